This is an optimization exercise on Yosys and OpenROAD, whose aim is small area, a short achievable clock period and few clock cycles per item, not a production implementation.
RTL that was checked went through simulation tests only; none was proved equivalent to the original.
Runs are listed by start time; runs that overlapped did not see each other's results, and the first one shown may already differ from the original design.
The series may have gaps, and a smaller design here may also do less where the tests do not look.
The RTL of runs 4 to 9, 13, 17 to 25, 29, 31, 38 and 39 was laid out without a check of its function.
Power figures rest on the tool's default switching activity, not on a simulated workload.

File: design/flow/design.v
package vector_floating_point_divide_unit_iterative_pkg;
  localparam logic [2:0] ZERO   = 3'd0;
  localparam logic [2:0] NORMAL = 3'd1;
  localparam logic [2:0] INF    = 3'd2;
  localparam logic [2:0] QNAN   = 3'd3;
  localparam logic [2:0] SNAN   = 3'd4;
  localparam int FF_NV = 4;
  localparam int FF_DZ = 3;
  localparam int FF_OF = 2;
  localparam int FF_UF = 1;
  localparam int FF_NX = 0;
  localparam logic [1:0] IDLE   = 2'd0;
  localparam logic [1:0] DIVIDE = 2'd1;
  localparam logic [1:0] ROUND  = 2'd2;
  localparam logic [1:0] DONE   = 2'd3;
  localparam logic [31:0] FP32_CANONICAL_NAN  = 32'h7FC00000;
  localparam int          FP32_BIAS           = 127;
  localparam int          FP32_DIV_ITERATIONS = 26;
  function automatic logic [2:0] fp32_classify(input logic [31:0] x);
    logic [2:0] c;
    if (x[30:23] == 8'h00)      c = ZERO;
    else if (x[30:23] == 8'hFF) c = (x[22:0] == 23'd0) ? INF :
                                    (x[22] ? QNAN : SNAN);
    else                        c = NORMAL;
    fp32_classify = c;
  endfunction
endpackage
module fp32_divide_lane (
  input  logic        clock,
  input  logic        reset,
  input  logic        start,
  input  logic        step,
  input  logic        round_en,
  input  logic [31:0] op_a,
  input  logic [31:0] op_b,
  output logic [31:0] result,
  output logic [4:0]  flags
);
  localparam logic [2:0] ZERO = vector_floating_point_divide_unit_iterative_pkg::ZERO;
  localparam logic [2:0] INF  = vector_floating_point_divide_unit_iterative_pkg::INF;
  localparam logic [2:0] QNAN = vector_floating_point_divide_unit_iterative_pkg::QNAN;
  localparam logic [2:0] SNAN = vector_floating_point_divide_unit_iterative_pkg::SNAN;
  localparam int NV = vector_floating_point_divide_unit_iterative_pkg::FF_NV;
  localparam int DZ = vector_floating_point_divide_unit_iterative_pkg::FF_DZ;
  localparam int OF = vector_floating_point_divide_unit_iterative_pkg::FF_OF;
  localparam int UF = vector_floating_point_divide_unit_iterative_pkg::FF_UF;
  localparam int NX = vector_floating_point_divide_unit_iterative_pkg::FF_NX;
  localparam logic [31:0] CNAN = vector_floating_point_divide_unit_iterative_pkg::FP32_CANONICAL_NAN;
  localparam int BIAS = vector_floating_point_divide_unit_iterative_pkg::FP32_BIAS;
  logic [31:0] a, b;
  logic [2:0]  ca, cb;
  logic        s;
  assign a  = op_a;
  assign b  = op_b;
  assign ca = vector_floating_point_divide_unit_iterative_pkg::fp32_classify(a);
  assign cb = vector_floating_point_divide_unit_iterative_pkg::fp32_classify(b);
  assign s  = a[31] ^ b[31];
  logic        sp;
  logic [31:0] sp_res;
  logic [4:0]  sp_flags;
  always_comb begin
    sp       = 1'b1;
    sp_res   = {s, 31'd0};
    sp_flags = '0;
    if (ca == QNAN || ca == SNAN || cb == QNAN || cb == SNAN) begin
      sp_res       = CNAN;
      sp_flags[NV] = (ca == SNAN) || (cb == SNAN);
    end else if ((ca == ZERO && cb == ZERO) || (ca == INF && cb == INF)) begin
      sp_res       = CNAN;
      sp_flags[NV] = 1'b1;
    end else if (ca == INF) begin
      sp_res = {s, 8'hFF, 23'd0};
    end else if (cb == ZERO) begin
      sp_res       = {s, 8'hFF, 23'd0};
      sp_flags[DZ] = 1'b1;
    end else if (ca == ZERO || cb == INF) begin
      sp_res = {s, 31'd0};
    end else begin
      sp = 1'b0;
    end
  end
  logic        sign_q;
  logic [9:0]  exp_q;      
  logic [23:0] mb_q;
  logic [24:0] rem_q;
  logic [25:0] quo_q;
  logic        sp_q;
  logic [31:0] sp_res_q;
  logic [4:0]  sp_flags_q;
  logic [25:0] diff;
  assign diff = {1'b0, rem_q} - {2'b00, mb_q};
  logic        norm, rbit, sticky, up, inexact;
  logic [25:0] m_full;
  logic [23:0] mant;
  logic [24:0] mant_r;
  logic [22:0] frac;
  logic [9:0]  e_pre, e_fin;
  logic [31:0] rnd_res;
  logic [4:0]  rnd_flags;
  always_comb begin
    norm      = quo_q[25];
    m_full    = norm ? quo_q : {quo_q[24:0], 1'b0};
    e_pre     = exp_q - {9'd0, ~norm};
    mant      = m_full[25:2];
    rbit      = m_full[1];
    sticky    = m_full[0] | (|rem_q);
    up        = rbit & (sticky | mant[0]);
    mant_r    = {1'b0, mant} + {24'd0, up};
    e_fin     = e_pre + {9'd0, mant_r[24]};
    frac      = mant_r[24] ? mant_r[23:1] : mant_r[22:0];
    inexact   = rbit | sticky;
    rnd_flags = '0;
    if ($signed(e_fin) >= 10'sd255) begin
      rnd_res       = {sign_q, 8'hFF, 23'd0};
      rnd_flags[OF] = 1'b1;
      rnd_flags[NX] = 1'b1;
    end else if ($signed(e_fin) <= 10'sd0) begin
      rnd_res       = {sign_q, 31'd0};
      rnd_flags[UF] = 1'b1;
      rnd_flags[NX] = 1'b1;
    end else begin
      rnd_res       = {sign_q, e_fin[7:0], frac};
      rnd_flags[NX] = inexact;
    end
  end
  always_ff @(posedge clock or posedge reset) begin
    if (reset) begin
      sign_q     <= 1'b0;
      exp_q      <= '0;
      mb_q       <= '0;
      rem_q      <= '0;
      quo_q      <= '0;
      sp_q       <= 1'b0;
      sp_res_q   <= '0;
      sp_flags_q <= '0;
      result     <= '0;
      flags      <= '0;
    end else if (start) begin
      sign_q     <= s;
      exp_q      <= {2'b00, a[30:23]} - {2'b00, b[30:23]} + 10'(BIAS);
      mb_q       <= {1'b1, b[22:0]};
      rem_q      <= {2'b01, a[22:0]};
      quo_q      <= '0;
      sp_q       <= sp;
      sp_res_q   <= sp_res;
      sp_flags_q <= sp_flags;
    end else if (step) begin
      if (!diff[25]) begin
        rem_q <= {diff[23:0], 1'b0};
        quo_q <= {quo_q[24:0], 1'b1};
      end else begin
        rem_q <= {rem_q[23:0], 1'b0};
        quo_q <= {quo_q[24:0], 1'b0};
      end
    end else if (round_en) begin
      result <= sp_q ? sp_res_q   : rnd_res;
      flags  <= sp_q ? sp_flags_q : rnd_flags;
    end
  end
endmodule
module vector_floating_point_divide_unit_iterative #(
  parameter int VLEN = 128,
  parameter int SEW  = 32
) (
  input  logic            clock,
  input  logic            reset,
  input  logic            flush,
  input  logic            in_valid,
  output logic            in_ready,
  input  logic            reverse,
  input  logic [VLEN-1:0] vs2,
  input  logic [VLEN-1:0] vs1,
  output logic            out_valid,
  input  logic            out_ready,
  output logic [VLEN-1:0] vd,
  output logic [4:0]      fflags
);
  localparam logic [1:0] IDLE   = vector_floating_point_divide_unit_iterative_pkg::IDLE;
  localparam logic [1:0] DIVIDE = vector_floating_point_divide_unit_iterative_pkg::DIVIDE;
  localparam logic [1:0] ROUND  = vector_floating_point_divide_unit_iterative_pkg::ROUND;
  localparam logic [1:0] DONE   = vector_floating_point_divide_unit_iterative_pkg::DONE;
  localparam int ITERS = vector_floating_point_divide_unit_iterative_pkg::FP32_DIV_ITERATIONS;
  localparam int NUM_LANES = VLEN / SEW;
  if (SEW != 32) begin : g_sew_chk
    $error("vector divider supports SEW=32 only");
  end
  if (VLEN % 32 != 0) begin : g_vlen_chk
    $error("VLEN must be a multiple of 32");
  end
  logic [1:0]    state_q, state_d;
  logic [4:0]    iter_q;
  logic          ready_q;
  logic          start_stb, step_stb, round_stb;
  always_ff @(posedge clock or posedge reset) begin
    if (reset) ready_q <= 1'b0;
    else       ready_q <= 1'b1;
  end
  always_ff @(posedge clock or posedge reset) begin
    if (reset) begin
      state_q <= IDLE;
      iter_q  <= '0;
    end else begin
      state_q <= state_d;
      iter_q  <= (state_q == DIVIDE) ? iter_q + 5'd1 : 5'd0;
    end
  end
  always_comb begin
    state_d   = state_q;
    start_stb = 1'b0;
    step_stb  = 1'b0;
    round_stb = 1'b0;
    case (state_q)
      IDLE: if (in_valid && ready_q) begin
        start_stb = 1'b1;
        state_d   = DIVIDE;
      end
      DIVIDE: begin
        step_stb = 1'b1;
        if (iter_q == 5'(ITERS - 1)) state_d = ROUND;
      end
      ROUND: begin
        round_stb = 1'b1;
        state_d   = DONE;
      end
      DONE: if (out_ready) state_d = IDLE;
      default: state_d = IDLE;
    endcase
    if (flush) begin
      state_d   = IDLE;
      start_stb = 1'b0;
      step_stb  = 1'b0;
      round_stb = 1'b0;
    end
  end
  assign in_ready  = ready_q && (state_q == IDLE);
  assign out_valid = (state_q == DONE);
  logic [NUM_LANES-1:0][31:0] op_a, op_b, lane_res;
  logic [NUM_LANES-1:0][4:0]  lane_flags;
  for (genvar i = 0; i < NUM_LANES; i++) begin : g_lane
    assign op_a[i] = reverse ? vs1[32*i +: 32] : vs2[32*i +: 32];
    assign op_b[i] = reverse ? vs2[32*i +: 32] : vs1[32*i +: 32];
    assign vd[32*i +: 32] = lane_res[i];
    fp32_divide_lane u_lane (
      .clock    (clock),
      .reset    (reset),
      .start    (start_stb),
      .step     (step_stb),
      .round_en (round_stb),
      .op_a     (op_a[i]),
      .op_b     (op_b[i]),
      .result   (lane_res[i]),
      .flags    (lane_flags[i])
    );
  end
  always_comb begin
    fflags = '0;
    for (int i = 0; i < NUM_LANES; i++) fflags = fflags | lane_flags[i];
  end
endmodule
File: design/flow/run.sh
#!/bin/bash
# synth_recipe.tcl (not shown) runs the flow's synth.tcl, then flattens the netlist and writes it again
# the make line also repeats each setting of config.mk as NAME=value (left out here)
make -C /OpenROAD-flow-scripts/flow DESIGN_CONFIG=/design/flow/config.mk WORK_HOME=/design/flow/orfs CLKGATE_MAP_FILE= SYNTH_SCRIPT=/design/flow/synth_recipe.tcl finish
File: design/flow/config.mk
export PLATFORM = sky130hd
export DESIGN_NAME = vector_floating_point_divide_unit_iterative
export DESIGN_NICKNAME = vector_floating_point_divide_unit_iterative
export VERILOG_FILES = /design/flow/design.v
export SDC_FILE = /design/flow/constraint.sdc
export NUM_CORES = 4
export LEC_CHECK = 0
export CAP_MARGIN = 20
export CORE_MARGIN = 2
export CORE_UTILIZATION = 40
export SLEW_MARGIN = 20
File: design/flow/constraint.sdc
create_clock -name core_clock -period 5.5 [get_ports {clock}]
set_input_delay 1.1000 -clock core_clock [delete_from_list [all_inputs] [get_ports {clock}]]
set_output_delay 1.1000 -clock core_clock [all_outputs]
set_load 0.01 [all_outputs]
==> qor.csv, run 1 <==
metric,value,unit
status,no timing/DRC/antenna violations,
dpl cells,5989,
reg2reg path depth,21,
Residual DRC,0,
FF/Latch Area,13040,um2
Non-Filler Instances,6117,
Root Driver,clkbuf_16,
crit start category,flip-flop,
cts bufs inserted,67,
grt ovf,0,
Initial Util,40.17,%
average instance area after synthesis,8.387,um2
PwrDens,530.7,nW/um2
Vias/cell,5.565,
worst slew pin tran,1.141,ns
fraction of final layout cells with drive strength greater than 1,6.291,%
Area Overhead vs Synth,19.73,%
worst rel slew slack,23.26,%
Die ar.,97460,um2
total negative setup slack,0,ns
"commonest non-fill, non-tap cell in the layout",nand2_1,
GPL Wtd Cong,0.9181,
Synth Register Bits,521,
"Slowest-stage cell, CP",or3_4,
power share of the combinational group,56.3,%
Mapped Cells,4530,
hold-critical path endpoint,g_lane[3].u_lane.flags[3]$_DFFE_PP0P_,
R2R Setup Slk,0.39,ns
chip height,312.2,um
Crit Path Max Fanout,6,
largest net degree at the start of global routing,135,
RSZ-0062 raised after global routing,false,
"EDFF count, synth",0,
Max Slew Vio Count,0,
Routed Antenna Nets,0,
Synth top area share,34.32,%
H-Tree Depth,3,
area occupied by multi-input gates,23110,um2
number of cell rows,113,
syn_nets,4987,
Min-Delay Startpoint,g_lane[3].u_lane.flags[3]$_DFFE_PP0P_,
Final Hold Vio Count,0,
routed vias,34043,
number of global-route vias before repair,32775,
top_reg_cell synth,dfrtp_1,
Netlist Area Pre-Place,37990,um2
Skew-Pair Late Insertion Delay,0.62,ns
Clock power frac,18.2,%
setup violators final,0,
Crit. End Element,flip-flop,
IO Pins,397,
worst setup path class,flip-flop to flip-flop,
TritonRoute pass-1 iters,5,
"wirelength, routed",115400,um
clk slew on worst S/H paths,0.06,ns
placed wire-length estimate,86290,um
Nets,5257,
worst path required time,6.02,ns
Iteration-0 DRC Markers,2161,
sequential element share of the synthesized area,34.32,%
VDD IR max,0.3170,mV
Placed Instance Area,43170,um2
"Distinct cells, synth",100,
initial antenna violation count,6,
data arrival time of the worst path,5.62,ns
Fmax achieved,195.9,MHz
total power,24140,uW
Critical R2R Launch,g_lane[3].u_lane.quo_q[25]$_DFFE_PP0N_,
fillers,9216,
Final Cycle Share,92.82,%
sw power,10700,uW
Synth warnings,2,
asr flop ratio synth,100.0,%
worst-case clock buffer depth,3,
Reg power frac,25.4,%
leading area contributor after synthesis,dfrtp_1,
max incr delay on CP,0.45,ns
minimum clock period,5.105,ns
sw frac,44.31,%
Final Cell Area,45490,um2
synth top area cells,"dfrtp_1 (34%), mux2i_1 (8.3%), nand2_1 (6.5%)",
max-cap viol count,0,
cells along the critical path,nand2b_1 -> a21boi_1 -> ha_1 -> and3_1 -> nand4_1 -> nor4_4 -> nand3b_1 -> or3_4 -> inv_2 -> ha_1 -> inv_1 -> fa_1 -> nor2b_1 -> o21ai_0 -> a21oi_2 -> o31a_1 -> o21ai_0 -> nor3b_1 -> o21ba_2 -> or2_1 -> o41ai_2,
HP Class,flip-flop to flip-flop,
R2R Path End,g_lane[3].u_lane.result[17]$_DFFE_PP0P_,
All-Layer GR Usage,23.20,%
clock skew,0.01559,ns
Pint,13440,uW
worst hold stages,2,
first-pass GRT wire length,183500,um
IO Port Bufs,396,
"commonest non-fill, non-tap cells in the layout","nand2_1 (652), dfrtp_1 (519), clkdlybuf4s50_1 (395), o21ai_0 (324)",
Die Wd,312.2,um
total core area,94590,um2
Avg WL per Cell,18.87,um
CTS tree,built,
Leak,0.01987,uW
clock sink count,521,
cells by family (layout without fill, tap and decap cells):
| kind of cell | Yosys count | count (layout) | synth area share [%] |
|---|---|---|---|
| buffers and inverters | 520 | 837 | 5.358 |
| and+or+nand+nor | 1534 | 1535 | 18.96 |
| xor gates and xnor gates | 202 | 202 | 4.657 |
| DFF | 521 | 521 | 34.32 |
| adders and majority gates | 195 | 195 | 6.659 |
| muxes | 363 | 363 | 9.752 |
| other | 1 | 5 | 0.009871 |
| AOI/OAI and AO/OA | 1194 | 1194 | 20.29 |
cell type report:
cell class	instances	share of cell area, %
multi-input combinational	3490	50.80
sequential	521	28.67
clock inverter	30	0.7344
clock buffer	87	4.005
timing repair buffer	473	10.24
tap	1265	3.480
antenna	4	0.02201
inverter	247	2.046
state kept, by name, indices dropped and copies added (netlist names):
signal                    count
ready_q                       1
g_lane.u_lane.quo_q         104
g_lane.u_lane.flags          20
g_lane.u_lane.rem_q         100
g_lane.u_lane.sp_flags_q      8
g_lane.u_lane.sign_q          4
g_lane.u_lane.mb_q           93
iter_q                        5
state_q                       2
g_lane.u_lane.result        128
g_lane.u_lane.sp_res_q       12
g_lane.u_lane.exp_q          40
g_lane.u_lane.sp_q            4
cell usage after synthesis (13+ instances only):
| master | count |
|---|---|
| nor4_1 | 83 |
| nor2_1 | 261 |
| mux2i_1 | 315 |
| a21boi_0 | 30 |
| and2_1 | 29 |
| o211ai_1 | 22 |
| dfrtp_1 | 521 |
| o31ai_1 | 37 |
| xor2_1 | 79 |
| and3_1 | 48 |
| buf_1 | 22 |
| nand2_1 | 653 |
| o221ai_1 | 61 |
| clkbuf_1 | 199 |
| or4_1 | 18 |
| mux2_2 | 47 |
| nor3b_1 | 13 |
| or2_2 | 14 |
| nand2b_1 | 43 |
| o21bai_1 | 13 |
| o21a_1 | 35 |
| xnor2_1 | 123 |
| a211oi_1 | 39 |
| a22o_1 | 57 |
| o21ai_0 | 324 |
| nor3_1 | 62 |
| a31oi_1 | 47 |
| nand4_1 | 46 |
| ha_1 | 183 |
| inv_1 | 244 |
| a21o_1 | 60 |
| or3_1 | 18 |
| a21oi_1 | 318 |
| nor2b_1 | 47 |
| nand3_1 | 157 |
| buf_2 | 41 |
how the worst max path moves through the flow:
stage                                      startpoint                                       to  slack (ns)  cells after the start
2_1_floorplan                                   reset    g_lane[0].u_lane.exp_q[0]$_DFFE_PP0P_       -2.68                      1
6_report       g_lane[3].u_lane.quo_q[25]$_DFFE_PP0N_  g_lane[3].u_lane.result[17]$_DFFE_PP0P_        0.39                     21
3_3_place_gp   g_lane[3].u_lane.quo_q[25]$_DFFE_PP0N_   g_lane[3].u_lane.result[5]$_DFFE_PP0P_        0.14                     21
4_1_cts        g_lane[3].u_lane.quo_q[25]$_DFFE_PP0N_  g_lane[3].u_lane.result[14]$_DFFE_PP0P_        0.03                     22
3_5_place_dp   g_lane[3].u_lane.quo_q[25]$_DFFE_PP0N_  g_lane[3].u_lane.result[13]$_DFFE_PP0P_       -0.04                     21
5_1_grt        g_lane[0].u_lane.quo_q[25]$_DFFE_PP0N_  g_lane[0].u_lane.result[19]$_DFFE_PP0P_        0.02                     22
routing by layer:
metal	up-vias	global-route usage [%]	share of wire, %
met4	6	5.474	1.8
met3	124	3.344	5.0
met5	-	0	0.032
met2	805	37.26	46
met1	16282	32.92	48
li1	16826	-	-
metrics by stage:
step	util (%)	setup WS, ns	hold WS, ns
after floorplan	-	-2.678	0.4301
after global placement	45.64	0.1378	0.4466
after detailed placement	45.64	-0.03658	0.4478
after CTS	47.94	0.03225	0.4609
after global routing	48.09	0.01775	0.4908
final	48.09	0.3948	0.4542
timing repair:
action	4_1_cts	5_1_grt
hold endpoints to repair	0	0
gates resized for setup	0	21
setup buffers	1	5
hold buffers	0	0
endpoints found under the setup margin	10	111
gates cloned	0	1
pin swaps	1	7
power groups by stage:
stage | combinational [uW] | clock [uW] | sequential [uW]
finish | 13600 | 4400 | 6140
global route | 15300 | 4700 | 6310
CTS | 13400 | 4540 | 6140
detailed placement | 13300 | 0 | 6200
global placement | 13200 | 0 | 6170
floorplan | 10200 | 0 | 5810
critical path: cells and delay by family (launching register included):
| kind | cells | cell delay [ns] |
|---|---|---|
| AND/OR/NAND/NOR | 9 | 2.08 |
| adder cells (fa/ha/maj) | 3 | 0.85 |
| buffers and inverters | 2 | 0.21 |
| flip-flops | 1 | 0.44 |
| AO/OA/AOI/OAI | 7 | 1.42 |
Testbench counts, summed over its fixed seeds: cycles 55,688, items 1,920.
==> inputs of run 2 (changes only) <==
==> design/flow/design.v (replaced) <==
package vector_floating_point_divide_unit_iterative_pkg;
  localparam logic [2:0] ZERO   = 3'd0;
  localparam logic [2:0] NORMAL = 3'd1;
  localparam logic [2:0] INF    = 3'd2;
  localparam logic [2:0] QNAN   = 3'd3;
  localparam logic [2:0] SNAN   = 3'd4;
  localparam int FF_NV = 4;
  localparam int FF_DZ = 3;
  localparam int FF_OF = 2;
  localparam int FF_UF = 1;
  localparam int FF_NX = 0;
  localparam logic [1:0] IDLE   = 2'd0;
  localparam logic [1:0] DIVIDE = 2'd1;
  localparam logic [1:0] ROUND  = 2'd2;
  localparam logic [1:0] DONE   = 2'd3;
  localparam logic [31:0] FP32_CANONICAL_NAN  = 32'h7FC00000;
  localparam int          FP32_BIAS           = 127;
  localparam int          FP32_DIV_ITERATIONS = 26;
  function automatic logic [2:0] fp32_classify(input logic [31:0] x);
    logic [2:0] c;
    if (x[30:23] == 8'h00)      c = ZERO;
    else if (x[30:23] == 8'hFF) c = (x[22:0] == 23'd0) ? INF :
                                    (x[22] ? QNAN : SNAN);
    else                        c = NORMAL;
    fp32_classify = c;
  endfunction
endpackage
module fp32_divide_lane (
  input  logic        clock,
  input  logic        load,
  input  logic        pre,
  input  logic        step,
  input  logic        round,
  input  logic [30:0] op_a,
  input  logic [30:0] op_b,
  input  logic        sign_in,
  output logic [31:0] result,
  output logic [4:0]  flags
);
  localparam int NV = vector_floating_point_divide_unit_iterative_pkg::FF_NV;
  localparam int DZ = vector_floating_point_divide_unit_iterative_pkg::FF_DZ;
  localparam int OF = vector_floating_point_divide_unit_iterative_pkg::FF_OF;
  localparam int UF = vector_floating_point_divide_unit_iterative_pkg::FF_UF;
  localparam int NX = vector_floating_point_divide_unit_iterative_pkg::FF_NX;
  logic [24:0] x_q;
  logic [22:0] d_q;        
  logic [25:0] d3_q;       
  logic [23:0] q_q;        
  logic [15:0] ex_q;       
  logic [7:0]  ea_q, eb_q;
  logic [9:0]  e_q;        
  assign ea_q = ex_q[15:8];
  assign eb_q = ex_q[7:0];
  assign e_q  = ex_q[9:0];
  logic        s_q;
  logic        sp_nan_q, sp_inf_q, sp_zero_q, sp_nv_q, sp_dz_q;
  logic        rs_q;
  logic [7:0]  re_q;
  logic [23:0] md;
  assign md = {1'b1, d_q};
  logic [27:0] x4, t1, t2, t3;
  assign x4 = {1'b0, x_q, 2'b00};
  assign t1 = x4 - {3'b000, md, 1'b0};
  assign t2 = x4 - {2'b00, md, 2'b00};
  assign t3 = x4 - {1'b0, d3_q, 1'b0};
  logic n1, n2, n3;
  assign n1 = t1[27];
  assign n2 = t2[27];
  assign n3 = t3[27];
  logic [24:0] x_step, x_pre;
  always_comb begin
    if (!n3)      x_step = t3[24:0];
    else if (!n2) x_step = t2[24:0];
    else if (!n1) x_step = t1[24:0];
    else          x_step = x4[24:0];
  end
  assign x_pre = n2 ? t1[24:0] : t2[25:1];
  logic a_zero, a_inf, a_nan, a_snan, b_zero, b_inf, b_nan, b_snan;
  logic a_ff, b_ff, a_fz, b_fz;
  assign a_ff   = &ea_q;
  assign b_ff   = &eb_q;
  assign a_fz   = ~|x_q[22:0];
  assign b_fz   = ~|d_q;
  assign a_zero = ~|ea_q;
  assign b_zero = ~|eb_q;
  assign a_inf  = a_ff & a_fz;
  assign b_inf  = b_ff & b_fz;
  assign a_nan  = a_ff & ~a_fz;
  assign b_nan  = b_ff & ~b_fz;
  assign a_snan = a_nan & ~x_q[22];
  assign b_snan = b_nan & ~d_q[22];
  logic p_nan, p_inf, p_zero, p_nv, p_dz, p_invalid;
  assign p_invalid = (a_zero & b_zero) | (a_inf & b_inf);
  assign p_nan  = a_nan | b_nan | p_invalid;
  assign p_nv   = a_snan | b_snan | p_invalid;
  assign p_inf  = ~p_nan & (a_inf | b_zero);
  assign p_dz   = ~p_nan & ~a_inf & b_zero;
  assign p_zero = ~p_nan & ~a_inf & ~b_zero & (a_zero | b_inf);
  logic [9:0] e_pre;
  assign e_pre = {2'b00, ea_q} - {2'b00, eb_q} + 10'd126 + {9'd0, ~n2};
  logic        sticky, up, inexact;
  logic [22:0] fr, fr_inc;
  logic        c_inc, c;
  logic [9:0]  e_fin, e_inc;
  logic        ovf, unf, ovf0, unf0, ovf1, unf1;
  logic [31:0] rnd_res;
  logic [4:0]  rnd_flags;
  always_comb begin
    sticky  = |x_q;
    up      = q_q[0] & (sticky | q_q[1]);
    inexact = q_q[0] | sticky;
    {c_inc, fr_inc} = {1'b0, q_q[23:1]} + 24'd1;
    fr      = up ? fr_inc : q_q[23:1];
    c       = up & c_inc;
    e_inc   = e_q + 10'd1;
    ovf0    = ($signed(e_q) >= 10'sd255);
    unf0    = ($signed(e_q) <= 10'sd0);
    ovf1    = ($signed(e_inc) >= 10'sd255);
    unf1    = ($signed(e_inc) <= 10'sd0);
    e_fin   = c ? e_inc : e_q;
    ovf     = c ? ovf1 : ovf0;
    unf     = c ? unf1 : unf0;
    rnd_flags = '0;
    if (sp_nan_q) begin
      rnd_res       = 32'h7FC00000;
      rnd_flags[NV] = sp_nv_q;
    end else if (sp_inf_q) begin
      rnd_res       = {s_q, 8'hFF, 23'd0};
      rnd_flags[DZ] = sp_dz_q;
    end else if (sp_zero_q) begin
      rnd_res       = {s_q, 31'd0};
    end else if (ovf) begin
      rnd_res       = {s_q, 8'hFF, 23'd0};
      rnd_flags[OF] = 1'b1;
      rnd_flags[NX] = 1'b1;
    end else if (unf) begin
      rnd_res       = {s_q, 31'd0};
      rnd_flags[UF] = 1'b1;
      rnd_flags[NX] = 1'b1;
    end else begin
      rnd_res       = {s_q, e_fin[7:0], fr};
      rnd_flags[NX] = inexact;
    end
  end
  assign flags = rnd_flags;
  always_ff @(posedge clock) begin
    if (load) begin
      x_q  <= {2'b01, op_a[22:0]};
      d_q  <= op_b[22:0];
      ex_q <= {op_a[30:23], op_b[30:23]};
      s_q  <= sign_in;
    end else if (pre) begin
      x_q       <= x_pre;
      ex_q[9:0] <= e_pre;
      sp_nan_q  <= p_nan;
      sp_inf_q  <= p_inf;
      sp_zero_q <= p_zero;
      sp_nv_q   <= p_nv;
      sp_dz_q   <= p_dz;
    end else if (step) begin
      x_q <= x_step;
      q_q <= {q_q[21:0], ~n2, ~n3 | (n2 & ~n1)};
    end
    if (round) begin
      q_q[23:1] <= rnd_res[22:0];
      re_q      <= rnd_res[30:23];
      rs_q      <= rnd_res[31];
    end
    d3_q <= {1'b0, md, 1'b0} + {2'b00, md};
  end
  assign result = {rs_q, re_q, q_q[23:1]};
endmodule
module vector_floating_point_divide_unit_iterative #(
  parameter int VLEN = 128,
  parameter int SEW  = 32
) (
  input  logic            clock,
  input  logic            reset,
  input  logic            flush,
  input  logic            in_valid,
  output logic            in_ready,
  input  logic            reverse,
  input  logic [VLEN-1:0] vs2,
  input  logic [VLEN-1:0] vs1,
  output logic            out_valid,
  input  logic            out_ready,
  output logic [VLEN-1:0] vd,
  output logic [4:0]      fflags
);
  localparam int NUM_LANES = VLEN / SEW;
  localparam int STEPS     = 12;
  if (SEW != 32) begin : g_sew_chk
    $error("vector divider supports SEW=32 only");
  end
  if (VLEN % 32 != 0) begin : g_vlen_chk
    $error("VLEN must be a multiple of 32");
  end
  logic       ld_q;       
  logic       pre_q;
  logic       it_q;
  logic       rnd_q;
  logic [3:0] cnt_q;
  logic       ov_q;
  logic       accept, step_en, last, it_d;
  assign in_ready  = ld_q;
  assign out_valid = ov_q;
  assign accept    = ld_q & in_valid & ~flush;
  assign step_en   = it_q & ~ov_q;
  assign last      = (cnt_q == 4'(STEPS - 1));
  assign it_d      = pre_q | (it_q & ~(step_en & last));
  always_ff @(posedge clock or posedge reset) begin
    if (reset) begin
      ld_q  <= 1'b0;
      pre_q <= 1'b0;
      it_q  <= 1'b0;
      rnd_q <= 1'b0;
      cnt_q <= '0;
      ov_q  <= 1'b0;
    end else if (flush) begin
      ld_q  <= 1'b1;
      pre_q <= 1'b0;
      it_q  <= 1'b0;
      rnd_q <= 1'b0;
      cnt_q <= '0;
      ov_q  <= 1'b0;
    end else begin
      pre_q <= accept;
      it_q  <= it_d;
      if (step_en) cnt_q <= last ? 4'd0 : cnt_q + 4'd1;
      rnd_q <= step_en & last;
      ld_q  <= ~accept & ~it_d;
      if (rnd_q)          ov_q <= 1'b1;
      else if (out_ready) ov_q <= 1'b0;
    end
  end
  logic [NUM_LANES-1:0][31:0] lane_res;
  logic [NUM_LANES-1:0][4:0]  lane_flags;
  logic [4:0]                 flags_or;
  for (genvar i = 0; i < NUM_LANES; i++) begin : g_lane
    logic [30:0] op_a, op_b;
    assign op_a = reverse ? vs1[32*i +: 31] : vs2[32*i +: 31];
    assign op_b = reverse ? vs2[32*i +: 31] : vs1[32*i +: 31];
    assign vd[32*i +: 32] = lane_res[i];
    fp32_divide_lane u_lane (
      .clock    (clock),
      .load     (ld_q),
      .pre      (pre_q),
      .step     (step_en),
      .round    (rnd_q),
      .op_a     (op_a),
      .op_b     (op_b),
      .sign_in  (vs1[32*i+31] ^ vs2[32*i+31]),
      .result   (lane_res[i]),
      .flags    (lane_flags[i])
    );
  end
  always_comb begin
    flags_or = '0;
    for (int i = 0; i < NUM_LANES; i++) flags_or = flags_or | lane_flags[i];
  end
  always_ff @(posedge clock) begin
    if (rnd_q) fflags <= flags_or;
  end
endmodule
==> run 2 against run 1 <==
Critical path depth decreased by 8; still clean; final cell count increased by 26%; highest routed layer unchanged; fmax increased by 13%; first-iteration DRC count increased by 100%; synthesized cell count rose by 27%; clock skew rose by 0.020 ns; flip-flop and latch count is 9 higher; area after synthesis rose by 32%.
==> qor.csv, run 2 <==
metric,value,unit
CTS tree,built,
IO Port Bufs,396,
XOR/XNOR share of the synthesized area,7.508,%
placed wire-length estimate,131500,um
worst-case clock buffer depth,3,
highest routed layer,met5,
status,no timing/DRC/antenna violations,
CTS resizes,0,
Area Overhead vs Synth,14.85,%
Residual DRC,0,
Die ar.,127900,um2
routed vias,44962,
syn_nets,6495,
worst slew pin tran,1.111,ns
largest family of logic cells by synthesized area,compound AO/OA/AOI/OAI gates,
Fmax achieved,220.6,MHz
# Post-CTS Setup Buffers,0,
first-pass GRT wire length,255500,um
Synth top area share,24.54,%
"EDFF count, synth",409,
max-cap viol count,0,
Initial Util,40.37,%
top_reg_cell synth,edfxtp_1,
"commonest non-fill, non-tap cell in the layout",ha_1,
Top reg by flops,g_lane.u_lane.d3_q,
HP Class,flip-flop to flip-flop,
leading area contributor after synthesis,edfxtp_1,
worst path required time,5.88,ns
crit start category,flip-flop,
chip height,357.7,um
Largest register FFs,104,
"Distinct cells, synth",110,
Avg WL per Cell,22.06,um
average instance area after synthesis,8.718,um2
top post-synthesis cells by count,"ha_1 (473), nor2_1 (454), inv_1 (419)",
Netlist Area Pre-Place,50040,um2
Leak,0.02325,uW
clock sink count,530,
fillers,12054,
CP bufs+invs,2,
cts bufs inserted,72,
Synth Register Bits,530,
Crit Path Max Fanout,48,
data arrival time of the worst path,4.92,ns
"commonest non-fill, non-tap cells in the layout","ha_1 (473), nor2_1 (452), inv_1 (416), a21oi_1 (410), edfxtp_1 (409)",
WL met2,73960,um
Crit path top cell by count,o21ai_1,
Routed Antenna Nets,0,
number of global-route vias before repair,42228,
worst hold slack,0.4794,ns
Crit. End Element,flip-flop,
Mapped Cells,5740,
PwrDens,526.8,nW/um2
worst setup path class,flip-flop to flip-flop,
asr flop ratio synth,1.698,%
clk slew on worst S/H paths,0.06,ns
total power,30280,uW
Skew-Pair Late Insertion Delay,0.66,ns
hold buffers post-CTS,0,
DP Worst Slack,1.050,ns
compound-cell area share of the yosys netlist,21.61,%
Top Registers,"g_lane.u_lane.d3_q x104, g_lane.u_lane.x_q x100, g_lane.u_lane.q_q x96",
setup violators final,0,
Synth warnings,2,
total core area,124000,um2
Max Slew Vio Count,0,
total negative setup slack,0,ns
reg2reg path depth,13,
met3 routed WL,12270,um
WP depth,13,
clock skew,0.03560,ns
RSZ-0062 raised after global routing,false,
largest net degree at the start of global routing,98,
minimum clock period,4.532,ns
worst hold stages,1,
most numerous cell in the Yosys netlist,ha_1,
simple-gate share of the synthesized area,15.84,%
initial antenna violation count,8,
All-Layer GR Usage,25.70,%
Iteration-0 DRC Markers,4328,
crit-path leading delay family,compound AO/OA/AOI/OAI gates,
post-synthesis mux area share,6.846,%
VDD IR max,0.2521,mV
worst rel slew slack,25.63,%
Root Driver,clkbuf_16,
Nets,6744,
fraction of final layout cells with drive strength greater than 1,6.465,%
H-Tree Depth,3,
"wirelength, routed",169600,um
sequential element share of the synthesized area,29.47,%
TritonRoute pass-1 iters,8,
Adder-Cell Fraction of Synth Area,12.63,%
number of cell rows,129,
synth top area cells,"edfxtp_1 (25%), ha_1 (12%), xnor2_1 (5.4%)",
GPL Wtd Cong,0.9518,
Die Wd,357.7,um
metal1 wirelength,78740,um
Vias/cell,5.849,
max incr delay on CP,0.49,ns
final setup margin,0.9676,ns
IO Pins,397,
Final Hold Vio Count,0,
"Slowest-stage cell, CP",edfxtp_1,
Final Cycle Share,82.41,%
grt ovf,0,
cells along the critical path,inv_1 -> ha_1 -> nor2b_1 -> o31a_1 -> o41ai_1 -> o211ai_1 -> a21oi_1 -> o21ai_1 -> a21oi_4 -> buf_4 -> mux2_2 -> a222oi_1 -> o21ai_1,
-- run 2: cell families (layout without fill, tap and decap cells) --
kind of cell,Yosys count,in the layout
compound gates,1638,1638
buf+inv,696,1004
mux,323,323
other cells,0,2
fa+ha+maj,493,493
simple gates,1631,1631
flops,530,530
xor+xnor,429,429
-- run 2: final cells by class --
cell class	instances	area (um2)	area share (%)
clock inverter	33	294.0	0.5116
sequential	530	14760	25.67
clock buffer	100	2073	3.607
multi-input combinational	4514	32320	56.23
tap	1637	2048	3.564
timing repair buffer	446	4382	7.624
antenna	2	5.005	0.008708
inverter	425	1600	2.784
-- run 2: path summary, 6_finish.rpt --
| check | from | end | slack (ns) |
|---|---|---|---|
| max | g_lane[3].u_lane.d_q[1]$_DFFE_PP_ | g_lane[3].u_lane.x_q[9]$_DFFE_PP_ | 0.97 |
| min reg2reg | g_lane[3].u_lane.d_q[22]$_DFFE_PP_ | g_lane[3].u_lane.d3_q[24]$_DFF_P_ | 0.48 |
| min in group asynchronous | reset | cnt_q[3]$_DFFE_PP0P_ | 0.72 |
| min | g_lane[3].u_lane.d_q[22]$_DFFE_PP_ | g_lane[3].u_lane.d3_q[24]$_DFF_P_ | 0.48 |
| max reg2reg | g_lane[3].u_lane.d_q[1]$_DFFE_PP_ | g_lane[3].u_lane.x_q[9]$_DFFE_PP_ | 0.97 |
| max in group asynchronous | reset | rnd_q$_DFF_PP0_ | 4.47 |
-- run 2: routing by layer --
metal | GRT usage (%) | vias to the layer above
li1 | - | 21642
met1 | 36.90 | 21490
met2 | 39.99 | 1606
met3 | 3.573 | 218
met4 | 7.623 | 6
met5 | 0 | -
-- run 2: through the flow --
step / utilization (%) / cell area [um2] / instances
2_1_floorplan: - / 50040 / 5740
3_5_place_dp: 44.45 / 55100 / 7552
5_1_grt: 46.36 / 57470 / 7685
3_3_place_gp: 44.45 / 55090 / 7552
4_1_cts: 46.36 / 57470 / 7685
6_report: 46.37 / 57480 / 7687
-- run 2: worst reg2reg max path: cells and delay by family, from the launching register on --
family                   cells  cell delay, ns
AO/OA/AOI/OAI                8            2.27
buffers and inverters        2            0.66
adder cells (fa/ha/maj)      1            0.25
multiplexers                 1            0.46
flip-flops                   1            0.49
AND/OR/NAND/NOR              1            0.14
-- run 2: report_power, final --
part,switching (uW),internal [uW]
combinational,11100,7740
sequential,1170,5430
clock,1990,2830
Testbench counts for the RTL of run 2, summed over its fixed seeds: cycles 26,904, items 1,920.
==> inputs of run 3 (changes only) <==
--- a/design/flow/config.mk
+++ b/design/flow/config.mk
@@ -7,2 +7,3 @@
 export LEC_CHECK = 0
+export ABC_CLOCK_PERIOD_IN_PS = 2500
 export CAP_MARGIN = 20
@@ -10,2 +11,3 @@
 export CORE_UTILIZATION = 40
+export SETUP_SLACK_MARGIN = 2.8
 export SLEW_MARGIN = 20
==> run 3 against run 2 <==
Non-clock buffer count increased by 695; wire length increased by 15%; power increased by 29%; still clean on timing, DRC and antenna; worst setup slack improved by 0.98 ns.
==> qor.csv, run 3 <==
metric,value,unit
hold buffers post-CTS,0,
Netlist Area Pre-Place,50040,um2
"Slowest-stage cell, CP",edfxtp_1,
max-cap viol count,0,
top_reg_cell synth,edfxtp_1,
Nets,7466,
crit start category,flip-flop,
Skew-Pair Late Insertion Delay,0.68,ns
RSZ-0062 raised after global routing,true,
GPL Wtd Cong,0.9296,
"commonest non-fill, non-tap cells in the layout","buf_4 (520), edfxtp_1 (409), nor2_1 (404), ha_1 (370), nand2_1 (364)",
data arrival time of the worst path,3.93,ns
Die Wd,357.7,um
Vias/cell,5.874,
Top reg by flops,g_lane.u_lane.d3_q,
clk slew on worst S/H paths,0.06,ns
Area Overhead vs Synth,39.94,%
largest net degree at the start of global routing,98,
sequential element share of the synthesized area,29.47,%
PwrDens,558.8,nW/um2
DP Worst Slack,1.380,ns
number of cell rows,129,
grt ovf,0,
asr flop ratio synth,1.698,%
routed vias,49426,
HP Class,flip-flop to flip-flop,
All-Layer GR Usage,28.61,%
worst setup path class,flip-flop to flip-flop,
Crit. End Element,flip-flop,
number of global-route vias before repair,47445,
Iteration-0 DRC Markers,4347,
IO Pins,397,
"EDFF count, synth",409,
Final Hold Vio Count,0,
Initial Util,40.37,%
Synth Register Bits,530,
top post-synthesis cells by count,"ha_1 (473), nor2_1 (454), inv_1 (419)",
fillers,10711,
total negative setup slack,0,ns
Synth top area share,24.54,%
R2R Setup Slk,1.95,ns
Final Cycle Share,64.52,%
initial antenna violation count,19,
leading area contributor after synthesis,edfxtp_1,
Avg WL per Cell,23.24,um
Max Slew Vio Count,0,
Largest register FFs,104,
Crit path top cell by count,buf_6,
clock skew,0.02400,ns
chip height,357.7,um
TritonRoute pass-1 iters,6,
"commonest non-fill, non-tap cell in the layout",buf_4,
average instance area after synthesis,8.718,um2
fraction of final layout cells with drive strength greater than 1,27.69,%
placed wire-length estimate,131300,um
Fmax achieved,281.8,MHz
worst slew pin tran,1.182,ns
cells along the critical path,buf_4 -> buf_6 -> ha_4 -> a21o_1 -> or3_4 -> o221a_4 -> o31ai_4 -> o21ai_4 -> a221oi_4 -> o21a_4 -> buf_6 -> nor2_4 -> a21oi_2 -> o311ai_2,
most numerous cell in the Yosys netlist,ha_1,
Residual DRC,0,
Top Registers,"g_lane.u_lane.d3_q x104, g_lane.u_lane.x_q x100, g_lane.u_lane.q_q x96",
Die ar.,127900,um2
CTS tree,built,
Routed Antenna Nets,0,
synth top area cells,"edfxtp_1 (25%), ha_1 (12%), xnor2_1 (5.4%)",
first-pass GRT wire length,282600,um
"wirelength, routed",195600,um
H-Tree Depth,3,
syn_nets,6495,
Synth warnings,2,
Root Driver,clkbuf_16,
setup violators final,0,
VDD IR max,0.2936,mV
final setup margin,1.951,ns
max incr delay on CP,0.47,ns
"Distinct cells, synth",110,
worst rel slew slack,21.20,%
worst path required time,5.88,ns
status,no timing/DRC/antenna violations,
Crit Path Max Fanout,7,
IO Port Bufs,396,
Mapped Cells,5740,
cts bufs inserted,72,
total core area,124000,um2
minimum clock period,3.549,ns
worst-case clock buffer depth,3,
clock sink count,530,
Leak,0.02846,uW
-- run 3: cell type report --
class | instances | area, um2 | area share (%)
inverter | 425 | 1682 | 2.401
multi-input combinational | 4534 | 37850 | 54.04
clock inverter | 40 | 382.9 | 0.5467
sequential | 530 | 14760 | 21.07
antenna | 6 | 15.01 | 0.02144
timing repair buffer | 1141 | 11200 | 16.00
tap | 1637 | 2048 | 2.925
clock buffer | 94 | 1997 | 2.852
timing repair inverter | 7 | 98.84 | 0.1411
-- run 3: path summary, 6_finish.rpt --
path | cells past startpoint | startpoint | end
setup / recovery | 14 | g_lane[0].u_lane.x_q[3]$_DFFE_PP_ | g_lane[0].u_lane.x_q[1]$_DFFE_PP_
hold / removal | 1 | g_lane[3].u_lane.d_q[22]$_DFFE_PP_ | g_lane[3].u_lane.d3_q[24]$_DFF_P_
setup reg to reg | 14 | g_lane[0].u_lane.x_q[3]$_DFFE_PP_ | g_lane[0].u_lane.x_q[1]$_DFFE_PP_
hold reg to reg | 1 | g_lane[3].u_lane.d_q[22]$_DFFE_PP_ | g_lane[3].u_lane.d3_q[24]$_DFF_P_
max in group asynchronous | 2 | reset | ld_q$_DFF_PP0_
min in group asynchronous | 2 | reset | cnt_q[1]$_DFFE_PP0P_
-- run 3: timing repair --
action,4_1_cts,5_1_grt
endpoints found under the setup margin,581,418
resized for setup,892,444
setup buffers,478,197
gates cloned,48,9
pin swaps,314,331
hold endpoints to repair,0,0
-- run 3: kinds of logic (layout without fill, tap and decap cells) --
group | after synthesis | count (layout) | share of synthesized area (%)
adders and majority gates | 493 | 493 | 12.63
AOI/OAI and AO/OA | 1638 | 1642 | 21.61
buffers and inverters | 696 | 1707 | 6.093
DFF | 530 | 530 | 29.47
muxes | 323 | 323 | 6.846
xor gates and xnor gates | 429 | 429 | 7.508
and+or+nand+nor | 1631 | 1647 | 15.84
other | 0 | 6 | 0
-- run 3: critical path, delay by kind of cell, from the launching register on --
kind | cells | cell delay [ns]
AOI/OAI and AO/OA | 8 | 1.79
adders and majority gates | 1 | 0.15
DFF | 1 | 0.47
and+or+nand+nor | 2 | 0.41
buffers and inverters | 3 | 0.44
-- run 3: routing by layer --
| metal | global-route usage (%) | share of wire [%] | vias up |
|---|---|---|---|
| li1 | - | - | 23198 |
| met4 | 11.45 | 4.8 | 20 |
| met2 | 46.12 | 45 | 2031 |
| met3 | 5.384 | 8.3 | 491 |
| met1 | 37.77 | 42 | 23686 |
| met5 | 0 | 0.061 | - |
-- run 3: stage by stage --
| step | hold slack, ns | util [%] | cells | total power, uW | area (um2) |
|---|---|---|---|---|---|
| final | 0.4812 | 56.49 | 8414 | 39130 | 70030 |
| after global routing | 0.5035 | 56.49 | 8410 | 41420 | 70020 |
| after CTS | 0.4878 | 53.43 | 8202 | 36060 | 66230 |
| after detailed placement | 0.4895 | 45.12 | 7542 | 25690 | 55930 |
| after global placement | 0.4750 | 45.12 | 7542 | 25570 | 55930 |
| after floorplan | 0.4453 | - | 5740 | 21280 | 51240 |
-- run 3: power by group --
| group | switching [uW] | leakage, uW | internal (uW) |
|---|---|---|---|
| clock network | 2040 | 0.00117 | 2810 |
| registers | 1020 | 0.00504 | 5420 |
| logic | 15000 | 0.0222 | 12800 |
| total | 18100 | 0.0285 | 21100 |
==> inputs of run 4 (changes only) <==
--- a/design/flow/design.v
+++ b/design/flow/design.v
@@ -30,4 +30,5 @@
   input  logic        load,
-  input  logic        pre,
   input  logic        step,
+  input  logic        first,
+  input  logic        last,
   input  logic        round,
@@ -44,13 +45,7 @@
   localparam int NX = vector_floating_point_divide_unit_iterative_pkg::FF_NX;
-  logic [24:0] x_q;
+  logic [24:0] x_q;        
   logic [22:0] d_q;        
-  logic [25:0] d3_q;       
-  logic [23:0] q_q;        
-  logic [15:0] ex_q;       
+  logic [24:0] q_q;        
   logic [7:0]  ea_q, eb_q;
-  logic [9:0]  e_q;        
-  assign ea_q = ex_q[15:8];
-  assign eb_q = ex_q[7:0];
-  assign e_q  = ex_q[9:0];
-  logic        s_q;
+  logic        s_q, norm_q;
   logic        sp_nan_q, sp_inf_q, sp_zero_q, sp_nv_q, sp_dz_q;
@@ -58,21 +53,5 @@
   logic [7:0]  re_q;
-  logic [23:0] md;
-  assign md = {1'b1, d_q};
-  logic [27:0] x4, t1, t2, t3;
-  assign x4 = {1'b0, x_q, 2'b00};
-  assign t1 = x4 - {3'b000, md, 1'b0};
-  assign t2 = x4 - {2'b00, md, 2'b00};
-  assign t3 = x4 - {1'b0, d3_q, 1'b0};
-  logic n1, n2, n3;
-  assign n1 = t1[27];
-  assign n2 = t2[27];
-  assign n3 = t3[27];
-  logic [24:0] x_step, x_pre;
-  always_comb begin
-    if (!n3)      x_step = t3[24:0];
-    else if (!n2) x_step = t2[24:0];
-    else if (!n1) x_step = t1[24:0];
-    else          x_step = x4[24:0];
-  end
-  assign x_pre = n2 ? t1[24:0] : t2[25:1];
+  logic [24:0] diff;
+  logic        ge;
+  assign {ge, diff} = {1'b1, x_q} - {2'b01, d_q};
   logic a_zero, a_inf, a_nan, a_snan, b_zero, b_inf, b_nan, b_snan;
@@ -98,4 +77,2 @@
   assign p_zero = ~p_nan & ~a_inf & ~b_zero & (a_zero | b_inf);
-  logic [9:0] e_pre;
-  assign e_pre = {2'b00, ea_q} - {2'b00, eb_q} + 10'd126 + {9'd0, ~n2};
   logic        sticky, up, inexact;
@@ -103,4 +80,4 @@
   logic        c_inc, c;
-  logic [9:0]  e_fin, e_inc;
-  logic        ovf, unf, ovf0, unf0, ovf1, unf1;
+  logic [9:0]  e0, e1, e_fin;
+  logic        ovf, unf;
   logic [31:0] rnd_res;
@@ -114,10 +91,7 @@
     c       = up & c_inc;
-    e_inc   = e_q + 10'd1;
-    ovf0    = ($signed(e_q) >= 10'sd255);
-    unf0    = ($signed(e_q) <= 10'sd0);
-    ovf1    = ($signed(e_inc) >= 10'sd255);
-    unf1    = ($signed(e_inc) <= 10'sd0);
-    e_fin   = c ? e_inc : e_q;
-    ovf     = c ? ovf1 : ovf0;
-    unf     = c ? unf1 : unf0;
+    e0      = {2'b00, ea_q} - {2'b00, eb_q} + 10'd126 + {9'd0, norm_q};
+    e1      = e0 + 10'd1;
+    e_fin   = c ? e1 : e0;
+    ovf     = c ? ($signed(e1) >= 10'sd255) : ($signed(e0) >= 10'sd255);
+    unf     = c ? ($signed(e1) <= 10'sd0)   : ($signed(e0) <= 10'sd0);
     rnd_flags = '0;
@@ -149,7 +123,11 @@
       d_q  <= op_b[22:0];
-      ex_q <= {op_a[30:23], op_b[30:23]};
+      ea_q <= op_a[30:23];
+      eb_q <= op_b[30:23];
       s_q  <= sign_in;
-    end else if (pre) begin
-      x_q       <= x_pre;
-      ex_q[9:0] <= e_pre;
+    end else if (step && !(last && norm_q)) begin
+      x_q <= ge ? {diff[23:0], 1'b0} : {x_q[23:0], 1'b0};
+      q_q <= {q_q[23:0], ge};
+    end
+    if (first) begin
+      norm_q    <= ge;
       sp_nan_q  <= p_nan;
@@ -159,5 +137,2 @@
       sp_dz_q   <= p_dz;
-    end else if (step) begin
-      x_q <= x_step;
-      q_q <= {q_q[21:0], ~n2, ~n3 | (n2 & ~n1)};
     end
@@ -168,3 +143,2 @@
     end
-    d3_q <= {1'b0, md, 1'b0} + {2'b00, md};
   end
@@ -190,3 +164,2 @@
   localparam int NUM_LANES = VLEN / SEW;
-  localparam int STEPS     = 12;
   if (SEW != 32) begin : g_sew_chk
@@ -197,9 +170,8 @@
   end
-  logic       ld_q;       
-  logic       pre_q;
+  logic       ld_q;
   logic       it_q;
   logic       rnd_q;
-  logic [3:0] cnt_q;
+  logic [4:0] cnt_q;      
   logic       ov_q;
-  logic       accept, step_en, last, it_d;
+  logic       accept, step_en, first, last, it_d;
   assign in_ready  = ld_q;
@@ -207,5 +179,6 @@
   assign accept    = ld_q & in_valid & ~flush;
-  assign step_en   = it_q & ~ov_q;
-  assign last      = (cnt_q == 4'(STEPS - 1));
-  assign it_d      = pre_q | (it_q & ~(step_en & last));
+  assign step_en   = it_q & (~ov_q | out_ready);
+  assign first     = step_en & (cnt_q == 5'd0);
+  assign last      = (cnt_q == 5'd25);
+  assign it_d      = accept | (it_q & ~(step_en & last));
   always_ff @(posedge clock or posedge reset) begin
@@ -213,3 +186,2 @@
       ld_q  <= 1'b0;
-      pre_q <= 1'b0;
       it_q  <= 1'b0;
@@ -220,3 +192,2 @@
       ld_q  <= 1'b1;
-      pre_q <= 1'b0;
       it_q  <= 1'b0;
@@ -226,7 +197,6 @@
     end else begin
-      pre_q <= accept;
       it_q  <= it_d;
-      if (step_en) cnt_q <= last ? 4'd0 : cnt_q + 4'd1;
+      if (step_en) cnt_q <= last ? 5'd0 : cnt_q + 5'd1;
       rnd_q <= step_en & last;
-      ld_q  <= ~accept & ~it_d;
+      ld_q  <= ~it_d;
       if (rnd_q)          ov_q <= 1'b1;
@@ -246,4 +216,5 @@
       .load     (ld_q),
-      .pre      (pre_q),
       .step     (step_en),
+      .first    (first),
+      .last     (last),
       .round    (rnd_q),
--- a/design/flow/config.mk
+++ b/design/flow/config.mk
@@ -7,3 +7,2 @@
 export LEC_CHECK = 0
-export ABC_CLOCK_PERIOD_IN_PS = 2500
 export CAP_MARGIN = 20
@@ -11,3 +10,2 @@
 export CORE_UTILIZATION = 40
-export SETUP_SLACK_MARGIN = 2.8
 export SLEW_MARGIN = 20
==> run 4 against run 3 <==
Non-clock buffer count fell by 709; still clean; worst setup slack got worse by 1.3 ns; critical path type unchanged; largest cell class unchanged; flip-flop and latch count fell by 100.
==> qor.csv, run 4 <==
metric,value,unit
dpl cells,4509,
minimum clock period,4.844,ns
number of global-route vias before repair,24470,
power share of the combinational group,38.5,%
Crit Path Max Fanout,23,
Adder-Cell Fraction of Synth Area,6.300,%
Non-Filler Instances,4607,
Vias/cell,5.506,
total negative setup slack,0,ns
number of cell rows,104,
max-cap viol count,0,
H-Tree Depth,2,
total power,12610,uW
sw power,4476,uW
IO Port Bufs,396,
Initial Util,40.39,%
clk slew on worst S/H paths,0.06,ns
Die Wd,289.2,um
cells along the critical path,ha_1 -> fa_1 -> ha_1 -> xnor3_1 -> nand3_1 -> or2_1 -> nor3_2 -> a21oi_2 -> a21oi_1 -> xor2_1 -> nor4b_1 -> o22ai_2 -> nand4_4 -> o22a_1 -> buf_4,
Final Hold Vio Count,0,
Nets,3926,
compound-cell area share of the yosys netlist,16.02,%
Critical R2R Launch,g_lane[0].u_lane.eb_q[0]$_DFFE_PP_,
Area Overhead vs Synth,18.51,%
worst path required time,5.77,ns
Top Registers,"g_lane.u_lane.x_q x100, g_lane.u_lane.q_q x96, g_lane.u_lane.d_q x92",
Pint,8136,uW
routed vias,25364,
R2R Setup Slk,0.66,ns
"commonest non-fill, non-tap cells in the layout","edfxtp_1 (413), clkdlybuf4s50_1 (395), inv_1 (228), nand2_1 (219), nor2_1 (204)",
hold buffers post-CTS,0,
Reg power frac,34.6,%
Leak,0.01454,uW
Final Cycle Share,88.07,%
Mapped Cells,3230,
worst setup path class,flip-flop to flip-flop,
Fmax achieved,206.4,MHz
TritonRoute pass-1 iters,5,
fraction of final layout cells with drive strength greater than 1,11.20,%
leading area contributor after synthesis,edfxtp_1,
Routed Antenna Nets,0,
HP Class,flip-flop to flip-flop,
data arrival time of the worst path,5.11,ns
cts bufs inserted,53,
most numerous cell in the Yosys netlist,edfxtp_1,
Synth warnings,2,
"EDFF count, synth",413,
initial antenna violation count,4,
Max Slew Vio Count,0,
top_reg_cell synth,edfxtp_1,
synth top area cells,"edfxtp_1 (38%), mux2_2 (6.0%), ha_1 (5.8%)",
post-synthesis mux area share,11.61,%
sequential element share of the synthesized area,39.30,%
sw frac,35.49,%
hold-critical path endpoint,g_lane[2].u_lane.x_q[24]$_SDFFE_PP0P_,
syn_nets,3651,
# Post-CTS Setup Buffers,0,
CTS resizes,0,
worst hold stages,2,
IO Pins,397,
Min-Delay Startpoint,g_lane[2].u_lane.x_q[24]$_SDFFE_PP0P_,
XOR/XNOR share of the synthesized area,5.477,%
largest family of logic cells by synthesized area,compound AO/OA/AOI/OAI gates,
Avg WL per Cell,19.14,um
"wirelength, routed",88190,um
CTS tree,built,
worst hold slack,0.5107,ns
simple-gate share of the synthesized area,14.67,%
Clock power frac,26.9,%
"Slowest-stage cell, CP",fa_1,
Iteration-0 DRC Markers,1698,
Largest register FFs,100,
top post-synthesis cells by count,"edfxtp_1 (413), inv_1 (229), nand2_1 (219)",
GPL Wtd Cong,0.8796,
R2R Path End,g_lane[0].u_lane.q_q[7]$_DFFE_PP_,
Residual DRC,0,
fillers,7559,
area occupied by multi-input gates,17640,um2
crit start category,flip-flop,
Netlist Area Pre-Place,32530,um2
largest net degree at the start of global routing,110,
Crit. End Element,flip-flop,
worst slew pin tran,1.085,ns
clock sink count,430,
Skew-Pair Late Insertion Delay,0.60,ns
asr flop ratio synth,2.093,%
Die ar.,83630,um2
worst-case clock buffer depth,3,
Synth top area share,38.12,%
placed wire-length estimate,67490,um
Crit path top cell by count,ha_1,
first-pass GRT wire length,135500,um
PwrDens,327.1,nW/um2
clock skew,0.01515,ns
grt ovf,0,
FF/Latch Area,12790,um2
average instance area after synthesis,10.07,um2
All-Layer GR Usage,20.44,%
Root Driver,clkbuf_16,
"Distinct cells, synth",113,
Synth Register Bits,430,
chip height,289.2,um
setup violators final,0,
"commonest non-fill, non-tap cell in the layout",edfxtp_1,
reg2reg path depth,15,
worst rel slew slack,27.16,%
max incr delay on CP,0.48,ns
status,no timing/DRC/antenna violations,
RSZ-0062 raised after global routing,false,
Top reg by flops,g_lane.u_lane.x_q,
VDD IR max,0.2473,mV
total core area,80550,um2
-- run 4: cell types whose count changed after synthesis, moves of 50 or more --
cell / before / now
a21o_1: 115 / 33
a21oi_1: 411 / 131
dfxtp_1: 112 / 8
ha_1: 473 / 151
inv_1: 419 / 229
nand2_1: 405 / 219
nand3_1: 152 / 102
nor2_1: 454 / 204
nor3_1: 128 / 74
o211ai_1: 96 / 20
o21ai_0: 273 / 111
o21ai_1: 58 / 3
xnor2_1: 310 / 128
xor2_1: 119 / 59
-- run 4: worst max-delay path: cells and delay by family (launching register included) --
kind | cells | cell delay (ns)
and+or+nand+nor | 5 | 1.38
AOI/OAI and AO/OA | 4 | 0.75
adders and majority gates | 3 | 1.04
DFF | 1 | 0.42
xor gates and xnor gates | 2 | 0.60
buffers and inverters | 1 | 0.31
-- run 4: area by class of cell --
| class | count | area share (%) |
|---|---|---|
| Clock buffer | 71 | 3.803 |
| Inverter | 231 | 2.249 |
| Sequential cell | 430 | 33.19 |
| Antenna cell | 2 | 0.01298 |
| Tap cell | 1060 | 3.440 |
| Timing Repair Buffer | 432 | 11.05 |
| Multi-Input combinational cell | 2357 | 45.76 |
| Clock inverter | 24 | 0.5063 |
-- run 4: power by group through the flow --
| stage | combinational (uW) | clock [uW] | sequential (uW) |
|---|---|---|---|
| 2_1_floorplan | 3700 | 0 | 4320 |
| 3_3_place_gp | 4800 | 0 | 4430 |
| 3_5_place_dp | 4810 | 0 | 4430 |
| 4_1_cts | 4840 | 3500 | 4370 |
| 5_1_grt | 5390 | 3610 | 4420 |
| 6_report | 4850 | 3390 | 4370 |
-- run 4: metal layers --
layer	GRT usage [%]	share of wire [%]	up-vias
met2	32.63	45	623
met1	28.60	47	12057
met3	2.709	5.2	126
met4	6.765	3.2	6
met5	0	0.041	-
li1	-	-	12552
-- run 4: logic make-up (layout without fill, tap and decap cells) --
family	after synthesis	after routing
xor gates and xnor gates	195	195
other	0	2
AOI/OAI and AO/OA	710	710
muxes	355	355
DFF	430	430
buffers and inverters	443	758
adders and majority gates	159	159
and+or+nand+nor	938	938
-- run 4: worst max-delay path by stage --
stage,to,slack (ns),depth (start not counted),startpoint
2_1_floorplan,g_lane[2].u_lane.x_q[0]$_SDFFCE_PN0P_,0.36,4,ld_q$_DFF_PP0_
3_3_place_gp,g_lane[0].u_lane.q_q[7]$_DFFE_PP_,0.71,15,g_lane[0].u_lane.eb_q[0]$_DFFE_PP_
3_5_place_dp,g_lane[3].u_lane.q_q[11]$_DFFE_PP_,0.70,14,g_lane[3].u_lane.eb_q[0]$_DFFE_PP_
4_1_cts,g_lane[3].u_lane.q_q[15]$_DFFE_PP_,0.68,14,g_lane[3].u_lane.eb_q[0]$_DFFE_PP_
5_1_grt,g_lane[3].u_lane.q_q[10]$_DFFE_PP_,0.33,14,g_lane[3].u_lane.eb_q[0]$_DFFE_PP_
6_report,g_lane[0].u_lane.q_q[7]$_DFFE_PP_,0.66,15,g_lane[0].u_lane.eb_q[0]$_DFFE_PP_
-- run 4: through the flow --
stage,util [%],setup slack (ns),cell area [um2]
after floorplan,-,0.3583,32530
after global placement,45.76,0.7068,36860
after detailed placement,45.76,0.7030,36860
after CTS,47.83,0.6768,38520
after global routing,47.86,0.3346,38550
final,47.87,0.6560,38550
==> inputs of run 5 (changes only) <==
--- a/design/flow/design.v
+++ b/design/flow/design.v
@@ -31,4 +31,2 @@
   input  logic        step,
-  input  logic        first,
-  input  logic        last,
   input  logic        round,
@@ -45,7 +43,8 @@
   localparam int NX = vector_floating_point_divide_unit_iterative_pkg::FF_NX;
-  logic [24:0] x_q;        
+  logic [26:0] s_q, c_q;   
   logic [22:0] d_q;        
-  logic [24:0] q_q;        
-  logic [7:0]  ea_q, eb_q;
-  logic        s_q, norm_q;
+  logic [25:0] q_q;        
+  logic [9:0]  e_q;        
+  logic        h_q;        
+  logic        s_sign_q;
   logic        sp_nan_q, sp_inf_q, sp_zero_q, sp_nv_q, sp_dz_q;
@@ -53,13 +52,10 @@
   logic [7:0]  re_q;
-  logic [24:0] diff;
-  logic        ge;
-  assign {ge, diff} = {1'b1, x_q} - {2'b01, d_q};
   logic a_zero, a_inf, a_nan, a_snan, b_zero, b_inf, b_nan, b_snan;
   logic a_ff, b_ff, a_fz, b_fz;
-  assign a_ff   = &ea_q;
-  assign b_ff   = &eb_q;
-  assign a_fz   = ~|x_q[22:0];
-  assign b_fz   = ~|d_q;
-  assign a_zero = ~|ea_q;
-  assign b_zero = ~|eb_q;
+  assign a_ff   = &op_a[30:23];
+  assign b_ff   = &op_b[30:23];
+  assign a_fz   = ~|op_a[22:0];
+  assign b_fz   = ~|op_b[22:0];
+  assign a_zero = ~|op_a[30:23];
+  assign b_zero = ~|op_b[30:23];
   assign a_inf  = a_ff & a_fz;
@@ -68,4 +64,4 @@
   assign b_nan  = b_ff & ~b_fz;
-  assign a_snan = a_nan & ~x_q[22];
-  assign b_snan = b_nan & ~d_q[22];
+  assign a_snan = a_nan & ~op_a[22];
+  assign b_snan = b_nan & ~op_b[22];
   logic p_nan, p_inf, p_zero, p_nv, p_dz, p_invalid;
@@ -77,7 +73,51 @@
   assign p_zero = ~p_nan & ~a_inf & ~b_zero & (a_zero | b_inf);
-  logic        sticky, up, inexact;
-  logic [22:0] fr, fr_inc;
+  logic [9:0] e_in;
+  assign e_in = {2'b00, op_a[30:23]} - {2'b00, op_b[30:23]} + 10'd126;
+  logic h_in;
+  assign h_in = (op_a[22:20] <= op_b[22:20]);
+  logic [7:0] est;
+  assign est = s_q[26:19] + c_q[26:19];
+  logic signed [7:0] m2, m1, m0, mm1;
+  always_comb begin
+    case (d_q[22:20])
+      3'd0: begin m2 = 8'sd24; m1 = 8'sd6;  m0 = -8'sd10; mm1 = -8'sd26; end
+      3'd1: begin m2 = 8'sd27; m1 = 8'sd7;  m0 = -8'sd12; mm1 = -8'sd30; end
+      3'd2: begin m2 = 8'sd30; m1 = 8'sd8;  m0 = -8'sd13; mm1 = -8'sd33; end
+      3'd3: begin m2 = 8'sd32; m1 = 8'sd8;  m0 = -8'sd14; mm1 = -8'sd36; end
+      3'd4: begin m2 = 8'sd35; m1 = 8'sd9;  m0 = -8'sd16; mm1 = -8'sd40; end
+      3'd5: begin m2 = 8'sd38; m1 = 8'sd10; m0 = -8'sd17; mm1 = -8'sd43; end
+      3'd6: begin m2 = 8'sd40; m1 = 8'sd10; m0 = -8'sd18; mm1 = -8'sd46; end
+      default: begin m2 = 8'sd43; m1 = 8'sd11; m0 = -8'sd20; mm1 = -8'sd50; end
+    endcase
+  end
+  logic ge2, ge1, ge0, gem1;
+  assign ge2  = ($signed(est) >= m2);
+  assign ge1  = ($signed(est) >= m1);
+  assign ge0  = ($signed(est) >= m0);
+  assign gem1 = ($signed(est) >= mm1);
+  logic qpos, qneg, qone, qtwo;
+  assign qpos = ge1;                        
+  assign qneg = ~ge0;                       
+  assign qtwo = ge2 | ~gem1;                
+  assign qone = (ge1 & ~ge2) | (gem1 & ~ge0);  
+  logic [26:0] mag, addend;
+  assign mag    = ({27{qone}} & {3'b000, 1'b1, d_q}) | ({27{qtwo}} & {2'b00, 1'b1, d_q, 1'b0});
+  assign addend = qpos ? ~mag : mag;
+  logic [26:0] sum, cy;
+  assign sum = s_q ^ c_q ^ addend;
+  assign cy  = (s_q & c_q) | (s_q & addend) | (c_q & addend);
+  logic [25:0] q_dec;
+  logic [1:0]  dig;
+  assign q_dec = q_q - 26'd1;
+  assign dig   = {qtwo | (qone & qneg), qone};
+  logic        neg, nz;
+  logic [26:0] wsum;
+  assign wsum = s_q + c_q;
+  assign neg  = wsum[26];
+  assign nz   = ((s_q ^ c_q) != {(s_q[25:0] | c_q[25:0]), 1'b0});
+  logic        lead1, norm, r, xb, lsb, up, inexact;
+  logic [22:0] frac, fr, fr_inc;
   logic        c_inc, c;
-  logic [9:0]  e0, e1, e_fin;
-  logic        ovf, unf;
+  logic [9:0]  e0, e_inc, e_fin;
+  logic        ovf, unf, ovf0, unf0, ovf1, unf1;
   logic [31:0] rnd_res;
@@ -85,13 +125,22 @@
   always_comb begin
-    sticky  = |x_q;
-    up      = q_q[0] & (sticky | q_q[1]);
-    inexact = q_q[0] | sticky;
-    {c_inc, fr_inc} = {1'b0, q_q[23:1]} + 24'd1;
-    fr      = up ? fr_inc : q_q[23:1];
+    lead1   = q_q[25];
+    norm    = ~h_q | lead1;
+    frac    = lead1 ? q_q[24:2] : q_q[23:1];
+    r       = lead1 ? q_q[1]    : q_q[0];
+    xb      = lead1 & q_q[0];
+    lsb     = frac[0];
+    up      = r & (xb | (~neg & (lsb | nz)));
+    inexact = r | xb | nz;
+    {c_inc, fr_inc} = {1'b0, frac} + 24'd1;
+    fr      = up ? fr_inc : frac;
     c       = up & c_inc;
-    e0      = {2'b00, ea_q} - {2'b00, eb_q} + 10'd126 + {9'd0, norm_q};
-    e1      = e0 + 10'd1;
-    e_fin   = c ? e1 : e0;
-    ovf     = c ? ($signed(e1) >= 10'sd255) : ($signed(e0) >= 10'sd255);
-    unf     = c ? ($signed(e1) <= 10'sd0)   : ($signed(e0) <= 10'sd0);
+    e0      = e_q + {9'd0, norm};
+    e_inc   = e0 + 10'd1;
+    ovf0    = ($signed(e0) >= 10'sd255);
+    unf0    = ($signed(e0) <= 10'sd0);
+    ovf1    = ($signed(e_inc) >= 10'sd255);
+    unf1    = ($signed(e_inc) <= 10'sd0);
+    e_fin   = c ? e_inc : e0;
+    ovf     = c ? ovf1 : ovf0;
+    unf     = c ? unf1 : unf0;
     rnd_flags = '0;
@@ -101,8 +150,8 @@
     end else if (sp_inf_q) begin
-      rnd_res       = {s_q, 8'hFF, 23'd0};
+      rnd_res       = {s_sign_q, 8'hFF, 23'd0};
       rnd_flags[DZ] = sp_dz_q;
     end else if (sp_zero_q) begin
-      rnd_res       = {s_q, 31'd0};
+      rnd_res       = {s_sign_q, 31'd0};
     end else if (ovf) begin
-      rnd_res       = {s_q, 8'hFF, 23'd0};
+      rnd_res       = {s_sign_q, 8'hFF, 23'd0};
       rnd_flags[OF] = 1'b1;
@@ -110,3 +159,3 @@
     end else if (unf) begin
-      rnd_res       = {s_q, 31'd0};
+      rnd_res       = {s_sign_q, 31'd0};
       rnd_flags[UF] = 1'b1;
@@ -114,3 +163,3 @@
     end else begin
-      rnd_res       = {s_q, e_fin[7:0], fr};
+      rnd_res       = {s_sign_q, e_fin[7:0], fr};
       rnd_flags[NX] = inexact;
@@ -121,13 +170,8 @@
     if (load) begin
-      x_q  <= {2'b01, op_a[22:0]};
-      d_q  <= op_b[22:0];
-      ea_q <= op_a[30:23];
-      eb_q <= op_b[30:23];
-      s_q  <= sign_in;
-    end else if (step && !(last && norm_q)) begin
-      x_q <= ge ? {diff[23:0], 1'b0} : {x_q[23:0], 1'b0};
-      q_q <= {q_q[23:0], ge};
-    end
-    if (first) begin
-      norm_q    <= ge;
+      s_q       <= h_in ? {2'b00, 1'b1, op_a[22:0], 1'b0} : {3'b000, 1'b1, op_a[22:0]};
+      c_q       <= '0;
+      d_q       <= op_b[22:0];
+      e_q       <= e_in;
+      h_q       <= h_in;
+      s_sign_q  <= sign_in;
       sp_nan_q  <= p_nan;
@@ -137,5 +181,9 @@
       sp_dz_q   <= p_dz;
+    end else if (step) begin
+      s_q <= {sum[24:0], 2'b00};
+      c_q <= {cy[23:0], qpos, 2'b00};
+      q_q <= qneg ? {q_dec[23:0], dig} : {q_q[23:0], dig};
     end
     if (round) begin
-      q_q[23:1] <= rnd_res[22:0];
+      q_q[22:0] <= rnd_res[22:0];
       re_q      <= rnd_res[30:23];
@@ -144,3 +192,3 @@
   end
-  assign result = {rs_q, re_q, q_q[23:1]};
+  assign result = {rs_q, re_q, q_q[22:0]};
 endmodule
@@ -164,2 +212,3 @@
   localparam int NUM_LANES = VLEN / SEW;
+  localparam int STEPS     = 13;
   if (SEW != 32) begin : g_sew_chk
@@ -170,8 +219,8 @@
   end
-  logic       ld_q;
+  logic       ld_q;       
   logic       it_q;
   logic       rnd_q;
-  logic [4:0] cnt_q;      
+  logic [3:0] cnt_q;
   logic       ov_q;
-  logic       accept, step_en, first, last, it_d;
+  logic       accept, step_en, last, it_d;
   assign in_ready  = ld_q;
@@ -180,4 +229,3 @@
   assign step_en   = it_q & (~ov_q | out_ready);
-  assign first     = step_en & (cnt_q == 5'd0);
-  assign last      = (cnt_q == 5'd25);
+  assign last      = (cnt_q == 4'(STEPS - 1));
   assign it_d      = accept | (it_q & ~(step_en & last));
@@ -198,5 +246,5 @@
       it_q  <= it_d;
-      if (step_en) cnt_q <= last ? 5'd0 : cnt_q + 5'd1;
+      if (step_en) cnt_q <= last ? 4'd0 : cnt_q + 4'd1;
       rnd_q <= step_en & last;
-      ld_q  <= ~it_d;
+      ld_q  <= ~accept & ~it_d;
       if (rnd_q)          ov_q <= 1'b1;
@@ -217,4 +265,2 @@
       .step     (step_en),
-      .first    (first),
-      .last     (last),
       .round    (rnd_q),
==> run 5 against run 4 <==
Worst hold slack got worse by 0.034 ns; sequential share of layout area decreased by 6.0 points; clock power is 38% higher; clock skew rose by 0.019 ns; via count grew 50%; first-iteration DRC count rose by 76%; largest cell class unchanged; die area up 43%; still clean; flip-flop and latch count is 91 higher; wire length increased by 64%.
==> qor.csv, run 5 <==
metric,value,unit
chip height,345.4,um
Vias/cell,5.615,
number of global-route vias before repair,36832,
total negative setup slack,0,ns
"EDFF count, synth",413,
Synth Register Bits,521,
Max Slew Vio Count,0,
total core area,115900,um2
Synth warnings,2,
Die ar.,119300,um2
max-cap viol count,0,
H-Tree Depth,3,
largest net degree at the start of global routing,102,
initial antenna violation count,8,
VDD IR max,0.4269,mV
number of cell rows,125,
worst path required time,5.94,ns
RSZ-0062 raised after global routing,false,
"commonest non-fill, non-tap cell in the layout",edfxtp_1,
Nets,5923,
cts bufs inserted,69,
IO Port Bufs,396,
dpl cells,6659,
All-Layer GR Usage,23.62,%
"commonest non-fill, non-tap cells in the layout","edfxtp_1 (413), clkdlybuf4s50_1 (395), inv_1 (360), ha_1 (359), nor2_1 (348)",
Initial Util,40.23,%
Final Hold Vio Count,0,
fraction of final layout cells with drive strength greater than 1,6.957,%
sequential element share of the synthesized area,31.32,%
setup violators final,0,
leading area contributor after synthesis,edfxtp_1,
# Post-CTS Setup Buffers,0,
worst setup path class,flip-flop to flip-flop,
HP Class,flip-flop to flip-flop,
minimum clock period,4.853,ns
Crit. End Element,flip-flop,
Iteration-0 DRC Markers,2985,
worst rel slew slack,35.51,%
"Distinct cells, synth",90,
Root Driver,clkbuf_16,
Residual DRC,0,
TritonRoute pass-1 iters,10,
Skew-Pair Late Insertion Delay,0.65,ns
CTS resizes,0,
"wirelength, routed",144700,um
routed vias,38102,
Top Registers,"g_lane.u_lane.s_q x108, g_lane.u_lane.q_q x104, g_lane.u_lane.c_q x100",
Leak,0.02073,uW
Non-Filler Instances,6786,
Netlist Area Pre-Place,46630,um2
data arrival time of the worst path,5.29,ns
Synth top area share,26.60,%
syn_nets,5765,
clk slew on worst S/H paths,0.06,ns
Top reg by flops,g_lane.u_lane.s_q,
FF/Latch Area,14610,um2
Area Overhead vs Synth,15.27,%
Largest register FFs,108,
final setup margin,0.6473,ns
Routed Antenna Nets,0,
GPL Wtd Cong,0.9112,
grt ovf,0,
Fmax achieved,206.1,MHz
top post-synthesis cells by count,"edfxtp_1 (413), inv_1 (360), ha_1 (359)",
Mapped Cells,5048,
average instance area after synthesis,9.237,um2
hold buffers post-CTS,0,
IO Pins,397,
Die Wd,345.4,um
clock sink count,521,
worst-case clock buffer depth,3,
most numerous cell in the Yosys netlist,edfxtp_1,
top_reg_cell synth,edfxtp_1,
synth top area cells,"edfxtp_1 (27%), ha_1 (9.6%), xnor2_1 (6.4%)",
Final Cycle Share,88.23,%
clock skew,0.03399,ns
area occupied by multi-input gates,28970,um2
fillers,10988,
status,no timing/DRC/antenna violations,
first-pass GRT wire length,221700,um
CTS tree,built,
asr flop ratio synth,1.536,%
Avg WL per Cell,21.32,um
Crit Path Max Fanout,22,
PwrDens,432.9,nW/um2
placed wire-length estimate,110900,um
worst slew pin tran,0.9471,ns
crit start category,flip-flop,
DP Worst Slack,0.6969,ns
==> run 5: kinds of logic after synthesis <==
logic type | count (synthesis) | share of synthesized area (%)
flops | 521 | 31.32
simple gates | 1433 | 15.59
xor+xnor | 506 | 9.504
mux | 416 | 9.279
buf+inv | 743 | 6.840
fa+ha+maj | 455 | 13.75
compound gates | 974 | 13.71
==> run 5: final cells by class <==
type	count	area share, %
Antenna cell	1	0.004656
Clock buffer	98	3.664
Clock inverter	28	0.5959
Inverter	362	2.533
Multi-Input combinational cell	3784	53.90
Sequential cell	521	27.18
Tap cell	1524	3.548
Timing Repair Buffer	468	8.576
==> run 5: worst paths after layout <==
check,start,end,slack (ns),cells past startpoint
max reg2reg,g_lane[2].u_lane.c_q[23]$_SDFFE_PP0P_,g_lane[2].u_lane.q_q[5]$_DFFE_PP_,0.65,12
min in group asynchronous,reset,cnt_q[2]$_DFFE_PP0P_,0.72,2
min reg2reg,g_lane[0].u_lane.c_q[3]$_SDFFE_PP0P_,g_lane[0].u_lane.c_q[3]$_SDFFE_PP0P_,0.48,2
max in group asynchronous,reset,ld_q$_DFF_PP0_,4.52,2
max,g_lane[2].u_lane.c_q[23]$_SDFFE_PP0P_,g_lane[2].u_lane.q_q[5]$_DFFE_PP_,0.65,12
min,g_lane[0].u_lane.c_q[3]$_SDFFE_PP0P_,g_lane[0].u_lane.c_q[3]$_SDFFE_PP0P_,0.48,2
==> run 5: power by group <==
| part | internal (uW) | switching [uW] |
|---|---|---|
| registers | 5220 | 659 |
| logic | 5300 | 7410 |
| clock network | 2780 | 1880 |
==> run 5: metal layers <==
layer	track usage (%)	part of all wire, %
met1	33.88	47
met2	36.88	44
met3	3.238	5.9
met4	6.946	2.6
met5	0	0.050
==> run 5: stage by stage <==
step / total power [uW] / instance area [um2] / utilization, % / hold WS, ns
after floorplan: 14810 / 46640 / - / 0.4536
after global placement: 18300 / 51450 / 44.40 / 0.4689
after detailed placement: 18470 / 51450 / 44.40 / 0.4693
after CTS: 23290 / 53740 / 46.37 / 0.4777
after global routing: 25050 / 53750 / 46.38 / 0.5059
final: 23270 / 53750 / 46.38 / 0.4770
==> run 5: worst max-delay path: stages, from the launching register on <==
cell and delay (ns):
dfxtp_1 0.35, inv_1 0.08, ha_1 0.44, nand4_2 0.20, nor4_2 0.37, nand4_1 0.24
o221ai_1 0.32, xnor2_1 0.10, o32a_1 0.59, or4_4 0.75, mux2_2 0.31, nand3_2 0.45
o32ai_1 0.43
==> inputs of run 6 (changes only) <==
--- a/design/flow/config.mk
+++ b/design/flow/config.mk
@@ -7,2 +7,3 @@
 export LEC_CHECK = 0
+export ABC_CLOCK_PERIOD_IN_PS = 3200
 export CAP_MARGIN = 20
==> run 6 against run 5 <==
Still clean; worst setup slack did not move; first-iteration DRC count is the same; final cell count did not move; critical path type unchanged; largest cell class unchanged.
==> qor.csv, run 6 <==
metric,value,unit
WP depth,12,
Root Driver,clkbuf_16,
# Post-CTS Setup Buffers,0,
first-pass GRT wire length,221700,um
dpl cells,6659,
syn_nets,5765,
Top reg by flops,g_lane.u_lane.s_q,
"EDFF count, synth",413,
Routed Antenna Nets,0,
initial antenna violation count,8,
"commonest non-fill, non-tap cells in the layout","edfxtp_1 (413), clkdlybuf4s50_1 (395), inv_1 (360), ha_1 (359), nor2_1 (348)",
largest net degree at the start of global routing,102,
total core area,115900,um2
clk slew on worst S/H paths,0.06,ns
worst path required time,5.94,ns
RSZ-0062 raised after global routing,false,
Synth warnings,2,
IO Port Bufs,396,
grt ovf,0,
Synth Register Bits,521,
status,no timing/DRC/antenna violations,
Max Slew Vio Count,0,
sw frac,42.78,%
H-Tree Depth,3,
Vias/cell,5.615,
worst hold stages,2,
worst-case clock buffer depth,3,
"Slowest-stage cell, CP",or4_4,
average instance area after synthesis,9.237,um2
cells along the critical path,inv_1 -> ha_1 -> nand4_2 -> nor4_2 -> nand4_1 -> o221ai_1 -> xnor2_1 -> o32a_1 -> or4_4 -> mux2_2 -> nand3_2 -> o32ai_1,
Die ar.,119300,um2
sequential element share of the synthesized area,31.32,%
Iteration-0 DRC Markers,2985,
cts bufs inserted,69,
Fmax achieved,206.1,MHz
setup violators final,0,
CTS tree,built,
VDD IR max,0.4269,mV
Top Registers,"g_lane.u_lane.s_q x108, g_lane.u_lane.q_q x104, g_lane.u_lane.c_q x100",
synth top area cells,"edfxtp_1 (27%), ha_1 (9.6%), xnor2_1 (6.4%)",
asr flop ratio synth,1.536,%
"Distinct cells, synth",90,
reg2reg path depth,12,
max incr delay on CP,0.75,ns
Netlist Area Pre-Place,46630,um2
routed vias,38102,
R2R Setup Slk,0.65,ns
Nets,5923,
Avg WL per Cell,21.32,um
Crit Path Max Fanout,22,
Pint,13310,uW
Initial Util,40.23,%
crit start category,flip-flop,
All-Layer GR Usage,23.62,%
minimum clock period,4.853,ns
PwrDens,432.9,nW/um2
Mapped Cells,5048,
Residual DRC,0,
fillers,10988,
clock skew,0.03399,ns
Die Wd,345.4,um
leading area contributor after synthesis,edfxtp_1,
total negative setup slack,0,ns
placed wire-length estimate,110900,um
max-cap viol count,0,
Non-Filler Instances,6786,
number of global-route vias before repair,36832,
IO Pins,397,
sw power,9954,uW
Clock power frac,20.1,%
most numerous cell in the Yosys netlist,edfxtp_1,
GPL Wtd Cong,0.9112,
crit-path leading delay family,simple AND/OR/NAND/NOR gates,
Synth top area share,26.60,%
fraction of final layout cells with drive strength greater than 1,6.957,%
worst slew pin tran,0.9471,ns
power share of the combinational group,54.7,%
Area Overhead vs Synth,15.27,%
worst rel slew slack,35.51,%
CP bufs+invs,1,
Crit. End Element,flip-flop,
Final Cycle Share,88.23,%
worst setup path class,flip-flop to flip-flop,
Reg power frac,25.3,%
Leak,0.02073,uW
Final Hold Vio Count,0,
HP Class,flip-flop to flip-flop,
Skew-Pair Late Insertion Delay,0.65,ns
clock sink count,521,
Placed Instance Area,51450,um2
data arrival time of the worst path,5.29,ns
CTS resizes,0,
Final Cell Area,53750,um2
chip height,345.4,um
top_reg_cell synth,edfxtp_1,
top post-synthesis cells by count,"edfxtp_1 (413), inv_1 (360), ha_1 (359)",
"wirelength, routed",144700,um
"commonest non-fill, non-tap cell in the layout",edfxtp_1,
Largest register FFs,108,
TritonRoute pass-1 iters,10,
number of cell rows,125,
hold buffers post-CTS,0,
run 6: cell counts in the layout (fill, tap and decap cells not counted):
No cell type changed its count.
run 6: layout make-up:
class	count	area [um2]	share of cell area, %
clock buffers	98	1969	3.664
diodes	1	2.502	0.004656
flip-flops and latches	521	14610	27.18
inverters	362	1361	2.533
clock inverters	28	320.3	0.5959
multi-input cells	3784	28970	53.90
repair buffers	468	4609	8.576
well taps	1524	1907	3.548
run 6: per-layer routing:
metal / up-vias / part of all wire [%] / track usage [%]
met5: - / 0.050 / 0
met4: 10 / 2.6 / 6.946
met3: 165 / 5.9 / 3.238
met2: 1086 / 44 / 36.88
met1: 18419 / 47 / 33.88
li1: 18422 / - / -
run 6: stage by stage:
| stage | hold slack (ns) | setup slack, ns | power (uW) | utilization (%) |
|---|---|---|---|---|
| floorplan | 0.4536 | 0.5559 | 14810 | - |
| global placement | 0.4689 | 0.8409 | 18300 | 44.40 |
| detailed placement | 0.4693 | 0.6969 | 18470 | 44.40 |
| CTS | 0.4777 | 0.6687 | 23290 | 46.37 |
| global route | 0.5059 | 0.3670 | 25050 | 46.38 |
| finish | 0.4770 | 0.6473 | 23270 | 46.38 |
run 6: path summary, 6_finish.rpt:
check                                                            from                                    to
worst min register to register   g_lane[0].u_lane.c_q[3]$_SDFFE_PP0P_  g_lane[0].u_lane.c_q[3]$_SDFFE_PP0P_
worst max-delay path            g_lane[2].u_lane.c_q[23]$_SDFFE_PP0P_     g_lane[2].u_lane.q_q[5]$_DFFE_PP_
worst min-delay path             g_lane[0].u_lane.c_q[3]$_SDFFE_PP0P_  g_lane[0].u_lane.c_q[3]$_SDFFE_PP0P_
min in group asynchronous                                       reset                  cnt_q[2]$_DFFE_PP0P_
worst max register to register  g_lane[2].u_lane.c_q[23]$_SDFFE_PP0P_     g_lane[2].u_lane.q_q[5]$_DFFE_PP_
max in group asynchronous                                       reset                        ld_q$_DFF_PP0_
run 6: tightest hold or removal path, stage by stage (launching register included):
cell     delay (ns)
dfxtp_1        0.32
nand2_1        0.06
a21oi_1        0.05
run 6: cells by family after synthesis:
group           synth area share [%]
compound gates                 13.71
xor+xnor                       9.504
fa+ha+maj                      13.75
buf+inv                        6.840
flops                          31.32
mux                            9.279
simple gates                   15.59
run 6: power groups by stage:
stage / registers [uW] / logic (uW) / clock network (uW)
floorplan: 5630 / 9180 / 0
global placement: 5930 / 12400 / 0
detailed placement: 5950 / 12500 / 0
CTS: 5870 / 12700 / 4770
global route: 5970 / 14200 / 4910
finish: 5880 / 12700 / 4670
==> inputs of run 7 (changes only) <==
--- a/design/flow/config.mk
+++ b/design/flow/config.mk
@@ -7,3 +7,3 @@
 export LEC_CHECK = 0
-export ABC_CLOCK_PERIOD_IN_PS = 3200
+export ABC_CLOCK_PERIOD_IN_PS = 2500
 export CAP_MARGIN = 20
==> run 7 against run 6 <==
Largest cell class unchanged; still clean; critical path depth unchanged; clock power is essentially flat; cell area did not move; critical path type unchanged; via count stayed put.
==> qor.csv, run 7 <==
metric,value,unit
number of global-route vias before repair,36832,
Top Registers,"g_lane.u_lane.s_q x108, g_lane.u_lane.q_q x104, g_lane.u_lane.c_q x100",
Min-Delay Startpoint,g_lane[0].u_lane.c_q[3]$_SDFFE_PP0P_,
IO Pins,397,
routed vias,38102,
Critical R2R Launch,g_lane[2].u_lane.c_q[23]$_SDFFE_PP0P_,
Routed Antenna Nets,0,
max incr delay on CP,0.75,ns
fraction of final layout cells with drive strength greater than 1,6.957,%
simple-gate share of the synthesized area,15.59,%
total core area,115900,um2
Final Hold Vio Count,0,
hold buffers post-CTS,0,
cts bufs inserted,69,
worst slew pin tran,0.9471,ns
Top reg by flops,g_lane.u_lane.s_q,
R2R Setup Slk,0.65,ns
worst path required time,5.94,ns
worst hold slack,0.4770,ns
"Distinct cells, synth",90,
Fmax achieved,206.1,MHz
Largest register FFs,108,
Die Wd,345.4,um
All-Layer GR Usage,23.62,%
Root Driver,clkbuf_16,
asr flop ratio synth,1.536,%
grt ovf,0,
Leak,0.02073,uW
initial antenna violation count,8,
number of cell rows,125,
Skew-Pair Late Insertion Delay,0.65,ns
GPL Wtd Cong,0.9112,
status,no timing/DRC/antenna violations,
HP Class,flip-flop to flip-flop,
VDD IR max,0.4269,mV
top_reg_cell synth,edfxtp_1,
largest family of logic cells by synthesized area,simple AND/OR/NAND/NOR gates,
H-Tree Depth,3,
largest net degree at the start of global routing,102,
placed wire-length estimate,110900,um
Area Overhead vs Synth,15.27,%
setup violators final,0,
Final Cycle Share,88.23,%
crit start category,flip-flop,
CTS resizes,0,
Mapped Cells,5048,
clock sink count,521,
max-cap viol count,0,
Adder-Cell Fraction of Synth Area,13.75,%
worst setup path class,flip-flop to flip-flop,
"wirelength, routed",144700,um
hold-critical path endpoint,g_lane[0].u_lane.c_q[3]$_SDFFE_PP0P_,
Synth Register Bits,521,
"Slowest-stage cell, CP",or4_4,
chip height,345.4,um
# Post-CTS Setup Buffers,0,
Iteration-0 DRC Markers,2985,
Residual DRC,0,
top post-synthesis cells by count,"edfxtp_1 (413), inv_1 (360), ha_1 (359)",
crit-path leading delay family,simple AND/OR/NAND/NOR gates,
Initial Util,40.23,%
Crit Path Max Fanout,22,
"commonest non-fill, non-tap cells in the layout","edfxtp_1 (413), clkdlybuf4s50_1 (395), inv_1 (360), ha_1 (359), nor2_1 (348)",
"EDFF count, synth",413,
compound-cell area share of the yosys netlist,13.71,%
syn_nets,5765,
first-pass GRT wire length,221700,um
XOR/XNOR share of the synthesized area,9.504,%
worst-case clock buffer depth,3,
R2R Path End,g_lane[2].u_lane.q_q[5]$_DFFE_PP_,
PwrDens,432.9,nW/um2
data arrival time of the worst path,5.29,ns
most numerous cell in the Yosys netlist,edfxtp_1,
Vias/cell,5.615,
average instance area after synthesis,9.237,um2
Synth warnings,2,
total negative setup slack,0,ns
minimum clock period,4.853,ns
TritonRoute pass-1 iters,10,
Crit. End Element,flip-flop,
RSZ-0062 raised after global routing,false,
CP bufs+invs,1,
sequential element share of the synthesized area,31.32,%
Avg WL per Cell,21.32,um
worst rel slew slack,35.51,%
worst hold stages,2,
clk slew on worst S/H paths,0.06,ns
IO Port Bufs,396,
Nets,5923,
synth top area cells,"edfxtp_1 (27%), ha_1 (9.6%), xnor2_1 (6.4%)",
reg2reg path depth,12,
"commonest non-fill, non-tap cell in the layout",edfxtp_1,
leading area contributor after synthesis,edfxtp_1,
Max Slew Vio Count,0,
Die ar.,119300,um2
Synth top area share,26.60,%
post-synthesis mux area share,9.279,%
CTS tree,built,
clock skew,0.03399,ns
Netlist Area Pre-Place,46630,um2
cells along the critical path,inv_1 -> ha_1 -> nand4_2 -> nor4_2 -> nand4_1 -> o221ai_1 -> xnor2_1 -> o32a_1 -> or4_4 -> mux2_2 -> nand3_2 -> o32ai_1,
==> run 7: cell counts after synthesis <==
No cell type changed its count.
==> run 7: logic make-up (layout without fill, tap and decap cells) <==
logic type	after synthesis	count (layout)
compound gates	974	974
xor+xnor	506	506
fa+ha+maj	455	455
buf+inv	743	956
flops	521	521
mux	416	416
other cells	0	1
simple gates	1433	1433
==> run 7: metrics by stage <==
stage / cells / util (%) / total power (uW) / setup slack (ns) / instance area [um2]
after detailed placement: 6659 / 44.40 / 18470 / 0.6969 / 51450
after CTS: 6785 / 46.37 / 23290 / 0.6687 / 53740
after global placement: 6659 / 44.40 / 18300 / 0.8409 / 51450
after global routing: 6785 / 46.38 / 25050 / 0.3670 / 53750
final: 6786 / 46.38 / 23270 / 0.6473 / 53750
after floorplan: 5048 / - / 14810 / 0.5559 / 46640
==> run 7: area by class of cell <==
class | count | area (um2)
clock buffer | 98 | 1969
inverter | 362 | 1361
sequential | 521 | 14610
fill | 10988 | 62140
tap | 1524 | 1907
clock inverter | 28 | 320.3
antenna | 1 | 2.502
multi-input combinational | 3784 | 28970
timing repair buffer | 468 | 4609
==> run 7: report_power, final <==
part           leakage [uW]  internal [uW]  switching (uW)
Clock               0.00112           2780            1880
Sequential          0.00498           5220             659
Combinational        0.0146           5300            7410
==> run 7: worst max path at each step <==
stage	startpoint	endpoint	slack [ns]	cells after the start
final	g_lane[2].u_lane.c_q[23]$_SDFFE_PP0P_	g_lane[2].u_lane.q_q[5]$_DFFE_PP_	0.65	12
after global routing	g_lane[2].u_lane.c_q[23]$_SDFFE_PP0P_	g_lane[2].u_lane.q_q[11]$_DFFE_PP_	0.37	12
after CTS	g_lane[2].u_lane.c_q[23]$_SDFFE_PP0P_	g_lane[2].u_lane.q_q[11]$_DFFE_PP_	0.67	12
after detailed placement	g_lane[2].u_lane.c_q[23]$_SDFFE_PP0P_	g_lane[2].u_lane.q_q[5]$_DFFE_PP_	0.70	12
after global placement	g_lane[2].u_lane.c_q[23]$_SDFFE_PP0P_	g_lane[2].u_lane.q_q[14]$_DFFE_PP_	0.84	12
after floorplan	reverse	g_lane[1].u_lane.s_q[2]$_DFFE_PP_	0.56	14
==> run 7: per-layer routing <==
layer / up-vias / GRT usage [%] / routed length, um
met5: - / 0 / 72
met1: 18419 / 33.88 / 68080
met3: 165 / 3.238 / 8479
met2: 1086 / 36.88 / 64270
met4: 10 / 6.946 / 3792
li1: 18422 / - / -
==> run 7: worst register-to-register path, delay by kind of cell (launching register included) <==
kind	cells	cell delay [ns]
buffers and inverters	1	0.08
flip-flops	1	0.35
AND/OR/NAND/NOR	5	2.03
XOR/XNOR	1	0.10
multiplexers	1	0.31
AO/OA/AOI/OAI	3	1.35
adder cells (fa/ha/maj)	1	0.44
==> inputs of run 8 (changes only) <==
--- a/design/flow/design.v
+++ b/design/flow/design.v
@@ -77,15 +77,15 @@
   assign h_in = (op_a[22:20] <= op_b[22:20]);
-  logic [7:0] est;
-  assign est = s_q[26:19] + c_q[26:19];
-  logic signed [7:0] m2, m1, m0, mm1;
+  logic [6:0] est;
+  assign est = s_q[26:20] + c_q[26:20];
+  logic signed [6:0] m2, m1, m0, mm1;
   always_comb begin
     case (d_q[22:20])
-      3'd0: begin m2 = 8'sd24; m1 = 8'sd6;  m0 = -8'sd10; mm1 = -8'sd26; end
-      3'd1: begin m2 = 8'sd27; m1 = 8'sd7;  m0 = -8'sd12; mm1 = -8'sd30; end
-      3'd2: begin m2 = 8'sd30; m1 = 8'sd8;  m0 = -8'sd13; mm1 = -8'sd33; end
-      3'd3: begin m2 = 8'sd32; m1 = 8'sd8;  m0 = -8'sd14; mm1 = -8'sd36; end
-      3'd4: begin m2 = 8'sd35; m1 = 8'sd9;  m0 = -8'sd16; mm1 = -8'sd40; end
-      3'd5: begin m2 = 8'sd38; m1 = 8'sd10; m0 = -8'sd17; mm1 = -8'sd43; end
-      3'd6: begin m2 = 8'sd40; m1 = 8'sd10; m0 = -8'sd18; mm1 = -8'sd46; end
-      default: begin m2 = 8'sd43; m1 = 8'sd11; m0 = -8'sd20; mm1 = -8'sd50; end
+      3'd0: begin m2 = 7'sd12; m1 = 7'sd3; m0 = -7'sd5;  mm1 = -7'sd13; end
+      3'd1: begin m2 = 7'sd14; m1 = 7'sd4; m0 = -7'sd6;  mm1 = -7'sd15; end
+      3'd2: begin m2 = 7'sd15; m1 = 7'sd4; m0 = -7'sd6;  mm1 = -7'sd16; end
+      3'd3: begin m2 = 7'sd16; m1 = 7'sd4; m0 = -7'sd7;  mm1 = -7'sd18; end
+      3'd4: begin m2 = 7'sd18; m1 = 7'sd5; m0 = -7'sd8;  mm1 = -7'sd20; end
+      3'd5: begin m2 = 7'sd19; m1 = 7'sd5; m0 = -7'sd8;  mm1 = -7'sd21; end
+      3'd6: begin m2 = 7'sd20; m1 = 7'sd5; m0 = -7'sd9;  mm1 = -7'sd23; end
+      default: begin m2 = 7'sd22; m1 = 7'sd6; m0 = -7'sd10; mm1 = -7'sd25; end
     endcase
--- a/design/flow/config.mk
+++ b/design/flow/config.mk
@@ -7,3 +7,2 @@
 export LEC_CHECK = 0
-export ABC_CLOCK_PERIOD_IN_PS = 2500
 export CAP_MARGIN = 20
@@ -11,2 +10,3 @@
 export CORE_UTILIZATION = 40
+export SETUP_SLACK_MARGIN = 1.5
 export SLEW_MARGIN = 20
==> run 8 against run 7 <==
Now fails the layout checks on max-capacitance violations, max-slew violations; combinational power increased by 17%; die area down 0.39%; cell area increased by 4.6%; flip-flop and latch count unchanged; worst setup slack improved by 0.69 ns; clock power down 3%; critical path type unchanged; via count grew 1.3%; clock skew down 0.0075 ns; non-clock buffer count up 119.
==> qor.csv, run 8 <==
metric,value,unit
top_reg_cell synth,edfxtp_1,
"commonest non-fill, non-tap cells in the layout","edfxtp_1 (413), clkdlybuf4s50_1 (395), inv_1 (355), nand2_1 (342), ha_1 (325)",
Synth warnings,2,
reg2reg path depth,15,
initial antenna violation count,18,
DP Worst Slack,0.7220,ns
fillers,10725,
Non-Filler Instances,6863,
Die Wd,344.8,um
worst slew pin tran,1.517,ns
chip height,344.8,um
crit start category,flip-flop,
Root Driver,clkbuf_16,
average instance area after synthesis,9.304,um2
final setup margin,1.336,ns
Residual DRC,0,
Netlist Area Pre-Place,46440,um2
Max Slew Vio Count,8,
clk slew on worst S/H paths,0.06,ns
H-Tree Depth,3,
fraction of final layout cells with drive strength greater than 1,13.66,%
"wirelength, routed",143600,um
grt ovf,0,
worst path required time,5.86,ns
layout violations,"max-capacitance violations, max-slew violations",
Fmax achieved,240.1,MHz
IO Port Bufs,396,
Top reg by flops,g_lane.u_lane.s_q,
worst-case clock buffer depth,3,
placed wire-length estimate,105500,um
worst rel slew slack,-1.880,%
Final Cycle Share,75.72,%
TritonRoute pass-1 iters,6,
IO Pins,397,
Area Overhead vs Synth,21.01,%
setup violators final,0,
R2R Setup Slk,1.34,ns
status,"complete, but fails checks",
"EDFF count, synth",413,
Placed Instance Area,51320,um2
Mapped Cells,4992,
All-Layer GR Usage,23.20,%
clock skew,0.02647,ns
worst setup path class,flip-flop to flip-flop,
Routed Antenna Nets,0,
VDD IR max,0.3528,mV
data arrival time of the worst path,4.53,ns
CTS tree,built,
asr flop ratio synth,1.536,%
cts bufs inserted,70,
max-cap viol count,1,
Crit Path Max Fanout,7,
total negative setup slack,0,ns
top post-synthesis cells by count,"edfxtp_1 (413), inv_1 (358), ha_1 (347)",
Final Cell Area,56200,um2
Largest register FFs,108,
most numerous cell in the Yosys netlist,edfxtp_1,
first-pass GRT wire length,215400,um
crit path capture,g_lane[2].u_lane.s_q[13]$_DFFE_PP_,
"Distinct cells, synth",107,
syn_nets,5697,
RSZ-0062 raised after global routing,true,
largest net degree at the start of global routing,81,
clock sink count,521,
Final Hold Vio Count,0,
number of global-route vias before repair,36844,
"commonest non-fill, non-tap cell in the layout",edfxtp_1,
Die ar.,118900,um2
worst hold slack,0.4779,ns
number of cell rows,125,
Leak,0.02160,uW
Vias/cell,5.624,
area occupied by multi-input gates,30170,um2
Nets,5976,
Crit. End Element,flip-flop,
FF/Latch Area,14620,um2
dpl cells,6614,
routed vias,38596,
total core area,115700,um2
GPL Wtd Cong,0.9103,
Initial Util,40.13,%
Avg WL per Cell,20.92,um
Critical R2R Launch,g_lane[2].u_lane.s_q[20]$_DFFE_PP_,
hold buffers post-CTS,0,
Top Registers,"g_lane.u_lane.s_q x108, g_lane.u_lane.q_q x104, g_lane.u_lane.c_q x100",
synth top area cells,"edfxtp_1 (27%), ha_1 (9.3%), mux2i_1 (6.0%)",
R2R Path End,g_lane[2].u_lane.s_q[13]$_DFFE_PP_,
sequential element share of the synthesized area,31.44,%
Synth Register Bits,521,
HP Class,flip-flop to flip-flop,
leading area contributor after synthesis,edfxtp_1,
Synth top area share,26.70,%
Iteration-0 DRC Markers,3368,
PwrDens,451.4,nW/um2
Skew-Pair Late Insertion Delay,0.64,ns
minimum clock period,4.164,ns
worst setup path start,g_lane[2].u_lane.s_q[20]$_DFFE_PP_,
-- run 8: changes by cell type after synthesis, moves of 32 or more --
cell      before  now
a21oi_1      222  175
buf_2         23   55
clkbuf_1     227  180
nand2_1      310  345
nand3_1      146  113
nor2_1       349  304
xnor2_1      340  237
xor2_1       166  270
-- run 8: how the worst min path moves through the flow --
stage                                               from                                   end  slack (ns)  depth (start not counted)
finish              g_lane[0].u_lane.c_q[2]$_SDFFE_PP0P_  g_lane[0].u_lane.c_q[2]$_SDFFE_PP0P_        0.48                          2
global placement    g_lane[0].u_lane.c_q[2]$_SDFFE_PP0P_  g_lane[0].u_lane.c_q[2]$_SDFFE_PP0P_        0.46                          2
detailed placement  g_lane[2].u_lane.c_q[4]$_SDFFE_PP0P_  g_lane[2].u_lane.c_q[4]$_SDFFE_PP0P_        0.47                          2
global route        g_lane[0].u_lane.c_q[2]$_SDFFE_PP0P_  g_lane[0].u_lane.c_q[2]$_SDFFE_PP0P_        0.49                          2
floorplan           g_lane[0].u_lane.c_q[2]$_SDFFE_PP0P_  g_lane[0].u_lane.c_q[2]$_SDFFE_PP0P_        0.45                          2
CTS                 g_lane[2].u_lane.c_q[4]$_SDFFE_PP0P_  g_lane[2].u_lane.c_q[4]$_SDFFE_PP0P_        0.48                          2
-- run 8: timing repair --
action	in CTS	in global routing
cloned	8	7
endpoints found under the setup margin	305	299
setup buffers	49	45
gates resized for setup	142	200
pin swaps	30	88
-- run 8: critical path, stage by stage, from the launching register on --
cell,delay [ns]
edfxtp_1,0.44
ha_4,0.20
fa_2,0.62
ha_4,0.23
a21o_1,0.19
a21oi_2,0.19
a21oi_4,0.09
a2111oi_4,0.39
nand2_2,0.12
o22ai_4,0.20
buf_6,0.18
buf_12,0.16
a22oi_2,0.08
xor2_1,0.17
fa_2,0.57
o21ai_1,0.06
-- run 8: layer usage --
layer | vias to the layer above | track usage (%) | share of wire (%)
li1 | 18453 | - | -
met1 | 18639 | 33.54 | 46
met2 | 1312 | 34.71 | 43
met3 | 182 | 4.623 | 7.9
met4 | 10 | 7.134 | 2.6
met5 | - | 0 | 0.038
-- run 8: power by group --
| group | switching (uW) | internal, uW | total (uW) |
|---|---|---|---|
| clock network | 1940 | 2600 | 4540 |
| logic | 8290 | 6640 | 14900 |
| registers | 658 | 5240 | 5900 |
| total | 10900 | 14500 | 25400 |
-- run 8: layout make-up --
| type | count | area share, % |
|---|---|---|
| well taps | 1524 | 3.393 |
| clock inverters | 47 | 0.6322 |
| flip-flops and latches | 521 | 26.01 |
| multi-input cells | 3731 | 53.69 |
| clock buffers | 82 | 3.346 |
| inverters | 360 | 2.409 |
| diodes | 11 | 0.04898 |
| repair buffers | 587 | 10.48 |
-- run 8: logic make-up (layout without fill, tap and decap cells) --
group | count (synthesis) | after routing | share of synthesized area [%]
simple gates | 1395 | 1400 | 15.36
compound gates | 971 | 972 | 13.86
fa+ha+maj | 443 | 443 | 13.49
buf+inv | 746 | 1076 | 7.115
xor+xnor | 508 | 508 | 9.596
mux | 408 | 408 | 9.138
other cells | 0 | 11 | 0
flops | 521 | 521 | 31.44
-- run 8: per-stage QoR --
stage          util [%]  power, uW
2_1_floorplan         -      14460
4_1_cts           47.34      24080
3_5_place_dp      44.34      17900
6_report          48.56      25370
3_3_place_gp      44.33      17640
5_1_grt           48.56      27250
==> inputs of run 9 (changes only) <==
--- a/design/flow/config.mk
+++ b/design/flow/config.mk
@@ -10,3 +10,2 @@
 export CORE_UTILIZATION = 40
-export SETUP_SLACK_MARGIN = 1.5
 export SLEW_MARGIN = 20
==> run 9 against run 8 <==
Critical path depth is 3 higher; area after synthesis unchanged; fmax shrank 12%; critical endpoint is now g_lane[2].u_lane.s_q[19]$_DFFE_PP_; now clean on timing, DRC and antenna; first-iteration DRC count fell by 7.4%; critical path type unchanged; clock power rose by 7.7%.
==> qor.csv, run 9 <==
metric,value,unit
CTS tree,built,
Iteration-0 DRC Markers,3118,
leading area contributor after synthesis,edfxtp_1,
Non-Filler Instances,6728,
"commonest non-fill, non-tap cell in the layout",edfxtp_1,
Routed Antenna Nets,0,
crit start category,flip-flop,
Fmax achieved,210.4,MHz
Vias/cell,5.614,
fraction of final layout cells with drive strength greater than 1,7.402,%
Crit. End Element,flip-flop,
Nets,5850,
dpl cells,6598,
"wirelength, routed",143000,um
H-Tree Depth,3,
grt ovf,0,
number of cell rows,125,
highest routed layer,met5,
worst hold stages,2,
worst rel slew slack,23.40,%
clock sink count,521,
routed vias,37773,
# Post-CTS Setup Buffers,0,
RSZ-0062 raised after global routing,false,
TritonRoute pass-1 iters,6,
Leak,0.02067,uW
hold buffers post-CTS,0,
clk slew on worst S/H paths,0.06,ns
Die Wd,344.8,um
IO Pins,397,
status,no timing/DRC/antenna violations,
reg2reg path depth,18,
VDD IR max,0.2941,mV
top_reg_cell synth,edfxtp_1,
Synth warnings,2,
clock skew,0.02711,ns
first-pass GRT wire length,219500,um
data arrival time of the worst path,5.11,ns
Root Driver,clkbuf_16,
Residual DRC,0,
Final Hold Vio Count,0,
"commonest non-fill, non-tap cells in the layout","edfxtp_1 (413), clkdlybuf4s50_1 (395), inv_1 (358), ha_1 (347), nand2_1 (345)",
WL met2,60480,um
Die ar.,118900,um2
worst setup path class,flip-flop to flip-flop,
worst slew pin tran,1.139,ns
"Distinct cells, synth",107,
Synth top area share,26.70,%
syn_nets,5697,
setup violators final,0,
Crit Path Max Fanout,25,
largest net degree at the start of global routing,103,
minimum clock period,4.752,ns
Max Slew Vio Count,0,
GPL Wtd Cong,0.8948,
fillers,11056,
max-cap viol count,0,
total core area,115700,um2
initial antenna violation count,5,
placed wire-length estimate,109400,um
post-layout util,46.27,%
top post-synthesis cells by count,"edfxtp_1 (413), inv_1 (358), ha_1 (347)",
Mapped Cells,4992,
sequential element share of the synthesized area,31.44,%
worst path required time,5.86,ns
R2R Setup Slk,0.75,ns
worst-case clock buffer depth,3,
asr flop ratio synth,1.536,%
synth top area cells,"edfxtp_1 (27%), ha_1 (9.3%), mux2i_1 (6.0%)",
most numerous cell in the Yosys netlist,edfxtp_1,
Largest register FFs,108,
met3 routed WL,9918,um
"EDFF count, synth",413,
cts bufs inserted,69,
Top reg by flops,g_lane.u_lane.s_q,
Avg WL per Cell,21.25,um
Area Overhead vs Synth,15.30,%
Top Registers,"g_lane.u_lane.s_q x108, g_lane.u_lane.q_q x104, g_lane.u_lane.c_q x100",
Skew-Pair Late Insertion Delay,0.65,ns
average instance area after synthesis,9.304,um2
HP Class,flip-flop to flip-flop,
Synth Register Bits,521,
chip height,344.8,um
CTS resizes,0,
Final Cycle Share,86.40,%
IO Port Bufs,396,
total negative setup slack,0,ns
Initial Util,40.13,%
number of global-route vias before repair,36364,
PwrDens,427.0,nW/um2
All-Layer GR Usage,23.64,%
Netlist Area Pre-Place,46440,um2
metal1 wirelength,70160,um
## run 9: stage by stage
| step | hold slack [ns] | power [uW] | cell area (um2) | setup slack (ns) |
|---|---|---|---|---|
| after floorplan | 0.4536 | 14370 | 46450 | 0.7129 |
| after detailed placement | 0.4775 | 17920 | 51130 | 0.3238 |
| final | 0.4806 | 22870 | 53550 | 0.7479 |
| after CTS | 0.4832 | 22930 | 53550 | 0.7962 |
| after global placement | 0.4676 | 17700 | 51100 | 0.4023 |
| after global routing | 0.5058 | 24710 | 53550 | 0.3414 |
## run 9: layout make-up
cell class              instances  area [um2]  share of cell area, %
clock inverters                43       583.1                  1.089
diodes                          3       7.507                0.01402
inverters                     360        1351                  2.523
multi-input cells            3725       28670                  53.53
well taps                    1524        1907                  3.561
clock buffers                  84        1834                  3.425
repair buffers                468        4592                  8.575
flip-flops and latches        521       14610                  27.28
## run 9: worst max-delay path: stages, from the launching register on
cell and delay [ns]:
edfxtp_1 0.39, ha_1 0.22, fa_1 0.41, a21oi_1 0.15, nor2_1 0.08, nor2_1 0.11, xor2_1 0.26, inv_1 0.12
ha_1 0.33, nand2_1 0.08, a21oi_1 0.04, a2111oi_0 0.62, nand2_1 0.15, o22ai_2 0.19, buf_4 0.33, a22oi_1 0.16
xor2_1 0.19, fa_1 0.53, o21ai_0 0.08
## run 9: logic make-up after synthesis
group | count (synthesis) | synth area share, %
adders and majority gates | 443 | 13.49
buffers and inverters | 746 | 7.115
AOI/OAI and AO/OA | 971 | 13.86
DFF | 521 | 31.44
xor gates and xnor gates | 508 | 9.596
and+or+nand+nor | 1395 | 15.36
muxes | 408 | 9.138
## run 9: worst paths after layout
check,start,to
max,g_lane[2].u_lane.s_q[20]$_DFFE_PP_,g_lane[2].u_lane.s_q[19]$_DFFE_PP_
min,g_lane[0].u_lane.c_q[4]$_SDFFE_PP0P_,g_lane[0].u_lane.c_q[4]$_SDFFE_PP0P_
max reg2reg,g_lane[2].u_lane.s_q[20]$_DFFE_PP_,g_lane[2].u_lane.s_q[19]$_DFFE_PP_
min reg2reg,g_lane[0].u_lane.c_q[4]$_SDFFE_PP0P_,g_lane[0].u_lane.c_q[4]$_SDFFE_PP0P_
max in group asynchronous,reset,rnd_q$_DFF_PP0_
min in group asynchronous,reset,it_q$_DFF_PP0_
## run 9: where the power goes
part / switching (uW) / internal (uW) / total, uW
logic: 7140 / 4940 / 12100
clock network: 1930 / 2960 / 4890
registers: 657 / 5240 / 5900
## run 9: per-layer routing
layer,GRT usage [%],vias up
met5,0,-
met2,34.96,1186
met4,4.545,4
li1,-,18176
met1,36.01,18281
met3,4.018,126
==> inputs of run 10 (changes only) <==
--- a/design/flow/design.v
+++ b/design/flow/design.v
@@ -77,27 +77,945 @@
   assign h_in = (op_a[22:20] <= op_b[22:20]);
-  logic [6:0] est;
-  assign est = s_q[26:20] + c_q[26:20];
-  logic signed [6:0] m2, m1, m0, mm1;
-  always_comb begin
-    case (d_q[22:20])
-      3'd0: begin m2 = 7'sd12; m1 = 7'sd3; m0 = -7'sd5;  mm1 = -7'sd13; end
-      3'd1: begin m2 = 7'sd14; m1 = 7'sd4; m0 = -7'sd6;  mm1 = -7'sd15; end
-      3'd2: begin m2 = 7'sd15; m1 = 7'sd4; m0 = -7'sd6;  mm1 = -7'sd16; end
-      3'd3: begin m2 = 7'sd16; m1 = 7'sd4; m0 = -7'sd7;  mm1 = -7'sd18; end
-      3'd4: begin m2 = 7'sd18; m1 = 7'sd5; m0 = -7'sd8;  mm1 = -7'sd20; end
-      3'd5: begin m2 = 7'sd19; m1 = 7'sd5; m0 = -7'sd8;  mm1 = -7'sd21; end
-      3'd6: begin m2 = 7'sd20; m1 = 7'sd5; m0 = -7'sd9;  mm1 = -7'sd23; end
-      default: begin m2 = 7'sd22; m1 = 7'sd6; m0 = -7'sd10; mm1 = -7'sd25; end
+  function automatic logic [3:0] sel_digit(input logic [2:0] dh, input logic [6:0] e);
+    logic [3:0] r;
+    case ({dh, e})
+      10'd3: r = 4'b0100;
+      10'd4: r = 4'b0100;
+      10'd5: r = 4'b0100;
+      10'd6: r = 4'b0100;
+      10'd7: r = 4'b0100;
+      10'd8: r = 4'b0100;
+      10'd9: r = 4'b0100;
+      10'd10: r = 4'b0100;
+      10'd11: r = 4'b0100;
+      10'd12: r = 4'b1000;
+      10'd13: r = 4'b1000;
+      10'd14: r = 4'b1000;
+      10'd15: r = 4'b1000;
+      10'd16: r = 4'b1000;
+      10'd17: r = 4'b1000;
+      10'd18: r = 4'b1000;
+      10'd19: r = 4'b1000;
+      10'd20: r = 4'b1000;
+      10'd21: r = 4'b1000;
+      10'd22: r = 4'b1000;
+      10'd23: r = 4'b1000;
+      10'd24: r = 4'b1000;
+      10'd25: r = 4'b1000;
+      10'd26: r = 4'b1000;
+      10'd27: r = 4'b1000;
+      10'd28: r = 4'b1000;
+      10'd29: r = 4'b1000;
+      10'd30: r = 4'b1000;
+      10'd31: r = 4'b1000;
+      10'd32: r = 4'b1000;
+      10'd33: r = 4'b1000;
+      10'd34: r = 4'b1000;
+      10'd35: r = 4'b1000;
+      10'd36: r = 4'b1000;
+      10'd37: r = 4'b1000;
+      10'd38: r = 4'b1000;
+      10'd39: r = 4'b1000;
+      10'd40: r = 4'b1000;
+      10'd41: r = 4'b1000;
+      10'd42: r = 4'b1000;
+      10'd43: r = 4'b1000;
+      10'd44: r = 4'b1000;
+      10'd45: r = 4'b1000;
+      10'd46: r = 4'b1000;
+      10'd47: r = 4'b1000;
+      10'd48: r = 4'b1000;
+      10'd49: r = 4'b1000;
+      10'd50: r = 4'b1000;
+      10'd51: r = 4'b1000;
+      10'd52: r = 4'b1000;
+      10'd53: r = 4'b1000;
+      10'd54: r = 4'b1000;
+      10'd55: r = 4'b1000;
+      10'd56: r = 4'b1000;
+      10'd57: r = 4'b1000;
+      10'd58: r = 4'b1000;
+      10'd59: r = 4'b1000;
+      10'd60: r = 4'b1000;
+      10'd61: r = 4'b1000;
+      10'd62: r = 4'b1000;
+      10'd63: r = 4'b1000;
+      10'd64: r = 4'b0001;
+      10'd65: r = 4'b0001;
+      10'd66: r = 4'b0001;
+      10'd67: r = 4'b0001;
+      10'd68: r = 4'b0001;
+      10'd69: r = 4'b0001;
+      10'd70: r = 4'b0001;
+      10'd71: r = 4'b0001;
+      10'd72: r = 4'b0001;
+      10'd73: r = 4'b0001;
+      10'd74: r = 4'b0001;
+      10'd75: r = 4'b0001;
+      10'd76: r = 4'b0001;
+      10'd77: r = 4'b0001;
+      10'd78: r = 4'b0001;
+      10'd79: r = 4'b0001;
+      10'd80: r = 4'b0001;
+      10'd81: r = 4'b0001;
+      10'd82: r = 4'b0001;
+      10'd83: r = 4'b0001;
+      10'd84: r = 4'b0001;
+      10'd85: r = 4'b0001;
+      10'd86: r = 4'b0001;
+      10'd87: r = 4'b0001;
+      10'd88: r = 4'b0001;
+      10'd89: r = 4'b0001;
+      10'd90: r = 4'b0001;
+      10'd91: r = 4'b0001;
+      10'd92: r = 4'b0001;
+      10'd93: r = 4'b0001;
+      10'd94: r = 4'b0001;
+      10'd95: r = 4'b0001;
+      10'd96: r = 4'b0001;
+      10'd97: r = 4'b0001;
+      10'd98: r = 4'b0001;
+      10'd99: r = 4'b0001;
+      10'd100: r = 4'b0001;
+      10'd101: r = 4'b0001;
+      10'd102: r = 4'b0001;
+      10'd103: r = 4'b0001;
+      10'd104: r = 4'b0001;
+      10'd105: r = 4'b0001;
+      10'd106: r = 4'b0001;
+      10'd107: r = 4'b0001;
+      10'd108: r = 4'b0001;
+      10'd109: r = 4'b0001;
+      10'd110: r = 4'b0001;
+      10'd111: r = 4'b0001;
+      10'd112: r = 4'b0001;
+      10'd113: r = 4'b0001;
+      10'd114: r = 4'b0001;
+      10'd115: r = 4'b0010;
+      10'd116: r = 4'b0010;
+      10'd117: r = 4'b0010;
+      10'd118: r = 4'b0010;
+      10'd119: r = 4'b0010;
+      10'd120: r = 4'b0010;
+      10'd121: r = 4'b0010;
+      10'd122: r = 4'b0010;
+      10'd132: r = 4'b0100;
+      10'd133: r = 4'b0100;
+      10'd134: r = 4'b0100;
+      10'd135: r = 4'b0100;
+      10'd136: r = 4'b0100;
+      10'd137: r = 4'b0100;
+      10'd138: r = 4'b0100;
+      10'd139: r = 4'b0100;
+      10'd140: r = 4'b0100;
+      10'd141: r = 4'b0100;
+      10'd142: r = 4'b1000;
+      10'd143: r = 4'b1000;
+      10'd144: r = 4'b1000;
+      10'd145: r = 4'b1000;
+      10'd146: r = 4'b1000;
+      10'd147: r = 4'b1000;
+      10'd148: r = 4'b1000;
+      10'd149: r = 4'b1000;
+      10'd150: r = 4'b1000;
+      10'd151: r = 4'b1000;
+      10'd152: r = 4'b1000;
+      10'd153: r = 4'b1000;
+      10'd154: r = 4'b1000;
+      10'd155: r = 4'b1000;
+      10'd156: r = 4'b1000;
+      10'd157: r = 4'b1000;
+      10'd158: r = 4'b1000;
+      10'd159: r = 4'b1000;
+      10'd160: r = 4'b1000;
+      10'd161: r = 4'b1000;
+      10'd162: r = 4'b1000;
+      10'd163: r = 4'b1000;
+      10'd164: r = 4'b1000;
+      10'd165: r = 4'b1000;
+      10'd166: r = 4'b1000;
+      10'd167: r = 4'b1000;
+      10'd168: r = 4'b1000;
+      10'd169: r = 4'b1000;
+      10'd170: r = 4'b1000;
+      10'd171: r = 4'b1000;
+      10'd172: r = 4'b1000;
+      10'd173: r = 4'b1000;
+      10'd174: r = 4'b1000;
+      10'd175: r = 4'b1000;
+      10'd176: r = 4'b1000;
+      10'd177: r = 4'b1000;
+      10'd178: r = 4'b1000;
+      10'd179: r = 4'b1000;
+      10'd180: r = 4'b1000;
+      10'd181: r = 4'b1000;
+      10'd182: r = 4'b1000;
+      10'd183: r = 4'b1000;
+      10'd184: r = 4'b1000;
+      10'd185: r = 4'b1000;
+      10'd186: r = 4'b1000;
+      10'd187: r = 4'b1000;
+      10'd188: r = 4'b1000;
+      10'd189: r = 4'b1000;
+      10'd190: r = 4'b1000;
+      10'd191: r = 4'b1000;
+      10'd192: r = 4'b0001;
+      10'd193: r = 4'b0001;
+      10'd194: r = 4'b0001;
+      10'd195: r = 4'b0001;
+      10'd196: r = 4'b0001;
+      10'd197: r = 4'b0001;
+      10'd198: r = 4'b0001;
+      10'd199: r = 4'b0001;
+      10'd200: r = 4'b0001;
+      10'd201: r = 4'b0001;
+      10'd202: r = 4'b0001;
+      10'd203: r = 4'b0001;
+      10'd204: r = 4'b0001;
+      10'd205: r = 4'b0001;
+      10'd206: r = 4'b0001;
+      10'd207: r = 4'b0001;
+      10'd208: r = 4'b0001;
+      10'd209: r = 4'b0001;
+      10'd210: r = 4'b0001;
+      10'd211: r = 4'b0001;
+      10'd212: r = 4'b0001;
+      10'd213: r = 4'b0001;
+      10'd214: r = 4'b0001;
+      10'd215: r = 4'b0001;
+      10'd216: r = 4'b0001;
+      10'd217: r = 4'b0001;
+      10'd218: r = 4'b0001;
+      10'd219: r = 4'b0001;
+      10'd220: r = 4'b0001;
+      10'd221: r = 4'b0001;
+      10'd222: r = 4'b0001;
+      10'd223: r = 4'b0001;
+      10'd224: r = 4'b0001;
+      10'd225: r = 4'b0001;
+      10'd226: r = 4'b0001;
+      10'd227: r = 4'b0001;
+      10'd228: r = 4'b0001;
+      10'd229: r = 4'b0001;
+      10'd230: r = 4'b0001;
+      10'd231: r = 4'b0001;
+      10'd232: r = 4'b0001;
+      10'd233: r = 4'b0001;
+      10'd234: r = 4'b0001;
+      10'd235: r = 4'b0001;
+      10'd236: r = 4'b0001;
+      10'd237: r = 4'b0001;
+      10'd238: r = 4'b0001;
+      10'd239: r = 4'b0001;
+      10'd240: r = 4'b0001;
+      10'd241: r = 4'b0010;
+      10'd242: r = 4'b0010;
+      10'd243: r = 4'b0010;
+      10'd244: r = 4'b0010;
+      10'd245: r = 4'b0010;
+      10'd246: r = 4'b0010;
+      10'd247: r = 4'b0010;
+      10'd248: r = 4'b0010;
+      10'd249: r = 4'b0010;
+      10'd260: r = 4'b0100;
+      10'd261: r = 4'b0100;
+      10'd262: r = 4'b0100;
+      10'd263: r = 4'b0100;
+      10'd264: r = 4'b0100;
+      10'd265: r = 4'b0100;
+      10'd266: r = 4'b0100;
+      10'd267: r = 4'b0100;
+      10'd268: r = 4'b0100;
+      10'd269: r = 4'b0100;
+      10'd270: r = 4'b0100;
+      10'd271: r = 4'b1000;
+      10'd272: r = 4'b1000;
+      10'd273: r = 4'b1000;
+      10'd274: r = 4'b1000;
+      10'd275: r = 4'b1000;
+      10'd276: r = 4'b1000;
+      10'd277: r = 4'b1000;
+      10'd278: r = 4'b1000;
+      10'd279: r = 4'b1000;
+      10'd280: r = 4'b1000;
+      10'd281: r = 4'b1000;
+      10'd282: r = 4'b1000;
+      10'd283: r = 4'b1000;
+      10'd284: r = 4'b1000;
+      10'd285: r = 4'b1000;
+      10'd286: r = 4'b1000;
+      10'd287: r = 4'b1000;
+      10'd288: r = 4'b1000;
+      10'd289: r = 4'b1000;
+      10'd290: r = 4'b1000;
+      10'd291: r = 4'b1000;
+      10'd292: r = 4'b1000;
+      10'd293: r = 4'b1000;
+      10'd294: r = 4'b1000;
+      10'd295: r = 4'b1000;
+      10'd296: r = 4'b1000;
+      10'd297: r = 4'b1000;
+      10'd298: r = 4'b1000;
+      10'd299: r = 4'b1000;
+      10'd300: r = 4'b1000;
+      10'd301: r = 4'b1000;
+      10'd302: r = 4'b1000;
+      10'd303: r = 4'b1000;
+      10'd304: r = 4'b1000;
+      10'd305: r = 4'b1000;
+      10'd306: r = 4'b1000;
+      10'd307: r = 4'b1000;
+      10'd308: r = 4'b1000;
+      10'd309: r = 4'b1000;
+      10'd310: r = 4'b1000;
+      10'd311: r = 4'b1000;
+      10'd312: r = 4'b1000;
+      10'd313: r = 4'b1000;
+      10'd314: r = 4'b1000;
+      10'd315: r = 4'b1000;
+      10'd316: r = 4'b1000;
+      10'd317: r = 4'b1000;
+      10'd318: r = 4'b1000;
+      10'd319: r = 4'b1000;
+      10'd320: r = 4'b0001;
+      10'd321: r = 4'b0001;
+      10'd322: r = 4'b0001;
+      10'd323: r = 4'b0001;
+      10'd324: r = 4'b0001;
+      10'd325: r = 4'b0001;
+      10'd326: r = 4'b0001;
+      10'd327: r = 4'b0001;
+      10'd328: r = 4'b0001;
+      10'd329: r = 4'b0001;
+      10'd330: r = 4'b0001;
+      10'd331: r = 4'b0001;
+      10'd332: r = 4'b0001;
+      10'd333: r = 4'b0001;
+      10'd334: r = 4'b0001;
+      10'd335: r = 4'b0001;
+      10'd336: r = 4'b0001;
+      10'd337: r = 4'b0001;
+      10'd338: r = 4'b0001;
+      10'd339: r = 4'b0001;
+      10'd340: r = 4'b0001;
+      10'd341: r = 4'b0001;
+      10'd342: r = 4'b0001;
+      10'd343: r = 4'b0001;
+      10'd344: r = 4'b0001;
+      10'd345: r = 4'b0001;
+      10'd346: r = 4'b0001;
+      10'd347: r = 4'b0001;
+      10'd348: r = 4'b0001;
+      10'd349: r = 4'b0001;
+      10'd350: r = 4'b0001;
+      10'd351: r = 4'b0001;
+      10'd352: r = 4'b0001;
+      10'd353: r = 4'b0001;
+      10'd354: r = 4'b0001;
+      10'd355: r = 4'b0001;
+      10'd356: r = 4'b0001;
+      10'd357: r = 4'b0001;
+      10'd358: r = 4'b0001;
+      10'd359: r = 4'b0001;
+      10'd360: r = 4'b0001;
+      10'd361: r = 4'b0001;
+      10'd362: r = 4'b0001;
+      10'd363: r = 4'b0001;
+      10'd364: r = 4'b0001;
+      10'd365: r = 4'b0001;
+      10'd366: r = 4'b0001;
+      10'd367: r = 4'b0001;
+      10'd368: r = 4'b0010;
+      10'd369: r = 4'b0010;
+      10'd370: r = 4'b0010;
+      10'd371: r = 4'b0010;
+      10'd372: r = 4'b0010;
+      10'd373: r = 4'b0010;
+      10'd374: r = 4'b0010;
+      10'd375: r = 4'b0010;
+      10'd376: r = 4'b0010;
+      10'd377: r = 4'b0010;
+      10'd388: r = 4'b0100;
+      10'd389: r = 4'b0100;
+      10'd390: r = 4'b0100;
+      10'd391: r = 4'b0100;
+      10'd392: r = 4'b0100;
+      10'd393: r = 4'b0100;
+      10'd394: r = 4'b0100;
+      10'd395: r = 4'b0100;
+      10'd396: r = 4'b0100;
+      10'd397: r = 4'b0100;
+      10'd398: r = 4'b0100;
+      10'd399: r = 4'b0100;
+      10'd400: r = 4'b1000;
+      10'd401: r = 4'b1000;
+      10'd402: r = 4'b1000;
+      10'd403: r = 4'b1000;
+      10'd404: r = 4'b1000;
+      10'd405: r = 4'b1000;
+      10'd406: r = 4'b1000;
+      10'd407: r = 4'b1000;
+      10'd408: r = 4'b1000;
+      10'd409: r = 4'b1000;
+      10'd410: r = 4'b1000;
+      10'd411: r = 4'b1000;
+      10'd412: r = 4'b1000;
+      10'd413: r = 4'b1000;
+      10'd414: r = 4'b1000;
+      10'd415: r = 4'b1000;
+      10'd416: r = 4'b1000;
+      10'd417: r = 4'b1000;
+      10'd418: r = 4'b1000;
+      10'd419: r = 4'b1000;
+      10'd420: r = 4'b1000;
+      10'd421: r = 4'b1000;
+      10'd422: r = 4'b1000;
+      10'd423: r = 4'b1000;
+      10'd424: r = 4'b1000;
+      10'd425: r = 4'b1000;
+      10'd426: r = 4'b1000;
+      10'd427: r = 4'b1000;
+      10'd428: r = 4'b1000;
+      10'd429: r = 4'b1000;
+      10'd430: r = 4'b1000;
+      10'd431: r = 4'b1000;
+      10'd432: r = 4'b1000;
+      10'd433: r = 4'b1000;
+      10'd434: r = 4'b1000;
+      10'd435: r = 4'b1000;
+      10'd436: r = 4'b1000;
+      10'd437: r = 4'b1000;
+      10'd438: r = 4'b1000;
+      10'd439: r = 4'b1000;
+      10'd440: r = 4'b1000;
+      10'd441: r = 4'b1000;
+      10'd442: r = 4'b1000;
+      10'd443: r = 4'b1000;
+      10'd444: r = 4'b1000;
+      10'd445: r = 4'b1000;
+      10'd446: r = 4'b1000;
+      10'd447: r = 4'b1000;
+      10'd448: r = 4'b0001;
+      10'd449: r = 4'b0001;
+      10'd450: r = 4'b0001;
+      10'd451: r = 4'b0001;
+      10'd452: r = 4'b0001;
+      10'd453: r = 4'b0001;
+      10'd454: r = 4'b0001;
+      10'd455: r = 4'b0001;
+      10'd456: r = 4'b0001;
+      10'd457: r = 4'b0001;
+      10'd458: r = 4'b0001;
+      10'd459: r = 4'b0001;
+      10'd460: r = 4'b0001;
+      10'd461: r = 4'b0001;
+      10'd462: r = 4'b0001;
+      10'd463: r = 4'b0001;
+      10'd464: r = 4'b0001;
+      10'd465: r = 4'b0001;
+      10'd466: r = 4'b0001;
+      10'd467: r = 4'b0001;
+      10'd468: r = 4'b0001;
+      10'd469: r = 4'b0001;
+      10'd470: r = 4'b0001;
+      10'd471: r = 4'b0001;
+      10'd472: r = 4'b0001;
+      10'd473: r = 4'b0001;
+      10'd474: r = 4'b0001;
+      10'd475: r = 4'b0001;
+      10'd476: r = 4'b0001;
+      10'd477: r = 4'b0001;
+      10'd478: r = 4'b0001;
+      10'd479: r = 4'b0001;
+      10'd480: r = 4'b0001;
+      10'd481: r = 4'b0001;
+      10'd482: r = 4'b0001;
+      10'd483: r = 4'b0001;
+      10'd484: r = 4'b0001;
+      10'd485: r = 4'b0001;
+      10'd486: r = 4'b0001;
+      10'd487: r = 4'b0001;
+      10'd488: r = 4'b0001;
+      10'd489: r = 4'b0001;
+      10'd490: r = 4'b0001;
+      10'd491: r = 4'b0001;
+      10'd492: r = 4'b0001;
+      10'd493: r = 4'b0001;
+      10'd494: r = 4'b0010;
+      10'd495: r = 4'b0010;
+      10'd496: r = 4'b0010;
+      10'd497: r = 4'b0010;
+      10'd498: r = 4'b0010;
+      10'd499: r = 4'b0010;
+      10'd500: r = 4'b0010;
+      10'd501: r = 4'b0010;
+      10'd502: r = 4'b0010;
+      10'd503: r = 4'b0010;
+      10'd504: r = 4'b0010;
+      10'd517: r = 4'b0100;
+      10'd518: r = 4'b0100;
+      10'd519: r = 4'b0100;
+      10'd520: r = 4'b0100;
+      10'd521: r = 4'b0100;
+      10'd522: r = 4'b0100;
+      10'd523: r = 4'b0100;
+      10'd524: r = 4'b0100;
+      10'd525: r = 4'b0100;
+      10'd526: r = 4'b0100;
+      10'd527: r = 4'b0100;
+      10'd528: r = 4'b0100;
+      10'd529: r = 4'b0100;
+      10'd530: r = 4'b1000;
+      10'd531: r = 4'b1000;
+      10'd532: r = 4'b1000;
+      10'd533: r = 4'b1000;
+      10'd534: r = 4'b1000;
+      10'd535: r = 4'b1000;
+      10'd536: r = 4'b1000;
+      10'd537: r = 4'b1000;
+      10'd538: r = 4'b1000;
+      10'd539: r = 4'b1000;
+      10'd540: r = 4'b1000;
+      10'd541: r = 4'b1000;
+      10'd542: r = 4'b1000;
+      10'd543: r = 4'b1000;
+      10'd544: r = 4'b1000;
+      10'd545: r = 4'b1000;
+      10'd546: r = 4'b1000;
+      10'd547: r = 4'b1000;
+      10'd548: r = 4'b1000;
+      10'd549: r = 4'b1000;
+      10'd550: r = 4'b1000;
+      10'd551: r = 4'b1000;
+      10'd552: r = 4'b1000;
+      10'd553: r = 4'b1000;
+      10'd554: r = 4'b1000;
+      10'd555: r = 4'b1000;
+      10'd556: r = 4'b1000;
+      10'd557: r = 4'b1000;
+      10'd558: r = 4'b1000;
+      10'd559: r = 4'b1000;
+      10'd560: r = 4'b1000;
+      10'd561: r = 4'b1000;
+      10'd562: r = 4'b1000;
+      10'd563: r = 4'b1000;
+      10'd564: r = 4'b1000;
+      10'd565: r = 4'b1000;
+      10'd566: r = 4'b1000;
+      10'd567: r = 4'b1000;
+      10'd568: r = 4'b1000;
+      10'd569: r = 4'b1000;
+      10'd570: r = 4'b1000;
+      10'd571: r = 4'b1000;
+      10'd572: r = 4'b1000;
+      10'd573: r = 4'b1000;
+      10'd574: r = 4'b1000;
+      10'd575: r = 4'b1000;
+      10'd576: r = 4'b0001;
+      10'd577: r = 4'b0001;
+      10'd578: r = 4'b0001;
+      10'd579: r = 4'b0001;
+      10'd580: r = 4'b0001;
+      10'd581: r = 4'b0001;
+      10'd582: r = 4'b0001;
+      10'd583: r = 4'b0001;
+      10'd584: r = 4'b0001;
+      10'd585: r = 4'b0001;
+      10'd586: r = 4'b0001;
+      10'd587: r = 4'b0001;
+      10'd588: r = 4'b0001;
+      10'd589: r = 4'b0001;
+      10'd590: r = 4'b0001;
+      10'd591: r = 4'b0001;
+      10'd592: r = 4'b0001;
+      10'd593: r = 4'b0001;
+      10'd594: r = 4'b0001;
+      10'd595: r = 4'b0001;
+      10'd596: r = 4'b0001;
+      10'd597: r = 4'b0001;
+      10'd598: r = 4'b0001;
+      10'd599: r = 4'b0001;
+      10'd600: r = 4'b0001;
+      10'd601: r = 4'b0001;
+      10'd602: r = 4'b0001;
+      10'd603: r = 4'b0001;
+      10'd604: r = 4'b0001;
+      10'd605: r = 4'b0001;
+      10'd606: r = 4'b0001;
+      10'd607: r = 4'b0001;
+      10'd608: r = 4'b0001;
+      10'd609: r = 4'b0001;
+      10'd610: r = 4'b0001;
+      10'd611: r = 4'b0001;
+      10'd612: r = 4'b0001;
+      10'd613: r = 4'b0001;
+      10'd614: r = 4'b0001;
+      10'd615: r = 4'b0001;
+      10'd616: r = 4'b0001;
+      10'd617: r = 4'b0001;
+      10'd618: r = 4'b0001;
+      10'd619: r = 4'b0001;
+      10'd620: r = 4'b0010;
+      10'd621: r = 4'b0010;
+      10'd622: r = 4'b0010;
+      10'd623: r = 4'b0010;
+      10'd624: r = 4'b0010;
+      10'd625: r = 4'b0010;
+      10'd626: r = 4'b0010;
+      10'd627: r = 4'b0010;
+      10'd628: r = 4'b0010;
+      10'd629: r = 4'b0010;
+      10'd630: r = 4'b0010;
+      10'd631: r = 4'b0010;
+      10'd645: r = 4'b0100;
+      10'd646: r = 4'b0100;
+      10'd647: r = 4'b0100;
+      10'd648: r = 4'b0100;
+      10'd649: r = 4'b0100;
+      10'd650: r = 4'b0100;
+      10'd651: r = 4'b0100;
+      10'd652: r = 4'b0100;
+      10'd653: r = 4'b0100;
+      10'd654: r = 4'b0100;
+      10'd655: r = 4'b0100;
+      10'd656: r = 4'b0100;
+      10'd657: r = 4'b0100;
+      10'd658: r = 4'b0100;
+      10'd659: r = 4'b1000;
+      10'd660: r = 4'b1000;
+      10'd661: r = 4'b1000;
+      10'd662: r = 4'b1000;
+      10'd663: r = 4'b1000;
+      10'd664: r = 4'b1000;
+      10'd665: r = 4'b1000;
+      10'd666: r = 4'b1000;
+      10'd667: r = 4'b1000;
+      10'd668: r = 4'b1000;
+      10'd669: r = 4'b1000;
+      10'd670: r = 4'b1000;
+      10'd671: r = 4'b1000;
+      10'd672: r = 4'b1000;
+      10'd673: r = 4'b1000;
+      10'd674: r = 4'b1000;
+      10'd675: r = 4'b1000;
+      10'd676: r = 4'b1000;
+      10'd677: r = 4'b1000;
+      10'd678: r = 4'b1000;
+      10'd679: r = 4'b1000;
+      10'd680: r = 4'b1000;
+      10'd681: r = 4'b1000;
+      10'd682: r = 4'b1000;
+      10'd683: r = 4'b1000;
+      10'd684: r = 4'b1000;
+      10'd685: r = 4'b1000;
+      10'd686: r = 4'b1000;
+      10'd687: r = 4'b1000;
+      10'd688: r = 4'b1000;
+      10'd689: r = 4'b1000;
+      10'd690: r = 4'b1000;
+      10'd691: r = 4'b1000;
+      10'd692: r = 4'b1000;
+      10'd693: r = 4'b1000;
+      10'd694: r = 4'b1000;
+      10'd695: r = 4'b1000;
+      10'd696: r = 4'b1000;
+      10'd697: r = 4'b1000;
+      10'd698: r = 4'b1000;
+      10'd699: r = 4'b1000;
+      10'd700: r = 4'b1000;
+      10'd701: r = 4'b1000;
+      10'd702: r = 4'b1000;
+      10'd703: r = 4'b1000;
+      10'd704: r = 4'b0001;
+      10'd705: r = 4'b0001;
+      10'd706: r = 4'b0001;
+      10'd707: r = 4'b0001;
+      10'd708: r = 4'b0001;
+      10'd709: r = 4'b0001;
+      10'd710: r = 4'b0001;
+      10'd711: r = 4'b0001;
+      10'd712: r = 4'b0001;
+      10'd713: r = 4'b0001;
+      10'd714: r = 4'b0001;
+      10'd715: r = 4'b0001;
+      10'd716: r = 4'b0001;
+      10'd717: r = 4'b0001;
+      10'd718: r = 4'b0001;
+      10'd719: r = 4'b0001;
+      10'd720: r = 4'b0001;
+      10'd721: r = 4'b0001;
+      10'd722: r = 4'b0001;
+      10'd723: r = 4'b0001;
+      10'd724: r = 4'b0001;
+      10'd725: r = 4'b0001;
+      10'd726: r = 4'b0001;
+      10'd727: r = 4'b0001;
+      10'd728: r = 4'b0001;
+      10'd729: r = 4'b0001;
+      10'd730: r = 4'b0001;
+      10'd731: r = 4'b0001;
+      10'd732: r = 4'b0001;
+      10'd733: r = 4'b0001;
+      10'd734: r = 4'b0001;
+      10'd735: r = 4'b0001;
+      10'd736: r = 4'b0001;
+      10'd737: r = 4'b0001;
+      10'd738: r = 4'b0001;
+      10'd739: r = 4'b0001;
+      10'd740: r = 4'b0001;
+      10'd741: r = 4'b0001;
+      10'd742: r = 4'b0001;
+      10'd743: r = 4'b0001;
+      10'd744: r = 4'b0001;
+      10'd745: r = 4'b0001;
+      10'd746: r = 4'b0001;
+      10'd747: r = 4'b0010;
+      10'd748: r = 4'b0010;
+      10'd749: r = 4'b0010;
+      10'd750: r = 4'b0010;
+      10'd751: r = 4'b0010;
+      10'd752: r = 4'b0010;
+      10'd753: r = 4'b0010;
+      10'd754: r = 4'b0010;
+      10'd755: r = 4'b0010;
+      10'd756: r = 4'b0010;
+      10'd757: r = 4'b0010;
+      10'd758: r = 4'b0010;
+      10'd759: r = 4'b0010;
+      10'd773: r = 4'b0100;
+      10'd774: r = 4'b0100;
+      10'd775: r = 4'b0100;
+      10'd776: r = 4'b0100;
+      10'd777: r = 4'b0100;
+      10'd778: r = 4'b0100;
+      10'd779: r = 4'b0100;
+      10'd780: r = 4'b0100;
+      10'd781: r = 4'b0100;
+      10'd782: r = 4'b0100;
+      10'd783: r = 4'b0100;
+      10'd784: r = 4'b0100;
+      10'd785: r = 4'b0100;
+      10'd786: r = 4'b0100;
+      10'd787: r = 4'b0100;
+      10'd788: r = 4'b1000;
+      10'd789: r = 4'b1000;
+      10'd790: r = 4'b1000;
+      10'd791: r = 4'b1000;
+      10'd792: r = 4'b1000;
+      10'd793: r = 4'b1000;
+      10'd794: r = 4'b1000;
+      10'd795: r = 4'b1000;
+      10'd796: r = 4'b1000;
+      10'd797: r = 4'b1000;
+      10'd798: r = 4'b1000;
+      10'd799: r = 4'b1000;
+      10'd800: r = 4'b1000;
+      10'd801: r = 4'b1000;
+      10'd802: r = 4'b1000;
+      10'd803: r = 4'b1000;
+      10'd804: r = 4'b1000;
+      10'd805: r = 4'b1000;
+      10'd806: r = 4'b1000;
+      10'd807: r = 4'b1000;
+      10'd808: r = 4'b1000;
+      10'd809: r = 4'b1000;
+      10'd810: r = 4'b1000;
+      10'd811: r = 4'b1000;
+      10'd812: r = 4'b1000;
+      10'd813: r = 4'b1000;
+      10'd814: r = 4'b1000;
+      10'd815: r = 4'b1000;
+      10'd816: r = 4'b1000;
+      10'd817: r = 4'b1000;
+      10'd818: r = 4'b1000;
+      10'd819: r = 4'b1000;
+      10'd820: r = 4'b1000;
+      10'd821: r = 4'b1000;
+      10'd822: r = 4'b1000;
+      10'd823: r = 4'b1000;
+      10'd824: r = 4'b1000;
+      10'd825: r = 4'b1000;
+      10'd826: r = 4'b1000;
+      10'd827: r = 4'b1000;
+      10'd828: r = 4'b1000;
+      10'd829: r = 4'b1000;
+      10'd830: r = 4'b1000;
+      10'd831: r = 4'b1000;
+      10'd832: r = 4'b0001;
+      10'd833: r = 4'b0001;
+      10'd834: r = 4'b0001;
+      10'd835: r = 4'b0001;
+      10'd836: r = 4'b0001;
+      10'd837: r = 4'b0001;
+      10'd838: r = 4'b0001;
+      10'd839: r = 4'b0001;
+      10'd840: r = 4'b0001;
+      10'd841: r = 4'b0001;
+      10'd842: r = 4'b0001;
+      10'd843: r = 4'b0001;
+      10'd844: r = 4'b0001;
+      10'd845: r = 4'b0001;
+      10'd846: r = 4'b0001;
+      10'd847: r = 4'b0001;
+      10'd848: r = 4'b0001;
+      10'd849: r = 4'b0001;
+      10'd850: r = 4'b0001;
+      10'd851: r = 4'b0001;
+      10'd852: r = 4'b0001;
+      10'd853: r = 4'b0001;
+      10'd854: r = 4'b0001;
+      10'd855: r = 4'b0001;
+      10'd856: r = 4'b0001;
+      10'd857: r = 4'b0001;
+      10'd858: r = 4'b0001;
+      10'd859: r = 4'b0001;
+      10'd860: r = 4'b0001;
+      10'd861: r = 4'b0001;
+      10'd862: r = 4'b0001;
+      10'd863: r = 4'b0001;
+      10'd864: r = 4'b0001;
+      10'd865: r = 4'b0001;
+      10'd866: r = 4'b0001;
+      10'd867: r = 4'b0001;
+      10'd868: r = 4'b0001;
+      10'd869: r = 4'b0001;
+      10'd870: r = 4'b0001;
+      10'd871: r = 4'b0001;
+      10'd872: r = 4'b0001;
+      10'd873: r = 4'b0010;
+      10'd874: r = 4'b0010;
+      10'd875: r = 4'b0010;
+      10'd876: r = 4'b0010;
+      10'd877: r = 4'b0010;
+      10'd878: r = 4'b0010;
+      10'd879: r = 4'b0010;
+      10'd880: r = 4'b0010;
+      10'd881: r = 4'b0010;
+      10'd882: r = 4'b0010;
+      10'd883: r = 4'b0010;
+      10'd884: r = 4'b0010;
+      10'd885: r = 4'b0010;
+      10'd886: r = 4'b0010;
+      10'd902: r = 4'b0100;
+      10'd903: r = 4'b0100;
+      10'd904: r = 4'b0100;
+      10'd905: r = 4'b0100;
+      10'd906: r = 4'b0100;
+      10'd907: r = 4'b0100;
+      10'd908: r = 4'b0100;
+      10'd909: r = 4'b0100;
+      10'd910: r = 4'b0100;
+      10'd911: r = 4'b0100;
+      10'd912: r = 4'b0100;
+      10'd913: r = 4'b0100;
+      10'd914: r = 4'b0100;
+      10'd915: r = 4'b0100;
+      10'd916: r = 4'b0100;
+      10'd917: r = 4'b0100;
+      10'd918: r = 4'b1000;
+      10'd919: r = 4'b1000;
+      10'd920: r = 4'b1000;
+      10'd921: r = 4'b1000;
+      10'd922: r = 4'b1000;
+      10'd923: r = 4'b1000;
+      10'd924: r = 4'b1000;
+      10'd925: r = 4'b1000;
+      10'd926: r = 4'b1000;
+      10'd927: r = 4'b1000;
+      10'd928: r = 4'b1000;
+      10'd929: r = 4'b1000;
+      10'd930: r = 4'b1000;
+      10'd931: r = 4'b1000;
+      10'd932: r = 4'b1000;
+      10'd933: r = 4'b1000;
+      10'd934: r = 4'b1000;
+      10'd935: r = 4'b1000;
+      10'd936: r = 4'b1000;
+      10'd937: r = 4'b1000;
+      10'd938: r = 4'b1000;
+      10'd939: r = 4'b1000;
+      10'd940: r = 4'b1000;
+      10'd941: r = 4'b1000;
+      10'd942: r = 4'b1000;
+      10'd943: r = 4'b1000;
+      10'd944: r = 4'b1000;
+      10'd945: r = 4'b1000;
+      10'd946: r = 4'b1000;
+      10'd947: r = 4'b1000;
+      10'd948: r = 4'b1000;
+      10'd949: r = 4'b1000;
+      10'd950: r = 4'b1000;
+      10'd951: r = 4'b1000;
+      10'd952: r = 4'b1000;
+      10'd953: r = 4'b1000;
+      10'd954: r = 4'b1000;
+      10'd955: r = 4'b1000;
+      10'd956: r = 4'b1000;
+      10'd957: r = 4'b1000;
+      10'd958: r = 4'b1000;
+      10'd959: r = 4'b1000;
+      10'd960: r = 4'b0001;
+      10'd961: r = 4'b0001;
+      10'd962: r = 4'b0001;
+      10'd963: r = 4'b0001;
+      10'd964: r = 4'b0001;
+      10'd965: r = 4'b0001;
+      10'd966: r = 4'b0001;
+      10'd967: r = 4'b0001;
+      10'd968: r = 4'b0001;
+      10'd969: r = 4'b0001;
+      10'd970: r = 4'b0001;
+      10'd971: r = 4'b0001;
+      10'd972: r = 4'b0001;
+      10'd973: r = 4'b0001;
+      10'd974: r = 4'b0001;
+      10'd975: r = 4'b0001;
+      10'd976: r = 4'b0001;
+      10'd977: r = 4'b0001;
+      10'd978: r = 4'b0001;
+      10'd979: r = 4'b0001;
+      10'd980: r = 4'b0001;
+      10'd981: r = 4'b0001;
+      10'd982: r = 4'b0001;
+      10'd983: r = 4'b0001;
+      10'd984: r = 4'b0001;
+      10'd985: r = 4'b0001;
+      10'd986: r = 4'b0001;
+      10'd987: r = 4'b0001;
+      10'd988: r = 4'b0001;
+      10'd989: r = 4'b0001;
+      10'd990: r = 4'b0001;
+      10'd991: r = 4'b0001;
+      10'd992: r = 4'b0001;
+      10'd993: r = 4'b0001;
+      10'd994: r = 4'b0001;
+      10'd995: r = 4'b0001;
+      10'd996: r = 4'b0001;
+      10'd997: r = 4'b0001;
+      10'd998: r = 4'b0001;
+      10'd999: r = 4'b0010;
+      10'd1000: r = 4'b0010;
+      10'd1001: r = 4'b0010;
+      10'd1002: r = 4'b0010;
+      10'd1003: r = 4'b0010;
+      10'd1004: r = 4'b0010;
+      10'd1005: r = 4'b0010;
+      10'd1006: r = 4'b0010;
+      10'd1007: r = 4'b0010;
+      10'd1008: r = 4'b0010;
+      10'd1009: r = 4'b0010;
+      10'd1010: r = 4'b0010;
+      10'd1011: r = 4'b0010;
+      10'd1012: r = 4'b0010;
+      10'd1013: r = 4'b0010;
+      default: r = 4'b0000;
     endcase
-  end
-  logic ge2, ge1, ge0, gem1;
-  assign ge2  = ($signed(est) >= m2);
-  assign ge1  = ($signed(est) >= m1);
-  assign ge0  = ($signed(est) >= m0);
-  assign gem1 = ($signed(est) >= mm1);
+    sel_digit = r;
+  endfunction
+  logic [3:0] dg_q;        
+  logic [2:0] dgs_q;       
   logic qpos, qneg, qone, qtwo;
-  assign qpos = ge1;                        
-  assign qneg = ~ge0;                       
-  assign qtwo = ge2 | ~gem1;                
-  assign qone = (ge1 & ~ge2) | (gem1 & ~ge0);  
+  assign qpos = dg_q[3] | dg_q[2];
+  assign qneg = dg_q[1] | dg_q[0];
+  assign qone = dg_q[2] | dg_q[1];
+  assign qtwo = dg_q[3] | dg_q[0];
   logic [26:0] mag, addend;
@@ -108,2 +1026,14 @@
   assign cy  = (s_q & c_q) | (s_q & addend) | (c_q & addend);
+  logic [26:0] mag_t, addend_t;
+  logic [24:17] sum_t, cy_t;
+  assign mag_t    = ({27{dgs_q[1]}} & {3'b000, 1'b1, d_q}) | ({27{dgs_q[0]}} & {2'b00, 1'b1, d_q, 1'b0});
+  assign addend_t = dgs_q[2] ? ~mag_t : mag_t;
+  assign sum_t    = s_q[24:17] ^ c_q[24:17] ^ addend_t[24:17];
+  assign cy_t     = (s_q[24:17] & c_q[24:17]) | (s_q[24:17] & addend_t[24:17]) | (c_q[24:17] & addend_t[24:17]);
+  logic [6:0] est_n, est_ld;
+  logic [3:0] dg_n, dg_ld;
+  assign est_n  = sum_t[24:18] + cy_t[23:17];
+  assign dg_n   = sel_digit(d_q[22:20], est_n);
+  assign est_ld = h_in ? {2'b00, 1'b1, op_a[22:19]} : {3'b000, 1'b1, op_a[22:20]};
+  assign dg_ld  = sel_digit(op_b[22:20], est_ld);
   logic [25:0] q_dec;
@@ -181,5 +1111,9 @@
       sp_dz_q   <= p_dz;
+      dg_q      <= dg_ld;
+      dgs_q     <= {dg_ld[3] | dg_ld[2], dg_ld[2] | dg_ld[1], dg_ld[3] | dg_ld[0]};
     end else if (step) begin
-      s_q <= {sum[24:0], 2'b00};
-      c_q <= {cy[23:0], qpos, 2'b00};
+      s_q   <= {sum[24:0], 2'b00};
+      c_q   <= {cy[23:0], qpos, 2'b00};
+      dg_q  <= dg_n;
+      dgs_q <= {dg_n[3] | dg_n[2], dg_n[2] | dg_n[1], dg_n[3] | dg_n[0]};
       q_q <= qneg ? {q_dec[23:0], dig} : {q_q[23:0], dig};
==> run 10 against run 9 <==
Sequential power increased by 6.4%; die area increased by 4.9%; clock power is 1% higher; critical path depth fell by 6; global-route usage decreased by 0.22 points; clock skew is 0.0059 ns higher; flip-flop and latch count rose by 28; count of clock-buffer cells in the layout grew 10; via count up 5.7%; non-clock buffer count is 13 lower; final cell count is 5.5% higher; largest power group unchanged; highest routed layer unchanged; still clean on timing, DRC and antenna.
==> qor.csv, run 10 <==
metric,value,unit
Netlist Area Pre-Place,48730,um2
most numerous cell in the Yosys netlist,edfxtp_1,
Min-Delay Startpoint,g_lane[0].u_lane.c_q[4]$_SDFFE_PP0P_,
leading area contributor after synthesis,edfxtp_1,
post-layout util,45.98,%
PwrDens,453.5,nW/um2
chip height,353.0,um
reg2reg path depth,12,
Synth warnings,2,
total core area,121400,um2
Initial Util,40.14,%
worst rel slew slack,28.40,%
DP Worst Slack,0.7861,ns
fillers,11737,
IO Pins,397,
cts bufs inserted,73,
Vias/cell,5.622,
Residual DRC,0,
fraction of final layout cells with drive strength greater than 1,6.892,%
Avg WL per Cell,21.15,um
number of cell rows,128,
Root Driver,clkbuf_16,
"commonest non-fill, non-tap cell in the layout",edfxtp_1,
hold-critical path endpoint,g_lane[0].u_lane.c_q[4]$_SDFFE_PP0P_,
H-Tree Depth,3,
GPL Wtd Cong,0.9072,
top_reg_cell synth,edfxtp_1,
syn_nets,5975,
"commonest non-fill, non-tap cells in the layout","edfxtp_1 (441), inv_1 (403), clkdlybuf4s50_1 (395), nand2_1 (378), xnor2_1 (348)",
Mapped Cells,5290,
hold buffers post-CTS,0,
Die Wd,353.0,um
HP Class,flip-flop to flip-flop,
worst-case clock buffer depth,3,
worst hold slack,0.4789,ns
top post-synthesis cells by count,"edfxtp_1 (441), inv_1 (403), nand2_1 (378)",
worst slew pin tran,1.074,ns
final setup margin,0.8774,ns
worst setup path class,flip-flop to flip-flop,
All-Layer GR Usage,23.42,%
Synth top area share,27.18,%
crit start category,flip-flop,
R2R Path End,g_lane[0].u_lane.q_q[15]$_DFFE_PP_,
sequential element share of the synthesized area,31.70,%
Largest register FFs,108,
clk slew on worst S/H paths,0.06,ns
number of global-route vias before repair,38334,
"EDFF count, synth",441,
placed wire-length estimate,114500,um
IO Port Bufs,396,
Fmax achieved,216.3,MHz
worst path required time,5.83,ns
Iteration-0 DRC Markers,3196,
"wirelength, routed",150200,um
Nets,6097,
cells along the critical path,inv_1 -> ha_1 -> a211o_1 -> a21oi_1 -> o211a_1 -> o21ai_0 -> and2_1 -> nor4_2 -> nor4_1 -> o211ai_1 -> buf_4 -> o32ai_1,
minimum clock period,4.623,ns
CTS resizes,0,
average instance area after synthesis,9.211,um2
data arrival time of the worst path,4.95,ns
Synth Register Bits,549,
VDD IR max,0.4262,mV
Final Hold Vio Count,0,
total negative setup slack,0,ns
# Post-CTS Setup Buffers,0,
first-pass GRT wire length,230100,um
"Slowest-stage cell, CP",nor4_2,
Die ar.,124600,um2
clock skew,0.03301,ns
worst hold stages,2,
Final Cycle Share,84.05,%
grt ovf,0,
Top Registers,"g_lane.u_lane.s_q x108, g_lane.u_lane.q_q x104, g_lane.u_lane.c_q x100",
Leak,0.02120,uW
Crit. End Element,flip-flop,
synth top area cells,"edfxtp_1 (27%), ha_1 (7.8%), xnor2_1 (6.3%)",
total power,25310,uW
clock sink count,549,
CTS tree,built,
R2R Setup Slk,0.88,ns
TritonRoute pass-1 iters,6,
Skew-Pair Late Insertion Delay,0.65,ns
"Distinct cells, synth",95,
initial antenna violation count,12,
Routed Antenna Nets,0,
Critical R2R Launch,g_lane[0].u_lane.c_q[7]$_SDFFE_PP0P_,
largest net degree at the start of global routing,137,
max-cap viol count,0,
Top reg by flops,g_lane.u_lane.s_q,
Crit Path Max Fanout,17,
Max Slew Vio Count,0,
status,no timing/DRC/antenna violations,
Area Overhead vs Synth,14.55,%
setup violators final,0,
max incr delay on CP,0.90,ns
asr flop ratio synth,1.457,%
routed vias,39913,
RSZ-0062 raised after global routing,false,
==> run 10: cells by family after synthesis <==
logic type,Yosys count,share of synthesized area [%]
and+or+nand+nor,1464,15.26
AOI/OAI and AO/OA,1119,15.31
buffers and inverters,812,7.108
DFF,549,31.70
xor gates and xnor gates,532,9.562
adders and majority gates,424,12.73
muxes,390,8.327
==> run 10: final cells by class <==
type / count / area, um2 / area share [%]
Antenna cell: 4 / 10.01 / 0.01793
Clock buffer: 94 / 2041 / 3.656
Clock inverter: 39 / 377.9 / 0.6770
Inverter: 404 / 1516 / 2.717
Multi-Input combinational cell: 3929 / 29880 / 53.54
Sequential cell: 549 / 15450 / 27.68
Tap cell: 1625 / 2033 / 3.643
Timing Repair Buffer: 455 / 4499 / 8.061
==> run 10: per-layer routing <==
layer	share of wire, %	global-route usage [%]	vias up	routed length, um
li1	-	-	19214	-
met4	2.4	6.204	16	3548
met1	47	34.53	19218	70740
met2	43	35.16	1269	64370
met5	0.070	0	-	105
met3	7.6	4.129	196	11420
==> run 10: where the power goes <==
| group | leakage, uW | internal [uW] | switching [uW] |
|---|---|---|---|
| logic | 0.0147 | 5810 | 8260 |
| registers | 0.00529 | 5470 | 812 |
| clock network | 0.00119 | 2950 | 2010 |
| total | 0.0212 | 14200 | 11100 |
==> run 10: critical path: cells and delay by family, from the launching register on <==
family	cells	cell delay, ns
buffers and inverters	2	0.47
AOI/OAI and AO/OA	6	1.52
adders and majority gates	1	0.35
DFF	1	0.37
and+or+nand+nor	3	1.56
==> run 10: through the flow <==
step,cell area [um2],cells
finish,55810,7099
global route,55800,7095
CTS,55790,7095
detailed placement,53370,6962
global placement,53370,6962
floorplan,48730,5290
==> run 10: worst max-delay path by stage <==
stage	startpoint	endpoint	slack (ns)
2_1_floorplan	ld_q$_DFF_PP0_	g_lane[0].u_lane.q_q[0]$_DFFE_PP_	0.45
3_3_place_gp	reverse	g_lane[2].u_lane.sp_dz_q$_DFFE_PP_	0.87
3_5_place_dp	reverse	g_lane[0].u_lane.dgs_q[1]$_DFFE_PP_	0.79
4_1_cts	g_lane[3].u_lane.c_q[24]$_SDFFE_PP0P_	g_lane[3].u_lane.re_q[4]$_SDFFCE_PP1P_	0.93
5_1_grt	g_lane[0].u_lane.q_q[25]$_DFFE_PP_	g_lane[0].u_lane.q_q[15]$_DFFE_PP_	0.46
6_report	g_lane[0].u_lane.c_q[7]$_SDFFE_PP0P_	g_lane[0].u_lane.q_q[15]$_DFFE_PP_	0.88
Testbench counts for the RTL of run 10, summed over its fixed seeds: cycles 26,904, items 1,920.
==> inputs of run 11 (changes only) <==
--- a/design/flow/config.mk
+++ b/design/flow/config.mk
@@ -10,2 +10,3 @@
 export CORE_UTILIZATION = 40
+export SETUP_SLACK_MARGIN = 2.6
 export SLEW_MARGIN = 20
==> run 11 against run 10 <==
Still clean; flip-flop and latch count did not move; cell area rose by 22%; sequential share of layout area fell by 4.9 points; via count rose by 11%; die area is the same; worst setup slack better by 0.75 ns; power increased by 36%; utilization up 10 points; wire length up 17%; critical path type unchanged.
==> qor.csv, run 11 <==
metric,value,unit
status,no timing/DRC/antenna violations,
TritonRoute pass-1 iters,8,
syn_nets,5975,
top post-synthesis cells by count,"edfxtp_1 (441), inv_1 (403), nand2_1 (378)",
most numerous cell in the Yosys netlist,edfxtp_1,
top_reg_cell synth,edfxtp_1,
crit start category,flip-flop,
routed vias,44300,
average instance area after synthesis,9.211,um2
cells along the critical path,inv_2 -> ha_4 -> xnor2_1 -> or4_4 -> nor4_2 -> nand4_1 -> o211ai_2 -> buf_6 -> nor4_2 -> buf_4 -> nor4_4 -> o211ai_1 -> buf_4 -> buf_12 -> buf_8 -> o32ai_2,
R2R Setup Slk,1.63,ns
Fmax achieved,258.3,MHz
chip height,353.0,um
worst setup path class,flip-flop to flip-flop,
leading area contributor after synthesis,edfxtp_1,
Die ar.,124600,um2
HP Class,flip-flop to flip-flop,
R2R Path End,g_lane[0].u_lane.q_q[11]$_DFFE_PP_,
Final Cycle Share,70.38,%
Initial Util,40.14,%
Vias/cell,5.740,
initial antenna violation count,9,
IO Port Bufs,396,
RSZ-0062 raised after global routing,true,
max-cap viol count,0,
hold-critical path endpoint,g_lane[2].u_lane.c_q[4]$_SDFFE_PP0P_,
hold buffers post-CTS,0,
All-Layer GR Usage,26.59,%
post-layout util,56.02,%
Largest register FFs,108,
total core area,121400,um2
fillers,10470,
Leak,0.02608,uW
Critical R2R Launch,g_lane[0].u_lane.s_q[16]$_DFFE_PP_,
worst path required time,5.97,ns
number of cell rows,128,
Crit. End Element,flip-flop,
worst slew pin tran,1.058,ns
Top Registers,"g_lane.u_lane.s_q x108, g_lane.u_lane.q_q x104, g_lane.u_lane.c_q x100",
asr flop ratio synth,1.457,%
sequential element share of the synthesized area,31.70,%
"Distinct cells, synth",95,
Iteration-0 DRC Markers,3758,
"wirelength, routed",176300,um
Skew-Pair Late Insertion Delay,0.66,ns
Nets,6712,
cts bufs inserted,75,
Mapped Cells,5290,
clock skew,0.03226,ns
synth top area cells,"edfxtp_1 (27%), ha_1 (7.8%), xnor2_1 (6.3%)",
H-Tree Depth,3,
fraction of final layout cells with drive strength greater than 1,30.43,%
setup violators final,0,
number of global-route vias before repair,42665,
clk slew on worst S/H paths,0.06,ns
clock sink count,549,
minimum clock period,3.871,ns
Top reg by flops,g_lane.u_lane.s_q,
reg2reg path depth,16,
Max Slew Vio Count,0,
VDD IR max,0.6133,mV
Crit Path Max Fanout,4,
Die Wd,353.0,um
CTS tree,built,
"EDFF count, synth",441,
Placed Instance Area,53870,um2
Final Cell Area,68010,um2
Synth top area share,27.18,%
largest net degree at the start of global routing,199,
"commonest non-fill, non-tap cell in the layout",buf_4,
Min-Delay Startpoint,g_lane[2].u_lane.c_q[4]$_SDFFE_PP0P_,
Area Overhead vs Synth,39.57,%
Final Hold Vio Count,0,
Avg WL per Cell,22.84,um
worst hold stages,2,
Root Driver,clkbuf_16,
area occupied by multi-input gates,35970,um2
grt ovf,0,
first-pass GRT wire length,258800,um
IO Pins,397,
worst-case clock buffer depth,3,
Routed Antenna Nets,0,
FF/Latch Area,15490,um2
data arrival time of the worst path,4.34,ns
placed wire-length estimate,115600,um
GPL Wtd Cong,0.9320,
PwrDens,507.2,nW/um2
worst rel slew slack,29.44,%
Residual DRC,0,
"Slowest-stage cell, CP",or4_4,
"commonest non-fill, non-tap cells in the layout","buf_4 (487), edfxtp_1 (441), nand2_1 (356), clkdlybuf4s50_1 (323), xnor2_1 (302)",
Synth Register Bits,549,
max incr delay on CP,0.54,ns
total negative setup slack,0,ns
Non-Filler Instances,7718,
Synth warnings,2,
dpl cells,6961,
Netlist Area Pre-Place,48730,um2
run 11: power breakdown:
part | total, uW | switching [uW] | internal [uW]
registers | 6250 | 776 | 5480
clock network | 5150 | 2080 | 3080
logic | 23100 | 12100 | 10900
run 11: worst max-delay path: cells and delay by family (launching register included):
kind / cells / cell delay, ns
DFF: 1 / 0.40
and+or+nand+nor: 5 / 1.30
adders and majority gates: 1 / 0.21
AOI/OAI and AO/OA: 3 / 0.71
buffers and inverters: 6 / 0.91
xor gates and xnor gates: 1 / 0.14
run 11: kinds of logic after synthesis:
kind of cell	after synthesis	share of synthesized area, %
multiplexers	390	8.327
flip-flops	549	31.70
AND/OR/NAND/NOR	1464	15.26
buffers and inverters	812	7.108
AO/OA/AOI/OAI	1119	15.31
adder cells (fa/ha/maj)	424	12.73
XOR/XNOR	532	9.562
run 11: through the flow:
| stage | power, uW | setup slack (ns) | hold slack, ns |
|---|---|---|---|
| global placement | 20570 | 0.5839 | 0.4664 |
| finish | 34490 | 1.629 | 0.4741 |
| CTS | 30680 | 1.692 | 0.4746 |
| floorplan | 17160 | 1.526 | 0.4536 |
| global route | 36410 | 1.551 | 0.4987 |
| detailed placement | 20730 | 0.5766 | 0.4710 |
run 11: cell type report:
| type | instances | share of cell area, % |
|---|---|---|
| multi-input cells | 3940 | 52.89 |
| flip-flops and latches | 549 | 22.77 |
| clock buffers | 96 | 2.968 |
| clock inverters | 44 | 0.7580 |
| diodes | 3 | 0.01104 |
| inverters | 404 | 2.261 |
| repair buffers | 1057 | 15.35 |
| well taps | 1625 | 2.990 |
run 11: worst max-delay path by stage:
stage	startpoint	endpoint	slack, ns	cells after the start
3_5_place_dp	reverse	g_lane[1].u_lane.sp_dz_q$_DFFE_PP_	0.58	10
6_report	g_lane[0].u_lane.s_q[16]$_DFFE_PP_	g_lane[0].u_lane.q_q[11]$_DFFE_PP_	1.63	16
4_1_cts	g_lane[0].u_lane.dgs_q[1]$_DFFE_PP_	g_lane[0].u_lane.dgs_q[0]$_DFFE_PP_	1.69	14
3_3_place_gp	reverse	g_lane[1].u_lane.sp_dz_q$_DFFE_PP_	0.58	10
2_1_floorplan	reverse	g_lane[0].u_lane.dgs_q[1]$_DFFE_PP_	1.53	16
5_1_grt	g_lane[2].u_lane.dgs_q[1]$_DFFE_PP_	g_lane[2].u_lane.dgs_q[0]$_DFFE_PP_	1.55	14
run 11: routing by layer:
metal	vias to the layer above	part of all wire [%]	global-route usage [%]
met3	300	8.0	5.251
met4	8	3.1	8.043
li1	20521	-	-
met5	-	0.035	0
met1	21738	45	38.14
met2	1733	44	40.34
run 11: what timing repair did:
item	in CTS	in global routing
hold endpoints to repair	0	0
setup buffers	415	156
endpoints found under the setup margin	435	324
resized for setup	927	477
pin swaps	292	250
gates cloned	34	9
==> inputs of run 12 (changes only) <==
--- a/design/flow/config.mk
+++ b/design/flow/config.mk
@@ -10,3 +10,3 @@
 export CORE_UTILIZATION = 40
-export SETUP_SLACK_MARGIN = 2.6
+export SETUP_SLACK_MARGIN = 2.1
 export SLEW_MARGIN = 20
==> run 12 against run 11 <==
Utilization down 3.8 points; sequential share of layout area rose by 1.6 points; combinational power fell by about 10%; sequential power increased by 1%; synthesized cell count unchanged; cell area is 6.7% lower; register-to-register slack worse by 0.04 ns.
==> qor.csv, run 12 <==
metric,value,unit
leading area contributor after synthesis,edfxtp_1,
Top Registers,"g_lane.u_lane.s_q x108, g_lane.u_lane.q_q x104, g_lane.u_lane.c_q x100",
GPL Wtd Cong,0.9210,
synth top area cells,"edfxtp_1 (27%), ha_1 (7.8%), xnor2_1 (6.3%)",
GR Layer Usage met2,37.84,%
minimum clock period,3.910,ns
CTS tree,built,
Netlist Area Pre-Place,48730,um2
Top reg by flops,g_lane.u_lane.s_q,
hold buffers post-CTS,0,
number of global-route vias before repair,40759,
"wirelength, routed",159900,um
initial antenna violation count,22,
setup violators final,0,
syn_nets,5975,
Non-Filler Instances,7416,
Iteration-0 DRC Markers,3389,
power share of the combinational group,64.2,%
total negative setup slack,0,ns
Nets,6405,
Avg WL per Cell,21.56,um
"commonest non-fill, non-tap cell in the layout",edfxtp_1,
"EDFF count, synth",441,
first-pass GRT wire length,242400,um
Mapped Cells,5290,
IO Port Bufs,396,
fraction of final layout cells with drive strength greater than 1,22.50,%
Crit. End Element,flip-flop,
total power,32380,uW
Root Driver,clkbuf_16,
worst-case clock buffer depth,3,
Vias/cell,5.672,
R2R Setup Slk,1.59,ns
Synth Register Bits,549,
TritonRoute pass-1 iters,6,
Die Wd,353.0,um
routed vias,42065,
total core area,121400,um2
top post-synthesis cells by count,"edfxtp_1 (441), inv_1 (403), nand2_1 (378)",
PwrDens,510.5,nW/um2
worst hold stages,2,
sequential element share of the synthesized area,31.70,%
grt met3 use,4.331,%
Pint,18520,uW
sw power,13860,uW
dpl cells,6955,
Die ar.,124600,um2
area occupied by multi-input gates,34270,um2
Synth top area share,27.18,%
HP Class,flip-flop to flip-flop,
asr flop ratio synth,1.457,%
"commonest non-fill, non-tap cells in the layout","edfxtp_1 (441), clkdlybuf4s50_1 (390), nand2_1 (369), inv_1 (323), xnor2_1 (313)",
Final Hold Vio Count,0,
VDD IR max,0.6127,mV
worst slew pin tran,1.186,ns
Area Overhead vs Synth,30.18,%
status,no timing/DRC/antenna violations,
GRT busiest layer,met2,
"Distinct cells, synth",95,
Fmax achieved,255.7,MHz
Crit Path Max Fanout,6,
Routed Antenna Nets,0,
number of cell rows,128,
Reg power frac,19.6,%
worst path required time,5.89,ns
top_reg_cell synth,edfxtp_1,
FF/Latch Area,15480,um2
Min-Delay Startpoint,g_lane[1].u_lane.c_q[3]$_SDFFE_PP0P_,
sw frac,42.81,%
clk slew on worst S/H paths,0.06,ns
Clock power frac,16.3,%
placed wire-length estimate,113800,um
Final Cell Area,63430,um2
Initial Util,40.14,%
max-cap viol count,0,
largest net degree at the start of global routing,157,
hold-critical path endpoint,g_lane[1].u_lane.c_q[3]$_SDFFE_PP0P_,
most numerous cell in the Yosys netlist,edfxtp_1,
IO Pins,397,
data arrival time of the worst path,4.30,ns
clock sink count,549,
Critical R2R Launch,g_lane[0].u_lane.dgs_q[1]$_DFFE_PP_,
Synth warnings,2,
RSZ-0062 raised after global routing,true,
R2R Path End,g_lane[0].u_lane.dgs_q[0]$_DFFE_PP_,
reg2reg path depth,14,
Max Slew Vio Count,0,
worst rel slew slack,20.92,%
Residual DRC,0,
All-Layer GR Usage,24.51,%
Final Cycle Share,71.10,%
worst setup path class,flip-flop to flip-flop,
average instance area after synthesis,9.211,um2
fillers,10898,
crit start category,flip-flop,
grt ovf,0,
GRT met1 Usage,35.08,%
Skew-Pair Late Insertion Delay,0.64,ns
Placed Instance Area,54010,um2
clock skew,0.02008,ns
cts bufs inserted,73,
Largest register FFs,108,
chip height,353.0,um
H-Tree Depth,3,
Leak,0.02390,uW
==> run 12: cell counts after synthesis <==
Identical to the previous run, type by type.
==> run 12: final cells by class <==
cell class                 instances  area share, %
clock buffer                      97          3.296
tap                             1625          3.205
antenna                           12        0.04734
multi-input combinational       3937          54.03
clock inverter                    37         0.8344
timing repair buffer             755          11.77
sequential                       549          24.40
inverter                         404          2.414
==> run 12: how the worst max path moves through the flow <==
stage	from	slack, ns	cells after the start	to
floorplan	reverse	1.52	16	g_lane[0].u_lane.dgs_q[1]$_DFFE_PP_
finish	g_lane[0].u_lane.dgs_q[1]$_DFFE_PP_	1.59	14	g_lane[0].u_lane.dgs_q[0]$_DFFE_PP_
CTS	g_lane[0].u_lane.dgs_q[1]$_DFFE_PP_	1.66	14	g_lane[0].u_lane.dgs_q[0]$_DFFE_PP_
detailed placement	reverse	0.79	9	g_lane[1].u_lane.sp_nv_q$_DFFE_PP_
global route	g_lane[0].u_lane.dgs_q[1]$_DFFE_PP_	1.48	14	g_lane[0].u_lane.dgs_q[0]$_DFFE_PP_
global placement	reverse	0.80	9	g_lane[1].u_lane.sp_nv_q$_DFFE_PP_
==> run 12: worst max-delay path, stage by stage (launching register included) <==
cell	delay (ns)
edfxtp_1	0.51
a22oi_2	0.26
xor2_1	0.12
fa_1	0.54
inv_2	0.05
ha_4	0.16
fa_2	0.37
a21o_1	0.20
a21oi_4	0.20
xnor2_4	0.19
inv_2	0.06
a31oi_1	0.18
o21ai_2	0.09
o311a_4	0.38
or3_1	0.34
==> run 12: logic make-up after synthesis <==
kind of cell               share of synthesized area, %
DFF                                               31.70
muxes                                             8.327
AOI/OAI and AO/OA                                 15.31
and+or+nand+nor                                   15.26
buffers and inverters                             7.108
adders and majority gates                         12.73
xor gates and xnor gates                          9.562
==> run 12: repair_timing <==
action                     CTS  global route
pin swaps                  179           160
gates cloned                18             3
setup endpoints to repair  272           238
gates resized for setup    520           287
setup buffers              192           102
==> run 12: stage by stage <==
stage	utilization (%)	worst slack, ns	hold slack, ns
global route	52.24	1.475	0.4958
floorplan	-	1.517	0.4536
finish	52.25	1.590	0.4786
detailed placement	44.49	0.7866	0.4695
global placement	44.49	0.8037	0.4660
CTS	50.32	1.657	0.4779
==> run 12: layer usage <==
metal	wire (um)	vias up	part of all wire, %
met4	4256	18	2.7
li1	-	19913	-
met5	116	-	0.073
met3	10520	270	6.6
met1	73660	20537	46
met2	71340	1327	45
==> run 12: power groups by stage <==
stage | logic (uW) | registers, uW | clock network (uW)
global route | 22600 | 6430 | 5540
CTS | 18700 | 6300 | 5390
floorplan | 11400 | 5910 | 0
detailed placement | 14500 | 6410 | 0
finish | 20800 | 6330 | 5270
global placement | 14400 | 6380 | 0
==> inputs of run 13 (changes only) <==
--- a/design/flow/design.v
+++ b/design/flow/design.v
@@ -32,5 +32,5 @@
   input  logic        round,
-  input  logic [30:0] op_a,
-  input  logic [30:0] op_b,
-  input  logic        sign_in,
+  input  logic [31:0] op_x,
+  input  logic [31:0] op_y,
+  input  logic        reverse,
   output logic [31:0] result,
@@ -44,2 +44,3 @@
   logic [26:0] s_q, c_q;   
+  logic        nz_q, nz_n;   
   logic [22:0] d_q;        
@@ -52,10 +53,22 @@
   logic [7:0]  re_q;
+  logic [30:0] op_a, op_b;
+  assign op_a = reverse ? op_y[30:0] : op_x[30:0];
+  assign op_b = reverse ? op_x[30:0] : op_y[30:0];
+  logic x_ff, y_ff, x_fz, y_fz, x_ez, y_ez;
+  assign x_ff = &op_x[30:23];
+  assign y_ff = &op_y[30:23];
+  assign x_fz = ~|op_x[22:0];
+  assign y_fz = ~|op_y[22:0];
+  assign x_ez = ~|op_x[30:23];
+  assign y_ez = ~|op_y[30:23];
   logic a_zero, a_inf, a_nan, a_snan, b_zero, b_inf, b_nan, b_snan;
-  logic a_ff, b_ff, a_fz, b_fz;
-  assign a_ff   = &op_a[30:23];
-  assign b_ff   = &op_b[30:23];
-  assign a_fz   = ~|op_a[22:0];
-  assign b_fz   = ~|op_b[22:0];
-  assign a_zero = ~|op_a[30:23];
-  assign b_zero = ~|op_b[30:23];
+  logic a_ff, b_ff, a_fz, b_fz, a_q, b_q;
+  assign a_ff   = reverse ? y_ff : x_ff;
+  assign b_ff   = reverse ? x_ff : y_ff;
+  assign a_fz   = reverse ? y_fz : x_fz;
+  assign b_fz   = reverse ? x_fz : y_fz;
+  assign a_zero = reverse ? y_ez : x_ez;
+  assign b_zero = reverse ? x_ez : y_ez;
+  assign a_q    = reverse ? op_y[22] : op_x[22];
+  assign b_q    = reverse ? op_x[22] : op_y[22];
   assign a_inf  = a_ff & a_fz;
@@ -64,4 +77,4 @@
   assign b_nan  = b_ff & ~b_fz;
-  assign a_snan = a_nan & ~op_a[22];
-  assign b_snan = b_nan & ~op_b[22];
+  assign a_snan = a_nan & ~a_q;
+  assign b_snan = b_nan & ~b_q;
   logic p_nan, p_inf, p_zero, p_nv, p_dz, p_invalid;
@@ -73,6 +86,10 @@
   assign p_zero = ~p_nan & ~a_inf & ~b_zero & (a_zero | b_inf);
-  logic [9:0] e_in;
-  assign e_in = {2'b00, op_a[30:23]} - {2'b00, op_b[30:23]} + 10'd126;
-  logic h_in;
-  assign h_in = (op_a[22:20] <= op_b[22:20]);
+  logic [9:0] e_xy, e_yx, e_in;
+  assign e_xy = {2'b00, op_x[30:23]} - {2'b00, op_y[30:23]} + 10'd126;
+  assign e_yx = {2'b00, op_y[30:23]} - {2'b00, op_x[30:23]} + 10'd126;
+  assign e_in = reverse ? e_yx : e_xy;
+  logic h_xy, h_yx, h_in;
+  assign h_xy = (op_x[22:20] <= op_y[22:20]);
+  assign h_yx = (op_y[22:20] <= op_x[22:20]);
+  assign h_in = reverse ? h_yx : h_xy;
   function automatic logic [3:0] sel_digit(input logic [2:0] dh, input logic [6:0] e);
@@ -1032,8 +1049,11 @@
   assign cy_t     = (s_q[24:17] & c_q[24:17]) | (s_q[24:17] & addend_t[24:17]) | (c_q[24:17] & addend_t[24:17]);
-  logic [6:0] est_n, est_ld;
-  logic [3:0] dg_n, dg_ld;
+  logic [6:0] est_n, est_xy, est_yx;
+  logic [3:0] dg_n, dg_ld, dg_xy, dg_yx;
   assign est_n  = sum_t[24:18] + cy_t[23:17];
   assign dg_n   = sel_digit(d_q[22:20], est_n);
-  assign est_ld = h_in ? {2'b00, 1'b1, op_a[22:19]} : {3'b000, 1'b1, op_a[22:20]};
-  assign dg_ld  = sel_digit(op_b[22:20], est_ld);
+  assign est_xy = h_xy ? {2'b00, 1'b1, op_x[22:19]} : {3'b000, 1'b1, op_x[22:20]};
+  assign est_yx = h_yx ? {2'b00, 1'b1, op_y[22:19]} : {3'b000, 1'b1, op_y[22:20]};
+  assign dg_xy  = sel_digit(op_y[22:20], est_xy);
+  assign dg_yx  = sel_digit(op_x[22:20], est_yx);
+  assign dg_ld  = reverse ? dg_yx : dg_xy;
   logic [25:0] q_dec;
@@ -1043,6 +1063,9 @@
   logic        neg, nz;
-  logic [26:0] wsum;
+  logic [26:0] wsum, s_n, c_n;
   assign wsum = s_q + c_q;
   assign neg  = wsum[26];
-  assign nz   = ((s_q ^ c_q) != {(s_q[25:0] | c_q[25:0]), 1'b0});
+  assign nz   = nz_q;
+  assign s_n  = {sum[24:0], 2'b00};
+  assign c_n  = {cy[23:0], qpos, 2'b00};
+  assign nz_n = ((s_n ^ c_n) != {(s_n[25:0] | c_n[25:0]), 1'b0});
   logic        lead1, norm, r, xb, lsb, up, inexact;
@@ -1105,3 +1128,3 @@
       h_q       <= h_in;
-      s_sign_q  <= sign_in;
+      s_sign_q  <= op_x[31] ^ op_y[31];
       sp_nan_q  <= p_nan;
@@ -1114,4 +1137,5 @@
     end else if (step) begin
-      s_q   <= {sum[24:0], 2'b00};
-      c_q   <= {cy[23:0], qpos, 2'b00};
+      s_q   <= s_n;
+      c_q   <= c_n;
+      nz_q  <= nz_n;
       dg_q  <= dg_n;
@@ -1191,5 +1215,2 @@
   for (genvar i = 0; i < NUM_LANES; i++) begin : g_lane
-    logic [30:0] op_a, op_b;
-    assign op_a = reverse ? vs1[32*i +: 31] : vs2[32*i +: 31];
-    assign op_b = reverse ? vs2[32*i +: 31] : vs1[32*i +: 31];
     assign vd[32*i +: 32] = lane_res[i];
@@ -1200,5 +1221,5 @@
       .round    (rnd_q),
-      .op_a     (op_a),
-      .op_b     (op_b),
-      .sign_in  (vs1[32*i+31] ^ vs2[32*i+31]),
+      .op_x     (vs2[32*i +: 32]),
+      .op_y     (vs1[32*i +: 32]),
+      .reverse  (reverse),
       .result   (lane_res[i]),
--- a/design/flow/config.mk
+++ b/design/flow/config.mk
@@ -9,4 +9,4 @@
 export CORE_MARGIN = 2
-export CORE_UTILIZATION = 40
-export SETUP_SLACK_MARGIN = 2.1
+export CORE_UTILIZATION = 30
+export SETUP_SLACK_MARGIN = 1.5
 export SLEW_MARGIN = 20
==> run 13 against run 12 <==
Still clean on timing, DRC and antenna; area after synthesis grew 2.4%; largest cell class unchanged; highest routed layer is now met4; combinational power down 3%; worst hold slack worse by 0.018 ns; sequential power is 2% lower; critical path depth down 4.
==> qor.csv, run 13 <==
metric,value,unit
cells along the critical path,or2_4 -> a22oi_1 -> xor2_1 -> fa_1 -> inv_1 -> ha_1 -> xor2_1 -> nand4_1 -> nor4_1 -> nand4_1,
placed wire-length estimate,123800,um
minimum clock period,3.947,ns
VDD IR max,0.4777,mV
Nets,6324,
Netlist Area Pre-Place,49900,um2
Final Cycle Share,71.77,%
"Distinct cells, synth",93,
status,no timing/DRC/antenna violations,
Top Registers,"g_lane.u_lane.s_q x108, g_lane.u_lane.q_q x104, g_lane.u_lane.c_q x100",
number of global-route vias before repair,40940,
Residual DRC,0,
Synth top area share,26.78,%
worst hold slack,0.4609,ns
Fmax achieved,253.3,MHz
final setup margin,1.553,ns
Largest register FFs,108,
"EDFF count, synth",445,
Top reg by flops,g_lane.u_lane.s_q,
Synth Register Bits,553,
initial antenna violation count,3,
chip height,411.8,um
Die ar.,169600,um2
Vias/cell,5.372,
worst slew pin tran,1.135,ns
Mapped Cells,5414,
Placed Instance Area,55410,um2
clock skew,0.06098,ns
leading area contributor after synthesis,edfxtp_1,
worst setup path class,flip-flop to flip-flop,
TritonRoute pass-1 iters,6,
Die Wd,411.8,um
post-synthesis mux area share,7.285,%
Adder-Cell Fraction of Synth Area,13.40,%
compound-cell area share of the yosys netlist,16.50,%
GPL Wtd Cong,0.8988,
setup violators final,0,
total power,31610,uW
Initial Util,30.24,%
Final Cell Area,59090,um2
first-pass GRT wire length,248200,um
grt ovf,0,
"commonest non-fill, non-tap cell in the layout",edfxtp_1,
crit start category,flip-flop,
PwrDens,535.1,nW/um2
All-Layer GR Usage,18.68,%
hold buffers post-CTS,0,
average instance area after synthesis,9.216,um2
XOR/XNOR share of the synthesized area,9.812,%
largest net degree at the start of global routing,119,
Final Hold Vio Count,0,
clk slew on worst S/H paths,0.06,ns
synth top area cells,"edfxtp_1 (27%), ha_1 (8.4%), xnor2_1 (5.8%)",
Skew-Pair Late Insertion Delay,0.72,ns
asr flop ratio synth,1.447,%
worst setup path start,g_lane[0].u_lane.dg_q[2]$_DFFE_PP_,
R2R Setup Slk,1.55,ns
worst hold stages,2,
reg2reg path depth,10,
clock sink count,553,
data arrival time of the worst path,4.22,ns
top post-synthesis cells by count,"edfxtp_1 (445), inv_1 (438), nor2_1 (426)",
Root Driver,clkbuf_16,
R2R Path End,g_lane[0].u_lane.nz_q$_DFFE_PP_,
Routed Antenna Nets,0,
most numerous cell in the Yosys netlist,edfxtp_1,
"wirelength, routed",164000,um
total core area,165000,um2
CTS tree,built,
crit path capture,g_lane[0].u_lane.nz_q$_DFFE_PP_,
IO Port Bufs,396,
cts bufs inserted,75,
"commonest non-fill, non-tap cells in the layout","edfxtp_1 (445), inv_1 (437), nor2_1 (420), clkdlybuf4s50_1 (395), ha_1 (329)",
top_reg_cell synth,edfxtp_1,
number of cell rows,149,
routed vias,42199,
simple-gate share of the synthesized area,14.59,%
H-Tree Depth,3,
syn_nets,6136,
max-cap viol count,0,
Area Overhead vs Synth,18.42,%
worst path required time,5.77,ns
total negative setup slack,0,ns
HP Class,flip-flop to flip-flop,
largest family of logic cells by synthesized area,compound AO/OA/AOI/OAI gates,
Leak,0.02214,uW
fraction of final layout cells with drive strength greater than 1,10.34,%
Max Slew Vio Count,0,
RSZ-0062 raised after global routing,true,
IO Pins,397,
DP Worst Slack,0.7802,ns
Avg WL per Cell,20.87,um
worst rel slew slack,23.64,%
Iteration-0 DRC Markers,3520,
Synth warnings,2,
"Slowest-stage cell, CP",fa_1,
Crit. End Element,flip-flop,
Crit Path Max Fanout,24,
sequential element share of the synthesized area,31.19,%
worst-case clock buffer depth,3,
Critical R2R Launch,g_lane[0].u_lane.dg_q[2]$_DFFE_PP_,
max incr delay on CP,0.51,ns
## run 13: repair_timing
action | in CTS | in global routing
gates cloned | 3 | 0
setup buffers | 23 | 21
pin swaps | 14 | 18
resized for setup | 36 | 93
endpoints found under the setup margin | 126 | 152
## run 13: kinds of logic after synthesis
| family | Yosys count |
|---|---|
| AOI/OAI and AO/OA | 1238 |
| xor gates and xnor gates | 559 |
| adders and majority gates | 460 |
| buffers and inverters | 854 |
| DFF | 553 |
| muxes | 267 |
| and+or+nand+nor | 1483 |
## run 13: layer usage
metal | GRT usage [%] | share of wire, % | vias up | routed length (um)
met5 | 0 | 0 | - | 0
met4 | 4.699 | 2.2 | 0 | 3632
met1 | 26.50 | 47 | 20697 | 76400
li1 | - | - | 19984 | -
met3 | 2.707 | 6.0 | 187 | 9801
met2 | 29.65 | 45 | 1331 | 74130
## run 13: how the worst min path moves through the flow
stage	start	endpoint	slack [ns]
after floorplan	g_lane[0].u_lane.c_q[25]$_SDFFE_PP0P_	g_lane[0].u_lane.c_q[25]$_SDFFE_PP0P_	0.44
after global placement	g_lane[2].u_lane.c_q[25]$_SDFFE_PP0P_	g_lane[2].u_lane.c_q[25]$_SDFFE_PP0P_	0.45
after detailed placement	g_lane[3].u_lane.c_q[25]$_SDFFE_PP0P_	g_lane[3].u_lane.c_q[25]$_SDFFE_PP0P_	0.46
after CTS	g_lane[3].u_lane.c_q[25]$_SDFFE_PP0P_	g_lane[3].u_lane.c_q[25]$_SDFFE_PP0P_	0.46
after global routing	g_lane[2].u_lane.c_q[25]$_SDFFE_PP0P_	g_lane[2].u_lane.c_q[25]$_SDFFE_PP0P_	0.49
final	g_lane[3].u_lane.c_q[25]$_SDFFE_PP0P_	g_lane[3].u_lane.c_q[25]$_SDFFE_PP0P_	0.46
## run 13: power by group
part           leakage [uW]  internal (uW)  switching [uW]
Sequential          0.00530           5450             778
Combinational        0.0156           8610           11500
Clock               0.00126           3090            2190
Total                0.0221          17100           14500
## run 13: layout make-up
class	count	area (um2)
clock buffers	94	1989
clock inverters	46	644.4
fillers	16650	105900
diodes	2	5.005
well taps	2189	2739
flip-flops and latches	553	15570
inverters	443	1672
multi-input cells	4009	31500
repair buffers	520	4969
## run 13: worst max-delay path, delay by kind of cell, from the launching register on
kind / cells / cell delay, ns
DFF: 1 / 0.45
buffers and inverters: 1 / 0.06
AOI/OAI and AO/OA: 1 / 0.29
adders and majority gates: 2 / 0.81
xor gates and xnor gates: 2 / 0.43
and+or+nand+nor: 4 / 1.47
## run 13: stage by stage
| stage | instances | util, % |
|---|---|---|
| final | 7856 | 35.81 |
| after global routing | 7854 | 35.81 |
| after CTS | 7833 | 35.41 |
| after detailed placement | 7667 | 33.58 |
| after global placement | 7666 | 33.57 |
| after floorplan | 5414 | - |
==> inputs of run 14 (changes only) <==
==> design/flow/design.v: back to that of run 10 <==
--- a/design/flow/config.mk
+++ b/design/flow/config.mk
@@ -9,3 +9,3 @@
 export CORE_MARGIN = 2
-export CORE_UTILIZATION = 30
+export CORE_UTILIZATION = 40
 export SETUP_SLACK_MARGIN = 1.5
==> run 14 against run 13 <==
Highest routed layer is now met5; area after synthesis decreased by 2.3%; still clean on timing, DRC and antenna; largest power group unchanged; global-route usage is 4.8 points higher; utilization rose by 12 points; fmax increased by 0.34%; wire length shrank 6.6%; sequential power is 0.8% higher; clock skew down 0.034 ns; critical endpoint is now fflags[2]$_DFFE_PP_; critical path depth is 3 higher; register-to-register slack barely moved.
==> qor.csv, run 14 <==
metric,value,unit
Non-Filler Instances,7207,
max-cap viol count,0,
Avg WL per Cell,21.24,um
clock skew,0.02659,ns
routed vias,40685,
Synth Register Bits,549,
status,no timing/DRC/antenna violations,
Die ar.,124600,um2
Synth top area share,27.18,%
Crit Path Max Fanout,5,
top post-synthesis cells by count,"edfxtp_1 (441), inv_1 (403), nand2_1 (378)",
total negative setup slack,0,ns
PwrDens,483.8,nW/um2
"Distinct cells, synth",95,
worst slew pin tran,1.131,ns
grt ovf,0,
Iteration-0 DRC Markers,3510,
number of cell rows,128,
GPL Wtd Cong,0.9301,
leading area contributor after synthesis,edfxtp_1,
H-Tree Depth,3,
Vias/cell,5.645,
worst-case clock buffer depth,3,
Max Slew Vio Count,0,
worst hold slack,0.4781,ns
most numerous cell in the Yosys netlist,edfxtp_1,
All-Layer GR Usage,23.47,%
worst setup path class,flip-flop to flip-flop,
Top Registers,"g_lane.u_lane.s_q x108, g_lane.u_lane.q_q x104, g_lane.u_lane.c_q x100",
worst path required time,5.84,ns
Mapped Cells,5290,
IO Port Bufs,396,
clk slew on worst S/H paths,0.07,ns
post-layout util,47.74,%
Skew-Pair Late Insertion Delay,0.65,ns
Final Hold Vio Count,0,
cts bufs inserted,71,
crit start category,flip-flop,
top_reg_cell synth,edfxtp_1,
Synth warnings,2,
sequential element share of the synthesized area,31.70,%
HP Class,flip-flop to flip-flop,
CTS tree,built,
minimum clock period,3.934,ns
Crit. End Element,flip-flop,
Top reg by flops,g_lane.u_lane.s_q,
fraction of final layout cells with drive strength greater than 1,11.76,%
Leak,0.02196,uW
largest net degree at the start of global routing,162,
Initial Util,40.14,%
R2R Setup Slk,1.57,ns
RSZ-0062 raised after global routing,true,
asr flop ratio synth,1.457,%
initial antenna violation count,18,
clock sink count,549,
"wirelength, routed",153100,um
Area Overhead vs Synth,18.95,%
TritonRoute pass-1 iters,6,
placed wire-length estimate,114200,um
number of global-route vias before repair,38605,
setup violators final,0,
Residual DRC,0,
chip height,353.0,um
"commonest non-fill, non-tap cell in the layout",edfxtp_1,
Die Wd,353.0,um
"commonest non-fill, non-tap cells in the layout","edfxtp_1 (441), clkdlybuf4s50_1 (395), inv_1 (391), nand2_1 (377), xnor2_1 (330)",
Nets,6196,
synth top area cells,"edfxtp_1 (27%), ha_1 (7.8%), xnor2_1 (6.3%)",
total core area,121400,um2
Fmax achieved,254.2,MHz
average instance area after synthesis,9.211,um2
Final Cycle Share,71.53,%
dpl cells,6963,
Largest register FFs,108,
data arrival time of the worst path,4.28,ns
first-pass GRT wire length,231100,um
syn_nets,5975,
IO Pins,397,
VDD IR max,0.4323,mV
Root Driver,clkbuf_16,
Routed Antenna Nets,0,
"EDFF count, synth",441,
worst rel slew slack,24.04,%
Netlist Area Pre-Place,48730,um2
==> run 14: cells by family after synthesis <==
family / after synthesis / synth area share (%)
simple gates: 1464 / 15.26
compound gates: 1119 / 15.31
buf+inv: 812 / 7.108
flops: 549 / 31.70
xor+xnor: 532 / 9.562
fa+ha+maj: 424 / 12.73
mux: 390 / 8.327
==> run 14: critical path, cell delays in order (launching register included) <==
cell and delay, ns:
edfxtp_1 0.41, inv_2 0.14, ha_4 0.22, xnor2_1 0.14, or4_1 0.55, nor4_2 0.25, nand4_1 0.30, o211ai_4 0.46
buf_12 0.17, nor4b_4 0.05, buf_4 0.18, nand3_1 0.09, a21oi_2 0.13, a2111o_1 0.51
==> run 14: final timing paths <==
check / cells past startpoint / start / endpoint
worst max register to register: 13 / g_lane[0].u_lane.s_q[19]$_DFFE_PP_ / fflags[2]$_DFFE_PP_
worst min register to register: 2 / g_lane[3].u_lane.c_q[3]$_SDFFE_PP0P_ / g_lane[3].u_lane.c_q[3]$_SDFFE_PP0P_
worst min-delay path: 2 / g_lane[3].u_lane.c_q[3]$_SDFFE_PP0P_ / g_lane[3].u_lane.c_q[3]$_SDFFE_PP0P_
min in group asynchronous: 2 / reset / cnt_q[1]$_DFFE_PP0P_
worst max-delay path: 13 / g_lane[0].u_lane.s_q[19]$_DFFE_PP_ / fflags[2]$_DFFE_PP_
max in group asynchronous: 2 / reset / rnd_q$_DFF_PP0_
==> run 14: what timing repair did <==
action | 4_1_cts | 5_1_grt
pin swaps | 11 | 64
setup buffers | 26 | 68
endpoints found under the setup margin | 135 | 172
hold buffers | 0 | 0
gates resized for setup | 52 | 181
cloned | 0 | 6
==> run 14: metrics by stage <==
step / setup WS, ns / total power, uW / cell area, um2
3_5_place_dp: 0.7928 / 20300 / 53570
4_1_cts: 1.451 / 25870 / 56480
5_1_grt: 1.396 / 30110 / 57960
2_1_floorplan: 1.494 / 16740 / 49110
3_3_place_gp: 0.8423 / 20190 / 53570
6_report: 1.566 / 28040 / 57960
==> run 14: report_power, final <==
group	internal [uW]	switching, uW	leakage, uW
combinational	7340	9450	0.0155
clock	2970	2020	0.00116
sequential	5470	796	0.00530
==> run 14: layout make-up <==
class	count	area, um2
Antenna cell	13	32.53
Timing Repair Buffer	553	5316
Fill cell	11545	63440
Multi-Input combinational cell	3932	31170
Clock inverter	41	514.2
Sequential cell	549	15460
Inverter	404	1518
Tap cell	1625	2033
Clock buffer	90	1922
==> run 14: routing by layer <==
layer  up-vias  GRT usage [%]  routed length (um)
met5         -              0                  41
li1      19466              -                   -
met2      1335          34.93               66000
met1     19726          35.10               72490
met4         8          6.060                3325
met3       150          3.819               11220
Testbench counts for the RTL of run 14, summed over its fixed seeds: cycles 26,904, items 1,920.
==> inputs of run 15 (changes only) <==
==> design/flow/flow/run.sh (new file) <==
#!/bin/bash
set -o pipefail
cp standard.sh standard_sh.txt
export BUFFER_PORTS_ARGS="-buffer_cell sky130_fd_sc_hd__buf_1"
bash standard.sh > standard.log 2>&1
==> design/flow/standard.sh (new file) <==
#!/bin/bash
# synth_recipe.tcl (not shown) runs the flow's synth.tcl, then flattens the netlist and writes it again
# the make line also repeats each setting of config.mk as NAME=value (left out here)
make -C /OpenROAD-flow-scripts/flow DESIGN_CONFIG=/design/flow/config.mk WORK_HOME=/design/flow/orfs CLKGATE_MAP_FILE= SYNTH_SCRIPT=/design/flow/synth_recipe.tcl "${@:-finish}"
--- a/design/flow/config.mk
+++ b/design/flow/config.mk
@@ -10,2 +10,3 @@
 export CORE_UTILIZATION = 40
+export CTS_BUF_LIST = sky130_fd_sc_hd__clkbuf_4 sky130_fd_sc_hd__clkbuf_8
 export SETUP_SLACK_MARGIN = 1.5
removed: design/flow/run.sh
==> run 15 against run 14 <==
Still clean on timing, DRC and antenna; flip-flop and latch count unchanged; critical path depth increased by 1; sequential power about the same; combinational power decreased by 7%.
==> qor.csv, run 15 <==
metric,value,unit
status,no timing/DRC/antenna violations,
Skew-Pair Late Insertion Delay,0.82,ns
worst slew pin tran,1.010,ns
Final Cycle Share,72.44,%
crit start category,flip-flop,
RSZ-0062 raised after global routing,true,
cells along the critical path,a22oi_2 -> xor2_1 -> fa_1 -> inv_2 -> ha_4 -> fa_2 -> a21o_1 -> a21oi_4 -> xnor2_4 -> buf_4 -> o21ai_1 -> mux2_2 -> o211a_1 -> or2_2,
Placed Instance Area,51180,um2
worst path required time,6.04,ns
"Slowest-stage cell, CP",fa_1,
leading area contributor after synthesis,edfxtp_1,
sequential element share of the synthesized area,31.70,%
data arrival time of the worst path,4.52,ns
"Distinct cells, synth",95,
Top reg by flops,g_lane.u_lane.s_q,
H-Tree Depth,3,
Critical R2R Launch,g_lane[2].u_lane.dgs_q[1]$_DFFE_PP_,
Netlist Area Pre-Place,48730,um2
first-pass GRT wire length,229800,um
number of global-route vias before repair,38983,
GPL Wtd Cong,0.9138,
cts bufs inserted,106,
syn_nets,5975,
setup violators final,0,
initial antenna violation count,18,
"wirelength, routed",152300,um
Largest register FFs,108,
IO Pins,397,
Initial Util,40.14,%
Nets,6227,
"EDFF count, synth",441,
max-cap viol count,0,
Synth Register Bits,549,
grt ovf,0,
PwrDens,480.1,nW/um2
Residual DRC,0,
CTS tree,built,
synth top area cells,"edfxtp_1 (27%), ha_1 (7.8%), xnor2_1 (6.3%)",
TritonRoute pass-1 iters,6,
"commonest non-fill, non-tap cell in the layout",edfxtp_1,
Synth warnings,2,
placed wire-length estimate,114100,um
clock sink count,549,
VDD IR max,0.4270,mV
Max Slew Vio Count,0,
Area Overhead vs Synth,13.01,%
Fmax achieved,251.0,MHz
largest net degree at the start of global routing,102,
average instance area after synthesis,9.211,um2
top_reg_cell synth,edfxtp_1,
Leak,0.02083,uW
Mapped Cells,5290,
Iteration-0 DRC Markers,3317,
top post-synthesis cells by count,"edfxtp_1 (441), inv_1 (403), nand2_1 (378)",
total negative setup slack,0,ns
R2R Setup Slk,1.52,ns
IO Port Bufs,396,
Die ar.,124600,um2
asr flop ratio synth,1.457,%
Root Driver,clkbuf_8,
Final Hold Vio Count,0,
Crit. End Element,flip-flop,
Routed Antenna Nets,0,
total core area,121400,um2
worst rel slew slack,32.67,%
clk slew on worst S/H paths,0.07,ns
most numerous cell in the Yosys netlist,edfxtp_1,
worst-case clock buffer depth,3,
worst setup path class,flip-flop to flip-flop,
number of cell rows,128,
max incr delay on CP,0.54,ns
Crit Path Max Fanout,8,
chip height,353.0,um
Vias/cell,5.627,
Synth top area share,27.18,%
fraction of final layout cells with drive strength greater than 1,11.88,%
All-Layer GR Usage,23.35,%
minimum clock period,3.984,ns
Avg WL per Cell,20.94,um
Die Wd,353.0,um
"commonest non-fill, non-tap cells in the layout","edfxtp_1 (441), inv_1 (396), buf_1 (395), nand2_1 (378), xnor2_1 (333)",
worst setup path start,g_lane[2].u_lane.dgs_q[1]$_DFFE_PP_,
R2R Path End,g_lane[2].u_lane.dgs_q[0]$_DFFE_PP_,
Top Registers,"g_lane.u_lane.s_q x108, g_lane.u_lane.q_q x104, g_lane.u_lane.c_q x100",
reg2reg path depth,14,
hold buffers post-CTS,0,
clock skew,0.04443,ns
HP Class,input port to asynchronous set/reset pin,
routed vias,40919,
Final Cell Area,55070,um2
## run 15: cell counts after synthesis
Identical to the previous run, type by type.
## run 15: metal layers
layer  vias up  GRT usage [%]  wire, um
met5         -              0        23
met4         2          7.370      4012
met3       199          4.419     11380
met2      1439          34.51     64890
met1     19741          34.21     71990
li1      19538              -         -
## run 15: layout make-up
class / count / area [um2]
Tap cell: 1625 / 2033
Fill cell: 11826 / 66330
Inverter: 404 / 1518
Timing Repair Buffer: 549 / 2781
Sequential cell: 549 / 15460
Antenna cell: 14 / 35.03
Clock buffer: 136 / 1740
Multi-Input combinational cell: 3932 / 30980
Clock inverter: 63 / 523.0
## run 15: worst max-delay path by stage
stage | depth (start not counted) | end
final | 14 | g_lane[2].u_lane.dgs_q[0]$_DFFE_PP_
after global routing | 14 | g_lane[2].u_lane.dgs_q[0]$_DFFE_PP_
after CTS | 13 | g_lane[2].u_lane.q_q[19]$_DFFE_PP_
after detailed placement | 16 | g_lane[2].u_lane.e_q[8]$_DFFE_PP_
after global placement | 16 | g_lane[2].u_lane.e_q[8]$_DFFE_PP_
after floorplan | 16 | g_lane[0].u_lane.dgs_q[1]$_DFFE_PP_
## run 15: kinds of logic (layout without fill, tap and decap cells)
family | Yosys count | after routing | synth area share, %
fa+ha+maj | 424 | 424 | 12.73
other cells | 0 | 14 | 0
xor+xnor | 532 | 532 | 9.562
flops | 549 | 549 | 31.70
buf+inv | 812 | 1152 | 7.108
compound gates | 1119 | 1119 | 15.31
simple gates | 1464 | 1467 | 15.26
mux | 390 | 390 | 8.327
## run 15: report_power, final
part | switching, uW | internal [uW]
Combinational | 9070 | 6580
Sequential | 808 | 5470
Clock | 2050 | 2460
## run 15: worst max-delay path, delay by kind of cell, from the launching register on
| kind | cells | cell delay (ns) |
|---|---|---|
| AO/OA/AOI/OAI | 5 | 0.98 |
| buffers and inverters | 2 | 0.23 |
| XOR/XNOR | 2 | 0.31 |
| multiplexers | 1 | 0.29 |
| flip-flops | 1 | 0.53 |
| AND/OR/NAND/NOR | 1 | 0.29 |
| adder cells (fa/ha/maj) | 3 | 1.10 |
## run 15: timing repair
| item | in CTS | in global routing |
|---|---|---|
| pin swaps | 9 | 42 |
| setup buffers | 21 | 58 |
| hold endpoints to repair | 0 | 0 |
| cloned | 1 | 3 |
| endpoints found under the setup margin | 134 | 151 |
| resized for setup | 47 | 140 |
## run 15: metrics by stage
step	hold WS (ns)	cells	total power [uW]	worst slack (ns)	utilization, %
floorplan	0.4536	5290	16740	1.494	-
global placement	0.4639	6975	20040	0.7978	42.16
detailed placement	0.4730	6975	20180	0.7062	42.16
CTS	0.2883	7196	25160	1.459	44.34
global route	0.3460	7269	28480	1.348	45.36
finish	0.3767	7272	26440	1.516	45.36
==> inputs of run 16 (changes only) <==
--- a/design/flow/config.mk
+++ b/design/flow/config.mk
@@ -10,3 +10,2 @@
 export CORE_UTILIZATION = 40
-export CTS_BUF_LIST = sky130_fd_sc_hd__clkbuf_4 sky130_fd_sc_hd__clkbuf_8
 export SETUP_SLACK_MARGIN = 1.5
==> run 16 against run 15 <==
Worst setup slack gained 0.0042 ns; first-iteration DRC count is 0.90% lower; sequential power about the same; clock power grew 9.3%; cell area about the same; die area did not move; fmax grew 0.10%; utilization about the same; wire length shrank 0.46%; flip-flop and latch count unchanged; critical path depth is the same.
==> qor.csv, run 16 <==
metric,value,unit
status,no timing/DRC/antenna violations,
max-cap viol count,0,
Vias/cell,5.650,
Final Hold Vio Count,0,
Synth top area share,27.18,%
TritonRoute pass-1 iters,6,
Non-Filler Instances,7192,
Nets,6181,
crit start category,flip-flop,
Largest register FFs,108,
Critical R2R Launch,g_lane[2].u_lane.dgs_q[1]$_DFFE_PP_,
chip height,353.0,um
data arrival time of the worst path,4.37,ns
"EDFF count, synth",441,
clock sink count,549,
setup violators final,0,
Max Slew Vio Count,0,
total core area,121400,um2
Mapped Cells,5290,
Die ar.,124600,um2
Residual DRC,0,
top_reg_cell synth,edfxtp_1,
PwrDens,492.1,nW/um2
clk slew on worst S/H paths,0.06,ns
clock skew,0.03534,ns
CTS tree,built,
CP bufs+invs,2,
worst path required time,5.89,ns
IO Pins,397,
Min-Delay Startpoint,g_lane[1].u_lane.c_q[3]$_SDFFE_PP0P_,
Netlist Area Pre-Place,48730,um2
total negative setup slack,0,ns
hold buffers post-CTS,0,
first-pass GRT wire length,229900,um
most numerous cell in the Yosys netlist,edfxtp_1,
worst setup path class,flip-flop to flip-flop,
worst slew pin tran,0.9960,ns
H-Tree Depth,3,
max incr delay on CP,0.55,ns
minimum clock period,3.980,ns
cells along the critical path,a22oi_2 -> xor2_1 -> fa_1 -> inv_2 -> ha_4 -> fa_2 -> a21o_1 -> a21oi_4 -> xnor2_4 -> buf_4 -> o21ai_1 -> mux2_4 -> o211a_1 -> or2_4,
cts bufs inserted,71,
worst-case clock buffer depth,3,
"commonest non-fill, non-tap cell in the layout",edfxtp_1,
average instance area after synthesis,9.211,um2
IO Port Bufs,396,
asr flop ratio synth,1.457,%
leading area contributor after synthesis,edfxtp_1,
Top Registers,"g_lane.u_lane.s_q x108, g_lane.u_lane.q_q x104, g_lane.u_lane.c_q x100",
Synth warnings,2,
Routed Antenna Nets,0,
worst hold slack,0.4789,ns
routed vias,40636,
top post-synthesis cells by count,"edfxtp_1 (441), inv_1 (403), nand2_1 (378)",
Initial Util,40.14,%
HP Class,flip-flop to flip-flop,
Final Cycle Share,72.37,%
VDD IR max,0.4194,mV
largest net degree at the start of global routing,102,
grt ovf,0,
initial antenna violation count,17,
GPL Wtd Cong,0.9138,
Avg WL per Cell,21.08,um
Area Overhead vs Synth,12.92,%
worst rel slew slack,33.60,%
dpl cells,6975,
Die Wd,353.0,um
"commonest non-fill, non-tap cells in the layout","edfxtp_1 (441), inv_1 (400), buf_1 (395), nand2_1 (378), xnor2_1 (335)",
Root Driver,clkbuf_16,
Fmax achieved,251.2,MHz
crit-path leading delay family,adder cells,
Skew-Pair Late Insertion Delay,0.65,ns
number of global-route vias before repair,38713,
Top reg by flops,g_lane.u_lane.s_q,
All-Layer GR Usage,23.33,%
Crit Path Max Fanout,8,
fraction of final layout cells with drive strength greater than 1,10.43,%
sequential element share of the synthesized area,31.70,%
"wirelength, routed",151600,um
worst setup path start,g_lane[2].u_lane.dgs_q[1]$_DFFE_PP_,
Iteration-0 DRC Markers,3287,
Synth Register Bits,549,
Crit. End Element,flip-flop,
"Slowest-stage cell, CP",edfxtp_1,
Leak,0.02075,uW
synth top area cells,"edfxtp_1 (27%), ha_1 (7.8%), xnor2_1 (6.3%)",
syn_nets,5975,
RSZ-0062 raised after global routing,true,
"Distinct cells, synth",95,
placed wire-length estimate,114100,um
number of cell rows,128,
==> run 16: per-stage QoR <==
step / util [%] / setup WS (ns) / cell area, um2 / total power, uW
final: 45.32 / 1.520 / 55020 / 27080
after CTS: 44.44 / 1.459 / 53950 / 25600
after detailed placement: 42.16 / 0.7062 / 51180 / 20180
after global routing: 45.32 / 1.374 / 55010 / 29080
after global placement: 42.16 / 0.7978 / 51180 / 20040
after floorplan: - / 1.494 / 49110 / 16740
==> run 16: worst paths after layout <==
path	end	slack (ns)	depth (start not counted)
worst max-delay path	g_lane[2].u_lane.dgs_q[0]$_DFFE_PP_	1.52	14
worst min-delay path	g_lane[1].u_lane.c_q[3]$_SDFFE_PP0P_	0.48	2
worst max register to register	g_lane[2].u_lane.dgs_q[0]$_DFFE_PP_	1.52	14
worst min register to register	g_lane[1].u_lane.c_q[3]$_SDFFE_PP0P_	0.48	2
max in group asynchronous	rnd_q$_DFF_PP0_	4.66	2
min in group asynchronous	ld_q$_DFF_PP0_	0.55	2
==> run 16: logic make-up (layout without fill, tap and decap cells) <==
logic type / count (synthesis) / in the layout / share of synthesized area [%]
AOI/OAI and AO/OA: 1119 / 1119 / 15.31
xor gates and xnor gates: 532 / 532 / 9.562
adders and majority gates: 424 / 424 / 12.73
buffers and inverters: 812 / 1073 / 7.108
DFF: 549 / 549 / 31.70
muxes: 390 / 390 / 8.327
other: 0 / 14 / 0
and+or+nand+nor: 1464 / 1466 / 15.26
==> run 16: what timing repair did <==
action | in CTS | in global routing
gates resized for setup | 47 | 115
pin swaps | 9 | 43
cloned | 1 | 2
setup buffers | 20 | 49
endpoints found under the setup margin | 138 | 155
==> run 16: per-layer routing <==
metal  vias up  share of wire [%]  GRT usage [%]
met5         -             0.0086              0
met4         2                2.6          6.698
met3       178                7.8          4.057
met2      1428                 43          34.90
met1     19602                 47          34.31
li1      19426                  -              -
==> run 16: area by class of cell <==
cell class / instances / area (um2)
fill: 11774 / 66370
clock buffer: 97 / 2019
inverter: 404 / 1518
antenna: 14 / 35.03
sequential: 549 / 15450
clock inverter: 33 / 374.1
multi-input combinational: 3931 / 30860
timing repair buffer: 539 / 2734
tap: 1625 / 2033
==> run 16: power by group <==
part	switching (uW)	internal (uW)	leakage, uW
logic	9150	6720	0.0143
clock network	1980	2950	0.00117
registers	814	5470	0.00529
==> run 16: worst register-to-register path: stages (launching register included) <==
cell and delay, ns:
edfxtp_1 0.55, a22oi_2 0.25, xor2_1 0.10, fa_1 0.54, inv_2 0.05, ha_4 0.16, fa_2 0.40, a21o_1 0.23
a21oi_4 0.22, xnor2_4 0.22, buf_4 0.18, o21ai_1 0.09, mux2_4 0.27, o211a_1 0.24, or2_4 0.25
==> inputs of run 17 (changes only) <==
--- a/design/flow/design.v
+++ b/design/flow/design.v
@@ -31,2 +31,3 @@
   input  logic        step,
+  input  logic        fin1,
   input  logic        round,
@@ -46,2 +47,4 @@
   logic [25:0] q_q;        
+  logic [22:0] rf_q;       
+  logic        neg_q, nz_q;  
   logic [9:0]  e_q;        
@@ -1042,7 +1045,9 @@
   assign dig   = {qtwo | (qone & qneg), qone};
-  logic        neg, nz;
+  logic        neg, nz, neg_c, nz_c;
   logic [26:0] wsum;
-  assign wsum = s_q + c_q;
-  assign neg  = wsum[26];
-  assign nz   = ((s_q ^ c_q) != {(s_q[25:0] | c_q[25:0]), 1'b0});
+  assign wsum  = s_q + c_q;
+  assign neg_c = wsum[26];
+  assign nz_c  = ((s_q ^ c_q) != {(s_q[25:0] | c_q[25:0]), 1'b0});
+  assign neg   = fin1 ? neg_c : neg_q;
+  assign nz    = fin1 ? nz_c  : nz_q;
   logic        lead1, norm, r, xb, lsb, up, inexact;
@@ -1100,4 +1105,15 @@
     if (load) begin
-      s_q       <= h_in ? {2'b00, 1'b1, op_a[22:0], 1'b0} : {3'b000, 1'b1, op_a[22:0]};
-      c_q       <= '0;
+      s_q   <= h_in ? {2'b00, 1'b1, op_a[22:0], 1'b0} : {3'b000, 1'b1, op_a[22:0]};
+      c_q   <= '0;
+      dg_q  <= dg_ld;
+      dgs_q <= {dg_ld[3] | dg_ld[2], dg_ld[2] | dg_ld[1], dg_ld[3] | dg_ld[0]};
+    end else begin
+      s_q   <= {sum[24:0], 2'b00};
+      c_q   <= {cy[23:0], qpos, 2'b00};
+      dg_q  <= dg_n;
+      dgs_q <= {dg_n[3] | dg_n[2], dg_n[2] | dg_n[1], dg_n[3] | dg_n[0]};
+    end
+  end
+  always_ff @(posedge clock) begin
+    if (load) begin
       d_q       <= op_b[22:0];
@@ -1111,18 +1127,15 @@
       sp_dz_q   <= p_dz;
-      dg_q      <= dg_ld;
-      dgs_q     <= {dg_ld[3] | dg_ld[2], dg_ld[2] | dg_ld[1], dg_ld[3] | dg_ld[0]};
-    end else if (step) begin
-      s_q   <= {sum[24:0], 2'b00};
-      c_q   <= {cy[23:0], qpos, 2'b00};
-      dg_q  <= dg_n;
-      dgs_q <= {dg_n[3] | dg_n[2], dg_n[2] | dg_n[1], dg_n[3] | dg_n[0]};
-      q_q <= qneg ? {q_dec[23:0], dig} : {q_q[23:0], dig};
+    end
+    if (step) q_q <= qneg ? {q_dec[23:0], dig} : {q_q[23:0], dig};
+    if (fin1) begin
+      neg_q <= neg_c;
+      nz_q  <= nz_c;
     end
     if (round) begin
-      q_q[22:0] <= rnd_res[22:0];
-      re_q      <= rnd_res[30:23];
-      rs_q      <= rnd_res[31];
+      rf_q <= rnd_res[22:0];
+      re_q <= rnd_res[30:23];
+      rs_q <= rnd_res[31];
     end
   end
-  assign result = {rs_q, re_q, q_q[22:0]};
+  assign result = {rs_q, re_q, rf_q};
 endmodule
@@ -1153,33 +1166,39 @@
   end
-  logic       ld_q;       
+  logic       idle_q;
   logic       it_q;
-  logic       rnd_q;
+  logic       fin_q;
+  logic       fin1_q;     
   logic [3:0] cnt_q;
   logic       ov_q;
-  logic       accept, step_en, last, it_d;
-  assign in_ready  = ld_q;
+  logic       ready, accept, last, round_now, it_d, fin_d;
+  assign ready     = idle_q | (fin_q & ~ov_q);
+  assign in_ready  = ready;
   assign out_valid = ov_q;
-  assign accept    = ld_q & in_valid & ~flush;
-  assign step_en   = it_q & (~ov_q | out_ready);
+  assign accept    = ready & in_valid & ~flush;
   assign last      = (cnt_q == 4'(STEPS - 1));
-  assign it_d      = accept | (it_q & ~(step_en & last));
+  assign round_now = fin_q & (~ov_q | out_ready);
+  assign it_d      = accept | (it_q & ~last);
+  assign fin_d     = (it_q & last) | (fin_q & ~round_now);
   always_ff @(posedge clock or posedge reset) begin
     if (reset) begin
-      ld_q  <= 1'b0;
-      it_q  <= 1'b0;
-      rnd_q <= 1'b0;
-      cnt_q <= '0;
-      ov_q  <= 1'b0;
+      idle_q <= 1'b0;
+      it_q   <= 1'b0;
+      fin_q  <= 1'b0;
+      fin1_q <= 1'b0;
+      cnt_q  <= '0;
+      ov_q   <= 1'b0;
     end else if (flush) begin
-      ld_q  <= 1'b1;
-      it_q  <= 1'b0;
-      rnd_q <= 1'b0;
-      cnt_q <= '0;
-      ov_q  <= 1'b0;
+      idle_q <= 1'b1;
+      it_q   <= 1'b0;
+      fin_q  <= 1'b0;
+      fin1_q <= 1'b0;
+      cnt_q  <= '0;
+      ov_q   <= 1'b0;
     end else begin
-      it_q  <= it_d;
-      if (step_en) cnt_q <= last ? 4'd0 : cnt_q + 4'd1;
-      rnd_q <= step_en & last;
-      ld_q  <= ~accept & ~it_d;
-      if (rnd_q)          ov_q <= 1'b1;
+      it_q   <= it_d;
+      fin_q  <= fin_d;
+      fin1_q <= it_q & last;
+      idle_q <= ~it_d & ~fin_d;
+      if (it_q) cnt_q <= last ? 4'd0 : cnt_q + 4'd1;
+      if (round_now)      ov_q <= 1'b1;
       else if (out_ready) ov_q <= 1'b0;
@@ -1197,5 +1216,6 @@
       .clock    (clock),
-      .load     (ld_q),
-      .step     (step_en),
-      .round    (rnd_q),
+      .load     (ready),
+      .step     (it_q),
+      .fin1     (fin1_q),
+      .round    (round_now),
       .op_a     (op_a),
@@ -1212,3 +1232,3 @@
   always_ff @(posedge clock) begin
-    if (rnd_q) fflags <= flags_or;
+    if (round_now) fflags <= flags_or;
   end
==> run 17 against run 16 <==
Die area shrank 1.3%; final cell count shrank 1.0%; global-route usage shrank 1.3 points; register-to-register slack gained 0.08 ns; power grew 14%; clock skew shrank 0.011 ns; sequential power grew 15%; area after synthesis shrank 1.3%; fmax grew 2.2%; critical path type unchanged; largest power group unchanged.
==> qor.csv, run 17 <==
metric,value,unit
Root Driver,clkbuf_16,
worst setup path class,flip-flop to flip-flop,
worst rel slew slack,35.21,%
Nets,6121,
clock sink count,650,
RSZ-0062 raised after global routing,true,
max-cap viol count,0,
H-Tree Depth,3,
R2R Path End,g_lane[2].u_lane.rf_q[20]$_SDFFCE_PP0P_,
clock skew,0.02430,ns
syn_nets,5793,
placed wire-length estimate,106500,um
Avg WL per Cell,19.62,um
Synth top area share,24.79,%
"Distinct cells, synth",102,
worst hold slack,0.3701,ns
Crit. End Element,flip-flop,
Residual DRC,0,
Synth warnings,2,
Crit Path Max Fanout,18,
sequential element share of the synthesized area,35.41,%
grt ovf,0,
total core area,119700,um2
Top Registers,"g_lane.u_lane.s_q x108, g_lane.u_lane.q_q x104, g_lane.u_lane.c_q x100",
routed vias,38353,
hold buffers post-CTS,0,
Fmax achieved,256.7,MHz
top_reg_cell synth,edfxtp_1,
chip height,350.7,um
most numerous cell in the Yosys netlist,nor2_1,
initial antenna violation count,6,
number of cell rows,127,
Iteration-0 DRC Markers,2887,
R2R Setup Slk,1.60,ns
asr flop ratio synth,1.385,%
total power,30930,uW
"EDFF count, synth",397,
number of global-route vias before repair,37149,
Mapped Cells,5106,
cts bufs inserted,81,
DP Worst Slack,0.9051,ns
HP Class,input port to asynchronous set/reset pin,
CTS tree,built,
PwrDens,558.9,nW/um2
Leak,0.02150,uW
clk slew on worst S/H paths,0.06,ns
crit start category,flip-flop,
worst slew pin tran,0.9718,ns
Critical R2R Launch,g_lane[2].u_lane.s_q[23]$_DFF_P_,
largest net degree at the start of global routing,132,
top post-synthesis cells by count,"nor2_1 (503), inv_1 (401), edfxtp_1 (397)",
"commonest non-fill, non-tap cells in the layout","nor2_1 (492), edfxtp_1 (397), inv_1 (395), buf_1 (395), xnor2_1 (331)",
All-Layer GR Usage,22.02,%
Routed Antenna Nets,0,
synth top area cells,"edfxtp_1 (25%), dfxtp_1 (10%), ha_1 (7.9%)",
Final Hold Vio Count,0,
Die Wd,350.7,um
Final Cycle Share,70.83,%
Initial Util,40.19,%
Top reg by flops,g_lane.u_lane.s_q,
IO Port Bufs,396,
Vias/cell,5.388,
status,no timing/DRC/antenna violations,
first-pass GRT wire length,213000,um
fraction of final layout cells with drive strength greater than 1,10.47,%
VDD IR max,0.5105,mV
TritonRoute pass-1 iters,5,
Max Slew Vio Count,0,
GPL Wtd Cong,0.9013,
setup violators final,0,
minimum clock period,3.896,ns
reg2reg path depth,13,
Skew-Pair Late Insertion Delay,0.67,ns
Largest register FFs,108,
leading area contributor after synthesis,edfxtp_1,
data arrival time of the worst path,4.30,ns
worst path required time,5.91,ns
worst-case clock buffer depth,3,
"wirelength, routed",139700,um
final setup margin,1.604,ns
"commonest non-fill, non-tap cell in the layout",nor2_1,
total negative setup slack,0,ns
Synth Register Bits,650,
Area Overhead vs Synth,15.08,%
Die ar.,123000,um2
IO Pins,397,
Netlist Area Pre-Place,48090,um2
average instance area after synthesis,9.419,um2
run 17: cell types whose count changed in the layout (fill, tap and decap cells not counted), sizes merged, moves of 53 or more:
cell    before  now
o22ai       69   12
o21ai      249  153
a211oi     119   54
a21oi      204  298
xor2       184  237
nor2       308  504
nand2      378  283
dfxtp      100  244
run 17: cells by family after synthesis:
logic type / count (synthesis) / synth area share, %
and+or+nand+nor: 1522 / 15.74
AOI/OAI and AO/OA: 865 / 11.52
DFF: 650 / 35.41
muxes: 384 / 8.297
buffers and inverters: 673 / 5.404
adders and majority gates: 425 / 12.93
xor gates and xnor gates: 587 / 10.69
run 17: what timing repair did:
item / CTS / global route
resized for setup: 41 / 153
endpoints found under the setup margin: 126 / 128
pin swaps: 8 / 28
setup buffers: 15 / 33
gates cloned: 1 / 3
run 17: layout make-up:
| type | instances | area [um2] |
|---|---|---|
| fillers | 11502 | 64310 |
| multi-input cells | 3787 | 29540 |
| flip-flops and latches | 650 | 17050 |
| repair buffers | 510 | 2460 |
| clock buffers | 102 | 2251 |
| well taps | 1612 | 2017 |
| inverters | 404 | 1526 |
| clock inverters | 47 | 490.5 |
| diodes | 6 | 15.01 |
run 17: layer usage:
metal | share of wire [%] | vias to the layer above | global-route usage [%]
met3 | 5.6 | 169 | 2.729
met2 | 46 | 1128 | 35.79
met5 | 0 | - | 0
met4 | 2.1 | 0 | 5.693
met1 | 46 | 18431 | 30.92
li1 | - | 18625 | -
run 17: worst max-delay path by stage:
stage	start	endpoint	slack (ns)	cells after the start
finish	g_lane[2].u_lane.s_q[23]$_DFF_P_	g_lane[2].u_lane.rf_q[20]$_SDFFCE_PP0P_	1.60	13
global route	g_lane[2].u_lane.c_q[11]$_SDFF_PN0_	fflags[0]$_DFFE_PP_	1.43	13
detailed placement	reverse	g_lane[3].u_lane.dgs_q[1]$_DFF_P_	0.91	15
global placement	g_lane[0].u_lane.c_q[3]$_SDFF_PN0_	g_lane[0].u_lane.rf_q[10]$_SDFFCE_PP0P_	0.91	12
CTS	g_lane[3].u_lane.q_q[25]$_DFFE_PP_	fflags[0]$_DFFE_PP_	1.43	13
floorplan	ov_q$_DFFE_PP0P_	in_ready	0.90	6
run 17: per-stage QoR:
| step | area, um2 | std cells | util, % |
|---|---|---|---|
| 3_3_place_gp | 51220 | 6911 | 42.81 |
| 5_1_grt | 55350 | 7118 | 46.26 |
| 4_1_cts | 54280 | 7076 | 45.36 |
| 6_report | 55350 | 7118 | 46.26 |
| 3_5_place_dp | 51220 | 6911 | 42.81 |
| 2_1_floorplan | 48350 | 5106 | - |
run 17: report_power, final:
group | switching, uW | internal [uW] | leakage (uW)
sequential | 937 | 6280 | 0.00598
clock | 2250 | 3330 | 0.00135
combinational | 10700 | 7480 | 0.0142
run 17: worst max-delay path, stage by stage (launching register included):
cell and delay [ns]:
dfxtp_2 0.34, inv_2 0.07, ha_4 0.28, nand4_1 0.21, nor4_4 0.37, nand4_1 0.15
or2_1 0.26, a211o_4 0.38, o21ai_4 0.21, buf_6 0.21, nand3_1 0.17, or4b_2 0.69
xnor2_1 0.24, nor2_1 0.06
==> inputs of run 18 (changes only) <==
--- a/design/flow/config.mk
+++ b/design/flow/config.mk
@@ -10,3 +10,3 @@
 export CORE_UTILIZATION = 40
-export SETUP_SLACK_MARGIN = 1.5
+export SETUP_SLACK_MARGIN = 2.5
 export SLEW_MARGIN = 20
==> run 18 against run 17 <==
Cell area increased by 17%; die area unchanged; global-route usage increased by 2.6 points; first-iteration DRC count increased by 3.0%; largest cell class unchanged; worst setup slack improved by 0.092 ns; critical endpoint is now g_lane[2].u_lane.rf_q[21]$_SDFFCE_PP0P_; clock skew increased by 0.010 ns; still clean; non-clock buffer count increased by 360.
==> qor.csv, run 18 <==
metric,value,unit
"commonest non-fill, non-tap cell in the layout",nor2_1,
worst slew pin tran,1.108,ns
worst rel slew slack,25.11,%
Iteration-0 DRC Markers,2973,
clock sink count,650,
Synth top area share,24.79,%
IO Pins,397,
IO Port Bufs,396,
Skew-Pair Late Insertion Delay,0.68,ns
"commonest non-fill, non-tap cells in the layout","nor2_1 (414), edfxtp_1 (397), buf_1 (395), buf_4 (323), xnor2_1 (297)",
Routed Antenna Nets,0,
GPL Wtd Cong,0.8992,
worst setup path class,flip-flop to flip-flop,
post-layout util,53.93,%
RSZ-0062 raised after global routing,true,
data arrival time of the worst path,4.29,ns
Adder-Cell Fraction of Synth Area,12.93,%
top post-synthesis cells by count,"nor2_1 (503), inv_1 (401), edfxtp_1 (397)",
post-synthesis mux area share,8.297,%
Avg WL per Cell,21.05,um
Largest register FFs,108,
All-Layer GR Usage,24.57,%
Top reg by flops,g_lane.u_lane.s_q,
average instance area after synthesis,9.419,um2
TritonRoute pass-1 iters,8,
Crit. End Element,flip-flop,
minimum clock period,3.804,ns
number of global-route vias before repair,39927,
DP Worst Slack,0.6338,ns
final setup margin,1.696,ns
Final Hold Vio Count,0,
total power,38780,uW
PwrDens,600.9,nW/um2
initial antenna violation count,17,
hold buffers post-CTS,0,
VDD IR max,0.6495,mV
first-pass GRT wire length,234400,um
worst path required time,5.99,ns
synth top area cells,"edfxtp_1 (25%), dfxtp_1 (10%), ha_1 (7.9%)",
most numerous cell in the Yosys netlist,nor2_1,
Root Driver,clkbuf_16,
fillers,10324,
Synth warnings,2,
Crit Path Max Fanout,7,
Final Cycle Share,69.16,%
Mapped Cells,5106,
clock skew,0.03438,ns
chip height,350.7,um
number of cell rows,127,
routed vias,41228,
Netlist Area Pre-Place,48090,um2
largest family of logic cells by synthesized area,simple AND/OR/NAND/NOR gates,
Non-Filler Instances,7479,
top_reg_cell synth,edfxtp_1,
grt ovf,0,
cts bufs inserted,83,
largest net degree at the start of global routing,105,
Leak,0.02459,uW
max-cap viol count,0,
XOR/XNOR share of the synthesized area,10.69,%
CTS tree,built,
compound-cell area share of the yosys netlist,11.52,%
total negative setup slack,0,ns
crit start category,flip-flop,
"wirelength, routed",157400,um
Max Slew Vio Count,0,
Fmax achieved,262.9,MHz
n_diodes,0,
Die Wd,350.7,um
worst-case clock buffer depth,3,
fraction of final layout cells with drive strength greater than 1,29.47,%
simple-gate share of the synthesized area,15.74,%
placed wire-length estimate,105500,um
Vias/cell,5.513,
Synth Register Bits,650,
Die ar.,123000,um2
clk slew on worst S/H paths,0.06,ns
Area Overhead vs Synth,34.18,%
dpl cells,6899,
H-Tree Depth,3,
asr flop ratio synth,1.385,%
HP Class,input port to asynchronous set/reset pin,
setup violators final,0,
sequential element share of the synthesized area,35.41,%
"Distinct cells, synth",102,
status,no timing/DRC/antenna violations,
total core area,119700,um2
syn_nets,5793,
Nets,6486,
Residual DRC,0,
Top Registers,"g_lane.u_lane.s_q x108, g_lane.u_lane.q_q x104, g_lane.u_lane.c_q x100",
Initial Util,40.19,%
"EDFF count, synth",397,
leading area contributor after synthesis,edfxtp_1,
==> run 18: what timing repair did <==
action	CTS	global route
cloned	30	10
endpoints found under the hold margin	0	0
pin swaps	234	247
gates resized for setup	820	477
setup endpoints to repair	309	283
setup buffers	270	117
==> run 18: kinds of logic after synthesis <==
kind of cell             Yosys count
AND/OR/NAND/NOR                 1522
AO/OA/AOI/OAI                    865
buffers and inverters            673
flip-flops                       650
XOR/XNOR                         587
adder cells (fa/ha/maj)          425
multiplexers                     384
==> run 18: stage by stage <==
stage / cell area, um2 / hold slack (ns)
after floorplan: 49550 / 0.4509
after global placement: 51840 / 0.4684
after detailed placement: 51840 / 0.4776
after CTS: 61310 / 0.3228
after global routing: 64530 / 0.3786
final: 64530 / 0.3788
==> run 18: final cells by class <==
type	instances	area (um2)	share of cell area (%)
tap	1612	2017	3.126
clock buffer	116	2335	3.618
timing repair inverter	2	17.52	0.02715
multi-input combinational	3788	34440	53.37
timing repair buffer	870	6544	10.14
sequential	650	17140	26.55
clock inverter	37	440.4	0.6825
inverter	404	1603	2.484
==> run 18: per-layer routing <==
layer  vias up  part of all wire (%)  global-route usage [%]
li1      19372                     -                       -
met1     20171                    43                   32.80
met2      1380                    47                   39.52
met3       283                   7.0                   4.701
met4        22                   3.5                   9.083
met5         -                 0.096                       0
==> run 18: worst max-delay path, cell delays in order (launching register included) <==
cell      delay (ns)
dfxtp_2         0.33
inv_2           0.07
ha_4            0.28
nand4_1         0.19
nor4_4          0.35
nand4_1         0.16
or2_1           0.27
a211o_4         0.40
o31ai_4         0.30
nor3b_4         0.24
or2_1           0.17
or3b_4          0.51
buf_12          0.18
a221oi_2        0.17
==> run 18: path summary, 6_finish.rpt <==
kind                                                startpoint                                       to  slack [ns]  cells after the start
setup / recovery           g_lane[2].u_lane.c_q[23]$_SDFF_PN0_  g_lane[2].u_lane.rf_q[21]$_SDFFCE_PP0P_        1.70                     13
hold / removal                                           reset                         ov_q$_DFFE_PP0P_        0.38                      2
setup reg to reg           g_lane[2].u_lane.c_q[23]$_SDFF_PN0_  g_lane[2].u_lane.rf_q[21]$_SDFFCE_PP0P_        1.70                     13
hold reg to reg                 g_lane[3].u_lane.neg_q$_DFF_P_           g_lane[3].u_lane.neg_q$_DFF_P_        0.49                      2
max in group asynchronous                                reset                           it_q$_DFF_PP0_        4.83                      2
min in group core_clock         g_lane[3].u_lane.neg_q$_DFF_P_           g_lane[3].u_lane.neg_q$_DFF_P_        0.49                      2
==> run 18: power breakdown <==
part | internal [uW] | total [uW] | switching, uW
clock network | 3350 | 5640 | 2290
registers | 6320 | 7350 | 1030
logic | 11900 | 25800 | 13800
==> inputs of run 19 (changes only) <==
--- a/design/flow/config.mk
+++ b/design/flow/config.mk
@@ -10,3 +10,3 @@
 export CORE_UTILIZATION = 40
-export SETUP_SLACK_MARGIN = 2.5
+export SETUP_SLACK_MARGIN = 2.0
 export SLEW_MARGIN = 20
==> run 19 against run 18 <==
Non-clock buffer count is 197 lower; combinational power decreased by 7%; still clean on timing, DRC and antenna; final cell count is 2.6% lower; sequential power about the same; clock power decreased by 3%.
==> qor.csv, run 19 <==
metric,value,unit
compound-cell area share of the yosys netlist,11.52,%
Final Cycle Share,70.50,%
crit start category,flip-flop,
leading area contributor after synthesis,edfxtp_1,
XOR/XNOR share of the synthesized area,10.69,%
setup violators final,0,
grt ovf,0,
first-pass GRT wire length,218100,um
PwrDens,620.0,nW/um2
"Distinct cells, synth",102,
Max Slew Vio Count,0,
HP Class,input port to asynchronous set/reset pin,
largest family of logic cells by synthesized area,simple AND/OR/NAND/NOR gates,
GPL Wtd Cong,0.8877,
Routed Antenna Nets,0,
max incr delay on CP,0.46,ns
Synth warnings,2,
number of cell rows,127,
clock sink count,650,
worst-case clock buffer depth,3,
total core area,119700,um2
post-synthesis mux area share,8.297,%
Final Hold Vio Count,0,
worst rel slew slack,31.40,%
worst setup path class,flip-flop to flip-flop,
total power,36920,uW
worst hold slack,0.3837,ns
Adder-Cell Fraction of Synth Area,12.93,%
status,no timing/DRC/antenna violations,
simple-gate share of the synthesized area,15.74,%
data arrival time of the worst path,4.27,ns
TritonRoute pass-1 iters,6,
Vias/cell,5.431,
Initial Util,40.19,%
asr flop ratio synth,1.385,%
Crit. End Element,flip-flop,
cts bufs inserted,80,
Die Wd,350.7,um
top post-synthesis cells by count,"nor2_1 (503), inv_1 (401), edfxtp_1 (397)",
CTS tree,built,
clk slew on worst S/H paths,0.06,ns
Fmax achieved,257.9,MHz
"commonest non-fill, non-tap cells in the layout","nor2_1 (461), edfxtp_1 (397), buf_1 (395), inv_1 (328), xnor2_1 (316)",
IO Pins,397,
Crit Path Max Fanout,3,
VDD IR max,0.5932,mV
worst path required time,5.89,ns
Synth Register Bits,650,
sequential element share of the synthesized area,35.41,%
Largest register FFs,108,
H-Tree Depth,3,
"commonest non-fill, non-tap cell in the layout",nor2_1,
routed vias,39545,
Root Driver,clkbuf_16,
Netlist Area Pre-Place,48090,um2
Non-Filler Instances,7281,
dpl cells,6898,
Skew-Pair Late Insertion Delay,0.68,ns
Mapped Cells,5106,
"wirelength, routed",145900,um
fillers,10959,
hold buffers post-CTS,0,
clock skew,0.03010,ns
Synth top area share,24.79,%
total negative setup slack,0,ns
CP bufs+invs,3,
IO Port Bufs,396,
Avg WL per Cell,20.03,um
cells along the critical path,inv_4 -> ha_4 -> nand4_1 -> nor4_4 -> nand4_1 -> or2_1 -> a211o_4 -> o21ai_2 -> buf_6 -> nand3_4 -> mux2i_4 -> buf_6 -> a222oi_1 -> or4b_1,
"EDFF count, synth",397,
minimum clock period,3.878,ns
fraction of final layout cells with drive strength greater than 1,20.58,%
All-Layer GR Usage,22.63,%
"Slowest-stage cell, CP",or4b_1,
chip height,350.7,um
Die ar.,123000,um2
Top Registers,"g_lane.u_lane.s_q x108, g_lane.u_lane.q_q x104, g_lane.u_lane.c_q x100",
RSZ-0062 raised after global routing,true,
Iteration-0 DRC Markers,2804,
placed wire-length estimate,106300,um
Nets,6285,
number of global-route vias before repair,37891,
Residual DRC,0,
average instance area after synthesis,9.419,um2
most numerous cell in the Yosys netlist,nor2_1,
worst slew pin tran,1.020,ns
Top reg by flops,g_lane.u_lane.s_q,
largest net degree at the start of global routing,146,
syn_nets,5793,
Leak,0.02280,uW
crit-path leading delay family,simple AND/OR/NAND/NOR gates,
initial antenna violation count,12,
Area Overhead vs Synth,23.80,%
max-cap viol count,0,
top_reg_cell synth,edfxtp_1,
synth top area cells,"edfxtp_1 (25%), dfxtp_1 (10%), ha_1 (7.9%)",
==> run 19: cell counts after synthesis <==
No cell type changed its count.
==> run 19: where the power goes <==
group / total [uW] / internal (uW) / switching (uW)
clock: 5480 / 3180 / 2310
sequential: 7350 / 6310 / 1040
combinational: 24100 / 10900 / 13200
total: 36900 / 20400 / 16500
==> run 19: final timing paths <==
path	depth (start not counted)	slack (ns)	start	to
setup / recovery	14	1.62	g_lane[2].u_lane.s_q[19]$_DFF_P_	fflags[0]$_DFFE_PP_
hold / removal	2	0.38	reset	cnt_q[2]$_DFFE_PP0P_
setup reg to reg	14	1.62	g_lane[2].u_lane.s_q[19]$_DFF_P_	fflags[0]$_DFFE_PP_
hold reg to reg	2	0.48	g_lane[1].u_lane.neg_q$_DFF_P_	g_lane[1].u_lane.neg_q$_DFF_P_
max in group asynchronous	2	4.82	reset	it_q$_DFF_PP0_
min in group core_clock	2	0.48	g_lane[1].u_lane.neg_q$_DFF_P_	g_lane[1].u_lane.neg_q$_DFF_P_
==> run 19: routing by layer <==
metal / GRT usage (%) / routed length (um) / vias up
met1: 31.24 / 65230 / 19254
met5: 0 / 60 / -
met4: 5.903 / 3673 / 10
met2: 36.50 / 67080 / 1127
met3: 4.056 / 9811 / 187
li1: - / - / 18967
==> run 19: kinds of logic (layout without fill, tap and decap cells) <==
family,Yosys count,in the layout
simple gates,1522,1527
xor+xnor,587,588
compound gates,865,865
buf+inv,673,1226
fa+ha+maj,425,425
mux,384,384
flops,650,650
other cells,0,4
==> run 19: through the flow <==
stage | util (%) | cell area (um2) | worst slack, ns
after floorplan | - | 49430 | 1.645
after global placement | 43.25 | 51750 | 0.7982
after detailed placement | 43.25 | 51750 | 0.7968
after CTS | 47.81 | 57210 | 1.695
after global routing | 49.75 | 59530 | 1.495
final | 49.76 | 59540 | 1.622
==> run 19: final cells by class <==
cell class                      instances  area [um2]  share of cell area [%]
Multi-Input combinational cell       3789       32030                   53.80
Tap cell                             1612        2017                   3.388
Sequential cell                       650       17110                   28.73
Timing Repair Buffer                  673        4074                   6.842
Antenna cell                            4       10.01                 0.01681
Clock inverter                         53       556.8                  0.9351
Clock buffer                           96        2166                   3.638
Inverter                              404        1577                   2.648
==> run 19: what timing repair did <==
item	CTS	global route
gates cloned	8	8
setup buffers	117	97
pin swaps	116	127
gates resized for setup	380	300
endpoints found under the setup margin	230	198
==> inputs of run 20 (changes only) <==
--- a/design/flow/config.mk
+++ b/design/flow/config.mk
@@ -10,3 +10,3 @@
 export CORE_UTILIZATION = 40
-export SETUP_SLACK_MARGIN = 2.0
+export SETUP_SLACK_MARGIN = 1.3
 export SLEW_MARGIN = 20
==> run 20 against run 19 <==
Still clean on timing, DRC and antenna; die area stayed put; sequential power is 2% lower; worst setup slack worse by 0.17 ns; first-iteration DRC count is 0.46% lower; clock skew is 0.0091 ns higher; synthesized cell count stayed put; combinational power is 29% lower; clock power is 3% higher; register-to-register slack worse by 0.17 ns; area after synthesis stayed put; non-clock buffer count is 202 lower; utilization is 4.3 points lower; critical endpoint unchanged; largest cell class unchanged.
==> qor.csv, run 20 <==
metric,value,unit
IO Pins,397,
number of cell rows,127,
H-Tree Depth,3,
Final Hold Vio Count,0,
syn_nets,5793,
simple-gate share of the synthesized area,15.74,%
crit start category,flip-flop,
clock sink count,650,
"Slowest-stage cell, CP",or4_1,
HP Class,input port to asynchronous set/reset pin,
most numerous cell in the Yosys netlist,nor2_1,
Area Overhead vs Synth,13.13,%
Top Registers,"g_lane.u_lane.s_q x108, g_lane.u_lane.q_q x104, g_lane.u_lane.c_q x100",
Synth top area share,24.79,%
Iteration-0 DRC Markers,2791,
RSZ-0062 raised after global routing,true,
compound-cell area share of the yosys netlist,11.52,%
worst setup path start,g_lane[1].u_lane.c_q[24]$_SDFF_PN0_,
top post-synthesis cells by count,"nor2_1 (503), inv_1 (401), edfxtp_1 (397)",
crit-path leading delay family,simple AND/OR/NAND/NOR gates,
All-Layer GR Usage,21.74,%
Crit Path Max Fanout,16,
Synth Register Bits,650,
sequential element share of the synthesized area,35.41,%
DP Worst Slack,0.7211,ns
chip height,350.7,um
"commonest non-fill, non-tap cells in the layout","nor2_1 (496), inv_1 (400), edfxtp_1 (397), buf_1 (395), xnor2_1 (344)",
average instance area after synthesis,9.419,um2
Adder-Cell Fraction of Synth Area,12.93,%
cts bufs inserted,83,
worst rel slew slack,20.63,%
GPL Wtd Cong,0.8893,
Crit. End Element,flip-flop,
Mapped Cells,5106,
"EDFF count, synth",397,
Die Wd,350.7,um
max incr delay on CP,0.60,ns
max-cap viol count,0,
routed vias,38227,
fillers,11499,
worst-case clock buffer depth,3,
grt ovf,0,
Routed Antenna Nets,0,
worst slew pin tran,1.174,ns
cells along the critical path,inv_1 -> ha_1 -> nand4_1 -> or4_1 -> a211oi_2 -> buf_4 -> o21ai_1 -> nand3_1 -> buf_4 -> o211ai_1 -> nand3_1 -> o2111ai_1 -> or4b_1,
post-synthesis mux area share,8.297,%
first-pass GRT wire length,209700,um
R2R Setup Slk,1.45,ns
"Distinct cells, synth",102,
Die ar.,123000,um2
Root Driver,clkbuf_16,
leading area contributor after synthesis,edfxtp_1,
PwrDens,549.0,nW/um2
status,no timing/DRC/antenna violations,
Netlist Area Pre-Place,48090,um2
Max Slew Vio Count,0,
CP bufs+invs,3,
IO Port Bufs,396,
synth top area cells,"edfxtp_1 (25%), dfxtp_1 (10%), ha_1 (7.9%)",
VDD IR max,0.5270,mV
Residual DRC,0,
total power,29870,uW
R2R Path End,fflags[0]$_DFFE_PP_,
Largest register FFs,108,
fraction of final layout cells with drive strength greater than 1,8.367,%
Critical R2R Launch,g_lane[1].u_lane.c_q[24]$_SDFF_PN0_,
clk slew on worst S/H paths,0.06,ns
initial antenna violation count,5,
CTS tree,built,
Leak,0.02117,uW
hold buffers post-CTS,0,
placed wire-length estimate,105100,um
reg2reg path depth,13,
largest family of logic cells by synthesized area,simple AND/OR/NAND/NOR gates,
total negative setup slack,0,ns
Final Cycle Share,73.55,%
final setup margin,1.455,ns
top_reg_cell synth,edfxtp_1,
Top reg by flops,g_lane.u_lane.s_q,
Synth warnings,2,
worst path required time,5.90,ns
data arrival time of the worst path,4.45,ns
largest net degree at the start of global routing,133,
Initial Util,40.19,%
clock skew,0.03920,ns
Skew-Pair Late Insertion Delay,0.67,ns
worst setup path class,flip-flop to flip-flop,
Avg WL per Cell,19.42,um
Vias/cell,5.402,
"wirelength, routed",137400,um
area occupied by multi-input gates,28890,um2
Fmax achieved,247.2,MHz
TritonRoute pass-1 iters,6,
setup violators final,0,
asr flop ratio synth,1.385,%
"commonest non-fill, non-tap cell in the layout",nor2_1,
Nets,6083,
minimum clock period,4.045,ns
XOR/XNOR share of the synthesized area,10.69,%
FF/Latch Area,17040,um2
total core area,119700,um2
number of global-route vias before repair,36747,
==> run 20: cell type report <==
cell class	count	area share [%]
multi-input combinational	3786	53.09
antenna	2	0.009199
inverter	404	2.801
tap	1612	3.707
clock inverter	43	0.8486
clock buffer	108	4.314
timing repair buffer	471	3.909
sequential	650	31.32
==> run 20: cell families after synthesis <==
| group | Yosys count |
|---|---|
| buffers and inverters | 673 |
| xor gates and xnor gates | 587 |
| and+or+nand+nor | 1522 |
| adders and majority gates | 425 |
| DFF | 650 |
| AOI/OAI and AO/OA | 865 |
| muxes | 384 |
==> run 20: where the power goes <==
part	internal, uW	switching, uW
clock	3390	2250
combinational	6800	10200
sequential	6270	949
==> run 20: worst register-to-register path: cells and delay by family (launching register included) <==
kind / cells / cell delay, ns
flops: 1 / 0.34
simple gates: 5 / 1.74
compound gates: 4 / 0.71
buf+inv: 3 / 0.55
fa+ha+maj: 1 / 0.43
==> run 20: how the worst max path moves through the flow <==
| stage | end | slack [ns] | depth (start not counted) |
|---|---|---|---|
| after floorplan | in_ready | 0.90 | 6 |
| after global placement | g_lane[3].u_lane.sp_dz_q$_DFFE_PN_ | 0.77 | 12 |
| after detailed placement | g_lane[2].u_lane.dgs_q[0]$_DFF_P_ | 0.72 | 11 |
| after CTS | g_lane[3].u_lane.rf_q[22]$_SDFFCE_PP1P_ | 1.25 | 12 |
| after global routing | g_lane[2].u_lane.dgs_q[0]$_DFF_P_ | 1.19 | 13 |
| final | fflags[0]$_DFFE_PP_ | 1.45 | 13 |
==> run 20: layer usage <==
metal	track usage [%]	share of wire, %	vias to the layer above
li1	-	-	18528
met5	0	0	-
met3	3.104	6.5	146
met4	5.737	2.2	0
met2	34.37	44	1150
met1	31.04	47	18403
==> run 20: stage by stage <==
step	utilization, %	cell area [um2]	cells	hold WS, ns
after floorplan	-	48170	5106	0.4509
after global placement	42.72	51120	6907	0.4673
after detailed placement	42.72	51120	6907	0.4837
after CTS	45.15	54030	7063	0.3339
after global routing	45.47	54400	7075	0.3864
final	45.47	54410	7076	0.3758
==> run 20: repair_timing <==
item | CTS | global route
pin swaps | 3 | 8
endpoints found under the setup margin | 86 | 133
cloned | 0 | 3
resized for setup | 11 | 66
setup buffers | 5 | 8
endpoints found under the hold margin | 0 | 0
==> inputs of run 21 (changes only) <==
--- a/design/flow/config.mk
+++ b/design/flow/config.mk
@@ -10,3 +10,3 @@
 export CORE_UTILIZATION = 40
-export SETUP_SLACK_MARGIN = 1.3
+export SETUP_SLACK_MARGIN = 1.7
 export SLEW_MARGIN = 20
==> run 21 against run 20 <==
Combinational power up 22%; worst hold slack better by 0.11 ns; critical endpoint unchanged; sequential share of layout area down 1.3 points; utilization up 2.0 points.
==> qor.csv, run 21 <==
metric,value,unit
status,no timing/DRC/antenna violations,
simple-gate share of the synthesized area,15.74,%
largest net degree at the start of global routing,171,
grt ovf,0,
max incr delay on CP,0.42,ns
Die ar.,123000,um2
TritonRoute pass-1 iters,7,
compound-cell area share of the yosys netlist,11.52,%
hold buffers post-CTS,0,
clk slew on worst S/H paths,0.06,ns
"commonest non-fill, non-tap cells in the layout","nor2_1 (489), edfxtp_1 (397), buf_1 (395), inv_1 (375), xnor2_1 (328)",
routed vias,38899,
cells along the critical path,inv_1 -> ha_4 -> nand4_1 -> nor4_2 -> buf_4 -> a221oi_4 -> and3_4 -> a211o_4 -> o21ai_4 -> nand3_2 -> mux2i_4 -> a222oi_1 -> buf_4 -> or4b_1,
H-Tree Depth,3,
All-Layer GR Usage,22.24,%
Fmax achieved,256.0,MHz
Max Slew Vio Count,0,
Adder-Cell Fraction of Synth Area,12.93,%
Mapped Cells,5106,
Crit path top cell by count,buf_4,
Area Overhead vs Synth,18.06,%
chip height,350.7,um
placed wire-length estimate,106700,um
asr flop ratio synth,1.385,%
Final Cell Area,56780,um2
Nets,6165,
Placed Instance Area,51420,um2
Avg WL per Cell,19.87,um
crit start category,flip-flop,
worst setup path class,flip-flop to flip-flop,
total core area,119700,um2
dpl cells,6912,
worst path required time,5.89,ns
CP bufs+invs,3,
Non-Filler Instances,7170,
data arrival time of the worst path,4.29,ns
cts bufs inserted,78,
XOR/XNOR share of the synthesized area,10.69,%
Die Wd,350.7,um
most numerous cell in the Yosys netlist,nor2_1,
number of global-route vias before repair,36833,
Initial Util,40.19,%
minimum clock period,3.907,ns
"commonest non-fill, non-tap cell in the layout",nor2_1,
HP Class,input port to asynchronous set/reset pin,
reg2reg path depth,14,
max-cap viol count,0,
Final Cycle Share,71.04,%
RSZ-0062 raised after global routing,true,
"Distinct cells, synth",102,
initial antenna violation count,33,
clock skew,0.01903,ns
synth top area cells,"edfxtp_1 (25%), dfxtp_1 (10%), ha_1 (7.9%)",
syn_nets,5793,
fraction of final layout cells with drive strength greater than 1,13.74,%
"EDFF count, synth",397,
total power,33620,uW
IO Pins,397,
IO Port Bufs,396,
Root Driver,clkbuf_16,
Crit. End Element,flip-flop,
Routed Antenna Nets,0,
Crit Path Max Fanout,3,
Leak,0.02188,uW
average instance area after synthesis,9.419,um2
PwrDens,592.1,nW/um2
post-synthesis mux area share,8.297,%
Netlist Area Pre-Place,48090,um2
CTS tree,built,
GPL Wtd Cong,0.9283,
Vias/cell,5.425,
largest family of logic cells by synthesized area,simple AND/OR/NAND/NOR gates,
total negative setup slack,0,ns
Iteration-0 DRC Markers,2891,
"Slowest-stage cell, CP",or4b_1,
first-pass GRT wire length,214100,um
top_reg_cell synth,edfxtp_1,
worst rel slew slack,24.12,%
worst slew pin tran,1.138,ns
number of cell rows,127,
Top reg by flops,g_lane.u_lane.s_q,
Skew-Pair Late Insertion Delay,0.64,ns
WP depth,14,
clock sink count,650,
VDD IR max,0.6879,mV
setup violators final,0,
Largest register FFs,108,
crit-path leading delay family,simple AND/OR/NAND/NOR gates,
sequential element share of the synthesized area,35.41,%
Top Registers,"g_lane.u_lane.s_q x108, g_lane.u_lane.q_q x104, g_lane.u_lane.c_q x100",
Synth warnings,2,
Synth Register Bits,650,
"wirelength, routed",142500,um
Synth top area share,24.79,%
leading area contributor after synthesis,edfxtp_1,
worst-case clock buffer depth,3,
top post-synthesis cells by count,"nor2_1 (503), inv_1 (401), edfxtp_1 (397)",
worst hold slack,0.4863,ns
Residual DRC,0,
Final Hold Vio Count,0,
run 21: cells by family (layout without fill, tap and decap cells):
logic type                 after synthesis  count (layout)
AOI/OAI and AO/OA                      865             865
DFF                                    650             650
and+or+nand+nor                       1522            1524
buffers and inverters                  673            1109
muxes                                  384             384
xor gates and xnor gates               587             587
other                                    0              14
adders and majority gates              425             425
run 21: area by class of cell:
cell class,instances,area (um2)
Clock inverter,30,342.8
Tap cell,1612,2017
Clock buffer,116,2386
Fill cell,11186,62880
Timing Repair Buffer,559,2948
Sequential cell,650,17070
Inverter,404,1541
Multi-Input combinational cell,3785,30440
Antenna cell,14,35.03
run 21: what timing repair did:
action	in CTS	in global routing
pin swaps	22	67
gates cloned	2	2
gates resized for setup	124	234
setup buffers	32	62
endpoints found under the setup margin	149	170
run 21: worst paths after layout:
| kind | slack, ns | start | end |
|---|---|---|---|
| min reg2reg | 0.49 | g_lane[1].u_lane.neg_q$_DFF_P_ | g_lane[1].u_lane.neg_q$_DFF_P_ |
| max | 1.59 | g_lane[2].u_lane.s_q[23]$_DFF_P_ | fflags[0]$_DFFE_PP_ |
| max reg2reg | 1.59 | g_lane[2].u_lane.s_q[23]$_DFF_P_ | fflags[0]$_DFFE_PP_ |
| min | 0.49 | reset | ov_q$_DFFE_PP0P_ |
| max in group asynchronous | 4.66 | reset | it_q$_DFF_PP0_ |
| min in group core_clock | 0.49 | g_lane[1].u_lane.neg_q$_DFF_P_ | g_lane[1].u_lane.neg_q$_DFF_P_ |
run 21: per-stage QoR:
step / worst slack (ns) / utilization (%)
finish: 1.593 / 47.45
global route: 1.525 / 47.44
CTS: 1.663 / 46.01
detailed placement: 0.7356 / 42.97
global placement: 0.5809 / 42.97
floorplan: 1.641 / -
run 21: where the power goes:
| group | leakage, uW | switching (uW) | internal [uW] |
|---|---|---|---|
| clock | 0.00135 | 2200 | 3340 |
| combinational | 0.0146 | 11800 | 8990 |
| sequential | 0.00598 | 999 | 6290 |
| total | 0.0219 | 15000 | 18600 |
run 21: routing by layer:
layer | vias up | track usage, % | wire length (um)
met2 | 1165 | 34.23 | 63220
met4 | 12 | 7.252 | 4219
met1 | 18790 | 32.00 | 65970
met3 | 215 | 3.183 | 9013
met5 | - | 0 | 69
li1 | 18717 | - | -
run 21: worst register-to-register path, stage by stage (launching register included):
cell	delay, ns
dfxtp_1	0.34
inv_1	0.12
ha_4	0.31
nand4_1	0.20
nor4_2	0.28
buf_4	0.19
a221oi_4	0.07
and3_4	0.18
a211o_4	0.41
o21ai_4	0.18
nand3_2	0.13
mux2i_4	0.25
a222oi_1	0.38
buf_4	0.19
or4b_1	0.42
==> inputs of run 22 (changes only) <==
--- a/design/flow/config.mk
+++ b/design/flow/config.mk
@@ -10,3 +10,4 @@
 export CORE_UTILIZATION = 40
-export SETUP_SLACK_MARGIN = 1.7
+export SETUP_SLACK_MARGIN = 1.5
 export SLEW_MARGIN = 20
+export TNS_END_PERCENT = 0
==> run 22 against run 21 <==
Non-clock buffer count shrank 78; clock power shrank 3%; combinational power shrank 16%; flip-flop and latch count is the same; first-iteration DRC count grew 2.9%; global-route usage shrank 0.24 points; still clean on timing, DRC and antenna; largest cell class unchanged; utilization shrank 1.9 points; area after synthesis is the same; synthesized cell count is the same; sequential power shrank 0.8%.
==> qor.csv, run 22 <==
metric,value,unit
post-synthesis mux area share,8.297,%
Avg WL per Cell,19.51,um
Iteration-0 DRC Markers,2974,
Final Cell Area,54540,um2
"commonest non-fill, non-tap cells in the layout","nor2_1 (493), inv_1 (400), edfxtp_1 (397), buf_1 (395), xnor2_1 (337)",
IO Pins,397,
Crit. End Element,flip-flop,
Reg power frac,24.0,%
first-pass GRT wire length,212300,um
worst setup path class,flip-flop to flip-flop,
compound-cell area share of the yosys netlist,11.52,%
asr flop ratio synth,1.385,%
GRT busiest layer,met2,
sequential element share of the synthesized area,35.41,%
clk slew on worst S/H paths,0.06,ns
largest net degree at the start of global routing,115,
Leak,0.02120,uW
max-cap viol count,0,
Synth Register Bits,650,
IO Port Bufs,396,
Top reg by flops,g_lane.u_lane.s_q,
fraction of final layout cells with drive strength greater than 1,8.723,%
synth top area cells,"edfxtp_1 (25%), dfxtp_1 (10%), ha_1 (7.9%)",
grt ovf,0,
Initial Util,40.19,%
CTS tree,built,
Area Overhead vs Synth,13.41,%
placed wire-length estimate,106600,um
sw frac,45.18,%
routed vias,38177,
Synth top area share,24.79,%
leading area contributor after synthesis,edfxtp_1,
sw power,13600,uW
Crit Path Max Fanout,5,
cts bufs inserted,80,
average instance area after synthesis,9.419,um2
Mapped Cells,5106,
RSZ-0062 raised after global routing,true,
Skew-Pair Late Insertion Delay,0.66,ns
Pint,16500,uW
top_reg_cell synth,edfxtp_1,
Adder-Cell Fraction of Synth Area,12.93,%
Synth warnings,2,
number of cell rows,127,
syn_nets,5793,
total core area,119700,um2
H-Tree Depth,3,
crit-path leading delay family,simple AND/OR/NAND/NOR gates,
GRT met1 Usage,31.79,%
largest family of logic cells by synthesized area,simple AND/OR/NAND/NOR gates,
max incr delay on CP,0.57,ns
worst-case clock buffer depth,3,
"EDFF count, synth",397,
CP bufs+invs,1,
HP Class,input port to asynchronous set/reset pin,
Final Hold Vio Count,0,
chip height,350.7,um
Residual DRC,0,
"wirelength, routed",138300,um
total negative setup slack,0,ns
GPL Wtd Cong,0.8849,
Max Slew Vio Count,0,
"commonest non-fill, non-tap cell in the layout",nor2_1,
data arrival time of the worst path,4.43,ns
Clock power frac,17.9,%
"Distinct cells, synth",102,
crit start category,flip-flop,
initial antenna violation count,10,
Top Registers,"g_lane.u_lane.s_q x108, g_lane.u_lane.q_q x104, g_lane.u_lane.c_q x100",
clock skew,0.02557,ns
VDD IR max,0.5987,mV
simple-gate share of the synthesized area,15.74,%
Routed Antenna Nets,0,
minimum clock period,4.045,ns
All-Layer GR Usage,22.00,%
worst rel slew slack,32.58,%
Largest register FFs,108,
Die Wd,350.7,um
Netlist Area Pre-Place,48090,um2
setup violators final,0,
cells along the critical path,inv_1 -> ha_4 -> nand4_1 -> nor4_4 -> o2111ai_2 -> and4_4 -> or4b_4 -> or4b_1 -> a22oi_2 -> nor2b_2 -> a211o_1,
status,no timing/DRC/antenna violations,
Fmax achieved,247.2,MHz
XOR/XNOR share of the synthesized area,10.69,%
Placed Instance Area,51130,um2
TritonRoute pass-1 iters,5,
"Slowest-stage cell, CP",or4b_4,
GR Layer Usage met2,34.59,%
worst path required time,5.89,ns
Root Driver,clkbuf_16,
Final Cycle Share,73.54,%
clock sink count,650,
worst slew pin tran,0.9973,ns
Die ar.,123000,um2
grt met3 use,2.776,%
Nets,6089,
top post-synthesis cells by count,"nor2_1 (503), inv_1 (401), edfxtp_1 (397)",
Vias/cell,5.386,
power share of the combinational group,58.1,%
number of global-route vias before repair,36791,
PwrDens,551.9,nW/um2
fillers,11535,
hold buffers post-CTS,0,
most numerous cell in the Yosys netlist,nor2_1,
-- run 22: layout make-up --
| type | count | area, um2 | share of cell area (%) |
|---|---|---|---|
| multi-input cells | 3785 | 29060 | 53.28 |
| flip-flops and latches | 650 | 17040 | 31.24 |
| repair buffers | 481 | 2231 | 4.090 |
| clock buffers | 106 | 2203 | 4.040 |
| well taps | 1612 | 2017 | 3.698 |
| inverters | 404 | 1524 | 2.794 |
| clock inverters | 42 | 446.7 | 0.8190 |
| diodes | 8 | 20.02 | 0.03670 |
-- run 22: timing repair --
item,in CTS,in global routing
setup buffers,6,16
cloned,1,1
setup endpoints to repair,128,228
pin swaps,3,11
resized for setup,19,94
-- run 22: per-stage QoR --
stage	total power, uW	utilization [%]	setup WS (ns)	hold slack, ns	instances
finish	30100	45.58	1.455	0.4012	7088
global route	32690	45.57	1.287	0.4317	7084
CTS	29390	45.06	1.293	0.3719	7063
detailed placement	23740	42.73	0.5630	0.4723	6908
global placement	23590	42.73	0.5984	0.4691	6908
floorplan	19840	-	0.7068	0.4509	5106
-- run 22: worst paths after layout --
path | from | end | slack (ns) | depth (start not counted)
min in group core_clock | g_lane[1].u_lane.neg_q$_DFF_P_ | g_lane[1].u_lane.neg_q$_DFF_P_ | 0.48 | 2
max in group asynchronous | reset | it_q$_DFF_PP0_ | 4.80 | 2
hold reg to reg | g_lane[1].u_lane.neg_q$_DFF_P_ | g_lane[1].u_lane.neg_q$_DFF_P_ | 0.48 | 2
hold / removal | reset | cnt_q[1]$_DFFE_PP0P_ | 0.40 | 2
setup reg to reg | g_lane[3].u_lane.s_q[17]$_DFF_P_ | fflags[1]$_DFFE_PP_ | 1.46 | 11
setup / recovery | g_lane[3].u_lane.s_q[17]$_DFF_P_ | fflags[1]$_DFFE_PP_ | 1.46 | 11
-- run 22: metal layers --
| layer | vias up | routed length (um) |
|---|---|---|
| met5 | - | 7 |
| met4 | 2 | 3103 |
| met3 | 169 | 8447 |
| met2 | 1086 | 61910 |
| met1 | 18361 | 64810 |
| li1 | 18559 | - |
-- run 22: cell families after synthesis --
group                      after synthesis
and+or+nand+nor                       1522
buffers and inverters                  673
xor gates and xnor gates               587
DFF                                    650
adders and majority gates              425
AOI/OAI and AO/OA                      865
muxes                                  384
-- run 22: power by group through the flow --
stage | clock network [uW] | registers, uW | logic [uW]
final | 5390 | 7230 | 17500
after global routing | 5720 | 7350 | 19600
after CTS | 5530 | 7200 | 16700
after detailed placement | 0 | 7300 | 16400
after global placement | 0 | 7270 | 16300
after floorplan | 0 | 6800 | 13000
==> inputs of run 23 (changes only) <==
--- a/design/flow/config.mk
+++ b/design/flow/config.mk
@@ -10,3 +10,3 @@
 export CORE_UTILIZATION = 40
-export SETUP_SLACK_MARGIN = 1.5
+export SETUP_SLACK_MARGIN = 2.0
 export SLEW_MARGIN = 20
==> run 23 against run 22 <==
Clock power hardly changed; flip-flop and latch count unchanged; power rose by 8.8%; still clean; count of clock-buffer cells in the layout is the same; sequential share of layout area shrank 0.93 points; combinational power rose by 15%; highest routed layer unchanged; clock skew increased by 0.0015 ns; sequential power increased by 0.8%; largest power group unchanged; critical endpoint is now fflags[0]$_DFFE_PP_; global-route usage is 0.23 points higher.
==> qor.csv, run 23 <==
metric,value,unit
clk slew on worst S/H paths,0.06,ns
H-Tree Depth,3,
Die ar.,123000,um2
leading area contributor after synthesis,edfxtp_1,
routed vias,38751,
average instance area after synthesis,9.419,um2
Critical R2R Launch,g_lane[2].u_lane.c_q[12]$_SDFF_PN0_,
data arrival time of the worst path,4.18,ns
clock sink count,650,
top_reg_cell synth,edfxtp_1,
"commonest non-fill, non-tap cells in the layout","nor2_1 (491), edfxtp_1 (397), buf_1 (395), inv_1 (369), xnor2_1 (329)",
initial antenna violation count,11,
GPL Wtd Cong,0.8849,
total negative setup slack,0,ns
power share of the combinational group,61.3,%
status,no timing/DRC/antenna violations,
"EDFF count, synth",397,
Synth Register Bits,650,
synth top area cells,"edfxtp_1 (25%), dfxtp_1 (10%), ha_1 (7.9%)",
chip height,350.7,um
CTS tree,built,
number of global-route vias before repair,37399,
syn_nets,5793,
most numerous cell in the Yosys netlist,nor2_1,
sw frac,44.99,%
"Distinct cells, synth",102,
clock skew,0.02702,ns
worst-case clock buffer depth,3,
PwrDens,581.6,nW/um2
Root Driver,clkbuf_16,
Fmax achieved,262.8,MHz
Netlist Area Pre-Place,48090,um2
number of cell rows,127,
fillers,11339,
fraction of final layout cells with drive strength greater than 1,13.17,%
setup violators final,0,
Crit Path Max Fanout,3,
worst setup path start,g_lane[2].u_lane.c_q[12]$_SDFF_PN0_,
hold buffers post-CTS,0,
Nets,6165,
sequential element share of the synthesized area,35.41,%
worst path required time,5.88,ns
XOR/XNOR share of the synthesized area,10.69,%
minimum clock period,3.805,ns
Iteration-0 DRC Markers,2899,
Top Registers,"g_lane.u_lane.s_q x108, g_lane.u_lane.q_q x104, g_lane.u_lane.c_q x100",
Largest register FFs,108,
worst rel slew slack,33.92,%
largest family of logic cells by synthesized area,simple AND/OR/NAND/NOR gates,
crit start category,flip-flop,
worst hold slack,0.4063,ns
IO Pins,397,
Area Overhead vs Synth,17.13,%
max-cap viol count,0,
worst setup path class,flip-flop to flip-flop,
Residual DRC,0,
Skew-Pair Late Insertion Delay,0.65,ns
Clock power frac,16.5,%
Final Hold Vio Count,0,
Vias/cell,5.409,
Mapped Cells,5106,
Die Wd,350.7,um
Synth top area share,24.79,%
Pint,18020,uW
Crit. End Element,flip-flop,
cts bufs inserted,80,
Max Slew Vio Count,0,
sw power,14740,uW
"wirelength, routed",142600,um
RSZ-0062 raised after global routing,true,
first-pass GRT wire length,214900,um
All-Layer GR Usage,22.23,%
largest net degree at the start of global routing,115,
post-synthesis mux area share,8.297,%
asr flop ratio synth,1.385,%
total core area,119700,um2
Top reg by flops,g_lane.u_lane.s_q,
Adder-Cell Fraction of Synth Area,12.93,%
Avg WL per Cell,19.90,um
placed wire-length estimate,106600,um
HP Class,input port to asynchronous set/reset pin,
reg2reg path depth,13,
Initial Util,40.19,%
worst slew pin tran,0.9912,ns
Synth warnings,2,
Leak,0.02179,uW
top post-synthesis cells by count,"nor2_1 (503), inv_1 (401), edfxtp_1 (397)",
IO Port Bufs,396,
VDD IR max,0.6241,mV
TritonRoute pass-1 iters,8,
Routed Antenna Nets,0,
compound-cell area share of the yosys netlist,11.52,%
Final Cycle Share,69.19,%
simple-gate share of the synthesized area,15.74,%
Reg power frac,22.3,%
"commonest non-fill, non-tap cell in the layout",nor2_1,
grt ovf,0,
run 23: cell counts after synthesis:
No cell type changed its count.
run 23: final cells by class:
class / instances / area [um2] / share of cell area, %
well taps: 1612 / 2017 / 3.580
flip-flops and latches: 650 / 17070 / 30.31
diodes: 8 / 20.02 / 0.03554
inverters: 404 / 1554 / 2.759
clock inverters: 42 / 446.7 / 0.7929
repair buffers: 554 / 2865 / 5.086
multi-input cells: 3788 / 30150 / 53.53
clock buffers: 106 / 2203 / 3.911
run 23: what timing repair did:
action                     in CTS  in global routing
gates cloned                    1                  6
pin swaps                      33                 47
setup buffers                  52                 41
gates resized for setup       213                153
setup endpoints to repair     279                270
run 23: power groups by stage:
stage | clock network (uW) | registers, uW | logic [uW]
after floorplan | 0 | 6800 | 13000
after global placement | 0 | 7270 | 16300
after detailed placement | 0 | 7300 | 16400
after CTS | 5530 | 7250 | 17700
after global routing | 5720 | 7420 | 22200
final | 5400 | 7290 | 20100
run 23: worst paths after layout:
path | slack (ns) | endpoint
worst max-delay path | 1.69 | fflags[0]$_DFFE_PP_
worst min-delay path | 0.41 | cnt_q[1]$_DFFE_PP0P_
worst max register to register | 1.69 | fflags[0]$_DFFE_PP_
worst min register to register | 0.48 | g_lane[1].u_lane.neg_q$_DFF_P_
max in group asynchronous | 4.79 | it_q$_DFF_PP0_
min in group core_clock | 0.48 | g_lane[1].u_lane.neg_q$_DFF_P_
run 23: worst max-delay path, stage by stage, from the launching register on:
cell and delay (ns):
dfxtp_1 0.34, inv_1 0.10, ha_1 0.31, and2_1 0.16, a221o_1 0.33, a221oi_2 0.37, a21oi_2 0.10, a211o_4 0.34
o21ai_4 0.20, nand3_4 0.11, mux2i_4 0.21, buf_6 0.14, a222oi_1 0.36, or4b_1 0.47
run 23: routing by layer:
layer	track usage [%]	share of wire (%)	vias up
li1	-	-	18709
met5	0	0.0049	-
met2	35.17	45	1182
met1	31.77	47	18686
met3	3.009	6.1	172
met4	6.009	2.2	2
run 23: per-stage QoR:
step | cells | setup WS (ns) | utilization [%] | total power (uW) | area (um2)
finish | 7164 | 1.695 | 47.08 | 32760 | 56330
global placement | 6908 | 0.5984 | 42.73 | 23590 | 51130
floorplan | 5106 | 0.7068 | - | 19840 | 48100
CTS | 7109 | 1.715 | 46.09 | 30510 | 55140
detailed placement | 6908 | 0.5630 | 42.73 | 23740 | 51130
global route | 7160 | 1.578 | 47.07 | 35320 | 56320
run 23: cells by family after synthesis:
kind of cell | Yosys count
multiplexers | 384
buffers and inverters | 673
AO/OA/AOI/OAI | 865
flip-flops | 650
AND/OR/NAND/NOR | 1522
adder cells (fa/ha/maj) | 425
XOR/XNOR | 587
==> inputs of run 24 (changes only) <==
--- a/design/flow/config.mk
+++ b/design/flow/config.mk
@@ -9,3 +9,3 @@
 export CORE_MARGIN = 2
-export CORE_UTILIZATION = 40
+export CORE_UTILIZATION = 50
 export SETUP_SLACK_MARGIN = 2.0
==> run 24 against run 23 <==
Synthesized cell count unchanged; worst hold slack worse by 0.020 ns; clock power about the same; wire length decreased by 4.9%; worst setup slack hardly changed; cell area decreased by 2.0%; global-route usage up 4.9 points; flip-flop and latch count unchanged; final cell count is 5.2% lower.
==> qor.csv, run 24 <==
metric,value,unit
routed vias,38588,
worst hold slack,0.3865,ns
Mapped Cells,5106,
placed wire-length estimate,102200,um
Root Driver,clkbuf_16,
worst slew pin tran,1.053,ns
Critical R2R Launch,g_lane[3].u_lane.s_q[16]$_DFF_P_,
chip height,314.1,um
Synth warnings,2,
grt met3 use,3.814,%
Final Cycle Share,69.18,%
Top reg by flops,g_lane.u_lane.s_q,
"Distinct cells, synth",102,
Final Cell Area,55220,um2
setup violators final,0,
average instance area after synthesis,9.419,um2
Skew-Pair Late Insertion Delay,0.65,ns
worst-case clock buffer depth,3,
max-cap viol count,0,
worst rel slew slack,29.83,%
CTS tree,built,
Iteration-0 DRC Markers,3066,
Die ar.,98680,um2
GPL Wtd Cong,0.9215,
syn_nets,5793,
"EDFF count, synth",397,
total core area,95150,um2
asr flop ratio synth,1.385,%
worst setup path class,flip-flop to flip-flop,
Die Wd,314.1,um
Routed Antenna Nets,0,
Netlist Area Pre-Place,48090,um2
total power,30920,uW
VDD IR max,0.5017,mV
Avg WL per Cell,19.96,um
Placed Instance Area,50670,um2
IO Pins,397,
fraction of final layout cells with drive strength greater than 1,11.52,%
reg2reg path depth,14,
compound-cell area share of the yosys netlist,11.52,%
HP Class,input port to asynchronous set/reset pin,
initial antenna violation count,8,
top post-synthesis cells by count,"nor2_1 (503), inv_1 (401), edfxtp_1 (397)",
largest family of logic cells by synthesized area,simple AND/OR/NAND/NOR gates,
"commonest non-fill, non-tap cells in the layout","nor2_1 (494), edfxtp_1 (397), buf_1 (395), inv_1 (372), xnor2_1 (333)",
Synth top area share,24.79,%
clk slew on worst S/H paths,0.06,ns
minimum clock period,3.805,ns
GRT busiest layer,met2,
Final Hold Vio Count,0,
"wirelength, routed",135700,um
"commonest non-fill, non-tap cell in the layout",nor2_1,
Synth Register Bits,650,
Area Overhead vs Synth,14.81,%
TritonRoute pass-1 iters,8,
first-pass GRT wire length,211500,um
Crit. End Element,flip-flop,
sequential element share of the synthesized area,35.41,%
GRT met1 Usage,39.37,%
synth top area cells,"edfxtp_1 (25%), dfxtp_1 (10%), ha_1 (7.9%)",
top_reg_cell synth,edfxtp_1,
Nets,6144,
XOR/XNOR share of the synthesized area,10.69,%
fillers,8486,
data arrival time of the worst path,4.32,ns
Largest register FFs,108,
simple-gate share of the synthesized area,15.74,%
Top Registers,"g_lane.u_lane.s_q x108, g_lane.u_lane.q_q x104, g_lane.u_lane.c_q x100",
grt ovf,0,
worst setup path start,g_lane[3].u_lane.s_q[16]$_DFF_P_,
number of global-route vias before repair,37396,
Vias/cell,5.679,
largest net degree at the start of global routing,136,
Leak,0.02161,uW
RSZ-0062 raised after global routing,true,
GR Layer Usage met2,42.72,%
crit path capture,fflags[2]$_DFFE_PP_,
Max Slew Vio Count,0,
worst path required time,6.02,ns
Initial Util,50.54,%
leading area contributor after synthesis,edfxtp_1,
R2R Path End,fflags[2]$_DFFE_PP_,
number of cell rows,113,
H-Tree Depth,3,
hold buffers post-CTS,0,
Fmax achieved,262.8,MHz
total negative setup slack,0,ns
Residual DRC,0,
post-synthesis mux area share,8.297,%
clock sink count,650,
cts bufs inserted,79,
status,no timing/DRC/antenna violations,
Crit Path Max Fanout,5,
IO Port Bufs,396,
PwrDens,560.1,nW/um2
Adder-Cell Fraction of Synth Area,12.93,%
most numerous cell in the Yosys netlist,nor2_1,
crit start category,flip-flop,
All-Layer GR Usage,27.10,%
clock skew,0.03155,ns
R2R Setup Slk,1.69,ns
-- run 24: how the worst min path moves through the flow --
stage,start,to
floorplan,g_lane[1].u_lane.neg_q$_DFF_P_,g_lane[1].u_lane.neg_q$_DFF_P_
CTS,reset,cnt_q[1]$_DFFE_PP0P_
global route,reset,idle_q$_DFF_PP0_
detailed placement,g_lane[1].u_lane.neg_q$_DFF_P_,g_lane[1].u_lane.neg_q$_DFF_P_
finish,reset,idle_q$_DFF_PP0_
global placement,g_lane[3].u_lane.neg_q$_DFF_P_,g_lane[3].u_lane.neg_q$_DFF_P_
-- run 24: routing by layer --
layer,vias up,part of all wire [%]
li1,18672,-
met1,18548,47
met2,1197,45
met3,169,6.4
met4,2,2.1
met5,-,0.0088
-- run 24: critical path, stage by stage (launching register included) --
cell and delay (ns):
dfxtp_1 0.38, inv_2 0.08, ha_4 0.28, nand4_1 0.14, nor4_4 0.34, o2111ai_4 0.23, and4_4 0.26, or4b_4 0.55
or4b_4 0.55, a22oi_2 0.24, buf_4 0.18, a222oi_1 0.08, buf_4 0.18, buf_4 0.12, nand2_1 0.05
-- run 24: kinds of logic after synthesis --
group / Yosys count
adders and majority gates: 425
AOI/OAI and AO/OA: 865
muxes: 384
DFF: 650
and+or+nand+nor: 1522
xor gates and xnor gates: 587
buffers and inverters: 673
-- run 24: layout make-up --
| class | count | area, um2 | area share, % |
|---|---|---|---|
| clock inverter | 43 | 447.9 | 0.8112 |
| multi-input combinational | 3785 | 29610 | 53.63 |
| inverter | 404 | 1544 | 2.796 |
| clock buffer | 103 | 2213 | 4.009 |
| tap | 1265 | 1583 | 2.867 |
| timing repair buffer | 537 | 2731 | 4.947 |
| antenna | 8 | 20.02 | 0.03626 |
| sequential | 650 | 17060 | 30.90 |
-- run 24: power breakdown --
group	switching, uW	internal, uW	leakage (uW)
logic	10600	7670	0.0143
registers	964	6280	0.00598
clock network	2160	3250	0.00129
-- run 24: timing repair --
action,4_1_cts,5_1_grt
pin swaps,36,2
setup buffers,71,6
resized for setup,247,9
cloned,3,0
endpoints found under the setup margin,256,227
-- run 24: metrics by stage --
step	instances	setup WS [ns]	utilization (%)
3_3_place_gp	6561	0.7054	53.25
5_1_grt	6790	1.506	58.02
6_report	6795	1.695	58.03
4_1_cts	6781	1.839	57.91
2_1_floorplan	5106	0.7068	-
3_5_place_dp	6561	0.8061	53.26
==> inputs of run 25 (changes only) <==
--- a/design/flow/config.mk
+++ b/design/flow/config.mk
@@ -10,4 +10,3 @@
 export CORE_UTILIZATION = 50
-export SETUP_SLACK_MARGIN = 2.0
+export SETUP_SLACK_MARGIN = 1.5
 export SLEW_MARGIN = 20
-export TNS_END_PERCENT = 0
==> run 25 against run 24 <==
Still clean; clock power is 4.4% lower; wire length decreased by 0.95%; combinational power barely moved; first-iteration DRC count decreased by 11%; non-clock buffer count shrank 10; final cell count down 0.12%; cell area is 0.66% lower; power decreased by 1.5%; count of clock-buffer cells in the layout up 7; critical path type unchanged; critical endpoint is now fflags[0]$_DFFE_PP_; largest power group unchanged; highest routed layer unchanged.
==> qor.csv, run 25 <==
metric,value,unit
status,no timing/DRC/antenna violations,
"commonest non-fill, non-tap cells in the layout","nor2_1 (492), edfxtp_1 (397), buf_1 (395), inv_1 (389), xnor2_1 (330)",
most numerous cell in the Yosys netlist,nor2_1,
setup violators final,0,
dpl cells,6565,
Non-Filler Instances,6787,
Die Wd,314.1,um
Nets,6134,
asr flop ratio synth,1.385,%
TritonRoute pass-1 iters,7,
Leak,0.02151,uW
minimum clock period,3.928,ns
Residual DRC,0,
Final Cell Area,54850,um2
H-Tree Depth,3,
worst path required time,5.87,ns
Vias/cell,5.691,
Top reg by flops,g_lane.u_lane.s_q,
area occupied by multi-input gates,29540,um2
"EDFF count, synth",397,
GPL Wtd Cong,0.8970,
"Slowest-stage cell, CP",or4b_1,
Max Slew Vio Count,0,
Crit Path Max Fanout,5,
data arrival time of the worst path,4.30,ns
Skew-Pair Late Insertion Delay,0.65,ns
Die ar.,98680,um2
Placed Instance Area,50800,um2
Routed Antenna Nets,0,
IO Port Bufs,396,
placed wire-length estimate,101800,um
number of cell rows,113,
routed vias,38625,
DP Worst Slack,0.9321,ns
worst setup path class,flip-flop to flip-flop,
max incr delay on CP,0.46,ns
max-cap viol count,0,
total core area,95150,um2
IO Pins,397,
worst hold slack,0.4077,ns
Iteration-0 DRC Markers,2724,
number of global-route vias before repair,37031,
Avg WL per Cell,19.80,um
"Distinct cells, synth",102,
clk slew on worst S/H paths,0.06,ns
Top Registers,"g_lane.u_lane.s_q x108, g_lane.u_lane.q_q x104, g_lane.u_lane.c_q x100",
Netlist Area Pre-Place,48090,um2
Synth Register Bits,650,
crit start category,flip-flop,
fraction of final layout cells with drive strength greater than 1,10.92,%
PwrDens,555.1,nW/um2
first-pass GRT wire length,207600,um
cts bufs inserted,78,
Final Cycle Share,71.42,%
worst rel slew slack,26.93,%
top_reg_cell synth,edfxtp_1,
"wirelength, routed",134400,um
"commonest non-fill, non-tap cell in the layout",nor2_1,
average instance area after synthesis,9.419,um2
Final Hold Vio Count,0,
total negative setup slack,0,ns
fillers,8517,
cells along the critical path,inv_1 -> ha_1 -> nor4b_1 -> nand4_1 -> nor4_1 -> a21oi_1 -> o221ai_2 -> buf_4 -> nor4_4 -> o21ai_1 -> o31ai_4 -> a222oi_1 -> or4b_1,
Area Overhead vs Synth,14.05,%
FF/Latch Area,17060,um2
Mapped Cells,5106,
Synth top area share,24.79,%
RSZ-0062 raised after global routing,true,
Largest register FFs,108,
worst-case clock buffer depth,3,
Crit. End Element,flip-flop,
clock sink count,650,
clock skew,0.03530,ns
VDD IR max,0.4619,mV
final setup margin,1.572,ns
worst slew pin tran,1.081,ns
initial antenna violation count,10,
HP Class,input port to asynchronous set/reset pin,
Fmax achieved,254.6,MHz
All-Layer GR Usage,26.51,%
chip height,314.1,um
grt ovf,0,
Synth warnings,2,
leading area contributor after synthesis,edfxtp_1,
Root Driver,clkbuf_16,
synth top area cells,"edfxtp_1 (25%), dfxtp_1 (10%), ha_1 (7.9%)",
top post-synthesis cells by count,"nor2_1 (503), inv_1 (401), edfxtp_1 (397)",
Initial Util,50.54,%
CTS tree,built,
largest net degree at the start of global routing,127,
syn_nets,5793,
CP bufs+invs,2,
sequential element share of the synthesized area,35.41,%
crit-path leading delay family,simple AND/OR/NAND/NOR gates,
[run 25: where the power goes]
| part | total [uW] | internal, uW | switching (uW) |
|---|---|---|---|
| Clock | 5170 | 3010 | 2170 |
| Sequential | 7250 | 6280 | 971 |
| Combinational | 18000 | 7460 | 10600 |
[run 25: area by class of cell]
class                   count  share of cell area, %
multi-input cells        3786                  53.86
flip-flops and latches    650                  31.10
clock inverters            36                 0.5315
inverters                 404                  2.783
clock buffers             110                  4.097
well taps                1265                  2.886
repair buffers            527                  4.704
diodes                      9                0.04106
[run 25: final timing paths]
| path | from | to | cells past startpoint | slack, ns |
|---|---|---|---|---|
| min reg2reg | g_lane[1].u_lane.neg_q$_DFF_P_ | g_lane[1].u_lane.neg_q$_DFF_P_ | 2 | 0.48 |
| max | g_lane[0].u_lane.c_q[2]$_SDFF_PN0_ | fflags[0]$_DFFE_PP_ | 13 | 1.57 |
| min in group core_clock | g_lane[1].u_lane.neg_q$_DFF_P_ | g_lane[1].u_lane.neg_q$_DFF_P_ | 2 | 0.48 |
| max in group asynchronous | reset | it_q$_DFF_PP0_ | 2 | 4.79 |
| min | reset | ov_q$_DFFE_PP0P_ | 2 | 0.41 |
| max reg2reg | g_lane[0].u_lane.c_q[2]$_SDFF_PN0_ | fflags[0]$_DFFE_PP_ | 13 | 1.57 |
[run 25: kinds of logic (layout without fill, tap and decap cells)]
logic type               Yosys count  after routing  share of synthesized area (%)
adder cells (fa/ha/maj)          425            425                          12.93
buffers and inverters            673           1077                          5.404
other                              0              9                              0
XOR/XNOR                         587            587                          10.69
flip-flops                       650            650                          35.41
multiplexers                     384            384                          8.297
AO/OA/AOI/OAI                    865            865                          11.52
AND/OR/NAND/NOR                 1522           1525                          15.74
[run 25: through the flow]
step | util (%) | power (uW)
6_report | 57.64 | 30450
5_1_grt | 57.64 | 33020
4_1_cts | 56.37 | 29120
3_5_place_dp | 53.39 | 23650
3_3_place_gp | 53.38 | 23510
2_1_floorplan | - | 19880
[run 25: per-layer routing]
layer	track usage [%]	vias to the layer above	share of wire, %
met4	6.144	4	1.8
met1	37.57	18682	46
met2	42.74	1137	46
li1	-	18650	-
met5	0	-	0.022
met3	3.926	152	6.1
[run 25: repair_timing]
action / in CTS / in global routing
resized for setup: 45 / 151
gates cloned: 1 / 2
hold buffers: 0 / 0
pin swaps: 4 / 36
setup endpoints to repair: 113 / 157
setup buffers: 7 / 57
==> inputs of run 26 (changes only) <==
--- a/design/flow/design.v
+++ b/design/flow/design.v
@@ -1017,3 +1017,2 @@
   logic [3:0] dg_q;        
-  logic [2:0] dgs_q;       
   logic qpos, qneg, qone, qtwo;
@@ -1031,4 +1030,4 @@
   logic [24:17] sum_t, cy_t;
-  assign mag_t    = ({27{dgs_q[1]}} & {3'b000, 1'b1, d_q}) | ({27{dgs_q[0]}} & {2'b00, 1'b1, d_q, 1'b0});
-  assign addend_t = dgs_q[2] ? ~mag_t : mag_t;
+  assign mag_t    = mag;
+  assign addend_t = addend;
   assign sum_t    = s_q[24:17] ^ c_q[24:17] ^ addend_t[24:17];
@@ -1108,3 +1107,2 @@
       dg_q  <= dg_ld;
-      dgs_q <= {dg_ld[3] | dg_ld[2], dg_ld[2] | dg_ld[1], dg_ld[3] | dg_ld[0]};
     end else begin
@@ -1113,3 +1111,2 @@
       dg_q  <= dg_n;
-      dgs_q <= {dg_n[3] | dg_n[2], dg_n[2] | dg_n[1], dg_n[3] | dg_n[0]};
     end
--- a/design/flow/config.mk
+++ b/design/flow/config.mk
@@ -9,4 +9,5 @@
 export CORE_MARGIN = 2
-export CORE_UTILIZATION = 50
-export SETUP_SLACK_MARGIN = 1.5
+export CORE_UTILIZATION = 40
+export SETUP_SLACK_MARGIN = 2.0
 export SLEW_MARGIN = 20
+export TNS_END_PERCENT = 0
==> run 26 against run 25 <==
Still clean on timing, DRC and antenna; power rose by 11%; worst setup slack improved by 0.15 ns; fmax rose by 4.0%; area after synthesis fell by 3.6%; non-clock buffer count rose by 47; global-route usage fell by 3.4 points; die area rose by 20%; cell area fell by 0.54%; critical path type unchanged.
==> qor.csv, run 26 <==
metric,value,unit
Final Hold Vio Count,0,
Synth Register Bits,638,
cts bufs inserted,79,
Initial Util,40.44,%
setup violators final,0,
worst setup path class,flip-flop to flip-flop,
Top Registers,"g_lane.u_lane.s_q x108, g_lane.u_lane.q_q x104, g_lane.u_lane.c_q x100",
total negative setup slack,0,ns
Final Cell Area,54550,um2
All-Layer GR Usage,23.14,%
number of global-route vias before repair,36000,
Skew-Pair Late Insertion Delay,0.67,ns
data arrival time of the worst path,4.17,ns
worst rel slew slack,28.88,%
Crit. End Element,flip-flop,
IO Port Bufs,396,
cells along the critical path,nand2b_4 -> ha_4 -> ha_4 -> ha_4 -> o21a_1 -> a31o_2 -> a22oi_2 -> xnor2_2 -> or4b_4 -> o311a_1 -> or2_4 -> or3b_4 -> buf_6 -> buf_16 -> a211oi_1,
worst-case clock buffer depth,3,
Vias/cell,5.455,
Placed Instance Area,49370,um2
Synth top area share,25.71,%
Routed Antenna Nets,0,
clk slew on worst S/H paths,0.06,ns
clock skew,0.03212,ns
first-pass GRT wire length,212700,um
crit-path leading delay family,simple AND/OR/NAND/NOR gates,
HP Class,input port to asynchronous set/reset pin,
Netlist Area Pre-Place,46370,um2
Fmax achieved,264.7,MHz
Area Overhead vs Synth,17.64,%
"wirelength, routed",142500,um
GPL Wtd Cong,0.9249,
Root Driver,clkbuf_16,
fraction of final layout cells with drive strength greater than 1,12.96,%
top post-synthesis cells by count,"nor2_1 (414), edfxtp_1 (397), inv_1 (374)",
asr flop ratio synth,1.411,%
grt ovf,0,
total core area,114700,um2
IO Pins,397,
Final Cycle Share,68.68,%
VDD IR max,0.6037,mV
Avg WL per Cell,20.56,um
sequential element share of the synthesized area,36.21,%
WP depth,15,
"commonest non-fill, non-tap cells in the layout","nor2_1 (403), edfxtp_1 (397), buf_1 (395), inv_1 (363), nand2_1 (363)",
Crit Path Max Fanout,9,
synth top area cells,"edfxtp_1 (26%), dfxtp_1 (10%), ha_1 (8.2%)",
Crit path top cell by count,ha_4,
Top reg by flops,g_lane.u_lane.s_q,
leading area contributor after synthesis,edfxtp_1,
H-Tree Depth,3,
routed vias,37819,
average instance area after synthesis,9.385,um2
number of cell rows,124,
CP bufs+invs,2,
most numerous cell in the Yosys netlist,nor2_1,
syn_nets,5604,
max incr delay on CP,0.51,ns
Nets,6004,
Die ar.,118700,um2
Die Wd,344.5,um
initial antenna violation count,44,
clock sink count,638,
CTS tree,built,
RSZ-0062 raised after global routing,true,
placed wire-length estimate,106800,um
"EDFF count, synth",397,
top_reg_cell synth,edfxtp_1,
Max Slew Vio Count,0,
Mapped Cells,4941,
status,no timing/DRC/antenna violations,
"Slowest-stage cell, CP",edfxtp_1,
Synth warnings,2,
worst path required time,5.90,ns
Leak,0.02109,uW
"commonest non-fill, non-tap cell in the layout",nor2_1,
worst slew pin tran,1.067,ns
"Distinct cells, synth",101,
Residual DRC,0,
hold buffers post-CTS,0,
chip height,344.5,um
crit start category,flip-flop,
TritonRoute pass-1 iters,7,
PwrDens,617.2,nW/um2
Iteration-0 DRC Markers,3011,
minimum clock period,3.777,ns
largest net degree at the start of global routing,142,
reg2reg path depth,15,
max-cap viol count,0,
Largest register FFs,108,
run 26: changes by cell type after synthesis, sizes merged, moves of 17 or more:
| cell | change |
|---|---|
| o21ai | -19 |
| nand2 | +84 |
| nor4 | +22 |
| nand3 | +30 |
| inv | -28 |
| mux2i | -23 |
| nor2 | -90 |
| nand4 | -18 |
| or2 | -17 |
| xor2 | -26 |
| fa | -24 |
| nor3 | +21 |
| a22oi | -22 |
run 26: final timing paths:
kind	startpoint	end	slack [ns]
max	g_lane[3].u_lane.h_q$_DFFE_PN_	g_lane[3].u_lane.rf_q[17]$_SDFFCE_PP0P_	1.72
min	reset	cnt_q[3]$_DFFE_PP0P_	0.41
max reg2reg	g_lane[3].u_lane.h_q$_DFFE_PN_	g_lane[3].u_lane.rf_q[17]$_SDFFCE_PP0P_	1.72
min reg2reg	g_lane[0].u_lane.nz_q$_DFF_P_	g_lane[0].u_lane.nz_q$_DFF_P_	0.50
max in group asynchronous	reset	it_q$_DFF_PP0_	4.77
min in group core_clock	g_lane[0].u_lane.nz_q$_DFF_P_	g_lane[0].u_lane.nz_q$_DFF_P_	0.50
run 26: cell families (layout without fill, tap and decap cells):
family | after synthesis | in the layout | share of synthesized area, %
simple gates | 1516 | 1519 | 15.94
compound gates | 822 | 822 | 11.38
flops | 638 | 638 | 36.21
buf+inv | 636 | 1100 | 5.291
xor+xnor | 569 | 569 | 10.75
fa+ha+maj | 402 | 402 | 12.40
mux | 358 | 358 | 8.035
other cells | 0 | 13 | 0
run 26: area by class of cell:
type,instances,area (um2)
sequential,638,16840
tap,1512,1892
inverter,378,1433
timing repair buffer,574,3213
antenna,13,32.53
clock buffer,105,2217
fill,10812,60100
clock inverter,43,371.6
multi-input combinational,3670,28550
run 26: worst register-to-register path, stage by stage (launching register included):
cell and delay, ns:
edfxtp_1 0.51, nand2b_4 0.13, ha_4 0.15, ha_4 0.22, ha_4 0.18, o21a_1 0.16, a31o_2 0.21, a22oi_2 0.16
xnor2_2 0.09, or4b_4 0.48, o311a_1 0.36, or2_4 0.25, or3b_4 0.31, buf_6 0.13, buf_16 0.11, a211oi_1 0.04
run 26: routing by layer:
metal  routed length (um)  global-route usage (%)
met5                  265                       0
met4                 3672                   6.893
met3                12300                   5.297
met2                60110                   33.59
met1                66190                   33.96
run 26: metrics by stage:
stage | worst slack (ns) | total power (uW) | utilization, % | hold slack [ns] | instances
after global routing | 1.586 | 36180 | 47.56 | 0.4257 | 6925
final | 1.723 | 33670 | 47.58 | 0.4051 | 6933
after detailed placement | 0.5915 | 24390 | 43.06 | 0.4872 | 6658
after floorplan | 0.7133 | 20060 | - | 0.4531 | 4941
after CTS | 1.672 | 31530 | 46.35 | 0.3769 | 6861
after global placement | 0.5789 | 24260 | 43.06 | 0.4762 | 6658
run 26: repair_timing:
action,CTS,global route
endpoints found under the setup margin,199,246
setup buffers,47,54
cloned,8,5
pin swaps,44,67
resized for setup,149,173
endpoints found under the hold margin,0,0
run 26: where the power goes:
| part | switching, uW | total [uW] | leakage [uW] | internal (uW) |
|---|---|---|---|---|
| logic | 11900 | 21400 | 0.0139 | 9430 |
| registers | 914 | 7070 | 0.00589 | 6160 |
| clock network | 2190 | 5230 | 0.00128 | 3040 |
Testbench counts for the RTL of run 26, summed over its fixed seeds: cycles 26,904, items 1,920.
==> inputs of run 27 (changes only) <==
--- a/design/flow/config.mk
+++ b/design/flow/config.mk
@@ -9,3 +9,3 @@
 export CORE_MARGIN = 2
-export CORE_UTILIZATION = 40
+export CORE_UTILIZATION = 50
 export SETUP_SLACK_MARGIN = 2.0
==> run 27 against run 26 <==
Final cell count decreased by 4.1%; synthesized cell count unchanged; clock power increased by 7.1%; critical path type unchanged; largest power group unchanged; highest routed layer unchanged.
==> qor.csv, run 27 <==
metric,value,unit
status,no timing/DRC/antenna violations,
clk slew on worst S/H paths,0.06,ns
"commonest non-fill, non-tap cells in the layout","nor2_1 (403), edfxtp_1 (397), buf_1 (395), inv_1 (367), nand2_1 (360)",
setup violators final,0,
final setup margin,1.795,ns
Residual DRC,0,
number of global-route vias before repair,35977,
clock sink count,638,
Top reg by flops,g_lane.u_lane.s_q,
RSZ-0062 raised after global routing,true,
Area Overhead vs Synth,17.04,%
Synth top area share,25.71,%
worst slew pin tran,0.9784,ns
simple-gate share of the synthesized area,15.94,%
PwrDens,634.9,nW/um2
HP Class,input port to asynchronous set/reset pin,
IO Pins,397,
"wirelength, routed",133800,um
top_reg_cell synth,edfxtp_1,
Routed Antenna Nets,0,
placed wire-length estimate,97940,um
worst-case clock buffer depth,3,
total core area,91800,um2
Adder-Cell Fraction of Synth Area,12.40,%
All-Layer GR Usage,27.58,%
largest net degree at the start of global routing,189,
Leak,0.02109,uW
TritonRoute pass-1 iters,7,
syn_nets,5604,
Initial Util,50.51,%
XOR/XNOR share of the synthesized area,10.75,%
most numerous cell in the Yosys netlist,nor2_1,
cts bufs inserted,79,
post-synthesis mux area share,8.035,%
Netlist Area Pre-Place,46370,um2
Mapped Cells,4941,
minimum clock period,3.705,ns
grt ovf,0,
worst rel slew slack,34.17,%
hold buffers post-CTS,0,
asr flop ratio synth,1.411,%
H-Tree Depth,3,
max-cap viol count,0,
synth top area cells,"edfxtp_1 (26%), dfxtp_1 (10%), ha_1 (8.2%)",
sequential element share of the synthesized area,36.21,%
Die ar.,95190,um2
worst path required time,6.08,ns
routed vias,37576,
initial antenna violation count,17,
crit start category,flip-flop,
first-pass GRT wire length,205800,um
Iteration-0 DRC Markers,2919,
fraction of final layout cells with drive strength greater than 1,12.96,%
number of cell rows,111,
"commonest non-fill, non-tap cell in the layout",nor2_1,
VDD IR max,0.6116,mV
Final Hold Vio Count,0,
Nets,5992,
Synth warnings,2,
Crit. End Element,flip-flop,
top post-synthesis cells by count,"nor2_1 (414), edfxtp_1 (397), inv_1 (374)",
Final Cycle Share,67.37,%
Fmax achieved,269.9,MHz
data arrival time of the worst path,4.29,ns
DP Worst Slack,0.8273,ns
Skew-Pair Late Insertion Delay,0.65,ns
average instance area after synthesis,9.385,um2
Top Registers,"g_lane.u_lane.s_q x108, g_lane.u_lane.q_q x104, g_lane.u_lane.c_q x100",
Largest register FFs,108,
Synth Register Bits,638,
total negative setup slack,0,ns
chip height,308.5,um
Crit Path Max Fanout,9,
worst setup path class,flip-flop to flip-flop,
Die Wd,308.5,um
"EDFF count, synth",397,
Root Driver,clkbuf_16,
largest family of logic cells by synthesized area,simple AND/OR/NAND/NOR gates,
GPL Wtd Cong,0.9300,
"Distinct cells, synth",101,
clock skew,0.02669,ns
compound-cell area share of the yosys netlist,11.38,%
IO Port Bufs,396,
Vias/cell,5.653,
Avg WL per Cell,20.13,um
CTS tree,built,
leading area contributor after synthesis,edfxtp_1,
Max Slew Vio Count,0,
==> run 27: cell counts after synthesis <==
No cell type changed its count.
==> run 27: cells by family (layout without fill, tap and decap cells) <==
family / count (synthesis) / count (layout)
other: 0 / 9
buffers and inverters: 636 / 1080
flip-flops: 638 / 638
AO/OA/AOI/OAI: 822 / 822
multiplexers: 358 / 358
XOR/XNOR: 569 / 570
adder cells (fa/ha/maj): 402 / 402
AND/OR/NAND/NOR: 1516 / 1525
==> run 27: path summary, 6_finish.rpt <==
path | start | to | slack (ns) | cells after the start
min in group core_clock | g_lane[3].u_lane.neg_q$_DFF_P_ | g_lane[3].u_lane.neg_q$_DFF_P_ | 0.50 | 2
max in group asynchronous | reset | it_q$_DFF_PP0_ | 4.81 | 2
max | g_lane[2].u_lane.dg_q[3]$_DFF_P_ | g_lane[2].u_lane.dg_q[2]$_DFF_P_ | 1.79 | 16
min reg2reg | g_lane[3].u_lane.neg_q$_DFF_P_ | g_lane[3].u_lane.neg_q$_DFF_P_ | 0.50 | 2
max reg2reg | g_lane[2].u_lane.dg_q[3]$_DFF_P_ | g_lane[2].u_lane.dg_q[2]$_DFF_P_ | 1.79 | 16
min | reset | cnt_q[2]$_DFFE_PP0P_ | 0.39 | 2
==> run 27: layer usage <==
metal  vias to the layer above  share of wire, %  global-route usage (%)
met4                        14               2.1                   7.328
met1                     18030                47                   40.70
li1                      18210                 -                       -
met3                       171               7.1                   4.960
met2                      1151                43                   41.48
met5                         -             0.070                       0
==> run 27: power breakdown <==
group          switching [uW]  internal, uW
Clock                    2150          3440
Sequential                892          6150
Combinational           12100          9750
Total                   15100         19300
==> run 27: layout make-up <==
class | instances | area, um2
antenna | 9 | 22.52
timing repair buffer | 555 | 2973
tap | 1243 | 1555
clock buffer | 113 | 2384
clock inverter | 34 | 425.4
multi-input combinational | 3677 | 28660
fill | 8154 | 37530
inverter | 378 | 1426
sequential | 638 | 16830
==> run 27: critical path, stage by stage (launching register included) <==
cell and delay [ns]:
dfxtp_4 0.35, or2_4 0.26, buf_12 0.14, a22oi_2 0.19
xor2_2 0.21, fa_1 0.49, ha_1 0.29, a21o_1 0.22
a21oi_4 0.22, buf_6 0.14, xnor2_4 0.10, o2111ai_2 0.21
nand2_1 0.10, a311oi_2 0.33, o31ai_1 0.12, o211ai_1 0.10
and3_1 0.16
==> run 27: stage by stage <==
step	total power (uW)	cells	hold WS, ns	util, %	instance area [um2]
floorplan	20060	4941	0.4531	-	46410
global placement	24070	6379	0.4761	53.31	48940
detailed placement	24050	6379	0.4894	53.31	48940
CTS	32980	6623	0.3574	58.50	53700
global route	37040	6645	0.3900	59.11	54270
finish	34460	6647	0.3907	59.12	54270
==> run 27: repair_timing <==
item,in CTS,in global routing
endpoints found under the setup margin,219,171
setup buffers,84,14
pin swaps,85,36
gates resized for setup,256,89
cloned,13,1
==> inputs of run 28 (changes only) <==
--- a/design/flow/config.mk
+++ b/design/flow/config.mk
@@ -10,3 +10,3 @@
 export CORE_UTILIZATION = 50
-export SETUP_SLACK_MARGIN = 2.0
+export SETUP_SLACK_MARGIN = 2.4
 export SLEW_MARGIN = 20
==> run 28 against run 27 <==
Die area is the same; cell area shrank 2.1%; flip-flop and latch count is the same; worst setup slack lost 0.060 ns; utilization shrank 1.2 points; still clean; clock skew grew 0.0017 ns; sequential share of layout area grew 0.63 points.
==> qor.csv, run 28 <==
metric,value,unit
worst rel slew slack,38.50,%
Residual DRC,0,
Top reg by flops,g_lane.u_lane.s_q,
"commonest non-fill, non-tap cells in the layout","nor2_1 (408), edfxtp_1 (397), buf_1 (395), inv_1 (368), nand2_1 (360)",
Leak,0.02066,uW
worst path required time,6.08,ns
Synth top area share,25.71,%
Top Registers,"g_lane.u_lane.s_q x108, g_lane.u_lane.q_q x104, g_lane.u_lane.c_q x100",
Die ar.,95190,um2
Avg WL per Cell,19.91,um
IO Pins,397,
TritonRoute pass-1 iters,5,
worst setup path class,flip-flop to flip-flop,
worst slew pin tran,0.9225,ns
first-pass GRT wire length,203100,um
Routed Antenna Nets,0,
Nets,5971,
Area Overhead vs Synth,14.59,%
Final Cycle Share,68.47,%
"commonest non-fill, non-tap cell in the layout",nor2_1,
top post-synthesis cells by count,"nor2_1 (414), edfxtp_1 (397), inv_1 (374)",
status,no timing/DRC/antenna violations,
clk slew on worst S/H paths,0.07,ns
Crit Path Max Fanout,6,
max-cap viol count,0,
CTS tree,built,
Die Wd,308.5,um
initial antenna violation count,30,
Iteration-0 DRC Markers,2818,
All-Layer GR Usage,27.31,%
synth top area cells,"edfxtp_1 (26%), dfxtp_1 (10%), ha_1 (8.2%)",
crit-path leading delay family,adder cells,
average instance area after synthesis,9.385,um2
Largest register FFs,108,
Critical R2R Launch,g_lane[2].u_lane.dg_q[3]$_DFF_P_,
"wirelength, routed",131900,um
crit start category,flip-flop,
Final Hold Vio Count,0,
chip height,308.5,um
largest net degree at the start of global routing,131,
placed wire-length estimate,98580,um
Synth warnings,2,
clock sink count,638,
top_reg_cell synth,edfxtp_1,
data arrival time of the worst path,4.34,ns
Root Driver,clkbuf_16,
asr flop ratio synth,1.411,%
grt met3 use,5.118,%
Netlist Area Pre-Place,46370,um2
Crit path top cell by count,inv_1,
routed vias,37294,
Vias/cell,5.630,
GR Layer Usage met2,40.06,%
R2R Setup Slk,1.73,ns
grt ovf,0,
VDD IR max,0.5466,mV
Max Slew Vio Count,0,
CP bufs+invs,4,
leading area contributor after synthesis,edfxtp_1,
sequential element share of the synthesized area,36.21,%
max incr delay on CP,0.53,ns
worst setup path start,g_lane[2].u_lane.dg_q[3]$_DFF_P_,
number of cell rows,111,
clock skew,0.02836,ns
Synth Register Bits,638,
Crit. End Element,flip-flop,
syn_nets,5604,
Mapped Cells,4941,
"Slowest-stage cell, CP",fa_1,
IO Port Bufs,396,
cts bufs inserted,76,
H-Tree Depth,3,
hold buffers post-CTS,0,
total power,32260,uW
GPL Wtd Cong,0.9265,
Fmax achieved,265.6,MHz
HP Class,input port to asynchronous set/reset pin,
post-layout util,57.88,%
worst hold slack,0.3986,ns
Skew-Pair Late Insertion Delay,0.65,ns
setup violators final,0,
GRT met1 Usage,40.88,%
reg2reg path depth,17,
total core area,91800,um2
"Distinct cells, synth",101,
number of global-route vias before repair,35333,
fraction of final layout cells with drive strength greater than 1,10.93,%
worst-case clock buffer depth,3,
GRT busiest layer,met1,
RSZ-0062 raised after global routing,true,
most numerous cell in the Yosys netlist,nor2_1,
Initial Util,50.51,%
total negative setup slack,0,ns
cells along the critical path,or2_4 -> buf_12 -> buf_4 -> a22oi_1 -> xnor2_1 -> fa_1 -> inv_1 -> ha_1 -> inv_1 -> xnor2_2 -> nand2_1 -> nor2_1 -> o21ai_0 -> a311oi_2 -> o31ai_1 -> o211ai_1 -> and3_1,
"EDFF count, synth",397,
PwrDens,607.2,nW/um2
R2R Path End,g_lane[2].u_lane.dg_q[2]$_DFF_P_,
minimum clock period,3.766,ns
==> run 28: how the worst max path moves through the flow <==
stage	depth (start not counted)	end
finish	17	g_lane[2].u_lane.dg_q[2]$_DFF_P_
global route	16	g_lane[2].u_lane.dg_q[2]$_DFF_P_
CTS	18	g_lane[2].u_lane.dg_q[2]$_DFF_P_
detailed placement	14	fflags[0]$_DFFE_PP_
global placement	14	fflags[0]$_DFFE_PP_
floorplan	20	g_lane[3].u_lane.rf_q[22]$_SDFFCE_PP1P_
==> run 28: per-layer routing <==
metal  vias up  wire [um]
met1     17759      62300
met5         -        177
li1      18188          -
met4        26       3280
met3       180      10470
met2      1141      55660
==> run 28: metrics by stage <==
step | cells | setup slack (ns) | cell area [um2]
5_1_grt | 6618 | 1.522 | 53120
3_3_place_gp | 6379 | 0.7196 | 49000
2_1_floorplan | 4941 | 1.182 | 46570
4_1_cts | 6606 | 1.810 | 52920
3_5_place_dp | 6379 | 0.6872 | 49000
6_report | 6624 | 1.734 | 53140
==> run 28: where the power goes <==
group          internal (uW)  total, uW  switching, uW  leakage [uW]
clock                   2820       4860           2040       0.00115
sequential              6140       7010            870       0.00588
combinational           8870      20400          11500        0.0136
==> run 28: repair_timing <==
action	CTS	global route
pin swaps	74	24
setup endpoints to repair	293	297
resized for setup	203	27
cloned	11	0
setup buffers	77	6
==> run 28: logic make-up after synthesis <==
kind of cell,after synthesis,share of synthesized area (%)
simple gates,1516,15.94
flops,638,36.21
buf+inv,636,5.291
compound gates,822,11.38
fa+ha+maj,402,12.40
mux,358,8.035
xor+xnor,569,10.75
==> run 28: layout make-up <==
cell class                 count  area [um2]
multi-input combinational   3676       28220
clock buffer                 110        2163
timing repair buffer         538        2738
inverter                     378        1429
fill                        8129       38670
tap                         1243        1555
clock inverter                29       187.7
antenna                       12       30.03
sequential                   638       16810
==> run 28: worst register-to-register path: stages, from the launching register on <==
cell and delay (ns):
dfxtp_4 0.35, or2_4 0.24, buf_12 0.14, buf_4 0.17, a22oi_1 0.21, xnor2_1 0.11
fa_1 0.53, inv_1 0.05, ha_1 0.38, inv_1 0.15, xnor2_2 0.24, nand2_1 0.18
nor2_1 0.11, o21ai_0 0.11, a311oi_2 0.31, o31ai_1 0.13, o211ai_1 0.10, and3_1 0.17
==> inputs of run 29 (changes only) <==
--- a/design/flow/design.v
+++ b/design/flow/design.v
@@ -33,5 +33,5 @@
   input  logic        round,
-  input  logic [30:0] op_a,
-  input  logic [30:0] op_b,
-  input  logic        sign_in,
+  input  logic [31:0] op_x,
+  input  logic [31:0] op_y,
+  input  logic        reverse,
   output logic [31:0] result,
@@ -55,10 +55,22 @@
   logic [7:0]  re_q;
+  logic [30:0] op_a, op_b;
+  assign op_a = reverse ? op_y[30:0] : op_x[30:0];
+  assign op_b = reverse ? op_x[30:0] : op_y[30:0];
+  logic x_ff, y_ff, x_fz, y_fz, x_ez, y_ez;
+  assign x_ff = &op_x[30:23];
+  assign y_ff = &op_y[30:23];
+  assign x_fz = ~|op_x[22:0];
+  assign y_fz = ~|op_y[22:0];
+  assign x_ez = ~|op_x[30:23];
+  assign y_ez = ~|op_y[30:23];
   logic a_zero, a_inf, a_nan, a_snan, b_zero, b_inf, b_nan, b_snan;
-  logic a_ff, b_ff, a_fz, b_fz;
-  assign a_ff   = &op_a[30:23];
-  assign b_ff   = &op_b[30:23];
-  assign a_fz   = ~|op_a[22:0];
-  assign b_fz   = ~|op_b[22:0];
-  assign a_zero = ~|op_a[30:23];
-  assign b_zero = ~|op_b[30:23];
+  logic a_ff, b_ff, a_fz, b_fz, a_q, b_q;
+  assign a_ff   = reverse ? y_ff : x_ff;
+  assign b_ff   = reverse ? x_ff : y_ff;
+  assign a_fz   = reverse ? y_fz : x_fz;
+  assign b_fz   = reverse ? x_fz : y_fz;
+  assign a_zero = reverse ? y_ez : x_ez;
+  assign b_zero = reverse ? x_ez : y_ez;
+  assign a_q    = reverse ? op_y[22] : op_x[22];
+  assign b_q    = reverse ? op_x[22] : op_y[22];
   assign a_inf  = a_ff & a_fz;
@@ -67,4 +79,4 @@
   assign b_nan  = b_ff & ~b_fz;
-  assign a_snan = a_nan & ~op_a[22];
-  assign b_snan = b_nan & ~op_b[22];
+  assign a_snan = a_nan & ~a_q;
+  assign b_snan = b_nan & ~b_q;
   logic p_nan, p_inf, p_zero, p_nv, p_dz, p_invalid;
@@ -76,6 +88,10 @@
   assign p_zero = ~p_nan & ~a_inf & ~b_zero & (a_zero | b_inf);
-  logic [9:0] e_in;
-  assign e_in = {2'b00, op_a[30:23]} - {2'b00, op_b[30:23]} + 10'd126;
-  logic h_in;
-  assign h_in = (op_a[22:20] <= op_b[22:20]);
+  logic [9:0] e_xy, e_yx, e_in;
+  assign e_xy = {2'b00, op_x[30:23]} - {2'b00, op_y[30:23]} + 10'd126;
+  assign e_yx = {2'b00, op_y[30:23]} - {2'b00, op_x[30:23]} + 10'd126;
+  assign e_in = reverse ? e_yx : e_xy;
+  logic h_xy, h_yx, h_in;
+  assign h_xy = (op_x[22:20] <= op_y[22:20]);
+  assign h_yx = (op_y[22:20] <= op_x[22:20]);
+  assign h_in = reverse ? h_yx : h_xy;
   function automatic logic [3:0] sel_digit(input logic [2:0] dh, input logic [6:0] e);
@@ -1034,8 +1050,11 @@
   assign cy_t     = (s_q[24:17] & c_q[24:17]) | (s_q[24:17] & addend_t[24:17]) | (c_q[24:17] & addend_t[24:17]);
-  logic [6:0] est_n, est_ld;
-  logic [3:0] dg_n, dg_ld;
+  logic [6:0] est_n, est_xy, est_yx;
+  logic [3:0] dg_n, dg_ld, dg_xy, dg_yx;
   assign est_n  = sum_t[24:18] + cy_t[23:17];
   assign dg_n   = sel_digit(d_q[22:20], est_n);
-  assign est_ld = h_in ? {2'b00, 1'b1, op_a[22:19]} : {3'b000, 1'b1, op_a[22:20]};
-  assign dg_ld  = sel_digit(op_b[22:20], est_ld);
+  assign est_xy = h_xy ? {2'b00, 1'b1, op_x[22:19]} : {3'b000, 1'b1, op_x[22:20]};
+  assign est_yx = h_yx ? {2'b00, 1'b1, op_y[22:19]} : {3'b000, 1'b1, op_y[22:20]};
+  assign dg_xy  = sel_digit(op_y[22:20], est_xy);
+  assign dg_yx  = sel_digit(op_x[22:20], est_yx);
+  assign dg_ld  = reverse ? dg_yx : dg_xy;
   logic [25:0] q_dec;
@@ -1118,3 +1137,3 @@
       h_q       <= h_in;
-      s_sign_q  <= sign_in;
+      s_sign_q  <= op_x[31] ^ op_y[31];
       sp_nan_q  <= p_nan;
@@ -1207,5 +1226,2 @@
   for (genvar i = 0; i < NUM_LANES; i++) begin : g_lane
-    logic [30:0] op_a, op_b;
-    assign op_a = reverse ? vs1[32*i +: 31] : vs2[32*i +: 31];
-    assign op_b = reverse ? vs2[32*i +: 31] : vs1[32*i +: 31];
     assign vd[32*i +: 32] = lane_res[i];
@@ -1217,5 +1233,5 @@
       .round    (round_now),
-      .op_a     (op_a),
-      .op_b     (op_b),
-      .sign_in  (vs1[32*i+31] ^ vs2[32*i+31]),
+      .op_x     (vs2[32*i +: 32]),
+      .op_y     (vs1[32*i +: 32]),
+      .reverse  (reverse),
       .result   (lane_res[i]),
--- a/design/flow/config.mk
+++ b/design/flow/config.mk
@@ -10,3 +10,3 @@
 export CORE_UTILIZATION = 50
-export SETUP_SLACK_MARGIN = 2.4
+export SETUP_SLACK_MARGIN = 2.0
 export SLEW_MARGIN = 20
==> run 29 against run 28 <==
Still clean; critical endpoint is now g_lane[3].u_lane.rf_q[14]$_SDFFCE_PP0P_; final cell count grew 1.9%; first-iteration DRC count grew 0.35%; power shrank 4.0%; sequential share of layout area shrank 1.1 points; clock power grew 2%; cell area grew 3.8%; highest routed layer unchanged.
==> qor.csv, run 29 <==
metric,value,unit
status,no timing/DRC/antenna violations,
TritonRoute pass-1 iters,5,
Final Hold Vio Count,0,
first-pass GRT wire length,210600,um
number of cell rows,113,
Crit Path Max Fanout,8,
Synth warnings,2,
cells along the critical path,inv_1 -> ha_4 -> nand4_1 -> nor4_2 -> o211ai_1 -> o211ai_1 -> buf_4 -> xnor2_1 -> a221o_2 -> buf_4 -> a2111oi_0 -> xor2_1 -> nor2_1 -> a211oi_1,
Initial Util,50.34,%
Pint,17370,uW
area occupied by multi-input gates,29960,um2
average instance area after synthesis,9.424,um2
Leak,0.02118,uW
max-cap viol count,0,
"commonest non-fill, non-tap cell in the layout",nand2_1,
most numerous cell in the Yosys netlist,nand2_1,
Area Overhead vs Synth,15.52,%
H-Tree Depth,3,
leading area contributor after synthesis,edfxtp_1,
worst path required time,5.97,ns
routed vias,38538,
Nets,6119,
sw frac,43.91,%
GPL Wtd Cong,0.9062,
total negative setup slack,0,ns
minimum clock period,3.745,ns
sw power,13590,uW
fraction of final layout cells with drive strength greater than 1,13.67,%
Max Slew Vio Count,0,
syn_nets,5767,
grt ovf,0,
Routed Antenna Nets,0,
Synth Register Bits,638,
"commonest non-fill, non-tap cells in the layout","nand2_1 (437), edfxtp_1 (397), buf_1 (394), inv_1 (381), nor2_1 (380)",
data arrival time of the worst path,4.21,ns
CTS tree,built,
chip height,313.0,um
Residual DRC,0,
Final Cycle Share,68.09,%
clk slew on worst S/H paths,0.06,ns
Die Wd,313.0,um
max incr delay on CP,0.60,ns
worst rel slew slack,29.68,%
number of global-route vias before repair,37219,
clock skew,0.02589,ns
Vias/cell,5.708,
power share of the combinational group,61.8,%
top post-synthesis cells by count,"nand2_1 (441), inv_1 (411), edfxtp_1 (397)",
All-Layer GR Usage,27.08,%
Skew-Pair Late Insertion Delay,0.65,ns
PwrDens,561.2,nW/um2
synth top area cells,"edfxtp_1 (25%), dfxtp_1 (9.7%), ha_1 (8.9%)",
IO Port Bufs,396,
asr flop ratio synth,1.411,%
sequential element share of the synthesized area,35.16,%
clock sink count,638,
crit start category,flip-flop,
initial antenna violation count,13,
"Slowest-stage cell, CP",a2111oi_0,
final setup margin,1.755,ns
"Distinct cells, synth",95,
R2R Setup Slk,1.75,ns
Fmax achieved,267.0,MHz
cts bufs inserted,76,
total core area,94870,um2
worst slew pin tran,1.047,ns
worst-case clock buffer depth,3,
Iteration-0 DRC Markers,2828,
Avg WL per Cell,19.94,um
FF/Latch Area,16860,um2
top_reg_cell synth,edfxtp_1,
"wirelength, routed",134600,um
IO Pins,397,
Top reg by flops,g_lane.u_lane.s_q,
DP Worst Slack,1.041,ns
Largest register FFs,108,
Crit. End Element,flip-flop,
Die ar.,97990,um2
Synth top area share,24.96,%
HP Class,input port to asynchronous set/reset pin,
Reg power frac,22.1,%
worst setup path class,flip-flop to flip-flop,
setup violators final,0,
placed wire-length estimate,99220,um
VDD IR max,0.7632,mV
Root Driver,clkbuf_16,
Mapped Cells,5067,
post-layout util,58.15,%
RSZ-0062 raised after global routing,true,
Netlist Area Pre-Place,47750,um2
Top Registers,"g_lane.u_lane.s_q x108, g_lane.u_lane.q_q x104, g_lane.u_lane.c_q x100",
fillers,8428,
Clock power frac,16.1,%
largest net degree at the start of global routing,139,
"EDFF count, synth",397,
==> run 29: cell types whose count changed after synthesis, moves of 26 or more <==
| cell | before | now |
|---|---|---|
| mux2i_1 | 244 | 83 |
| o21ai_0 | 133 | 220 |
| a21oi_1 | 301 | 225 |
| nand2_1 | 366 | 441 |
| mux4_2 | 0 | 72 |
| inv_1 | 374 | 411 |
| a211oi_1 | 42 | 75 |
| ha_1 | 305 | 338 |
| nand4_1 | 102 | 75 |
| nor2_1 | 414 | 387 |
| nand3_1 | 139 | 113 |
==> run 29: path summary, 6_finish.rpt <==
kind | startpoint | to | cells past startpoint
worst max-delay path | g_lane[3].u_lane.s_q[20]$_DFF_P_ | g_lane[3].u_lane.rf_q[14]$_SDFFCE_PP0P_ | 14
worst min-delay path | reset | cnt_q[0]$_DFFE_PP0P_ | 2
worst max register to register | g_lane[3].u_lane.s_q[20]$_DFF_P_ | g_lane[3].u_lane.rf_q[14]$_SDFFCE_PP0P_ | 14
worst min register to register | g_lane[0].u_lane.neg_q$_DFF_P_ | g_lane[0].u_lane.neg_q$_DFF_P_ | 2
max in group asynchronous | reset | it_q$_DFF_PP0_ | 2
min in group core_clock | g_lane[0].u_lane.neg_q$_DFF_P_ | g_lane[0].u_lane.neg_q$_DFF_P_ | 2
==> run 29: cells by family after synthesis <==
kind of cell / synth area share (%)
buffers and inverters: 5.500
XOR/XNOR: 10.12
multiplexers: 7.782
adder cells (fa/ha/maj): 13.07
AO/OA/AOI/OAI: 12.31
AND/OR/NAND/NOR: 16.06
flip-flops: 35.16
==> run 29: repair_timing <==
action                     CTS  global route
resized for setup          350            30
hold buffers                 0             0
setup endpoints to repair  147           156
setup buffers               74            14
cloned                       7             0
pin swaps                   87            19
==> run 29: through the flow <==
stage	instances	instance area (um2)	total power, uW	hold slack (ns)
after floorplan	5067	47760	18500	0.4383
after global placement	6510	50260	21950	0.4731
after detailed placement	6511	50280	22070	0.4750
after CTS	6730	54870	30320	0.3570
after global routing	6751	55160	33410	0.4032
final	6752	55170	30960	0.3835
==> run 29: cell type report <==
cell class,instances,share of cell area [%]
Inverter,416,2.869
Clock inverter,30,0.5262
Antenna cell,8,0.03629
Tap cell,1265,2.869
Multi-Input combinational cell,3750,54.31
Timing Repair Buffer,537,4.978
Clock buffer,108,3.849
Sequential cell,638,30.56
==> run 29: worst max-delay path, delay by kind of cell, from the launching register on <==
family                   cells  cell delay [ns]
AO/OA/AOI/OAI                5             1.66
AND/OR/NAND/NOR              3             0.51
buffers and inverters        3             0.44
flip-flops                   1             0.36
XOR/XNOR                     2             0.32
adder cells (fa/ha/maj)      1             0.29
==> run 29: per-layer routing <==
metal | GRT usage, % | vias up | share of wire, %
li1 | - | 18672 | -
met1 | 38.65 | 18632 | 46
met2 | 43.53 | 1034 | 46
met3 | 3.282 | 190 | 5.2
met4 | 7.308 | 10 | 2.2
met5 | 0 | - | 0.054
==> run 29: power by group through the flow <==
stage	registers, uW	logic, uW	clock network, uW
after detailed placement	6860	15200	0
after floorplan	6520	12000	0
after CTS	6820	18400	5110
after global routing	6950	21200	5300
final	6840	19100	4980
after global placement	6830	15100	0
==> inputs of run 30 (changes only) <==
--- a/design/flow/design.v
+++ b/design/flow/design.v
@@ -33,5 +33,5 @@
   input  logic        round,
-  input  logic [31:0] op_x,
-  input  logic [31:0] op_y,
-  input  logic        reverse,
+  input  logic [30:0] op_a,
+  input  logic [30:0] op_b,
+  input  logic        sign_in,
   output logic [31:0] result,
@@ -55,22 +55,10 @@
   logic [7:0]  re_q;
-  logic [30:0] op_a, op_b;
-  assign op_a = reverse ? op_y[30:0] : op_x[30:0];
-  assign op_b = reverse ? op_x[30:0] : op_y[30:0];
-  logic x_ff, y_ff, x_fz, y_fz, x_ez, y_ez;
-  assign x_ff = &op_x[30:23];
-  assign y_ff = &op_y[30:23];
-  assign x_fz = ~|op_x[22:0];
-  assign y_fz = ~|op_y[22:0];
-  assign x_ez = ~|op_x[30:23];
-  assign y_ez = ~|op_y[30:23];
   logic a_zero, a_inf, a_nan, a_snan, b_zero, b_inf, b_nan, b_snan;
-  logic a_ff, b_ff, a_fz, b_fz, a_q, b_q;
-  assign a_ff   = reverse ? y_ff : x_ff;
-  assign b_ff   = reverse ? x_ff : y_ff;
-  assign a_fz   = reverse ? y_fz : x_fz;
-  assign b_fz   = reverse ? x_fz : y_fz;
-  assign a_zero = reverse ? y_ez : x_ez;
-  assign b_zero = reverse ? x_ez : y_ez;
-  assign a_q    = reverse ? op_y[22] : op_x[22];
-  assign b_q    = reverse ? op_x[22] : op_y[22];
+  logic a_ff, b_ff, a_fz, b_fz;
+  assign a_ff   = &op_a[30:23];
+  assign b_ff   = &op_b[30:23];
+  assign a_fz   = ~|op_a[22:0];
+  assign b_fz   = ~|op_b[22:0];
+  assign a_zero = ~|op_a[30:23];
+  assign b_zero = ~|op_b[30:23];
   assign a_inf  = a_ff & a_fz;
@@ -79,4 +67,4 @@
   assign b_nan  = b_ff & ~b_fz;
-  assign a_snan = a_nan & ~a_q;
-  assign b_snan = b_nan & ~b_q;
+  assign a_snan = a_nan & ~op_a[22];
+  assign b_snan = b_nan & ~op_b[22];
   logic p_nan, p_inf, p_zero, p_nv, p_dz, p_invalid;
@@ -88,10 +76,6 @@
   assign p_zero = ~p_nan & ~a_inf & ~b_zero & (a_zero | b_inf);
-  logic [9:0] e_xy, e_yx, e_in;
-  assign e_xy = {2'b00, op_x[30:23]} - {2'b00, op_y[30:23]} + 10'd126;
-  assign e_yx = {2'b00, op_y[30:23]} - {2'b00, op_x[30:23]} + 10'd126;
-  assign e_in = reverse ? e_yx : e_xy;
-  logic h_xy, h_yx, h_in;
-  assign h_xy = (op_x[22:20] <= op_y[22:20]);
-  assign h_yx = (op_y[22:20] <= op_x[22:20]);
-  assign h_in = reverse ? h_yx : h_xy;
+  logic [9:0] e_in;
+  assign e_in = {2'b00, op_a[30:23]} - {2'b00, op_b[30:23]} + 10'd126;
+  logic h_in;
+  assign h_in = (op_a[22:20] <= op_b[22:20]);
   function automatic logic [3:0] sel_digit(input logic [2:0] dh, input logic [6:0] e);
@@ -1050,11 +1034,8 @@
   assign cy_t     = (s_q[24:17] & c_q[24:17]) | (s_q[24:17] & addend_t[24:17]) | (c_q[24:17] & addend_t[24:17]);
-  logic [6:0] est_n, est_xy, est_yx;
-  logic [3:0] dg_n, dg_ld, dg_xy, dg_yx;
+  logic [6:0] est_n, est_ld;
+  logic [3:0] dg_n, dg_ld;
   assign est_n  = sum_t[24:18] + cy_t[23:17];
   assign dg_n   = sel_digit(d_q[22:20], est_n);
-  assign est_xy = h_xy ? {2'b00, 1'b1, op_x[22:19]} : {3'b000, 1'b1, op_x[22:20]};
-  assign est_yx = h_yx ? {2'b00, 1'b1, op_y[22:19]} : {3'b000, 1'b1, op_y[22:20]};
-  assign dg_xy  = sel_digit(op_y[22:20], est_xy);
-  assign dg_yx  = sel_digit(op_x[22:20], est_yx);
-  assign dg_ld  = reverse ? dg_yx : dg_xy;
+  assign est_ld = h_in ? {2'b00, 1'b1, op_a[22:19]} : {3'b000, 1'b1, op_a[22:20]};
+  assign dg_ld  = sel_digit(op_b[22:20], est_ld);
   logic [25:0] q_dec;
@@ -1072,2 +1053,3 @@
   logic [22:0] frac, fr, fr_inc;
+  logic [23:0] inc_a, inc_b;
   logic        c_inc, c;
@@ -1086,3 +1068,5 @@
     inexact = r | xb | nz;
-    {c_inc, fr_inc} = {1'b0, frac} + 24'd1;
+    inc_a   = {1'b0, q_q[24:2]} + 24'd1;
+    inc_b   = {1'b0, q_q[23:1]} + 24'd1;
+    {c_inc, fr_inc} = lead1 ? inc_a : inc_b;
     fr      = up ? fr_inc : frac;
@@ -1137,3 +1121,3 @@
       h_q       <= h_in;
-      s_sign_q  <= op_x[31] ^ op_y[31];
+      s_sign_q  <= sign_in;
       sp_nan_q  <= p_nan;
@@ -1226,2 +1210,5 @@
   for (genvar i = 0; i < NUM_LANES; i++) begin : g_lane
+    logic [30:0] op_a, op_b;
+    assign op_a = reverse ? vs1[32*i +: 31] : vs2[32*i +: 31];
+    assign op_b = reverse ? vs2[32*i +: 31] : vs1[32*i +: 31];
     assign vd[32*i +: 32] = lane_res[i];
@@ -1233,5 +1220,5 @@
       .round    (round_now),
-      .op_x     (vs2[32*i +: 32]),
-      .op_y     (vs1[32*i +: 32]),
-      .reverse  (reverse),
+      .op_a     (op_a),
+      .op_b     (op_b),
+      .sign_in  (vs1[32*i+31] ^ vs2[32*i+31]),
       .result   (lane_res[i]),
==> run 30 against run 29 <==
Still clean; sequential share of layout area rose by 0.93 points; non-clock buffer count is 16 lower; worst hold slack better by 0.016 ns; power grew 4.3%; critical endpoint is now g_lane[2].u_lane.dg_q[1]$_SDFF_PN0_; largest cell class unchanged.
==> qor.csv, run 30 <==
metric,value,unit
Crit. End Element,flip-flop,
data arrival time of the worst path,4.31,ns
PwrDens,604.5,nW/um2
top_reg_cell synth,edfxtp_1,
Nets,5975,
dpl cells,6411,
most numerous cell in the Yosys netlist,nor2_1,
Avg WL per Cell,19.39,um
Skew-Pair Late Insertion Delay,0.65,ns
minimum clock period,3.733,ns
worst setup path start,g_lane[2].u_lane.dg_q[2]$_DFF_P_,
Final Hold Vio Count,0,
H-Tree Depth,3,
worst hold slack,0.3991,ns
Synth Register Bits,638,
first-pass GRT wire length,198800,um
Synth warnings,2,
fillers,8368,
Mapped Cells,4951,
crit path capture,g_lane[2].u_lane.dg_q[1]$_SDFF_PN0_,
crit start category,flip-flop,
leading area contributor after synthesis,edfxtp_1,
GPL Wtd Cong,0.9156,
Fmax achieved,267.9,MHz
routed vias,37007,
syn_nets,5614,
clk slew on worst S/H paths,0.06,ns
All-Layer GR Usage,26.41,%
average instance area after synthesis,9.405,um2
worst setup path class,flip-flop to flip-flop,
reg2reg path depth,14,
VDD IR max,0.5746,mV
RSZ-0062 raised after global routing,true,
Leak,0.02087,uW
FF/Latch Area,16820,um2
R2R Setup Slk,1.77,ns
worst rel slew slack,34.11,%
"commonest non-fill, non-tap cell in the layout",nor2_1,
Placed Instance Area,49210,um2
initial antenna violation count,2,
Top reg by flops,g_lane.u_lane.s_q,
Residual DRC,0,
IO Pins,397,
status,no timing/DRC/antenna violations,
"wirelength, routed",128300,um
R2R Path End,g_lane[2].u_lane.dg_q[1]$_SDFF_PN0_,
worst path required time,6.07,ns
Top Registers,"g_lane.u_lane.s_q x108, g_lane.u_lane.q_q x104, g_lane.u_lane.c_q x100",
"EDFF count, synth",397,
grt ovf,0,
clock skew,0.02867,ns
Largest register FFs,108,
hold buffers post-CTS,0,
Final Cell Area,53400,um2
worst-case clock buffer depth,3,
Max Slew Vio Count,0,
Final Cycle Share,67.87,%
Iteration-0 DRC Markers,2500,
"Distinct cells, synth",100,
largest net degree at the start of global routing,190,
Crit Path Max Fanout,14,
total negative setup slack,0,ns
fraction of final layout cells with drive strength greater than 1,10.59,%
Non-Filler Instances,6619,
cts bufs inserted,78,
HP Class,input port to asynchronous set/reset pin,
Die Wd,309.2,um
Synth top area share,25.60,%
"commonest non-fill, non-tap cells in the layout","nor2_1 (450), edfxtp_1 (397), buf_1 (395), inv_1 (379), nand2_1 (319)",
clock sink count,638,
sequential element share of the synthesized area,36.06,%
Routed Antenna Nets,0,
number of cell rows,111,
chip height,309.2,um
DP Worst Slack,0.7622,ns
CTS tree,built,
synth top area cells,"edfxtp_1 (26%), dfxtp_1 (10%), ha_1 (8.2%)",
Vias/cell,5.591,
Area Overhead vs Synth,14.67,%
worst slew pin tran,0.9884,ns
Critical R2R Launch,g_lane[2].u_lane.dg_q[2]$_DFF_P_,
TritonRoute pass-1 iters,5,
Die ar.,95590,um2
IO Port Bufs,396,
area occupied by multi-input gates,28430,um2
Netlist Area Pre-Place,46570,um2
setup violators final,0,
max-cap viol count,0,
number of global-route vias before repair,35488,
total core area,91940,um2
top post-synthesis cells by count,"nor2_1 (455), edfxtp_1 (397), inv_1 (386)",
asr flop ratio synth,1.411,%
final setup margin,1.767,ns
Initial Util,50.65,%
placed wire-length estimate,96000,um
Root Driver,clkbuf_16,
## run 30: worst max-delay path, cell delays in order, from the launching register on
cell      delay [ns]
dfxtp_2         0.37
nor2_2          0.11
buf_4           0.26
buf_6           0.27
xor2_1          0.20
fa_1            0.47
ha_1            0.39
a21oi_2         0.24
o21bai_1        0.12
a21oi_2         0.28
xnor2_4         0.20
a31oi_1         0.10
or3_1           0.35
a31oi_1         0.14
o211a_1         0.15
## run 30: layer usage
layer | vias up | GRT usage (%) | part of all wire (%)
li1 | 18218 | - | -
met1 | 17646 | 37.51 | 47
met2 | 958 | 41.89 | 45
met3 | 183 | 4.131 | 5.6
met4 | 2 | 6.977 | 2.6
met5 | - | 0 | 0.010
## run 30: per-stage QoR
step	utilization, %	total power (uW)
2_1_floorplan	-	19990
3_3_place_gp	53.52	23820
3_5_place_dp	53.52	23960
4_1_cts	57.68	31610
5_1_grt	58.07	34890
6_report	58.08	32280
## run 30: timing repair
action                                  4_1_cts  5_1_grt
pin swaps                                    66       26
cloned                                        7        1
setup buffers                                51        5
endpoints found under the hold margin         0        0
endpoints found under the setup margin      178      208
gates resized for setup                     198       52
## run 30: final cells by class
type	count	share of cell area (%)
Inverter	387	2.746
Timing Repair Buffer	521	4.869
Multi-Input combinational cell	3686	53.25
Clock buffer	115	4.293
Tap cell	1243	2.913
Sequential cell	638	31.49
Clock inverter	28	0.4312
Antenna cell	1	0.004687
## run 30: worst min path at each step
stage,startpoint,end
after floorplan,g_lane[0].u_lane.neg_q$_DFF_P_,g_lane[0].u_lane.neg_q$_DFF_P_
after global placement,g_lane[0].u_lane.neg_q$_DFF_P_,g_lane[0].u_lane.neg_q$_DFF_P_
after detailed placement,g_lane[0].u_lane.neg_q$_DFF_P_,g_lane[0].u_lane.neg_q$_DFF_P_
after CTS,reset,idle_q$_DFF_PP0_
after global routing,reset,idle_q$_DFF_PP0_
final,reset,ov_q$_DFFE_PP0P_
## run 30: logic make-up (layout without fill, tap and decap cells)
kind of cell	after synthesis	in the layout	share of synthesized area [%]
AOI/OAI and AO/OA	868	868	11.87
muxes	361	361	8.090
buffers and inverters	631	1051	5.317
DFF	638	638	36.06
adders and majority gates	401	401	12.32
and+or+nand+nor	1505	1509	16.02
xor gates and xnor gates	547	547	10.32
other	0	1	0
## run 30: power by group
group          leakage [uW]  switching [uW]  internal [uW]
Combinational        0.0138           11500           8680
Clock               0.00122            2080           3030
Sequential          0.00588             845           6140
Total                0.0209           14400          17800
Testbench counts for the RTL of run 30, summed over its fixed seeds: cycles 26,904, items 1,920.
==> inputs of run 31 (changes only) <==
--- a/design/flow/design.v
+++ b/design/flow/design.v
@@ -33,5 +33,5 @@
   input  logic        round,
-  input  logic [30:0] op_a,
-  input  logic [30:0] op_b,
-  input  logic        sign_in,
+  input  logic [31:0] op_x,
+  input  logic [31:0] op_y,
+  input  logic        reverse,
   output logic [31:0] result,
@@ -55,10 +55,22 @@
   logic [7:0]  re_q;
+  logic [30:0] op_a, op_b;
+  assign op_a = reverse ? op_y[30:0] : op_x[30:0];
+  assign op_b = reverse ? op_x[30:0] : op_y[30:0];
+  logic x_ff, y_ff, x_fz, y_fz, x_ez, y_ez;
+  assign x_ff = &op_x[30:23];
+  assign y_ff = &op_y[30:23];
+  assign x_fz = ~|op_x[22:0];
+  assign y_fz = ~|op_y[22:0];
+  assign x_ez = ~|op_x[30:23];
+  assign y_ez = ~|op_y[30:23];
   logic a_zero, a_inf, a_nan, a_snan, b_zero, b_inf, b_nan, b_snan;
-  logic a_ff, b_ff, a_fz, b_fz;
-  assign a_ff   = &op_a[30:23];
-  assign b_ff   = &op_b[30:23];
-  assign a_fz   = ~|op_a[22:0];
-  assign b_fz   = ~|op_b[22:0];
-  assign a_zero = ~|op_a[30:23];
-  assign b_zero = ~|op_b[30:23];
+  logic a_ff, b_ff, a_fz, b_fz, a_q, b_q;
+  assign a_ff   = reverse ? y_ff : x_ff;
+  assign b_ff   = reverse ? x_ff : y_ff;
+  assign a_fz   = reverse ? y_fz : x_fz;
+  assign b_fz   = reverse ? x_fz : y_fz;
+  assign a_zero = reverse ? y_ez : x_ez;
+  assign b_zero = reverse ? x_ez : y_ez;
+  assign a_q    = reverse ? op_y[22] : op_x[22];
+  assign b_q    = reverse ? op_x[22] : op_y[22];
   assign a_inf  = a_ff & a_fz;
@@ -67,4 +79,4 @@
   assign b_nan  = b_ff & ~b_fz;
-  assign a_snan = a_nan & ~op_a[22];
-  assign b_snan = b_nan & ~op_b[22];
+  assign a_snan = a_nan & ~a_q;
+  assign b_snan = b_nan & ~b_q;
   logic p_nan, p_inf, p_zero, p_nv, p_dz, p_invalid;
@@ -76,6 +88,10 @@
   assign p_zero = ~p_nan & ~a_inf & ~b_zero & (a_zero | b_inf);
-  logic [9:0] e_in;
-  assign e_in = {2'b00, op_a[30:23]} - {2'b00, op_b[30:23]} + 10'd126;
-  logic h_in;
-  assign h_in = (op_a[22:20] <= op_b[22:20]);
+  logic [9:0] e_xy, e_yx, e_in;
+  assign e_xy = {2'b00, op_x[30:23]} - {2'b00, op_y[30:23]} + 10'd126;
+  assign e_yx = {2'b00, op_y[30:23]} - {2'b00, op_x[30:23]} + 10'd126;
+  assign e_in = reverse ? e_yx : e_xy;
+  logic h_xy, h_yx, h_in;
+  assign h_xy = (op_x[22:20] <= op_y[22:20]);
+  assign h_yx = (op_y[22:20] <= op_x[22:20]);
+  assign h_in = reverse ? h_yx : h_xy;
   function automatic logic [3:0] sel_digit(input logic [2:0] dh, input logic [6:0] e);
@@ -1034,8 +1050,11 @@
   assign cy_t     = (s_q[24:17] & c_q[24:17]) | (s_q[24:17] & addend_t[24:17]) | (c_q[24:17] & addend_t[24:17]);
-  logic [6:0] est_n, est_ld;
-  logic [3:0] dg_n, dg_ld;
+  logic [6:0] est_n, est_xy, est_yx;
+  logic [3:0] dg_n, dg_ld, dg_xy, dg_yx;
   assign est_n  = sum_t[24:18] + cy_t[23:17];
   assign dg_n   = sel_digit(d_q[22:20], est_n);
-  assign est_ld = h_in ? {2'b00, 1'b1, op_a[22:19]} : {3'b000, 1'b1, op_a[22:20]};
-  assign dg_ld  = sel_digit(op_b[22:20], est_ld);
+  assign est_xy = h_xy ? {2'b00, 1'b1, op_x[22:19]} : {3'b000, 1'b1, op_x[22:20]};
+  assign est_yx = h_yx ? {2'b00, 1'b1, op_y[22:19]} : {3'b000, 1'b1, op_y[22:20]};
+  assign dg_xy  = sel_digit(op_y[22:20], est_xy);
+  assign dg_yx  = sel_digit(op_x[22:20], est_yx);
+  assign dg_ld  = reverse ? dg_yx : dg_xy;
   logic [25:0] q_dec;
@@ -1121,3 +1140,3 @@
       h_q       <= h_in;
-      s_sign_q  <= sign_in;
+      s_sign_q  <= op_x[31] ^ op_y[31];
       sp_nan_q  <= p_nan;
@@ -1210,5 +1229,2 @@
   for (genvar i = 0; i < NUM_LANES; i++) begin : g_lane
-    logic [30:0] op_a, op_b;
-    assign op_a = reverse ? vs1[32*i +: 31] : vs2[32*i +: 31];
-    assign op_b = reverse ? vs2[32*i +: 31] : vs1[32*i +: 31];
     assign vd[32*i +: 32] = lane_res[i];
@@ -1220,5 +1236,5 @@
       .round    (round_now),
-      .op_a     (op_a),
-      .op_b     (op_b),
-      .sign_in  (vs1[32*i+31] ^ vs2[32*i+31]),
+      .op_x     (vs2[32*i +: 32]),
+      .op_y     (vs1[32*i +: 32]),
+      .reverse  (reverse),
       .result   (lane_res[i]),
==> run 31 against run 30 <==
First-iteration DRC count up 12%; sequential power down 2%; still clean; utilization up 0.62 points; worst setup slack worse by 0.026 ns; register-to-register slack worse by 0.03 ns; via count up 5.7%; area after synthesis up 3.2%.
==> qor.csv, run 31 <==
metric,value,unit
RSZ-0062 raised after global routing,true,
dpl cells,6544,
synth top area cells,"edfxtp_1 (25%), dfxtp_1 (9.7%), ha_1 (8.8%)",
Synth warnings,2,
Root Driver,clkbuf_16,
Leak,0.02158,uW
Netlist Area Pre-Place,48080,um2
cts bufs inserted,78,
number of global-route vias before repair,37142,
data arrival time of the worst path,4.33,ns
worst setup path class,flip-flop to flip-flop,
Top Registers,"g_lane.u_lane.s_q x108, g_lane.u_lane.q_q x104, g_lane.u_lane.c_q x100",
clock sink count,638,
setup violators final,0,
top_reg_cell synth,edfxtp_1,
Top reg by flops,g_lane.u_lane.s_q,
hold buffers post-CTS,0,
leading area contributor after synthesis,edfxtp_1,
PwrDens,577.8,nW/um2
Iteration-0 DRC Markers,2790,
worst slew pin tran,1.058,ns
syn_nets,5819,
clk slew on worst S/H paths,0.06,ns
Final Cycle Share,68.35,%
Largest register FFs,108,
GPL Wtd Cong,0.9244,
Initial Util,50.53,%
fillers,8489,
most numerous cell in the Yosys netlist,nand2_1,
"commonest non-fill, non-tap cell in the layout",nand2_1,
VDD IR max,0.6166,mV
total power,32270,uW
Residual DRC,0,
All-Layer GR Usage,26.83,%
Synth Register Bits,638,
asr flop ratio synth,1.411,%
TritonRoute pass-1 iters,5,
minimum clock period,3.759,ns
top post-synthesis cells by count,"nand2_1 (431), inv_1 (408), nor2_1 (400)",
Non-Filler Instances,6827,
fraction of final layout cells with drive strength greater than 1,14.03,%
first-pass GRT wire length,209400,um
HP Class,input port to asynchronous set/reset pin,
CTS tree,built,
R2R Path End,g_lane[3].u_lane.dg_q[2]$_DFF_P_,
H-Tree Depth,3,
status,no timing/DRC/antenna violations,
Die ar.,98650,um2
Critical R2R Launch,g_lane[3].u_lane.dg_q[0]$_SDFF_PN0_,
Crit Path Max Fanout,6,
sequential element share of the synthesized area,34.92,%
largest net degree at the start of global routing,158,
grt ovf,0,
initial antenna violation count,10,
clock skew,0.01867,ns
Max Slew Vio Count,0,
"wirelength, routed",135300,um
crit start category,flip-flop,
Crit. End Element,flip-flop,
Fmax achieved,266.0,MHz
IO Port Bufs,396,
number of cell rows,113,
Routed Antenna Nets,0,
IO Pins,397,
total negative setup slack,0,ns
reg2reg path depth,15,
Avg WL per Cell,19.81,um
"commonest non-fill, non-tap cells in the layout","nand2_1 (428), inv_1 (397), edfxtp_1 (397), buf_1 (395), nor2_1 (394)",
worst path required time,6.07,ns
Skew-Pair Late Insertion Delay,0.65,ns
routed vias,39116,
Mapped Cells,5119,
Vias/cell,5.730,
worst-case clock buffer depth,3,
Final Hold Vio Count,0,
placed wire-length estimate,99280,um
chip height,314.1,um
Synth top area share,24.80,%
total core area,95150,um2
"Distinct cells, synth",104,
"EDFF count, synth",397,
Area Overhead vs Synth,16.16,%
worst rel slew slack,28.90,%
Die Wd,314.1,um
average instance area after synthesis,9.392,um2
R2R Setup Slk,1.74,ns
Nets,6194,
max-cap viol count,0,
==> run 31: changes by cell type after synthesis, moves of 20 or more <==
cell | before | now
nor4_1 | 83 | 106
clkbuf_1 | 166 | 227
mux4_2 | 0 | 72
nor2_1 | 455 | 400
inv_1 | 386 | 408
mux2i_1 | 247 | 85
a21oi_1 | 295 | 235
nand2_1 | 322 | 431
ha_1 | 305 | 338
xor2_1 | 228 | 208
buf_2 | 52 | 26
and3_1 | 25 | 47
o21ai_0 | 156 | 248
xnor2_1 | 317 | 344
==> run 31: power breakdown <==
group | internal, uW | total, uW | switching (uW)
logic | 8990 | 20000 | 11000
registers | 6040 | 6860 | 820
clock network | 3280 | 5460 | 2180
==> run 31: metrics by stage <==
stage / util (%) / area [um2] / setup WS (ns) / hold slack [ns]
after global routing: 58.69 / 55840 / 1.604 / 0.4555
after floorplan: - / 48080 / 1.328 / 0.4473
after global placement: 53.05 / 50480 / 0.4820 / 0.4595
after CTS: 57.34 / 54560 / 1.823 / 0.4276
final: 58.69 / 55850 / 1.741 / 0.4755
after detailed placement: 53.05 / 50480 / 0.4858 / 0.4689
==> run 31: logic make-up after synthesis <==
family | count (synthesis) | share of synthesized area (%)
compound gates | 932 | 12.50
xor+xnor | 552 | 10.06
fa+ha+maj | 439 | 12.98
buf+inv | 692 | 5.587
flops | 638 | 34.92
mux | 258 | 7.508
simple gates | 1608 | 16.44
==> run 31: final cells by class <==
type                    instances  area [um2]  area share, %
multi-input cells            3797       30110          53.92
flip-flops and latches        638       16840          30.15
repair buffers                570        3063          5.484
clock buffers                 100        2178          3.900
well taps                    1265        1583          2.834
inverters                     409        1556          2.787
clock inverters                45       513.0         0.9185
diodes                          3       7.507        0.01344
==> run 31: critical path: stages (launching register included) <==
cell and delay, ns:
dfxtp_4 0.36, or2_4 0.31, buf_6 0.13, a22oi_2 0.18, xor2_2 0.18, fa_1 0.48, ha_1 0.32, a21o_1 0.19
a21oi_4 0.22, o21bai_4 0.10, a21oi_2 0.20, xnor2_2 0.13, or4_4 0.52, a31oi_4 0.16, o21ai_1 0.07, a21oi_1 0.13
==> run 31: worst max-delay path by stage <==
stage,start,end,slack (ns),cells past startpoint
floorplan,ov_q$_DFFE_PP0P_,in_ready,1.33,5
finish,g_lane[3].u_lane.dg_q[0]$_SDFF_PN0_,g_lane[3].u_lane.dg_q[2]$_DFF_P_,1.74,15
detailed placement,g_lane[2].u_lane.q_q[25]$_DFFE_PP_,fflags[0]$_DFFE_PP_,0.49,15
global route,g_lane[3].u_lane.dg_q[0]$_SDFF_PN0_,g_lane[3].u_lane.dg_q[2]$_DFF_P_,1.60,15
global placement,g_lane[2].u_lane.q_q[25]$_DFFE_PP_,fflags[0]$_DFFE_PP_,0.48,11
CTS,g_lane[3].u_lane.q_q[25]$_DFFE_PP_,g_lane[3].u_lane.rf_q[15]$_SDFFCE_PP0P_,1.82,18
==> run 31: per-layer routing <==
metal / GRT usage [%] / wire length [um]
met3: 5.520 / 10480
met1: 39.19 / 62510
met4: 6.960 / 2910
met5: 0 / 37
met2: 40.42 / 59300
==> run 31: what timing repair did <==
item,in CTS,in global routing
gates cloned,11,2
gates resized for setup,185,164
pin swaps,50,85
setup buffers,55,67
endpoints found under the setup margin,160,189
==> inputs of run 32 (changes only) <==
==> design/flow/design.v: back to that of run 30 <==
--- a/design/flow/config.mk
+++ b/design/flow/config.mk
@@ -9,3 +9,3 @@
 export CORE_MARGIN = 2
-export CORE_UTILIZATION = 50
+export CORE_UTILIZATION = 58
 export SETUP_SLACK_MARGIN = 2.0
==> run 32 against run 31 <==
Still clean on timing, DRC and antenna; combinational power grew 4%; register-to-register slack lost 0.05 ns; area after synthesis shrank 3.1%; critical path type unchanged.
==> qor.csv, run 32 <==
metric,value,unit
Netlist Area Pre-Place,46570,um2
VDD IR max,0.6969,mV
fillers,6572,
power share of the combinational group,63.4,%
Residual DRC,0,
synth top area cells,"edfxtp_1 (26%), dfxtp_1 (10%), ha_1 (8.2%)",
crit path capture,g_lane[3].u_lane.rf_q[3]$_SDFFCE_PP0P_,
"Distinct cells, synth",100,
RSZ-0062 raised after global routing,true,
placed wire-length estimate,94630,um
sw frac,44.89,%
Synth top area share,25.60,%
Final Hold Vio Count,0,
Reg power frac,21.4,%
status,no timing/DRC/antenna violations,
data arrival time of the worst path,4.17,ns
largest net degree at the start of global routing,135,
leading area contributor after synthesis,edfxtp_1,
HP Class,input port to asynchronous set/reset pin,
Iteration-0 DRC Markers,2841,
"commonest non-fill, non-tap cells in the layout","nor2_1 (450), edfxtp_1 (397), buf_1 (395), inv_1 (375), nand2_1 (319)",
Area Overhead vs Synth,15.14,%
fraction of final layout cells with drive strength greater than 1,11.88,%
top post-synthesis cells by count,"nor2_1 (455), edfxtp_1 (397), inv_1 (386)",
worst setup path class,flip-flop to flip-flop,
top_reg_cell synth,edfxtp_1,
GPL Wtd Cong,0.9261,
Largest register FFs,108,
All-Layer GR Usage,30.23,%
H-Tree Depth,3,
IO Pins,397,
Crit Path Max Fanout,5,
worst-case clock buffer depth,3,
Synth warnings,2,
Initial Util,58.75,%
reg2reg path depth,15,
R2R Setup Slk,1.69,ns
Clock power frac,15.3,%
worst slew pin tran,1.251,ns
syn_nets,5614,
average instance area after synthesis,9.405,um2
total negative setup slack,0,ns
minimum clock period,3.809,ns
IO Port Bufs,396,
Die ar.,82570,um2
chip height,287.3,um
routed vias,37912,
Top Registers,"g_lane.u_lane.s_q x108, g_lane.u_lane.q_q x104, g_lane.u_lane.c_q x100",
worst rel slew slack,15.99,%
most numerous cell in the Yosys netlist,nor2_1,
Max Slew Vio Count,0,
setup violators final,0,
Top reg by flops,g_lane.u_lane.s_q,
Nets,6005,
Crit. End Element,flip-flop,
worst setup path start,g_lane[3].u_lane.h_q$_DFFE_PN_,
clock sink count,638,
clock skew,0.02279,ns
"commonest non-fill, non-tap cell in the layout",nor2_1,
"wirelength, routed",129400,um
worst hold slack,0.4216,ns
R2R Path End,g_lane[3].u_lane.rf_q[3]$_SDFFCE_PP0P_,
Routed Antenna Nets,0,
Vias/cell,5.870,
Synth Register Bits,638,
total power,32830,uW
cts bufs inserted,77,
hold buffers post-CTS,0,
worst path required time,5.86,ns
Root Driver,clkbuf_16,
total core area,79260,um2
Skew-Pair Late Insertion Delay,0.62,ns
Fmax achieved,262.5,MHz
CTS tree,built,
asr flop ratio synth,1.411,%
clk slew on worst S/H paths,0.06,ns
crit start category,flip-flop,
Leak,0.02108,uW
Mapped Cells,4951,
number of global-route vias before repair,35806,
Avg WL per Cell,20.03,um
TritonRoute pass-1 iters,6,
max-cap viol count,0,
Critical R2R Launch,g_lane[3].u_lane.h_q$_DFFE_PN_,
sw power,14740,uW
grt ovf,0,
Pint,18090,uW
sequential element share of the synthesized area,36.06,%
number of cell rows,103,
Final Cycle Share,69.26,%
first-pass GRT wire length,197800,um
PwrDens,612.4,nW/um2
initial antenna violation count,10,
Die Wd,287.3,um
"EDFF count, synth",397,
[run 32: cell count changes in the layout (fill, tap and decap cells not counted), moves of 34 or more]
cell     change
nand2_1    -109
o21ai_0     -91
nor2_1      +56
mux4_2      -72
a21oi_1     +70
ha_1        -37
mux2i_1    +156
nor4_1      -34
[run 32: per-layer routing]
layer	up-vias	part of all wire, %	global-route usage [%]
li1	18270	-	-
met1	18117	45	42.91
met2	1283	45	47.81
met3	232	6.6	4.254
met4	10	3.0	9.388
met5	-	0.052	0
[run 32: cell type report]
type	count	area (um2)	share of cell area, %
multi-input cells	3690	28750	53.63
flip-flops and latches	638	16830	31.40
repair buffers	548	2801	5.225
clock buffers	115	2235	4.168
inverters	387	1468	2.737
well taps	1050	1314	2.450
clock inverters	24	191.4	0.3571
diodes	7	17.52	0.03267
[run 32: critical path, cell delays in order (launching register included)]
cell,delay [ns]
edfxtp_1,0.48
nand2_4,0.08
ha_4,0.18
ha_4,0.27
ha_4,0.17
inv_4,0.05
nor4_4,0.35
a31oi_4,0.07
or4_4,0.58
a211o_1,0.31
o21ai_1,0.08
a41o_1,0.28
nor3_2,0.09
o21ai_2,0.30
buf_6,0.19
nor3_1,0.07
[run 32: repair_timing]
item / 4_1_cts / 5_1_grt
resized for setup: 178 / 151
gates cloned: 6 / 5
setup buffers: 38 / 54
endpoints found under the setup margin: 245 / 247
pin swaps: 47 / 74
[run 32: worst min path at each step]
stage          slack [ns]                             end                      startpoint  cells after the start
4_1_cts              0.40                ov_q$_DFFE_PP0P_                           reset                      2
3_3_place_gp         0.46  g_lane[0].u_lane.neg_q$_DFF_P_  g_lane[0].u_lane.neg_q$_DFF_P_                      2
6_report             0.42                idle_q$_DFF_PP0_                           reset                      2
2_1_floorplan        0.44  g_lane[0].u_lane.neg_q$_DFF_P_  g_lane[0].u_lane.neg_q$_DFF_P_                      2
5_1_grt              0.44                ov_q$_DFFE_PP0P_                           reset                      2
3_5_place_dp         0.47  g_lane[0].u_lane.neg_q$_DFF_P_  g_lane[0].u_lane.neg_q$_DFF_P_                      2
[run 32: cell families after synthesis]
family	count (synthesis)	synth area share, %
flip-flops	638	36.06
AO/OA/AOI/OAI	868	11.87
multiplexers	361	8.090
adder cells (fa/ha/maj)	401	12.32
AND/OR/NAND/NOR	1505	16.02
XOR/XNOR	547	10.32
buffers and inverters	631	5.317
[run 32: power groups by stage]
| stage | combinational [uW] | clock [uW] | sequential [uW] |
|---|---|---|---|
| after floorplan | 13300 | 0 | 6680 |
| after global placement | 16700 | 0 | 7020 |
| after detailed placement | 16900 | 0 | 7040 |
| after CTS | 18900 | 5090 | 6980 |
| after global routing | 22900 | 5270 | 7130 |
| final | 20800 | 5010 | 7010 |
[run 32: metrics by stage]
step	util (%)	instances	instance area [um2]	worst slack, ns
global route	67.63	6454	53600	1.539
global placement	61.66	6210	48870	0.4939
finish	67.65	6459	53610	1.691
floorplan	-	4951	46570	0.8976
detailed placement	61.66	6210	48870	0.6532
CTS	66.13	6393	52410	1.791
Testbench counts for the RTL of run 32, summed over its fixed seeds: cycles 26,904, items 1,920.
==> inputs of run 33 (changes only) <==
--- a/design/flow/config.mk
+++ b/design/flow/config.mk
@@ -9,3 +9,5 @@
 export CORE_MARGIN = 2
-export CORE_UTILIZATION = 58
+export CORE_UTILIZATION = 50
+export CTS_CLUSTER_DIAMETER = 100
+export CTS_CLUSTER_SIZE = 30
 export SETUP_SLACK_MARGIN = 2.0
==> run 33 against run 32 <==
Combinational power barely moved; flip-flop and latch count did not move; clock skew rose by 0.013 ns; area after synthesis did not move; clock power fell by 35%; non-clock buffer count fell by 1; first-iteration DRC count fell by 9.9%; synthesized cell count did not move; power fell by 4.6%; largest power group unchanged; count of clock-buffer cells in the layout fell by 71; fmax rose by 1.8%; wire length fell by 0.70%.
==> qor.csv, run 33 <==
metric,value,unit
crit start category,flip-flop,
"Distinct cells, synth",100,
met3 routed WL,6631,um
initial antenna violation count,2,
Vias/cell,5.635,
top post-synthesis cells by count,"nor2_1 (455), edfxtp_1 (397), inv_1 (386)",
simple-gate share of the synthesized area,16.02,%
IO Pins,397,
"EDFF count, synth",397,
top_reg_cell synth,edfxtp_1,
largest family of logic cells by synthesized area,simple AND/OR/NAND/NOR gates,
leading area contributor after synthesis,edfxtp_1,
Pint,16830,uW
Mapped Cells,4951,
chip height,309.2,um
most numerous cell in the Yosys netlist,nor2_1,
total core area,91940,um2
Synth top area share,25.60,%
fillers,8410,
Area Overhead vs Synth,13.03,%
asr flop ratio synth,1.411,%
routed vias,37007,
number of global-route vias before repair,35052,
Initial Util,50.65,%
clock sink count,638,
PwrDens,595.2,nW/um2
highest routed layer,met5,
grt ovf,0,
sequential element share of the synthesized area,36.06,%
H-Tree Depth,2,
Fmax achieved,267.3,MHz
Root Driver,clkbuf_16,
"commonest non-fill, non-tap cell in the layout",nor2_1,
synth top area cells,"edfxtp_1 (26%), dfxtp_1 (10%), ha_1 (8.2%)",
Adder-Cell Fraction of Synth Area,12.32,%
GPL Wtd Cong,0.9156,
post-synthesis mux area share,8.090,%
All-Layer GR Usage,26.14,%
compound-cell area share of the yosys netlist,11.87,%
Final Cycle Share,68.01,%
max incr delay on CP,0.46,ns
IO Port Bufs,396,
fraction of final layout cells with drive strength greater than 1,10.86,%
Synth Register Bits,638,
status,no timing/DRC/antenna violations,
Leak,0.02045,uW
TritonRoute pass-1 iters,6,
Die ar.,95590,um2
Crit. End Element,flip-flop,
first-pass GRT wire length,197700,um
Reg power frac,22.3,%
"commonest non-fill, non-tap cells in the layout","nor2_1 (449), edfxtp_1 (397), buf_1 (395), inv_1 (378), nand2_1 (319)",
Skew-Pair Late Insertion Delay,0.62,ns
metal1 wirelength,60530,um
Clock power frac,10.4,%
placed wire-length estimate,96000,um
VDD IR max,0.7367,mV
sw frac,46.29,%
worst slew pin tran,1.030,ns
area occupied by multi-input gates,28630,um2
XOR/XNOR share of the synthesized area,10.32,%
Top reg by flops,g_lane.u_lane.s_q,
Iteration-0 DRC Markers,2559,
Residual DRC,0,
FF/Latch Area,16840,um2
total negative setup slack,0,ns
clock skew,0.03595,ns
largest net degree at the start of global routing,190,
syn_nets,5614,
Synth warnings,2,
Avg WL per Cell,19.56,um
worst setup path class,flip-flop to flip-flop,
Top Registers,"g_lane.u_lane.s_q x108, g_lane.u_lane.q_q x104, g_lane.u_lane.c_q x100",
setup violators final,0,
HP Class,input port to asynchronous set/reset pin,
Die Wd,309.2,um
Final Hold Vio Count,0,
worst-case clock buffer depth,3,
Routed Antenna Nets,0,
Crit Path Max Fanout,5,
minimum clock period,3.740,ns
CTS tree,built,
Netlist Area Pre-Place,46570,um2
power share of the combinational group,67.3,%
"wirelength, routed",128400,um
hold buffers post-CTS,0,
Max Slew Vio Count,0,
worst hold slack,0.4224,ns
max-cap viol count,0,
average instance area after synthesis,9.405,um2
clk slew on worst S/H paths,0.10,ns
WL met2,58370,um
"Slowest-stage cell, CP",or3_4,
worst rel slew slack,30.77,%
cts bufs inserted,35,
data arrival time of the worst path,4.09,ns
sw power,14500,uW
Largest register FFs,108,
worst path required time,5.85,ns
Nets,5959,
number of cell rows,111,
cells along the critical path,inv_1 -> ha_1 -> a21oi_1 -> o21ai_0 -> a31oi_1 -> buf_4 -> nand3_1 -> o211ai_2 -> o31a_1 -> or3_4 -> mux2i_4 -> o22a_2 -> or4b_1,
RSZ-0062 raised after global routing,true,
post-layout util,57.25,%
crit-path leading delay family,compound AO/OA/AOI/OAI gates,
CP bufs+invs,2,
==> run 33: cell counts after synthesis <==
Identical to the previous run, type by type.
==> run 33: routing by layer <==
| metal | up-vias | track usage (%) |
|---|---|---|
| met5 | - | 0 |
| met4 | 2 | 6.153 |
| met3 | 133 | 2.795 |
| met2 | 949 | 41.83 |
| met1 | 17780 | 37.95 |
| li1 | 18143 | - |
==> run 33: path summary, 6_finish.rpt <==
kind	start	to	slack, ns	depth (start not counted)
worst max register to register	g_lane[2].u_lane.c_q[23]$_SDFF_PN0_	fflags[0]$_DFFE_PP_	1.76	13
worst min register to register	g_lane[3].u_lane.neg_q$_DFF_P_	g_lane[3].u_lane.neg_q$_DFF_P_	0.50	1
min in group core_clock	g_lane[3].u_lane.neg_q$_DFF_P_	g_lane[3].u_lane.neg_q$_DFF_P_	0.50	1
worst max-delay path	g_lane[2].u_lane.c_q[23]$_SDFF_PN0_	fflags[0]$_DFFE_PP_	1.76	13
worst min-delay path	reset	fin_q$_DFF_PP0_	0.42	2
max in group asynchronous	reset	it_q$_DFF_PP0_	4.78	2
==> run 33: cell families (layout without fill, tap and decap cells) <==
| group | Yosys count | count (layout) |
|---|---|---|
| AO/OA/AOI/OAI | 868 | 868 |
| AND/OR/NAND/NOR | 1505 | 1510 |
| other | 0 | 2 |
| flip-flops | 638 | 638 |
| buffers and inverters | 631 | 997 |
| multiplexers | 361 | 361 |
| XOR/XNOR | 547 | 547 |
| adder cells (fa/ha/maj) | 401 | 401 |
==> run 33: worst register-to-register path, cell delays in order, from the launching register on <==
cell      delay (ns)
dfxtp_1         0.40
inv_1           0.06
ha_1            0.32
a21oi_1         0.07
o21ai_0         0.36
a31oi_1         0.12
buf_4           0.16
nand3_1         0.08
o211ai_2        0.17
o31a_1          0.34
or3_4           0.46
mux2i_4         0.25
o22a_2          0.26
or4b_1          0.43
==> run 33: repair_timing <==
item | 4_1_cts | 5_1_grt
pin swaps | 57 | 61
setup endpoints to repair | 193 | 216
setup buffers | 57 | 22
gates cloned | 6 | 6
resized for setup | 193 | 113
hold endpoints to repair | 0 | 0
==> run 33: metrics by stage <==
step           worst slack (ns)  area [um2]  total power, uW  std cells
2_1_floorplan            0.8976       46570            19990       4951
3_3_place_gp             0.8147       49210            23820       6411
3_5_place_dp             0.7622       49210            23960       6411
4_1_cts                   1.787       51770            29620       6537
5_1_grt                   1.490       52630            33900       6566
6_report                  1.760       52640            31330       6567
==> run 33: area by class of cell <==
cell class	count	area share, %
multi-input combinational	3687	54.39
sequential	638	31.99
timing repair buffer	547	5.491
tap	1243	2.955
inverter	387	2.786
clock buffer	44	1.871
clock inverter	19	0.5063
antenna	2	0.009508
==> run 33: power by group through the flow <==
stage	logic, uW	clock network, uW	registers [uW]
after floorplan	13300	0	6680
after global placement	16800	0	7030
after detailed placement	16900	0	7040
after CTS	19300	3360	6960
after global routing	23300	3500	7100
final	21100	3270	6980
==> inputs of run 34 (changes only) <==
--- a/design/flow/config.mk
+++ b/design/flow/config.mk
@@ -10,5 +10,5 @@
 export CORE_UTILIZATION = 50
-export CTS_CLUSTER_DIAMETER = 100
-export CTS_CLUSTER_SIZE = 30
-export SETUP_SLACK_MARGIN = 2.0
+export CTS_CLUSTER_DIAMETER = 80
+export CTS_CLUSTER_SIZE = 20
+export SETUP_SLACK_MARGIN = 2.4
 export SLEW_MARGIN = 20
==> run 34 against run 33 <==
Final cell count increased by 0.49%; critical path type unchanged; non-clock buffer count down 3; flip-flop and latch count did not move; fmax is 0.97% lower; largest cell class unchanged; clock skew decreased by 0.0051 ns.
==> qor.csv, run 34 <==
metric,value,unit
final setup margin,1.723,ns
fillers,8325,
Netlist Area Pre-Place,46570,um2
CTS tree,built,
average instance area after synthesis,9.405,um2
largest net degree at the start of global routing,92,
Top reg by flops,g_lane.u_lane.s_q,
Die Wd,309.2,um
Mapped Cells,4951,
minimum clock period,3.777,ns
number of global-route vias before repair,35180,
Routed Antenna Nets,0,
"wirelength, routed",130100,um
first-pass GRT wire length,197200,um
total negative setup slack,0,ns
synth top area cells,"edfxtp_1 (26%), dfxtp_1 (10%), ha_1 (8.2%)",
max-cap viol count,0,
routed vias,37153,
Crit. End Element,flip-flop,
Iteration-0 DRC Markers,2767,
status,no timing/DRC/antenna violations,
IO Pins,397,
worst hold slack,0.3989,ns
worst path required time,5.84,ns
power share of the combinational group,66.8,%
crit start category,flip-flop,
clock skew,0.03086,ns
total core area,91940,um2
sw power,14940,uW
cts bufs inserted,47,
worst rel slew slack,27.43,%
Top Registers,"g_lane.u_lane.s_q x108, g_lane.u_lane.q_q x104, g_lane.u_lane.c_q x100",
top_reg_cell synth,edfxtp_1,
Clock power frac,11.6,%
setup violators final,0,
"Distinct cells, synth",100,
worst setup path start,g_lane[3].u_lane.h_q$_DFFE_PN_,
Root Driver,clkbuf_16,
fraction of final layout cells with drive strength greater than 1,11.88,%
sequential element share of the synthesized area,36.06,%
worst slew pin tran,1.079,ns
Initial Util,50.65,%
Nets,5971,
grt ovf,0,
Synth warnings,2,
asr flop ratio synth,1.411,%
VDD IR max,0.6759,mV
top post-synthesis cells by count,"nor2_1 (455), edfxtp_1 (397), inv_1 (386)",
Fmax achieved,264.7,MHz
GPL Wtd Cong,0.8956,
Area Overhead vs Synth,14.19,%
area occupied by multi-input gates,28900,um2
"commonest non-fill, non-tap cells in the layout","nor2_1 (443), edfxtp_1 (397), buf_1 (395), inv_1 (378), nand2_1 (316)",
FF/Latch Area,16820,um2
H-Tree Depth,2,
Residual DRC,0,
HP Class,input port to asynchronous set/reset pin,
RSZ-0062 raised after global routing,true,
syn_nets,5614,
R2R Setup Slk,1.72,ns
worst-case clock buffer depth,3,
Pint,17400,uW
most numerous cell in the Yosys netlist,nor2_1,
Largest register FFs,108,
"EDFF count, synth",397,
Reg power frac,21.6,%
PwrDens,608.2,nW/um2
chip height,309.2,um
Die ar.,95590,um2
reg2reg path depth,16,
IO Port Bufs,396,
Critical R2R Launch,g_lane[3].u_lane.h_q$_DFFE_PN_,
All-Layer GR Usage,26.33,%
Final Hold Vio Count,0,
Synth Register Bits,638,
Avg WL per Cell,19.72,um
leading area contributor after synthesis,edfxtp_1,
Max Slew Vio Count,0,
"commonest non-fill, non-tap cell in the layout",nor2_1,
Final Cycle Share,68.68,%
clock sink count,638,
data arrival time of the worst path,4.11,ns
DP Worst Slack,0.8325,ns
placed wire-length estimate,97580,um
clk slew on worst S/H paths,0.09,ns
Vias/cell,5.630,
TritonRoute pass-1 iters,5,
Skew-Pair Late Insertion Delay,0.63,ns
initial antenna violation count,26,
Crit Path Max Fanout,5,
Leak,0.02061,uW
Synth top area share,25.60,%
number of cell rows,111,
sw frac,46.20,%
worst setup path class,flip-flop to flip-flop,
## run 34: cell type report
type / count / area share (%)
inverter: 387 / 2.788
sequential: 638 / 31.63
multi-input combinational: 3690 / 54.35
antenna: 13 / 0.06118
clock inverter: 24 / 0.4683
tap: 1243 / 2.925
timing repair buffer: 544 / 5.247
clock buffer: 60 / 2.522
## run 34: power groups by stage
stage                     sequential [uW]  combinational [uW]  clock [uW]
after floorplan                      6680               13400           0
after global placement               7030               16900           0
after detailed placement             7050               17000           0
after CTS                            6960               19200        3830
after global routing                 7130               23700        4000
final                                7000               21600        3750
## run 34: path summary, 6_finish.rpt
path                                                          end
max                        g_lane[3].u_lane.rf_q[8]$_SDFFCE_PP0P_
min                                               fin_q$_DFF_PP0_
max reg2reg                g_lane[3].u_lane.rf_q[8]$_SDFFCE_PP0P_
min reg2reg                        g_lane[0].u_lane.neg_q$_DFF_P_
max in group asynchronous                          it_q$_DFF_PP0_
min in group core_clock            g_lane[0].u_lane.neg_q$_DFF_P_
## run 34: logic make-up (layout without fill, tap and decap cells)
group	count (synthesis)	count (layout)	synth area share [%]
AO/OA/AOI/OAI	868	868	11.87
XOR/XNOR	547	550	10.32
adder cells (fa/ha/maj)	401	401	12.32
buffers and inverters	631	1015	5.317
flip-flops	638	638	36.06
multiplexers	361	361	8.090
other	0	13	0
AND/OR/NAND/NOR	1505	1510	16.02
## run 34: metrics by stage
step	std cells	area [um2]	total power [uW]	utilization, %
floorplan	4951	47000	20100	-
global placement	6398	49310	23980	53.63
detailed placement	6398	49310	24070	53.63
CTS	6536	52010	29950	56.57
global route	6596	53170	34880	57.83
finish	6599	53170	32340	57.83
## run 34: critical path, stage by stage (launching register included)
cell	delay (ns)
edfxtp_1	0.49
nand2_2	0.10
ha_4	0.19
ha_4	0.28
ha_4	0.17
inv_4	0.04
nor4_4	0.33
a31oi_4	0.08
or4_4	0.59
a211o_1	0.33
o21ai_2	0.06
a41o_1	0.24
nor3_2	0.08
o21ai_2	0.15
buf_6	0.15
buf_6	0.13
a211oi_2	0.05
## run 34: routing by layer
layer | global-route usage, % | part of all wire, % | vias up
met2 | 41.99 | 45 | 1035
met4 | 6.774 | 2.5 | 16
met1 | 37.45 | 46 | 17717
met3 | 3.878 | 6.3 | 191
met5 | 0 | 0.081 | -
li1 | - | - | 18194
## run 34: repair_timing
item	in CTS	in global routing
pin swaps	42	80
gates cloned	5	8
gates resized for setup	150	166
setup buffers	49	42
setup endpoints to repair	297	300
hold buffers	0	0
==> inputs of run 35 (changes only) <==
--- a/design/flow/config.mk
+++ b/design/flow/config.mk
@@ -10,5 +10,5 @@
 export CORE_UTILIZATION = 50
-export CTS_CLUSTER_DIAMETER = 80
-export CTS_CLUSTER_SIZE = 20
-export SETUP_SLACK_MARGIN = 2.4
+export CTS_CLUSTER_DIAMETER = 70
+export CTS_CLUSTER_SIZE = 16
+export SETUP_SLACK_MARGIN = 2.0
 export SLEW_MARGIN = 20
==> run 35 against run 34 <==
Largest power group unchanged; area after synthesis stayed put; power decreased by 0.57%; worst hold slack worse by 0.041 ns; highest routed layer unchanged; non-clock buffer count shrank 7; still clean.
==> qor.csv, run 35 <==
metric,value,unit
status,no timing/DRC/antenna violations,
Crit. End Element,flip-flop,
Clock power frac,12.9,%
Netlist Area Pre-Place,46570,um2
cts bufs inserted,55,
CP bufs+invs,0,
FF/Latch Area,16830,um2
Pint,17480,uW
RSZ-0062 raised after global routing,true,
sequential element share of the synthesized area,36.06,%
sw power,14670,uW
initial antenna violation count,5,
top post-synthesis cells by count,"nor2_1 (455), edfxtp_1 (397), inv_1 (386)",
number of global-route vias before repair,35263,
final setup margin,1.782,ns
Initial Util,50.65,%
worst rel slew slack,35.08,%
crit-path leading delay family,compound AO/OA/AOI/OAI gates,
minimum clock period,3.718,ns
fraction of final layout cells with drive strength greater than 1,11.01,%
routed vias,37052,
"Distinct cells, synth",100,
synth top area cells,"edfxtp_1 (26%), dfxtp_1 (10%), ha_1 (8.2%)",
worst setup path class,flip-flop to flip-flop,
max incr delay on CP,0.46,ns
"Slowest-stage cell, CP",fa_1,
Avg WL per Cell,19.51,um
Skew-Pair Late Insertion Delay,0.67,ns
power share of the combinational group,65.4,%
Die ar.,95590,um2
worst path required time,6.11,ns
Crit Path Max Fanout,7,
"commonest non-fill, non-tap cells in the layout","nor2_1 (449), edfxtp_1 (397), buf_1 (395), inv_1 (378), nand2_1 (319)",
grt ovf,0,
setup violators final,0,
top_reg_cell synth,edfxtp_1,
WP depth,14,
"EDFF count, synth",397,
Nets,5968,
Routed Antenna Nets,0,
total power,32150,uW
Largest register FFs,108,
data arrival time of the worst path,4.33,ns
Non-Filler Instances,6598,
Mapped Cells,4951,
Max Slew Vio Count,0,
placed wire-length estimate,96000,um
HP Class,input port to asynchronous set/reset pin,
All-Layer GR Usage,26.36,%
cells along the critical path,or2_4 -> a22oi_1 -> xor2_1 -> fa_1 -> ha_1 -> a21o_1 -> a21oi_4 -> o21bai_1 -> a21oi_2 -> xnor2_4 -> nand3_2 -> or3_1 -> a31oi_1 -> o211a_1,
worst slew pin tran,0.9739,ns
dpl cells,6411,
crit start category,flip-flop,
PwrDens,606.6,nW/um2
clock sink count,638,
Placed Instance Area,49210,um2
Die Wd,309.2,um
"commonest non-fill, non-tap cell in the layout",nor2_1,
Synth Register Bits,638,
total core area,91940,um2
largest net degree at the start of global routing,190,
syn_nets,5614,
H-Tree Depth,2,
first-pass GRT wire length,198500,um
fillers,8402,
Top Registers,"g_lane.u_lane.s_q x108, g_lane.u_lane.q_q x104, g_lane.u_lane.c_q x100",
asr flop ratio synth,1.411,%
IO Pins,397,
most numerous cell in the Yosys netlist,nor2_1,
Fmax achieved,269.0,MHz
area occupied by multi-input gates,28530,um2
average instance area after synthesis,9.405,um2
clk slew on worst S/H paths,0.08,ns
DP Worst Slack,0.7622,ns
Area Overhead vs Synth,13.83,%
TritonRoute pass-1 iters,5,
Final Cycle Share,67.60,%
leading area contributor after synthesis,edfxtp_1,
sw frac,45.64,%
CTS tree,built,
"wirelength, routed",128700,um
Synth top area share,25.60,%
Iteration-0 DRC Markers,2416,
IO Port Bufs,396,
GPL Wtd Cong,0.9156,
Root Driver,clkbuf_16,
Leak,0.02067,uW
VDD IR max,0.6572,mV
Vias/cell,5.616,
Final Hold Vio Count,0,
clock skew,0.03327,ns
total negative setup slack,0,ns
number of cell rows,111,
worst-case clock buffer depth,3,
Top reg by flops,g_lane.u_lane.s_q,
Residual DRC,0,
Synth warnings,2,
Final Cell Area,53010,um2
Reg power frac,21.7,%
max-cap viol count,0,
reg2reg path depth,14,
chip height,309.2,um
[run 35: cell types whose count changed in the layout (fill, tap and decap cells not counted), sizes merged]
cell	delta
xnor2	-1
xor2	-2
diode	-9
buf	-7
clkbuf	+16
clkinv	+1
bufinv	+1
clkinvlp	+1
nand3	-1
[run 35: power by group through the flow]
stage	logic (uW)	clock network, uW	registers [uW]
after floorplan	13300	0	6680
after global placement	16800	0	7030
after detailed placement	16900	0	7040
after CTS	19500	4260	6960
after global routing	23200	4410	7110
final	21000	4150	6980
[run 35: routing by layer]
layer,GRT usage (%),share of wire (%),vias to the layer above
met5,0,0.018,-
met4,6.999,2.4,4
met3,3.480,5.6,162
met2,41.79,45,978
met1,37.85,47,17733
li1,-,-,18175
[run 35: metrics by stage]
stage          hold slack, ns  utilization, %
6_report               0.3577           57.65
3_5_place_dp           0.4607           53.52
2_1_floorplan          0.4383               -
5_1_grt                0.3582           57.65
3_3_place_gp           0.4519           53.52
4_1_cts                0.3223           56.94
[run 35: repair_timing]
item | 4_1_cts | 5_1_grt
hold buffers | 0 | 0
endpoints found under the setup margin | 175 | 192
gates resized for setup | 202 | 90
gates cloned | 8 | 1
hold endpoints to repair | 0 | 0
pin swaps | 68 | 60
setup buffers | 51 | 20
[run 35: logic make-up after synthesis]
group | Yosys count | share of synthesized area [%]
AOI/OAI and AO/OA | 868 | 11.87
xor gates and xnor gates | 547 | 10.32
buffers and inverters | 631 | 5.317
DFF | 638 | 36.06
adders and majority gates | 401 | 12.32
muxes | 361 | 8.090
and+or+nand+nor | 1505 | 16.02
[run 35: final timing paths]
| path | startpoint | end | slack (ns) |
|---|---|---|---|
| max in group asynchronous | reset | it_q$_DFF_PP0_ | 4.84 |
| worst max-delay path | g_lane[2].u_lane.dg_q[0]$_SDFF_PN0_ | g_lane[2].u_lane.dg_q[1]$_SDFF_PN0_ | 1.78 |
| worst min-delay path | reset | ov_q$_DFFE_PP0P_ | 0.36 |
| min in group core_clock | g_lane[0].u_lane.neg_q$_DFF_P_ | g_lane[0].u_lane.neg_q$_DFF_P_ | 0.48 |
| worst max register to register | g_lane[2].u_lane.dg_q[0]$_SDFF_PN0_ | g_lane[2].u_lane.dg_q[1]$_SDFF_PN0_ | 1.78 |
| worst min register to register | g_lane[0].u_lane.neg_q$_DFF_P_ | g_lane[0].u_lane.neg_q$_DFF_P_ | 0.48 |
[run 35: worst reg2reg max path: stages, from the launching register on]
cell and delay (ns):
dfxtp_1 0.38, or2_4 0.32, a22oi_1 0.20, xor2_1 0.19, fa_1 0.46, ha_1 0.29
a21o_1 0.23, a21oi_4 0.21, o21bai_1 0.11, a21oi_2 0.24, xnor2_4 0.20, nand3_2 0.12
or3_1 0.35, a31oi_1 0.18, o211a_1 0.17
[run 35: area by class of cell]
class / count / area share [%]
Clock inverter: 27 / 0.4933
Timing Repair Buffer: 537 / 5.209
Antenna cell: 4 / 0.01888
Clock buffer: 76 / 3.007
Tap cell: 1243 / 2.934
Inverter: 387 / 2.766
Sequential cell: 638 / 31.75
Multi-Input combinational cell: 3686 / 53.82
==> inputs of run 36 (changes only) <==
--- a/design/flow/config.mk
+++ b/design/flow/config.mk
@@ -10,4 +10,4 @@
 export CORE_UTILIZATION = 50
-export CTS_CLUSTER_DIAMETER = 70
-export CTS_CLUSTER_SIZE = 16
+export CTS_CLUSTER_DIAMETER = 80
+export CTS_CLUSTER_SIZE = 20
 export SETUP_SLACK_MARGIN = 2.0
==> run 36 against run 35 <==
Critical endpoint is now fflags[0]$_DFFE_PP_; largest cell class unchanged; final cell count hardly changed; utilization is 0.44 points higher; power is 1.7% higher; critical path depth is 2 lower.
==> qor.csv, run 36 <==
metric,value,unit
H-Tree Depth,2,
Residual DRC,0,
worst setup path start,g_lane[2].u_lane.c_q[23]$_SDFF_PN0_,
setup violators final,0,
routed vias,37181,
sw power,14940,uW
Iteration-0 DRC Markers,2330,
Vias/cell,5.630,
Largest register FFs,108,
first-pass GRT wire length,198200,um
cts bufs inserted,47,
Max Slew Vio Count,0,
worst setup path class,flip-flop to flip-flop,
placed wire-length estimate,96000,um
"commonest non-fill, non-tap cells in the layout","nor2_1 (449), edfxtp_1 (397), buf_1 (395), inv_1 (374), nand2_1 (318)",
Leak,0.02077,uW
Nets,5984,
"EDFF count, synth",397,
Final Cycle Share,67.32,%
Crit. End Element,flip-flop,
hold buffers post-CTS,0,
Synth top area share,25.60,%
All-Layer GR Usage,26.26,%
chip height,309.2,um
fillers,8367,
syn_nets,5614,
Routed Antenna Nets,0,
data arrival time of the worst path,4.09,ns
sequential element share of the synthesized area,36.06,%
asr flop ratio synth,1.411,%
worst rel slew slack,25.75,%
TritonRoute pass-1 iters,5,
Synth Register Bits,638,
Placed Instance Area,49210,um2
grt ovf,0,
leading area contributor after synthesis,edfxtp_1,
"wirelength, routed",130300,um
most numerous cell in the Yosys netlist,nor2_1,
Mapped Cells,4951,
fraction of final layout cells with drive strength greater than 1,12.00,%
RSZ-0062 raised after global routing,true,
average instance area after synthesis,9.405,um2
total negative setup slack,0,ns
clk slew on worst S/H paths,0.09,ns
Top Registers,"g_lane.u_lane.s_q x108, g_lane.u_lane.q_q x104, g_lane.u_lane.c_q x100",
Critical R2R Launch,g_lane[2].u_lane.c_q[23]$_SDFF_PN0_,
"Distinct cells, synth",100,
Die ar.,95590,um2
largest net degree at the start of global routing,190,
power share of the combinational group,66.6,%
GPL Wtd Cong,0.9156,
total core area,91940,um2
top post-synthesis cells by count,"nor2_1 (455), edfxtp_1 (397), inv_1 (386)",
Initial Util,50.65,%
Avg WL per Cell,19.72,um
sw frac,45.68,%
Area Overhead vs Synth,14.69,%
IO Pins,397,
Crit Path Max Fanout,3,
initial antenna violation count,5,
synth top area cells,"edfxtp_1 (26%), dfxtp_1 (10%), ha_1 (8.2%)",
HP Class,input port to asynchronous set/reset pin,
worst-case clock buffer depth,3,
top_reg_cell synth,edfxtp_1,
Final Cell Area,53410,um2
Fmax achieved,270.1,MHz
Skew-Pair Late Insertion Delay,0.65,ns
Synth warnings,2,
IO Port Bufs,396,
number of global-route vias before repair,35155,
max-cap viol count,0,
VDD IR max,0.6706,mV
Die Wd,309.2,um
minimum clock period,3.702,ns
Root Driver,clkbuf_16,
number of cell rows,111,
Pint,17760,uW
Clock power frac,12.0,%
worst slew pin tran,1.105,ns
CTS tree,built,
Reg power frac,21.4,%
worst path required time,5.88,ns
Top reg by flops,g_lane.u_lane.s_q,
clock sink count,638,
crit start category,flip-flop,
"commonest non-fill, non-tap cell in the layout",nor2_1,
PwrDens,612.3,nW/um2
Final Hold Vio Count,0,
Netlist Area Pre-Place,46570,um2
status,no timing/DRC/antenna violations,
clock skew,0.03533,ns
==> run 36: cell counts after synthesis <==
Identical to the previous run, type by type.
==> run 36: worst max-delay path: stages, from the launching register on <==
cell and delay, ns:
dfxtp_2 0.37, inv_1 0.07, ha_4 0.27, nand4_1 0.20, and4bb_1 0.38, nor3b_1 0.07, a21oi_2 0.18, o211ai_4 0.12
o31a_1 0.38, or3_4 0.45, mux2i_4 0.24, o22a_2 0.27, or4b_1 0.43
==> run 36: layout make-up <==
| cell class | count | area, um2 | area share, % |
|---|---|---|---|
| Multi-Input combinational cell | 3687 | 28830 | 53.98 |
| Sequential cell | 638 | 16840 | 31.53 |
| Timing Repair Buffer | 560 | 3037 | 5.686 |
| Tap cell | 1243 | 1555 | 2.912 |
| Inverter | 387 | 1466 | 2.746 |
| Clock buffer | 62 | 1369 | 2.563 |
| Clock inverter | 25 | 304.0 | 0.5693 |
| Antenna cell | 2 | 5.005 | 0.009371 |
==> run 36: stage by stage <==
stage                     power, uW  instances  worst slack (ns)  hold slack [ns]  utilization, %
after floorplan               19990       4951            0.8976           0.4383               -
after global placement        23820       6411            0.8147           0.4519           53.52
after detailed placement      23960       6411            0.7622           0.4607           53.52
after CTS                     30610       6561             1.808           0.3623           56.85
after global routing          35230       6603             1.593           0.3860           58.09
final                         32700       6604             1.798           0.3912           58.09
==> run 36: final timing paths <==
check                                                  to  slack, ns  cells after the start
max                                   fflags[0]$_DFFE_PP_       1.80                     12
min                                        it_q$_DFF_PP0_       0.39                      2
max reg2reg                           fflags[0]$_DFFE_PP_       1.80                     12
min reg2reg                g_lane[3].u_lane.neg_q$_DFF_P_       0.49                      1
max in group asynchronous                fin1_q$_DFF_PP0_       4.80                      2
min in group core_clock    g_lane[3].u_lane.neg_q$_DFF_P_       0.49                      1
==> run 36: cell families (layout without fill, tap and decap cells) <==
logic type                 after synthesis  after routing  synth area share [%]
and+or+nand+nor                       1505           1510                 16.02
AOI/OAI and AO/OA                      868            868                 11.87
DFF                                    638            638                 36.06
buffers and inverters                  631           1034                 5.317
xor gates and xnor gates               547            547                 10.32
adders and majority gates              401            401                 12.32
muxes                                  361            361                 8.090
other                                    0              2                     0
==> run 36: per-layer routing <==
layer	GRT usage, %	part of all wire [%]
met5	0	0.033
met4	6.186	2.2
met3	3.569	5.9
met2	41.83	45
met1	37.79	47
==> run 36: what timing repair did <==
action,in CTS,in global routing
gates resized for setup,207,143
endpoints found under the setup margin,178,208
hold endpoints to repair,0,0
gates cloned,6,6
setup buffers,57,35
pin swaps,66,83
==> run 36: power by group through the flow <==
| stage | Sequential (uW) | Combinational, uW | Clock [uW] |
|---|---|---|---|
| floorplan | 6680 | 13300 | 0 |
| global placement | 7030 | 16800 | 0 |
| detailed placement | 7040 | 16900 | 0 |
| CTS | 6960 | 19600 | 4020 |
| global route | 7110 | 24000 | 4170 |
| finish | 6980 | 21800 | 3940 |
==> inputs of run 37 (changes only) <==
--- a/design/flow/config.mk
+++ b/design/flow/config.mk
@@ -9,3 +9,3 @@
 export CORE_MARGIN = 2
-export CORE_UTILIZATION = 50
+export CORE_UTILIZATION = 45
 export CTS_CLUSTER_DIAMETER = 80
==> run 37 against run 36 <==
Critical endpoint unchanged; sequential power is essentially flat; first-iteration DRC count grew 25%; synthesized cell count is the same; register-to-register slack lost 0.05 ns; global-route usage shrank 2.2 points; fmax shrank 1.3%; combinational power shrank 9%; flip-flop and latch count is the same; worst hold slack lost 0.023 ns; via count shrank 0.45%; critical path depth grew 1.
==> qor.csv, run 37 <==
metric,value,unit
CTS tree,built,
Routed Antenna Nets,0,
worst path required time,5.90,ns
sw frac,46.33,%
Residual DRC,0,
Initial Util,45.19,%
leading area contributor after synthesis,edfxtp_1,
Die Wd,325.7,um
Mapped Cells,4951,
Crit Path Max Fanout,7,
Crit. End Element,flip-flop,
Area Overhead vs Synth,13.06,%
most numerous cell in the Yosys netlist,nor2_1,
synth top area cells,"edfxtp_1 (26%), dfxtp_1 (10%), ha_1 (8.2%)",
placed wire-length estimate,97520,um
fillers,9723,
Final Hold Vio Count,0,
Top Registers,"g_lane.u_lane.s_q x108, g_lane.u_lane.q_q x104, g_lane.u_lane.c_q x100",
IO Pins,397,
largest family of logic cells by synthesized area,simple AND/OR/NAND/NOR gates,
Leak,0.02044,uW
worst setup path class,flip-flop to flip-flop,
TritonRoute pass-1 iters,5,
IO Port Bufs,396,
compound-cell area share of the yosys netlist,11.87,%
status,no timing/DRC/antenna violations,
All-Layer GR Usage,24.02,%
minimum clock period,3.749,ns
"Distinct cells, synth",100,
Nets,5947,
asr flop ratio synth,1.411,%
worst slew pin tran,1.256,ns
Fmax achieved,266.7,MHz
"wirelength, routed",130200,um
first-pass GRT wire length,203400,um
Synth Register Bits,638,
post-synthesis mux area share,8.090,%
routed vias,37013,
Crit path top cell by count,nand2_1,
clock skew,0.04074,ns
cells along the critical path,inv_4 -> nand2_1 -> ha_1 -> ha_2 -> ha_4 -> nand2_1 -> o31a_1 -> or2_2 -> o2111a_1 -> o21ai_2 -> and3_4 -> a31oi_1 -> or4b_1,
PwrDens,586.1,nW/um2
"commonest non-fill, non-tap cell in the layout",nor2_1,
syn_nets,5614,
VDD IR max,0.6369,mV
top post-synthesis cells by count,"nor2_1 (455), edfxtp_1 (397), inv_1 (386)",
"EDFF count, synth",397,
Top reg by flops,g_lane.u_lane.s_q,
Synth warnings,2,
DP Worst Slack,0.6816,ns
Die ar.,106100,um2
crit start category,flip-flop,
Synth top area share,25.60,%
Largest register FFs,108,
Pint,16560,uW
Clock power frac,12.8,%
top_reg_cell synth,edfxtp_1,
HP Class,input port to asynchronous set/reset pin,
worst hold slack,0.3677,ns
simple-gate share of the synthesized area,16.02,%
cts bufs inserted,48,
H-Tree Depth,2,
Vias/cell,5.514,
clk slew on worst S/H paths,0.08,ns
final setup margin,1.751,ns
number of global-route vias before repair,36014,
chip height,325.7,um
average instance area after synthesis,9.405,um2
grt ovf,0,
Avg WL per Cell,19.39,um
CP bufs+invs,1,
hold buffers post-CTS,0,
"commonest non-fill, non-tap cells in the layout","nor2_1 (451), edfxtp_1 (397), buf_1 (395), inv_1 (380), nand2_1 (319)",
largest net degree at the start of global routing,190,
max-cap viol count,0,
Adder-Cell Fraction of Synth Area,12.32,%
R2R Setup Slk,1.75,ns
Reg power frac,22.6,%
initial antenna violation count,14,
Netlist Area Pre-Place,46570,um2
worst rel slew slack,16.26,%
sw power,14300,uW
GPL Wtd Cong,0.9042,
sequential element share of the synthesized area,36.06,%
XOR/XNOR share of the synthesized area,10.32,%
data arrival time of the worst path,4.15,ns
fraction of final layout cells with drive strength greater than 1,10.18,%
number of cell rows,118,
setup violators final,0,
RSZ-0062 raised after global routing,true,
crit-path leading delay family,simple AND/OR/NAND/NOR gates,
worst-case clock buffer depth,3,
Root Driver,clkbuf_16,
Max Slew Vio Count,0,
total core area,103100,um2
clock sink count,638,
max incr delay on CP,0.49,ns
power share of the combinational group,64.6,%
Skew-Pair Late Insertion Delay,0.66,ns
total negative setup slack,0,ns
"Slowest-stage cell, CP",or4b_1,
Iteration-0 DRC Markers,2905,
Final Cycle Share,68.17,%
post-layout util,51.09,%
total power,30860,uW
## run 37: cell counts after synthesis
Identical to the previous run, type by type.
## run 37: timing repair
action                     CTS  global route
pin swaps                   51            20
setup buffers               56             5
gates cloned                 8             1
gates resized for setup    186            47
setup endpoints to repair  207           212
## run 37: path summary, 6_finish.rpt
check | startpoint | end | cells past startpoint
worst max-delay path | g_lane[0].u_lane.q_q[25]$_DFFE_PP_ | fflags[0]$_DFFE_PP_ | 13
worst min-delay path | reset | cnt_q[3]$_DFFE_PP0P_ | 2
worst max register to register | g_lane[0].u_lane.q_q[25]$_DFFE_PP_ | fflags[0]$_DFFE_PP_ | 13
worst min register to register | g_lane[3].u_lane.neg_q$_DFF_P_ | g_lane[3].u_lane.neg_q$_DFF_P_ | 1
max in group asynchronous | reset | it_q$_DFF_PP0_ | 2
min in group core_clock | g_lane[3].u_lane.neg_q$_DFF_P_ | g_lane[3].u_lane.neg_q$_DFF_P_ | 1
## run 37: final cells by class
cell class	instances	area [um2]	area share, %
Multi-Input combinational cell	3688	28330	53.82
Sequential cell	638	16830	31.97
Timing Repair Buffer	521	2581	4.903
Tap cell	1380	1727	3.280
Inverter	387	1469	2.790
Clock buffer	66	1404	2.666
Clock inverter	24	281.5	0.5347
Antenna cell	9	22.52	0.04278
## run 37: per-layer routing
layer / GRT usage, % / part of all wire [%]
met1: 34.24 / 47
met2: 38.47 / 45
met3: 3.355 / 5.7
met4: 5.810 / 2.1
met5: 0 / 0.021
## run 37: worst reg2reg max path: stages, from the launching register on
cell and delay, ns:
edfxtp_1 0.44, inv_4 0.14, nand2_1 0.10, ha_1 0.19
ha_2 0.41, ha_4 0.19, nand2_1 0.06, o31a_1 0.30
or2_2 0.37, o2111a_1 0.27, o21ai_2 0.15, and3_4 0.25
a31oi_1 0.13, or4b_1 0.49
## run 37: power groups by stage
stage | clock network [uW] | logic [uW] | registers, uW
6_report | 3940 | 19900 | 6980
5_1_grt | 4180 | 22200 | 7110
4_1_cts | 4030 | 19200 | 6960
3_5_place_dp | 0 | 16900 | 7040
3_3_place_gp | 0 | 16800 | 7020
2_1_floorplan | 0 | 13300 | 6680
## run 37: cell families (layout without fill, tap and decap cells)
logic type / after synthesis / count (layout)
and+or+nand+nor: 1505 / 1510
other: 0 / 9
AOI/OAI and AO/OA: 868 / 868
buffers and inverters: 631 / 998
muxes: 361 / 361
DFF: 638 / 638
adders and majority gates: 401 / 401
xor gates and xnor gates: 547 / 548
## run 37: metrics by stage
stage               std cells  instance area [um2]
global route             6709                52640
detailed placement       6544                49380
floorplan                4951                46570
global placement         6544                49380
finish                   6713                52650
CTS                      6698                52370
==> inputs of run 38 (changes only) <==
--- a/design/flow/design.v
+++ b/design/flow/design.v
@@ -48,3 +48,4 @@
   logic [22:0] rf_q;       
-  logic        neg_q, nz_q;  
+  logic        neg_q;      
+  logic        nz_q;       
   logic [9:0]  e_q;        
@@ -1044,9 +1045,11 @@
   assign dig   = {qtwo | (qone & qneg), qone};
-  logic        neg, nz, neg_c, nz_c;
-  logic [26:0] wsum;
+  logic        neg, nz, neg_c, nz_c, nz_s;
+  logic [26:0] wsum, s_n, c_n;
   assign wsum  = s_q + c_q;
   assign neg_c = wsum[26];
-  assign nz_c  = ((s_q ^ c_q) != {(s_q[25:0] | c_q[25:0]), 1'b0});
+  assign s_n   = {sum[24:0], 2'b00};
+  assign c_n   = {cy[23:0], qpos, 2'b00};
+  assign nz_s  = ((s_n ^ c_n) != {(s_n[25:0] | c_n[25:0]), 1'b0});
   assign neg   = fin1 ? neg_c : neg_q;
-  assign nz    = fin1 ? nz_c  : nz_q;
+  assign nz    = nz_q;
   logic        lead1, norm, r, xb, lsb, up, inexact;
@@ -1111,4 +1114,4 @@
     end else begin
-      s_q   <= {sum[24:0], 2'b00};
-      c_q   <= {cy[23:0], qpos, 2'b00};
+      s_q   <= s_n;
+      c_q   <= c_n;
       dg_q  <= dg_n;
@@ -1128,7 +1131,7 @@
     end
-    if (step) q_q <= qneg ? {q_dec[23:0], dig} : {q_q[23:0], dig};
-    if (fin1) begin
-      neg_q <= neg_c;
-      nz_q  <= nz_c;
+    if (step) begin
+      q_q  <= qneg ? {q_dec[23:0], dig} : {q_q[23:0], dig};
+      nz_q <= nz_s;
     end
+    if (fin1) neg_q <= neg_c;
     if (round) begin
--- a/design/flow/config.mk
+++ b/design/flow/config.mk
@@ -9,3 +9,3 @@
 export CORE_MARGIN = 2
-export CORE_UTILIZATION = 45
+export CORE_UTILIZATION = 50
 export CTS_CLUSTER_DIAMETER = 80
==> run 38 against run 37 <==
Still clean; via count is 3.3% higher; die area down 8.8%; first-iteration DRC count shrank 2.6%.
==> qor.csv, run 38 <==
metric,value,unit
Final Hold Vio Count,0,
GPL Wtd Cong,0.9449,
chip height,311.1,um
metal1 wirelength,64380,um
setup violators final,0,
top post-synthesis cells by count,"nor2_1 (447), inv_1 (405), edfxtp_1 (401)",
sequential element share of the synthesized area,35.70,%
Vias/cell,5.748,
Leak,0.02101,uW
status,no timing/DRC/antenna violations,
routed vias,38221,
Die ar.,96760,um2
"commonest non-fill, non-tap cells in the layout","nor2_1 (438), edfxtp_1 (401), inv_1 (400), buf_1 (395), xnor2_1 (322)",
Initial Util,50.52,%
data arrival time of the worst path,4.16,ns
Synth top area share,25.54,%
"Distinct cells, synth",95,
CTS tree,built,
Top Registers,"g_lane.u_lane.s_q x108, g_lane.u_lane.q_q x104, g_lane.u_lane.c_q x100",
highest routed layer,met4,
fillers,8371,
post-layout util,57.49,%
simple-gate share of the synthesized area,15.43,%
"commonest non-fill, non-tap cell in the layout",nor2_1,
max-cap viol count,0,
Avg WL per Cell,20.64,um
area occupied by multi-input gates,29000,um2
Die Wd,311.1,um
Residual DRC,0,
XOR/XNOR share of the synthesized area,10.25,%
compound-cell area share of the yosys netlist,12.20,%
cts bufs inserted,48,
clock sink count,638,
initial antenna violation count,4,
Skew-Pair Late Insertion Delay,0.65,ns
worst setup path class,flip-flop to flip-flop,
total negative setup slack,0,ns
Routed Antenna Nets,0,
Mapped Cells,5007,
RSZ-0062 raised after global routing,true,
"EDFF count, synth",401,
Adder-Cell Fraction of Synth Area,12.17,%
WL met2,61120,um
H-Tree Depth,2,
Crit. End Element,flip-flop,
number of global-route vias before repair,36585,
total core area,93330,um2
IO Port Bufs,396,
post-synthesis mux area share,8.729,%
cells along the critical path,or2_4 -> buf_4 -> a22oi_1 -> xnor2_1 -> fa_1 -> ha_1 -> xor2_1 -> nand4_1 -> nor4_1 -> nand4_1,
placed wire-length estimate,104500,um
most numerous cell in the Yosys netlist,nor2_1,
top_reg_cell synth,edfxtp_1,
All-Layer GR Usage,27.37,%
Area Overhead vs Synth,13.80,%
Nets,6017,
worst rel slew slack,28.63,%
Final Cycle Share,70.74,%
clk slew on worst S/H paths,0.08,ns
Max Slew Vio Count,0,
met3 routed WL,8051,um
fraction of final layout cells with drive strength greater than 1,10.99,%
first-pass GRT wire length,211100,um
PwrDens,691.4,nW/um2
Synth warnings,2,
Crit path top cell by count,nand4_1,
leading area contributor after synthesis,edfxtp_1,
Synth Register Bits,638,
Root Driver,clkbuf_16,
Netlist Area Pre-Place,47150,um2
Crit Path Max Fanout,13,
largest family of logic cells by synthesized area,simple AND/OR/NAND/NOR gates,
"Slowest-stage cell, CP",fa_1,
max incr delay on CP,0.48,ns
clock skew,0.04978,ns
average instance area after synthesis,9.416,um2
TritonRoute pass-1 iters,5,
Largest register FFs,108,
minimum clock period,3.891,ns
crit-path leading delay family,simple AND/OR/NAND/NOR gates,
worst-case clock buffer depth,3,
crit start category,flip-flop,
largest net degree at the start of global routing,189,
asr flop ratio synth,1.411,%
Top reg by flops,g_lane.u_lane.s_q,
grt ovf,0,
Fmax achieved,257.0,MHz
IO Pins,397,
VDD IR max,0.6837,mV
Iteration-0 DRC Markers,2830,
CP bufs+invs,1,
worst slew pin tran,1.071,ns
FF/Latch Area,16870,um2
synth top area cells,"edfxtp_1 (26%), dfxtp_1 (9.7%), ha_1 (8.1%)",
number of cell rows,112,
HP Class,input port to asynchronous set/reset pin,
worst path required time,5.77,ns
syn_nets,5670,
"wirelength, routed",137200,um
## run 38: final timing paths
check                                                 start                         endpoint  slack [ns]  depth (start not counted)
min in group core_clock      g_lane[0].u_lane.neg_q$_DFF_P_   g_lane[0].u_lane.neg_q$_DFF_P_        0.51                          2
setup / recovery           g_lane[1].u_lane.dg_q[2]$_DFF_P_  g_lane[1].u_lane.nz_q$_DFFE_PP_        1.61                         10
setup reg to reg           g_lane[1].u_lane.dg_q[2]$_DFF_P_  g_lane[1].u_lane.nz_q$_DFFE_PP_        1.61                         10
hold reg to reg              g_lane[0].u_lane.neg_q$_DFF_P_   g_lane[0].u_lane.neg_q$_DFF_P_        0.51                          2
hold / removal                                        reset                 ov_q$_DFFE_PP0P_        0.38                          2
max in group asynchronous                             reset                   it_q$_DFF_PP0_        4.83                          2
## run 38: power breakdown
group / total (uW) / internal, uW / switching, uW
Combinational: 26200 / 11400 / 14900
Sequential: 6960 / 6110 / 855
Clock: 3930 / 1920 / 2000
Total: 37100 / 19400 / 17700
## run 38: layer usage
layer  vias up  GRT usage (%)
met5         -              0
met3       158          3.719
met2      1132          42.77
met1     18409          39.63
li1      18522              -
met4         0          7.631
## run 38: layout make-up
class | count | share of cell area (%)
Clock buffer | 63 | 2.600
Antenna cell | 1 | 0.004664
Tap cell | 1254 | 2.924
Inverter | 409 | 2.875
Clock inverter | 27 | 0.5527
Timing Repair Buffer | 560 | 5.548
Multi-Input combinational cell | 3697 | 54.06
Sequential cell | 638 | 31.44
## run 38: cells by family after synthesis
kind of cell,after synthesis
simple gates,1465
flops,638
mux,397
xor+xnor,552
fa+ha+maj,401
compound gates,880
buf+inv,674
## run 38: through the flow
step / hold slack [ns] / instances / total power, uW / area [um2] / setup slack, ns
6_report: 0.3778 / 6649 / 37090 / 53650 / 1.609
3_3_place_gp: 0.4737 / 6461 / 28740 / 49800 / 0.6678
3_5_place_dp: 0.4851 / 6461 / 28770 / 49800 / 0.6010
5_1_grt: 0.4046 / 6648 / 39930 / 53650 / 1.599
4_1_cts: 0.3476 / 6598 / 34990 / 52660 / 1.751
2_1_floorplan: 0.4497 / 5007 / 23430 / 47160 / 0.7826
## run 38: timing repair
| action | CTS | global route |
|---|---|---|
| setup endpoints to repair | 212 | 186 |
| gates resized for setup | 174 | 107 |
| setup buffers | 44 | 48 |
| hold buffers | 0 | 0 |
| pin swaps | 43 | 54 |
| cloned | 3 | 2 |
==> inputs of run 39 (changes only) <==
--- a/design/flow/design.v
+++ b/design/flow/design.v
@@ -35,2 +35,5 @@
   input  logic [30:0] op_b,
+  input  logic [22:19] op_x,
+  input  logic [22:19] op_y,
+  input  logic        reverse,
   input  logic        sign_in,
@@ -48,4 +51,3 @@
   logic [22:0] rf_q;       
-  logic        neg_q;      
-  logic        nz_q;       
+  logic        neg_q, nz_q;  
   logic [9:0]  e_q;        
@@ -1035,3 +1037,3 @@
   assign cy_t     = (s_q[24:17] & c_q[24:17]) | (s_q[24:17] & addend_t[24:17]) | (c_q[24:17] & addend_t[24:17]);
-  logic [6:0] est_n, est_ld;
+  logic [6:0] est_n;
   logic [3:0] dg_n, dg_ld;
@@ -1039,4 +1041,12 @@
   assign dg_n   = sel_digit(d_q[22:20], est_n);
-  assign est_ld = h_in ? {2'b00, 1'b1, op_a[22:19]} : {3'b000, 1'b1, op_a[22:20]};
-  assign dg_ld  = sel_digit(op_b[22:20], est_ld);
+  logic       h_xy, h_yx;
+  logic [6:0] est_xy, est_yx;
+  logic [3:0] dg_xy, dg_yx;
+  assign h_xy   = (op_x[22:20] <= op_y[22:20]);
+  assign h_yx   = (op_y[22:20] <= op_x[22:20]);
+  assign est_xy = h_xy ? {2'b00, 1'b1, op_x[22:19]} : {3'b000, 1'b1, op_x[22:20]};
+  assign est_yx = h_yx ? {2'b00, 1'b1, op_y[22:19]} : {3'b000, 1'b1, op_y[22:20]};
+  assign dg_xy  = sel_digit(op_y[22:20], est_xy);
+  assign dg_yx  = sel_digit(op_x[22:20], est_yx);
+  assign dg_ld  = reverse ? dg_yx : dg_xy;
   logic [25:0] q_dec;
@@ -1045,11 +1055,9 @@
   assign dig   = {qtwo | (qone & qneg), qone};
-  logic        neg, nz, neg_c, nz_c, nz_s;
-  logic [26:0] wsum, s_n, c_n;
+  logic        neg, nz, neg_c, nz_c;
+  logic [26:0] wsum;
   assign wsum  = s_q + c_q;
   assign neg_c = wsum[26];
-  assign s_n   = {sum[24:0], 2'b00};
-  assign c_n   = {cy[23:0], qpos, 2'b00};
-  assign nz_s  = ((s_n ^ c_n) != {(s_n[25:0] | c_n[25:0]), 1'b0});
+  assign nz_c  = ((s_q ^ c_q) != {(s_q[25:0] | c_q[25:0]), 1'b0});
   assign neg   = fin1 ? neg_c : neg_q;
-  assign nz    = nz_q;
+  assign nz    = fin1 ? nz_c  : nz_q;
   logic        lead1, norm, r, xb, lsb, up, inexact;
@@ -1114,4 +1122,4 @@
     end else begin
-      s_q   <= s_n;
-      c_q   <= c_n;
+      s_q   <= {sum[24:0], 2'b00};
+      c_q   <= {cy[23:0], qpos, 2'b00};
       dg_q  <= dg_n;
@@ -1131,7 +1139,7 @@
     end
-    if (step) begin
-      q_q  <= qneg ? {q_dec[23:0], dig} : {q_q[23:0], dig};
-      nz_q <= nz_s;
+    if (step) q_q <= qneg ? {q_dec[23:0], dig} : {q_q[23:0], dig};
+    if (fin1) begin
+      neg_q <= neg_c;
+      nz_q  <= nz_c;
     end
-    if (fin1) neg_q <= neg_c;
     if (round) begin
@@ -1225,2 +1233,5 @@
       .op_b     (op_b),
+      .op_x     (vs2[32*i+19 +: 4]),
+      .op_y     (vs1[32*i+19 +: 4]),
+      .reverse  (reverse),
       .sign_in  (vs1[32*i+31] ^ vs2[32*i+31]),
==> run 39 against run 38 <==
Largest power group unchanged; sequential share of layout area increased by 0.37 points; sequential power is essentially flat; register-to-register slack better by 0.097 ns.
==> qor.csv, run 39 <==
metric,value,unit
status,no timing/DRC/antenna violations,
Leak,0.02057,uW
Root Driver,clkbuf_16,
Routed Antenna Nets,0,
worst-case clock buffer depth,3,
minimum clock period,3.793,ns
"commonest non-fill, non-tap cell in the layout",nor2_1,
final setup margin,1.707,ns
routed vias,37508,
RSZ-0062 raised after global routing,true,
reg2reg path depth,14,
worst path required time,6.03,ns
first-pass GRT wire length,204200,um
average instance area after synthesis,9.411,um2
max-cap viol count,0,
worst slew pin tran,1.024,ns
GR Layer Usage met2,41.64,%
Synth top area share,25.34,%
TritonRoute pass-1 iters,5,
Iteration-0 DRC Markers,2731,
Skew-Pair Late Insertion Delay,0.64,ns
Synth warnings,2,
grt ovf,0,
GPL Wtd Cong,0.9189,
Fmax achieved,263.6,MHz
Crit. End Element,flip-flop,
Crit Path Max Fanout,9,
Avg WL per Cell,20.26,um
Max Slew Vio Count,0,
top_reg_cell synth,edfxtp_1,
"Distinct cells, synth",98,
crit start category,flip-flop,
Die Wd,310.7,um
number of cell rows,112,
CTS tree,built,
data arrival time of the worst path,4.33,ns
Top Registers,"g_lane.u_lane.s_q x108, g_lane.u_lane.q_q x104, g_lane.u_lane.c_q x100",
leading area contributor after synthesis,edfxtp_1,
synth top area cells,"edfxtp_1 (25%), dfxtp_1 (9.9%), ha_1 (8.2%)",
All-Layer GR Usage,26.76,%
"wirelength, routed",134200,um
Synth Register Bits,638,
H-Tree Depth,2,
VDD IR max,0.6700,mV
Vias/cell,5.664,
Netlist Area Pre-Place,47040,um2
chip height,310.7,um
largest net degree at the start of global routing,118,
Residual DRC,0,
GRT met1 Usage,38.69,%
clk slew on worst S/H paths,0.08,ns
Top reg by flops,g_lane.u_lane.s_q,
syn_nets,5664,
Nets,5985,
clock sink count,638,
GRT busiest layer,met2,
placed wire-length estimate,103400,um
asr flop ratio synth,1.411,%
Largest register FFs,108,
sequential element share of the synthesized area,35.69,%
grt met3 use,4.046,%
worst rel slew slack,31.04,%
total core area,93330,um2
number of global-route vias before repair,35530,
total negative setup slack,0,ns
clock skew,0.02490,ns
Final Cycle Share,68.97,%
Area Overhead vs Synth,12.42,%
PwrDens,578.2,nW/um2
IO Pins,397,
fillers,8443,
Die ar.,96560,um2
fraction of final layout cells with drive strength greater than 1,9.955,%
Initial Util,50.41,%
worst setup path class,flip-flop to flip-flop,
DP Worst Slack,0.7722,ns
HP Class,input port to asynchronous set/reset pin,
cts bufs inserted,45,
most numerous cell in the Yosys netlist,nor2_1,
initial antenna violation count,28,
Final Hold Vio Count,0,
IO Port Bufs,396,
"commonest non-fill, non-tap cells in the layout","nor2_1 (459), edfxtp_1 (397), buf_1 (395), inv_1 (369), ha_1 (296)",
"EDFF count, synth",397,
Mapped Cells,4999,
top post-synthesis cells by count,"nor2_1 (468), edfxtp_1 (397), inv_1 (371)",
setup violators final,0,
run 39: per-stage QoR:
step / util [%] / hold WS [ns] / std cells / area [um2] / total power (uW)
after floorplan: - / 0.4601 / 4999 / 47050 / 20090
after global placement: 53.29 / 0.4780 / 6463 / 49740 / 23960
after detailed placement: 53.29 / 0.4832 / 6463 / 49740 / 24010
after CTS: 55.98 / 0.3646 / 6579 / 52250 / 29360
after global routing: 56.66 / 0.4180 / 6618 / 52880 / 33120
final: 56.67 / 0.4111 / 6622 / 52890 / 30580
run 39: metal layers:
layer	part of all wire [%]	vias up
met5	0.13	-
met4	2.7	24
met3	6.1	181
met2	45	981
met1	46	17975
li1	-	18347
run 39: kinds of logic after synthesis:
kind of cell | count (synthesis) | share of synthesized area [%]
AO/OA/AOI/OAI | 884 | 11.94
XOR/XNOR | 562 | 10.46
adder cells (fa/ha/maj) | 404 | 12.27
buffers and inverters | 624 | 5.141
flip-flops | 638 | 35.69
multiplexers | 382 | 8.495
AND/OR/NAND/NOR | 1505 | 16.00
run 39: report_power, final:
part | total (uW) | internal, uW | leakage, uW | switching (uW)
logic | 19900 | 8500 | 0.0139 | 11400
registers | 6990 | 6100 | 0.00588 | 882
clock network | 3700 | 1810 | 0.000753 | 1890
run 39: worst max-delay path, cell delays in order (launching register included):
cell and delay [ns]:
dfxtp_4 0.36, or2_4 0.26, buf_12 0.14, a22oi_2 0.14
xor2_1 0.27, fa_1 0.46, ha_1 0.29, a21o_1 0.22
a21oi_4 0.25, xnor2_4 0.21, o211ai_1 0.14, a211oi_1 0.32
a21oi_2 0.06, or3b_4 0.41, a211oi_2 0.17
run 39: what timing repair did:
action / CTS / global route
pin swaps: 34 / 32
setup endpoints to repair: 176 / 178
hold buffers: 0 / 0
gates resized for setup: 150 / 78
setup buffers: 31 / 27
cloned: 4 / 2
run 39: path summary, 6_finish.rpt:
check,startpoint,end,slack [ns]
worst max-delay path,g_lane[3].u_lane.dg_q[3]$_DFF_P_,g_lane[3].u_lane.dg_q[1]$_SDFF_PN0_,1.71
worst min-delay path,reset,fin_q$_DFF_PP0_,0.41
worst max register to register,g_lane[3].u_lane.dg_q[3]$_DFF_P_,g_lane[3].u_lane.dg_q[1]$_SDFF_PN0_,1.71
worst min register to register,g_lane[3].u_lane.neg_q$_DFF_P_,g_lane[3].u_lane.neg_q$_DFF_P_,0.49
max in group asynchronous,reset,it_q$_DFF_PP0_,4.79
min in group core_clock,g_lane[3].u_lane.neg_q$_DFF_P_,g_lane[3].u_lane.neg_q$_DFF_P_,0.49
run 39: final cells by class:
class / instances / area (um2) / share of cell area [%]
clock buffers: 57 / 1255 / 2.373
multi-input cells: 3742 / 28940 / 54.73
flip-flops and latches: 638 / 16820 / 31.81
well taps: 1254 / 1569 / 2.967
clock inverters: 24 / 289.0 / 0.5465
diodes: 14 / 35.03 / 0.06624
inverters: 372 / 1404 / 2.654
repair buffers: 521 / 2567 / 4.855
==> inputs of run 40 (changes only) <==
--- a/design/flow/design.v
+++ b/design/flow/design.v
@@ -35,5 +35,2 @@
   input  logic [30:0] op_b,
-  input  logic [22:19] op_x,
-  input  logic [22:19] op_y,
-  input  logic        reverse,
   input  logic        sign_in,
@@ -1037,3 +1034,3 @@
   assign cy_t     = (s_q[24:17] & c_q[24:17]) | (s_q[24:17] & addend_t[24:17]) | (c_q[24:17] & addend_t[24:17]);
-  logic [6:0] est_n;
+  logic [6:0] est_n, est_ld;
   logic [3:0] dg_n, dg_ld;
@@ -1041,12 +1038,4 @@
   assign dg_n   = sel_digit(d_q[22:20], est_n);
-  logic       h_xy, h_yx;
-  logic [6:0] est_xy, est_yx;
-  logic [3:0] dg_xy, dg_yx;
-  assign h_xy   = (op_x[22:20] <= op_y[22:20]);
-  assign h_yx   = (op_y[22:20] <= op_x[22:20]);
-  assign est_xy = h_xy ? {2'b00, 1'b1, op_x[22:19]} : {3'b000, 1'b1, op_x[22:20]};
-  assign est_yx = h_yx ? {2'b00, 1'b1, op_y[22:19]} : {3'b000, 1'b1, op_y[22:20]};
-  assign dg_xy  = sel_digit(op_y[22:20], est_xy);
-  assign dg_yx  = sel_digit(op_x[22:20], est_yx);
-  assign dg_ld  = reverse ? dg_yx : dg_xy;
+  assign est_ld = h_in ? {2'b00, 1'b1, op_a[22:19]} : {3'b000, 1'b1, op_a[22:20]};
+  assign dg_ld  = sel_digit(op_b[22:20], est_ld);
   logic [25:0] q_dec;
@@ -1233,5 +1222,2 @@
       .op_b     (op_b),
-      .op_x     (vs2[32*i+19 +: 4]),
-      .op_y     (vs1[32*i+19 +: 4]),
-      .reverse  (reverse),
       .sign_in  (vs1[32*i+31] ^ vs2[32*i+31]),
--- a/design/flow/config.mk
+++ b/design/flow/config.mk
@@ -12,3 +12,3 @@
 export CTS_CLUSTER_SIZE = 20
-export SETUP_SLACK_MARGIN = 2.0
+export SETUP_SLACK_MARGIN = 2.2
 export SLEW_MARGIN = 20
==> run 40 against run 39 <==
Fmax fell by 1.7%; largest power group unchanged; via count fell by 1.6%; non-clock buffer count fell by 5; combinational power barely moved; die area fell by 1.0%.
==> qor.csv, run 40 <==
metric,value,unit
Residual DRC,0,
Final Cycle Share,70.18,%
TritonRoute pass-1 iters,6,
leading area contributor after synthesis,edfxtp_1,
area occupied by multi-input gates,28460,um2
fillers,8351,
VDD IR max,0.5664,mV
most numerous cell in the Yosys netlist,nor2_1,
GPL Wtd Cong,0.9186,
largest net degree at the start of global routing,191,
sequential element share of the synthesized area,36.06,%
max-cap viol count,0,
Crit Path Max Fanout,6,
Area Overhead vs Synth,12.61,%
Initial Util,50.65,%
"commonest non-fill, non-tap cells in the layout","nor2_1 (450), edfxtp_1 (397), buf_1 (395), inv_1 (380), nand2_1 (321)",
clock sink count,638,
Top Registers,"g_lane.u_lane.s_q x108, g_lane.u_lane.q_q x104, g_lane.u_lane.c_q x100",
clock skew,0.03041,ns
PwrDens,589.8,nW/um2
FF/Latch Area,16820,um2
simple-gate share of the synthesized area,16.02,%
XOR/XNOR share of the synthesized area,10.32,%
top_reg_cell synth,edfxtp_1,
Routed Antenna Nets,0,
Netlist Area Pre-Place,46570,um2
CTS tree,built,
Die ar.,95590,um2
Synth warnings,2,
R2R Setup Slk,1.64,ns
worst hold slack,0.4063,ns
RSZ-0062 raised after global routing,true,
data arrival time of the worst path,4.41,ns
Adder-Cell Fraction of Synth Area,12.32,%
"commonest non-fill, non-tap cell in the layout",nor2_1,
total negative setup slack,0,ns
Synth top area share,25.60,%
crit start category,flip-flop,
grt ovf,0,
Avg WL per Cell,19.53,um
largest family of logic cells by synthesized area,simple AND/OR/NAND/NOR gates,
number of cell rows,111,
reg2reg path depth,17,
hold buffers post-CTS,0,
"wirelength, routed",128200,um
Root Driver,clkbuf_16,
"EDFF count, synth",397,
HP Class,input port to asynchronous set/reset pin,
top post-synthesis cells by count,"nor2_1 (455), edfxtp_1 (397), inv_1 (386)",
fraction of final layout cells with drive strength greater than 1,10.17,%
worst path required time,6.05,ns
asr flop ratio synth,1.411,%
compound-cell area share of the yosys netlist,11.87,%
average instance area after synthesis,9.405,um2
"Distinct cells, synth",100,
placed wire-length estimate,96450,um
worst slew pin tran,1.270,ns
synth top area cells,"edfxtp_1 (26%), dfxtp_1 (10%), ha_1 (8.2%)",
setup violators final,0,
Crit. End Element,flip-flop,
IO Pins,397,
worst rel slew slack,15.31,%
Die Wd,309.2,um
status,no timing/DRC/antenna violations,
worst-case clock buffer depth,3,
All-Layer GR Usage,26.37,%
worst setup path class,flip-flop to flip-flop,
cts bufs inserted,48,
total core area,91940,um2
Final Hold Vio Count,0,
Skew-Pair Late Insertion Delay,0.66,ns
minimum clock period,3.860,ns
H-Tree Depth,2,
Max Slew Vio Count,0,
Synth Register Bits,638,
routed vias,36898,
Nets,5943,
syn_nets,5614,
Top reg by flops,g_lane.u_lane.s_q,
clk slew on worst S/H paths,0.08,ns
number of global-route vias before repair,35628,
Vias/cell,5.620,
Fmax achieved,259.1,MHz
Leak,0.02040,uW
R2R Path End,g_lane[0].u_lane.dg_q[1]$_SDFF_PN0_,
first-pass GRT wire length,198600,um
initial antenna violation count,11,
Mapped Cells,4951,
IO Port Bufs,396,
Iteration-0 DRC Markers,2682,
post-synthesis mux area share,8.090,%
Critical R2R Launch,g_lane[0].u_lane.dg_q[1]$_SDFF_PN0_,
chip height,309.2,um
Largest register FFs,108,
[run 40: cell count changes after synthesis, sizes merged, moves of 10 or more]
cell,previous run,this run
o21a,27,17
mux2,128,113
nor2,468,455
inv,371,386
xor2,256,229
nand4,123,96
clkbuf,195,167
buf,57,77
nor2b,56,44
xnor2,306,318
nand2,269,322
[run 40: cell families (layout without fill, tap and decap cells)]
kind of cell    after synthesis  in the layout
fa+ha+maj                   401            401
simple gates               1505           1510
xor+xnor                    547            549
mux                         361            361
buf+inv                     631            990
compound gates              868            868
flops                       638            638
other cells                   0              5
[run 40: how the worst max path moves through the flow]
stage | start | to | slack [ns] | cells after the start
finish | g_lane[0].u_lane.dg_q[1]$_SDFF_PN0_ | g_lane[0].u_lane.dg_q[1]$_SDFF_PN0_ | 1.64 | 17
global route | g_lane[0].u_lane.dg_q[1]$_SDFF_PN0_ | g_lane[0].u_lane.dg_q[1]$_SDFF_PN0_ | 1.54 | 17
CTS | g_lane[0].u_lane.dg_q[1]$_SDFF_PN0_ | g_lane[0].u_lane.dg_q[1]$_SDFF_PN0_ | 1.79 | 17
detailed placement | reverse | g_lane[1].u_lane.sp_dz_q$_DFFE_PN_ | 0.79 | 10
global placement | reverse | g_lane[1].u_lane.sp_dz_q$_DFFE_PN_ | 0.82 | 10
floorplan | reverse | g_lane[0].u_lane.e_q[9]$_DFFE_PN_ | 1.43 | 18
[run 40: layer usage]
metal,part of all wire [%],up-vias,GRT usage [%],wire length [um]
met3,5.9,158,3.885,7583
met4,2.2,8,5.904,2832
li1,-,18113,-,-
met1,46,17651,37.46,59550
met5,0.030,-,0,39
met2,45,968,42.46,58230
[run 40: timing repair]
action,in CTS,in global routing
cloned,7,2
setup buffers,41,10
setup endpoints to repair,278,277
pin swaps,41,30
resized for setup,169,71
[run 40: critical path, cell delays in order, from the launching register on]
cell and delay [ns]:
dfxtp_4 0.35, or2_4 0.30, a22oi_2 0.25, xor2_2 0.11
fa_1 0.56, ha_2 0.20, inv_2 0.04, fa_2 0.44
inv_2 0.09, a21oi_2 0.05, o21bai_1 0.19, xor2_1 0.10
buf_4 0.17, o211ai_1 0.20, a21boi_2 0.25, o221a_2 0.23
o22ai_2 0.07, and2_1 0.15
[run 40: area by class of cell]
cell class | count | area share (%)
inverters | 387 | 2.792
repair buffers | 516 | 4.789
multi-input cells | 3689 | 54.28
well taps | 1243 | 2.966
clock buffers | 57 | 2.434
flip-flops and latches | 638 | 32.08
diodes | 5 | 0.02386
clock inverters | 30 | 0.6371
[run 40: power breakdown]
part	internal, uW	total, uW	leakage [uW]	switching [uW]
clock network	1830	3820	0.000786	1980
logic	8560	20100	0.0137	11600
registers	6130	7000	0.00588	871
total	16500	30900	0.0204	14400
[run 40: metrics by stage]
stage	instances	utilization, %	area (um2)	setup WS (ns)	power [uW]
after floorplan	4951	-	46700	1.425	20000
after global placement	6412	53.57	49250	0.8187	23870
after detailed placement	6412	53.57	49250	0.7900	23940
after CTS	6547	56.56	52010	1.787	29610
after global routing	6561	57.02	52430	1.537	33400
final	6565	57.04	52440	1.640	30930
Testbench counts for the RTL of run 40, summed over its fixed seeds: cycles 26,904, items 1,920.
==> inputs of run 41 (changes only) <==
--- a/design/flow/config.mk
+++ b/design/flow/config.mk
@@ -12,3 +12,3 @@
 export CTS_CLUSTER_SIZE = 20
-export SETUP_SLACK_MARGIN = 2.2
+export SETUP_SLACK_MARGIN = 1.8
 export SLEW_MARGIN = 20
==> run 41 against run 40 <==
Cell area rose by 0.45%; count of clock-buffer cells in the layout grew 5; fmax rose by 1.6%; critical path depth is 1 higher; still clean; highest routed layer unchanged; largest cell class unchanged; largest power group unchanged; worst hold slack worse by 0.015 ns.
==> qor.csv, run 41 <==
metric,value,unit
synth top area cells,"edfxtp_1 (26%), dfxtp_1 (10%), ha_1 (8.2%)",
cells along the critical path,or2_4 -> buf_12 -> a22oi_2 -> xor2_1 -> fa_1 -> ha_2 -> inv_2 -> fa_2 -> inv_2 -> a21oi_2 -> o21bai_2 -> xor2_2 -> buf_4 -> buf_4 -> buf_4 -> o31ai_1 -> a21oi_1 -> a22o_1,
final setup margin,1.700,ns
top_reg_cell synth,edfxtp_1,
GR Layer Usage met2,41.59,%
Area Overhead vs Synth,13.12,%
routed vias,36933,
Synth top area share,25.60,%
fraction of final layout cells with drive strength greater than 1,10.35,%
grt met3 use,3.590,%
Die ar.,95590,um2
Critical R2R Launch,g_lane[0].u_lane.dg_q[3]$_DFF_P_,
worst slew pin tran,1.026,ns
"Slowest-stage cell, CP",fa_1,
DP Worst Slack,0.7622,ns
total power,31140,uW
Mapped Cells,4951,
worst rel slew slack,31.07,%
placed wire-length estimate,96000,um
Top Registers,"g_lane.u_lane.s_q x108, g_lane.u_lane.q_q x104, g_lane.u_lane.c_q x100",
CP bufs+invs,6,
clock sink count,638,
"commonest non-fill, non-tap cells in the layout","nor2_1 (449), edfxtp_1 (397), buf_1 (395), inv_1 (380), nand2_1 (317)",
sequential element share of the synthesized area,36.06,%
status,no timing/DRC/antenna violations,
GRT busiest layer,met2,
worst setup path class,flip-flop to flip-flop,
Max Slew Vio Count,0,
H-Tree Depth,2,
R2R Setup Slk,1.70,ns
TritonRoute pass-1 iters,5,
Crit path top cell by count,buf_4,
Final Hold Vio Count,0,
Crit Path Max Fanout,7,
PwrDens,591.2,nW/um2
Nets,5950,
initial antenna violation count,4,
max-cap viol count,0,
Clock power frac,12.6,%
clock skew,0.03382,ns
asr flop ratio synth,1.411,%
most numerous cell in the Yosys netlist,nor2_1,
leading area contributor after synthesis,edfxtp_1,
Initial Util,50.65,%
power share of the combinational group,64.9,%
crit-path leading delay family,adder cells,
"commonest non-fill, non-tap cell in the layout",nor2_1,
"EDFF count, synth",397,
GPL Wtd Cong,0.9156,
Residual DRC,0,
Final Cycle Share,69.09,%
number of cell rows,111,
Avg WL per Cell,19.59,um
Reg power frac,22.4,%
top post-synthesis cells by count,"nor2_1 (455), edfxtp_1 (397), inv_1 (386)",
Routed Antenna Nets,0,
FF/Latch Area,16820,um2
Skew-Pair Late Insertion Delay,0.65,ns
Fmax achieved,263.2,MHz
Crit. End Element,flip-flop,
"Distinct cells, synth",100,
first-pass GRT wire length,197400,um
area occupied by multi-input gates,28440,um2
IO Pins,397,
GRT met1 Usage,37.59,%
"wirelength, routed",128700,um
hold buffers post-CTS,0,
minimum clock period,3.800,ns
Top reg by flops,g_lane.u_lane.s_q,
largest net degree at the start of global routing,190,
Leak,0.02052,uW
worst-case clock buffer depth,3,
Synth Register Bits,638,
cts bufs inserted,47,
average instance area after synthesis,9.405,um2
total core area,91940,um2
data arrival time of the worst path,4.33,ns
Non-Filler Instances,6570,
IO Port Bufs,396,
Iteration-0 DRC Markers,2403,
Root Driver,clkbuf_16,
worst setup path start,g_lane[0].u_lane.dg_q[3]$_DFF_P_,
Netlist Area Pre-Place,46570,um2
syn_nets,5614,
Largest register FFs,108,
CTS tree,built,
Die Wd,309.2,um
number of global-route vias before repair,35036,
VDD IR max,0.6792,mV
crit start category,flip-flop,
clk slew on worst S/H paths,0.09,ns
RSZ-0062 raised after global routing,true,
Synth warnings,2,
Vias/cell,5.621,
All-Layer GR Usage,26.13,%
grt ovf,0,
setup violators final,0,
sw power,14340,uW
worst path required time,6.03,ns
Pint,16800,uW
dpl cells,6411,
chip height,309.2,um
total negative setup slack,0,ns
HP Class,input port to asynchronous set/reset pin,
fillers,8430,
sw frac,46.04,%
max incr delay on CP,0.55,ns
==> run 41: cell counts after synthesis <==
No cell type changed its count.
==> run 41: what timing repair did <==
action	CTS	global route
resized for setup	166	101
cloned	5	7
setup endpoints to repair	162	158
pin swaps	40	47
setup buffers	46	12
==> run 41: cells by family after synthesis <==
family | Yosys count | synth area share, %
and+or+nand+nor | 1505 | 16.02
AOI/OAI and AO/OA | 868 | 11.87
DFF | 638 | 36.06
buffers and inverters | 631 | 5.317
xor gates and xnor gates | 547 | 10.32
adders and majority gates | 401 | 12.32
muxes | 361 | 8.090
==> run 41: power groups by stage <==
stage / sequential [uW] / combinational, uW / clock [uW]
2_1_floorplan: 6680 / 13300 / 0
3_3_place_gp: 7030 / 16800 / 0
3_5_place_dp: 7040 / 16900 / 0
4_1_cts: 6950 / 19000 / 4020
5_1_grt: 7110 / 22400 / 4170
6_report: 6980 / 20200 / 3940
==> run 41: stage by stage <==
stage | hold slack (ns) | cell area [um2] | utilization (%)
floorplan | 0.4383 | 46570 | -
global placement | 0.4519 | 49210 | 53.52
detailed placement | 0.4607 | 49210 | 53.52
CTS | 0.3623 | 52000 | 56.56
global route | 0.3860 | 52670 | 57.29
finish | 0.3909 | 52680 | 57.29
==> run 41: final timing paths <==
path | to | cells after the start
setup / recovery | g_lane[0].u_lane.dg_q[2]$_DFF_P_ | 18
hold / removal | idle_q$_DFF_PP0_ | 2
setup reg to reg | g_lane[0].u_lane.dg_q[2]$_DFF_P_ | 18
hold reg to reg | g_lane[3].u_lane.neg_q$_DFF_P_ | 1
max in group asynchronous | it_q$_DFF_PP0_ | 2
min in group core_clock | g_lane[3].u_lane.neg_q$_DFF_P_ | 1
==> run 41: cell type report <==
type | instances | share of cell area (%)
antenna | 2 | 0.009501
clock buffer | 62 | 2.599
clock inverter | 25 | 0.5772
inverter | 387 | 2.784
multi-input combinational | 3687 | 54.00
sequential | 638 | 31.94
tap | 1243 | 2.952
timing repair buffer | 526 | 5.140
==> run 41: worst register-to-register path, cell delays in order (launching register included) <==
cell and delay, ns:
dfxtp_4 0.37, or2_4 0.27, buf_12 0.14, a22oi_2 0.16, xor2_1 0.11, fa_1 0.55
ha_2 0.19, inv_2 0.04, fa_2 0.43, inv_2 0.08, a21oi_2 0.05, o21bai_2 0.17
xor2_2 0.13, buf_4 0.15, buf_4 0.13, buf_4 0.13, o31ai_1 0.24, a21oi_1 0.16
a22o_1 0.21
==> run 41: metal layers <==
metal  vias up  wire, um
met4         4      2760
met5         -        30
li1      18145         -
met3       132      7426
met1     17677     60360
met2       975     58110

separate check: timing with driven ports:
In the flow no input, the clock included, has a driving cell. The finished layouts below were timed again as built, in two steps.
Step 1: set_driving_cell puts a clkbuf_16 on clock and a buf_2 on each other input, an assumption about the parent block.
Step 2 adds t to the input delays and takes it off the output delays; t is the mean of the earliest and latest rising clock arrival at the registers after step 1. Input paths then give back, and output paths get back, about the clock's delay inside the block.
Three values: no drivers, after step 1, after step 2; two values: the first two.
run | t (ns) | setup slack, ns | hold slack, ns | cell pins on the clock port's net
run 1 | 0.679 | 0.395 / 0.395 / 0.395 | 0.454 / 0.454 / 0.454 | 1
run 2 | 0.720 | 0.968 / 0.968 / 0.968 | 0.479 / 0.479 / 0.479 | 1
run 3 | 0.743 | 1.951 / 1.951 / 1.951 | 0.481 / 0.481 / 0.481 | 1
run 4 | 0.658 | 0.656 / 0.656 / 0.656 | 0.511 / 0.511 / 0.511 | 1
run 5 | 0.703 | 0.647 / 0.647 / 0.647 | 0.477 / 0.477 / 0.477 | 1
run 6 | 0.703 | 0.647 / 0.647 / 0.647 | 0.477 / 0.477 / 0.477 | 1
run 7 | 0.703 | 0.647 / 0.647 / 0.647 | 0.477 / 0.477 / 0.477 | 1
run 8 | 0.702 | 1.336 / 1.336 / 0.847 | 0.478 / 0.478 / 0.478 | 1
run 9 | 0.712 | 0.748 / 0.748 / 0.343 | 0.481 / 0.481 / 0.481 | 1
run 10 | 0.706 | 0.877 / 0.877 / 0.616 | 0.479 / 0.479 / 0.479 | 1
run 11 | 0.722 | 1.629 / 1.629 / 1.103 | 0.474 / 0.474 / 0.474 | 1
run 12 | 0.704 | 1.590 / 1.590 / 1.192 | 0.479 / 0.479 / 0.479 | 1
run 13 | 0.772 | 1.553 / 1.553 / 0.853 | 0.461 / 0.461 / 0.461 | 1
run 14 | 0.703 | 1.566 / 1.566 / 0.984 | 0.478 / 0.478 / 0.478 | 1
run 15 | 0.869 | 1.516 / 1.516 / 0.865 | 0.377 / 0.335 / 0.478 | 1
run 16 | 0.698 | 1.520 / 1.520 / 0.997 | 0.479 / 0.479 / 0.479 | 1
run 17 | 0.727 | 1.604 / 1.604 / 0.984 | 0.370 / 0.317 / 0.489 | 1
run 18 | 0.728 | 1.696 / 1.696 / 1.302 | 0.379 / 0.330 / 0.488 | 1
run 19 | 0.738 | 1.622 / 1.622 / 1.164 | 0.384 / 0.329 / 0.480 | 1
run 20 | 0.724 | 1.455 / 1.455 / 0.832 | 0.376 / 0.322 / 0.497 | 1
run 21 | 0.710 | 1.593 / 1.593 / 1.136 | 0.486 / 0.443 / 0.486 | 1
run 22 | 0.714 | 1.455 / 1.455 / 0.991 | 0.401 / 0.386 / 0.482 | 1
run 23 | 0.712 | 1.695 / 1.695 / 0.992 | 0.406 / 0.390 / 0.481 | 1
run 24 | 0.709 | 1.695 / 1.695 / 1.181 | 0.386 / 0.354 / 0.493 | 1
run 25 | 0.708 | 1.572 / 1.572 / 1.019 | 0.408 / 0.357 / 0.482 | 1
run 26 | 0.721 | 1.723 / 1.723 / 1.144 | 0.405 / 0.365 / 0.496 | 1
run 27 | 0.707 | 1.795 / 1.795 / 1.165 | 0.391 / 0.349 / 0.495 | 1
run 28 | 0.706 | 1.734 / 1.734 / 1.120 | 0.399 / 0.344 / 0.489 | 1
run 29 | 0.710 | 1.755 / 1.755 / 1.214 | 0.384 / 0.328 / 0.489 | 1
run 30 | 0.703 | 1.767 / 1.767 / 1.195 | 0.399 / 0.348 / 0.482 | 1
run 31 | 0.716 | 1.741 / 1.741 / 1.196 | 0.475 / 0.425 / 0.480 | 1
run 32 | 0.680 | 1.691 / 1.691 / 1.230 | 0.422 / 0.376 / 0.484 | 1
run 33 | 0.673 | 1.760 / 1.760 / 1.187 | 0.422 / 0.368 / 0.498 | 1
run 34 | 0.688 | 1.723 / 1.723 / 1.163 | 0.399 / 0.348 / 0.478 | 1
run 35 | 0.730 | 1.782 / 1.782 / 1.170 | 0.358 / 0.308 / 0.482 | 1
run 36 | 0.704 | 1.798 / 1.798 / 1.211 | 0.391 / 0.339 / 0.493 | 1
run 37 | 0.717 | 1.751 / 1.751 / 1.195 | 0.368 / 0.318 / 0.491 | 1
run 38 | 0.702 | 1.609 / 1.609 / 1.168 | 0.378 / 0.324 / 0.508 | 1
run 39 | 0.690 | 1.707 / 1.707 / 1.149 | 0.411 / 0.379 / 0.489 | 1
run 40 | 0.714 | 1.640 / 1.640 / 1.140 | 0.406 / 0.358 / 0.482 | 1
run 41 | 0.701 | 1.700 / 1.700 / 1.128 | 0.391 / 0.339 / 0.493 | 1
For run 23, which loses most, drivers alone change the setup slack by 0.000 ns; drivers and shift together by -0.703 ns.
